This is an optimization exercise on Yosys and OpenROAD, whose aim is small area, a short achievable clock period and few clock cycles per item, not a production implementation. At most, simulation tests tie the RTL to the original design; equivalence was not proved. Order is by start time. A run may have started before the one above it ended, and the first run may already hold edits. The series may have gaps, and a smaller design here may also do less where the tests do not look. No functional check of the RTL was part of runs 4, 5 and 7 to 9.

File: flow/constraint.sdc
create_clock -name core_clock -period 32.0 [get_ports {clk}]
set_input_delay 6.4000 -clock core_clock [delete_from_list [all_inputs] [get_ports {clk}]]
set_output_delay 6.4000 -clock core_clock [all_outputs]
set_load 0.01 [all_outputs]
File: flow/run.sh
#!/bin/bash
# synth_recipe.tcl (not shown) runs the flow's synth.tcl, then flattens the netlist and writes it again
# the make line also repeats each setting of config.mk as NAME=value (left out here)
make -C /OpenROAD-flow-scripts/flow DESIGN_CONFIG=/design/flow/config.mk WORK_HOME=/design/flow/orfs CLKGATE_MAP_FILE= SYNTH_SCRIPT=/design/flow/synth_recipe.tcl finish
File: flow/design.v
package fpu_pipe_pkg;
  localparam logic [1:0]  OP_ADD   = 2'b00;
  localparam logic [1:0]  OP_MUL   = 2'b01;
  localparam logic        FMT_FP32 = 1'b0;
  localparam logic [31:0] FP_QNAN  = 32'h7FC0_0000;
  function automatic integer fpu_lat(input integer pre_pipe, input integer core_lat,
                                     input integer post_pipe);
    fpu_lat = pre_pipe + core_lat + post_pipe;
  endfunction
  function automatic logic [31:0] fp_pack(input logic s, input logic signed [11:0] e_in,
                                          input logic [26:0] m);
    logic [24:0]        mant;
    logic               up;
    logic signed [11:0] e;
    e    = e_in;
    up   = m[2] && (m[1] || m[0] || m[3]);
    mant = {1'b0, m[26:3]} + {24'd0, up};
    if (mant[24]) begin
      mant = mant >> 1;
      e    = e + 12'sd1;
    end
    if (e >= 12'sd255)    fp_pack = {s, 8'hFF, 23'd0};
    else if (e <= 12'sd0) fp_pack = {s, 31'd0};
    else                  fp_pack = {s, e[7:0], mant[22:0]};
  endfunction
  function automatic logic [31:0] fp_mul(input logic [31:0] x, input logic [31:0] y);
    logic               s;
    logic [47:0]        p;
    logic [26:0]        m;
    logic signed [11:0] e;
    s = x[31] ^ y[31];
    p = {24'd0, 1'b1, x[22:0]} * {24'd0, 1'b1, y[22:0]};
    e = $signed({4'd0, x[30:23]}) + $signed({4'd0, y[30:23]}) - 12'sd127;
    if (p[47]) begin
      m = {p[47:22], |p[21:0]};
      e = e + 12'sd1;
    end else begin
      m = {p[46:21], |p[20:0]};
    end
    if (x[30:23] == 8'hFF || y[30:23] == 8'hFF)      fp_mul = FP_QNAN;
    else if (x[30:23] == 8'h00 || y[30:23] == 8'h00) fp_mul = {s, 31'd0};
    else                                             fp_mul = fp_pack(s, e, m);
  endfunction
  function automatic logic [31:0] fp_add(input logic [31:0] x, input logic [31:0] y);
    logic [31:0]        a, b;
    logic [26:0]        ma, mb, sh, mk, m;
    logic [27:0]        sum;
    logic [7:0]         d;
    logic signed [11:0] e;
    logic               zero;
    zero = 1'b0;
    if (x[30:0] >= y[30:0]) begin a = x; b = y; end
    else                    begin a = y; b = x; end
    d  = a[30:23] - b[30:23];
    e  = $signed({4'd0, a[30:23]});
    ma = {1'b1, a[22:0], 3'b000};
    mb = {1'b1, b[22:0], 3'b000};
    if (d > 8'd26) begin
      sh = 27'd1;
    end else begin
      mk = (27'd1 << d) - 27'd1;
      sh = (mb >> d) | {26'd0, |(mb & mk)};
    end
    if (a[31] == b[31]) begin
      sum = {1'b0, ma} + {1'b0, sh};
      if (sum[27]) begin
        m = {sum[27:2], |sum[1:0]};
        e = e + 12'sd1;
      end else begin
        m = sum[26:0];
      end
    end else begin
      m = ma - sh;
      if (m == 27'd0) zero = 1'b1;
      for (int i = 0; i < 26; i++) begin
        if (!m[26]) begin
          m = m << 1;
          e = e - 12'sd1;
        end
      end
    end
    if (x[30:23] == 8'hFF || y[30:23] == 8'hFF) fp_add = FP_QNAN;
    else if (x[30:23] == 8'h00)                 fp_add = (y[30:23] == 8'h00) ? 32'd0 : y;
    else if (y[30:23] == 8'h00)                 fp_add = x;
    else if (zero)                              fp_add = 32'd0;
    else                                        fp_add = fp_pack(a[31], e, m);
  endfunction
  function automatic logic [31:0] fp_core(input logic [1:0] op, input logic fmt,
                                          input logic [31:0] x, input logic [31:0] y);
    if (fmt != FMT_FP32)   fp_core = FP_QNAN;
    else if (op == OP_ADD) fp_core = fp_add(x, y);
    else if (op == OP_MUL) fp_core = fp_mul(x, y);
    else                   fp_core = FP_QNAN;
  endfunction
endpackage
module fpu_pipe_wrap #(
  parameter int TAG_W = 4
) (
  input  logic             clk,
  input  logic             rst,
  input  logic             in_valid,
  output logic             in_ready,
  input  logic [1:0]       in_opcode,
  input  logic             in_fmt,
  input  logic [31:0]      in_x,
  input  logic [31:0]      in_y,
  input  logic [TAG_W-1:0] in_tag,
  output logic             out_valid,
  input  logic             out_ready,
  output logic [31:0]      out_r,
  output logic [TAG_W-1:0] out_tag
);
  logic v, adv;
  assign adv       = !v || out_ready;
  assign in_ready  = !rst && adv;
  assign out_valid = v;
  always_ff @(posedge clk) begin
    if (rst)      v <= 1'b0;
    else if (adv) v <= in_valid;
  end
  logic [7:0]  ex, ey;
  logic        x_ge;
  logic [31:0] a, b;
  logic [7:0]  ea, eb, d;
  logic [26:0] ma, mb, sh;
  logic        sub;
  logic [27:0] r_add;
  assign ex   = in_x[30:23];
  assign ey   = in_y[30:23];
  assign x_ge = in_x[30:0] >= in_y[30:0];
  assign a    = x_ge ? in_x : in_y;
  assign b    = x_ge ? in_y : in_x;
  assign ea   = a[30:23];
  assign eb   = b[30:23];
  assign d    = ea - eb;
  assign ma   = (ea != 8'd0) ? {1'b1, a[22:0], 3'b000} : 27'd0;
  assign mb   = (eb != 8'd0) ? {1'b1, b[22:0], 3'b000} : 27'd0;
  always_comb begin
    logic [26:0] t;
    t = mb;
    for (int k = 0; k < 5; k++) begin
      if (d[k]) t = (t >> (1 << k)) | {26'd0, |(t & ((27'd1 << (1 << k)) - 27'd1))};
    end
    if (d[7:5] != 3'd0) t = {26'd0, |mb};
    sh = t;
  end
  assign sub   = a[31] ^ b[31];
  assign r_add = sub ? {1'b0, ma - sh} : {1'b0, ma} + {1'b0, sh};
  logic [47:0] pa, pb, p;
  logic [27:0] r_mul;
  fpu_mul24_cs u_mul (
    .a  ({1'b1, in_x[22:0]}),
    .b  ({1'b1, in_y[22:0]}),
    .ra (pa),
    .rb (pb)
  );
  assign p     = pa + pb;
  assign r_mul = {p[47:21], |p[20:0]};
  logic        is_mul, qnan1, zero1, s1;
  logic [9:0]  e1;
  logic [27:0] r1;
  assign is_mul = in_opcode[0];
  assign qnan1  = in_fmt || in_opcode[1] || ex == 8'hFF || ey == 8'hFF;
  assign zero1  = is_mul && (ex == 8'h00 || ey == 8'h00);
  assign s1     = is_mul ? in_x[31] ^ in_y[31] : a[31];
  assign e1     = is_mul ? {2'b00, ex} + {2'b00, ey} - 10'd126 : {2'b00, ea} + 10'd1;
  assign r1     = is_mul ? r_mul : r_add;
  logic             q_qnan, q_zero, q_s;
  logic [9:0]       q_e;
  logic [27:0]      q_r;
  logic [TAG_W-1:0] q_tag;
  always_ff @(posedge clk) begin
    if (adv) begin
      q_qnan <= qnan1;
      q_zero <= zero1;
      q_s    <= s1;
      q_e    <= e1;
      q_r    <= r1;
      q_tag  <= in_tag;
    end
  end
  logic [4:0]  lz;
  logic [27:0] nr;
  logic [26:0] m;
  logic        up;
  logic [24:0] mant;
  logic [9:0]  e2, e3;
  always_comb begin
    lz = 5'd27;
    for (int i = 0; i < 28; i++) if (q_r[i]) lz = 5'(27 - i);
  end
  assign nr   = q_r << lz;
  assign m    = {nr[27:2], nr[1] | nr[0]};
  assign up   = m[2] && (m[1] || m[0] || m[3]);
  assign mant = {1'b0, m[26:3]} + {24'd0, up};
  assign e2   = q_e - {5'd0, lz};
  assign e3   = e2 + {9'd0, mant[24]};
  always_comb begin
    if (q_qnan)                   out_r = 32'h7FC0_0000;
    else if (q_zero)              out_r = {q_s, 31'd0};
    else if (q_r == 28'd0)        out_r = 32'd0;
    else if (!e3[9] && e3 >= 10'd255) out_r = {q_s, 8'hFF, 23'd0};
    else if (e3[9] || e3 == 10'd0) out_r = {q_s, 31'd0};
    else                          out_r = {q_s, e3[7:0], mant[22:0]};
  end
  assign out_tag = q_tag;
endmodule
module fpu_mul24_cs (
  input  logic [23:0] a,
  input  logic [23:0] b,
  output logic [47:0] ra,
  output logic [47:0] rb
);
  logic [23:0] pp [24];
  always_comb for (int i = 0; i < 24; i++) pp[i] = a & {24{b[i]}};
  wire s0 = pp[0][19] ^ pp[1][18];
  wire c0 = pp[0][19] & pp[1][18];
  wire s1 = pp[0][20] ^ pp[1][19] ^ pp[2][18];
  wire c1 = (pp[0][20] & pp[1][19]) | (pp[2][18] & (pp[0][20] ^ pp[1][19]));
  wire s2 = pp[3][17] ^ pp[4][16];
  wire c2 = pp[3][17] & pp[4][16];
  wire s3 = pp[0][21] ^ pp[1][20] ^ pp[2][19];
  wire c3 = (pp[0][21] & pp[1][20]) | (pp[2][19] & (pp[0][21] ^ pp[1][20]));
  wire s4 = pp[3][18] ^ pp[4][17] ^ pp[5][16];
  wire c4 = (pp[3][18] & pp[4][17]) | (pp[5][16] & (pp[3][18] ^ pp[4][17]));
  wire s5 = pp[6][15] ^ pp[7][14];
  wire c5 = pp[6][15] & pp[7][14];
  wire s6 = pp[0][22] ^ pp[1][21] ^ pp[2][20];
  wire c6 = (pp[0][22] & pp[1][21]) | (pp[2][20] & (pp[0][22] ^ pp[1][21]));
  wire s7 = pp[3][19] ^ pp[4][18] ^ pp[5][17];
  wire c7 = (pp[3][19] & pp[4][18]) | (pp[5][17] & (pp[3][19] ^ pp[4][18]));
  wire s8 = pp[6][16] ^ pp[7][15] ^ pp[8][14];
  wire c8 = (pp[6][16] & pp[7][15]) | (pp[8][14] & (pp[6][16] ^ pp[7][15]));
  wire s9 = pp[9][13] ^ pp[10][12];
  wire c9 = pp[9][13] & pp[10][12];
  wire s10 = pp[0][23] ^ pp[1][22] ^ pp[2][21];
  wire c10 = (pp[0][23] & pp[1][22]) | (pp[2][21] & (pp[0][23] ^ pp[1][22]));
  wire s11 = pp[3][20] ^ pp[4][19] ^ pp[5][18];
  wire c11 = (pp[3][20] & pp[4][19]) | (pp[5][18] & (pp[3][20] ^ pp[4][19]));
  wire s12 = pp[6][17] ^ pp[7][16] ^ pp[8][15];
  wire c12 = (pp[6][17] & pp[7][16]) | (pp[8][15] & (pp[6][17] ^ pp[7][16]));
  wire s13 = pp[9][14] ^ pp[10][13] ^ pp[11][12];
  wire c13 = (pp[9][14] & pp[10][13]) | (pp[11][12] & (pp[9][14] ^ pp[10][13]));
  wire s14 = pp[12][11] ^ pp[13][10];
  wire c14 = pp[12][11] & pp[13][10];
  wire s15 = pp[1][23] ^ pp[2][22] ^ pp[3][21];
  wire c15 = (pp[1][23] & pp[2][22]) | (pp[3][21] & (pp[1][23] ^ pp[2][22]));
  wire s16 = pp[4][20] ^ pp[5][19] ^ pp[6][18];
  wire c16 = (pp[4][20] & pp[5][19]) | (pp[6][18] & (pp[4][20] ^ pp[5][19]));
  wire s17 = pp[7][17] ^ pp[8][16] ^ pp[9][15];
  wire c17 = (pp[7][17] & pp[8][16]) | (pp[9][15] & (pp[7][17] ^ pp[8][16]));
  wire s18 = pp[10][14] ^ pp[11][13] ^ pp[12][12];
  wire c18 = (pp[10][14] & pp[11][13]) | (pp[12][12] & (pp[10][14] ^ pp[11][13]));
  wire s19 = pp[13][11] ^ pp[14][10];
  wire c19 = pp[13][11] & pp[14][10];
  wire s20 = pp[2][23] ^ pp[3][22] ^ pp[4][21];
  wire c20 = (pp[2][23] & pp[3][22]) | (pp[4][21] & (pp[2][23] ^ pp[3][22]));
  wire s21 = pp[5][20] ^ pp[6][19] ^ pp[7][18];
  wire c21 = (pp[5][20] & pp[6][19]) | (pp[7][18] & (pp[5][20] ^ pp[6][19]));
  wire s22 = pp[8][17] ^ pp[9][16] ^ pp[10][15];
  wire c22 = (pp[8][17] & pp[9][16]) | (pp[10][15] & (pp[8][17] ^ pp[9][16]));
  wire s23 = pp[11][14] ^ pp[12][13] ^ pp[13][12];
  wire c23 = (pp[11][14] & pp[12][13]) | (pp[13][12] & (pp[11][14] ^ pp[12][13]));
  wire s24 = pp[3][23] ^ pp[4][22] ^ pp[5][21];
  wire c24 = (pp[3][23] & pp[4][22]) | (pp[5][21] & (pp[3][23] ^ pp[4][22]));
  wire s25 = pp[6][20] ^ pp[7][19] ^ pp[8][18];
  wire c25 = (pp[6][20] & pp[7][19]) | (pp[8][18] & (pp[6][20] ^ pp[7][19]));
  wire s26 = pp[9][17] ^ pp[10][16] ^ pp[11][15];
  wire c26 = (pp[9][17] & pp[10][16]) | (pp[11][15] & (pp[9][17] ^ pp[10][16]));
  wire s27 = pp[4][23] ^ pp[5][22] ^ pp[6][21];
  wire c27 = (pp[4][23] & pp[5][22]) | (pp[6][21] & (pp[4][23] ^ pp[5][22]));
  wire s28 = pp[7][20] ^ pp[8][19] ^ pp[9][18];
  wire c28 = (pp[7][20] & pp[8][19]) | (pp[9][18] & (pp[7][20] ^ pp[8][19]));
  wire s29 = pp[5][23] ^ pp[6][22] ^ pp[7][21];
  wire c29 = (pp[5][23] & pp[6][22]) | (pp[7][21] & (pp[5][23] ^ pp[6][22]));
  wire s30 = pp[0][13] ^ pp[1][12];
  wire c30 = pp[0][13] & pp[1][12];
  wire s31 = pp[0][14] ^ pp[1][13] ^ pp[2][12];
  wire c31 = (pp[0][14] & pp[1][13]) | (pp[2][12] & (pp[0][14] ^ pp[1][13]));
  wire s32 = pp[3][11] ^ pp[4][10];
  wire c32 = pp[3][11] & pp[4][10];
  wire s33 = pp[0][15] ^ pp[1][14] ^ pp[2][13];
  wire c33 = (pp[0][15] & pp[1][14]) | (pp[2][13] & (pp[0][15] ^ pp[1][14]));
  wire s34 = pp[3][12] ^ pp[4][11] ^ pp[5][10];
  wire c34 = (pp[3][12] & pp[4][11]) | (pp[5][10] & (pp[3][12] ^ pp[4][11]));
  wire s35 = pp[6][9] ^ pp[7][8];
  wire c35 = pp[6][9] & pp[7][8];
  wire s36 = pp[0][16] ^ pp[1][15] ^ pp[2][14];
  wire c36 = (pp[0][16] & pp[1][15]) | (pp[2][14] & (pp[0][16] ^ pp[1][15]));
  wire s37 = pp[3][13] ^ pp[4][12] ^ pp[5][11];
  wire c37 = (pp[3][13] & pp[4][12]) | (pp[5][11] & (pp[3][13] ^ pp[4][12]));
  wire s38 = pp[6][10] ^ pp[7][9] ^ pp[8][8];
  wire c38 = (pp[6][10] & pp[7][9]) | (pp[8][8] & (pp[6][10] ^ pp[7][9]));
  wire s39 = pp[9][7] ^ pp[10][6];
  wire c39 = pp[9][7] & pp[10][6];
  wire s40 = pp[0][17] ^ pp[1][16] ^ pp[2][15];
  wire c40 = (pp[0][17] & pp[1][16]) | (pp[2][15] & (pp[0][17] ^ pp[1][16]));
  wire s41 = pp[3][14] ^ pp[4][13] ^ pp[5][12];
  wire c41 = (pp[3][14] & pp[4][13]) | (pp[5][12] & (pp[3][14] ^ pp[4][13]));
  wire s42 = pp[6][11] ^ pp[7][10] ^ pp[8][9];
  wire c42 = (pp[6][11] & pp[7][10]) | (pp[8][9] & (pp[6][11] ^ pp[7][10]));
  wire s43 = pp[9][8] ^ pp[10][7] ^ pp[11][6];
  wire c43 = (pp[9][8] & pp[10][7]) | (pp[11][6] & (pp[9][8] ^ pp[10][7]));
  wire s44 = pp[12][5] ^ pp[13][4];
  wire c44 = pp[12][5] & pp[13][4];
  wire s45 = pp[0][18] ^ pp[1][17] ^ pp[2][16];
  wire c45 = (pp[0][18] & pp[1][17]) | (pp[2][16] & (pp[0][18] ^ pp[1][17]));
  wire s46 = pp[3][15] ^ pp[4][14] ^ pp[5][13];
  wire c46 = (pp[3][15] & pp[4][14]) | (pp[5][13] & (pp[3][15] ^ pp[4][14]));
  wire s47 = pp[6][12] ^ pp[7][11] ^ pp[8][10];
  wire c47 = (pp[6][12] & pp[7][11]) | (pp[8][10] & (pp[6][12] ^ pp[7][11]));
  wire s48 = pp[9][9] ^ pp[10][8] ^ pp[11][7];
  wire c48 = (pp[9][9] & pp[10][8]) | (pp[11][7] & (pp[9][9] ^ pp[10][8]));
  wire s49 = pp[12][6] ^ pp[13][5] ^ pp[14][4];
  wire c49 = (pp[12][6] & pp[13][5]) | (pp[14][4] & (pp[12][6] ^ pp[13][5]));
  wire s50 = pp[15][3] ^ pp[16][2];
  wire c50 = pp[15][3] & pp[16][2];
  wire s51 = s0 ^ pp[2][17] ^ pp[3][16];
  wire c51 = (s0 & pp[2][17]) | (pp[3][16] & (s0 ^ pp[2][17]));
  wire s52 = pp[4][15] ^ pp[5][14] ^ pp[6][13];
  wire c52 = (pp[4][15] & pp[5][14]) | (pp[6][13] & (pp[4][15] ^ pp[5][14]));
  wire s53 = pp[7][12] ^ pp[8][11] ^ pp[9][10];
  wire c53 = (pp[7][12] & pp[8][11]) | (pp[9][10] & (pp[7][12] ^ pp[8][11]));
  wire s54 = pp[10][9] ^ pp[11][8] ^ pp[12][7];
  wire c54 = (pp[10][9] & pp[11][8]) | (pp[12][7] & (pp[10][9] ^ pp[11][8]));
  wire s55 = pp[13][6] ^ pp[14][5] ^ pp[15][4];
  wire c55 = (pp[13][6] & pp[14][5]) | (pp[15][4] & (pp[13][6] ^ pp[14][5]));
  wire s56 = pp[16][3] ^ pp[17][2] ^ pp[18][1];
  wire c56 = (pp[16][3] & pp[17][2]) | (pp[18][1] & (pp[16][3] ^ pp[17][2]));
  wire s57 = c0 ^ s1 ^ s2;
  wire c57 = (c0 & s1) | (s2 & (c0 ^ s1));
  wire s58 = pp[5][15] ^ pp[6][14] ^ pp[7][13];
  wire c58 = (pp[5][15] & pp[6][14]) | (pp[7][13] & (pp[5][15] ^ pp[6][14]));
  wire s59 = pp[8][12] ^ pp[9][11] ^ pp[10][10];
  wire c59 = (pp[8][12] & pp[9][11]) | (pp[10][10] & (pp[8][12] ^ pp[9][11]));
  wire s60 = pp[11][9] ^ pp[12][8] ^ pp[13][7];
  wire c60 = (pp[11][9] & pp[12][8]) | (pp[13][7] & (pp[11][9] ^ pp[12][8]));
  wire s61 = pp[14][6] ^ pp[15][5] ^ pp[16][4];
  wire c61 = (pp[14][6] & pp[15][5]) | (pp[16][4] & (pp[14][6] ^ pp[15][5]));
  wire s62 = pp[17][3] ^ pp[18][2] ^ pp[19][1];
  wire c62 = (pp[17][3] & pp[18][2]) | (pp[19][1] & (pp[17][3] ^ pp[18][2]));
  wire s63 = c1 ^ c2 ^ s3;
  wire c63 = (c1 & c2) | (s3 & (c1 ^ c2));
  wire s64 = s4 ^ s5 ^ pp[8][13];
  wire c64 = (s4 & s5) | (pp[8][13] & (s4 ^ s5));
  wire s65 = pp[9][12] ^ pp[10][11] ^ pp[11][10];
  wire c65 = (pp[9][12] & pp[10][11]) | (pp[11][10] & (pp[9][12] ^ pp[10][11]));
  wire s66 = pp[12][9] ^ pp[13][8] ^ pp[14][7];
  wire c66 = (pp[12][9] & pp[13][8]) | (pp[14][7] & (pp[12][9] ^ pp[13][8]));
  wire s67 = pp[15][6] ^ pp[16][5] ^ pp[17][4];
  wire c67 = (pp[15][6] & pp[16][5]) | (pp[17][4] & (pp[15][6] ^ pp[16][5]));
  wire s68 = pp[18][3] ^ pp[19][2] ^ pp[20][1];
  wire c68 = (pp[18][3] & pp[19][2]) | (pp[20][1] & (pp[18][3] ^ pp[19][2]));
  wire s69 = c3 ^ c4 ^ c5;
  wire c69 = (c3 & c4) | (c5 & (c3 ^ c4));
  wire s70 = s6 ^ s7 ^ s8;
  wire c70 = (s6 & s7) | (s8 & (s6 ^ s7));
  wire s71 = s9 ^ pp[11][11] ^ pp[12][10];
  wire c71 = (s9 & pp[11][11]) | (pp[12][10] & (s9 ^ pp[11][11]));
  wire s72 = pp[13][9] ^ pp[14][8] ^ pp[15][7];
  wire c72 = (pp[13][9] & pp[14][8]) | (pp[15][7] & (pp[13][9] ^ pp[14][8]));
  wire s73 = pp[16][6] ^ pp[17][5] ^ pp[18][4];
  wire c73 = (pp[16][6] & pp[17][5]) | (pp[18][4] & (pp[16][6] ^ pp[17][5]));
  wire s74 = pp[19][3] ^ pp[20][2] ^ pp[21][1];
  wire c74 = (pp[19][3] & pp[20][2]) | (pp[21][1] & (pp[19][3] ^ pp[20][2]));
  wire s75 = c6 ^ c7 ^ c8;
  wire c75 = (c6 & c7) | (c8 & (c6 ^ c7));
  wire s76 = c9 ^ s10 ^ s11;
  wire c76 = (c9 & s10) | (s11 & (c9 ^ s10));
  wire s77 = s12 ^ s13 ^ s14;
  wire c77 = (s12 & s13) | (s14 & (s12 ^ s13));
  wire s78 = pp[14][9] ^ pp[15][8] ^ pp[16][7];
  wire c78 = (pp[14][9] & pp[15][8]) | (pp[16][7] & (pp[14][9] ^ pp[15][8]));
  wire s79 = pp[17][6] ^ pp[18][5] ^ pp[19][4];
  wire c79 = (pp[17][6] & pp[18][5]) | (pp[19][4] & (pp[17][6] ^ pp[18][5]));
  wire s80 = pp[20][3] ^ pp[21][2] ^ pp[22][1];
  wire c80 = (pp[20][3] & pp[21][2]) | (pp[22][1] & (pp[20][3] ^ pp[21][2]));
  wire s81 = c10 ^ c11 ^ c12;
  wire c81 = (c10 & c11) | (c12 & (c10 ^ c11));
  wire s82 = c13 ^ c14 ^ s15;
  wire c82 = (c13 & c14) | (s15 & (c13 ^ c14));
  wire s83 = s16 ^ s17 ^ s18;
  wire c83 = (s16 & s17) | (s18 & (s16 ^ s17));
  wire s84 = s19 ^ pp[15][9] ^ pp[16][8];
  wire c84 = (s19 & pp[15][9]) | (pp[16][8] & (s19 ^ pp[15][9]));
  wire s85 = pp[17][7] ^ pp[18][6] ^ pp[19][5];
  wire c85 = (pp[17][7] & pp[18][6]) | (pp[19][5] & (pp[17][7] ^ pp[18][6]));
  wire s86 = pp[20][4] ^ pp[21][3] ^ pp[22][2];
  wire c86 = (pp[20][4] & pp[21][3]) | (pp[22][2] & (pp[20][4] ^ pp[21][3]));
  wire s87 = c15 ^ c16 ^ c17;
  wire c87 = (c15 & c16) | (c17 & (c15 ^ c16));
  wire s88 = c18 ^ c19 ^ s20;
  wire c88 = (c18 & c19) | (s20 & (c18 ^ c19));
  wire s89 = s21 ^ s22 ^ s23;
  wire c89 = (s21 & s22) | (s23 & (s21 ^ s22));
  wire s90 = pp[14][11] ^ pp[15][10] ^ pp[16][9];
  wire c90 = (pp[14][11] & pp[15][10]) | (pp[16][9] & (pp[14][11] ^ pp[15][10]));
  wire s91 = pp[17][8] ^ pp[18][7] ^ pp[19][6];
  wire c91 = (pp[17][8] & pp[18][7]) | (pp[19][6] & (pp[17][8] ^ pp[18][7]));
  wire s92 = pp[20][5] ^ pp[21][4] ^ pp[22][3];
  wire c92 = (pp[20][5] & pp[21][4]) | (pp[22][3] & (pp[20][5] ^ pp[21][4]));
  wire s93 = c20 ^ c21 ^ c22;
  wire c93 = (c20 & c21) | (c22 & (c20 ^ c21));
  wire s94 = c23 ^ s24 ^ s25;
  wire c94 = (c23 & s24) | (s25 & (c23 ^ s24));
  wire s95 = s26 ^ pp[12][14] ^ pp[13][13];
  wire c95 = (s26 & pp[12][14]) | (pp[13][13] & (s26 ^ pp[12][14]));
  wire s96 = pp[14][12] ^ pp[15][11] ^ pp[16][10];
  wire c96 = (pp[14][12] & pp[15][11]) | (pp[16][10] & (pp[14][12] ^ pp[15][11]));
  wire s97 = pp[17][9] ^ pp[18][8] ^ pp[19][7];
  wire c97 = (pp[17][9] & pp[18][8]) | (pp[19][7] & (pp[17][9] ^ pp[18][8]));
  wire s98 = pp[20][6] ^ pp[21][5] ^ pp[22][4];
  wire c98 = (pp[20][6] & pp[21][5]) | (pp[22][4] & (pp[20][6] ^ pp[21][5]));
  wire s99 = c24 ^ c25 ^ c26;
  wire c99 = (c24 & c25) | (c26 & (c24 ^ c25));
  wire s100 = s27 ^ s28 ^ pp[10][17];
  wire c100 = (s27 & s28) | (pp[10][17] & (s27 ^ s28));
  wire s101 = pp[11][16] ^ pp[12][15] ^ pp[13][14];
  wire c101 = (pp[11][16] & pp[12][15]) | (pp[13][14] & (pp[11][16] ^ pp[12][15]));
  wire s102 = pp[14][13] ^ pp[15][12] ^ pp[16][11];
  wire c102 = (pp[14][13] & pp[15][12]) | (pp[16][11] & (pp[14][13] ^ pp[15][12]));
  wire s103 = pp[17][10] ^ pp[18][9] ^ pp[19][8];
  wire c103 = (pp[17][10] & pp[18][9]) | (pp[19][8] & (pp[17][10] ^ pp[18][9]));
  wire s104 = pp[20][7] ^ pp[21][6] ^ pp[22][5];
  wire c104 = (pp[20][7] & pp[21][6]) | (pp[22][5] & (pp[20][7] ^ pp[21][6]));
  wire s105 = c27 ^ c28 ^ s29;
  wire c105 = (c27 & c28) | (s29 & (c27 ^ c28));
  wire s106 = pp[8][20] ^ pp[9][19] ^ pp[10][18];
  wire c106 = (pp[8][20] & pp[9][19]) | (pp[10][18] & (pp[8][20] ^ pp[9][19]));
  wire s107 = pp[11][17] ^ pp[12][16] ^ pp[13][15];
  wire c107 = (pp[11][17] & pp[12][16]) | (pp[13][15] & (pp[11][17] ^ pp[12][16]));
  wire s108 = pp[14][14] ^ pp[15][13] ^ pp[16][12];
  wire c108 = (pp[14][14] & pp[15][13]) | (pp[16][12] & (pp[14][14] ^ pp[15][13]));
  wire s109 = pp[17][11] ^ pp[18][10] ^ pp[19][9];
  wire c109 = (pp[17][11] & pp[18][10]) | (pp[19][9] & (pp[17][11] ^ pp[18][10]));
  wire s110 = pp[20][8] ^ pp[21][7] ^ pp[22][6];
  wire c110 = (pp[20][8] & pp[21][7]) | (pp[22][6] & (pp[20][8] ^ pp[21][7]));
  wire s111 = c29 ^ pp[6][23] ^ pp[7][22];
  wire c111 = (c29 & pp[6][23]) | (pp[7][22] & (c29 ^ pp[6][23]));
  wire s112 = pp[8][21] ^ pp[9][20] ^ pp[10][19];
  wire c112 = (pp[8][21] & pp[9][20]) | (pp[10][19] & (pp[8][21] ^ pp[9][20]));
  wire s113 = pp[11][18] ^ pp[12][17] ^ pp[13][16];
  wire c113 = (pp[11][18] & pp[12][17]) | (pp[13][16] & (pp[11][18] ^ pp[12][17]));
  wire s114 = pp[14][15] ^ pp[15][14] ^ pp[16][13];
  wire c114 = (pp[14][15] & pp[15][14]) | (pp[16][13] & (pp[14][15] ^ pp[15][14]));
  wire s115 = pp[17][12] ^ pp[18][11] ^ pp[19][10];
  wire c115 = (pp[17][12] & pp[18][11]) | (pp[19][10] & (pp[17][12] ^ pp[18][11]));
  wire s116 = pp[20][9] ^ pp[21][8] ^ pp[22][7];
  wire c116 = (pp[20][9] & pp[21][8]) | (pp[22][7] & (pp[20][9] ^ pp[21][8]));
  wire s117 = pp[7][23] ^ pp[8][22] ^ pp[9][21];
  wire c117 = (pp[7][23] & pp[8][22]) | (pp[9][21] & (pp[7][23] ^ pp[8][22]));
  wire s118 = pp[10][20] ^ pp[11][19] ^ pp[12][18];
  wire c118 = (pp[10][20] & pp[11][19]) | (pp[12][18] & (pp[10][20] ^ pp[11][19]));
  wire s119 = pp[13][17] ^ pp[14][16] ^ pp[15][15];
  wire c119 = (pp[13][17] & pp[14][16]) | (pp[15][15] & (pp[13][17] ^ pp[14][16]));
  wire s120 = pp[16][14] ^ pp[17][13] ^ pp[18][12];
  wire c120 = (pp[16][14] & pp[17][13]) | (pp[18][12] & (pp[16][14] ^ pp[17][13]));
  wire s121 = pp[19][11] ^ pp[20][10] ^ pp[21][9];
  wire c121 = (pp[19][11] & pp[20][10]) | (pp[21][9] & (pp[19][11] ^ pp[20][10]));
  wire s122 = pp[8][23] ^ pp[9][22] ^ pp[10][21];
  wire c122 = (pp[8][23] & pp[9][22]) | (pp[10][21] & (pp[8][23] ^ pp[9][22]));
  wire s123 = pp[11][20] ^ pp[12][19] ^ pp[13][18];
  wire c123 = (pp[11][20] & pp[12][19]) | (pp[13][18] & (pp[11][20] ^ pp[12][19]));
  wire s124 = pp[14][17] ^ pp[15][16] ^ pp[16][15];
  wire c124 = (pp[14][17] & pp[15][16]) | (pp[16][15] & (pp[14][17] ^ pp[15][16]));
  wire s125 = pp[17][14] ^ pp[18][13] ^ pp[19][12];
  wire c125 = (pp[17][14] & pp[18][13]) | (pp[19][12] & (pp[17][14] ^ pp[18][13]));
  wire s126 = pp[9][23] ^ pp[10][22] ^ pp[11][21];
  wire c126 = (pp[9][23] & pp[10][22]) | (pp[11][21] & (pp[9][23] ^ pp[10][22]));
  wire s127 = pp[12][20] ^ pp[13][19] ^ pp[14][18];
  wire c127 = (pp[12][20] & pp[13][19]) | (pp[14][18] & (pp[12][20] ^ pp[13][19]));
  wire s128 = pp[15][17] ^ pp[16][16] ^ pp[17][15];
  wire c128 = (pp[15][17] & pp[16][16]) | (pp[17][15] & (pp[15][17] ^ pp[16][16]));
  wire s129 = pp[10][23] ^ pp[11][22] ^ pp[12][21];
  wire c129 = (pp[10][23] & pp[11][22]) | (pp[12][21] & (pp[10][23] ^ pp[11][22]));
  wire s130 = pp[13][20] ^ pp[14][19] ^ pp[15][18];
  wire c130 = (pp[13][20] & pp[14][19]) | (pp[15][18] & (pp[13][20] ^ pp[14][19]));
  wire s131 = pp[11][23] ^ pp[12][22] ^ pp[13][21];
  wire c131 = (pp[11][23] & pp[12][22]) | (pp[13][21] & (pp[11][23] ^ pp[12][22]));
  wire s132 = pp[0][9] ^ pp[1][8];
  wire c132 = pp[0][9] & pp[1][8];
  wire s133 = pp[0][10] ^ pp[1][9] ^ pp[2][8];
  wire c133 = (pp[0][10] & pp[1][9]) | (pp[2][8] & (pp[0][10] ^ pp[1][9]));
  wire s134 = pp[3][7] ^ pp[4][6];
  wire c134 = pp[3][7] & pp[4][6];
  wire s135 = pp[0][11] ^ pp[1][10] ^ pp[2][9];
  wire c135 = (pp[0][11] & pp[1][10]) | (pp[2][9] & (pp[0][11] ^ pp[1][10]));
  wire s136 = pp[3][8] ^ pp[4][7] ^ pp[5][6];
  wire c136 = (pp[3][8] & pp[4][7]) | (pp[5][6] & (pp[3][8] ^ pp[4][7]));
  wire s137 = pp[6][5] ^ pp[7][4];
  wire c137 = pp[6][5] & pp[7][4];
  wire s138 = pp[0][12] ^ pp[1][11] ^ pp[2][10];
  wire c138 = (pp[0][12] & pp[1][11]) | (pp[2][10] & (pp[0][12] ^ pp[1][11]));
  wire s139 = pp[3][9] ^ pp[4][8] ^ pp[5][7];
  wire c139 = (pp[3][9] & pp[4][8]) | (pp[5][7] & (pp[3][9] ^ pp[4][8]));
  wire s140 = pp[6][6] ^ pp[7][5] ^ pp[8][4];
  wire c140 = (pp[6][6] & pp[7][5]) | (pp[8][4] & (pp[6][6] ^ pp[7][5]));
  wire s141 = pp[9][3] ^ pp[10][2];
  wire c141 = pp[9][3] & pp[10][2];
  wire s142 = s30 ^ pp[2][11] ^ pp[3][10];
  wire c142 = (s30 & pp[2][11]) | (pp[3][10] & (s30 ^ pp[2][11]));
  wire s143 = pp[4][9] ^ pp[5][8] ^ pp[6][7];
  wire c143 = (pp[4][9] & pp[5][8]) | (pp[6][7] & (pp[4][9] ^ pp[5][8]));
  wire s144 = pp[7][6] ^ pp[8][5] ^ pp[9][4];
  wire c144 = (pp[7][6] & pp[8][5]) | (pp[9][4] & (pp[7][6] ^ pp[8][5]));
  wire s145 = pp[10][3] ^ pp[11][2] ^ pp[12][1];
  wire c145 = (pp[10][3] & pp[11][2]) | (pp[12][1] & (pp[10][3] ^ pp[11][2]));
  wire s146 = c30 ^ s31 ^ s32;
  wire c146 = (c30 & s31) | (s32 & (c30 ^ s31));
  wire s147 = pp[5][9] ^ pp[6][8] ^ pp[7][7];
  wire c147 = (pp[5][9] & pp[6][8]) | (pp[7][7] & (pp[5][9] ^ pp[6][8]));
  wire s148 = pp[8][6] ^ pp[9][5] ^ pp[10][4];
  wire c148 = (pp[8][6] & pp[9][5]) | (pp[10][4] & (pp[8][6] ^ pp[9][5]));
  wire s149 = pp[11][3] ^ pp[12][2] ^ pp[13][1];
  wire c149 = (pp[11][3] & pp[12][2]) | (pp[13][1] & (pp[11][3] ^ pp[12][2]));
  wire s150 = c31 ^ c32 ^ s33;
  wire c150 = (c31 & c32) | (s33 & (c31 ^ c32));
  wire s151 = s34 ^ s35 ^ pp[8][7];
  wire c151 = (s34 & s35) | (pp[8][7] & (s34 ^ s35));
  wire s152 = pp[9][6] ^ pp[10][5] ^ pp[11][4];
  wire c152 = (pp[9][6] & pp[10][5]) | (pp[11][4] & (pp[9][6] ^ pp[10][5]));
  wire s153 = pp[12][3] ^ pp[13][2] ^ pp[14][1];
  wire c153 = (pp[12][3] & pp[13][2]) | (pp[14][1] & (pp[12][3] ^ pp[13][2]));
  wire s154 = c33 ^ c34 ^ c35;
  wire c154 = (c33 & c34) | (c35 & (c33 ^ c34));
  wire s155 = s36 ^ s37 ^ s38;
  wire c155 = (s36 & s37) | (s38 & (s36 ^ s37));
  wire s156 = s39 ^ pp[11][5] ^ pp[12][4];
  wire c156 = (s39 & pp[11][5]) | (pp[12][4] & (s39 ^ pp[11][5]));
  wire s157 = pp[13][3] ^ pp[14][2] ^ pp[15][1];
  wire c157 = (pp[13][3] & pp[14][2]) | (pp[15][1] & (pp[13][3] ^ pp[14][2]));
  wire s158 = c36 ^ c37 ^ c38;
  wire c158 = (c36 & c37) | (c38 & (c36 ^ c37));
  wire s159 = c39 ^ s40 ^ s41;
  wire c159 = (c39 & s40) | (s41 & (c39 ^ s40));
  wire s160 = s42 ^ s43 ^ s44;
  wire c160 = (s42 & s43) | (s44 & (s42 ^ s43));
  wire s161 = pp[14][3] ^ pp[15][2] ^ pp[16][1];
  wire c161 = (pp[14][3] & pp[15][2]) | (pp[16][1] & (pp[14][3] ^ pp[15][2]));
  wire s162 = c40 ^ c41 ^ c42;
  wire c162 = (c40 & c41) | (c42 & (c40 ^ c41));
  wire s163 = c43 ^ c44 ^ s45;
  wire c163 = (c43 & c44) | (s45 & (c43 ^ c44));
  wire s164 = s46 ^ s47 ^ s48;
  wire c164 = (s46 & s47) | (s48 & (s46 ^ s47));
  wire s165 = s49 ^ s50 ^ pp[17][1];
  wire c165 = (s49 & s50) | (pp[17][1] & (s49 ^ s50));
  wire s166 = c45 ^ c46 ^ c47;
  wire c166 = (c45 & c46) | (c47 & (c45 ^ c46));
  wire s167 = c48 ^ c49 ^ c50;
  wire c167 = (c48 & c49) | (c50 & (c48 ^ c49));
  wire s168 = s51 ^ s52 ^ s53;
  wire c168 = (s51 & s52) | (s53 & (s51 ^ s52));
  wire s169 = s54 ^ s55 ^ s56;
  wire c169 = (s54 & s55) | (s56 & (s54 ^ s55));
  wire s170 = c51 ^ c52 ^ c53;
  wire c170 = (c51 & c52) | (c53 & (c51 ^ c52));
  wire s171 = c54 ^ c55 ^ c56;
  wire c171 = (c54 & c55) | (c56 & (c54 ^ c55));
  wire s172 = s57 ^ s58 ^ s59;
  wire c172 = (s57 & s58) | (s59 & (s57 ^ s58));
  wire s173 = s60 ^ s61 ^ s62;
  wire c173 = (s60 & s61) | (s62 & (s60 ^ s61));
  wire s174 = c57 ^ c58 ^ c59;
  wire c174 = (c57 & c58) | (c59 & (c57 ^ c58));
  wire s175 = c60 ^ c61 ^ c62;
  wire c175 = (c60 & c61) | (c62 & (c60 ^ c61));
  wire s176 = s63 ^ s64 ^ s65;
  wire c176 = (s63 & s64) | (s65 & (s63 ^ s64));
  wire s177 = s66 ^ s67 ^ s68;
  wire c177 = (s66 & s67) | (s68 & (s66 ^ s67));
  wire s178 = c63 ^ c64 ^ c65;
  wire c178 = (c63 & c64) | (c65 & (c63 ^ c64));
  wire s179 = c66 ^ c67 ^ c68;
  wire c179 = (c66 & c67) | (c68 & (c66 ^ c67));
  wire s180 = s69 ^ s70 ^ s71;
  wire c180 = (s69 & s70) | (s71 & (s69 ^ s70));
  wire s181 = s72 ^ s73 ^ s74;
  wire c181 = (s72 & s73) | (s74 & (s72 ^ s73));
  wire s182 = c69 ^ c70 ^ c71;
  wire c182 = (c69 & c70) | (c71 & (c69 ^ c70));
  wire s183 = c72 ^ c73 ^ c74;
  wire c183 = (c72 & c73) | (c74 & (c72 ^ c73));
  wire s184 = s75 ^ s76 ^ s77;
  wire c184 = (s75 & s76) | (s77 & (s75 ^ s76));
  wire s185 = s78 ^ s79 ^ s80;
  wire c185 = (s78 & s79) | (s80 & (s78 ^ s79));
  wire s186 = c75 ^ c76 ^ c77;
  wire c186 = (c75 & c76) | (c77 & (c75 ^ c76));
  wire s187 = c78 ^ c79 ^ c80;
  wire c187 = (c78 & c79) | (c80 & (c78 ^ c79));
  wire s188 = s81 ^ s82 ^ s83;
  wire c188 = (s81 & s82) | (s83 & (s81 ^ s82));
  wire s189 = s84 ^ s85 ^ s86;
  wire c189 = (s84 & s85) | (s86 & (s84 ^ s85));
  wire s190 = c81 ^ c82 ^ c83;
  wire c190 = (c81 & c82) | (c83 & (c81 ^ c82));
  wire s191 = c84 ^ c85 ^ c86;
  wire c191 = (c84 & c85) | (c86 & (c84 ^ c85));
  wire s192 = s87 ^ s88 ^ s89;
  wire c192 = (s87 & s88) | (s89 & (s87 ^ s88));
  wire s193 = s90 ^ s91 ^ s92;
  wire c193 = (s90 & s91) | (s92 & (s90 ^ s91));
  wire s194 = c87 ^ c88 ^ c89;
  wire c194 = (c87 & c88) | (c89 & (c87 ^ c88));
  wire s195 = c90 ^ c91 ^ c92;
  wire c195 = (c90 & c91) | (c92 & (c90 ^ c91));
  wire s196 = s93 ^ s94 ^ s95;
  wire c196 = (s93 & s94) | (s95 & (s93 ^ s94));
  wire s197 = s96 ^ s97 ^ s98;
  wire c197 = (s96 & s97) | (s98 & (s96 ^ s97));
  wire s198 = c93 ^ c94 ^ c95;
  wire c198 = (c93 & c94) | (c95 & (c93 ^ c94));
  wire s199 = c96 ^ c97 ^ c98;
  wire c199 = (c96 & c97) | (c98 & (c96 ^ c97));
  wire s200 = s99 ^ s100 ^ s101;
  wire c200 = (s99 & s100) | (s101 & (s99 ^ s100));
  wire s201 = s102 ^ s103 ^ s104;
  wire c201 = (s102 & s103) | (s104 & (s102 ^ s103));
  wire s202 = c99 ^ c100 ^ c101;
  wire c202 = (c99 & c100) | (c101 & (c99 ^ c100));
  wire s203 = c102 ^ c103 ^ c104;
  wire c203 = (c102 & c103) | (c104 & (c102 ^ c103));
  wire s204 = s105 ^ s106 ^ s107;
  wire c204 = (s105 & s106) | (s107 & (s105 ^ s106));
  wire s205 = s108 ^ s109 ^ s110;
  wire c205 = (s108 & s109) | (s110 & (s108 ^ s109));
  wire s206 = c105 ^ c106 ^ c107;
  wire c206 = (c105 & c106) | (c107 & (c105 ^ c106));
  wire s207 = c108 ^ c109 ^ c110;
  wire c207 = (c108 & c109) | (c110 & (c108 ^ c109));
  wire s208 = s111 ^ s112 ^ s113;
  wire c208 = (s111 & s112) | (s113 & (s111 ^ s112));
  wire s209 = s114 ^ s115 ^ s116;
  wire c209 = (s114 & s115) | (s116 & (s114 ^ s115));
  wire s210 = c111 ^ c112 ^ c113;
  wire c210 = (c111 & c112) | (c113 & (c111 ^ c112));
  wire s211 = c114 ^ c115 ^ c116;
  wire c211 = (c114 & c115) | (c116 & (c114 ^ c115));
  wire s212 = s117 ^ s118 ^ s119;
  wire c212 = (s117 & s118) | (s119 & (s117 ^ s118));
  wire s213 = s120 ^ s121 ^ pp[22][8];
  wire c213 = (s120 & s121) | (pp[22][8] & (s120 ^ s121));
  wire s214 = c117 ^ c118 ^ c119;
  wire c214 = (c117 & c118) | (c119 & (c117 ^ c118));
  wire s215 = c120 ^ c121 ^ s122;
  wire c215 = (c120 & c121) | (s122 & (c120 ^ c121));
  wire s216 = s123 ^ s124 ^ s125;
  wire c216 = (s123 & s124) | (s125 & (s123 ^ s124));
  wire s217 = pp[20][11] ^ pp[21][10] ^ pp[22][9];
  wire c217 = (pp[20][11] & pp[21][10]) | (pp[22][9] & (pp[20][11] ^ pp[21][10]));
  wire s218 = c122 ^ c123 ^ c124;
  wire c218 = (c122 & c123) | (c124 & (c122 ^ c123));
  wire s219 = c125 ^ s126 ^ s127;
  wire c219 = (c125 & s126) | (s127 & (c125 ^ s126));
  wire s220 = s128 ^ pp[18][14] ^ pp[19][13];
  wire c220 = (s128 & pp[18][14]) | (pp[19][13] & (s128 ^ pp[18][14]));
  wire s221 = pp[20][12] ^ pp[21][11] ^ pp[22][10];
  wire c221 = (pp[20][12] & pp[21][11]) | (pp[22][10] & (pp[20][12] ^ pp[21][11]));
  wire s222 = c126 ^ c127 ^ c128;
  wire c222 = (c126 & c127) | (c128 & (c126 ^ c127));
  wire s223 = s129 ^ s130 ^ pp[16][17];
  wire c223 = (s129 & s130) | (pp[16][17] & (s129 ^ s130));
  wire s224 = pp[17][16] ^ pp[18][15] ^ pp[19][14];
  wire c224 = (pp[17][16] & pp[18][15]) | (pp[19][14] & (pp[17][16] ^ pp[18][15]));
  wire s225 = pp[20][13] ^ pp[21][12] ^ pp[22][11];
  wire c225 = (pp[20][13] & pp[21][12]) | (pp[22][11] & (pp[20][13] ^ pp[21][12]));
  wire s226 = c129 ^ c130 ^ s131;
  wire c226 = (c129 & c130) | (s131 & (c129 ^ c130));
  wire s227 = pp[14][20] ^ pp[15][19] ^ pp[16][18];
  wire c227 = (pp[14][20] & pp[15][19]) | (pp[16][18] & (pp[14][20] ^ pp[15][19]));
  wire s228 = pp[17][17] ^ pp[18][16] ^ pp[19][15];
  wire c228 = (pp[17][17] & pp[18][16]) | (pp[19][15] & (pp[17][17] ^ pp[18][16]));
  wire s229 = pp[20][14] ^ pp[21][13] ^ pp[22][12];
  wire c229 = (pp[20][14] & pp[21][13]) | (pp[22][12] & (pp[20][14] ^ pp[21][13]));
  wire s230 = c131 ^ pp[12][23] ^ pp[13][22];
  wire c230 = (c131 & pp[12][23]) | (pp[13][22] & (c131 ^ pp[12][23]));
  wire s231 = pp[14][21] ^ pp[15][20] ^ pp[16][19];
  wire c231 = (pp[14][21] & pp[15][20]) | (pp[16][19] & (pp[14][21] ^ pp[15][20]));
  wire s232 = pp[17][18] ^ pp[18][17] ^ pp[19][16];
  wire c232 = (pp[17][18] & pp[18][17]) | (pp[19][16] & (pp[17][18] ^ pp[18][17]));
  wire s233 = pp[20][15] ^ pp[21][14] ^ pp[22][13];
  wire c233 = (pp[20][15] & pp[21][14]) | (pp[22][13] & (pp[20][15] ^ pp[21][14]));
  wire s234 = pp[13][23] ^ pp[14][22] ^ pp[15][21];
  wire c234 = (pp[13][23] & pp[14][22]) | (pp[15][21] & (pp[13][23] ^ pp[14][22]));
  wire s235 = pp[16][20] ^ pp[17][19] ^ pp[18][18];
  wire c235 = (pp[16][20] & pp[17][19]) | (pp[18][18] & (pp[16][20] ^ pp[17][19]));
  wire s236 = pp[19][17] ^ pp[20][16] ^ pp[21][15];
  wire c236 = (pp[19][17] & pp[20][16]) | (pp[21][15] & (pp[19][17] ^ pp[20][16]));
  wire s237 = pp[14][23] ^ pp[15][22] ^ pp[16][21];
  wire c237 = (pp[14][23] & pp[15][22]) | (pp[16][21] & (pp[14][23] ^ pp[15][22]));
  wire s238 = pp[17][20] ^ pp[18][19] ^ pp[19][18];
  wire c238 = (pp[17][20] & pp[18][19]) | (pp[19][18] & (pp[17][20] ^ pp[18][19]));
  wire s239 = pp[15][23] ^ pp[16][22] ^ pp[17][21];
  wire c239 = (pp[15][23] & pp[16][22]) | (pp[17][21] & (pp[15][23] ^ pp[16][22]));
  wire s240 = pp[0][6] ^ pp[1][5];
  wire c240 = pp[0][6] & pp[1][5];
  wire s241 = pp[0][7] ^ pp[1][6] ^ pp[2][5];
  wire c241 = (pp[0][7] & pp[1][6]) | (pp[2][5] & (pp[0][7] ^ pp[1][6]));
  wire s242 = pp[3][4] ^ pp[4][3];
  wire c242 = pp[3][4] & pp[4][3];
  wire s243 = pp[0][8] ^ pp[1][7] ^ pp[2][6];
  wire c243 = (pp[0][8] & pp[1][7]) | (pp[2][6] & (pp[0][8] ^ pp[1][7]));
  wire s244 = pp[3][5] ^ pp[4][4] ^ pp[5][3];
  wire c244 = (pp[3][5] & pp[4][4]) | (pp[5][3] & (pp[3][5] ^ pp[4][4]));
  wire s245 = pp[6][2] ^ pp[7][1];
  wire c245 = pp[6][2] & pp[7][1];
  wire s246 = s132 ^ pp[2][7] ^ pp[3][6];
  wire c246 = (s132 & pp[2][7]) | (pp[3][6] & (s132 ^ pp[2][7]));
  wire s247 = pp[4][5] ^ pp[5][4] ^ pp[6][3];
  wire c247 = (pp[4][5] & pp[5][4]) | (pp[6][3] & (pp[4][5] ^ pp[5][4]));
  wire s248 = pp[7][2] ^ pp[8][1] ^ pp[9][0];
  wire c248 = (pp[7][2] & pp[8][1]) | (pp[9][0] & (pp[7][2] ^ pp[8][1]));
  wire s249 = c132 ^ s133 ^ s134;
  wire c249 = (c132 & s133) | (s134 & (c132 ^ s133));
  wire s250 = pp[5][5] ^ pp[6][4] ^ pp[7][3];
  wire c250 = (pp[5][5] & pp[6][4]) | (pp[7][3] & (pp[5][5] ^ pp[6][4]));
  wire s251 = pp[8][2] ^ pp[9][1] ^ pp[10][0];
  wire c251 = (pp[8][2] & pp[9][1]) | (pp[10][0] & (pp[8][2] ^ pp[9][1]));
  wire s252 = c133 ^ c134 ^ s135;
  wire c252 = (c133 & c134) | (s135 & (c133 ^ c134));
  wire s253 = s136 ^ s137 ^ pp[8][3];
  wire c253 = (s136 & s137) | (pp[8][3] & (s136 ^ s137));
  wire s254 = pp[9][2] ^ pp[10][1] ^ pp[11][0];
  wire c254 = (pp[9][2] & pp[10][1]) | (pp[11][0] & (pp[9][2] ^ pp[10][1]));
  wire s255 = c135 ^ c136 ^ c137;
  wire c255 = (c135 & c136) | (c137 & (c135 ^ c136));
  wire s256 = s138 ^ s139 ^ s140;
  wire c256 = (s138 & s139) | (s140 & (s138 ^ s139));
  wire s257 = s141 ^ pp[11][1] ^ pp[12][0];
  wire c257 = (s141 & pp[11][1]) | (pp[12][0] & (s141 ^ pp[11][1]));
  wire s258 = c138 ^ c139 ^ c140;
  wire c258 = (c138 & c139) | (c140 & (c138 ^ c139));
  wire s259 = c141 ^ s142 ^ s143;
  wire c259 = (c141 & s142) | (s143 & (c141 ^ s142));
  wire s260 = s144 ^ s145 ^ pp[13][0];
  wire c260 = (s144 & s145) | (pp[13][0] & (s144 ^ s145));
  wire s261 = c142 ^ c143 ^ c144;
  wire c261 = (c142 & c143) | (c144 & (c142 ^ c143));
  wire s262 = c145 ^ s146 ^ s147;
  wire c262 = (c145 & s146) | (s147 & (c145 ^ s146));
  wire s263 = s148 ^ s149 ^ pp[14][0];
  wire c263 = (s148 & s149) | (pp[14][0] & (s148 ^ s149));
  wire s264 = c146 ^ c147 ^ c148;
  wire c264 = (c146 & c147) | (c148 & (c146 ^ c147));
  wire s265 = c149 ^ s150 ^ s151;
  wire c265 = (c149 & s150) | (s151 & (c149 ^ s150));
  wire s266 = s152 ^ s153 ^ pp[15][0];
  wire c266 = (s152 & s153) | (pp[15][0] & (s152 ^ s153));
  wire s267 = c150 ^ c151 ^ c152;
  wire c267 = (c150 & c151) | (c152 & (c150 ^ c151));
  wire s268 = c153 ^ s154 ^ s155;
  wire c268 = (c153 & s154) | (s155 & (c153 ^ s154));
  wire s269 = s156 ^ s157 ^ pp[16][0];
  wire c269 = (s156 & s157) | (pp[16][0] & (s156 ^ s157));
  wire s270 = c154 ^ c155 ^ c156;
  wire c270 = (c154 & c155) | (c156 & (c154 ^ c155));
  wire s271 = c157 ^ s158 ^ s159;
  wire c271 = (c157 & s158) | (s159 & (c157 ^ s158));
  wire s272 = s160 ^ s161 ^ pp[17][0];
  wire c272 = (s160 & s161) | (pp[17][0] & (s160 ^ s161));
  wire s273 = c158 ^ c159 ^ c160;
  wire c273 = (c158 & c159) | (c160 & (c158 ^ c159));
  wire s274 = c161 ^ s162 ^ s163;
  wire c274 = (c161 & s162) | (s163 & (c161 ^ s162));
  wire s275 = s164 ^ s165 ^ pp[18][0];
  wire c275 = (s164 & s165) | (pp[18][0] & (s164 ^ s165));
  wire s276 = c162 ^ c163 ^ c164;
  wire c276 = (c162 & c163) | (c164 & (c162 ^ c163));
  wire s277 = c165 ^ s166 ^ s167;
  wire c277 = (c165 & s166) | (s167 & (c165 ^ s166));
  wire s278 = s168 ^ s169 ^ pp[19][0];
  wire c278 = (s168 & s169) | (pp[19][0] & (s168 ^ s169));
  wire s279 = c166 ^ c167 ^ c168;
  wire c279 = (c166 & c167) | (c168 & (c166 ^ c167));
  wire s280 = c169 ^ s170 ^ s171;
  wire c280 = (c169 & s170) | (s171 & (c169 ^ s170));
  wire s281 = s172 ^ s173 ^ pp[20][0];
  wire c281 = (s172 & s173) | (pp[20][0] & (s172 ^ s173));
  wire s282 = c170 ^ c171 ^ c172;
  wire c282 = (c170 & c171) | (c172 & (c170 ^ c171));
  wire s283 = c173 ^ s174 ^ s175;
  wire c283 = (c173 & s174) | (s175 & (c173 ^ s174));
  wire s284 = s176 ^ s177 ^ pp[21][0];
  wire c284 = (s176 & s177) | (pp[21][0] & (s176 ^ s177));
  wire s285 = c174 ^ c175 ^ c176;
  wire c285 = (c174 & c175) | (c176 & (c174 ^ c175));
  wire s286 = c177 ^ s178 ^ s179;
  wire c286 = (c177 & s178) | (s179 & (c177 ^ s178));
  wire s287 = s180 ^ s181 ^ pp[22][0];
  wire c287 = (s180 & s181) | (pp[22][0] & (s180 ^ s181));
  wire s288 = c178 ^ c179 ^ c180;
  wire c288 = (c178 & c179) | (c180 & (c178 ^ c179));
  wire s289 = c181 ^ s182 ^ s183;
  wire c289 = (c181 & s182) | (s183 & (c181 ^ s182));
  wire s290 = s184 ^ s185 ^ pp[23][0];
  wire c290 = (s184 & s185) | (pp[23][0] & (s184 ^ s185));
  wire s291 = c182 ^ c183 ^ c184;
  wire c291 = (c182 & c183) | (c184 & (c182 ^ c183));
  wire s292 = c185 ^ s186 ^ s187;
  wire c292 = (c185 & s186) | (s187 & (c185 ^ s186));
  wire s293 = s188 ^ s189 ^ pp[23][1];
  wire c293 = (s188 & s189) | (pp[23][1] & (s188 ^ s189));
  wire s294 = c186 ^ c187 ^ c188;
  wire c294 = (c186 & c187) | (c188 & (c186 ^ c187));
  wire s295 = c189 ^ s190 ^ s191;
  wire c295 = (c189 & s190) | (s191 & (c189 ^ s190));
  wire s296 = s192 ^ s193 ^ pp[23][2];
  wire c296 = (s192 & s193) | (pp[23][2] & (s192 ^ s193));
  wire s297 = c190 ^ c191 ^ c192;
  wire c297 = (c190 & c191) | (c192 & (c190 ^ c191));
  wire s298 = c193 ^ s194 ^ s195;
  wire c298 = (c193 & s194) | (s195 & (c193 ^ s194));
  wire s299 = s196 ^ s197 ^ pp[23][3];
  wire c299 = (s196 & s197) | (pp[23][3] & (s196 ^ s197));
  wire s300 = c194 ^ c195 ^ c196;
  wire c300 = (c194 & c195) | (c196 & (c194 ^ c195));
  wire s301 = c197 ^ s198 ^ s199;
  wire c301 = (c197 & s198) | (s199 & (c197 ^ s198));
  wire s302 = s200 ^ s201 ^ pp[23][4];
  wire c302 = (s200 & s201) | (pp[23][4] & (s200 ^ s201));
  wire s303 = c198 ^ c199 ^ c200;
  wire c303 = (c198 & c199) | (c200 & (c198 ^ c199));
  wire s304 = c201 ^ s202 ^ s203;
  wire c304 = (c201 & s202) | (s203 & (c201 ^ s202));
  wire s305 = s204 ^ s205 ^ pp[23][5];
  wire c305 = (s204 & s205) | (pp[23][5] & (s204 ^ s205));
  wire s306 = c202 ^ c203 ^ c204;
  wire c306 = (c202 & c203) | (c204 & (c202 ^ c203));
  wire s307 = c205 ^ s206 ^ s207;
  wire c307 = (c205 & s206) | (s207 & (c205 ^ s206));
  wire s308 = s208 ^ s209 ^ pp[23][6];
  wire c308 = (s208 & s209) | (pp[23][6] & (s208 ^ s209));
  wire s309 = c206 ^ c207 ^ c208;
  wire c309 = (c206 & c207) | (c208 & (c206 ^ c207));
  wire s310 = c209 ^ s210 ^ s211;
  wire c310 = (c209 & s210) | (s211 & (c209 ^ s210));
  wire s311 = s212 ^ s213 ^ pp[23][7];
  wire c311 = (s212 & s213) | (pp[23][7] & (s212 ^ s213));
  wire s312 = c210 ^ c211 ^ c212;
  wire c312 = (c210 & c211) | (c212 & (c210 ^ c211));
  wire s313 = c213 ^ s214 ^ s215;
  wire c313 = (c213 & s214) | (s215 & (c213 ^ s214));
  wire s314 = s216 ^ s217 ^ pp[23][8];
  wire c314 = (s216 & s217) | (pp[23][8] & (s216 ^ s217));
  wire s315 = c214 ^ c215 ^ c216;
  wire c315 = (c214 & c215) | (c216 & (c214 ^ c215));
  wire s316 = c217 ^ s218 ^ s219;
  wire c316 = (c217 & s218) | (s219 & (c217 ^ s218));
  wire s317 = s220 ^ s221 ^ pp[23][9];
  wire c317 = (s220 & s221) | (pp[23][9] & (s220 ^ s221));
  wire s318 = c218 ^ c219 ^ c220;
  wire c318 = (c218 & c219) | (c220 & (c218 ^ c219));
  wire s319 = c221 ^ s222 ^ s223;
  wire c319 = (c221 & s222) | (s223 & (c221 ^ s222));
  wire s320 = s224 ^ s225 ^ pp[23][10];
  wire c320 = (s224 & s225) | (pp[23][10] & (s224 ^ s225));
  wire s321 = c222 ^ c223 ^ c224;
  wire c321 = (c222 & c223) | (c224 & (c222 ^ c223));
  wire s322 = c225 ^ s226 ^ s227;
  wire c322 = (c225 & s226) | (s227 & (c225 ^ s226));
  wire s323 = s228 ^ s229 ^ pp[23][11];
  wire c323 = (s228 & s229) | (pp[23][11] & (s228 ^ s229));
  wire s324 = c226 ^ c227 ^ c228;
  wire c324 = (c226 & c227) | (c228 & (c226 ^ c227));
  wire s325 = c229 ^ s230 ^ s231;
  wire c325 = (c229 & s230) | (s231 & (c229 ^ s230));
  wire s326 = s232 ^ s233 ^ pp[23][12];
  wire c326 = (s232 & s233) | (pp[23][12] & (s232 ^ s233));
  wire s327 = c230 ^ c231 ^ c232;
  wire c327 = (c230 & c231) | (c232 & (c230 ^ c231));
  wire s328 = c233 ^ s234 ^ s235;
  wire c328 = (c233 & s234) | (s235 & (c233 ^ s234));
  wire s329 = s236 ^ pp[22][14] ^ pp[23][13];
  wire c329 = (s236 & pp[22][14]) | (pp[23][13] & (s236 ^ pp[22][14]));
  wire s330 = c234 ^ c235 ^ c236;
  wire c330 = (c234 & c235) | (c236 & (c234 ^ c235));
  wire s331 = s237 ^ s238 ^ pp[20][17];
  wire c331 = (s237 & s238) | (pp[20][17] & (s237 ^ s238));
  wire s332 = pp[21][16] ^ pp[22][15] ^ pp[23][14];
  wire c332 = (pp[21][16] & pp[22][15]) | (pp[23][14] & (pp[21][16] ^ pp[22][15]));
  wire s333 = c237 ^ c238 ^ s239;
  wire c333 = (c237 & c238) | (s239 & (c237 ^ c238));
  wire s334 = pp[18][20] ^ pp[19][19] ^ pp[20][18];
  wire c334 = (pp[18][20] & pp[19][19]) | (pp[20][18] & (pp[18][20] ^ pp[19][19]));
  wire s335 = pp[21][17] ^ pp[22][16] ^ pp[23][15];
  wire c335 = (pp[21][17] & pp[22][16]) | (pp[23][15] & (pp[21][17] ^ pp[22][16]));
  wire s336 = c239 ^ pp[16][23] ^ pp[17][22];
  wire c336 = (c239 & pp[16][23]) | (pp[17][22] & (c239 ^ pp[16][23]));
  wire s337 = pp[18][21] ^ pp[19][20] ^ pp[20][19];
  wire c337 = (pp[18][21] & pp[19][20]) | (pp[20][19] & (pp[18][21] ^ pp[19][20]));
  wire s338 = pp[21][18] ^ pp[22][17] ^ pp[23][16];
  wire c338 = (pp[21][18] & pp[22][17]) | (pp[23][16] & (pp[21][18] ^ pp[22][17]));
  wire s339 = pp[17][23] ^ pp[18][22] ^ pp[19][21];
  wire c339 = (pp[17][23] & pp[18][22]) | (pp[19][21] & (pp[17][23] ^ pp[18][22]));
  wire s340 = pp[20][20] ^ pp[21][19] ^ pp[22][18];
  wire c340 = (pp[20][20] & pp[21][19]) | (pp[22][18] & (pp[20][20] ^ pp[21][19]));
  wire s341 = pp[18][23] ^ pp[19][22] ^ pp[20][21];
  wire c341 = (pp[18][23] & pp[19][22]) | (pp[20][21] & (pp[18][23] ^ pp[19][22]));
  wire s342 = pp[0][4] ^ pp[1][3];
  wire c342 = pp[0][4] & pp[1][3];
  wire s343 = pp[0][5] ^ pp[1][4] ^ pp[2][3];
  wire c343 = (pp[0][5] & pp[1][4]) | (pp[2][3] & (pp[0][5] ^ pp[1][4]));
  wire s344 = pp[3][2] ^ pp[4][1];
  wire c344 = pp[3][2] & pp[4][1];
  wire s345 = s240 ^ pp[2][4] ^ pp[3][3];
  wire c345 = (s240 & pp[2][4]) | (pp[3][3] & (s240 ^ pp[2][4]));
  wire s346 = pp[4][2] ^ pp[5][1] ^ pp[6][0];
  wire c346 = (pp[4][2] & pp[5][1]) | (pp[6][0] & (pp[4][2] ^ pp[5][1]));
  wire s347 = c240 ^ s241 ^ s242;
  wire c347 = (c240 & s241) | (s242 & (c240 ^ s241));
  wire s348 = pp[5][2] ^ pp[6][1] ^ pp[7][0];
  wire c348 = (pp[5][2] & pp[6][1]) | (pp[7][0] & (pp[5][2] ^ pp[6][1]));
  wire s349 = c241 ^ c242 ^ s243;
  wire c349 = (c241 & c242) | (s243 & (c241 ^ c242));
  wire s350 = s244 ^ s245 ^ pp[8][0];
  wire c350 = (s244 & s245) | (pp[8][0] & (s244 ^ s245));
  wire s351 = c243 ^ c244 ^ c245;
  wire c351 = (c243 & c244) | (c245 & (c243 ^ c244));
  wire s352 = s246 ^ s247 ^ s248;
  wire c352 = (s246 & s247) | (s248 & (s246 ^ s247));
  wire s353 = c246 ^ c247 ^ c248;
  wire c353 = (c246 & c247) | (c248 & (c246 ^ c247));
  wire s354 = s249 ^ s250 ^ s251;
  wire c354 = (s249 & s250) | (s251 & (s249 ^ s250));
  wire s355 = c249 ^ c250 ^ c251;
  wire c355 = (c249 & c250) | (c251 & (c249 ^ c250));
  wire s356 = s252 ^ s253 ^ s254;
  wire c356 = (s252 & s253) | (s254 & (s252 ^ s253));
  wire s357 = c252 ^ c253 ^ c254;
  wire c357 = (c252 & c253) | (c254 & (c252 ^ c253));
  wire s358 = s255 ^ s256 ^ s257;
  wire c358 = (s255 & s256) | (s257 & (s255 ^ s256));
  wire s359 = c255 ^ c256 ^ c257;
  wire c359 = (c255 & c256) | (c257 & (c255 ^ c256));
  wire s360 = s258 ^ s259 ^ s260;
  wire c360 = (s258 & s259) | (s260 & (s258 ^ s259));
  wire s361 = c258 ^ c259 ^ c260;
  wire c361 = (c258 & c259) | (c260 & (c258 ^ c259));
  wire s362 = s261 ^ s262 ^ s263;
  wire c362 = (s261 & s262) | (s263 & (s261 ^ s262));
  wire s363 = c261 ^ c262 ^ c263;
  wire c363 = (c261 & c262) | (c263 & (c261 ^ c262));
  wire s364 = s264 ^ s265 ^ s266;
  wire c364 = (s264 & s265) | (s266 & (s264 ^ s265));
  wire s365 = c264 ^ c265 ^ c266;
  wire c365 = (c264 & c265) | (c266 & (c264 ^ c265));
  wire s366 = s267 ^ s268 ^ s269;
  wire c366 = (s267 & s268) | (s269 & (s267 ^ s268));
  wire s367 = c267 ^ c268 ^ c269;
  wire c367 = (c267 & c268) | (c269 & (c267 ^ c268));
  wire s368 = s270 ^ s271 ^ s272;
  wire c368 = (s270 & s271) | (s272 & (s270 ^ s271));
  wire s369 = c270 ^ c271 ^ c272;
  wire c369 = (c270 & c271) | (c272 & (c270 ^ c271));
  wire s370 = s273 ^ s274 ^ s275;
  wire c370 = (s273 & s274) | (s275 & (s273 ^ s274));
  wire s371 = c273 ^ c274 ^ c275;
  wire c371 = (c273 & c274) | (c275 & (c273 ^ c274));
  wire s372 = s276 ^ s277 ^ s278;
  wire c372 = (s276 & s277) | (s278 & (s276 ^ s277));
  wire s373 = c276 ^ c277 ^ c278;
  wire c373 = (c276 & c277) | (c278 & (c276 ^ c277));
  wire s374 = s279 ^ s280 ^ s281;
  wire c374 = (s279 & s280) | (s281 & (s279 ^ s280));
  wire s375 = c279 ^ c280 ^ c281;
  wire c375 = (c279 & c280) | (c281 & (c279 ^ c280));
  wire s376 = s282 ^ s283 ^ s284;
  wire c376 = (s282 & s283) | (s284 & (s282 ^ s283));
  wire s377 = c282 ^ c283 ^ c284;
  wire c377 = (c282 & c283) | (c284 & (c282 ^ c283));
  wire s378 = s285 ^ s286 ^ s287;
  wire c378 = (s285 & s286) | (s287 & (s285 ^ s286));
  wire s379 = c285 ^ c286 ^ c287;
  wire c379 = (c285 & c286) | (c287 & (c285 ^ c286));
  wire s380 = s288 ^ s289 ^ s290;
  wire c380 = (s288 & s289) | (s290 & (s288 ^ s289));
  wire s381 = c288 ^ c289 ^ c290;
  wire c381 = (c288 & c289) | (c290 & (c288 ^ c289));
  wire s382 = s291 ^ s292 ^ s293;
  wire c382 = (s291 & s292) | (s293 & (s291 ^ s292));
  wire s383 = c291 ^ c292 ^ c293;
  wire c383 = (c291 & c292) | (c293 & (c291 ^ c292));
  wire s384 = s294 ^ s295 ^ s296;
  wire c384 = (s294 & s295) | (s296 & (s294 ^ s295));
  wire s385 = c294 ^ c295 ^ c296;
  wire c385 = (c294 & c295) | (c296 & (c294 ^ c295));
  wire s386 = s297 ^ s298 ^ s299;
  wire c386 = (s297 & s298) | (s299 & (s297 ^ s298));
  wire s387 = c297 ^ c298 ^ c299;
  wire c387 = (c297 & c298) | (c299 & (c297 ^ c298));
  wire s388 = s300 ^ s301 ^ s302;
  wire c388 = (s300 & s301) | (s302 & (s300 ^ s301));
  wire s389 = c300 ^ c301 ^ c302;
  wire c389 = (c300 & c301) | (c302 & (c300 ^ c301));
  wire s390 = s303 ^ s304 ^ s305;
  wire c390 = (s303 & s304) | (s305 & (s303 ^ s304));
  wire s391 = c303 ^ c304 ^ c305;
  wire c391 = (c303 & c304) | (c305 & (c303 ^ c304));
  wire s392 = s306 ^ s307 ^ s308;
  wire c392 = (s306 & s307) | (s308 & (s306 ^ s307));
  wire s393 = c306 ^ c307 ^ c308;
  wire c393 = (c306 & c307) | (c308 & (c306 ^ c307));
  wire s394 = s309 ^ s310 ^ s311;
  wire c394 = (s309 & s310) | (s311 & (s309 ^ s310));
  wire s395 = c309 ^ c310 ^ c311;
  wire c395 = (c309 & c310) | (c311 & (c309 ^ c310));
  wire s396 = s312 ^ s313 ^ s314;
  wire c396 = (s312 & s313) | (s314 & (s312 ^ s313));
  wire s397 = c312 ^ c313 ^ c314;
  wire c397 = (c312 & c313) | (c314 & (c312 ^ c313));
  wire s398 = s315 ^ s316 ^ s317;
  wire c398 = (s315 & s316) | (s317 & (s315 ^ s316));
  wire s399 = c315 ^ c316 ^ c317;
  wire c399 = (c315 & c316) | (c317 & (c315 ^ c316));
  wire s400 = s318 ^ s319 ^ s320;
  wire c400 = (s318 & s319) | (s320 & (s318 ^ s319));
  wire s401 = c318 ^ c319 ^ c320;
  wire c401 = (c318 & c319) | (c320 & (c318 ^ c319));
  wire s402 = s321 ^ s322 ^ s323;
  wire c402 = (s321 & s322) | (s323 & (s321 ^ s322));
  wire s403 = c321 ^ c322 ^ c323;
  wire c403 = (c321 & c322) | (c323 & (c321 ^ c322));
  wire s404 = s324 ^ s325 ^ s326;
  wire c404 = (s324 & s325) | (s326 & (s324 ^ s325));
  wire s405 = c324 ^ c325 ^ c326;
  wire c405 = (c324 & c325) | (c326 & (c324 ^ c325));
  wire s406 = s327 ^ s328 ^ s329;
  wire c406 = (s327 & s328) | (s329 & (s327 ^ s328));
  wire s407 = c327 ^ c328 ^ c329;
  wire c407 = (c327 & c328) | (c329 & (c327 ^ c328));
  wire s408 = s330 ^ s331 ^ s332;
  wire c408 = (s330 & s331) | (s332 & (s330 ^ s331));
  wire s409 = c330 ^ c331 ^ c332;
  wire c409 = (c330 & c331) | (c332 & (c330 ^ c331));
  wire s410 = s333 ^ s334 ^ s335;
  wire c410 = (s333 & s334) | (s335 & (s333 ^ s334));
  wire s411 = c333 ^ c334 ^ c335;
  wire c411 = (c333 & c334) | (c335 & (c333 ^ c334));
  wire s412 = s336 ^ s337 ^ s338;
  wire c412 = (s336 & s337) | (s338 & (s336 ^ s337));
  wire s413 = c336 ^ c337 ^ c338;
  wire c413 = (c336 & c337) | (c338 & (c336 ^ c337));
  wire s414 = s339 ^ s340 ^ pp[23][17];
  wire c414 = (s339 & s340) | (pp[23][17] & (s339 ^ s340));
  wire s415 = c339 ^ c340 ^ s341;
  wire c415 = (c339 & c340) | (s341 & (c339 ^ c340));
  wire s416 = pp[21][20] ^ pp[22][19] ^ pp[23][18];
  wire c416 = (pp[21][20] & pp[22][19]) | (pp[23][18] & (pp[21][20] ^ pp[22][19]));
  wire s417 = c341 ^ pp[19][23] ^ pp[20][22];
  wire c417 = (c341 & pp[19][23]) | (pp[20][22] & (c341 ^ pp[19][23]));
  wire s418 = pp[21][21] ^ pp[22][20] ^ pp[23][19];
  wire c418 = (pp[21][21] & pp[22][20]) | (pp[23][19] & (pp[21][21] ^ pp[22][20]));
  wire s419 = pp[20][23] ^ pp[21][22] ^ pp[22][21];
  wire c419 = (pp[20][23] & pp[21][22]) | (pp[22][21] & (pp[20][23] ^ pp[21][22]));
  wire s420 = pp[0][3] ^ pp[1][2];
  wire c420 = pp[0][3] & pp[1][2];
  wire s421 = s342 ^ pp[2][2] ^ pp[3][1];
  wire c421 = (s342 & pp[2][2]) | (pp[3][1] & (s342 ^ pp[2][2]));
  wire s422 = c342 ^ s343 ^ s344;
  wire c422 = (c342 & s343) | (s344 & (c342 ^ s343));
  wire s423 = c343 ^ c344 ^ s345;
  wire c423 = (c343 & c344) | (s345 & (c343 ^ c344));
  wire s424 = c345 ^ c346 ^ s347;
  wire c424 = (c345 & c346) | (s347 & (c345 ^ c346));
  wire s425 = c347 ^ c348 ^ s349;
  wire c425 = (c347 & c348) | (s349 & (c347 ^ c348));
  wire s426 = c349 ^ c350 ^ s351;
  wire c426 = (c349 & c350) | (s351 & (c349 ^ c350));
  wire s427 = c351 ^ c352 ^ s353;
  wire c427 = (c351 & c352) | (s353 & (c351 ^ c352));
  wire s428 = c353 ^ c354 ^ s355;
  wire c428 = (c353 & c354) | (s355 & (c353 ^ c354));
  wire s429 = c355 ^ c356 ^ s357;
  wire c429 = (c355 & c356) | (s357 & (c355 ^ c356));
  wire s430 = c357 ^ c358 ^ s359;
  wire c430 = (c357 & c358) | (s359 & (c357 ^ c358));
  wire s431 = c359 ^ c360 ^ s361;
  wire c431 = (c359 & c360) | (s361 & (c359 ^ c360));
  wire s432 = c361 ^ c362 ^ s363;
  wire c432 = (c361 & c362) | (s363 & (c361 ^ c362));
  wire s433 = c363 ^ c364 ^ s365;
  wire c433 = (c363 & c364) | (s365 & (c363 ^ c364));
  wire s434 = c365 ^ c366 ^ s367;
  wire c434 = (c365 & c366) | (s367 & (c365 ^ c366));
  wire s435 = c367 ^ c368 ^ s369;
  wire c435 = (c367 & c368) | (s369 & (c367 ^ c368));
  wire s436 = c369 ^ c370 ^ s371;
  wire c436 = (c369 & c370) | (s371 & (c369 ^ c370));
  wire s437 = c371 ^ c372 ^ s373;
  wire c437 = (c371 & c372) | (s373 & (c371 ^ c372));
  wire s438 = c373 ^ c374 ^ s375;
  wire c438 = (c373 & c374) | (s375 & (c373 ^ c374));
  wire s439 = c375 ^ c376 ^ s377;
  wire c439 = (c375 & c376) | (s377 & (c375 ^ c376));
  wire s440 = c377 ^ c378 ^ s379;
  wire c440 = (c377 & c378) | (s379 & (c377 ^ c378));
  wire s441 = c379 ^ c380 ^ s381;
  wire c441 = (c379 & c380) | (s381 & (c379 ^ c380));
  wire s442 = c381 ^ c382 ^ s383;
  wire c442 = (c381 & c382) | (s383 & (c381 ^ c382));
  wire s443 = c383 ^ c384 ^ s385;
  wire c443 = (c383 & c384) | (s385 & (c383 ^ c384));
  wire s444 = c385 ^ c386 ^ s387;
  wire c444 = (c385 & c386) | (s387 & (c385 ^ c386));
  wire s445 = c387 ^ c388 ^ s389;
  wire c445 = (c387 & c388) | (s389 & (c387 ^ c388));
  wire s446 = c389 ^ c390 ^ s391;
  wire c446 = (c389 & c390) | (s391 & (c389 ^ c390));
  wire s447 = c391 ^ c392 ^ s393;
  wire c447 = (c391 & c392) | (s393 & (c391 ^ c392));
  wire s448 = c393 ^ c394 ^ s395;
  wire c448 = (c393 & c394) | (s395 & (c393 ^ c394));
  wire s449 = c395 ^ c396 ^ s397;
  wire c449 = (c395 & c396) | (s397 & (c395 ^ c396));
  wire s450 = c397 ^ c398 ^ s399;
  wire c450 = (c397 & c398) | (s399 & (c397 ^ c398));
  wire s451 = c399 ^ c400 ^ s401;
  wire c451 = (c399 & c400) | (s401 & (c399 ^ c400));
  wire s452 = c401 ^ c402 ^ s403;
  wire c452 = (c401 & c402) | (s403 & (c401 ^ c402));
  wire s453 = c403 ^ c404 ^ s405;
  wire c453 = (c403 & c404) | (s405 & (c403 ^ c404));
  wire s454 = c405 ^ c406 ^ s407;
  wire c454 = (c405 & c406) | (s407 & (c405 ^ c406));
  wire s455 = c407 ^ c408 ^ s409;
  wire c455 = (c407 & c408) | (s409 & (c407 ^ c408));
  wire s456 = c409 ^ c410 ^ s411;
  wire c456 = (c409 & c410) | (s411 & (c409 ^ c410));
  wire s457 = c411 ^ c412 ^ s413;
  wire c457 = (c411 & c412) | (s413 & (c411 ^ c412));
  wire s458 = c413 ^ c414 ^ s415;
  wire c458 = (c413 & c414) | (s415 & (c413 ^ c414));
  wire s459 = c415 ^ c416 ^ s417;
  wire c459 = (c415 & c416) | (s417 & (c415 ^ c416));
  wire s460 = c417 ^ c418 ^ s419;
  wire c460 = (c417 & c418) | (s419 & (c417 ^ c418));
  wire s461 = c419 ^ pp[21][23] ^ pp[22][22];
  wire c461 = (c419 & pp[21][23]) | (pp[22][22] & (c419 ^ pp[21][23]));
  wire s462 = pp[0][2] ^ pp[1][1];
  wire c462 = pp[0][2] & pp[1][1];
  wire s463 = s420 ^ pp[2][1] ^ pp[3][0];
  wire c463 = (s420 & pp[2][1]) | (pp[3][0] & (s420 ^ pp[2][1]));
  wire s464 = c420 ^ s421 ^ pp[4][0];
  wire c464 = (c420 & s421) | (pp[4][0] & (c420 ^ s421));
  wire s465 = c421 ^ s422 ^ pp[5][0];
  wire c465 = (c421 & s422) | (pp[5][0] & (c421 ^ s422));
  wire s466 = c422 ^ s423 ^ s346;
  wire c466 = (c422 & s423) | (s346 & (c422 ^ s423));
  wire s467 = c423 ^ s424 ^ s348;
  wire c467 = (c423 & s424) | (s348 & (c423 ^ s424));
  wire s468 = c424 ^ s425 ^ s350;
  wire c468 = (c424 & s425) | (s350 & (c424 ^ s425));
  wire s469 = c425 ^ s426 ^ s352;
  wire c469 = (c425 & s426) | (s352 & (c425 ^ s426));
  wire s470 = c426 ^ s427 ^ s354;
  wire c470 = (c426 & s427) | (s354 & (c426 ^ s427));
  wire s471 = c427 ^ s428 ^ s356;
  wire c471 = (c427 & s428) | (s356 & (c427 ^ s428));
  wire s472 = c428 ^ s429 ^ s358;
  wire c472 = (c428 & s429) | (s358 & (c428 ^ s429));
  wire s473 = c429 ^ s430 ^ s360;
  wire c473 = (c429 & s430) | (s360 & (c429 ^ s430));
  wire s474 = c430 ^ s431 ^ s362;
  wire c474 = (c430 & s431) | (s362 & (c430 ^ s431));
  wire s475 = c431 ^ s432 ^ s364;
  wire c475 = (c431 & s432) | (s364 & (c431 ^ s432));
  wire s476 = c432 ^ s433 ^ s366;
  wire c476 = (c432 & s433) | (s366 & (c432 ^ s433));
  wire s477 = c433 ^ s434 ^ s368;
  wire c477 = (c433 & s434) | (s368 & (c433 ^ s434));
  wire s478 = c434 ^ s435 ^ s370;
  wire c478 = (c434 & s435) | (s370 & (c434 ^ s435));
  wire s479 = c435 ^ s436 ^ s372;
  wire c479 = (c435 & s436) | (s372 & (c435 ^ s436));
  wire s480 = c436 ^ s437 ^ s374;
  wire c480 = (c436 & s437) | (s374 & (c436 ^ s437));
  wire s481 = c437 ^ s438 ^ s376;
  wire c481 = (c437 & s438) | (s376 & (c437 ^ s438));
  wire s482 = c438 ^ s439 ^ s378;
  wire c482 = (c438 & s439) | (s378 & (c438 ^ s439));
  wire s483 = c439 ^ s440 ^ s380;
  wire c483 = (c439 & s440) | (s380 & (c439 ^ s440));
  wire s484 = c440 ^ s441 ^ s382;
  wire c484 = (c440 & s441) | (s382 & (c440 ^ s441));
  wire s485 = c441 ^ s442 ^ s384;
  wire c485 = (c441 & s442) | (s384 & (c441 ^ s442));
  wire s486 = c442 ^ s443 ^ s386;
  wire c486 = (c442 & s443) | (s386 & (c442 ^ s443));
  wire s487 = c443 ^ s444 ^ s388;
  wire c487 = (c443 & s444) | (s388 & (c443 ^ s444));
  wire s488 = c444 ^ s445 ^ s390;
  wire c488 = (c444 & s445) | (s390 & (c444 ^ s445));
  wire s489 = c445 ^ s446 ^ s392;
  wire c489 = (c445 & s446) | (s392 & (c445 ^ s446));
  wire s490 = c446 ^ s447 ^ s394;
  wire c490 = (c446 & s447) | (s394 & (c446 ^ s447));
  wire s491 = c447 ^ s448 ^ s396;
  wire c491 = (c447 & s448) | (s396 & (c447 ^ s448));
  wire s492 = c448 ^ s449 ^ s398;
  wire c492 = (c448 & s449) | (s398 & (c448 ^ s449));
  wire s493 = c449 ^ s450 ^ s400;
  wire c493 = (c449 & s450) | (s400 & (c449 ^ s450));
  wire s494 = c450 ^ s451 ^ s402;
  wire c494 = (c450 & s451) | (s402 & (c450 ^ s451));
  wire s495 = c451 ^ s452 ^ s404;
  wire c495 = (c451 & s452) | (s404 & (c451 ^ s452));
  wire s496 = c452 ^ s453 ^ s406;
  wire c496 = (c452 & s453) | (s406 & (c452 ^ s453));
  wire s497 = c453 ^ s454 ^ s408;
  wire c497 = (c453 & s454) | (s408 & (c453 ^ s454));
  wire s498 = c454 ^ s455 ^ s410;
  wire c498 = (c454 & s455) | (s410 & (c454 ^ s455));
  wire s499 = c455 ^ s456 ^ s412;
  wire c499 = (c455 & s456) | (s412 & (c455 ^ s456));
  wire s500 = c456 ^ s457 ^ s414;
  wire c500 = (c456 & s457) | (s414 & (c456 ^ s457));
  wire s501 = c457 ^ s458 ^ s416;
  wire c501 = (c457 & s458) | (s416 & (c457 ^ s458));
  wire s502 = c458 ^ s459 ^ s418;
  wire c502 = (c458 & s459) | (s418 & (c458 ^ s459));
  wire s503 = c459 ^ s460 ^ pp[23][20];
  wire c503 = (c459 & s460) | (pp[23][20] & (c459 ^ s460));
  wire s504 = c460 ^ s461 ^ pp[23][21];
  wire c504 = (c460 & s461) | (pp[23][21] & (c460 ^ s461));
  wire s505 = c461 ^ pp[22][23] ^ pp[23][22];
  wire c505 = (c461 & pp[22][23]) | (pp[23][22] & (c461 ^ pp[22][23]));
  assign ra[0] = pp[0][0];
  assign rb[0] = 1'b0;
  assign ra[1] = pp[0][1];
  assign rb[1] = pp[1][0];
  assign ra[2] = s462;
  assign rb[2] = pp[2][0];
  assign ra[3] = c462;
  assign rb[3] = s463;
  assign ra[4] = c463;
  assign rb[4] = s464;
  assign ra[5] = c464;
  assign rb[5] = s465;
  assign ra[6] = c465;
  assign rb[6] = s466;
  assign ra[7] = c466;
  assign rb[7] = s467;
  assign ra[8] = c467;
  assign rb[8] = s468;
  assign ra[9] = c468;
  assign rb[9] = s469;
  assign ra[10] = c469;
  assign rb[10] = s470;
  assign ra[11] = c470;
  assign rb[11] = s471;
  assign ra[12] = c471;
  assign rb[12] = s472;
  assign ra[13] = c472;
  assign rb[13] = s473;
  assign ra[14] = c473;
  assign rb[14] = s474;
  assign ra[15] = c474;
  assign rb[15] = s475;
  assign ra[16] = c475;
  assign rb[16] = s476;
  assign ra[17] = c476;
  assign rb[17] = s477;
  assign ra[18] = c477;
  assign rb[18] = s478;
  assign ra[19] = c478;
  assign rb[19] = s479;
  assign ra[20] = c479;
  assign rb[20] = s480;
  assign ra[21] = c480;
  assign rb[21] = s481;
  assign ra[22] = c481;
  assign rb[22] = s482;
  assign ra[23] = c482;
  assign rb[23] = s483;
  assign ra[24] = c483;
  assign rb[24] = s484;
  assign ra[25] = c484;
  assign rb[25] = s485;
  assign ra[26] = c485;
  assign rb[26] = s486;
  assign ra[27] = c486;
  assign rb[27] = s487;
  assign ra[28] = c487;
  assign rb[28] = s488;
  assign ra[29] = c488;
  assign rb[29] = s489;
  assign ra[30] = c489;
  assign rb[30] = s490;
  assign ra[31] = c490;
  assign rb[31] = s491;
  assign ra[32] = c491;
  assign rb[32] = s492;
  assign ra[33] = c492;
  assign rb[33] = s493;
  assign ra[34] = c493;
  assign rb[34] = s494;
  assign ra[35] = c494;
  assign rb[35] = s495;
  assign ra[36] = c495;
  assign rb[36] = s496;
  assign ra[37] = c496;
  assign rb[37] = s497;
  assign ra[38] = c497;
  assign rb[38] = s498;
  assign ra[39] = c498;
  assign rb[39] = s499;
  assign ra[40] = c499;
  assign rb[40] = s500;
  assign ra[41] = c500;
  assign rb[41] = s501;
  assign ra[42] = c501;
  assign rb[42] = s502;
  assign ra[43] = c502;
  assign rb[43] = s503;
  assign ra[44] = c503;
  assign rb[44] = s504;
  assign ra[45] = c504;
  assign rb[45] = s505;
  assign ra[46] = c505;
  assign rb[46] = pp[23][23];
  assign ra[47] = 1'b0;
  assign rb[47] = 1'b0;
endmodule
File: flow/config.mk
export PLATFORM = sky130hd
export DESIGN_NAME = fpu_pipe_wrap
export DESIGN_NICKNAME = fpu_pipe_wrap
export VERILOG_FILES = /design/flow/design.v
export SDC_FILE = /design/flow/constraint.sdc
export NUM_CORES = 4
export LEC_CHECK = 0
export CAP_MARGIN = 20
export CORE_MARGIN = 2
export CORE_UTILIZATION = 40
export SLEW_MARGIN = 20
==> impl_metrics.py, run 1 <==
metrics = {
    "synthesis": {
        "ys_ff_latch": 46,
        "syn_area_per_cell_um2": 8.199,
        "ys_warn_count": 3,
        "syn-num-nets": 4241,
        "syn_area_um2": 28500,
        "async_flop_share_pct": 0,
        "syn_inst": 3476,
        "synth.yosys.seq_area_share_pct": 4.812,
        "synth_cell_type_count": 100,
        "synth_ff_type": "edfxtp_1",
        "synth-edff-count": 45,
    },
    "clock_network": {
        "cts_buffers": 5,
        "cts_resized": 0,
        "cts_tree": "built",
        "insertion_delay_ns": 0.30,
        "post_cts_buffers": 0,
        "path_clk_slew_ns": 0.07,
        "cts_htree_levels": 2,
        "holdBufCountCts": 0,
        "clockRootBuffer": "clkbuf_16",
        "clock_sinks": 46,
        "cts_buffer_depth": 2,
    },
    "timing": {
        "rsz0062_at_grt": "false",
        "hold_viol": 0,
        "min_period_over_period_pct": 50.66,
        "fin_crit_ns": 16.21,
        "clock.fmax_mhz": 61.68,
        "slew_violations": 0,
        "slew_headroom_pct": 33.99,
        "worst_clock_skew_ns": 0.01130,
        "fin_setup_tns_ns": 0,
        "max_slew.worst_pin.slew_ns": 0.9652,
        "report.final.setup_viol": 0,
    },
    "floorplan": {
        "die_w_um": 270.9,
        "rows": 97,
        "start_util_pct": 40.56,
        "chipHeight_um": 270.9,
        "placeableCoreArea_um2": 70270,
        "die_area_um2": 73400,
        "io_pins": 113,
    },
    "routing": {
        "drt_pass1_iterations": 6,
        "drtAntennaViolNets": 0,
        "wl_per_cell_um": 21.50,
        "viasPerCell": 5.660,
        "drcViolationCount": 0,
        "drtIter0Drc": 2180,
        "via_count": 24942,
        "routed_wl_mm": 94.77,
    },
    "global_routing": {
        "grt_pass1_wl_mm": 151.4,
        "grt_pass1_vias": 25851,
        "antenna_found_initial": 5,
        "track_usage_pct": 26.19,
        "overflow": 0,
        "grt_max_degree": 66,
    },
    "final_layout": {
        "fin_util_pct": 43.76,
        "final_nets": 4231,
        "syn2layout_area_growth_pct": 7.907,
        "layout_commonest_cell": "inv_1",
        "drive_gt1_share_pct": 4.644,
        "mostFrequentLayoutCells": "inv_1, fa_1, nand2_1",
        "diodes": 0,
    },
    "setup_path": {
        "critPathKind": "in2reg",
        "endpoint_kind": "flop",
        "path_max_fanout": 42,
        "max_stage_delay_ns": 0.56,
        "cp.arrival_ns": 16.24,
        "critPathRequiredTime_ns": 32.03,
        "cp_common_cell": "a21oi_1",
        "cp-start-kind": "input port",
        "cp_slowest_cell": "clkinv_1",
    },
    "placed_design": {
        "portBuffers": 112,
        "gp_congestion": 0.9475,
        "dpl.hpwl_mm": 70.72,
    },
    "worst_hold_path": {
        "hold_path_class": "reg2reg",
    },
    "run": {
        "maxCapViolations": 0,
    },
    "outcome": {
        "outcome": "finished clean",
    },
}
## synth_stat cells (28+ instances only)
library cell,count,area share [%]
xor2_1,28,0.86
xnor2_1,61,1.9
mux2i_1,112,3.9
nand3_1,46,0.81
a211oi_1,29,0.76
and2_1,193,4.2
nor2_1,239,3.1
o21bai_1,32,0.84
edfxtp_1,45,4.7
nor3_1,47,0.83
ha_1,203,8.9
nor4_1,31,0.68
inv_1,520,6.8
clkbuf_1,165,2.2
a21o_1,43,1.1
o21ai_0,107,1.9
a21oi_1,190,3.3
fa_1,487,34
nand2_1,444,5.8
## worst paths after layout
| path | slack (ns) | endpoint | start | depth (start not counted) |
|---|---|---|---|---|
| worst max-delay path | 15.79 | q_r[26]$_DFFE_PN_ | in_x[0] | 39 |
| worst min-delay path | 0.64 | v$_SDFFE_PP0N_ | v$_SDFFE_PP0N_ | 3 |
| worst max register to register | 30.41 | q_r[24]$_DFFE_PN_ | v$_SDFFE_PP0N_ | 2 |
| worst min register to register | 0.64 | v$_SDFFE_PP0N_ | v$_SDFFE_PP0N_ | 3 |
## routing by layer
layer	global-route usage (%)	up-vias	part of all wire [%]
li1	-	11373	-
met1	35.92	12351	44
met2	42.89	1009	45
met3	4.163	199	8.0
met4	6.906	10	3.0
met5	0	-	0.070
## per-stage QoR
step / std cells / setup WS (ns) / hold WS, ns / cell area, µm²
finish: 4407 / 15.79 / 0.6448 / 30750
detailed placement: 4399 / 15.74 / 0.6419 / 30590
global route: 4407 / 14.87 / 0.7154 / 30750
CTS: 4407 / 16.00 / 0.6539 / 30750
global placement: 4399 / 15.81 / 0.6256 / 30590
floorplan: 3476 / 16.76 / 0.6251 / 28500
## state kept, by name, summed over array words and instances (netlist names)
register  count
q_zero        1
v             1
q_e          10
q_r          28
q_tag         4
q_qnan        1
q_s           1
## critical path, delay by kind of cell
kind / cells / cell delay [ns]
buffers and inverters: 6 / 2.50
AOI/OAI and AO/OA: 19 / 4.13
adders and majority gates: 3 / 1.11
xor gates and xnor gates: 1 / 0.15
muxes: 3 / 0.65
and+or+nand+nor: 7 / 1.24
## area by class of cell
type	count	area (µm²)
Multi-Input combinational cell	2707	24430
Clock buffer	6	128.9
Clock inverter	2	37.54
Timing Repair Buffer	181	1634
Fill cell	7074	39520
Tap cell	940	1176
Inverter	525	1971
Sequential cell	46	1371
## cells by family after synthesis
kind of cell / synth area share, %
adders and majority gates: 43.12
buffers and inverters: 9.650
and+or+nand+nor: 19.16
AOI/OAI and AO/OA: 15.09
muxes: 5.435
DFF: 4.812
xor gates and xnor gates: 2.735
Testbench counts, summed over its fixed seeds: cycles 32,008, items 32,000.
Power of run 1 is not shown: default switching activity piles up to over one toggle a cycle in this logic, so the estimate is an artifact.
==> run 2: changes to the inputs <==
--- a/flow/config.mk
+++ b/flow/config.mk
@@ -7,2 +7,3 @@
 export LEC_CHECK = 0
+export ABC_AREA = 1
 export CAP_MARGIN = 20
==> impl_metrics.py, run 2 <==
metrics = {
    "timing": {
        "clock.fmax_mhz": 63.88,
        "rsz0062_at_grt": "false",
        "slew_headroom_pct": 32.12,
        "worst_clock_skew_ns": 0.003892,
        "max_slew.worst_pin.slew_ns": 1.014,
        "report.final.setup_viol": 0,
        "hold_viol": 0,
        "fin_crit_ns": 15.65,
        "fin_setup_tns_ns": 0,
        "min_period_over_period_pct": 48.92,
        "slew_violations": 0,
    },
    "setup_path": {
        "cp_common_cell": "nand2_1",
        "cp_slowest_cell": "ha_1",
        "endpoint_kind": "flop",
        "critPathKind": "in2reg",
        "critPathRequiredTime_ns": 32.04,
        "path_max_fanout": 59,
        "cp-start-kind": "input port",
        "cp.arrival_ns": 15.69,
        "max_stage_delay_ns": 0.89,
    },
    "synthesis": {
        "synthTopCellsByCount": "nand2_1, inv_1, fa_1",
        "ys_ff_latch": 46,
        "synth.area.top_cells": "fa_1, nand2_1, inv_1",
        "synth_top_area_share_pct": 34.00,
        "syn-num-nets": 5004,
        "syn_area_per_cell_um2": 6.765,
        "syn_inst": 4239,
        "synth-edff-count": 45,
        "ys_warn_count": 3,
        "synth.yosys.seq_area_share_pct": 4.782,
        "synth_cell_type_count": 54,
        "synth_ff_type": "edfxtp_1",
        "syn_area_um2": 28680,
        "yosysMostFrequentCell": "nand2_1",
        "async_flop_share_pct": 0,
        "yosys.area.top_type": "fa_1",
    },
    "clock_network": {
        "cts_htree_levels": 2,
        "cts_tree": "built",
        "clockRootBuffer": "clkbuf_16",
        "holdBufCountCts": 0,
        "post_cts_buffers": 0,
        "path_clk_slew_ns": 0.07,
        "clock_sinks": 46,
        "insertion_delay_ns": 0.30,
        "cts_resized": 0,
        "cts_buffer_depth": 2,
        "cts_buffers": 5,
    },
    "routing": {
        "wl_per_cell_um": 18.90,
        "highest_layer": "met5",
        "dr_wl_met3_mm": 8.139,
        "viasPerCell": 5.265,
        "drtAntennaViolNets": 0,
        "via_count": 27359,
        "drt_pass1_iterations": 6,
        "routed_wl_mm": 98.21,
        "wl_met2_mm": 45.14,
        "drcViolationCount": 0,
        "wl_met1_mm": 41.81,
        "drtIter0Drc": 2368,
    },
    "global_routing": {
        "grt_pass1_wl_mm": 155.6,
        "grt_max_degree": 61,
        "antenna_found_initial": 1,
        "overflow": 0,
        "grt_pass1_vias": 27786,
        "track_usage_pct": 26.90,
    },
    "final_layout": {
        "diodes": 0,
        "layout_commonest_cell": "nand2_1",
        "mostFrequentLayoutCells": "nand2_1, inv_1, fa_1",
        "drive_gt1_share_pct": 2.661,
        "largest_reg_flops": 28,
        "top_register": "q_r",
        "final_nets": 5010,
        "syn2layout_area_growth_pct": 7.827,
        "largestRegisters": "q_r x28, q_e x10, q_tag x4",
    },
    "placed_design": {
        "dpl.hpwl_mm": 75.50,
        "portBuffers": 112,
        "gp_congestion": 0.9711,
    },
    "floorplan": {
        "die_area_um2": 73850,
        "die_w_um": 271.8,
        "start_util_pct": 40.25,
        "chipHeight_um": 271.8,
        "rows": 98,
        "placeableCoreArea_um2": 71240,
        "io_pins": 113,
    },
    "outcome": {
        "outcome": "finished clean",
    },
    "worst_hold_path": {
        "hold_path_class": "reg2reg",
    },
    "run": {
        "maxCapViolations": 0,
    },
}
## run 2: cell types whose count changed after synthesis, sizes merged, moves of 23 or more
cell    change
and2      -188
nand3     +331
mux2i     -112
nand2     +752
a21o       -41
clkbuf     -31
inv       +426
nand2b     -23
xnor2      -49
o21bai     -25
## run 2: cell families (layout without fill, tap and decap cells)
| group | after synthesis | after routing | share of synthesized area (%) |
|---|---|---|---|
| AND/OR/NAND/NOR | 1906 | 1906 | 27.58 |
| buffers and inverters | 1129 | 1136 | 15.07 |
| adder cells (fa/ha/maj) | 690 | 690 | 42.85 |
| AO/OA/AOI/OAI | 427 | 427 | 8.434 |
| flip-flops | 46 | 46 | 4.782 |
| XOR/XNOR | 41 | 41 | 1.278 |
## run 2: through the flow
| stage | std cells | cell area (µm²) | util (%) | hold WS [ns] | worst slack [ns] |
|---|---|---|---|---|---|
| 2_1_floorplan | 4239 | 28680 | - | 1.496 | 18.96 |
| 4_1_cts | 5195 | 30900 | 43.37 | 1.350 | 16.04 |
| 3_3_place_gp | 5187 | 30730 | 43.13 | 1.318 | 16.26 |
| 6_report | 5196 | 30920 | 43.41 | 0.9952 | 16.35 |
| 3_5_place_dp | 5187 | 30730 | 43.13 | 1.345 | 16.22 |
| 5_1_grt | 5196 | 30920 | 43.41 | 1.100 | 15.16 |
## run 2: worst max-delay path, delay by kind of cell
family	cells	cell delay (ns)
adders and majority gates	4	1.86
and+or+nand+nor	23	3.05
AOI/OAI and AO/OA	12	2.09
buffers and inverters	8	2.22
## run 2: path summary, 6_finish.rpt
| check | from | to | slack (ns) | cells after the start |
|---|---|---|---|---|
| setup / recovery | in_y[14] | q_r[25]$_DFFE_PN_ | 16.35 | 47 |
| hold / removal | v$_SDFFE_PP0N_ | v$_SDFFE_PP0N_ | 1.0 | 2 |
| setup reg to reg | v$_SDFFE_PP0N_ | q_r[12]$_DFFE_PN_ | 30.79 | 1 |
| hold reg to reg | v$_SDFFE_PP0N_ | v$_SDFFE_PP0N_ | 1.0 | 2 |
## run 2: layout make-up
cell class / count / area [µm²]
Inverter: 951 / 3570
Fill cell: 7549 / 40320
Clock inverter: 3 / 43.79
Clock buffer: 5 / 125.1
Multi-Input combinational cell: 3064 / 23010
Timing Repair Buffer: 177 / 1617
Tap cell: 950 / 1189
Sequential cell: 46 / 1371
## run 2: routing by layer
layer  vias up  track usage [%]
met3       169            4.582
met1     13198            35.79
met4         2            8.141
met2      1082            44.72
met5         -                0
li1      12908                -
Power of run 2 is not shown: the default activity estimate is doubtful for this run.
==> run 3: changes to the inputs <==
==> flow/flow/run.sh (new file) <==
#!/bin/bash
# Own layout flow: the standard ORFS flow (standard.sh), with one change to synthesis:
# the ABC mapping script is given a delay target (ABC_CLOCK_PERIOD_IN_PS, the {D} of
# yosys's abc pass), so ABC maps for speed rather than ignoring the target.
# Every tool's output goes to a log file in this folder.
set -e
cat standard.sh > standard_sh_copy.log
cp -r "$FLOW_HOME/scripts" ./scripts_local
sed -i 's/^map -B 0.9$/map -D {D} -B 0.9/' scripts_local/abc_speed.script
cat scripts_local/abc_speed.script > abc_script.log
export SCRIPTS_DIR="$PWD/scripts_local"
bash standard.sh > standard_flow.log 2>&1
==> flow/standard.sh (new file) <==
#!/bin/bash
# synth_recipe.tcl (not shown) runs the flow's synth.tcl, then flattens the netlist and writes it again
# the make line also repeats each setting of config.mk as NAME=value (left out here)
make -C /OpenROAD-flow-scripts/flow DESIGN_CONFIG=/design/flow/config.mk WORK_HOME=/design/flow/orfs CLKGATE_MAP_FILE= SYNTH_SCRIPT=/design/flow/synth_recipe.tcl "${@:-finish}"
--- a/flow/config.mk
+++ b/flow/config.mk
@@ -7,3 +7,3 @@
 export LEC_CHECK = 0
-export ABC_AREA = 1
+export ABC_CLOCK_PERIOD_IN_PS = 2500
 export CAP_MARGIN = 20
removed: flow/run.sh
==> impl_metrics.py, run 3 <==
metrics = {
    "final_layout": {
        "drive_gt1_share_pct": 4.644,
        "layout_commonest_cell": "inv_1",
        "fin_util_pct": 43.76,
        "syn2layout_area_growth_pct": 7.907,
        "diodes": 0,
        "final_nets": 4231,
        "finalNonFillerCells": 4407,
        "largestRegisters": "q_r x28, q_e x10, q_tag x4",
        "largest_reg_flops": 28,
        "fillCellCount": 7074,
        "mostFrequentLayoutCells": "inv_1, fa_1, nand2_1",
        "top_register": "q_r",
    },
    "timing": {
        "rsz0062_at_grt": "false",
        "fin_crit_ns": 16.21,
        "hold_viol": 0,
        "clock.fmax_mhz": 61.68,
        "slew_violations": 0,
        "worst_clock_skew_ns": 0.01130,
        "fin_setup_tns_ns": 0,
        "max_slew.worst_pin.slew_ns": 0.9652,
        "min_period_over_period_pct": 50.66,
        "report.final.setup_viol": 0,
        "slew_headroom_pct": 33.99,
        "whs_ns": 0.6448,
    },
    "clock_network": {
        "cts_resized": 0,
        "clock_sinks": 46,
        "holdBufCountCts": 0,
        "cts_htree_levels": 2,
        "path_clk_slew_ns": 0.07,
        "clockRootBuffer": "clkbuf_16",
        "cts_tree": "built",
        "cts_buffers": 5,
        "insertion_delay_ns": 0.30,
        "cts_buffer_depth": 2,
        "post_cts_buffers": 0,
    },
    "global_routing": {
        "overflow": 0,
        "grt_pass1_vias": 25851,
        "grt_pass1_wl_mm": 151.4,
        "antenna_found_initial": 5,
        "grt_max_degree": 66,
        "track_usage_pct": 26.19,
    },
    "setup_path": {
        "cp_slowest_cell": "clkinv_1",
        "cp.arrival_ns": 16.24,
        "r2r_slack_ns": 30.41,
        "critPathRequiredTime_ns": 32.03,
        "endpoint_kind": "flop",
        "critPathKind": "in2reg",
        "max_stage_delay_ns": 0.56,
        "cp-start-kind": "input port",
        "path_max_fanout": 42,
        "rr_endpoint": "q_r[24]$_DFFE_PN_",
        "cp_common_cell": "a21oi_1",
        "rr_startpoint": "v$_SDFFE_PP0N_",
        "ff2ff_path_depth": 2,
    },
    "placed_design": {
        "dp_cells": 4399,
        "dpl.hpwl_mm": 70.72,
        "gp_congestion": 0.9475,
        "portBuffers": 112,
    },
    "outcome": {
        "outcome": "finished clean",
    },
    "synthesis": {
        "synth_ff_type": "edfxtp_1",
        "ys_warn_count": 3,
        "synth_top_area_share_pct": 34.21,
        "yosysMostFrequentCell": "inv_1",
        "async_flop_share_pct": 0,
        "yosys.area.top_type": "fa_1",
        "ys_ff_latch": 46,
        "syn_area_per_cell_um2": 8.199,
        "synth_cell_type_count": 100,
        "syn_inst": 3476,
        "synth.area.top_cells": "fa_1, ha_1, inv_1",
        "syn-num-nets": 4241,
        "synth-edff-count": 45,
        "synthTopCellsByCount": "inv_1, fa_1, nand2_1",
        "synth.yosys.seq_area_share_pct": 4.812,
        "syn_area_um2": 28500,
    },
    "worst_hold_path": {
        "min_path_cells": 3,
        "hold_path_class": "reg2reg",
        "min_from": "v$_SDFFE_PP0N_",
        "min_to": "v$_SDFFE_PP0N_",
    },
    "floorplan": {
        "die_w_um": 270.9,
        "io_pins": 113,
        "rows": 97,
        "die_area_um2": 73400,
        "start_util_pct": 40.56,
        "placeableCoreArea_um2": 70270,
        "chipHeight_um": 270.9,
    },
    "routing": {
        "dr_wl_met3_mm": 7.567,
        "routed_wl_mm": 94.77,
        "wl_per_cell_um": 21.50,
        "drtIter0Drc": 2180,
        "drt_pass1_iterations": 6,
        "drtAntennaViolNets": 0,
        "via_count": 24942,
        "wl_met2_mm": 43.07,
        "drcViolationCount": 0,
        "wl_met1_mm": 41.23,
        "highest_layer": "met5",
        "viasPerCell": 5.660,
    },
    "run": {
        "maxCapViolations": 0,
    },
}
-- run 3: cell types whose count changed in the layout (fill, tap and decap cells not counted), sizes merged, moves of 23 or more --
cell    before  now
nand3      377   46
mux2i        0  112
xnor2       12   61
nand2b       0   23
a21o         2   43
o21bai       7   32
and2         5  193
nand2     1198  446
inv        947  521
-- run 3: per-layer routing --
metal  track usage [%]  vias to the layer above
met5                 0                        -
met4             6.906                       10
met3             4.163                      199
met2             42.89                     1009
met1             35.92                    12351
li1                  -                    11373
-- run 3: worst max-delay path by stage --
stage	startpoint	end	slack (ns)	cells after the start
after floorplan	in_y[11]	q_r[25]$_DFFE_PN_	16.76	51
after global placement	in_x[0]	q_r[26]$_DFFE_PN_	15.81	39
after detailed placement	in_x[0]	q_r[26]$_DFFE_PN_	15.74	39
after CTS	in_x[0]	q_r[26]$_DFFE_PN_	16.00	39
after global routing	in_x[0]	q_r[26]$_DFFE_PN_	14.87	39
final	in_x[0]	q_r[26]$_DFFE_PN_	15.79	39
-- run 3: final cells by class --
class	instances	area (µm²)	share of cell area, %
clock buffers	6	128.9	0.4191
clock inverters	2	37.54	0.1221
inverters	525	1971	6.408
multi-input cells	2707	24430	79.45
flip-flops and latches	46	1371	4.459
well taps	940	1176	3.825
repair buffers	181	1634	5.314
-- run 3: stage by stage --
| stage | setup WS, ns | cell area, µm² |
|---|---|---|
| floorplan | 16.76 | 28500 |
| global placement | 15.81 | 30590 |
| detailed placement | 15.74 | 30590 |
| CTS | 16.00 | 30750 |
| global route | 14.87 | 30750 |
| finish | 15.79 | 30750 |
-- run 3: cells by family (layout without fill, tap and decap cells) --
group                    count (synthesis)  after routing  synth area share (%)
AO/OA/AOI/OAI                          639            639                 15.09
AND/OR/NAND/NOR                       1149           1149                 19.16
multiplexers                           140            140                 5.435
flip-flops                              46             46                 4.812
buffers and inverters                  723            714                 9.650
adder cells (fa/ha/maj)                690            690                 43.12
XOR/XNOR                                89             89                 2.735
-- run 3: critical path, delay by kind of cell --
| kind | cells | cell delay, ns |
|---|---|---|
| AOI/OAI and AO/OA | 19 | 4.13 |
| xor gates and xnor gates | 1 | 0.15 |
| adders and majority gates | 3 | 1.11 |
| buffers and inverters | 6 | 2.50 |
| and+or+nand+nor | 7 | 1.24 |
| muxes | 3 | 0.65 |
Power of run 3 is not shown: default switching activity piles up to over one toggle a cycle in this logic, so the estimate is an artifact.
==> run 4: changes to the inputs <==
--- a/flow/design.v
+++ b/flow/design.v
@@ -120,22 +120,26 @@
   end
-  logic [7:0]  ex, ey;
-  logic        x_ge;
-  logic [31:0] a, b;
-  logic [7:0]  ea, eb, d;
-  logic [26:0] ma, mb, sh;
-  logic        sub;
-  logic [27:0] r_add;
+  logic [7:0]  ex, ey, d;
+  logic [8:0]  dxy;
+  logic        y_gt, e_eq, sub, near;
+  logic [23:0] mx, my, mbig, msml;
+  logic [26:0] sh;
+  logic [27:0] r_far, r_near, r_add;
+  logic [24:0] n_xy, n_yx;
+  logic        s_add;
+  logic [7:0]  emax;
   assign ex   = in_x[30:23];
   assign ey   = in_y[30:23];
-  assign x_ge = in_x[30:0] >= in_y[30:0];
-  assign a    = x_ge ? in_x : in_y;
-  assign b    = x_ge ? in_y : in_x;
-  assign ea   = a[30:23];
-  assign eb   = b[30:23];
-  assign d    = ea - eb;
-  assign ma   = (ea != 8'd0) ? {1'b1, a[22:0], 3'b000} : 27'd0;
-  assign mb   = (eb != 8'd0) ? {1'b1, b[22:0], 3'b000} : 27'd0;
+  assign mx   = (ex != 8'd0) ? {1'b1, in_x[22:0]} : 24'd0;
+  assign my   = (ey != 8'd0) ? {1'b1, in_y[22:0]} : 24'd0;
+  assign dxy  = {1'b0, ex} - {1'b0, ey};
+  assign y_gt = dxy[8];
+  assign e_eq = (ex == ey);
+  assign d    = y_gt ? ey - ex : dxy[7:0];
+  assign mbig = y_gt ? my : mx;
+  assign msml = y_gt ? mx : my;
+  assign emax = y_gt ? ey : ex;
+  assign sub  = in_x[31] ^ in_y[31];
   always_comb begin
     logic [26:0] t;
-    t = mb;
+    t = {msml, 3'b000};
     for (int k = 0; k < 5; k++) begin
@@ -143,7 +147,12 @@
     end
-    if (d[7:5] != 3'd0) t = {26'd0, |mb};
+    if (d[7:5] != 3'd0) t = {26'd0, |msml};
     sh = t;
   end
-  assign sub   = a[31] ^ b[31];
-  assign r_add = sub ? {1'b0, ma - sh} : {1'b0, ma} + {1'b0, sh};
+  assign r_far  = sub ? {1'b0, {mbig, 3'b000} - sh} : {1'b0, mbig, 3'b000} + {1'b0, sh};
+  assign n_xy   = {1'b0, mx} - {1'b0, my};
+  assign n_yx   = {1'b0, my} - {1'b0, mx};
+  assign near   = e_eq && sub;
+  assign r_near = {1'b0, n_xy[24] ? n_yx[23:0] : n_xy[23:0], 3'b000};
+  assign r_add  = near ? r_near : r_far;
+  assign s_add  = near ? (n_xy[24] ? in_y[31] : in_x[31]) : (y_gt ? in_y[31] : in_x[31]);
   logic [47:0] pa, pb, p;
@@ -164,4 +173,4 @@
   assign zero1  = is_mul && (ex == 8'h00 || ey == 8'h00);
-  assign s1     = is_mul ? in_x[31] ^ in_y[31] : a[31];
-  assign e1     = is_mul ? {2'b00, ex} + {2'b00, ey} - 10'd126 : {2'b00, ea} + 10'd1;
+  assign s1     = is_mul ? in_x[31] ^ in_y[31] : s_add;
+  assign e1     = is_mul ? {2'b00, ex} + {2'b00, ey} - 10'd126 : {2'b00, emax} + 10'd1;
   assign r1     = is_mul ? r_mul : r_add;
==> flow/run.sh (new file) <==
#!/bin/bash
# synth_recipe.tcl (not shown) runs the flow's synth.tcl, then flattens the netlist and writes it again
# the make line also repeats each setting of config.mk as NAME=value (left out here)
make -C /OpenROAD-flow-scripts/flow DESIGN_CONFIG=/design/flow/config.mk WORK_HOME=/design/flow/orfs CLKGATE_MAP_FILE= SYNTH_SCRIPT=/design/flow/synth_recipe.tcl finish
--- a/flow/config.mk
+++ b/flow/config.mk
@@ -7,3 +7,2 @@
 export LEC_CHECK = 0
-export ABC_CLOCK_PERIOD_IN_PS = 2500
 export CAP_MARGIN = 20
removed: flow/flow/run.sh
removed: flow/standard.sh
==> impl_metrics.py, run 4 <==
metrics = {
    "timing": {
        "slew_headroom_pct": 32.34,
        "hold_viol": 0,
        "report.final.setup_viol": 0,
        "min_period_over_period_pct": 50.83,
        "worst_clock_skew_ns": 0.007448,
        "fin_setup_tns_ns": 0,
        "clock.fmax_mhz": 61.48,
        "max_slew.worst_pin.slew_ns": 1.008,
        "rsz0062_at_grt": "false",
        "fin_crit_ns": 16.27,
        "slew_violations": 0,
    },
    "setup_path": {
        "path_max_fanout": 31,
        "cp_slowest_cell": "nand3_1",
        "crit_buf_inv": 5,
        "critPathKind": "reg2out",
        "max_stage_delay_ns": 0.63,
        "endpoint_kind": "output port",
        "cp-start-kind": "flop",
        "cp_common_cell": "a21oi_1",
        "cp.arrival_ns": 9.87,
        "cp_top_family": "simple AND/OR/NAND/NOR gates",
        "critPathRequiredTime_ns": 25.60,
    },
    "synthesis": {
        "syn-num-nets": 4574,
        "synth_cell_type_count": 92,
        "synth.yosys.seq_area_share_pct": 4.549,
        "synth_ff_type": "edfxtp_1",
        "synth_top_area_share_pct": 32.61,
        "syn_inst": 3798,
        "syn_area_um2": 30140,
        "async_flop_share_pct": 0,
        "ys_ff_latch": 46,
        "synth.area.top_cells": "fa_1, ha_1, inv_1",
        "yosys.area.top_type": "fa_1",
        "yosysMostFrequentCell": "inv_1",
        "synthTopCellsByCount": "inv_1, fa_1, nand2_1",
        "ys_warn_count": 3,
        "synth-edff-count": 45,
        "syn_area_per_cell_um2": 7.936,
    },
    "routing": {
        "routed_wl_mm": 98.50,
        "drtAntennaViolNets": 0,
        "viasPerCell": 5.653,
        "drtIter0Drc": 2308,
        "wl_per_cell_um": 20.69,
        "via_count": 26907,
        "drcViolationCount": 0,
        "drt_pass1_iterations": 6,
    },
    "placed_design": {
        "portBuffers": 112,
        "dpl.hpwl_mm": 73.63,
        "dp_cells": 4752,
        "gp_congestion": 0.9366,
    },
    "run": {
        "maxCapViolations": 0,
    },
    "floorplan": {
        "io_pins": 113,
        "start_util_pct": 40.42,
        "rows": 100,
        "placeableCoreArea_um2": 74570,
        "chipHeight_um": 278.5,
        "die_w_um": 278.5,
        "die_area_um2": 77570,
    },
    "global_routing": {
        "overflow": 0,
        "track_usage_pct": 25.58,
        "grt_pass1_vias": 27459,
        "grt_pass1_wl_mm": 156.2,
        "grt_max_degree": 80,
        "antenna_found_initial": 0,
    },
    "clock_network": {
        "clockRootBuffer": "clkbuf_16",
        "clock_sinks": 46,
        "cts_resized": 0,
        "cts_htree_levels": 2,
        "holdBufCountCts": 0,
        "cts_buffer_depth": 2,
        "post_cts_buffers": 0,
        "insertion_delay_ns": 0.29,
        "cts_buffers": 5,
        "path_clk_slew_ns": 0.07,
        "cts_tree": "built",
    },
    "final_layout": {
        "top_register": "q_r",
        "layout_commonest_cell": "inv_1",
        "diodes": 0,
        "final_nets": 4566,
        "largest_reg_flops": 28,
        "finalNonFillerCells": 4760,
        "mostFrequentLayoutCells": "inv_1, fa_1, nand2_1",
        "fin_util_pct": 43.44,
        "largestRegisters": "q_r x28, q_e x10, q_tag x4",
        "syn2layout_area_growth_pct": 7.472,
        "drive_gt1_share_pct": 4.247,
        "fillCellCount": 7624,
    },
    "outcome": {
        "outcome": "finished clean",
    },
    "worst_hold_path": {
        "hold_path_class": "reg2reg",
    },
}
==> run 4: cell count changes after synthesis, sizes merged, moves of 26 or more <==
cell and delta:
inv +124, and2 +54, nand2 +35, a211oi +30
nand3 +26
==> run 4: layout make-up <==
cell class | count | area, µm² | share of cell area, %
inverter | 650 | 2445 | 7.547
clock buffer | 5 | 125.1 | 0.3862
timing repair buffer | 178 | 1597 | 4.928
tap | 969 | 1212 | 3.743
sequential | 46 | 1371 | 4.233
multi-input combinational | 2909 | 25600 | 79.02
clock inverter | 3 | 47.55 | 0.1468
==> run 4: layer usage <==
metal	global-route usage [%]	routed length (µm)	part of all wire [%]
met5	0	0	0
met4	7.927	3582	3.6
met3	3.400	8066	8.2
met2	42.72	45510	46
met1	34.43	41350	42
==> run 4: logic make-up (layout without fill, tap and decap cells) <==
| logic type | after synthesis | after routing | synth area share [%] |
|---|---|---|---|
| buf+inv | 843 | 836 | 10.65 |
| compound gates | 707 | 707 | 15.22 |
| simple gates | 1276 | 1276 | 20.19 |
| xor+xnor | 105 | 105 | 3.051 |
| fa+ha+maj | 701 | 701 | 41.33 |
| mux | 120 | 120 | 5.019 |
| flops | 46 | 46 | 4.549 |
==> run 4: stage by stage <==
stage	worst slack [ns]	hold WS, ns	area (µm²)
after floorplan	18.48	0.6251	30140
after global placement	16.26	0.6100	32220
after detailed placement	16.11	0.6277	32220
after CTS	15.75	0.6383	32390
after global routing	14.69	0.7089	32390
final	15.73	0.6286	32390
==> run 4: worst paths after layout <==
path	start	end	slack (ns)	depth (start not counted)
min	v$_SDFFE_PP0N_	v$_SDFFE_PP0N_	0.63	3
max	q_r[1]$_DFFE_PN_	out_r[17]	15.73	39
min reg2reg	v$_SDFFE_PP0N_	v$_SDFFE_PP0N_	0.63	3
max reg2reg	v$_SDFFE_PP0N_	q_r[15]$_DFFE_PN_	30.47	2
==> run 4: worst reg2reg max path: cells and delay by family, from the launching register on <==
family	cells	cell delay [ns]
DFF	1	0.31
buffers and inverters	1	0.65
and+or+nand+nor	1	0.15
Power of run 4 is not shown: the default activity estimate is doubtful for this run.
==> run 5: changes to the inputs <==
--- a/flow/design.v
+++ b/flow/design.v
@@ -165,4 +165,12 @@
   );
+  logic [20:0] ylow;
+  logic        st_mul;
+  always_comb begin
+    ylow[0] = in_y[0];
+    for (int k = 1; k < 21; k++) ylow[k] = ylow[k-1] | in_y[k];
+    st_mul = 1'b0;
+    for (int i = 0; i < 21; i++) st_mul = st_mul | (in_x[i] & ylow[20-i]);
+  end
   assign p     = pa + pb;
-  assign r_mul = {p[47:21], |p[20:0]};
+  assign r_mul = {p[47:21], st_mul};
   logic        is_mul, qnan1, zero1, s1;
@@ -191,7 +199,8 @@
   logic [4:0]  lz;
-  logic [27:0] nr;
+  logic [27:0] n16, n8, n4, n2, nr;
   logic [26:0] m;
-  logic        up;
-  logic [24:0] mant;
-  logic [9:0]  e2, e3;
+  logic        up, ovf, r_zero, inf, uf;
+  logic [23:0] inc;
+  logic [22:0] frac;
+  logic [9:0]  e_lz, e_lz1, e_out;
   always_comb begin
@@ -200,15 +209,26 @@
   end
-  assign nr   = q_r << lz;
-  assign m    = {nr[27:2], nr[1] | nr[0]};
+  assign n16    = lz[4] ? {q_r[11:0], 16'd0} : q_r;
+  assign n8     = lz[3] ? {n16[19:0], 8'd0} : n16;
+  assign n4     = lz[2] ? {n8[23:0], 4'd0} : n8;
+  assign n2     = lz[1] ? {n4[25:0], 2'd0} : n4;
+  assign nr     = lz[0] ? {n2[26:0], 1'b0} : n2;
+  assign m      = {nr[27:2], nr[1] | nr[0]};
+  assign r_zero = (q_r == 28'd0);
   assign up   = m[2] && (m[1] || m[0] || m[3]);
-  assign mant = {1'b0, m[26:3]} + {24'd0, up};
-  assign e2   = q_e - {5'd0, lz};
-  assign e3   = e2 + {9'd0, mant[24]};
+  assign inc  = m[26:3] + 24'd1;
+  assign ovf  = up && (&m[26:3]);
+  assign frac = up ? inc[22:0] : m[25:3];
+  assign e_lz  = q_e - {5'd0, lz};
+  assign e_lz1 = e_lz + 10'd1;
+  assign e_out = ovf ? e_lz1 : e_lz;
+  assign inf   = ovf ? (!e_lz1[9] && (e_lz1[8] || (&e_lz1[7:0])))
+                     : (!e_lz[9] && (e_lz[8] || (&e_lz[7:0])));
+  assign uf    = ovf ? (e_lz1[9] || e_lz1 == 10'd0) : (e_lz[9] || e_lz == 10'd0);
   always_comb begin
-    if (q_qnan)                   out_r = 32'h7FC0_0000;
-    else if (q_zero)              out_r = {q_s, 31'd0};
-    else if (q_r == 28'd0)        out_r = 32'd0;
-    else if (!e3[9] && e3 >= 10'd255) out_r = {q_s, 8'hFF, 23'd0};
-    else if (e3[9] || e3 == 10'd0) out_r = {q_s, 31'd0};
-    else                          out_r = {q_s, e3[7:0], mant[22:0]};
+    if (q_qnan)      out_r = 32'h7FC0_0000;
+    else if (q_zero) out_r = {q_s, 31'd0};
+    else if (r_zero) out_r = 32'd0;
+    else if (inf)    out_r = {q_s, 8'hFF, 23'd0};
+    else if (uf)     out_r = {q_s, 31'd0};
+    else             out_r = {q_s, e_out[7:0], frac};
   end
==> impl_metrics.py, run 5 <==
metrics = {
    "outcome": {
        "outcome": "finished clean",
    },
    "timing": {
        "worst_clock_skew_ns": 0.01090,
        "rsz0062_at_grt": "false",
        "min_period_over_period_pct": 46.83,
        "max_slew.worst_pin.slew_ns": 1.110,
        "slew_violations": 0,
        "fin_setup_tns_ns": 0,
        "setup_slack_ns": 17.01,
        "slew_headroom_pct": 25.80,
        "report.final.setup_viol": 0,
        "hold_viol": 0,
        "fin_crit_ns": 14.99,
        "clock.fmax_mhz": 66.73,
    },
    "global_routing": {
        "antenna_found_initial": 4,
        "overflow": 0,
        "grt_pass1_wl_mm": 160.7,
        "track_usage_pct": 26.45,
        "grt_max_degree": 54,
        "grt_pass1_vias": 27459,
    },
    "routing": {
        "via_count": 26979,
        "viasPerCell": 5.737,
        "drcViolationCount": 0,
        "drtIter0Drc": 2141,
        "drt_pass1_iterations": 8,
        "wl_per_cell_um": 21.62,
        "drtAntennaViolNets": 0,
        "routed_wl_mm": 101.7,
    },
    "setup_path": {
        "cp_top_family": "compound AO/OA/AOI/OAI gates",
        "critPathRequiredTime_ns": 32.02,
        "crit_cells": 31,
        "max_stage_delay_ns": 0.65,
        "ff2ff_path_depth": 2,
        "critPathKind": "in2reg",
        "cp_slowest_cell": "mux4_2",
        "cp-start-kind": "input port",
        "cp_common_cell": "o41ai_1",
        "cp.arrival_ns": 15.00,
        "crit_buf_inv": 4,
        "endpoint_kind": "flop",
        "path_max_fanout": 50,
    },
    "synthesis": {
        "yosysMostFrequentCell": "inv_1",
        "synth.area.top_cells": "fa_1, ha_1, inv_1",
        "ys_ff_latch": 46,
        "synth.yosys.seq_area_share_pct": 4.563,
        "synth_cell_type_count": 102,
        "syn_inst": 3754,
        "yosys.area.top_type": "fa_1",
        "syn_area_um2": 30050,
        "async_flop_share_pct": 0,
        "ys_warn_count": 3,
        "synth_ff_type": "edfxtp_1",
        "syn_area_per_cell_um2": 8.005,
        "synth-edff-count": 45,
        "synth_top_area_share_pct": 32.64,
        "syn-num-nets": 4523,
        "synthTopCellsByCount": "inv_1, fa_1, nand2_1",
    },
    "floorplan": {
        "rows": 100,
        "chipHeight_um": 278.1,
        "die_w_um": 278.1,
        "die_area_um2": 77330,
        "io_pins": 113,
        "placeableCoreArea_um2": 74450,
        "start_util_pct": 40.36,
    },
    "clock_network": {
        "cts_htree_levels": 2,
        "clock_sinks": 46,
        "cts_tree": "built",
        "post_cts_buffers": 0,
        "cts_resized": 0,
        "cts_buffers": 5,
        "clockRootBuffer": "clkbuf_16",
        "insertion_delay_ns": 0.30,
        "path_clk_slew_ns": 0.07,
        "holdBufCountCts": 0,
        "cts_buffer_depth": 2,
    },
    "run": {
        "maxCapViolations": 0,
    },
    "placed_design": {
        "placed_area_um2": 32140,
        "portBuffers": 112,
        "gp_congestion": 0.9659,
        "dp_slack_ns": 16.78,
        "dpl.hpwl_mm": 75.25,
    },
    "final_layout": {
        "mostFrequentLayoutCells": "inv_1, fa_1, nand2_1",
        "largestRegisters": "q_r x28, q_e x10, q_tag x4",
        "top_register": "q_r",
        "layout_commonest_cell": "inv_1",
        "largest_reg_flops": 28,
        "drive_gt1_share_pct": 4.741,
        "final_nets": 4501,
        "fin_area_um2": 32290,
        "syn2layout_area_growth_pct": 7.466,
        "fillCellCount": 7558,
    },
    "worst_hold_path": {
        "min_path_cells": 3,
        "hold_path_class": "reg2reg",
    },
}
-- run 5: cell types whose count changed in the layout (fill, tap and decap cells not counted), sizes merged, moves of 10 or more --
cell,before,now
nor3,71,47
inv,647,598
a221oi,16,6
o21ai,140,185
o22ai,21,7
a211oi,61,35
nand3,72,62
nor2,241,220
xor2,33,45
mux2,9,20
mux2i,87,77
-- run 5: cell families after synthesis --
logic type	Yosys count	synth area share [%]
XOR/XNOR	108	3.148
buffers and inverters	814	10.31
adder cells (fa/ha/maj)	694	41.14
multiplexers	123	5.300
AND/OR/NAND/NOR	1243	19.89
AO/OA/AOI/OAI	726	15.66
flip-flops	46	4.563
-- run 5: final timing paths --
check                                     from            endpoint  slack (ns)
worst max-delay path                  in_x[26]   q_r[26]$_DFFE_PN_       17.01
worst min register to register  v$_SDFFE_PP0N_      v$_SDFFE_PP0N_        0.64
worst max register to register  v$_SDFFE_PP0N_  q_tag[2]$_DFFE_PN_       30.44
worst min-delay path            v$_SDFFE_PP0N_      v$_SDFFE_PP0N_        0.64
-- run 5: tightest hold or removal path, stage by stage (launching register included) --
cell and delay [ns]:
dfxtp_1 0.31, nor2b_1 0.15, nor2_1 0.09, nor2_1 0.04
-- run 5: metal layers --
metal | track usage [%] | vias to the layer above | share of wire (%)
met1 | 36.23 | 13469 | 43
li1 | - | 12127 | -
met2 | 43.45 | 1148 | 46
met4 | 9.633 | 0 | 4.1
met3 | 2.636 | 235 | 6.6
met5 | 0 | - | 0
-- run 5: area by class of cell --
| type | instances | area (µm²) | share of cell area, % |
|---|---|---|---|
| Sequential cell | 46 | 1371 | 4.246 |
| Multi-Input combinational cell | 2894 | 25650 | 79.44 |
| Timing Repair Buffer | 181 | 1634 | 5.060 |
| Inverter | 604 | 2267 | 7.021 |
| Tap cell | 969 | 1212 | 3.754 |
| Clock inverter | 2 | 12.51 | 0.03874 |
| Antenna cell | 1 | 2.502 | 0.007749 |
| Clock buffer | 6 | 138.9 | 0.4301 |
-- run 5: per-stage QoR --
step	utilization [%]	hold WS, ns	cells
4_1_cts	43.37	0.6439	4702
2_1_floorplan	-	0.6251	3754
5_1_grt	43.38	0.6914	4703
3_5_place_dp	43.17	0.6325	4694
3_3_place_gp	43.17	0.6255	4694
6_report	43.38	0.6363	4703
Power of run 5 is not shown: the default activity estimate is doubtful for this run.
==> run 6: changes to the inputs <==
==> flow/design.v: back to that of run 1 <==
==> flow/flow/run.sh (new file) <==
#!/bin/bash
# Own layout flow: the standard ORFS flow (standard.sh) with stronger timing repair.
# The clock and the SDC are the design's; only the resizer's setup target is raised
# (SETUP_SLACK_MARGIN), so repair_timing works on the longest paths until their slack
# is that far above zero, and the ports get stronger buffers (BUFFER_PORTS_ARGS).
# Every tool's output goes to a log file in this folder.
set -e
export SETUP_SLACK_MARGIN=18
export TNS_END_PERCENT=10
export BUFFER_PORTS_ARGS="-buffer_cell sky130_fd_sc_hd__buf_2"
bash standard.sh > standard_flow.log 2>&1
==> flow/standard.sh (new file) <==
#!/bin/bash
# synth_recipe.tcl (not shown) runs the flow's synth.tcl, then flattens the netlist and writes it again
# the make line also repeats each setting of config.mk as NAME=value (left out here)
make -C /OpenROAD-flow-scripts/flow DESIGN_CONFIG=/design/flow/config.mk WORK_HOME=/design/flow/orfs CLKGATE_MAP_FILE= SYNTH_SCRIPT=/design/flow/synth_recipe.tcl "${@:-finish}"
removed: flow/run.sh
==> impl_metrics.py, run 6 <==
metrics = {
    "routing": {
        "drtAntennaViolNets": 0,
        "wl_per_cell_um": 21.77,
        "drtIter0Drc": 2505,
        "viasPerCell": 5.735,
        "routed_wl_mm": 98.03,
        "drt_pass1_iterations": 6,
        "via_count": 25832,
        "drcViolationCount": 0,
    },
    "synthesis": {
        "synth.yosys.seq_area_share_pct": 4.812,
        "synth_comb_area_leader": "adder cells",
        "syn-num-nets": 4241,
        "async_flop_share_pct": 0,
        "synth_ff_type": "edfxtp_1",
        "ys_warn_count": 3,
        "synthTopCellsByCount": "inv_1, fa_1, nand2_1",
        "synth.area.top_cells": "fa_1, ha_1, inv_1",
        "synth-compound-area-share_pct": 15.09,
        "syn_area_um2": 28500,
        "synth_fa_ha_area_share_pct": 43.12,
        "yosys.area.top_type": "fa_1",
        "synth-edff-count": 45,
        "ys_ff_latch": 46,
        "synthMuxAreaShare_pct": 5.435,
        "yosysMostFrequentCell": "inv_1",
        "syn_inst": 3476,
        "syn_area_per_cell_um2": 8.199,
        "synth_cell_type_count": 100,
        "yosys.area_share.simple_pct": 19.16,
        "synth_top_area_share_pct": 34.21,
        "synth_xor_area_share_pct": 2.735,
    },
    "worst_hold_path": {
        "min_path_cells": 3,
        "hold_path_class": "reg2reg",
        "min_from": "v$_SDFFE_PP0N_",
        "min_to": "v$_SDFFE_PP0N_",
    },
    "timing": {
        "fin_setup_tns_ns": 0,
        "clock.fmax_mhz": 72.47,
        "hold_viol": 0,
        "max_slew.worst_pin.slew_ns": 1.013,
        "report.final.setup_viol": 0,
        "worst_clock_skew_ns": 0.008335,
        "rsz0062_at_grt": "true",
        "min_period_over_period_pct": 43.12,
        "slew_violations": 0,
        "fin_crit_ns": 13.80,
        "slew_headroom_pct": 32.45,
    },
    "setup_path": {
        "path_max_fanout": 18,
        "max_stage_delay_ns": 0.46,
        "rr_startpoint": "v$_SDFFE_PP0N_",
        "cp.arrival_ns": 13.95,
        "r2r_slack_ns": 30.40,
        "endpoint_kind": "flop",
        "ff2ff_path_depth": 2,
        "rr_endpoint": "q_r[25]$_DFFE_PN_",
        "cp_slowest_cell": "or3b_2",
        "critPathKind": "in2reg",
        "cp-start-kind": "input port",
        "critPathRequiredTime_ns": 32.15,
    },
    "final_layout": {
        "drive_gt1_share_pct": 13.70,
        "fillCellCount": 6953,
        "largestRegisters": "q_r x28, q_e x10, q_tag x4",
        "top_register": "q_r",
        "mostFrequentLayoutCells": "inv_1, fa_1, nand2_1",
        "final_nets": 4326,
        "largest_reg_flops": 28,
        "layout_commonest_cell": "inv_1",
        "syn2layout_area_growth_pct": 13.47,
    },
    "placed_design": {
        "portBuffers": 112,
        "dpl.hpwl_mm": 71.06,
        "gp_congestion": 0.9622,
    },
    "clock_network": {
        "cts_htree_levels": 2,
        "cts_tree": "built",
        "path_clk_slew_ns": 0.08,
        "clock_sinks": 46,
        "insertion_delay_ns": 0.31,
        "holdBufCountCts": 0,
        "cts_buffer_depth": 2,
        "cts_buffers": 5,
        "clockRootBuffer": "clkbuf_16",
    },
    "global_routing": {
        "overflow": 0,
        "grt_pass1_vias": 25508,
        "grt_max_degree": 67,
        "antenna_found_initial": 5,
        "grt_pass1_wl_mm": 149.0,
        "track_usage_pct": 25.84,
    },
    "floorplan": {
        "die_area_um2": 73400,
        "placeableCoreArea_um2": 70270,
        "start_util_pct": 40.56,
        "chipHeight_um": 270.9,
        "io_pins": 113,
        "rows": 97,
        "die_w_um": 270.9,
    },
    "run": {
        "maxCapViolations": 0,
    },
    "outcome": {
        "outcome": "finished clean",
    },
}
## run 6: critical path, delay by kind of cell
family	cells	cell delay, ns
muxes	2	0.51
buffers and inverters	7	0.97
adders and majority gates	4	1.19
AOI/OAI and AO/OA	21	3.62
and+or+nand+nor	6	1.21
## run 6: per-layer routing
metal / global-route usage, % / vias up / wire, µm
met2: 41.78 / 1167 / 44470
met3: 4.065 / 206 / 8511
met4: 6.005 / 4 / 3249
met5: 0 / - / 27
met1: 36.23 / 12867 / 41780
li1: - / 11588 / -
## run 6: cell families after synthesis
family	count (synthesis)
AND/OR/NAND/NOR	1149
AO/OA/AOI/OAI	639
XOR/XNOR	89
multiplexers	140
adder cells (fa/ha/maj)	690
buffers and inverters	723
flip-flops	46
## run 6: timing repair
item	in CTS	in global routing
gates cloned	6	14
gates resized for setup	123	147
setup buffers	33	64
pin swaps	8	43
setup endpoints to repair	58	46
## run 6: worst max path at each step
stage                           startpoint           endpoint  slack [ns]  cells after the start
after floorplan                   in_y[11]  q_r[26]$_DFFE_PN_       18.00                     41
after global placement            in_y[23]  q_r[25]$_DFFE_PN_       15.56                     40
after detailed placement          in_y[23]  q_r[25]$_DFFE_PN_       15.32                     40
after CTS                         in_y[10]  q_r[25]$_DFFE_PN_       17.95                     40
after global routing      q_r[6]$_DFFE_PN_          out_r[17]       17.89                     35
final                             in_y[12]  q_r[25]$_DFFE_PN_       18.20                     40
## run 6: stage by stage
step                      hold WS [ns]  instances  util (%)  setup WS, ns  cell area [µm²]
after floorplan                 0.6251       3476         -         18.00            28640
after global placement          0.6133       4377     42.56         15.56            29910
after detailed placement        0.6292       4377     42.56         15.32            29910
after CTS                       0.6420       4424     44.07         17.95            30970
after global routing            0.7350       4503     46.01         17.89            32330
final                           0.6291       4504     46.02         18.20            32340
## run 6: area by class of cell
type	count	area (µm²)	area share [%]
repair buffers	270	2440	7.545
well taps	940	1176	3.637
multi-input cells	2713	25160	77.79
clock inverters	3	28.78	0.08900
inverters	525	2034	6.292
clock buffers	5	125.1	0.3869
diodes	2	5.005	0.01548
flip-flops and latches	46	1371	4.241
Testbench counts for the RTL of run 6, summed over its fixed seeds: cycles 32,008, items 32,000.
Power of run 6 is left out: the tool's default activity adds up to more than one toggle a clock period on the data nets, which glitch-free logic cannot reach.
==> run 7: changes to the inputs <==
==> flow/design.v: back to that of run 5 <==
==> impl_metrics.py, run 7 <==
metrics = {
    "outcome": {
        "outcome": "finished clean",
    },
    "setup_path": {
        "endpoint_kind": "flop",
        "cp.arrival_ns": 13.68,
        "critPathKind": "in2reg",
        "cp-start-kind": "input port",
        "path_max_fanout": 21,
        "critPathRequiredTime_ns": 32.03,
    },
    "synthesis": {
        "yosys.area.top_type": "fa_1",
        "ys_ff_latch": 46,
        "synth_cell_type_count": 102,
        "synth-edff-count": 45,
        "synth.yosys.seq_area_share_pct": 4.563,
        "syn_area_um2": 30050,
        "syn_inst": 3754,
        "synthTopCellsByCount": "inv_1, fa_1, nand2_1",
        "synth_ff_type": "edfxtp_1",
        "syn_area_per_cell_um2": 8.005,
        "async_flop_share_pct": 0,
        "ys_warn_count": 3,
        "synth.area.top_cells": "fa_1, ha_1, inv_1",
        "synth_top_area_share_pct": 32.64,
        "syn-num-nets": 4523,
        "yosysMostFrequentCell": "inv_1",
    },
    "clock_network": {
        "cts_buffer_depth": 2,
        "path_clk_slew_ns": 0.07,
        "cts_htree_levels": 2,
        "cts_buffers": 5,
        "clock_sinks": 46,
        "insertion_delay_ns": 0.30,
        "cts_tree": "built",
        "clockRootBuffer": "clkbuf_16",
    },
    "timing": {
        "slew_headroom_pct": 36.62,
        "rsz0062_at_grt": "true",
        "max_slew.worst_pin.slew_ns": 0.9508,
        "min_period_over_period_pct": 42.67,
        "slew_violations": 0,
        "fin_setup_tns_ns": 0,
        "clock.fmax_mhz": 73.24,
        "report.final.setup_viol": 0,
        "worst_clock_skew_ns": 0.003868,
        "setup_slack_ns": 18.35,
        "fin_crit_ns": 13.65,
        "hold_viol": 0,
    },
    "routing": {
        "wl_met1_mm": 43.06,
        "via_count": 26607,
        "drcViolationCount": 0,
        "dr_wl_met3_mm": 6.784,
        "highest_layer": "met4",
        "viasPerCell": 5.679,
        "drt_pass1_iterations": 7,
        "drtIter0Drc": 2228,
        "wl_per_cell_um": 21.21,
        "drtAntennaViolNets": 0,
        "wl_met2_mm": 45.74,
        "routed_wl_mm": 99.36,
    },
    "floorplan": {
        "io_pins": 113,
        "placeableCoreArea_um2": 74450,
        "start_util_pct": 40.36,
        "die_area_um2": 77330,
        "die_w_um": 278.1,
        "chipHeight_um": 278.1,
        "rows": 100,
    },
    "final_layout": {
        "largestRegisters": "q_r x28, q_e x10, q_tag x4",
        "mostFrequentLayoutCells": "inv_1, fa_1, nand2_1",
        "syn2layout_area_growth_pct": 5.600,
        "fillCellCount": 7609,
        "final_nets": 4482,
        "top_register": "q_r",
        "fin_util_pct": 42.63,
        "largest_reg_flops": 28,
        "layout_commonest_cell": "inv_1",
        "drive_gt1_share_pct": 7.458,
    },
    "placed_design": {
        "portBuffers": 112,
        "gp_congestion": 0.9505,
        "dp_slack_ns": 17.42,
        "dpl.hpwl_mm": 74.17,
    },
    "global_routing": {
        "grt_max_degree": 71,
        "grt_pass1_vias": 27026,
        "overflow": 0,
        "track_usage_pct": 25.82,
        "grt_pass1_wl_mm": 157.0,
        "antenna_found_initial": 1,
    },
    "run": {
        "maxCapViolations": 0,
    },
    "worst_hold_path": {
        "hold_path_class": "reg2reg",
    },
}
run 7: what timing repair did:
action / 4_1_cts / 5_1_grt
hold buffers: 0 / 0
gates cloned: 0 / 0
pin swaps: 1 / 1
gates resized for setup: 2 / 36
endpoints found under the setup margin: 4 / 6
setup buffers: 2 / 4
run 7: routing by layer:
layer | up-vias | track usage, %
met5 | - | 0
met4 | 0 | 9.078
met3 | 186 | 2.535
met2 | 1039 | 42.29
met1 | 13288 | 35.60
li1 | 12094 | -
run 7: logic make-up after synthesis:
| logic type | synth area share (%) |
|---|---|
| AO/OA/AOI/OAI | 15.66 |
| AND/OR/NAND/NOR | 19.89 |
| flip-flops | 4.563 |
| adder cells (fa/ha/maj) | 41.14 |
| buffers and inverters | 10.31 |
| XOR/XNOR | 3.148 |
| multiplexers | 5.300 |
run 7: final cells by class:
class	count	area, µm²	area share, %
Antenna cell	2	5.005	0.01577
Clock inverter	3	45.04	0.1419
Multi-Input combinational cell	2894	25700	81.00
Inverter	604	2272	7.160
Timing Repair Buffer	162	999.7	3.150
Sequential cell	46	1371	4.321
Clock buffer	5	125.1	0.3943
Tap cell	969	1212	3.821
run 7: worst max-delay path: stages:
cell and delay, ns:
clkbuf_4 0.35, inv_1 0.32, nor2_1 0.26, fa_1 0.45, fa_1 0.57, fa_1 0.47
fa_1 0.50, fa_1 0.40, fa_1 0.50, fa_1 0.53, ha_1 0.37, a21o_1 0.17
a21o_1 0.16, a21oi_1 0.15, o21ai_0 0.13, nand2b_1 0.09, o211ai_1 0.17, o31ai_1 0.34
a21boi_1 0.19, o31ai_2 0.32, a211oi_1 0.16, o21ai_0 0.25, nand2b_1 0.13, o21ai_0 0.17
o31ai_1 0.09
run 7: final timing paths:
kind	start	endpoint	slack (ns)	depth (start not counted)
worst max-delay path	in_x[18]	q_r[27]$_DFFE_PN_	18.35	25
worst min-delay path	v$_SDFFE_PP0N_	v$_SDFFE_PP0N_	0.64	3
worst max register to register	v$_SDFFE_PP0N_	q_r[9]$_DFFE_PN_	30.46	2
worst min register to register	v$_SDFFE_PP0N_	v$_SDFFE_PP0N_	0.64	3
run 7: stage by stage:
step | instance area (µm²) | std cells | hold slack (ns)
global route | 31730 | 4684 | 0.6853
CTS | 31580 | 4679 | 0.6455
detailed placement | 31390 | 4669 | 0.6323
floorplan | 30050 | 3754 | 0.6251
global placement | 31390 | 4669 | 0.6146
finish | 31730 | 4685 | 0.6372
Power of run 7 is not shown: the default activity estimate is doubtful for this run.
==> run 8: changes to the inputs <==
--- a/flow/design.v
+++ b/flow/design.v
@@ -204,6 +204,30 @@
   logic [22:0] frac;
-  logic [9:0]  e_lz, e_lz1, e_out;
+  logic [7:0]  e_lz, e_out;
+  logic [31:0] zv;
+  logic [15:0] z1, c1;
+  logic [7:0]  z2;
+  logic [1:0]  c2 [8];
+  logic [3:0]  z3;
+  logic [2:0]  c3 [4];
+  logic [1:0]  z4;
+  logic [3:0]  c4 [2];
+  assign zv = {q_r, 4'hF};
   always_comb begin
-    lz = 5'd27;
-    for (int i = 0; i < 28; i++) if (q_r[i]) lz = 5'(27 - i);
+    for (int g = 0; g < 16; g++) begin
+      z1[g] = !zv[2*g+1] && !zv[2*g];
+      c1[g] = !zv[2*g+1];
+    end
+    for (int g = 0; g < 8; g++) begin
+      z2[g] = z1[2*g+1] && z1[2*g];
+      c2[g] = z1[2*g+1] ? {1'b1, c1[2*g]} : {1'b0, c1[2*g+1]};
+    end
+    for (int g = 0; g < 4; g++) begin
+      z3[g] = z2[2*g+1] && z2[2*g];
+      c3[g] = z2[2*g+1] ? {1'b1, c2[2*g]} : {1'b0, c2[2*g+1]};
+    end
+    for (int g = 0; g < 2; g++) begin
+      z4[g] = z3[2*g+1] && z3[2*g];
+      c4[g] = z3[2*g+1] ? {1'b1, c3[2*g]} : {1'b0, c3[2*g+1]};
+    end
+    lz = z4[1] ? {1'b1, c4[0]} : {1'b0, c4[1]};
   end
@@ -220,8 +244,14 @@
   assign frac = up ? inc[22:0] : m[25:3];
-  assign e_lz  = q_e - {5'd0, lz};
-  assign e_lz1 = e_lz + 10'd1;
-  assign e_out = ovf ? e_lz1 : e_lz;
-  assign inf   = ovf ? (!e_lz1[9] && (e_lz1[8] || (&e_lz1[7:0])))
-                     : (!e_lz[9] && (e_lz[8] || (&e_lz[7:0])));
-  assign uf    = ovf ? (e_lz1[9] || e_lz1 == 10'd0) : (e_lz[9] || e_lz == 10'd0);
+  logic       qe_pos, qe_ge254, qe_ge255, qe_ge256, qe_small;
+  assign qe_pos   = !q_e[9];
+  assign qe_ge254 = qe_pos && (q_e[8] || q_e[7:0] >= 8'd254);
+  assign qe_ge255 = qe_pos && (q_e[8] || q_e[7:0] == 8'd255);
+  assign qe_ge256 = qe_pos && q_e[8];
+  assign inf = q_r[27] ? (ovf ? qe_ge254 : qe_ge255)
+             : q_r[26] ? (ovf ? qe_ge255 : qe_ge256)
+             : 1'b0;
+  assign qe_small = qe_pos && (q_e[8:5] == 4'd0);
+  assign uf = q_e[9] || (qe_small && (ovf ? q_e[4:0] < lz : q_e[4:0] <= lz));
+  assign e_lz  = q_e[7:0] - {3'd0, lz};
+  assign e_out = e_lz + {7'd0, ovf};
   always_comb begin
@@ -232,3 +262,3 @@
     else if (uf)     out_r = {q_s, 31'd0};
-    else             out_r = {q_s, e_out[7:0], frac};
+    else             out_r = {q_s, e_out, frac};
   end
--- a/flow/flow/run.sh
+++ b/flow/flow/run.sh
@@ -7,3 +7,3 @@
 set -e
-export SETUP_SLACK_MARGIN=18
+export SETUP_SLACK_MARGIN=18.8
 export TNS_END_PERCENT=10
==> impl_metrics.py, run 8 <==
metrics = {
    "routing": {
        "drt_pass1_iterations": 6,
        "drtIter0Drc": 2526,
        "drcViolationCount": 0,
        "viasPerCell": 5.738,
        "routed_wl_mm": 101.2,
        "drtAntennaViolNets": 0,
        "wl_per_cell_um": 21.68,
        "via_count": 26768,
    },
    "synthesis": {
        "syn-num-nets": 4523,
        "syn_area_per_cell_um2": 8.054,
        "synth_ff_type": "edfxtp_1",
        "synth-edff-count": 45,
        "yosysMostFrequentCell": "inv_1",
        "async_flop_share_pct": 0,
        "ys_warn_count": 6,
        "synth.area.top_cells": "fa_1, ha_1, inv_1",
        "yosys.area.top_type": "fa_1",
        "synthTopCellsByCount": "inv_1, nand2_1, fa_1",
        "synth_cell_type_count": 104,
        "synth_top_area_share_pct": 32.65,
        "syn_inst": 3746,
        "ys_ff_latch": 46,
        "synth.yosys.seq_area_share_pct": 4.545,
        "syn_area_um2": 30170,
    },
    "clock_network": {
        "clockRootBuffer": "clkbuf_16",
        "insertion_delay_ns": 0.30,
        "clock_sinks": 46,
        "holdBufCountCts": 0,
        "cts_buffers": 5,
        "cts_tree": "built",
        "cts_htree_levels": 2,
        "path_clk_slew_ns": 0.06,
        "cts_buffer_depth": 2,
    },
    "floorplan": {
        "chipHeight_um": 278.6,
        "io_pins": 113,
        "rows": 100,
        "die_area_um2": 77630,
        "placeableCoreArea_um2": 74570,
        "start_util_pct": 40.46,
        "die_w_um": 278.6,
    },
    "timing": {
        "hold_viol": 0,
        "slew_headroom_pct": 38.19,
        "clock.fmax_mhz": 75.67,
        "fin_crit_ns": 13.22,
        "max_slew.worst_pin.slew_ns": 0.9037,
        "setup_slack_ns": 18.78,
        "rsz0062_at_grt": "true",
        "worst_clock_skew_ns": 0.009015,
        "slew_violations": 0,
        "report.final.setup_viol": 0,
        "fin_setup_tns_ns": 0,
        "min_period_over_period_pct": 41.30,
    },
    "final_layout": {
        "mostFrequentLayoutCells": "inv_1, nand2_1, fa_1",
        "layout_commonest_cell": "inv_1",
        "top_register": "q_r",
        "final_nets": 4471,
        "syn2layout_area_growth_pct": 6.399,
        "largest_reg_flops": 28,
        "drive_gt1_share_pct": 8.552,
        "fillCellCount": 7617,
        "largestRegisters": "q_r x28, q_e x10, q_tag x4",
    },
    "global_routing": {
        "grt_max_degree": 71,
        "grt_pass1_vias": 27346,
        "antenna_found_initial": 3,
        "grt_pass1_wl_mm": 159.1,
        "overflow": 0,
        "track_usage_pct": 26.16,
    },
    "setup_path": {
        "max_stage_delay_ns": 0.13,
        "cp.arrival_ns": 6.82,
        "critPathRequiredTime_ns": 25.60,
        "path_max_fanout": 3,
        "cp-start-kind": "input port",
        "cp_cell_sequence": "buf_2 -> nor2b_4 -> nor2_1 -> buf_2",
        "cp_common_cell": "buf_2",
        "endpoint_kind": "output port",
        "cp_slowest_cell": "nor2b_4",
        "critPathKind": "in2out",
    },
    "outcome": {
        "outcome": "finished clean",
    },
    "placed_design": {
        "portBuffers": 112,
        "gp_congestion": 0.9936,
        "dpl.hpwl_mm": 76.32,
        "dp_slack_ns": 17.71,
    },
    "run": {
        "maxCapViolations": 0,
    },
    "worst_hold_path": {
        "hold_path_class": "reg2reg",
    },
}
[run 8: changes by cell type after synthesis, sizes merged, moves of 12 or more]
cell	delta
clkbuf	-12
nand3	-12
mux2i	-13
a21o	-14
o21ai	-23
a22oi	+14
[run 8: cells by family after synthesis]
family	after synthesis	share of synthesized area (%)
and+or+nand+nor	1256	20.14
buffers and inverters	799	10.15
AOI/OAI and AO/OA	728	15.95
adders and majority gates	702	41.36
muxes	111	4.840
xor gates and xnor gates	104	3.019
DFF	46	4.545
[run 8: repair_timing]
| item | CTS | global route |
|---|---|---|
| setup buffers | 4 | 6 |
| setup endpoints to repair | 17 | 20 |
| resized for setup | 52 | 67 |
| gates cloned | 0 | 2 |
| pin swaps | 1 | 10 |
[run 8: layer usage]
layer / vias up / track usage (%) / part of all wire [%]
met5: - / 0 / 0
met4: 0 / 8.671 / 3.8
met3: 214 / 2.360 / 7.4
met2: 1191 / 42.34 / 46
met1: 13278 / 36.87 / 43
li1: 12085 / - / -
[run 8: worst paths after layout]
kind / start / end / slack [ns] / cells after the start
max: out_ready / in_ready / 18.78 / 4
min reg2reg: v$_SDFFE_PP0N_ / v$_SDFFE_PP0N_ / 0.61 / 3
max reg2reg: v$_SDFFE_PP0N_ / q_r[17]$_DFFE_PN_ / 30.51 / 2
min: v$_SDFFE_PP0N_ / v$_SDFFE_PP0N_ / 0.61 / 3
[run 8: metrics by stage]
| step | utilization [%] | hold slack [ns] | instances | area [µm²] |
|---|---|---|---|---|
| 2_1_floorplan | - | 0.6251 | 3746 | 30170 |
| 3_3_place_gp | 42.04 | 0.6089 | 4644 | 31350 |
| 3_5_place_dp | 42.04 | 0.6353 | 4644 | 31350 |
| 4_1_cts | 42.56 | 0.6137 | 4656 | 31730 |
| 5_1_grt | 43.04 | 0.6642 | 4664 | 32100 |
| 6_report | 43.05 | 0.6079 | 4665 | 32100 |
[run 8: critical path, delay by kind of cell]
| kind | cells | cell delay, ns |
|---|---|---|
| buf+inv | 2 | 0.24 |
| simple gates | 2 | 0.18 |
[run 8: layout make-up]
| class | instances | area (µm²) | area share [%] |
|---|---|---|---|
| timing repair buffer | 149 | 1055 | 3.286 |
| clock inverter | 3 | 43.79 | 0.1364 |
| multi-input combinational | 2902 | 26050 | 81.15 |
| sequential | 46 | 1371 | 4.272 |
| clock buffer | 5 | 125.1 | 0.3898 |
| antenna | 1 | 2.502 | 0.007796 |
| tap | 969 | 1212 | 3.777 |
| inverter | 590 | 2241 | 6.981 |
Power of run 8 is not shown: the default activity estimate is doubtful for this run.
==> run 9: changes to the inputs <==
--- a/flow/flow/run.sh
+++ b/flow/flow/run.sh
@@ -7,3 +7,3 @@
 set -e
-export SETUP_SLACK_MARGIN=18.8
+export SETUP_SLACK_MARGIN=18
 export TNS_END_PERCENT=10
==> impl_metrics.py, run 9 <==
metrics = {
    "timing": {
        "hold_viol": 0,
        "report.final.setup_viol": 0,
        "max_slew.worst_pin.slew_ns": 1.011,
        "fin_crit_ns": 13.65,
        "worst_clock_skew_ns": 0.006150,
        "slew_headroom_pct": 32.59,
        "min_period_over_period_pct": 42.67,
        "fin_setup_tns_ns": 0,
        "clock.fmax_mhz": 73.23,
        "rsz0062_at_grt": "true",
        "slew_violations": 0,
    },
    "synthesis": {
        "synth_cell_type_count": 104,
        "ys_warn_count": 6,
        "yosysMostFrequentCell": "inv_1",
        "syn_area_per_cell_um2": 8.054,
        "synthTopCellsByCount": "inv_1, nand2_1, fa_1",
        "synth.yosys.seq_area_share_pct": 4.545,
        "syn-num-nets": 4523,
        "synth.area.top_cells": "fa_1, ha_1, inv_1",
        "synth-edff-count": 45,
        "ys_ff_latch": 46,
        "synth_top_area_share_pct": 32.65,
        "yosys.area.top_type": "fa_1",
        "syn_area_um2": 30170,
        "syn_inst": 3746,
        "synth_ff_type": "edfxtp_1",
        "async_flop_share_pct": 0,
    },
    "setup_path": {
        "rr_startpoint": "v$_SDFFE_PP0N_",
        "endpoint_kind": "flop",
        "path_max_fanout": 20,
        "cp.arrival_ns": 13.69,
        "critPathRequiredTime_ns": 32.04,
        "ff2ff_path_depth": 2,
        "critPathKind": "in2reg",
        "rr_endpoint": "q_r[3]$_DFFE_PN_",
        "cp-start-kind": "input port",
        "r2r_slack_ns": 30.47,
        "startpoint": "in_x[19]",
    },
    "final_layout": {
        "layout_commonest_cell": "inv_1",
        "drive_gt1_share_pct": 7.406,
        "largest_reg_flops": 28,
        "mostFrequentLayoutCells": "inv_1, nand2_1, fa_1",
        "syn2layout_area_growth_pct": 4.774,
        "final_nets": 4462,
        "largestRegisters": "q_r x28, q_e x10, q_tag x4",
        "top_register": "q_r",
    },
    "routing": {
        "drt_pass1_iterations": 6,
        "drcViolationCount": 0,
        "viasPerCell": 5.753,
        "routed_wl_mm": 101.6,
        "wl_per_cell_um": 21.81,
        "via_count": 26787,
        "drtIter0Drc": 2527,
        "drtAntennaViolNets": 0,
    },
    "placed_design": {
        "dpl.hpwl_mm": 76.54,
        "portBuffers": 112,
        "gp_congestion": 0.9938,
    },
    "worst_hold_path": {
        "min_from": "v$_SDFFE_PP0N_",
        "min_to": "v$_SDFFE_PP0N_",
        "min_path_cells": 3,
        "hold_path_class": "reg2reg",
    },
    "floorplan": {
        "chipHeight_um": 278.6,
        "start_util_pct": 40.46,
        "die_w_um": 278.6,
        "rows": 100,
        "placeableCoreArea_um2": 74570,
        "die_area_um2": 77630,
        "io_pins": 113,
    },
    "run": {
        "maxCapViolations": 0,
    },
    "clock_network": {
        "cts_buffers": 5,
        "path_clk_slew_ns": 0.06,
        "insertion_delay_ns": 0.29,
        "cts_buffer_depth": 2,
        "clock_sinks": 46,
        "clockRootBuffer": "clkbuf_16",
        "cts_htree_levels": 2,
        "cts_tree": "built",
    },
    "outcome": {
        "outcome": "finished clean",
    },
    "global_routing": {
        "antenna_found_initial": 0,
        "overflow": 0,
        "grt_pass1_vias": 26777,
        "grt_pass1_wl_mm": 158.7,
        "track_usage_pct": 26.14,
        "grt_max_degree": 53,
    },
}
-- run 9: cell counts after synthesis --
No cell type changed its count.
-- run 9: routing by layer --
| layer | share of wire, % | track usage (%) |
|---|---|---|
| met1 | 43 | 36.58 |
| met2 | 46 | 42.84 |
| met3 | 7.2 | 2.661 |
| met4 | 3.4 | 7.692 |
| met5 | 0 | 0 |
-- run 9: cells by family (layout without fill, tap and decap cells) --
logic type      count (synthesis)  in the layout  share of synthesized area [%]
simple gates                 1256           1256                          20.14
xor+xnor                      104            104                          3.019
compound gates                728            728                          15.95
buf+inv                       799            739                          10.15
other cells                     0              1                              0
fa+ha+maj                     702            702                          41.36
mux                           111            111                          4.840
flops                          46             46                          4.545
-- run 9: area by class of cell --
cell class,count,area (µm²)
fillers,7639,42960
multi-input cells,2901,25820
inverters,590,2228
flip-flops and latches,46,1371
well taps,969,1212
repair buffers,141,830.8
clock buffers,5,125.1
clock inverters,3,20.02
diodes,1,2.502
-- run 9: worst max path at each step --
stage                     slack, ns  cells past startpoint                end
after floorplan               18.69                     26  q_r[24]$_DFFE_PN_
after global placement        17.92                     25  q_r[26]$_DFFE_PN_
after detailed placement      17.84                     25  q_r[26]$_DFFE_PN_
after CTS                     18.15                     25  q_r[26]$_DFFE_PN_
after global routing          17.98                     27  q_r[27]$_DFFE_PN_
final                         18.35                     26  q_r[26]$_DFFE_PN_
-- run 9: through the flow --
stage | instances | util [%] | setup slack, ns | hold slack (ns) | area [µm²]
finish | 4656 | 42.39 | 18.35 | 0.6231 | 31610
global route | 4655 | 42.38 | 17.98 | 0.6448 | 31610
CTS | 4649 | 42.21 | 18.15 | 0.6309 | 31470
detailed placement | 4641 | 42.01 | 17.84 | 0.6213 | 31330
global placement | 4641 | 42.01 | 17.92 | 0.6142 | 31330
floorplan | 3746 | - | 18.69 | 0.6251 | 30170
-- run 9: worst max-delay path, stage by stage --
cell and delay [ns]:
clkbuf_4 0.34, clkinvlp_4 0.35, nor2_1 0.24, ha_1 0.16
inv_1 0.05, fa_1 0.52, inv_1 0.06, fa_1 0.52
fa_1 0.53, fa_1 0.42, fa_1 0.46, fa_1 0.51
ha_1 0.38, nand4_1 0.16, a21oi_1 0.25, nand4_1 0.17
nand2_1 0.25, a2111oi_0 0.16, buf_4 0.17, or3_1 0.42
nor2b_1 0.20, o31ai_2 0.38, a21o_1 0.21, xor2_1 0.16
nand2_1 0.07, o31a_1 0.13
-- run 9: repair_timing --
action	CTS	global route
resized for setup	0	27
endpoints found under the setup margin	0	8
setup buffers	0	6
hold buffers	0	0
Power of run 9 is not shown: the default activity estimate is doubtful for this run.
==> run 10: changes to the inputs <==
--- a/flow/design.v
+++ b/flow/design.v
@@ -122,7 +122,6 @@
   logic [8:0]  dxy;
-  logic        y_gt, e_eq, sub, near;
+  logic        y_gt, x_lt, sub;
   logic [23:0] mx, my, mbig, msml;
   logic [26:0] sh;
-  logic [27:0] r_far, r_near, r_add;
-  logic [24:0] n_xy, n_yx;
+  logic [27:0] r_add;
   logic        s_add;
@@ -135,7 +134,8 @@
   assign y_gt = dxy[8];
-  assign e_eq = (ex == ey);
   assign d    = y_gt ? ey - ex : dxy[7:0];
-  assign mbig = y_gt ? my : mx;
-  assign msml = y_gt ? mx : my;
+  assign x_lt = in_x[30:0] < in_y[30:0];
+  assign mbig = x_lt ? my : mx;
+  assign msml = x_lt ? mx : my;
   assign emax = y_gt ? ey : ex;
+  assign s_add = x_lt ? in_y[31] : in_x[31];
   assign sub  = in_x[31] ^ in_y[31];
@@ -150,9 +150,3 @@
   end
-  assign r_far  = sub ? {1'b0, {mbig, 3'b000} - sh} : {1'b0, mbig, 3'b000} + {1'b0, sh};
-  assign n_xy   = {1'b0, mx} - {1'b0, my};
-  assign n_yx   = {1'b0, my} - {1'b0, mx};
-  assign near   = e_eq && sub;
-  assign r_near = {1'b0, n_xy[24] ? n_yx[23:0] : n_xy[23:0], 3'b000};
-  assign r_add  = near ? r_near : r_far;
-  assign s_add  = near ? (n_xy[24] ? in_y[31] : in_x[31]) : (y_gt ? in_y[31] : in_x[31]);
+  assign r_add = sub ? {1'b0, {mbig, 3'b000} - sh} : {1'b0, mbig, 3'b000} + {1'b0, sh};
   logic [47:0] pa, pb, p;
--- a/flow/flow/run.sh
+++ b/flow/flow/run.sh
@@ -7,3 +7,3 @@
 set -e
-export SETUP_SLACK_MARGIN=18
+export SETUP_SLACK_MARGIN=18.8
 export TNS_END_PERCENT=10
==> impl_metrics.py, run 10 <==
metrics = {
    "timing": {
        "report.final.setup_viol": 0,
        "slew_violations": 0,
        "worst_clock_skew_ns": 0.009255,
        "clock.fmax_mhz": 75.79,
        "min_period_over_period_pct": 41.23,
        "hold_viol": 0,
        "rsz0062_at_grt": "true",
        "fin_setup_tns_ns": 0,
        "slew_headroom_pct": 32.24,
        "fin_crit_ns": 13.20,
        "max_slew.worst_pin.slew_ns": 1.015,
    },
    "final_layout": {
        "mostFrequentLayoutCells": "nand2_1, inv_1, fa_1",
        "top_register": "q_r",
        "final_nets": 4331,
        "largestRegisters": "q_r x28, q_e x10, q_tag x4",
        "layout_commonest_cell": "nand2_1",
        "drive_gt1_share_pct": 11.29,
        "ff_latch_area_um2": 1371,
        "fin_util_pct": 44.39,
        "multi_input_area_um2": 24970,
        "largest_reg_flops": 28,
        "fillCellCount": 7162,
        "syn2layout_area_growth_pct": 10.25,
    },
    "floorplan": {
        "die_area_um2": 73870,
        "placeableCoreArea_um2": 71240,
        "rows": 98,
        "start_util_pct": 40.26,
        "io_pins": 113,
        "chipHeight_um": 271.8,
        "die_w_um": 271.8,
    },
    "setup_path": {
        "critPathRequiredTime_ns": 25.60,
        "rr_endpoint": "q_r[19]$_DFFE_PN_",
        "cp_cell_sequence": "buf_6 -> nor2b_4 -> nor2_1 -> buf_2",
        "path_max_fanout": 3,
        "rr_startpoint": "v$_SDFFE_PP0N_",
        "cp.arrival_ns": 6.80,
        "cp_top_family": "buffers and inverters",
        "ff2ff_path_depth": 3,
        "endpoint_kind": "output port",
        "max_stage_delay_ns": 0.13,
        "cp_slowest_cell": "buf_2",
        "r2r_slack_ns": 30.34,
        "critPathKind": "in2out",
        "crit_buf_inv": 2,
        "cp-start-kind": "input port",
    },
    "worst_hold_path": {
        "hold_path_class": "reg2reg",
        "min_to": "v$_SDFFE_PP0N_",
        "min_from": "v$_SDFFE_PP0N_",
        "min_path_cells": 3,
    },
    "global_routing": {
        "grt_pass1_wl_mm": 155.6,
        "antenna_found_initial": 5,
        "track_usage_pct": 27.12,
        "grt_pass1_vias": 26273,
        "overflow": 0,
        "grt_max_degree": 65,
    },
    "synthesis": {
        "syn-num-nets": 4303,
        "synthTopCellsByCount": "nand2_1, inv_1, fa_1",
        "synth_ff_type": "edfxtp_1",
        "ys_warn_count": 6,
        "yosysMostFrequentCell": "nand2_1",
        "syn_inst": 3531,
        "async_flop_share_pct": 0,
        "synth_top_area_share_pct": 34.20,
        "synth.yosys.seq_area_share_pct": 4.781,
        "syn_area_um2": 28690,
        "synth-edff-count": 45,
        "ys_ff_latch": 46,
        "synth.area.top_cells": "fa_1, ha_1, nand2_1",
        "yosys.area.top_type": "fa_1",
        "synth_cell_type_count": 97,
        "syn_area_per_cell_um2": 8.124,
    },
    "clock_network": {
        "holdBufCountCts": 0,
        "insertion_delay_ns": 0.30,
        "cts_buffer_depth": 2,
        "clock_sinks": 46,
        "cts_tree": "built",
        "cts_buffers": 5,
        "cts_htree_levels": 2,
        "clockRootBuffer": "clkbuf_16",
        "path_clk_slew_ns": 0.07,
    },
    "routing": {
        "routed_wl_mm": 101.4,
        "drt_pass1_iterations": 6,
        "via_count": 26090,
        "drtAntennaViolNets": 0,
        "drtIter0Drc": 2598,
        "wl_per_cell_um": 22.46,
        "drcViolationCount": 0,
        "viasPerCell": 5.779,
    },
    "outcome": {
        "outcome": "finished clean",
    },
    "placed_design": {
        "gp_congestion": 1.010,
        "portBuffers": 112,
        "dpl.hpwl_mm": 73.45,
    },
    "run": {
        "maxCapViolations": 0,
    },
}
run 10: cell types whose count changed after synthesis, moves of 9 or more:
| cell | delta |
|---|---|
| nand2_1 | +21 |
| o2111ai_1 | +10 |
| mux4_2 | -14 |
| o21ai_0 | -40 |
| and2_1 | -53 |
| nor2_1 | +23 |
| mux2i_1 | +34 |
| xnor2_1 | -9 |
| inv_1 | -80 |
| a21oi_1 | -33 |
| nand4_1 | -11 |
| a22oi_1 | -13 |
| nor2b_1 | -16 |
| a21o_1 | -19 |
run 10: logic make-up (layout without fill, tap and decap cells):
family / Yosys count / count (layout) / share of synthesized area (%)
buf+inv: 723 / 750 / 9.718
flops: 46 / 46 / 4.781
fa+ha+maj: 697 / 697 / 43.23
other cells: 0 / 5 / 0
compound gates: 625 / 625 / 14.52
mux: 133 / 133 / 5.199
xor+xnor: 92 / 92 / 2.835
simple gates: 1215 / 1217 / 19.72
run 10: what timing repair did:
action | in CTS | in global routing
gates cloned | 1 | 4
pin swaps | 7 | 31
setup buffers | 20 | 45
setup endpoints to repair | 45 | 40
resized for setup | 96 | 127
run 10: layout make-up:
cell class / instances / share of cell area, %
Timing Repair Buffer: 231 / 6.117
Tap cell: 950 / 3.759
Antenna cell: 5 / 0.03956
Clock inverter: 2 / 0.05143
Multi-Input combinational cell: 2764 / 78.94
Clock buffer: 6 / 0.4392
Inverter: 511 / 6.315
Sequential cell: 46 / 4.336
run 10: worst max-delay path by stage:
| stage | startpoint | to | cells past startpoint |
|---|---|---|---|
| after floorplan | in_y[7] | q_r[27]$_DFFE_PN_ | 27 |
| after global placement | in_x[13] | q_r[26]$_DFFE_PN_ | 26 |
| after detailed placement | in_x[13] | q_r[26]$_DFFE_PN_ | 26 |
| after CTS | in_y[3] | q_r[20]$_DFFE_PN_ | 29 |
| after global routing | in_x[11] | q_r[20]$_DFFE_PN_ | 25 |
| final | out_ready | in_ready | 4 |
run 10: worst min-delay path: cells and delay by family, from the launching register on:
family,cells,cell delay [ns]
simple gates,3,0.25
flops,1,0.31
run 10: layer usage:
layer  wire, µm  global-route usage (%)  up-vias
met2      46260                   44.10     1322
met1      42300                   36.79    12942
met3       9321                   4.538      242
li1           -                       -    11582
met5         13                       0        -
met4       3522                   8.661        2
run 10: through the flow:
| stage | hold slack [ns] | instance area (µm²) | instances | setup slack, ns |
|---|---|---|---|---|
| 2_1_floorplan | 0.6251 | 28700 | 3531 | 18.80 |
| 3_3_place_gp | 0.6135 | 29980 | 4431 | 17.58 |
| 3_5_place_dp | 0.6227 | 29980 | 4431 | 17.56 |
| 4_1_cts | 0.6061 | 30660 | 4460 | 18.77 |
| 5_1_grt | 0.6502 | 31610 | 4511 | 18.75 |
| 6_report | 0.6056 | 31620 | 4515 | 18.81 |
Testbench counts for the RTL of run 10, summed over its fixed seeds: cycles 32,008, items 32,000.
Power of run 10 is not shown: the default activity estimate is doubtful for this run.
==> run 11: changes to the inputs <==
--- a/flow/config.mk
+++ b/flow/config.mk
@@ -7,5 +7,6 @@
 export LEC_CHECK = 0
+export ABC_AREA = 1
 export CAP_MARGIN = 20
 export CORE_MARGIN = 2
-export CORE_UTILIZATION = 40
+export CORE_UTILIZATION = 55
 export SLEW_MARGIN = 20
==> impl_metrics.py, run 11 <==
metrics = {
    "setup_path": {
        "critPathRequiredTime_ns": 25.60,
        "cp.arrival_ns": 6.80,
        "cp_top_family": "buffers and inverters",
        "path_max_fanout": 2,
        "cp-start-kind": "input port",
        "critPathKind": "in2out",
        "cp_common_cell": "buf_2",
        "max_stage_delay_ns": 0.14,
        "cp_cell_sequence": "buf_2 -> inv_1 -> a21oi_1 -> buf_2",
        "endpoint_kind": "output port",
        "cp_slowest_cell": "buf_2",
        "crit_buf_inv": 3,
        "r2r_slack_ns": 30.79,
    },
    "timing": {
        "slew_violations": 0,
        "hold_viol": 0,
        "max_slew.worst_pin.slew_ns": 1.037,
        "fin_crit_ns": 13.20,
        "report.final.setup_viol": 0,
        "clock.fmax_mhz": 75.77,
        "fin_setup_tns_ns": 0,
        "setup_slack_ns": 18.80,
        "slew_headroom_pct": 30.67,
        "whs_ns": 0.9760,
        "rsz0062_at_grt": "true",
        "min_period_over_period_pct": 41.24,
        "worst_clock_skew_ns": 0.006607,
    },
    "synthesis": {
        "syn_area_per_cell_um2": 6.856,
        "synth_cell_type_count": 71,
        "synth_ff_type": "edfxtp_1",
        "syn_inst": 4207,
        "async_flop_share_pct": 0,
        "ys_ff_latch": 46,
        "ys_warn_count": 6,
        "syn_area_um2": 28840,
        "syn-num-nets": 4979,
        "synth.yosys.seq_area_share_pct": 4.754,
        "synthTopCellsByCount": "nand2_1, inv_1, fa_1",
        "synth.area.top_cells": "fa_1, nand2_1, inv_1",
        "synth-edff-count": 45,
        "synth_top_area_share_pct": 34.01,
        "yosys.area.top_type": "fa_1",
        "yosysMostFrequentCell": "nand2_1",
    },
    "placed_design": {
        "dp_slack_ns": 18.25,
        "portBuffers": 112,
        "gp_congestion": 1.017,
        "dpl.hpwl_mm": 76.06,
    },
    "clock_network": {
        "path_clk_slew_ns": 0.06,
        "cts_htree_levels": 2,
        "clockRootBuffer": "clkbuf_16",
        "cts_tree": "built",
        "cts_buffer_depth": 2,
        "clock_sinks": 46,
        "post_cts_buffers": 0,
        "insertion_delay_ns": 0.29,
        "cts_buffers": 5,
    },
    "global_routing": {
        "gr-usage-met1_pct": 47.48,
        "met3_usage_pct": 3.922,
        "overflow": 0,
        "met2_usage_pct": 62.95,
        "grt_max_degree": 55,
        "busiest_layer": "met2",
        "grt_pass1_vias": 26897,
        "antenna_found_initial": 3,
        "grt_pass1_wl_mm": 152.7,
        "track_usage_pct": 37.05,
    },
    "routing": {
        "drt_pass1_iterations": 6,
        "wl_per_cell_um": 20.09,
        "viasPerCell": 5.598,
        "via_count": 27298,
        "routed_wl_mm": 97.98,
        "drtIter0Drc": 2363,
        "drcViolationCount": 0,
        "drtAntennaViolNets": 0,
    },
    "final_layout": {
        "largestRegisters": "q_r x28, q_e x10, q_tag x4",
        "mostFrequentLayoutCells": "nand2_1, inv_1, fa_1",
        "drive_gt1_share_pct": 5.912,
        "top_register": "q_r",
        "final_nets": 4966,
        "layout_commonest_cell": "nand2_1",
        "largest_reg_flops": 28,
        "syn2layout_area_growth_pct": 4.186,
    },
    "floorplan": {
        "io_pins": 113,
        "rows": 83,
        "die_w_um": 233,
        "placeableCoreArea_um2": 51610,
        "chipHeight_um": 233,
        "start_util_pct": 55.88,
        "die_area_um2": 54290,
    },
    "run": {
        "maxCapViolations": 0,
    },
    "outcome": {
        "outcome": "finished clean",
    },
    "worst_hold_path": {
        "hold_path_class": "reg2reg",
    },
}
[run 11: changes by cell type after synthesis, moves of 29 or more]
cell      before   now
mux2i_1       97     3
o21ai_1        5    56
xnor2_1       55    11
nand3_1       58   294
inv_1        504   931
clkbuf_1     163   132
nand2_1      514  1115
a21o_1        37     8
and2_1       187     1
[run 11: metrics by stage]
step                      area (µm²)  utilization (%)  std cells
final                          30050            58.22       4876
after global routing           30050            58.22       4876
after CTS                      29980            58.08       4872
after detailed placement       29820            57.77       4864
after global placement         29820            57.77       4864
after floorplan                28840                -       4207
[run 11: logic make-up after synthesis]
group | after synthesis | share of synthesized area, %
and+or+nand+nor | 1784 | 25.75
buffers and inverters | 1130 | 14.96
adders and majority gates | 697 | 42.99
AOI/OAI and AO/OA | 498 | 9.917
xor gates and xnor gates | 48 | 1.484
DFF | 46 | 4.754
muxes | 4 | 0.1432
[run 11: path summary, 6_finish.rpt]
kind	start	to	cells after the start
max	out_ready	in_ready	4
min	v$_SDFFE_PP0N_	v$_SDFFE_PP0N_	2
max reg2reg	v$_SDFFE_PP0N_	q_e[5]$_DFFE_PN_	1
min reg2reg	v$_SDFFE_PP0N_	v$_SDFFE_PP0N_	2
[run 11: repair_timing]
| action | 4_1_cts | 5_1_grt |
|---|---|---|
| pin swaps | 0 | 2 |
| gates resized for setup | 3 | 13 |
| setup endpoints to repair | 5 | 15 |
| cloned | 0 | 3 |
| hold buffers | 0 | 0 |
[run 11: final cells by class]
class | count | area [µm²]
diodes | 1 | 2.502
clock buffers | 6 | 128.9
clock inverters | 2 | 13.76
fillers | 5298 | 21560
inverters | 961 | 3612
multi-input cells | 3033 | 23230
flip-flops and latches | 46 | 1371
well taps | 680 | 850.8
repair buffers | 146 | 834.6
repair inverters | 1 | 5.005
[run 11: metal layers]
layer / wire length, µm / part of all wire, % / vias to the layer above
met1: 38860 / 40 / 13101
met5: 19 / 0.019 / -
li1: - / - / 12765
met3: 7472 / 7.6 / 233
met2: 46340 / 47 / 1195
met4: 5286 / 5.4 / 4
Power of run 11 is not shown: the default activity estimate is doubtful for this run.
==> run 12: changes to the inputs <==
--- a/flow/config.mk
+++ b/flow/config.mk
@@ -10,3 +10,3 @@
 export CORE_MARGIN = 2
-export CORE_UTILIZATION = 55
+export CORE_UTILIZATION = 70
 export SLEW_MARGIN = 20
==> impl_metrics.py, run 12 <==
metrics = {
    "outcome": {
        "outcome": "finished clean",
    },
    "floorplan": {
        "chipHeight_um": 207.0,
        "placeableCoreArea_um2": 40740,
        "rows": 74,
        "die_area_um2": 42840,
        "io_pins": 113,
        "die_w_um": 207.0,
        "start_util_pct": 70.80,
    },
    "setup_path": {
        "rr_endpoint": "q_e[0]$_DFFE_PN_",
        "critPathRequiredTime_ns": 25.60,
        "r2r_slack_ns": 30.75,
        "cp.arrival_ns": 6.79,
        "endpoint_kind": "output port",
        "ff2ff_path_depth": 1,
        "path_max_fanout": 2,
        "critPathKind": "in2out",
        "rr_startpoint": "v$_SDFFE_PP0N_",
        "cp-start-kind": "input port",
    },
    "routing": {
        "wl_met2_mm": 40.09,
        "wl_per_cell_um": 19.98,
        "drt_pass1_iterations": 7,
        "routed_wl_mm": 94.49,
        "drcViolationCount": 0,
        "wl_met1_mm": 36.24,
        "dr_wl_met3_mm": 13.25,
        "drtIter0Drc": 3635,
        "highest_layer": "met4",
        "drtAntennaViolNets": 0,
        "via_count": 28202,
        "viasPerCell": 5.962,
    },
    "synthesis": {
        "syn-num-nets": 4979,
        "synth-compound-area-share_pct": 9.917,
        "syn_area_per_cell_um2": 6.856,
        "synth-edff-count": 45,
        "yosysMostFrequentCell": "nand2_1",
        "synth_top_area_share_pct": 34.01,
        "yosys.area.top_type": "fa_1",
        "synth_fa_ha_area_share_pct": 42.99,
        "synth.yosys.seq_area_share_pct": 4.754,
        "syn_inst": 4207,
        "synth_comb_area_leader": "adder cells",
        "synthMuxAreaShare_pct": 0.1432,
        "synth_xor_area_share_pct": 1.484,
        "syn_area_um2": 28840,
        "synthTopCellsByCount": "nand2_1, inv_1, fa_1",
        "async_flop_share_pct": 0,
        "ys_warn_count": 6,
        "yosys.area_share.simple_pct": 25.75,
        "synth_cell_type_count": 71,
        "synth.area.top_cells": "fa_1, nand2_1, inv_1",
        "ys_ff_latch": 46,
        "synth_ff_type": "edfxtp_1",
    },
    "timing": {
        "worst_clock_skew_ns": 0.01194,
        "hold_viol": 0,
        "min_period_over_period_pct": 41.23,
        "fin_setup_tns_ns": 0,
        "fin_crit_ns": 13.19,
        "max_slew.worst_pin.slew_ns": 1.116,
        "report.final.setup_viol": 0,
        "slew_violations": 0,
        "rsz0062_at_grt": "true",
        "clock.fmax_mhz": 75.79,
        "slew_headroom_pct": 25.44,
    },
    "final_layout": {
        "drive_gt1_share_pct": 6.100,
        "syn2layout_area_growth_pct": 3.987,
        "largest_reg_flops": 28,
        "final_nets": 4968,
        "mostFrequentLayoutCells": "nand2_1, inv_1, fa_1",
        "fillCellCount": 3459,
        "largestRegisters": "q_r x28, q_e x10, q_tag x4",
        "top_register": "q_r",
        "layout_commonest_cell": "nand2_1",
    },
    "run": {
        "maxCapViolations": 0,
    },
    "clock_network": {
        "cts_htree_levels": 2,
        "cts_tree": "built",
        "clock_sinks": 46,
        "holdBufCountCts": 0,
        "path_clk_slew_ns": 0.07,
        "clockRootBuffer": "clkbuf_16",
        "insertion_delay_ns": 0.31,
        "cts_buffers": 5,
        "cts_buffer_depth": 2,
    },
    "global_routing": {
        "grt_pass1_wl_mm": 149.3,
        "track_usage_pct": 45.65,
        "overflow": 0,
        "grt_pass1_vias": 27506,
        "antenna_found_initial": 1,
        "grt_max_degree": 54,
    },
    "placed_design": {
        "portBuffers": 112,
        "dpl.hpwl_mm": 71.46,
        "gp_congestion": 1.035,
    },
    "worst_hold_path": {
        "min_path_cells": 2,
        "min_to": "v$_SDFFE_PP0N_",
        "min_from": "v$_SDFFE_PP0N_",
        "hold_path_class": "reg2reg",
    },
}
run 12: cell count changes in the layout (fill, tap and decap cells not counted), sizes merged:
| cell | previous run | this run |
|---|---|---|
| buf | 140 | 137 |
| bufinv | 0 | 1 |
| clkbuf | 12 | 17 |
| clkinv | 9 | 8 |
| clkinvlp | 2 | 3 |
| nand2 | 1123 | 1122 |
run 12: layer usage:
| metal | global-route usage, % | up-vias |
|---|---|---|
| met5 | 0 | - |
| li1 | - | 12777 |
| met1 | 62.72 | 13122 |
| met2 | 69.30 | 1931 |
| met4 | 19.25 | 0 |
| met3 | 11.37 | 372 |
run 12: cell families (layout without fill, tap and decap cells):
family                   Yosys count  in the layout
multiplexers                       4              4
AO/OA/AOI/OAI                    498            499
XOR/XNOR                          48             48
AND/OR/NAND/NOR                 1784           1784
adder cells (fa/ha/maj)          697            697
flip-flops                        46             46
other                              0              1
buffers and inverters           1130           1119
run 12: how the worst max path moves through the flow:
stage / startpoint / end / cells past startpoint
after floorplan: out_ready / in_ready / 2
after global placement: in_x[23] / q_r[24]$_DFFE_PN_ / 41
after detailed placement: in_x[23] / q_r[26]$_DFFE_PN_ / 39
after CTS: out_ready / in_ready / 4
after global routing: in_x[23] / q_r[24]$_DFFE_PN_ / 41
final: out_ready / in_ready / 4
run 12: repair_timing:
action,4_1_cts,5_1_grt
pin swaps,0,2
setup endpoints to repair,5,15
setup buffers,0,4
gates resized for setup,3,44
gates cloned,0,2
run 12: final cells by class:
type                            instances  area (µm²)  area share [%]
Timing Repair inverter                  1       5.005         0.01669
Inverter                              961        3616           12.06
Timing Repair Buffer                  149       902.1           3.008
Clock buffer                            5       125.1          0.4172
Multi-Input combinational cell       3032       23260           77.56
Antenna cell                            1       2.502        0.008343
Tap cell                              532       665.6           2.219
Sequential cell                        46        1371           4.572
Clock inverter                          3       43.79          0.1460
run 12: stage by stage:
step	std cells	utilization (%)	instance area, µm²	setup WS [ns]	hold WS [ns]
6_report	4730	73.62	29990	18.81	1.040
5_1_grt	4729	73.61	29990	18.76	1.107
4_1_cts	4723	73.15	29800	18.82	1.350
3_5_place_dp	4715	72.71	29620	18.20	1.343
3_3_place_gp	4715	72.71	29620	18.33	1.295
2_1_floorplan	4207	-	28840	18.96	1.496
run 12: worst max-delay path: stages:
cell and delay [ns]:
buf_2 0.09, inv_2 0.05, a21oi_2 0.12, buf_2 0.14
Power of run 12 is not shown: default switching activity piles up to over one toggle a cycle in this logic, so the estimate is an artifact.
==> run 13: changes to the inputs <==
==> flow/flow/run.sh (replaced) <==
#!/bin/bash
# Own layout flow: the standard ORFS flow (standard.sh) with two changes.
# 1. Synthesis maps with ABC for area: flow/abc_area.script replaces ORFS's area script
#    (which ABC_AREA=1 selects). Registers and every other synthesis step are as in the
#    standard flow; the resizer later buffers and sizes the gates for timing.
# 2. Stronger timing repair: the clock and the SDC are the design's; only the resizer's
#    setup target is raised (SETUP_SLACK_MARGIN), so repair_timing works on the longest
#    paths until their slack is that far above zero, and the ports get buf_2 buffers.
# Every tool's output goes to a log file in this folder.
set -e
cp -r "$FLOW_HOME/scripts" ./scripts_local
cp flow/abc_area.script scripts_local/abc_area.script
cat scripts_local/abc_area.script > abc_script.log
export SCRIPTS_DIR="$PWD/scripts_local"
export SETUP_SLACK_MARGIN=18.8
export TNS_END_PERCENT=10
export BUFFER_PORTS_ARGS="-buffer_cell sky130_fd_sc_hd__buf_2"
bash standard.sh > standard_flow.log 2>&1
==> flow/flow/abc_area.script (new file) <==
strash
dc2
dch
amap
topo
--- a/flow/config.mk
+++ b/flow/config.mk
@@ -10,3 +10,3 @@
 export CORE_MARGIN = 2
-export CORE_UTILIZATION = 70
+export CORE_UTILIZATION = 55
 export SLEW_MARGIN = 20
==> impl_metrics.py, run 13 <==
metrics = {
    "synthesis": {
        "yosys.area.top_type": "fa_1",
        "synthTopCellsByCount": "clkinv_1, fa_1, nor2_1",
        "syn_area_um2": 24410,
        "ys_warn_count": 6,
        "ys_ff_latch": 46,
        "syn_inst": 2952,
        "synth_ff_type": "edfxtp_1",
        "synth-edff-count": 45,
        "async_flop_share_pct": 0,
        "yosysMostFrequentCell": "clkinv_1",
        "synth.area.top_cells": "fa_1, ha_1, clkinv_1",
        "synth_top_area_share_pct": 40.18,
        "syn_area_per_cell_um2": 8.270,
        "synth_cell_type_count": 54,
        "syn-num-nets": 3724,
        "synth.yosys.seq_area_share_pct": 5.617,
    },
    "final_layout": {
        "drive_gt1_share_pct": 12.53,
        "top_register": "q_r",
        "syn2layout_area_growth_pct": 17.19,
        "layout_commonest_cell": "clkinv_1",
        "mostFrequentLayoutCells": "clkinv_1, fa_1, nor2_1",
        "largest_reg_flops": 28,
        "largestRegisters": "q_r x28, q_e x10, q_tag x4",
        "final_nets": 4035,
    },
    "timing": {
        "worst_clock_skew_ns": 0.007091,
        "max_slew.worst_pin.slew_ns": 0.9877,
        "hold_viol": 0,
        "fin_crit_ns": 16.83,
        "slew_headroom_pct": 33.74,
        "fin_setup_tns_ns": 0,
        "clock.fmax_mhz": 59.42,
        "min_period_over_period_pct": 52.59,
        "slew_violations": 0,
        "rsz0062_at_grt": "true",
        "report.final.setup_viol": 0,
    },
    "placed_design": {
        "gp_congestion": 1.010,
        "dpl.hpwl_mm": 67.99,
        "portBuffers": 112,
    },
    "clock_network": {
        "insertion_delay_ns": 0.30,
        "clockRootBuffer": "clkbuf_16",
        "path_clk_slew_ns": 0.07,
        "holdBufCountCts": 0,
        "clock_sinks": 46,
        "cts_buffer_depth": 2,
        "cts_htree_levels": 2,
        "cts_buffers": 5,
        "cts_tree": "built",
    },
    "setup_path": {
        "max_stage_delay_ns": 0.56,
        "cp_common_cell": "buf_6",
        "endpoint_kind": "flop",
        "cp_slowest_cell": "fa_1",
        "critPathKind": "in2reg",
        "cp.arrival_ns": 17.00,
        "cp-start-kind": "input port",
        "path_max_fanout": 4,
        "critPathRequiredTime_ns": 32.17,
    },
    "floorplan": {
        "chipHeight_um": 214.7,
        "start_util_pct": 55.45,
        "io_pins": 113,
        "die_area_um2": 46090,
        "placeableCoreArea_um2": 44030,
        "rows": 77,
        "die_w_um": 214.7,
    },
    "global_routing": {
        "busiest_layer": "met2",
        "met3_usage_pct": 7.872,
        "track_usage_pct": 41.77,
        "grt_pass1_vias": 25292,
        "met2_usage_pct": 69.91,
        "grt_max_degree": 58,
        "antenna_found_initial": 2,
        "grt_pass1_wl_mm": 146.2,
        "gr-usage-met1_pct": 50.39,
        "overflow": 0,
    },
    "worst_hold_path": {
        "hold_path_class": "reg2reg",
    },
    "run": {
        "maxCapViolations": 0,
    },
    "routing": {
        "drcViolationCount": 0,
        "drtIter0Drc": 2753,
        "drtAntennaViolNets": 0,
        "drt_pass1_iterations": 7,
        "viasPerCell": 6.404,
        "routed_wl_mm": 99.12,
        "via_count": 24707,
        "wl_per_cell_um": 25.69,
    },
    "outcome": {
        "outcome": "finished clean",
    },
}
[run 13: layout make-up]
cell class	instances	area, µm²
antenna	2	5.005
clock buffer	5	125.1
clock inverter	3	23.77
fill	3739	15420
inverter	605	2561
multi-input combinational	2301	21130
sequential	46	1371
tap	592	740.7
timing repair buffer	304	2655
[run 13: worst max-delay path, delay by kind of cell]
kind | cells | cell delay, ns
AO/OA/AOI/OAI | 13 | 2.52
adder cells (fa/ha/maj) | 5 | 2.21
buffers and inverters | 22 | 2.55
AND/OR/NAND/NOR | 25 | 3.28
[run 13: path summary, 6_finish.rpt]
| check | endpoint | depth (start not counted) | from | slack (ns) |
|---|---|---|---|---|
| worst min register to register | v$_SDFFE_PP0N_ | 3 | v$_SDFFE_PP0N_ | 0.62 |
| worst max register to register | q_r[17]$_DFFE_PN_ | 3 | v$_SDFFE_PP0N_ | 30.64 |
| worst max-delay path | q_r[11]$_DFFE_PN_ | 65 | in_x[6] | 15.17 |
| worst min-delay path | v$_SDFFE_PP0N_ | 3 | v$_SDFFE_PP0N_ | 0.62 |
[run 13: per-stage QoR]
stage	hold slack [ns]	utilization [%]	instance area, µm²	cells	setup WS [ns]
floorplan	0.6287	-	24650	2952	16.57
global placement	0.6051	59.42	26160	3684	14.40
detailed placement	0.6140	59.42	26160	3684	14.17
CTS	0.6258	63.46	27940	3839	15.47
global route	0.6973	64.97	28600	3857	14.76
finish	0.6237	64.97	28610	3858	15.17
[run 13: timing repair]
action | CTS | global route
pin swaps | 42 | 53
cloned | 2 | 0
gates resized for setup | 128 | 139
endpoints found under the setup margin | 59 | 60
setup buffers | 145 | 17
[run 13: cells by family (layout without fill, tap and decap cells)]
group,count (synthesis),in the layout,share of synthesized area [%]
buf+inv,605,917,9.302
fa+ha+maj,697,697,50.79
flops,46,46,5.617
compound gates,605,605,17.07
simple gates,998,998,17.18
xor+xnor,1,1,0.03588
other cells,0,2,0
[run 13: routing by layer]
| layer | vias up | routed length (µm) |
|---|---|---|
| met5 | - | 0 |
| met4 | 0 | 7947 |
| met3 | 606 | 11380 |
| met2 | 1720 | 45680 |
| met1 | 12001 | 34120 |
| li1 | 10380 | - |
Power of run 13 is left out for the same reason.
==> run 14: changes to the inputs <==
==> flow/flow/abc_area.script (replaced) <==
strash
dc2
dch
map -a
topo
stime -c
buffer -c
upsize -c
dnsize -c
==> impl_metrics.py, run 14 <==
metrics = {
    "floorplan": {
        "start_util_pct": 55.34,
        "chipHeight_um": 219.7,
        "placeableCoreArea_um2": 46260,
        "die_w_um": 219.7,
        "io_pins": 113,
        "die_area_um2": 48280,
        "rows": 79,
    },
    "synthesis": {
        "synthTopCellsByCount": "inv_1, nand2_1, fa_1",
        "yosysMostFrequentCell": "inv_1",
        "syn-num-nets": 4213,
        "syn_area_per_cell_um2": 7.439,
        "synth.yosys.seq_area_share_pct": 5.357,
        "ys_ff_latch": 46,
        "async_flop_share_pct": 0,
        "ys_warn_count": 6,
        "synth_cell_type_count": 64,
        "synth.area.top_cells": "fa_1, ha_1, inv_1",
        "synth-edff-count": 45,
        "synth_ff_type": "edfxtp_1",
        "synth_top_area_share_pct": 38.32,
        "syn_area_um2": 25600,
        "yosys.area.top_type": "fa_1",
        "syn_inst": 3441,
    },
    "timing": {
        "slew_headroom_pct": 35.82,
        "clock.fmax_mhz": 66.69,
        "slew_violations": 0,
        "max_slew.worst_pin.slew_ns": 0.9600,
        "worst_clock_skew_ns": 0.006255,
        "fin_setup_tns_ns": 0,
        "hold_viol": 0,
        "rsz0062_at_grt": "true",
        "fin_crit_ns": 15.00,
        "min_period_over_period_pct": 46.86,
        "whs_ns": 1.058,
        "report.final.setup_viol": 0,
    },
    "setup_path": {
        "path_max_fanout": 11,
        "endpoint_kind": "flop",
        "cp_slowest_cell": "fa_1",
        "cp_common_cell": "buf_4",
        "cp-start-kind": "input port",
        "cp.arrival_ns": 15.12,
        "critPathKind": "in2reg",
        "max_stage_delay_ns": 0.57,
        "critPathRequiredTime_ns": 32.12,
    },
    "final_layout": {
        "final_nets": 4405,
        "drive_gt1_share_pct": 14.67,
        "finalNonFillerCells": 4243,
        "mostFrequentLayoutCells": "inv_1, nand2_1, fa_1",
        "layout_commonest_cell": "inv_1",
        "largest_reg_flops": 28,
        "largestRegisters": "q_r x28, q_e x10, q_tag x4",
        "syn2layout_area_growth_pct": 15.06,
        "top_register": "q_r",
    },
    "clock_network": {
        "cts_tree": "built",
        "path_clk_slew_ns": 0.07,
        "insertion_delay_ns": 0.29,
        "cts_buffer_depth": 2,
        "clock_sinks": 46,
        "cts_htree_levels": 2,
        "clockRootBuffer": "clkbuf_16",
        "holdBufCountCts": 0,
        "cts_buffers": 5,
    },
    "routing": {
        "drt_pass1_iterations": 6,
        "drtAntennaViolNets": 0,
        "drtIter0Drc": 2583,
        "drcViolationCount": 0,
        "routed_wl_mm": 99.31,
        "viasPerCell": 5.992,
        "wl_per_cell_um": 23.40,
        "via_count": 25424,
    },
    "worst_hold_path": {
        "hold_path_class": "reg2reg",
    },
    "global_routing": {
        "antenna_found_initial": 2,
        "overflow": 0,
        "track_usage_pct": 41.66,
        "grt_pass1_vias": 26133,
        "grt_pass1_wl_mm": 150.0,
        "grt_max_degree": 47,
    },
    "placed_design": {
        "dpl.hpwl_mm": 71.78,
        "gp_congestion": 1.031,
        "portBuffers": 112,
        "dp_cells": 4036,
    },
    "outcome": {
        "outcome": "finished clean",
    },
    "run": {
        "maxCapViolations": 0,
    },
}
-- run 14: changes by cell type after synthesis, sizes merged, moves of 19 or more --
| cell | change |
|---|---|
| a21oi | +45 |
| buf | +34 |
| clkbuf | +121 |
| clkinv | -595 |
| inv | +691 |
| nand2 | +289 |
| nor2 | +20 |
| nor2b | -20 |
| o21a | -19 |
| o21ai | +154 |
| o22a | -113 |
| o22ai | -41 |
| or2 | -48 |
-- run 14: final timing paths --
| check | startpoint | end | slack (ns) | cells after the start |
|---|---|---|---|---|
| worst min register to register | v$_SDFFE_PP0N_ | v$_SDFFE_PP0N_ | 1.06 | 2 |
| worst min-delay path | v$_SDFFE_PP0N_ | v$_SDFFE_PP0N_ | 1.06 | 2 |
| worst max-delay path | in_x[6] | q_r[9]$_DFFE_PN_ | 17.00 | 58 |
| worst max register to register | v$_SDFFE_PP0N_ | q_r[22]$_DFFE_PN_ | 30.77 | 1 |
-- run 14: cells by family after synthesis --
logic type	Yosys count	synth area share, %
multiplexers	10	0.3910
buffers and inverters	856	12.69
flip-flops	46	5.357
AND/OR/NAND/NOR	1245	19.50
AO/OA/AOI/OAI	569	13.00
adder cells (fa/ha/maj)	697	48.44
XOR/XNOR	18	0.6159
-- run 14: layout make-up --
type | count | area, µm²
Fill cell | 4057 | 16810
Sequential cell | 46 | 1371
Timing Repair Buffer | 339 | 2909
Tap cell | 607 | 759.5
Timing Repair inverter | 1 | 5.005
Inverter | 701 | 2793
Antenna cell | 2 | 5.005
Clock buffer | 5 | 125.1
Clock inverter | 3 | 43.79
Multi-Input combinational cell | 2539 | 21440
-- run 14: repair_timing --
item,CTS,global route
resized for setup,242,69
pin swaps,54,47
setup buffers,161,32
endpoints found under the setup margin,52,52
gates cloned,3,1
endpoints found under the hold margin,0,0
-- run 14: layer usage --
metal / part of all wire [%] / vias up / global-route usage [%]
li1: - / 11033 / -
met1: 35 / 12346 / 49.64
met3: 9.9 / 490 / 7.550
met4: 8.5 / 0 / 26.69
met2: 46 / 1555 / 69.56
met5: 0 / - / 0
-- run 14: worst max-delay path: cells and delay by family --
family	cells	cell delay (ns)
and+or+nand+nor	13	1.31
buffers and inverters	31	3.34
adders and majority gates	7	2.84
AOI/OAI and AO/OA	7	1.21
-- run 14: per-stage QoR --
stage	instance area, µm²	util, %	setup WS (ns)
2_1_floorplan	25660	-	17.79
3_5_place_dp	26560	57.41	15.81
5_1_grt	29450	63.66	16.61
3_3_place_gp	26560	57.41	15.89
6_report	29450	63.67	17.00
4_1_cts	28890	62.46	17.34
Power of run 14 is not shown: the default activity estimate is doubtful for this run.
==> run 15: changes to the inputs <==
==> flow/flow/abc_area.script (replaced) <==
strash
dc2
dch
amap
topo
stime -c
buffer -c
upsize -c
dnsize -c
==> impl_metrics.py, run 15 <==
metrics = {
    "placed_design": {
        "dp_cells": 3710,
        "gp_congestion": 0.9874,
        "dp_slack_ns": 15.06,
        "dpl.hpwl_mm": 68.81,
        "portBuffers": 112,
    },
    "synthesis": {
        "ys_warn_count": 6,
        "async_flop_share_pct": 0,
        "syn_inst": 3109,
        "syn_area_um2": 25140,
        "synth_cell_type_count": 76,
        "synth-edff-count": 45,
        "synth.area.top_cells": "fa_1, ha_1, inv_1",
        "syn-num-nets": 3881,
        "synth_ff_type": "edfxtp_1",
        "yosys.area.top_type": "fa_1",
        "syn_area_per_cell_um2": 8.088,
        "yosysMostFrequentCell": "inv_1",
        "ys_ff_latch": 46,
        "synth_top_area_share_pct": 39.01,
        "synth.yosys.seq_area_share_pct": 5.454,
        "synthTopCellsByCount": "inv_1, fa_1, nor2_1",
    },
    "final_layout": {
        "fin_util_pct": 61.23,
        "mostFrequentLayoutCells": "inv_1, fa_1, nor2_1",
        "top_register": "q_r",
        "multi_input_area_um2": 21220,
        "diodes": 0,
        "syn2layout_area_growth_pct": 10.28,
        "layout_commonest_cell": "inv_1",
        "ff_latch_area_um2": 1371,
        "drive_gt1_share_pct": 13.12,
        "finalNonFillerCells": 3810,
        "largestRegisters": "q_r x28, q_e x10, q_tag x4",
        "final_nets": 3981,
        "largest_reg_flops": 28,
        "fillCellCount": 4103,
    },
    "timing": {
        "fin_crit_ns": 15.99,
        "clock.fmax_mhz": 62.55,
        "hold_viol": 0,
        "slew_headroom_pct": 29.61,
        "worst_clock_skew_ns": 0.009989,
        "report.final.setup_viol": 0,
        "slew_violations": 0,
        "rsz0062_at_grt": "true",
        "max_slew.worst_pin.slew_ns": 1.055,
        "fin_setup_tns_ns": 0,
        "setup_slack_ns": 16.01,
        "min_period_over_period_pct": 49.96,
    },
    "floorplan": {
        "die_area_um2": 47440,
        "start_util_pct": 55.53,
        "io_pins": 113,
        "placeableCoreArea_um2": 45280,
        "rows": 78,
        "chipHeight_um": 217.8,
        "die_w_um": 217.8,
    },
    "clock_network": {
        "cts_htree_levels": 2,
        "clock_sinks": 46,
        "cts_buffer_depth": 2,
        "cts_buffers": 5,
        "cts_tree": "built",
        "insertion_delay_ns": 0.30,
        "path_clk_slew_ns": 0.07,
        "clockRootBuffer": "clkbuf_16",
        "holdBufCountCts": 0,
    },
    "global_routing": {
        "track_usage_pct": 38.51,
        "grt_max_degree": 59,
        "grt_pass1_wl_mm": 138.2,
        "overflow": 0,
        "grt_pass1_vias": 24321,
        "antenna_found_initial": 1,
    },
    "run": {
        "maxCapViolations": 0,
    },
    "worst_hold_path": {
        "hold_path_class": "reg2reg",
    },
    "setup_path": {
        "path_max_fanout": 19,
        "cp_top_family": "adder cells",
        "cp-start-kind": "input port",
        "crit_buf_inv": 19,
        "cp_common_cell": "buf_4",
        "critPathKind": "in2reg",
        "endpoint_kind": "flop",
        "cp_slowest_cell": "fa_1",
        "max_stage_delay_ns": 0.56,
        "cp.arrival_ns": 16.15,
        "critPathRequiredTime_ns": 32.17,
    },
    "routing": {
        "routed_wl_mm": 89.69,
        "drtAntennaViolNets": 0,
        "wl_per_cell_um": 23.54,
        "via_count": 23459,
        "drtIter0Drc": 1986,
        "drt_pass1_iterations": 6,
        "drcViolationCount": 0,
        "viasPerCell": 6.157,
    },
    "outcome": {
        "outcome": "finished clean",
    },
}
-- run 15: cell types whose count changed in the layout (fill, tap and decap cells not counted), sizes merged, moves of 48 or more --
cell   change
nand2    -289
o21ai    -154
o22a     +113
inv       -90
buf       -88
or2       +48
-- run 15: what timing repair did --
action | 4_1_cts | 5_1_grt
pin swaps | 24 | 14
setup buffers | 77 | 12
cloned | 2 | 1
resized for setup | 106 | 57
endpoints found under the hold margin | 0 | 0
setup endpoints to repair | 58 | 59
-- run 15: kinds of logic after synthesis --
family / after synthesis / synth area share, %
xor gates and xnor gates: 1 / 0.03484
adders and majority gates: 697 / 49.31
DFF: 46 / 5.454
buffers and inverters: 762 / 11.46
and+or+nand+nor: 998 / 16.81
AOI/OAI and AO/OA: 605 / 16.92
-- run 15: area by class of cell --
type	instances	area share, %
clock buffers	6	0.4648
clock inverters	2	0.03610
flip-flops and latches	46	4.946
well taps	600	2.707
inverters	605	8.677
multi-input cells	2301	76.52
repair buffers	250	6.651
-- run 15: tightest hold or removal path, cell delays in order (launching register included) --
cell and delay, ns:
dfxtp_1 0.31, nor2b_1 0.18, nor2_1 0.10, nor2_1 0.04
-- run 15: through the flow --
stage / cell area [µm²] / hold slack, ns
2_1_floorplan: 25180 / 0.6251
6_report: 27730 / 0.6670
4_1_cts: 27390 / 0.6751
3_3_place_gp: 26220 / 0.6462
3_5_place_dp: 26220 / 0.6664
5_1_grt: 27730 / 0.7079
-- run 15: final timing paths --
kind | to | slack [ns] | depth (start not counted) | startpoint
max | q_r[10]$_DFFE_PN_ | 16.01 | 52 | in_x[13]
min | v$_SDFFE_PP0N_ | 0.67 | 3 | v$_SDFFE_PP0N_
max reg2reg | q_e[1]$_DFFE_PN_ | 30.41 | 2 | v$_SDFFE_PP0N_
min reg2reg | v$_SDFFE_PP0N_ | 0.67 | 3 | v$_SDFFE_PP0N_
-- run 15: layer usage --
metal	track usage (%)	vias up	part of all wire, %
met4	21.34	0	6.9
met1	47.04	11621	37
met3	6.165	355	8.8
met2	65.21	1255	48
met5	0	-	0
li1	-	10228	-
Power of run 15 is not shown: the default activity estimate is doubtful for this run.
==> run 16: changes to the inputs <==
==> flow/flow/abc_area.script (replaced) <==
strash
dc2
dch
map -D 4000
topo
stime -c
buffer -c
upsize -c
dnsize -c
==> impl_metrics.py, run 16 <==
metrics = {
    "outcome": {
        "outcome": "finished clean",
    },
    "synthesis": {
        "synth-edff-count": 45,
        "synth.yosys.seq_area_share_pct": 5.246,
        "syn-num-nets": 4279,
        "yosysMostFrequentCell": "inv_1",
        "synth-compound-area-share_pct": 13.62,
        "syn_area_per_cell_um2": 7.453,
        "async_flop_share_pct": 0,
        "synth_fa_ha_area_share_pct": 47.44,
        "synthMuxAreaShare_pct": 0.1915,
        "syn_area_um2": 26140,
        "ys_warn_count": 6,
        "ys_ff_latch": 46,
        "synthTopCellsByCount": "inv_1, nand2_1, fa_1",
        "synth_ff_type": "edfxtp_1",
        "synth_xor_area_share_pct": 0.5696,
        "yosys.area_share.simple_pct": 20.41,
        "synth_comb_area_leader": "adder cells",
        "synth_cell_type_count": 61,
        "synth_top_area_share_pct": 37.53,
        "yosys.area.top_type": "fa_1",
        "syn_inst": 3507,
        "synth.area.top_cells": "fa_1, ha_1, inv_1",
    },
    "timing": {
        "rsz0062_at_grt": "true",
        "min_period_over_period_pct": 42.72,
        "fin_crit_ns": 13.67,
        "worst_clock_skew_ns": 0.007663,
        "slew_headroom_pct": 38.27,
        "slew_violations": 0,
        "fin_setup_tns_ns": 0,
        "hold_viol": 0,
        "report.final.setup_viol": 0,
        "clock.fmax_mhz": 73.15,
        "setup_slack_ns": 18.33,
        "max_slew.worst_pin.slew_ns": 0.9234,
    },
    "global_routing": {
        "grt_max_degree": 47,
        "grt_pass1_vias": 27167,
        "track_usage_pct": 41.42,
        "grt_pass1_wl_mm": 155.5,
        "antenna_found_initial": 1,
        "overflow": 0,
    },
    "run": {
        "maxCapViolations": 0,
    },
    "final_layout": {
        "largest_reg_flops": 28,
        "drive_gt1_share_pct": 15.30,
        "syn2layout_area_growth_pct": 16.00,
        "ff_latch_area_um2": 1371,
        "diodes": 0,
        "final_nets": 4457,
        "layout_commonest_cell": "inv_1",
        "mostFrequentLayoutCells": "inv_1, nand2_1, fa_1",
        "multi_input_area_um2": 22250,
        "largestRegisters": "q_r x28, q_e x10, q_tag x4",
        "fin_util_pct": 64.85,
        "top_register": "q_r",
        "fillCellCount": 4132,
    },
    "floorplan": {
        "die_w_um": 222,
        "start_util_pct": 55.91,
        "chipHeight_um": 222,
        "io_pins": 113,
        "die_area_um2": 49280,
        "placeableCoreArea_um2": 46750,
        "rows": 79,
    },
    "clock_network": {
        "cts_buffers": 5,
        "insertion_delay_ns": 0.29,
        "clockRootBuffer": "clkbuf_16",
        "holdBufCountCts": 0,
        "cts_htree_levels": 2,
        "clock_sinks": 46,
        "path_clk_slew_ns": 0.06,
        "cts_buffer_depth": 2,
        "cts_tree": "built",
    },
    "routing": {
        "drt_pass1_iterations": 7,
        "drtIter0Drc": 2939,
        "via_count": 26384,
        "routed_wl_mm": 101.7,
        "viasPerCell": 6.146,
        "drtAntennaViolNets": 0,
        "wl_per_cell_um": 23.70,
        "drcViolationCount": 0,
    },
    "placed_design": {
        "gp_congestion": 1.015,
        "dpl.hpwl_mm": 73.48,
        "dp_slack_ns": 16.06,
        "portBuffers": 112,
    },
    "setup_path": {
        "path_max_fanout": 16,
        "critPathRequiredTime_ns": 32.03,
        "cp-start-kind": "input port",
        "cp_slowest_cell": "a211oi_4",
        "max_stage_delay_ns": 0.40,
        "endpoint_kind": "flop",
        "critPathKind": "in2reg",
        "cp.arrival_ns": 13.70,
    },
    "worst_hold_path": {
        "hold_path_class": "reg2reg",
    },
}
==> run 16: cell types whose count changed in the layout (fill, tap and decap cells not counted), sizes merged, moves of 54 or more <==
cell	delta
o22a	-113
buf	+75
o21ai	+111
o22ai	-54
nand2	+279
inv	+81
nand3	+127
o211ai	+54
==> run 16: final timing paths <==
kind | start | endpoint | slack, ns | depth (start not counted)
worst max register to register | v$_SDFFE_PP0N_ | q_r[22]$_DFFE_PN_ | 30.79 | 1
worst max-delay path | in_y[20] | q_r[27]$_DFFE_PN_ | 18.33 | 44
worst min register to register | v$_SDFFE_PP0N_ | v$_SDFFE_PP0N_ | 0.99 | 2
worst min-delay path | v$_SDFFE_PP0N_ | v$_SDFFE_PP0N_ | 0.99 | 2
==> run 16: repair_timing <==
action / in CTS / in global routing
gates cloned: 11 / 4
setup buffers: 134 / 37
resized for setup: 275 / 93
setup endpoints to repair: 49 / 46
pin swaps: 63 / 59
==> run 16: stage by stage <==
step | cells | hold WS [ns] | cell area [µm²]
finish | 4293 | 0.9914 | 30320
global route | 4293 | 1.072 | 30320
CTS | 4252 | 1.326 | 29570
detailed placement | 4099 | 1.321 | 27080
global placement | 4099 | 1.259 | 27080
floorplan | 3507 | 1.496 | 26160
==> run 16: logic make-up (layout without fill, tap and decap cells) <==
logic type | after synthesis | after routing
AND/OR/NAND/NOR | 1311 | 1312
buffers and inverters | 854 | 1032
adder cells (fa/ha/maj) | 697 | 697
AO/OA/AOI/OAI | 577 | 577
flip-flops | 46 | 46
XOR/XNOR | 17 | 17
multiplexers | 5 | 5
==> run 16: cell type report <==
cell class,count,area share (%)
clock buffer,5,0.4126
clock inverter,3,0.05364
inverter,692,9.260
multi-input combinational,2608,73.38
sequential,46,4.523
tap,607,2.505
timing repair buffer,329,9.800
timing repair inverter,3,0.06602
==> run 16: worst max-delay path: cells and delay by family <==
kind	cells	cell delay (ns)
AND/OR/NAND/NOR	13	1.24
buffers and inverters	5	0.68
AO/OA/AOI/OAI	23	4.54
adder cells (fa/ha/maj)	3	0.80
==> run 16: per-layer routing <==
layer	share of wire [%]	track usage, %
met5	0.013	0
met4	8.6	27.64
met3	11	8.508
met2	45	67.84
met1	35	49.56
Power of run 16 is not shown: the default activity estimate is doubtful for this run.
==> run 17: changes to the inputs <==
==> flow/flow/abc_area.script (replaced) <==
strash
dc2
dch
map -D 1500
topo
stime -c
buffer -c
upsize -c
dnsize -c
==> impl_metrics.py, run 17 <==
metrics = {
    "outcome": {
        "outcome": "finished clean",
    },
    "clock_network": {
        "cts_tree": "built",
        "cts_htree_levels": 2,
        "cts_buffer_depth": 2,
        "insertion_delay_ns": 0.30,
        "cts_buffers": 5,
        "path_clk_slew_ns": 0.07,
        "holdBufCountCts": 0,
        "clockRootBuffer": "clkbuf_16",
        "clock_sinks": 46,
    },
    "final_layout": {
        "syn2layout_area_growth_pct": 15.04,
        "top_register": "q_r",
        "mostFrequentLayoutCells": "inv_1, nand2_1, fa_1",
        "layout_commonest_cell": "inv_1",
        "fin_area_um2": 30390,
        "largestRegisters": "q_r x28, q_e x10, q_tag x4",
        "drive_gt1_share_pct": 15.10,
        "fillCellCount": 4232,
        "largest_reg_flops": 28,
        "final_nets": 4525,
    },
    "global_routing": {
        "track_usage_pct": 39.54,
        "grt_pass1_wl_mm": 149.9,
        "antenna_found_initial": 2,
        "grt_max_degree": 47,
        "grt_pass1_vias": 26573,
        "overflow": 0,
    },
    "synthesis": {
        "synth-edff-count": 45,
        "syn_area_um2": 26410,
        "syn-num-nets": 4369,
        "syn_area_per_cell_um2": 7.343,
        "synth_ff_type": "edfxtp_1",
        "ys_warn_count": 6,
        "synth_top_area_share_pct": 37.14,
        "synthTopCellsByCount": "inv_1, nand2_1, fa_1",
        "synth.area.top_cells": "fa_1, inv_1, ha_1",
        "async_flop_share_pct": 0,
        "synth.yosys.seq_area_share_pct": 5.192,
        "ys_ff_latch": 46,
        "synth_cell_type_count": 64,
        "syn_inst": 3597,
        "yosysMostFrequentCell": "inv_1",
        "yosys.area.top_type": "fa_1",
    },
    "timing": {
        "slew_violations": 0,
        "min_period_over_period_pct": 41.26,
        "worst_clock_skew_ns": 0.008587,
        "fin_setup_tns_ns": 0,
        "slew_headroom_pct": 23.15,
        "rsz0062_at_grt": "true",
        "report.final.setup_viol": 0,
        "max_slew.worst_pin.slew_ns": 1.141,
        "fin_crit_ns": 13.20,
        "clock.fmax_mhz": 75.73,
        "hold_viol": 0,
    },
    "setup_path": {
        "cp.arrival_ns": 6.80,
        "endpoint_kind": "output port",
        "cp_slowest_cell": "buf_2",
        "max_stage_delay_ns": 0.14,
        "startpoint": "out_ready",
        "cp-start-kind": "input port",
        "critPathRequiredTime_ns": 25.60,
        "critPathKind": "in2out",
        "rr_startpoint": "v$_SDFFE_PP0N_",
        "path_max_fanout": 2,
        "cp_cell_sequence": "buf_2 -> inv_1 -> a21oi_1 -> buf_2",
        "cp_common_cell": "buf_2",
    },
    "routing": {
        "via_count": 26362,
        "routed_wl_mm": 100.5,
        "drt_pass1_iterations": 8,
        "drcViolationCount": 0,
        "wl_per_cell_um": 22.99,
        "viasPerCell": 6.032,
        "drtIter0Drc": 2573,
        "drtAntennaViolNets": 0,
    },
    "floorplan": {
        "die_w_um": 223.1,
        "placeableCoreArea_um2": 47550,
        "chipHeight_um": 223.1,
        "die_area_um2": 49790,
        "rows": 80,
        "start_util_pct": 55.56,
        "io_pins": 113,
    },
    "placed_design": {
        "placed_area_um2": 27340,
        "gp_congestion": 0.9681,
        "dpl.hpwl_mm": 72.58,
        "portBuffers": 112,
    },
    "worst_hold_path": {
        "min_from": "v$_SDFFE_PP0N_",
        "hold_path_class": "reg2reg",
    },
    "run": {
        "maxCapViolations": 0,
    },
}
-- run 17: changes by cell type in the layout (fill, tap and decap cells not counted), sizes merged, moves of 14 or more --
| cell | previous run | this run |
|---|---|---|
| nor2 | 436 | 464 |
| nand2 | 639 | 625 |
| o21ai | 194 | 218 |
| o211ai | 65 | 25 |
| inv | 657 | 677 |
| buf | 323 | 296 |
| nand3 | 155 | 198 |
| o22ai | 54 | 32 |
| nand4 | 18 | 43 |
-- run 17: cell families (layout without fill, tap and decap cells) --
kind of cell / after synthesis / count (layout) / share of synthesized area (%)
simple gates: 1392 / 1395 / 21.95
buf+inv: 880 / 1033 / 12.68
fa+ha+maj: 697 / 697 / 46.94
compound gates: 565 / 566 / 12.68
flops: 46 / 46 / 5.192
xor+xnor: 16 / 16 / 0.5306
mux: 1 / 1 / 0.03790
other cells: 0 / 1 / 0
-- run 17: layer usage --
layer / vias to the layer above / track usage (%) / routed length [µm]
li1: 11579 / - / -
met1: 12651 / 49.25 / 36330
met2: 1628 / 64.35 / 45410
met3: 504 / 7.059 / 10750
met4: 0 / 24.20 / 7990
met5: - / 0 / 0
-- run 17: worst paths after layout --
check / slack (ns) / depth (start not counted) / endpoint
max: 18.80 / 4 / in_ready
min: 0.96 / 2 / v$_SDFFE_PP0N_
max reg2reg: 30.80 / 1 / q_r[23]$_DFFE_PN_
min reg2reg: 0.96 / 2 / v$_SDFFE_PP0N_
-- run 17: what timing repair did --
action,4_1_cts,5_1_grt
setup buffers,72,82
resized for setup,127,262
cloned,4,9
endpoints found under the setup margin,53,43
pin swaps,6,97
-- run 17: area by class of cell --
type                    count  area [µm²]  share of cell area [%]
diodes                      1       2.502                0.008235
clock buffers               5       125.1                  0.4117
clock inverters             3       27.53                 0.09058
inverters                 718        2902                   9.548
multi-input cells        2675       22630                   74.46
flip-flops and latches     46        1371                   4.513
well taps                 615       769.5                   2.532
repair buffers            305        2552                   8.400
repair inverters            2       10.01                 0.03294
-- run 17: metrics by stage --
step | setup WS, ns | hold slack [ns] | cells | util (%)
2_1_floorplan | 18.96 | 1.496 | 3597 | -
3_3_place_gp | 17.00 | 1.280 | 4194 | 57.49
3_5_place_dp | 16.87 | 1.298 | 4194 | 57.49
4_1_cts | 18.80 | 1.306 | 4278 | 59.96
5_1_grt | 18.34 | 1.067 | 4369 | 63.91
6_report | 18.80 | 0.9586 | 4370 | 63.91
-- run 17: worst max-delay path: cells and delay by family --
family / cells / cell delay (ns)
compound gates: 1 / 0.07
buf+inv: 3 / 0.33
Power of run 17 is not shown: the default activity estimate is doubtful for this run.
==> run 18: changes to the inputs <==
--- a/flow/flow/run.sh
+++ b/flow/flow/run.sh
@@ -2,5 +2,5 @@
 # Own layout flow: the standard ORFS flow (standard.sh) with two changes.
-# 1. Synthesis maps with ABC for area: flow/abc_area.script replaces ORFS's area script
-#    (which ABC_AREA=1 selects). Registers and every other synthesis step are as in the
-#    standard flow; the resizer later buffers and sizes the gates for timing.
+# 1. Synthesis maps with ABC for area only (map -a instead of map -B 0.9 in the area
+#    script that ABC_AREA=1 selects); registers and everything else in synthesis are as
+#    in the standard flow.
 # 2. Stronger timing repair: the clock and the SDC are the design's; only the resizer's
@@ -11,3 +11,3 @@
 cp -r "$FLOW_HOME/scripts" ./scripts_local
-cp flow/abc_area.script scripts_local/abc_area.script
+printf 'strash\ndch\nmap -a\ntopo\nstime -c\nbuffer -c\nupsize -c\ndnsize -c\n' > scripts_local/abc_area.script
 cat scripts_local/abc_area.script > abc_script.log
removed: flow/flow/abc_area.script
==> impl_metrics.py, run 18 <==
metrics = {
    "setup_path": {
        "endpoint_kind": "output port",
        "r2r_slack_ns": 30.79,
        "cp.arrival_ns": 6.80,
        "critPathRequiredTime_ns": 25.60,
        "cp-start-kind": "input port",
        "path_max_fanout": 2,
        "critPathKind": "in2out",
    },
    "floorplan": {
        "chipHeight_um": 225.3,
        "die_w_um": 225.3,
        "start_util_pct": 55.37,
        "rows": 81,
        "placeableCoreArea_um2": 48650,
        "io_pins": 113,
        "die_area_um2": 50760,
    },
    "final_layout": {
        "fillCellCount": 4577,
        "top_register": "q_r",
        "fin_util_pct": 60.58,
        "final_nets": 4562,
        "drive_gt1_share_pct": 10.95,
        "mostFrequentLayoutCells": "nand2_1, inv_1, nor2_1",
        "diodes": 0,
        "ff_latch_area_um2": 1371,
        "multi_input_area_um2": 22610,
        "largest_reg_flops": 28,
        "layout_commonest_cell": "nand2_1",
        "syn2layout_area_growth_pct": 9.411,
        "largestRegisters": "q_r x28, q_e x10, q_tag x4",
        "fin_area_um2": 29470,
    },
    "synthesis": {
        "synth_top_area_share_pct": 36.42,
        "synth.area.top_cells": "fa_1, nand2_1, ha_1",
        "yosys.area.top_type": "fa_1",
        "yosysMostFrequentCell": "nand2_1",
        "synth_cell_type_count": 76,
        "synth_ff_type": "edfxtp_1",
        "synth-edff-count": 45,
        "ys_warn_count": 6,
        "ys_ff_latch": 46,
        "synthTopCellsByCount": "nand2_1, inv_1, nor2_1",
        "syn-num-nets": 4463,
        "syn_inst": 3691,
        "syn_area_per_cell_um2": 7.297,
        "synth.yosys.seq_area_share_pct": 5.091,
        "syn_area_um2": 26930,
        "async_flop_share_pct": 0,
    },
    "timing": {
        "hold_viol": 0,
        "slew_headroom_pct": 35.92,
        "worst_clock_skew_ns": 0.004078,
        "fin_setup_tns_ns": 0,
        "setup_slack_ns": 18.80,
        "clock.fmax_mhz": 75.73,
        "max_slew.worst_pin.slew_ns": 0.9369,
        "report.final.setup_viol": 0,
        "slew_violations": 0,
        "fin_crit_ns": 13.20,
        "rsz0062_at_grt": "true",
        "min_period_over_period_pct": 41.26,
    },
    "placed_design": {
        "portBuffers": 112,
        "dp_slack_ns": 17.23,
        "placed_area_um2": 27850,
        "gp_congestion": 1.016,
        "dpl.hpwl_mm": 73.69,
    },
    "clock_network": {
        "clock_sinks": 46,
        "cts_buffers": 5,
        "insertion_delay_ns": 0.29,
        "holdBufCountCts": 0,
        "path_clk_slew_ns": 0.07,
        "cts_tree": "built",
        "cts_htree_levels": 2,
        "cts_buffer_depth": 2,
        "clockRootBuffer": "clkbuf_16",
    },
    "routing": {
        "routed_wl_mm": 96.29,
        "wl_per_cell_um": 21.82,
        "drtAntennaViolNets": 0,
        "drt_pass1_iterations": 9,
        "viasPerCell": 5.929,
        "drtIter0Drc": 2136,
        "via_count": 26165,
        "drcViolationCount": 0,
    },
    "global_routing": {
        "overflow": 0,
        "grt_pass1_vias": 26223,
        "grt_pass1_wl_mm": 146.2,
        "track_usage_pct": 37.90,
        "antenna_found_initial": 0,
        "grt_max_degree": 50,
    },
    "run": {
        "maxCapViolations": 0,
    },
    "worst_hold_path": {
        "hold_path_class": "reg2reg",
    },
    "outcome": {
        "outcome": "finished clean",
    },
}
-- run 18: repair_timing --
action	CTS	global route
endpoints found under the setup margin	21	15
resized for setup	39	141
gates cloned	3	6
setup buffers	16	73
pin swaps	3	21
-- run 18: kinds of logic after synthesis --
family                   count (synthesis)  share of synthesized area [%]
AO/OA/AOI/OAI                          612                          13.18
XOR/XNOR                                41                          1.361
adder cells (fa/ha/maj)                697                          46.04
buffers and inverters                  873                          12.64
flip-flops                              46                          5.091
multiplexers                             6                         0.2230
AND/OR/NAND/NOR                       1416                          21.46
-- run 18: metrics by stage --
stage,hold WS [ns],instances
global placement,1.238,4307
detailed placement,1.292,4307
floorplan,1.496,3691
finish,0.9739,4413
CTS,1.299,4334
global route,1.096,4413
-- run 18: final timing paths --
check / from / endpoint / cells after the start
worst max-delay path: out_ready / in_ready / 4
worst min-delay path: v$_SDFFE_PP0N_ / v$_SDFFE_PP0N_ / 2
worst max register to register: v$_SDFFE_PP0N_ / q_e[6]$_DFFE_PN_ / 1
worst min register to register: v$_SDFFE_PP0N_ / v$_SDFFE_PP0N_ / 2
-- run 18: metal layers --
metal	vias up	part of all wire, %	GRT usage, %
met2	1421	48	65.30
met3	342	9.4	6.271
met5	-	0	0
li1	11662	-	-
met1	12740	37	46.67
met4	0	5.3	17.33
-- run 18: worst max-delay path: stages --
cell	delay [ns]
buf_2	0.09
inv_1	0.11
a21oi_2	0.07
buf_2	0.13
-- run 18: final cells by class --
class                           count  share of cell area [%]
Clock buffer                        5                  0.4246
Clock inverter                      3                  0.1613
Inverter                          718                   9.502
Multi-Input combinational cell   2778                   76.71
Sequential cell                    46                   4.653
Tap cell                          622                   2.641
Timing Repair Buffer              239                   5.863
Timing Repair inverter              2                 0.04246
Power of run 18 is not shown: the default activity estimate is doubtful for this run.
==> run 19: changes to the inputs <==
--- a/flow/config.mk
+++ b/flow/config.mk
@@ -11,2 +11,3 @@
 export CORE_UTILIZATION = 55
+export PLACE_DENSITY = 0.75
 export SLEW_MARGIN = 20
==> impl_metrics.py, run 19 <==
metrics = {
    "final_layout": {
        "syn2layout_area_growth_pct": 7.400,
        "largestRegisters": "q_r x28, q_e x10, q_tag x4",
        "drive_gt1_share_pct": 9.521,
        "layout_commonest_cell": "nand2_1",
        "diodes": 0,
        "mostFrequentLayoutCells": "nand2_1, inv_1, nor2_1",
        "top_register": "q_r",
        "largest_reg_flops": 28,
        "fin_area_um2": 28930,
        "final_nets": 4531,
    },
    "outcome": {
        "outcome": "finished clean",
    },
    "placed_design": {
        "gp_congestion": 0.9731,
        "placed_area_um2": 27800,
        "dpl.hpwl_mm": 69.61,
        "portBuffers": 112,
    },
    "synthesis": {
        "synth_top_area_share_pct": 36.42,
        "ys_warn_count": 6,
        "syn_inst": 3691,
        "synth.yosys.seq_area_share_pct": 5.091,
        "syn_area_per_cell_um2": 7.297,
        "synth_cell_type_count": 76,
        "synth.area.top_cells": "fa_1, nand2_1, ha_1",
        "syn-num-nets": 4463,
        "synthTopCellsByCount": "nand2_1, inv_1, nor2_1",
        "async_flop_share_pct": 0,
        "yosys.area.top_type": "fa_1",
        "synth-edff-count": 45,
        "syn_area_um2": 26930,
        "yosysMostFrequentCell": "nand2_1",
        "synth_ff_type": "edfxtp_1",
        "ys_ff_latch": 46,
    },
    "run": {
        "maxCapViolations": 0,
    },
    "routing": {
        "routed_wl_mm": 91.50,
        "drcViolationCount": 0,
        "wl_per_cell_um": 20.88,
        "drtAntennaViolNets": 0,
        "drt_pass1_iterations": 8,
        "viasPerCell": 5.861,
        "via_count": 25682,
        "drtIter0Drc": 2381,
    },
    "clock_network": {
        "cts_buffer_depth": 2,
        "cts_htree_levels": 2,
        "holdBufCountCts": 0,
        "path_clk_slew_ns": 0.06,
        "cts_buffers": 5,
        "clock_sinks": 46,
        "cts_tree": "built",
        "insertion_delay_ns": 0.29,
        "clockRootBuffer": "clkbuf_16",
    },
    "timing": {
        "slew_violations": 0,
        "hold_viol": 0,
        "max_slew.worst_pin.slew_ns": 1.067,
        "worst_clock_skew_ns": 0.005262,
        "rsz0062_at_grt": "true",
        "min_period_over_period_pct": 41.19,
        "slew_headroom_pct": 28.61,
        "clock.fmax_mhz": 75.87,
        "report.final.setup_viol": 0,
        "fin_crit_ns": 13.18,
        "fin_setup_tns_ns": 0,
    },
    "worst_hold_path": {
        "hold_path_class": "reg2reg",
        "min_from": "v$_SDFFE_PP0N_",
    },
    "setup_path": {
        "rr_startpoint": "v$_SDFFE_PP0N_",
        "critPathRequiredTime_ns": 25.60,
        "endpoint_kind": "output port",
        "critPathKind": "in2out",
        "cp.arrival_ns": 6.78,
        "cp-start-kind": "input port",
        "startpoint": "out_ready",
        "path_max_fanout": 2,
    },
    "global_routing": {
        "antenna_found_initial": 1,
        "grt_pass1_wl_mm": 140.3,
        "grt_max_degree": 50,
        "overflow": 0,
        "grt_pass1_vias": 25606,
        "track_usage_pct": 36.18,
    },
    "floorplan": {
        "die_area_um2": 50760,
        "placeableCoreArea_um2": 48650,
        "die_w_um": 225.3,
        "io_pins": 113,
        "chipHeight_um": 225.3,
        "start_util_pct": 55.37,
        "rows": 81,
    },
}
run 19: worst paths after layout:
kind / slack (ns) / end / cells after the start
hold reg to reg: 1.25 / v$_SDFFE_PP0N_ / 2
setup / recovery: 18.82 / in_ready / 4
hold / removal: 1.25 / v$_SDFFE_PP0N_ / 2
setup reg to reg: 30.50 / q_s$_DFFE_PN_ / 1
run 19: per-layer routing:
| metal | routed length, µm | GRT usage [%] |
|---|---|---|
| met5 | 25 | 0.3910 |
| met4 | 5277 | 16.73 |
| met3 | 10540 | 8.735 |
| met2 | 41900 | 59.92 |
| met1 | 33760 | 44.73 |
run 19: logic make-up (layout without fill, tap and decap cells):
| logic type | count (synthesis) | in the layout | synth area share, % |
|---|---|---|---|
| compound gates | 612 | 613 | 13.18 |
| xor+xnor | 41 | 41 | 1.361 |
| fa+ha+maj | 697 | 697 | 46.04 |
| buf+inv | 873 | 940 | 12.64 |
| flops | 46 | 46 | 5.091 |
| mux | 6 | 6 | 0.2230 |
| simple gates | 1416 | 1417 | 21.46 |
run 19: repair_timing:
action | CTS | global route
setup endpoints to repair | 23 | 20
gates resized for setup | 34 | 84
setup buffers | 10 | 59
pin swaps | 1 | 12
gates cloned | 2 | 3
run 19: through the flow:
step                hold slack [ns]  utilization [%]  instances  setup slack, ns
floorplan                     1.496                -       3691            18.96
CTS                           1.276            57.90       4320            18.62
global placement              1.256            57.15       4300            17.25
global route                  1.352            59.47       4382            18.61
detailed placement            1.268            57.15       4300            17.14
finish                        1.247            59.47       4382            18.82
run 19: cell type report:
type                       count  area, µm²
inverter                     718       2798
tap                          622      778.2
timing repair inverter         1      7.507
sequential                    46       1371
clock buffer                   6      128.9
multi-input combinational   2774      22360
clock inverter                 2      13.76
timing repair buffer         213       1468
fill                        4594      19720
run 19: worst max-delay path, stage by stage:
cell,delay [ns]
buf_2,0.07
inv_1,0.04
a21oi_1,0.12
buf_2,0.14
Power of run 19 is not shown: the default activity estimate is doubtful for this run.
==> run 20: changes to the inputs <==
--- a/flow/flow/run.sh
+++ b/flow/flow/run.sh
@@ -14,3 +14,3 @@
 export SCRIPTS_DIR="$PWD/scripts_local"
-export SETUP_SLACK_MARGIN=18.8
+export SETUP_SLACK_MARGIN=18.5
 export TNS_END_PERCENT=10
--- a/flow/config.mk
+++ b/flow/config.mk
@@ -11,3 +11,2 @@
 export CORE_UTILIZATION = 55
-export PLACE_DENSITY = 0.75
 export SLEW_MARGIN = 20
==> impl_metrics.py, run 20 <==
metrics = {
    "outcome": {
        "outcome": "finished clean",
    },
    "global_routing": {
        "antenna_found_initial": 0,
        "met2_usage_pct": 64.89,
        "grt_max_degree": 50,
        "overflow": 0,
        "grt_pass1_wl_mm": 145.7,
        "met3_usage_pct": 6.167,
        "gr-usage-met1_pct": 46.67,
        "busiest_layer": "met2",
        "track_usage_pct": 37.75,
        "grt_pass1_vias": 26147,
    },
    "placed_design": {
        "dp_cells": 4307,
        "dpl.hpwl_mm": 73.69,
        "portBuffers": 112,
        "dp_slack_ns": 17.23,
        "gp_congestion": 1.016,
    },
    "routing": {
        "viasPerCell": 5.931,
        "drtIter0Drc": 2215,
        "wl_per_cell_um": 21.78,
        "routed_wl_mm": 95.36,
        "drcViolationCount": 0,
        "drt_pass1_iterations": 6,
        "via_count": 25964,
        "drtAntennaViolNets": 0,
    },
    "synthesis": {
        "synth_ff_type": "edfxtp_1",
        "syn-num-nets": 4463,
        "yosys.area.top_type": "fa_1",
        "synth_cell_type_count": 76,
        "synth_top_area_share_pct": 36.42,
        "synth.yosys.seq_area_share_pct": 5.091,
        "synth-edff-count": 45,
        "ys_warn_count": 6,
        "syn_area_per_cell_um2": 7.297,
        "synthTopCellsByCount": "nand2_1, inv_1, nor2_1",
        "yosysMostFrequentCell": "nand2_1",
        "syn_inst": 3691,
        "synth.area.top_cells": "fa_1, nand2_1, ha_1",
        "ys_ff_latch": 46,
        "async_flop_share_pct": 0,
        "syn_area_um2": 26930,
    },
    "timing": {
        "max_slew.worst_pin.slew_ns": 0.9427,
        "slew_violations": 0,
        "whs_ns": 0.9589,
        "min_period_over_period_pct": 41.30,
        "fin_setup_tns_ns": 0,
        "setup_slack_ns": 18.78,
        "rsz0062_at_grt": "true",
        "slew_headroom_pct": 35.53,
        "worst_clock_skew_ns": 0.003662,
        "fin_crit_ns": 13.22,
        "hold_viol": 0,
        "report.final.setup_viol": 0,
        "clock.fmax_mhz": 75.66,
    },
    "setup_path": {
        "critPathKind": "in2reg",
        "cp-start-kind": "input port",
        "path_max_fanout": 18,
        "rr_startpoint": "v$_SDFFE_PP0N_",
        "critPathRequiredTime_ns": 32.02,
        "cp.arrival_ns": 13.24,
        "endpoint_kind": "flop",
        "startpoint": "in_x[22]",
    },
    "floorplan": {
        "rows": 81,
        "chipHeight_um": 225.3,
        "start_util_pct": 55.37,
        "placeableCoreArea_um2": 48650,
        "die_area_um2": 50760,
        "die_w_um": 225.3,
        "io_pins": 113,
    },
    "final_layout": {
        "diodes": 0,
        "finalNonFillerCells": 4378,
        "syn2layout_area_growth_pct": 7.307,
        "largest_reg_flops": 28,
        "largestRegisters": "q_r x28, q_e x10, q_tag x4",
        "final_nets": 4527,
        "drive_gt1_share_pct": 9.318,
        "top_register": "q_r",
        "mostFrequentLayoutCells": "nand2_1, inv_1, nor2_1",
        "layout_commonest_cell": "nand2_1",
    },
    "clock_network": {
        "cts_htree_levels": 2,
        "clockRootBuffer": "clkbuf_16",
        "cts_tree": "built",
        "clock_sinks": 46,
        "holdBufCountCts": 0,
        "cts_buffer_depth": 2,
        "cts_buffers": 5,
        "insertion_delay_ns": 0.29,
        "path_clk_slew_ns": 0.07,
    },
    "worst_hold_path": {
        "min_from": "v$_SDFFE_PP0N_",
        "hold_path_class": "reg2reg",
    },
    "run": {
        "maxCapViolations": 0,
    },
}
## run 20: changes by cell type in the layout (fill, tap and decap cells not counted), moves of 2 or more
cell | before | now
clkinv_1 | 3 | 5
a31oi_1 | 40 | 42
o21ai_0 | 168 | 173
clkinv_4 | 4 | 0
buf_2 | 90 | 97
a31oi_2 | 4 | 2
inv_6 | 0 | 2
inv_2 | 24 | 27
nand3_4 | 1 | 4
buf_4 | 101 | 88
clkinvlp_4 | 19 | 17
o21ai_1 | 59 | 54
## run 20: layout make-up
type	count	area, µm²
Tap cell	622	778.2
Clock buffer	5	125.1
Sequential cell	46	1371
Timing Repair inverter	2	12.51
Multi-Input combinational cell	2776	22410
Fill cell	4639	19740
Inverter	718	2773
Timing Repair Buffer	206	1385
Clock inverter	3	47.55
## run 20: worst max-delay path, stage by stage
cell and delay [ns]:
clkbuf_4 0.44, clkinvlp_4 0.43, nor2_1 0.25, fa_1 0.44, inv_1 0.08, fa_1 0.40, inv_1 0.08, fa_1 0.46
fa_1 0.50, fa_1 0.40, fa_1 0.51, fa_1 0.54, ha_1 0.38, a21oi_1 0.22, o21ai_0 0.11, a21oi_1 0.16
inv_1 0.09, a21oi_1 0.20, inv_1 0.08, a21oi_1 0.26, inv_1 0.14, nand3_1 0.08, o2111ai_1 0.16, xor2_2 0.30
o22ai_1 0.11
## run 20: kinds of logic (layout without fill, tap and decap cells)
family / Yosys count / after routing / share of synthesized area (%)
DFF: 46 / 46 / 5.091
and+or+nand+nor: 1416 / 1419 / 21.46
muxes: 6 / 6 / 0.2230
adders and majority gates: 697 / 697 / 46.04
xor gates and xnor gates: 41 / 41 / 1.361
buffers and inverters: 873 / 934 / 12.64
AOI/OAI and AO/OA: 612 / 613 / 13.18
## run 20: per-stage QoR
stage / area (µm²) / util, %
after CTS: 28200 / 57.98
final: 28900 / 59.41
after detailed placement: 27850 / 57.26
after global routing: 28900 / 59.41
after global placement: 27850 / 57.26
after floorplan: 26930 / -
## run 20: final timing paths
| path | endpoint | slack, ns | depth (start not counted) |
|---|---|---|---|
| worst min register to register | v$_SDFFE_PP0N_ | 0.96 | 2 |
| worst max-delay path | q_r[23]$_DFFE_PN_ | 18.78 | 25 |
| worst max register to register | q_e[6]$_DFFE_PN_ | 30.81 | 1 |
| worst min-delay path | v$_SDFFE_PP0N_ | 0.96 | 2 |
## run 20: timing repair
| item | in CTS | in global routing |
|---|---|---|
| pin swaps | 2 | 10 |
| resized for setup | 29 | 65 |
| setup endpoints to repair | 17 | 14 |
| gates cloned | 3 | 4 |
| setup buffers | 5 | 51 |
## run 20: routing by layer
layer,share of wire (%),vias up
li1,-,11578
met1,37,12667
met2,48,1394
met3,9.1,325
met4,5.5,0
met5,0,-
Power of run 20 is not shown: the default activity estimate is doubtful for this run.
==> run 21: changes to the inputs <==
==> flow/flow/run.sh (replaced) <==
#!/bin/bash
# Own layout flow: the standard ORFS flow (standard.sh) with two changes.
# 1. Synthesis maps with ABC for area: flow/abc_area.script (map -a, no upsizing)
#    replaces ORFS's area script, which ABC_AREA=1 selects. Registers and every other
#    synthesis step are as in the standard flow.
# 2. Stronger timing repair: the clock and the SDC are the design's; only the resizer's
#    setup target is raised (SETUP_SLACK_MARGIN), so repair_timing works on the longest
#    paths until their slack is that far above zero, and the ports get buf_2 buffers.
# Every tool's output goes to a log file in this folder.
set -e
cp -r "$FLOW_HOME/scripts" ./scripts_local
cp flow/abc_area.script scripts_local/abc_area.script
cat scripts_local/abc_area.script > abc_script.log
export SCRIPTS_DIR="$PWD/scripts_local"
export SETUP_SLACK_MARGIN=18.8
export TNS_END_PERCENT=10
export BUFFER_PORTS_ARGS="-buffer_cell sky130_fd_sc_hd__buf_2"
bash standard.sh > standard_flow.log 2>&1
==> flow/flow/abc_area.script (new file) <==
strash
dch
map -a
topo
stime -c
buffer -c
dnsize -c
==> impl_metrics.py, run 21 <==
metrics = {
    "synthesis": {
        "synth_cell_type_count": 53,
        "ys_ff_latch": 46,
        "synth.yosys.seq_area_share_pct": 5.183,
        "async_flop_share_pct": 0,
        "syn_inst": 3691,
        "yosysMostFrequentCell": "nand2_1",
        "syn-num-nets": 4463,
        "syn_area_per_cell_um2": 7.168,
        "synth_ff_type": "edfxtp_1",
        "synth_top_area_share_pct": 37.08,
        "syn_area_um2": 26460,
        "synth.area.top_cells": "fa_1, nand2_1, inv_1",
        "yosys.area.top_type": "fa_1",
        "synthTopCellsByCount": "nand2_1, inv_1, nor2_1",
        "synth-edff-count": 45,
        "ys_warn_count": 6,
    },
    "worst_hold_path": {
        "hold_path_class": "reg2reg",
        "min_from": "v$_SDFFE_PP0N_",
        "min_path_cells": 2,
        "min_to": "v$_SDFFE_PP0N_",
    },
    "floorplan": {
        "placeableCoreArea_um2": 47650,
        "die_w_um": 223.3,
        "die_area_um2": 49870,
        "io_pins": 113,
        "chipHeight_um": 223.3,
        "rows": 80,
        "start_util_pct": 55.53,
    },
    "clock_network": {
        "clockRootBuffer": "clkbuf_16",
        "path_clk_slew_ns": 0.06,
        "insertion_delay_ns": 0.29,
        "cts_buffer_depth": 2,
        "cts_tree": "built",
        "clock_sinks": 46,
        "cts_htree_levels": 2,
        "cts_buffers": 5,
        "holdBufCountCts": 0,
    },
    "setup_path": {
        "r2r_slack_ns": 30.81,
        "endpoint_kind": "output port",
        "critPathKind": "in2out",
        "cp-start-kind": "input port",
        "cp.arrival_ns": 6.81,
        "path_max_fanout": 2,
        "rr_startpoint": "v$_SDFFE_PP0N_",
        "rr_endpoint": "q_e[6]$_DFFE_PN_",
        "critPathRequiredTime_ns": 25.60,
        "ff2ff_path_depth": 1,
        "startpoint": "out_ready",
    },
    "timing": {
        "max_slew.worst_pin.slew_ns": 1.144,
        "slew_violations": 0,
        "clock.fmax_mhz": 75.71,
        "slew_headroom_pct": 21.74,
        "fin_setup_tns_ns": 0,
        "worst_clock_skew_ns": 0.003431,
        "fin_crit_ns": 13.21,
        "report.final.setup_viol": 0,
        "rsz0062_at_grt": "true",
        "hold_viol": 0,
        "setup_slack_ns": 18.79,
        "min_period_over_period_pct": 41.28,
    },
    "placed_design": {
        "gp_congestion": 0.9891,
        "dp_slack_ns": 16.74,
        "portBuffers": 112,
        "dpl.hpwl_mm": 73.41,
        "placed_area_um2": 27500,
    },
    "final_layout": {
        "largestRegisters": "q_r x28, q_e x10, q_tag x4",
        "drive_gt1_share_pct": 8.987,
        "fillCellCount": 4514,
        "diodes": 0,
        "layout_commonest_cell": "nand2_1",
        "top_register": "q_r",
        "largest_reg_flops": 28,
        "mostFrequentLayoutCells": "nand2_1, inv_1, nor2_1",
        "fin_area_um2": 28970,
        "syn2layout_area_growth_pct": 9.482,
        "final_nets": 4543,
    },
    "run": {
        "maxCapViolations": 0,
    },
    "global_routing": {
        "track_usage_pct": 38.93,
        "grt_max_degree": 55,
        "grt_pass1_wl_mm": 149.2,
        "grt_pass1_vias": 26991,
        "overflow": 0,
        "antenna_found_initial": 0,
    },
    "routing": {
        "wl_per_cell_um": 22.08,
        "via_count": 26327,
        "drt_pass1_iterations": 6,
        "drtAntennaViolNets": 0,
        "drtIter0Drc": 2341,
        "viasPerCell": 6.001,
        "drcViolationCount": 0,
        "routed_wl_mm": 96.86,
    },
    "outcome": {
        "outcome": "finished clean",
    },
}
run 21: cell types whose count changed after synthesis, moves of 6 or more:
cell      delta
o21ai_0     +54
o21ai_1     -48
inv_2       -25
inv_1       +21
clkbuf_1    +18
nor3_1      +13
buf_6       -12
nor3_2       -9
nor2_1       +7
a21oi_1      +6
buf_4        -6
run 21: worst max path at each step:
stage	slack [ns]	end	depth (start not counted)
after floorplan	18.96	in_ready	2
after global placement	16.97	out_r[29]	33
after detailed placement	16.74	out_r[29]	33
after CTS	18.78	q_r[26]$_DFFE_PN_	51
after global routing	18.61	out_r[29]	33
final	18.79	in_ready	4
run 21: layout make-up:
cell class	instances	area, µm²	share of cell area (%)
Clock buffer	5	125.1	0.4320
Clock inverter	3	48.80	0.1685
Inverter	718	2800	9.667
Multi-Input combinational cell	2777	22320	77.05
Sequential cell	46	1371	4.734
Tap cell	615	769.5	2.657
Timing Repair Buffer	218	1501	5.184
Timing Repair inverter	5	30.03	0.1037
run 21: worst max-delay path, stage by stage:
cell and delay [ns]:
buf_2 0.08, inv_1 0.06, a21oi_1 0.13, buf_2 0.14
run 21: what timing repair did:
action                     CTS  global route
pin swaps                    5            15
gates cloned                 5             9
resized for setup           61           111
setup endpoints to repair   54            46
setup buffers               16            48
run 21: metal layers:
metal  routed length (µm)  vias to the layer above  GRT usage (%)
li1                     -                    11620              -
met1                35070                    12769          47.57
met2                45270                     1512          65.63
met3                 9998                      426          7.783
met4                 6520                        0          19.96
met5                    0                        -              0
run 21: cell families (layout without fill, tap and decap cells):
kind of cell	after synthesis	in the layout	synth area share, %
compound gates	612	612	12.97
mux	6	6	0.2270
flops	46	46	5.183
simple gates	1416	1421	20.97
xor+xnor	41	41	1.357
buf+inv	873	949	12.42
fa+ha+maj	697	697	46.87
run 21: per-stage QoR:
step / std cells / util, % / hold slack [ns]
after floorplan: 3691 / - / 1.496
after global placement: 4301 / 57.72 / 1.243
after detailed placement: 4301 / 57.72 / 1.278
after CTS: 4330 / 58.90 / 1.287
after global routing: 4387 / 60.79 / 1.042
final: 4387 / 60.79 / 0.9456
Power of run 21 is not shown: the default activity estimate is doubtful for this run.
==> run 22: changes to the inputs <==
--- a/flow/config.mk
+++ b/flow/config.mk
@@ -11,2 +11,3 @@
 export CORE_UTILIZATION = 55
+export PLACE_DENSITY = 0.75
 export SLEW_MARGIN = 20
==> impl_metrics.py, run 22 <==
metrics = {
    "routing": {
        "highest_layer": "met4",
        "via_count": 25836,
        "wl_met2_mm": 41.39,
        "drcViolationCount": 0,
        "drtAntennaViolNets": 0,
        "wl_per_cell_um": 20.58,
        "routed_wl_mm": 90.33,
        "viasPerCell": 5.887,
        "drtIter0Drc": 2706,
        "drt_pass1_iterations": 9,
        "dr_wl_met3_mm": 10.01,
        "wl_met1_mm": 33.46,
    },
    "synthesis": {
        "synth.area.top_cells": "fa_1, nand2_1, inv_1",
        "synth_top_area_share_pct": 37.08,
        "yosysMostFrequentCell": "nand2_1",
        "yosys.area_share.simple_pct": 20.97,
        "synth-compound-area-share_pct": 12.97,
        "synth.yosys.seq_area_share_pct": 5.183,
        "syn-num-nets": 4463,
        "synth_comb_area_leader": "adder cells",
        "ys_ff_latch": 46,
        "synthTopCellsByCount": "nand2_1, inv_1, nor2_1",
        "synth-edff-count": 45,
        "synthMuxAreaShare_pct": 0.2270,
        "synth_cell_type_count": 53,
        "syn_area_um2": 26460,
        "async_flop_share_pct": 0,
        "yosys.area.top_type": "fa_1",
        "syn_area_per_cell_um2": 7.168,
        "synth_xor_area_share_pct": 1.357,
        "syn_inst": 3691,
        "synth_fa_ha_area_share_pct": 46.87,
        "ys_warn_count": 6,
        "synth_ff_type": "edfxtp_1",
    },
    "clock_network": {
        "clock_sinks": 46,
        "cts_htree_levels": 2,
        "holdBufCountCts": 0,
        "cts_buffers": 5,
        "path_clk_slew_ns": 0.06,
        "cts_tree": "built",
        "insertion_delay_ns": 0.30,
        "clockRootBuffer": "clkbuf_16",
        "cts_buffer_depth": 2,
    },
    "timing": {
        "clock.fmax_mhz": 75.98,
        "rsz0062_at_grt": "true",
        "whs_ns": 1.245,
        "slew_headroom_pct": 30.40,
        "setup_slack_ns": 18.84,
        "worst_clock_skew_ns": 0.002716,
        "report.final.setup_viol": 0,
        "hold_viol": 0,
        "fin_setup_tns_ns": 0,
        "min_period_over_period_pct": 41.13,
        "slew_violations": 0,
        "fin_crit_ns": 13.16,
        "max_slew.worst_pin.slew_ns": 1.040,
    },
    "placed_design": {
        "dpl.hpwl_mm": 67.74,
        "portBuffers": 112,
        "dp_slack_ns": 17.43,
        "gp_congestion": 1.044,
    },
    "run": {
        "maxCapViolations": 0,
    },
    "worst_hold_path": {
        "min_from": "v$_SDFFE_PP0N_",
        "min_path_cells": 2,
        "min_to": "v$_SDFFE_PP0N_",
        "hold_path_class": "reg2reg",
    },
    "global_routing": {
        "grt_max_degree": 54,
        "grt_pass1_vias": 25586,
        "overflow": 0,
        "antenna_found_initial": 1,
        "track_usage_pct": 36.13,
        "grt_pass1_wl_mm": 139.4,
    },
    "floorplan": {
        "start_util_pct": 55.53,
        "rows": 80,
        "die_area_um2": 49870,
        "placeableCoreArea_um2": 47650,
        "io_pins": 113,
        "chipHeight_um": 223.3,
        "die_w_um": 223.3,
    },
    "final_layout": {
        "fin_util_pct": 60.71,
        "mostFrequentLayoutCells": "nand2_1, inv_1, nor2_1",
        "drive_gt1_share_pct": 8.850,
        "top_register": "q_r",
        "layout_commonest_cell": "nand2_1",
        "largest_reg_flops": 28,
        "largestRegisters": "q_r x28, q_e x10, q_tag x4",
        "final_nets": 4545,
        "diodes": 0,
        "syn2layout_area_growth_pct": 9.336,
    },
    "setup_path": {
        "cp_cell_sequence": "buf_2 -> inv_1 -> a21oi_1 -> buf_2",
        "rr_startpoint": "v$_SDFFE_PP0N_",
        "critPathRequiredTime_ns": 25.60,
        "critPathKind": "in2out",
        "path_max_fanout": 2,
        "cp_slowest_cell": "buf_2",
        "rr_endpoint": "q_e[2]$_DFFE_PN_",
        "cp-start-kind": "input port",
        "crit_buf_inv": 3,
        "max_stage_delay_ns": 0.14,
        "cp_common_cell": "buf_2",
        "cp_top_family": "buffers and inverters",
        "endpoint_kind": "output port",
        "ff2ff_path_depth": 1,
        "r2r_slack_ns": 30.52,
        "cp.arrival_ns": 6.76,
    },
    "outcome": {
        "outcome": "finished clean",
    },
}
run 22: cell counts after synthesis:
No cell type changed its count.
run 22: logic make-up (layout without fill, tap and decap cells):
| group | after synthesis | after routing |
|---|---|---|
| simple gates | 1416 | 1419 |
| xor+xnor | 41 | 41 |
| buf+inv | 873 | 953 |
| mux | 6 | 6 |
| fa+ha+maj | 697 | 697 |
| compound gates | 612 | 612 |
| flops | 46 | 46 |
run 22: stage by stage:
| step | instances | instance area (µm²) |
|---|---|---|
| 6_report | 4389 | 28930 |
| 2_1_floorplan | 3691 | 26460 |
| 3_3_place_gp | 4306 | 27540 |
| 5_1_grt | 4389 | 28930 |
| 3_5_place_dp | 4306 | 27540 |
| 4_1_cts | 4325 | 27930 |
run 22: worst max-delay path by stage:
stage               from                 to  slack, ns  cells after the start
3_3_place_gp    in_x[23]  q_r[26]$_DFFE_PN_      17.48                     46
2_1_floorplan  out_ready           in_ready      18.96                      2
6_report       out_ready           in_ready      18.84                      4
3_5_place_dp    in_x[23]  q_r[26]$_DFFE_PN_      17.43                     46
5_1_grt         in_x[27]  q_r[26]$_DFFE_PN_      18.70                     49
4_1_cts         in_x[27]  q_r[25]$_DFFE_PN_      18.78                     44
run 22: worst min-delay path, delay by kind of cell (launching register included):
family,cells,cell delay [ns]
and+or+nand+nor,1,0.74
AOI/OAI and AO/OA,1,0.13
DFF,1,0.33
run 22: layout make-up:
cell class,instances,area [µm²]
Clock buffer,5,125.1
Inverter,718,2791
Timing Repair Buffer,222,1575
Sequential cell,46,1371
Timing Repair inverter,5,32.53
Tap cell,615,769.5
Fill cell,4433,18720
Multi-Input combinational cell,2775,22240
Clock inverter,3,21.27
run 22: layer usage:
metal	vias to the layer above	GRT usage [%]
met3	385	8.034
met1	12292	45.11
met5	-	0
li1	11616	-
met2	1543	59.61
met4	0	17.55
run 22: repair_timing:
action | 4_1_cts | 5_1_grt
cloned | 3 | 6
pin swaps | 1 | 19
setup buffers | 8 | 58
endpoints found under the setup margin | 48 | 44
gates resized for setup | 45 | 146
Power of run 22 is not shown: the default activity estimate is doubtful for this run.
==> run 23: changes to the inputs <==
==> flow/flow/run.sh (replaced) <==
#!/bin/bash
# Own layout flow: the standard ORFS flow (standard.sh) with two changes.
# 1. Synthesis maps with ABC for area only (map -a instead of map -B 0.9 in the area
#    script that ABC_AREA=1 selects); registers and everything else in synthesis are as
#    in the standard flow.
# 2. Stronger timing repair: the clock and the SDC are the design's; only the resizer's
#    setup target is raised (SETUP_SLACK_MARGIN), so repair_timing works on the longest
#    paths until their slack is that far above zero, and the ports get buf_2 buffers.
# Every tool's output goes to a log file in this folder.
set -e
cp -r "$FLOW_HOME/scripts" ./scripts_local
printf 'strash\ndch\nmap -a\ntopo\nstime -c\nbuffer -c\nupsize -c\ndnsize -c\n' > scripts_local/abc_area.script
cat scripts_local/abc_area.script > abc_script.log
export SCRIPTS_DIR="$PWD/scripts_local"
export SETUP_SLACK_MARGIN=18.5
export TNS_END_PERCENT=10
export BUFFER_PORTS_ARGS="-buffer_cell sky130_fd_sc_hd__buf_2"
bash standard.sh > standard_flow.log 2>&1
removed: flow/flow/abc_area.script
==> impl_metrics.py, run 23 <==
metrics = {
    "outcome": {
        "outcome": "finished clean",
    },
    "synthesis": {
        "yosys.area.top_type": "fa_1",
        "synth.area.top_cells": "fa_1, nand2_1, ha_1",
        "synthTopCellsByCount": "nand2_1, inv_1, nor2_1",
        "synth_ff_type": "edfxtp_1",
        "syn-num-nets": 4463,
        "syn_area_um2": 26930,
        "syn_inst": 3691,
        "synth-edff-count": 45,
        "ys_ff_latch": 46,
        "syn_area_per_cell_um2": 7.297,
        "synth.yosys.seq_area_share_pct": 5.091,
        "yosysMostFrequentCell": "nand2_1",
        "async_flop_share_pct": 0,
        "synth_cell_type_count": 76,
        "synth_top_area_share_pct": 36.42,
        "ys_warn_count": 6,
    },
    "placed_design": {
        "dpl.hpwl_mm": 69.61,
        "gp_congestion": 0.9731,
        "portBuffers": 112,
    },
    "clock_network": {
        "clockRootBuffer": "clkbuf_16",
        "path_clk_slew_ns": 0.07,
        "cts_buffer_depth": 2,
        "clock_sinks": 46,
        "insertion_delay_ns": 0.29,
        "cts_buffers": 5,
        "cts_htree_levels": 2,
        "cts_tree": "built",
    },
    "timing": {
        "report.final.setup_viol": 0,
        "hold_viol": 0,
        "fin_crit_ns": 13.31,
        "slew_violations": 0,
        "worst_clock_skew_ns": 0.005831,
        "rsz0062_at_grt": "true",
        "max_slew.worst_pin.slew_ns": 1.051,
        "whs_ns": 1.238,
        "min_period_over_period_pct": 41.60,
        "fin_setup_tns_ns": 0,
        "clock.fmax_mhz": 75.13,
        "slew_headroom_pct": 29.68,
    },
    "final_layout": {
        "largestRegisters": "q_r x28, q_e x10, q_tag x4",
        "final_nets": 4485,
        "top_register": "q_r",
        "layout_commonest_cell": "nand2_1",
        "syn2layout_area_growth_pct": 5.352,
        "largest_reg_flops": 28,
        "mostFrequentLayoutCells": "nand2_1, inv_1, nor2_1",
        "diodes": 0,
        "drive_gt1_share_pct": 7.943,
    },
    "setup_path": {
        "endpoint_kind": "flop",
        "critPathRequiredTime_ns": 32.03,
        "cp.arrival_ns": 13.34,
        "r2r_slack_ns": 30.51,
        "rr_startpoint": "v$_SDFFE_PP0N_",
        "cp-start-kind": "input port",
        "critPathKind": "in2reg",
        "ff2ff_path_depth": 1,
        "path_max_fanout": 16,
        "rr_endpoint": "q_s$_DFFE_PN_",
    },
    "global_routing": {
        "track_usage_pct": 36.03,
        "antenna_found_initial": 1,
        "grt_pass1_wl_mm": 139.8,
        "grt_max_degree": 84,
        "grt_pass1_vias": 25527,
        "overflow": 0,
    },
    "routing": {
        "drtIter0Drc": 2367,
        "viasPerCell": 5.879,
        "drtAntennaViolNets": 0,
        "drt_pass1_iterations": 6,
        "via_count": 25492,
        "drcViolationCount": 0,
        "wl_per_cell_um": 20.91,
        "routed_wl_mm": 90.67,
    },
    "worst_hold_path": {
        "min_to": "v$_SDFFE_PP0N_",
        "min_path_cells": 2,
        "min_from": "v$_SDFFE_PP0N_",
        "hold_path_class": "reg2reg",
    },
    "floorplan": {
        "chipHeight_um": 225.3,
        "die_area_um2": 50760,
        "placeableCoreArea_um2": 48650,
        "die_w_um": 225.3,
        "io_pins": 113,
        "start_util_pct": 55.37,
        "rows": 81,
    },
    "run": {
        "maxCapViolations": 0,
    },
}
==> run 23: cell types whose count changed after synthesis, moves of 6 or more <==
cell,previous run,this run
clkbuf_1,124,106
inv_2,2,27
buf_6,0,12
a21oi_1,213,207
buf_4,0,6
nor2_1,542,535
o21ai_1,2,50
o21ai_0,232,178
nor3_2,0,9
nor3_1,45,32
inv_1,700,679
==> run 23: worst max-delay path, cell delays in order <==
cell	delay, ns
buf_2	0.49
clkinvlp_4	0.33
nor2_1	0.24
fa_1	0.48
fa_1	0.50
fa_1	0.55
fa_1	0.51
fa_1	0.41
fa_1	0.46
fa_1	0.50
ha_1	0.36
a21oi_1	0.26
o21ai_0	0.13
a21oi_1	0.23
inv_1	0.09
a21oi_1	0.17
inv_1	0.08
a21oi_1	0.21
inv_1	0.07
a21oi_1	0.18
inv_1	0.10
nand3_1	0.08
o2111ai_1	0.14
xor2_1	0.25
o22ai_1	0.11
==> run 23: logic make-up (layout without fill, tap and decap cells) <==
kind of cell             Yosys count  count (layout)  share of synthesized area, %
XOR/XNOR                          41              41                         1.361
multiplexers                       6               6                        0.2230
adder cells (fa/ha/maj)          697             697                         46.04
AO/OA/AOI/OAI                    612             613                         13.18
AND/OR/NAND/NOR                 1416            1416                         21.46
flip-flops                        46              46                         5.091
buffers and inverters            873             895                         12.64
==> run 23: how the worst max path moves through the flow <==
stage | from | end | slack, ns | depth (start not counted)
floorplan | out_ready | in_ready | 18.96 | 2
global placement | in_x[23] | q_r[25]$_DFFE_PN_ | 17.25 | 40
detailed placement | in_x[23] | q_r[25]$_DFFE_PN_ | 17.14 | 40
CTS | in_x[23] | q_r[25]$_DFFE_PN_ | 18.36 | 40
global route | in_y[9] | q_r[26]$_DFFE_PN_ | 18.32 | 48
finish | in_x[19] | q_r[23]$_DFFE_PN_ | 18.69 | 25
==> run 23: what timing repair did <==
item                       in CTS  in global routing
pin swaps                       1                  6
setup endpoints to repair      16                 18
cloned                          1                  2
setup buffers                   2                 23
resized for setup              15                 42
hold buffers                    0                  0
==> run 23: through the flow <==
step                instances  cell area [µm²]  worst slack (ns)  util [%]
finish                   4336            28380             18.69     58.33
global route             4336            28380             18.32     58.33
CTS                      4311            28010             18.36     57.57
detailed placement       4300            27800             17.14     57.15
global placement         4300            27800             17.25     57.15
floorplan                3691            26930             18.96         -
==> run 23: layout make-up <==
| type | count | area (µm²) |
|---|---|---|
| inverter | 718 | 2740 |
| clock buffer | 6 | 128.9 |
| multi-input combinational | 2773 | 22300 |
| clock inverter | 2 | 13.76 |
| fill | 4681 | 20270 |
| sequential | 46 | 1371 |
| timing repair buffer | 168 | 1044 |
| timing repair inverter | 1 | 5.005 |
| tap | 622 | 778.2 |
==> run 23: routing by layer <==
metal / wire (µm) / track usage (%)
met2: 41540 / 59.69
met1: 33550 / 44.72
met3: 10340 / 8.527
met4: 5233 / 16.53
met5: 13 / 0.3910
Power of run 23 is not shown: the default activity estimate is doubtful for this run.
==> run 24: changes to the inputs <==
--- a/flow/config.mk
+++ b/flow/config.mk
@@ -11,3 +11,3 @@
 export CORE_UTILIZATION = 55
-export PLACE_DENSITY = 0.75
+export PLACE_DENSITY = 0.85
 export SLEW_MARGIN = 20
==> impl_metrics.py, run 24 <==
metrics = {
    "synthesis": {
        "yosys.area_share.simple_pct": 21.46,
        "synthTopCellsByCount": "nand2_1, inv_1, nor2_1",
        "synth_fa_ha_area_share_pct": 46.04,
        "synth_cell_type_count": 76,
        "ys_warn_count": 6,
        "synth.area.top_cells": "fa_1, nand2_1, ha_1",
        "synth_top_area_share_pct": 36.42,
        "ys_ff_latch": 46,
        "synth-compound-area-share_pct": 13.18,
        "syn_area_per_cell_um2": 7.297,
        "async_flop_share_pct": 0,
        "synth-edff-count": 45,
        "syn_area_um2": 26930,
        "synth_ff_type": "edfxtp_1",
        "yosys.area.top_type": "fa_1",
        "syn-num-nets": 4463,
        "synth_xor_area_share_pct": 1.361,
        "synth.yosys.seq_area_share_pct": 5.091,
        "yosysMostFrequentCell": "nand2_1",
        "synthMuxAreaShare_pct": 0.2230,
        "syn_inst": 3691,
        "synth_comb_area_leader": "adder cells",
    },
    "placed_design": {
        "gp_congestion": 1.055,
        "dpl.hpwl_mm": 68.63,
        "portBuffers": 112,
        "dp_cells": 4299,
    },
    "clock_network": {
        "cts_htree_levels": 2,
        "clockRootBuffer": "clkbuf_16",
        "path_clk_slew_ns": 0.06,
        "holdBufCountCts": 0,
        "clock_sinks": 46,
        "cts_buffers": 5,
        "insertion_delay_ns": 0.29,
        "cts_tree": "built",
        "cts_buffer_depth": 2,
    },
    "global_routing": {
        "met3_usage_pct": 10.27,
        "grt_pass1_wl_mm": 139.8,
        "overflow": 0,
        "met2_usage_pct": 57.15,
        "antenna_found_initial": 1,
        "grt_pass1_vias": 26349,
        "busiest_layer": "met2",
        "grt_max_degree": 83,
        "gr-usage-met1_pct": 43.13,
        "track_usage_pct": 35.65,
    },
    "worst_hold_path": {
        "min_from": "v$_SDFFE_PP0N_",
        "hold_path_class": "reg2reg",
    },
    "setup_path": {
        "endpoint_kind": "flop",
        "startpoint": "in_x[14]",
        "path_max_fanout": 14,
        "cp.arrival_ns": 13.31,
        "rr_startpoint": "v$_SDFFE_PP0N_",
        "critPathKind": "in2reg",
        "critPathRequiredTime_ns": 32.01,
        "cp-start-kind": "input port",
    },
    "floorplan": {
        "start_util_pct": 55.37,
        "die_w_um": 225.3,
        "io_pins": 113,
        "die_area_um2": 50760,
        "rows": 81,
        "chipHeight_um": 225.3,
        "placeableCoreArea_um2": 48650,
    },
    "timing": {
        "slew_violations": 0,
        "clock.fmax_mhz": 75.19,
        "worst_clock_skew_ns": 0.003895,
        "min_period_over_period_pct": 41.56,
        "max_slew.worst_pin.slew_ns": 1.040,
        "rsz0062_at_grt": "true",
        "whs_ns": 1.236,
        "fin_crit_ns": 13.30,
        "fin_setup_tns_ns": 0,
        "hold_viol": 0,
        "report.final.setup_viol": 0,
        "slew_headroom_pct": 30.39,
    },
    "final_layout": {
        "drive_gt1_share_pct": 8.706,
        "top_register": "q_r",
        "mostFrequentLayoutCells": "nand2_1, inv_1, nor2_1",
        "fin_util_pct": 58.89,
        "syn2layout_area_growth_pct": 6.360,
        "largestRegisters": "q_r x28, q_e x10, q_tag x4",
        "layout_commonest_cell": "nand2_1",
        "finalNonFillerCells": 4356,
        "final_nets": 4504,
        "largest_reg_flops": 28,
    },
    "routing": {
        "viasPerCell": 6.022,
        "drt_pass1_iterations": 7,
        "routed_wl_mm": 89.98,
        "drcViolationCount": 0,
        "drtAntennaViolNets": 0,
        "drtIter0Drc": 2938,
        "via_count": 26233,
        "wl_per_cell_um": 20.66,
    },
    "outcome": {
        "outcome": "finished clean",
    },
    "run": {
        "maxCapViolations": 0,
    },
}
-- run 24: cell count changes in the layout (fill, tap and decap cells not counted), sizes merged --
| cell | previous run | this run |
|---|---|---|
| buf | 162 | 171 |
| clkbuf | 12 | 21 |
| clkinvlp | 10 | 14 |
| diode | 0 | 1 |
| inv | 703 | 699 |
| nand3 | 54 | 55 |
-- run 24: metrics by stage --
stage	cell area, µm²	setup slack, ns
global placement	27800	17.54
detailed placement	27800	17.29
floorplan	26930	18.96
global route	28650	18.42
finish	28650	18.70
CTS	28020	18.46
-- run 24: path summary, 6_finish.rpt --
| kind | endpoint | slack (ns) | depth (start not counted) |
|---|---|---|---|
| min reg2reg | v$_SDFFE_PP0N_ | 1.24 | 2 |
| max | q_r[23]$_DFFE_PN_ | 18.70 | 23 |
| max reg2reg | q_r[4]$_DFFE_PN_ | 30.52 | 1 |
| min | v$_SDFFE_PP0N_ | 1.24 | 2 |
-- run 24: layer usage --
layer  wire length (µm)  vias to the layer above
met5                  0                        -
met4               6780                        0
met3              12050                      523
met2              39850                     1888
met1              31310                    12286
li1                   -                    11536
-- run 24: cell families after synthesis --
group,after synthesis
and+or+nand+nor,1416
buffers and inverters,873
adders and majority gates,697
AOI/OAI and AO/OA,612
DFF,46
xor gates and xnor gates,41
muxes,6
-- run 24: critical path: stages --
cell,delay [ns]
buf_2,0.51
clkinvlp_4,0.49
nor2_1,0.25
fa_1,0.45
fa_1,0.53
fa_1,0.46
fa_1,0.44
fa_1,0.53
fa_1,0.45
fa_1,0.52
ha_1,0.38
a21oi_1,0.25
o21ai_0,0.12
a21oi_1,0.18
inv_1,0.09
a21oi_1,0.25
inv_1,0.08
a21oi_1,0.21
inv_1,0.11
nand3_1,0.08
o2111ai_1,0.15
xor2_1,0.26
o22ai_1,0.11
-- run 24: layout make-up --
class	instances	area, µm²
Sequential cell	46	1371
Clock buffer	6	128.9
Multi-Input combinational cell	2774	22380
Antenna cell	1	2.502
Tap cell	622	778.2
Inverter	718	2763
Timing Repair inverter	1	7.507
Fill cell	4382	20000
Clock inverter	2	8.758
Timing Repair Buffer	186	1212
-- run 24: timing repair --
item / in CTS / in global routing
pin swaps: 1 / 9
setup buffers: 3 / 41
gates resized for setup: 18 / 77
cloned: 1 / 3
endpoints found under the setup margin: 14 / 19
Power of run 24 is not shown: the default activity estimate is doubtful for this run.
==> run 25: changes to the inputs <==
--- a/flow/flow/run.sh
+++ b/flow/flow/run.sh
@@ -15,3 +15,3 @@
 export SETUP_SLACK_MARGIN=18.5
-export TNS_END_PERCENT=10
+export TNS_END_PERCENT=0
 export BUFFER_PORTS_ARGS="-buffer_cell sky130_fd_sc_hd__buf_2"
--- a/flow/config.mk
+++ b/flow/config.mk
@@ -11,3 +11,3 @@
 export CORE_UTILIZATION = 55
-export PLACE_DENSITY = 0.85
+export PLACE_DENSITY = 0.75
 export SLEW_MARGIN = 20
==> impl_metrics.py, run 25 <==
metrics = {
    "synthesis": {
        "ys_warn_count": 6,
        "synth_ff_type": "edfxtp_1",
        "syn-num-nets": 4463,
        "synth.area.top_cells": "fa_1, nand2_1, ha_1",
        "synth.yosys.seq_area_share_pct": 5.091,
        "syn_inst": 3691,
        "yosysMostFrequentCell": "nand2_1",
        "yosys.area.top_type": "fa_1",
        "synth-edff-count": 45,
        "synth_cell_type_count": 76,
        "synth_top_area_share_pct": 36.42,
        "syn_area_per_cell_um2": 7.297,
        "synthTopCellsByCount": "nand2_1, inv_1, nor2_1",
        "async_flop_share_pct": 0,
        "ys_ff_latch": 46,
        "syn_area_um2": 26930,
    },
    "floorplan": {
        "die_area_um2": 50760,
        "start_util_pct": 55.37,
        "chipHeight_um": 225.3,
        "io_pins": 113,
        "placeableCoreArea_um2": 48650,
        "die_w_um": 225.3,
        "rows": 81,
    },
    "outcome": {
        "outcome": "finished clean",
    },
    "setup_path": {
        "ff2ff_path_depth": 1,
        "cp-start-kind": "input port",
        "path_max_fanout": 16,
        "critPathRequiredTime_ns": 32.03,
        "endpoint_kind": "flop",
        "critPathKind": "in2reg",
        "cp.arrival_ns": 13.34,
    },
    "timing": {
        "max_slew.worst_pin.slew_ns": 1.051,
        "worst_clock_skew_ns": 0.005831,
        "slew_violations": 0,
        "hold_viol": 0,
        "whs_ns": 1.238,
        "report.final.setup_viol": 0,
        "fin_setup_tns_ns": 0,
        "rsz0062_at_grt": "true",
        "clock.fmax_mhz": 75.13,
        "min_period_over_period_pct": 41.60,
        "fin_crit_ns": 13.31,
        "slew_headroom_pct": 29.68,
    },
    "global_routing": {
        "met2_usage_pct": 59.69,
        "track_usage_pct": 36.03,
        "grt_pass1_vias": 25527,
        "grt_max_degree": 84,
        "met3_usage_pct": 8.527,
        "gr-usage-met1_pct": 44.72,
        "antenna_found_initial": 1,
        "grt_pass1_wl_mm": 139.8,
        "busiest_layer": "met2",
        "overflow": 0,
    },
    "clock_network": {
        "cts_buffers": 5,
        "cts_tree": "built",
        "cts_buffer_depth": 2,
        "path_clk_slew_ns": 0.07,
        "clock_sinks": 46,
        "insertion_delay_ns": 0.29,
        "clockRootBuffer": "clkbuf_16",
        "cts_htree_levels": 2,
    },
    "final_layout": {
        "largest_reg_flops": 28,
        "fin_util_pct": 58.33,
        "final_nets": 4485,
        "mostFrequentLayoutCells": "nand2_1, inv_1, nor2_1",
        "drive_gt1_share_pct": 7.943,
        "diodes": 0,
        "syn2layout_area_growth_pct": 5.352,
        "layout_commonest_cell": "nand2_1",
        "largestRegisters": "q_r x28, q_e x10, q_tag x4",
        "top_register": "q_r",
    },
    "routing": {
        "drtIter0Drc": 2367,
        "via_count": 25492,
        "viasPerCell": 5.879,
        "drtAntennaViolNets": 0,
        "wl_per_cell_um": 20.91,
        "drt_pass1_iterations": 6,
        "drcViolationCount": 0,
        "routed_wl_mm": 90.67,
    },
    "placed_design": {
        "dpl.hpwl_mm": 69.61,
        "gp_congestion": 0.9731,
        "portBuffers": 112,
    },
    "worst_hold_path": {
        "hold_path_class": "reg2reg",
        "min_path_cells": 2,
    },
    "run": {
        "maxCapViolations": 0,
    },
}
[run 25: per-layer routing]
metal  vias up  routed length (µm)
li1      11483                   -
met1     12100               33550
met2      1511               41540
met3       396               10340
met4         2                5233
met5         -                  13
[run 25: layout make-up]
cell class              instances  area [µm²]
flip-flops and latches         46        1371
fillers                      4681       20270
repair inverters                1       5.005
clock buffers                   6       128.9
clock inverters                 2       13.76
well taps                     622       778.2
repair buffers                168        1044
multi-input cells            2773       22300
inverters                     718        2740
[run 25: repair_timing]
item / in CTS / in global routing
hold endpoints to repair: 0 / 0
setup endpoints to repair: 16 / 18
hold buffers: 0 / 0
gates cloned: 1 / 2
gates resized for setup: 15 / 42
setup buffers: 2 / 23
pin swaps: 1 / 6
[run 25: worst paths after layout]
| check | startpoint | slack, ns | end |
|---|---|---|---|
| max | in_x[19] | 18.69 | q_r[23]$_DFFE_PN_ |
| max reg2reg | v$_SDFFE_PP0N_ | 30.51 | q_s$_DFFE_PN_ |
| min | v$_SDFFE_PP0N_ | 1.24 | v$_SDFFE_PP0N_ |
| min reg2reg | v$_SDFFE_PP0N_ | 1.24 | v$_SDFFE_PP0N_ |
[run 25: critical path, cell delays in order]
cell and delay (ns):
buf_2 0.49, clkinvlp_4 0.33, nor2_1 0.24, fa_1 0.48, fa_1 0.50, fa_1 0.55, fa_1 0.51, fa_1 0.41
fa_1 0.46, fa_1 0.50, ha_1 0.36, a21oi_1 0.26, o21ai_0 0.13, a21oi_1 0.23, inv_1 0.09, a21oi_1 0.17
inv_1 0.08, a21oi_1 0.21, inv_1 0.07, a21oi_1 0.18, inv_1 0.10, nand3_1 0.08, o2111ai_1 0.14, xor2_1 0.25
o22ai_1 0.11
[run 25: cell families after synthesis]
family          Yosys count  share of synthesized area, %
compound gates          612                         13.18
xor+xnor                 41                         1.361
fa+ha+maj               697                         46.04
buf+inv                 873                         12.64
flops                    46                         5.091
mux                       6                        0.2230
simple gates           1416                         21.46
[run 25: metrics by stage]
| stage | std cells | cell area (µm²) | worst slack, ns |
|---|---|---|---|
| detailed placement | 4300 | 27800 | 17.14 |
| CTS | 4311 | 28010 | 18.36 |
| floorplan | 3691 | 26930 | 18.96 |
| global route | 4336 | 28380 | 18.32 |
| global placement | 4300 | 27800 | 17.25 |
| finish | 4336 | 28380 | 18.69 |
Power of run 25 is not shown: the default activity estimate is doubtful for this run.
==> run 26: changes to the inputs <==
==> flow/flow/run.sh (replaced) <==
#!/bin/bash
# Own layout flow: the standard ORFS flow (standard.sh) with two changes.
# 1. Synthesis maps with ABC for area: flow/abc_area.script (map -a, no upsizing)
#    replaces ORFS's area script, which ABC_AREA=1 selects. Registers and every other
#    synthesis step are as in the standard flow.
# 2. Stronger timing repair: the clock and the SDC are the design's; only the resizer's
#    setup target is raised (SETUP_SLACK_MARGIN), so repair_timing works on the longest
#    paths until their slack is that far above zero, and the ports get buf_2 buffers.
# Every tool's output goes to a log file in this folder.
set -e
cp -r "$FLOW_HOME/scripts" ./scripts_local
cp flow/abc_area.script scripts_local/abc_area.script
cat scripts_local/abc_area.script > abc_script.log
export SCRIPTS_DIR="$PWD/scripts_local"
export SETUP_SLACK_MARGIN=18.8
export TNS_END_PERCENT=10
export BUFFER_PORTS_ARGS="-buffer_cell sky130_fd_sc_hd__buf_2"
bash standard.sh > standard_flow.log 2>&1
==> flow/flow/abc_area.script (new file) <==
strash
dch
map -a
topo
stime -c
buffer -c
dnsize -c
--- a/flow/config.mk
+++ b/flow/config.mk
@@ -8,3 +8,3 @@
 export ABC_AREA = 1
-export CAP_MARGIN = 20
+export CAP_MARGIN = 0
 export CORE_MARGIN = 2
@@ -12,2 +12,2 @@
 export PLACE_DENSITY = 0.75
-export SLEW_MARGIN = 20
+export SLEW_MARGIN = 0
==> impl_metrics.py, run 26 <==
metrics = {
    "final_layout": {
        "drive_gt1_share_pct": 8.850,
        "mostFrequentLayoutCells": "nand2_1, inv_1, nor2_1",
        "diodes": 0,
        "largest_reg_flops": 28,
        "fin_area_um2": 28930,
        "top_register": "q_r",
        "final_nets": 4545,
        "largestRegisters": "q_r x28, q_e x10, q_tag x4",
        "fillCellCount": 4434,
        "syn2layout_area_growth_pct": 9.331,
        "layout_commonest_cell": "nand2_1",
    },
    "clock_network": {
        "cts_htree_levels": 2,
        "clock_sinks": 46,
        "insertion_delay_ns": 0.30,
        "cts_buffer_depth": 2,
        "path_clk_slew_ns": 0.06,
        "clockRootBuffer": "clkbuf_16",
        "cts_tree": "built",
        "cts_buffers": 5,
    },
    "routing": {
        "drcViolationCount": 0,
        "viasPerCell": 5.901,
        "drtAntennaViolNets": 0,
        "drt_pass1_iterations": 9,
        "wl_per_cell_um": 20.56,
        "routed_wl_mm": 90.23,
        "via_count": 25898,
        "drtIter0Drc": 2651,
    },
    "floorplan": {
        "chipHeight_um": 223.3,
        "io_pins": 113,
        "placeableCoreArea_um2": 47650,
        "die_area_um2": 49870,
        "die_w_um": 223.3,
        "rows": 80,
        "start_util_pct": 55.53,
    },
    "synthesis": {
        "synth-compound-area-share_pct": 12.97,
        "async_flop_share_pct": 0,
        "synthMuxAreaShare_pct": 0.2270,
        "synth_xor_area_share_pct": 1.357,
        "yosys.area_share.simple_pct": 20.97,
        "synth_top_area_share_pct": 37.08,
        "syn_inst": 3691,
        "synth.area.top_cells": "fa_1, nand2_1, inv_1",
        "synth_comb_area_leader": "adder cells",
        "ys_ff_latch": 46,
        "synth.yosys.seq_area_share_pct": 5.183,
        "synth_fa_ha_area_share_pct": 46.87,
        "yosys.area.top_type": "fa_1",
        "ys_warn_count": 6,
        "syn_area_per_cell_um2": 7.168,
        "synth_cell_type_count": 53,
        "synth-edff-count": 45,
        "syn-num-nets": 4463,
        "yosysMostFrequentCell": "nand2_1",
        "synth_ff_type": "edfxtp_1",
        "synthTopCellsByCount": "nand2_1, inv_1, nor2_1",
        "syn_area_um2": 26460,
    },
    "setup_path": {
        "critPathRequiredTime_ns": 25.60,
        "rr_endpoint": "q_e[2]$_DFFE_PN_",
        "r2r_slack_ns": 30.52,
        "startpoint": "out_ready",
        "endpoint_kind": "output port",
        "ff2ff_path_depth": 1,
        "rr_startpoint": "v$_SDFFE_PP0N_",
        "critPathKind": "in2out",
        "cp.arrival_ns": 6.76,
        "path_max_fanout": 2,
        "cp-start-kind": "input port",
    },
    "worst_hold_path": {
        "min_path_cells": 2,
        "min_from": "v$_SDFFE_PP0N_",
        "min_to": "v$_SDFFE_PP0N_",
        "hold_path_class": "reg2reg",
    },
    "placed_design": {
        "gp_congestion": 1.044,
        "dpl.hpwl_mm": 67.74,
        "portBuffers": 112,
        "placed_area_um2": 27540,
    },
    "global_routing": {
        "grt_pass1_vias": 25586,
        "antenna_found_initial": 1,
        "overflow": 0,
        "track_usage_pct": 36.13,
        "grt_pass1_wl_mm": 139.4,
        "grt_max_degree": 54,
    },
    "timing": {
        "max_slew.worst_pin.slew_ns": 1.317,
        "rsz0062_at_grt": "true",
        "fin_crit_ns": 13.16,
        "whs_ns": 1.245,
        "slew_headroom_pct": 9.909,
        "slew_violations": 0,
        "clock.fmax_mhz": 75.98,
        "min_period_over_period_pct": 41.13,
        "report.final.setup_viol": 0,
        "fin_setup_tns_ns": 0,
        "hold_viol": 0,
        "worst_clock_skew_ns": 0.002864,
    },
    "outcome": {
        "outcome": "finished clean",
    },
    "run": {
        "maxCapViolations": 0,
    },
}
run 26: cell types whose count changed after synthesis, moves of 13 or more:
| cell | before | now |
|---|---|---|
| o21ai_0 | 178 | 232 |
| o21ai_1 | 50 | 2 |
| inv_2 | 27 | 2 |
| inv_1 | 679 | 700 |
| clkbuf_1 | 106 | 124 |
| nor3_1 | 32 | 45 |
run 26: worst max path at each step:
| stage | to | slack (ns) | depth (start not counted) |
|---|---|---|---|
| detailed placement | q_r[26]$_DFFE_PN_ | 17.43 | 46 |
| global placement | q_r[26]$_DFFE_PN_ | 17.48 | 46 |
| finish | in_ready | 18.84 | 4 |
| CTS | q_r[25]$_DFFE_PN_ | 18.78 | 44 |
| floorplan | in_ready | 18.96 | 2 |
| global route | q_r[26]$_DFFE_PN_ | 18.70 | 49 |
run 26: what timing repair did:
item                                    in CTS  in global routing
gates resized for setup                     45                146
cloned                                       3                  6
setup buffers                                8                 58
pin swaps                                    1                 19
hold buffers                                 0                  0
endpoints found under the setup margin      48                 44
run 26: cell families (layout without fill, tap and decap cells):
logic type                 count (synthesis)  count (layout)
AOI/OAI and AO/OA                        612             612
xor gates and xnor gates                  41              41
adders and majority gates                697             697
buffers and inverters                    873             953
DFF                                       46              46
muxes                                      6               6
and+or+nand+nor                         1416            1419
run 26: stage by stage:
step | worst slack, ns | util [%] | instances
3_3_place_gp | 17.48 | 57.80 | 4306
2_1_floorplan | 18.96 | - | 3691
5_1_grt | 18.70 | 60.71 | 4389
6_report | 18.84 | 60.71 | 4389
4_1_cts | 18.78 | 58.61 | 4325
3_5_place_dp | 17.43 | 57.80 | 4306
run 26: worst max-delay path, cell delays in order:
cell	delay (ns)
buf_2	0.07
inv_1	0.05
a21oi_1	0.10
buf_2	0.14
run 26: cell type report:
class	instances	area (µm²)	area share (%)
repair buffers	222	1575	5.446
multi-input cells	2775	22240	76.88
clock buffers	5	125.1	0.4326
flip-flops and latches	46	1371	4.741
well taps	615	769.5	2.660
repair inverters	5	32.53	0.1125
inverters	718	2791	9.651
clock inverters	3	21.27	0.07354
run 26: routing by layer:
metal | global-route usage, % | wire (µm) | vias up
li1 | - | - | 11616
met1 | 45.11 | 33220 | 12259
met2 | 59.61 | 41230 | 1610
met3 | 8.034 | 10140 | 413
met4 | 17.55 | 5639 | 0
met5 | 0 | 0 | -
Power of run 26 is not shown: the default activity estimate is doubtful for this run.
==> run 27: changes to the inputs <==
--- a/flow/flow/run.sh
+++ b/flow/flow/run.sh
@@ -14,3 +14,3 @@
 export SCRIPTS_DIR="$PWD/scripts_local"
-export SETUP_SLACK_MARGIN=18.8
+export SETUP_SLACK_MARGIN=18.65
 export TNS_END_PERCENT=10
--- a/flow/config.mk
+++ b/flow/config.mk
@@ -8,3 +8,3 @@
 export ABC_AREA = 1
-export CAP_MARGIN = 0
+export CAP_MARGIN = 20
 export CORE_MARGIN = 2
@@ -12,2 +12,2 @@
 export PLACE_DENSITY = 0.75
-export SLEW_MARGIN = 0
+export SLEW_MARGIN = 20
==> impl_metrics.py, run 27 <==
metrics = {
    "floorplan": {
        "die_area_um2": 49870,
        "io_pins": 113,
        "rows": 80,
        "placeableCoreArea_um2": 47650,
        "die_w_um": 223.3,
        "chipHeight_um": 223.3,
        "start_util_pct": 55.53,
    },
    "synthesis": {
        "synthTopCellsByCount": "nand2_1, inv_1, nor2_1",
        "syn_inst": 3691,
        "syn-num-nets": 4463,
        "synth_ff_type": "edfxtp_1",
        "async_flop_share_pct": 0,
        "syn_area_um2": 26460,
        "synth_top_area_share_pct": 37.08,
        "yosysMostFrequentCell": "nand2_1",
        "synth.yosys.seq_area_share_pct": 5.183,
        "yosys.area.top_type": "fa_1",
        "synth.area.top_cells": "fa_1, nand2_1, inv_1",
        "synth-edff-count": 45,
        "synth_cell_type_count": 53,
        "ys_warn_count": 6,
        "ys_ff_latch": 46,
        "syn_area_per_cell_um2": 7.168,
    },
    "routing": {
        "drtIter0Drc": 2728,
        "viasPerCell": 5.884,
        "routed_wl_mm": 89.84,
        "drcViolationCount": 0,
        "drtAntennaViolNets": 0,
        "wl_per_cell_um": 20.52,
        "drt_pass1_iterations": 6,
        "via_count": 25759,
    },
    "final_layout": {
        "mostFrequentLayoutCells": "nand2_1, inv_1, nor2_1",
        "top_register": "q_r",
        "layout_commonest_cell": "nand2_1",
        "diodes": 0,
        "largestRegisters": "q_r x28, q_e x10, q_tag x4",
        "fin_util_pct": 60.04,
        "finalNonFillerCells": 4378,
        "largest_reg_flops": 28,
        "multi_input_area_um2": 22090,
        "drive_gt1_share_pct": 7.866,
        "ff_latch_area_um2": 1371,
        "final_nets": 4534,
        "syn2layout_area_growth_pct": 8.134,
        "fillCellCount": 4489,
    },
    "placed_design": {
        "dp_cells": 4306,
        "dpl.hpwl_mm": 67.74,
        "portBuffers": 112,
        "gp_congestion": 1.044,
    },
    "timing": {
        "hold_viol": 0,
        "fin_crit_ns": 13.16,
        "clock.fmax_mhz": 75.98,
        "fin_setup_tns_ns": 0,
        "max_slew.worst_pin.slew_ns": 1.033,
        "worst_clock_skew_ns": 0.003013,
        "slew_violations": 0,
        "report.final.setup_viol": 0,
        "slew_headroom_pct": 30.90,
        "rsz0062_at_grt": "true",
        "min_period_over_period_pct": 41.13,
    },
    "global_routing": {
        "track_usage_pct": 35.96,
        "grt_pass1_wl_mm": 138.8,
        "grt_max_degree": 54,
        "antenna_found_initial": 2,
        "overflow": 0,
        "grt_pass1_vias": 25470,
    },
    "worst_hold_path": {
        "hold_path_class": "reg2reg",
        "min_path_cells": 2,
        "min_to": "v$_SDFFE_PP0N_",
        "min_from": "v$_SDFFE_PP0N_",
    },
    "setup_path": {
        "critPathRequiredTime_ns": 25.60,
        "ff2ff_path_depth": 1,
        "r2r_slack_ns": 30.52,
        "rr_startpoint": "v$_SDFFE_PP0N_",
        "max_stage_delay_ns": 0.14,
        "cp_top_family": "buffers and inverters",
        "endpoint_kind": "output port",
        "path_max_fanout": 2,
        "crit_buf_inv": 3,
        "cp_slowest_cell": "buf_2",
        "cp_cell_sequence": "buf_2 -> inv_1 -> a21oi_1 -> buf_2",
        "cp-start-kind": "input port",
        "rr_endpoint": "q_e[2]$_DFFE_PN_",
        "cp_common_cell": "buf_2",
        "cp.arrival_ns": 6.76,
        "critPathKind": "in2out",
    },
    "clock_network": {
        "clock_sinks": 46,
        "path_clk_slew_ns": 0.06,
        "cts_buffers": 5,
        "cts_buffer_depth": 2,
        "cts_htree_levels": 2,
        "cts_tree": "built",
        "clockRootBuffer": "clkbuf_16",
        "insertion_delay_ns": 0.29,
        "holdBufCountCts": 0,
    },
    "outcome": {
        "outcome": "finished clean",
    },
    "run": {
        "maxCapViolations": 0,
    },
}
-- run 27: layer usage --
metal	GRT usage, %	vias up	wire length (µm)
met2	59.26	1646	41000
met3	8.363	385	10820
met1	44.80	12139	32730
met5	0	-	0
met4	17.27	0	5283
li1	-	11589	-
-- run 27: final cells by class --
class                   count  area share [%]
clock inverters             3         0.07435
clock buffers               5          0.4373
inverters                 718           9.705
flip-flops and latches     46           4.793
repair inverters            4         0.08747
multi-input cells        2775           77.21
well taps                 615           2.690
repair buffers            212           5.003
-- run 27: how the worst max path moves through the flow --
stage,from,endpoint,slack [ns],cells past startpoint
floorplan,out_ready,in_ready,18.96,2
global placement,in_x[23],q_r[26]$_DFFE_PN_,17.48,46
detailed placement,in_x[23],q_r[26]$_DFFE_PN_,17.43,46
CTS,q_r[23]$_DFFE_PN_,out_r[29],18.64,35
global route,in_x[17],q_r[25]$_DFFE_PN_,18.52,22
finish,out_ready,in_ready,18.84,4
-- run 27: what timing repair did --
| action | in CTS | in global routing |
|---|---|---|
| setup buffers | 4 | 52 |
| cloned | 1 | 7 |
| resized for setup | 29 | 94 |
| setup endpoints to repair | 46 | 42 |
| pin swaps | 1 | 14 |
-- run 27: cells by family (layout without fill, tap and decap cells) --
logic type / after synthesis / after routing / synth area share [%]
AO/OA/AOI/OAI: 612 / 612 / 12.97
multiplexers: 6 / 6 / 0.2270
XOR/XNOR: 41 / 41 / 1.357
buffers and inverters: 873 / 942 / 12.42
adder cells (fa/ha/maj): 697 / 697 / 46.87
AND/OR/NAND/NOR: 1416 / 1419 / 20.97
flip-flops: 46 / 46 / 5.183
-- run 27: metrics by stage --
stage	setup WS (ns)	cell area, µm²	hold slack (ns)
2_1_floorplan	18.96	26460	1.496
3_3_place_gp	17.48	27540	1.240
3_5_place_dp	17.43	27540	1.276
4_1_cts	18.64	27830	1.285
5_1_grt	18.52	28610	1.371
6_report	18.84	28610	1.241
Power of run 27 is not shown: the default activity estimate is doubtful for this run.
==> run 28: changes to the inputs <==
==> flow/flow/run.sh (replaced) <==
#!/bin/bash
# Own layout flow: the standard ORFS flow (standard.sh) with these changes.
# 1. Synthesis: before the fine step's quick ABC pass, full adders are extracted as the
#    RTL writes them (extract_fa -fa), so that pass cannot flip their polarity and leave
#    inverters between them; the later adder step then runs as usual. ABC maps for area
#    with flow/abc_area.script (map -a, no upsizing), which replaces ORFS's area script
#    (ABC_AREA=1 selects it). Registers and every other synthesis step are as in the
#    standard flow.
# 2. Stronger timing repair: the clock and the SDC are the design's; only the resizer's
#    setup target is raised (SETUP_SLACK_MARGIN), so repair_timing works on the longest
#    paths until their slack is that far above zero, and the ports get buf_2 buffers.
# Every tool's output goes to a log file in this folder (ORFS's own logs under orfs/logs).
set -e
cp -r "$FLOW_HOME/scripts" ./scripts_local
cp flow/abc_area.script scripts_local/abc_area.script
old='  synth -top $::env(DESIGN_NAME) -run fine: {*}$synth_full_args'
grep -qxF "$old" scripts_local/synth.tcl
awk -v old="$old" '
  $0 == old {
    print "  synth -top $::env(DESIGN_NAME) -run fine: -noabc {*}$synth_full_args"
    print "  extract_fa -fa"
    print "  abc -fast"
    print "  opt -fast"
    next
  }
  { print }' scripts_local/synth.tcl > scripts_local/synth.tcl.new
mv scripts_local/synth.tcl.new scripts_local/synth.tcl
grep -qxF "  extract_fa -fa" scripts_local/synth.tcl
diff "$FLOW_HOME/scripts/synth.tcl" scripts_local/synth.tcl > synth_tcl_patch.log || true
cat scripts_local/abc_area.script > abc_script.log
export SCRIPTS_DIR="$PWD/scripts_local"
export SETUP_SLACK_MARGIN=18.8
export TNS_END_PERCENT=10
export BUFFER_PORTS_ARGS="-buffer_cell sky130_fd_sc_hd__buf_2"
bash standard.sh > standard_flow.log 2>&1
==> impl_metrics.py, run 28 <==
metrics = {
    "synthesis": {
        "async_flop_share_pct": 0,
        "synth.yosys.seq_area_share_pct": 5.484,
        "synth_comb_area_leader": "adder cells",
        "yosys.area_share.simple_pct": 22.37,
        "synth_ff_type": "edfxtp_1",
        "synth-compound-area-share_pct": 13.25,
        "ys_warn_count": 6,
        "syn_area_per_cell_um2": 7.547,
        "syn_area_um2": 25000,
        "synthMuxAreaShare_pct": 0.1201,
        "yosysMostFrequentCell": "nor2_1",
        "synth_cell_type_count": 52,
        "syn_inst": 3313,
        "synthTopCellsByCount": "nor2_1, fa_1, nand2_1",
        "yosys.area.top_type": "fa_1",
        "synth-edff-count": 45,
        "synth_fa_ha_area_share_pct": 49.44,
        "synth_xor_area_share_pct": 1.821,
        "synth.area.top_cells": "fa_1, nor2_1, ha_1",
        "ys_ff_latch": 46,
        "synth_top_area_share_pct": 39.23,
        "syn-num-nets": 4082,
    },
    "setup_path": {
        "critPathRequiredTime_ns": 25.60,
        "cp-start-kind": "input port",
        "path_max_fanout": 2,
        "crit_buf_inv": 3,
        "cp.arrival_ns": 6.78,
        "cp_top_family": "buffers and inverters",
        "endpoint_kind": "output port",
        "cp_common_cell": "buf_2",
        "max_stage_delay_ns": 0.14,
        "cp_slowest_cell": "buf_2",
        "critPathKind": "in2out",
        "cp_cell_sequence": "buf_2 -> inv_1 -> a21oi_1 -> buf_2",
    },
    "final_layout": {
        "final_nets": 4138,
        "largest_reg_flops": 28,
        "syn2layout_area_growth_pct": 8.797,
        "layout_commonest_cell": "nor2_1",
        "fillCellCount": 4131,
        "fin_util_pct": 60.33,
        "drive_gt1_share_pct": 8.754,
        "diodes": 0,
        "mostFrequentLayoutCells": "nor2_1, fa_1, nand2_1",
        "top_register": "q_r",
        "largestRegisters": "q_r x28, q_e x10, q_tag x4",
    },
    "clock_network": {
        "cts_htree_levels": 2,
        "insertion_delay_ns": 0.29,
        "cts_tree": "built",
        "cts_buffer_depth": 2,
        "cts_buffers": 5,
        "path_clk_slew_ns": 0.06,
        "clock_sinks": 46,
        "clockRootBuffer": "clkbuf_16",
    },
    "floorplan": {
        "chipHeight_um": 217.2,
        "rows": 78,
        "io_pins": 113,
        "die_area_um2": 47180,
        "placeableCoreArea_um2": 45090,
        "start_util_pct": 55.46,
        "die_w_um": 217.2,
    },
    "routing": {
        "drtIter0Drc": 2579,
        "drcViolationCount": 0,
        "routed_wl_mm": 93.57,
        "drt_pass1_iterations": 8,
        "wl_per_cell_um": 23.57,
        "via_count": 24953,
        "viasPerCell": 6.285,
        "drtAntennaViolNets": 0,
    },
    "global_routing": {
        "antenna_found_initial": 3,
        "grt_pass1_wl_mm": 141.0,
        "grt_pass1_vias": 25160,
        "track_usage_pct": 39.28,
        "grt_max_degree": 64,
        "overflow": 0,
    },
    "placed_design": {
        "gp_congestion": 1.023,
        "portBuffers": 112,
        "dpl.hpwl_mm": 70.30,
    },
    "timing": {
        "clock.fmax_mhz": 75.88,
        "worst_clock_skew_ns": 0.002924,
        "fin_crit_ns": 13.18,
        "slew_headroom_pct": 34.57,
        "max_slew.worst_pin.slew_ns": 0.9804,
        "slew_violations": 0,
        "min_period_over_period_pct": 41.18,
        "report.final.setup_viol": 0,
        "whs_ns": 0.7442,
        "rsz0062_at_grt": "true",
        "fin_setup_tns_ns": 0,
        "hold_viol": 0,
    },
    "worst_hold_path": {
        "hold_path_class": "reg2reg",
    },
    "outcome": {
        "outcome": "finished clean",
    },
    "run": {
        "maxCapViolations": 0,
    },
}
[run 28: path summary, 6_finish.rpt]
path / start / end / slack, ns / depth (start not counted)
worst min register to register: v$_SDFFE_PP0N_ / v$_SDFFE_PP0N_ / 0.74 / 2
worst max-delay path: out_ready / in_ready / 18.82 / 4
worst min-delay path: v$_SDFFE_PP0N_ / v$_SDFFE_PP0N_ / 0.74 / 2
worst max register to register: v$_SDFFE_PP0N_ / q_zero$_DFFE_PN_ / 30.82 / 2
[run 28: logic make-up (layout without fill, tap and decap cells)]
| family | Yosys count | after routing |
|---|---|---|
| AO/OA/AOI/OAI | 597 | 598 |
| XOR/XNOR | 52 | 52 |
| adder cells (fa/ha/maj) | 694 | 694 |
| buffers and inverters | 496 | 551 |
| flip-flops | 46 | 46 |
| multiplexers | 3 | 3 |
| AND/OR/NAND/NOR | 1425 | 1426 |
[run 28: stage by stage]
stage               setup WS [ns]  std cells  cell area, µm²
detailed placement          17.40       3917           26100
finish                      18.82       3970           27200
global placement            17.57       3917           26100
global route                18.76       3970           27200
floorplan                   18.96       3313           25000
CTS                         18.78       3937           26500
[run 28: per-layer routing]
| metal | wire, µm | up-vias | share of wire, % | track usage [%] |
|---|---|---|---|---|
| li1 | - | 10757 | - | - |
| met1 | 33690 | 12011 | 36 | 47.50 |
| met2 | 41980 | 1722 | 45 | 62.82 |
| met3 | 10990 | 461 | 12 | 11.03 |
| met4 | 6891 | 2 | 7.4 | 23.24 |
| met5 | 13 | - | 0.014 | 0 |
[run 28: cell type report]
cell class              count  area (µm²)  share of cell area [%]
well taps                 600       750.7                   2.760
clock buffers               5       125.1                  0.4599
flip-flops and latches     46        1371                   5.041
inverters                 336        1306                   4.802
multi-input cells        2773       22160                   81.45
repair buffers            201        1415                   5.202
clock inverters             3       43.79                  0.1610
repair inverters            6       35.03                  0.1288
[run 28: worst min-delay path, delay by kind of cell, from the launching register on]
family             cells  cell delay, ns
AOI/OAI and AO/OA      1            0.10
DFF                    1            0.33
and+or+nand+nor        1            0.27
[run 28: what timing repair did]
| action | CTS | global route |
|---|---|---|
| setup buffers | 8 | 23 |
| cloned | 4 | 8 |
| endpoints found under the hold margin | 0 | 0 |
| hold buffers | 0 | 0 |
| pin swaps | 1 | 20 |
| resized for setup | 35 | 111 |
| setup endpoints to repair | 49 | 43 |
Power of run 28 is not shown: the default activity estimate is doubtful for this run.
==> run 29: changes to the inputs <==
--- a/flow/flow/run.sh
+++ b/flow/flow/run.sh
@@ -31,3 +31,3 @@
 export SCRIPTS_DIR="$PWD/scripts_local"
-export SETUP_SLACK_MARGIN=18.8
+export SETUP_SLACK_MARGIN=18.6
 export TNS_END_PERCENT=10
==> impl_metrics.py, run 29 <==
metrics = {
    "synthesis": {
        "synth_ff_type": "edfxtp_1",
        "synth.area.top_cells": "fa_1, nor2_1, ha_1",
        "synth_top_area_share_pct": 39.23,
        "synth-edff-count": 45,
        "syn_area_per_cell_um2": 7.547,
        "ys_ff_latch": 46,
        "syn-num-nets": 4082,
        "synth_cell_type_count": 52,
        "syn_area_um2": 25000,
        "yosysMostFrequentCell": "nor2_1",
        "async_flop_share_pct": 0,
        "synth.yosys.seq_area_share_pct": 5.484,
        "yosys.area.top_type": "fa_1",
        "synthTopCellsByCount": "nor2_1, fa_1, nand2_1",
        "ys_warn_count": 6,
        "syn_inst": 3313,
    },
    "placed_design": {
        "dpl.hpwl_mm": 70.30,
        "portBuffers": 112,
        "gp_congestion": 1.023,
    },
    "setup_path": {
        "critPathKind": "in2out",
        "cp.arrival_ns": 6.78,
        "cp_common_cell": "buf_2",
        "cp_cell_sequence": "buf_2 -> inv_1 -> a21oi_1 -> buf_2",
        "critPathRequiredTime_ns": 25.60,
        "crit_buf_inv": 3,
        "path_max_fanout": 2,
        "cp-start-kind": "input port",
        "max_stage_delay_ns": 0.14,
        "endpoint_kind": "output port",
        "cp_slowest_cell": "buf_2",
        "cp_top_family": "buffers and inverters",
    },
    "routing": {
        "dr_wl_met3_mm": 11.04,
        "drtAntennaViolNets": 0,
        "wl_met2_mm": 41.86,
        "drt_pass1_iterations": 7,
        "wl_met1_mm": 33.24,
        "routed_wl_mm": 92.59,
        "drtIter0Drc": 2581,
        "highest_layer": "met4",
        "wl_per_cell_um": 23.40,
        "drcViolationCount": 0,
        "via_count": 24719,
        "viasPerCell": 6.248,
    },
    "clock_network": {
        "cts_tree": "built",
        "cts_buffer_depth": 2,
        "cts_htree_levels": 2,
        "clock_sinks": 46,
        "insertion_delay_ns": 0.29,
        "path_clk_slew_ns": 0.06,
        "cts_buffers": 5,
        "clockRootBuffer": "clkbuf_16",
    },
    "global_routing": {
        "track_usage_pct": 39.19,
        "grt_pass1_vias": 25081,
        "grt_pass1_wl_mm": 140.6,
        "antenna_found_initial": 1,
        "grt_max_degree": 64,
        "overflow": 0,
    },
    "final_layout": {
        "drive_gt1_share_pct": 7.628,
        "diodes": 0,
        "largestRegisters": "q_r x28, q_e x10, q_tag x4",
        "mostFrequentLayoutCells": "nor2_1, fa_1, nand2_1",
        "top_register": "q_r",
        "largest_reg_flops": 28,
        "syn2layout_area_growth_pct": 7.526,
        "final_nets": 4124,
        "fillCellCount": 4155,
        "layout_commonest_cell": "nor2_1",
    },
    "floorplan": {
        "start_util_pct": 55.46,
        "rows": 78,
        "placeableCoreArea_um2": 45090,
        "io_pins": 113,
        "die_area_um2": 47180,
        "die_w_um": 217.2,
        "chipHeight_um": 217.2,
    },
    "timing": {
        "rsz0062_at_grt": "true",
        "hold_viol": 0,
        "worst_clock_skew_ns": 0.002729,
        "min_period_over_period_pct": 41.18,
        "report.final.setup_viol": 0,
        "clock.fmax_mhz": 75.88,
        "max_slew.worst_pin.slew_ns": 1.182,
        "fin_setup_tns_ns": 0,
        "slew_violations": 0,
        "slew_headroom_pct": 21.09,
        "fin_crit_ns": 13.18,
    },
    "run": {
        "maxCapViolations": 0,
    },
    "outcome": {
        "outcome": "finished clean",
    },
    "worst_hold_path": {
        "hold_path_class": "reg2reg",
    },
}
-- run 29: changes by cell type in the layout (fill, tap and decap cells not counted), moves of 4 or more --
cell        previous run  this run
buf_6                  7         3
o21ai_1               26        12
clkinvlp_4            13         8
o21ai_0              200       220
buf_2                105       110
buf_4                 73        68
buf_12                 5         1
o21ai_2                8         2
-- run 29: final cells by class --
class                      instances  area (µm²)  share of cell area, %
clock buffer                       5       125.1                 0.4654
clock inverter                     3       43.79                 0.1629
inverter                         336        1295                  4.817
multi-input combinational       2773       22040                  81.98
sequential                        46        1371                  5.101
tap                              600       750.7                  2.792
timing repair buffer             190        1245                  4.630
timing repair inverter             3       15.01                0.05585
-- run 29: path summary, 6_finish.rpt --
path | from | to | slack [ns] | depth (start not counted)
hold reg to reg | v$_SDFFE_PP0N_ | v$_SDFFE_PP0N_ | 0.74 | 2
setup reg to reg | v$_SDFFE_PP0N_ | q_zero$_DFFE_PN_ | 30.82 | 2
hold / removal | v$_SDFFE_PP0N_ | v$_SDFFE_PP0N_ | 0.74 | 2
setup / recovery | out_ready | in_ready | 18.82 | 4
-- run 29: logic make-up (layout without fill, tap and decap cells) --
| logic type | count (synthesis) | in the layout | synth area share, % |
|---|---|---|---|
| AND/OR/NAND/NOR | 1425 | 1426 | 22.37 |
| multiplexers | 3 | 3 | 0.1201 |
| flip-flops | 46 | 46 | 5.484 |
| adder cells (fa/ha/maj) | 694 | 694 | 49.44 |
| buffers and inverters | 496 | 537 | 7.516 |
| AO/OA/AOI/OAI | 597 | 598 | 13.25 |
| XOR/XNOR | 52 | 52 | 1.821 |
-- run 29: per-layer routing --
layer | vias to the layer above | GRT usage [%]
met3 | 452 | 11.01
li1 | 10712 | -
met2 | 1708 | 62.99
met4 | 0 | 22.53
met5 | - | 0
met1 | 11847 | 47.36
-- run 29: metrics by stage --
stage / setup slack, ns / cells / cell area (µm²) / hold slack [ns] / utilization [%]
final: 18.82 / 3956 / 26890 / 0.7447 / 59.63
after global routing: 18.50 / 3956 / 26890 / 0.8042 / 59.63
after CTS: 18.56 / 3929 / 26380 / 1.285 / 58.51
after detailed placement: 17.40 / 3917 / 26100 / 1.280 / 57.88
after global placement: 17.57 / 3917 / 26100 / 1.237 / 57.88
after floorplan: 18.96 / 3313 / 25000 / 1.496 / -
-- run 29: worst register-to-register path: stages, from the launching register on --
cell and delay [ns]:
dfxtp_1 0.33, nand2_2 0.27, buf_12 0.26
-- run 29: what timing repair did --
item | in CTS | in global routing
cloned | 3 | 5
setup endpoints to repair | 42 | 43
setup buffers | 1 | 20
pin swaps | 0 | 12
hold buffers | 0 | 0
resized for setup | 23 | 59
Power of run 29 is not shown: the default activity estimate is doubtful for this run.
==> run 30: changes to the inputs <==
--- a/flow/flow/run.sh
+++ b/flow/flow/run.sh
@@ -27,2 +27,5 @@
 mv scripts_local/synth.tcl.new scripts_local/synth.tcl
+# the adder step extracts full adders only (half adders stay plain logic for ABC)
+sed -i 's/^  extract_fa {\*}\[dont_use_extract_fa_args\]$/  extract_fa -fa/' scripts_local/synth.tcl
+grep -qxF "  extract_fa -fa" scripts_local/synth.tcl
 grep -qxF "  extract_fa -fa" scripts_local/synth.tcl
@@ -31,3 +34,3 @@
 export SCRIPTS_DIR="$PWD/scripts_local"
-export SETUP_SLACK_MARGIN=18.6
+export SETUP_SLACK_MARGIN=18.8
 export TNS_END_PERCENT=10
==> impl_metrics.py, run 30 <==
metrics = {
    "final_layout": {
        "mostFrequentLayoutCells": "nor2_1, nand2_1, fa_1",
        "drive_gt1_share_pct": 11.00,
        "syn2layout_area_growth_pct": 12.30,
        "layout_commonest_cell": "nor2_1",
        "finalNonFillerCells": 4212,
        "fillCellCount": 4061,
        "largest_reg_flops": 28,
        "final_nets": 4183,
        "largestRegisters": "q_r x28, q_e x10, q_tag x4",
        "top_register": "q_r",
    },
    "global_routing": {
        "grt_max_degree": 63,
        "antenna_found_initial": 1,
        "grt_pass1_wl_mm": 137.3,
        "grt_pass1_vias": 25100,
        "overflow": 0,
        "track_usage_pct": 38.25,
    },
    "placed_design": {
        "dp_cells": 4107,
        "gp_congestion": 1.025,
        "dp_slack_ns": 17.46,
        "dpl.hpwl_mm": 66.50,
        "portBuffers": 112,
    },
    "clock_network": {
        "cts_buffers": 5,
        "clockRootBuffer": "clkbuf_16",
        "insertion_delay_ns": 0.30,
        "clock_sinks": 46,
        "path_clk_slew_ns": 0.06,
        "cts_htree_levels": 2,
        "cts_buffer_depth": 2,
        "holdBufCountCts": 0,
        "cts_tree": "built",
    },
    "synthesis": {
        "syn_area_um2": 24320,
        "synthTopCellsByCount": "nor2_1, nand2_1, fa_1",
        "synth_ff_type": "edfxtp_1",
        "ys_warn_count": 6,
        "async_flop_share_pct": 0,
        "syn_inst": 3525,
        "ys_ff_latch": 46,
        "synth.area.top_cells": "fa_1, nor2_1, nand2_1",
        "synth_top_area_share_pct": 40.33,
        "yosys.area.top_type": "fa_1",
        "syn-num-nets": 4090,
        "synth_cell_type_count": 54,
        "synth-edff-count": 45,
        "synth.yosys.seq_area_share_pct": 5.638,
        "yosysMostFrequentCell": "nor2_1",
        "syn_area_per_cell_um2": 6.900,
    },
    "routing": {
        "wl_per_cell_um": 21.37,
        "drcViolationCount": 0,
        "via_count": 25390,
        "drtIter0Drc": 3062,
        "drt_pass1_iterations": 6,
        "viasPerCell": 6.028,
        "drtAntennaViolNets": 0,
        "routed_wl_mm": 90.01,
    },
    "timing": {
        "clock.fmax_mhz": 75.77,
        "max_slew.worst_pin.slew_ns": 0.8132,
        "fin_setup_tns_ns": 0,
        "slew_headroom_pct": 45.22,
        "report.final.setup_viol": 0,
        "fin_crit_ns": 13.20,
        "rsz0062_at_grt": "true",
        "min_period_over_period_pct": 41.24,
        "hold_viol": 0,
        "setup_slack_ns": 18.80,
        "worst_clock_skew_ns": 0.01326,
        "slew_violations": 0,
    },
    "setup_path": {
        "path_max_fanout": 2,
        "cp-start-kind": "input port",
        "critPathKind": "in2out",
        "endpoint_kind": "output port",
        "critPathRequiredTime_ns": 25.60,
        "cp.arrival_ns": 6.80,
    },
    "floorplan": {
        "io_pins": 113,
        "rows": 77,
        "chipHeight_um": 214.3,
        "die_w_um": 214.3,
        "placeableCoreArea_um2": 43930,
        "start_util_pct": 55.36,
        "die_area_um2": 45920,
    },
    "outcome": {
        "outcome": "finished clean",
    },
    "worst_hold_path": {
        "hold_path_class": "reg2reg",
    },
    "run": {
        "maxCapViolations": 0,
    },
}
run 30: cell families (layout without fill, tap and decap cells):
logic type	after synthesis	in the layout	share of synthesized area, %
AND/OR/NAND/NOR	1695	1696	27.40
buffers and inverters	608	701	9.415
AO/OA/AOI/OAI	597	597	13.91
adder cells (fa/ha/maj)	491	491	40.37
XOR/XNOR	69	69	2.485
flip-flops	46	46	5.638
multiplexers	19	19	0.7820
other	0	1	0
run 30: what timing repair did:
action	4_1_cts	5_1_grt
resized for setup	74	217
setup buffers	31	43
pin swaps	5	39
setup endpoints to repair	17	46
cloned	10	12
run 30: metal layers:
metal | part of all wire (%) | wire length [µm] | global-route usage [%]
met5 | 0 | 0 | 0
met4 | 6.2 | 5619 | 19.84
met3 | 13 | 11300 | 9.376
met2 | 44 | 39910 | 60.16
met1 | 37 | 33190 | 49.30
run 30: worst max-delay path, stage by stage:
cell and delay (ns):
buf_2 0.09, inv_1 0.10, a21oi_1 0.07, buf_2 0.13
run 30: path summary, 6_finish.rpt:
kind | from | to | slack, ns | cells after the start
worst max-delay path | out_ready | in_ready | 18.80 | 4
worst min-delay path | v$_SDFFE_PP0N_ | v$_SDFFE_PP0N_ | 0.97 | 2
worst max register to register | v$_SDFFE_PP0N_ | q_r[23]$_DFFE_PN_ | 30.80 | 1
worst min register to register | v$_SDFFE_PP0N_ | v$_SDFFE_PP0N_ | 0.97 | 2
run 30: cell type report:
cell class	instances	area, µm²	area share (%)
Inverter	443	1767	6.468
Tap cell	592	740.7	2.712
Antenna cell	1	2.502	0.009162
Clock buffer	5	125.1	0.4581
Clock inverter	3	25.02	0.09162
Sequential cell	46	1371	5.021
Multi-Input combinational cell	2872	21140	77.41
Timing Repair inverter	14	92.59	0.3390
Timing Repair Buffer	236	2047	7.495
run 30: stage by stage:
stage | util (%) | area (µm²) | hold slack [ns]
after floorplan | - | 24320 | 1.496
after global placement | 57.68 | 25340 | 1.279
after detailed placement | 57.68 | 25340 | 1.339
after CTS | 59.27 | 26040 | 1.346
after global routing | 62.17 | 27310 | 1.082
final | 62.17 | 27310 | 0.9656
Power of run 30 is not shown: the default activity estimate is doubtful for this run.
==> run 31: changes to the inputs <==
--- a/flow/flow/run.sh
+++ b/flow/flow/run.sh
@@ -27,5 +27,2 @@
 mv scripts_local/synth.tcl.new scripts_local/synth.tcl
-# the adder step extracts full adders only (half adders stay plain logic for ABC)
-sed -i 's/^  extract_fa {\*}\[dont_use_extract_fa_args\]$/  extract_fa -fa/' scripts_local/synth.tcl
-grep -qxF "  extract_fa -fa" scripts_local/synth.tcl
 grep -qxF "  extract_fa -fa" scripts_local/synth.tcl
@@ -34,3 +31,3 @@
 export SCRIPTS_DIR="$PWD/scripts_local"
-export SETUP_SLACK_MARGIN=18.8
+export SETUP_SLACK_MARGIN=18.6
 export TNS_END_PERCENT=10
--- a/flow/config.mk
+++ b/flow/config.mk
@@ -10,3 +10,3 @@
 export CORE_MARGIN = 2
-export CORE_UTILIZATION = 55
+export CORE_UTILIZATION = 62
 export PLACE_DENSITY = 0.75
==> impl_metrics.py, run 31 <==
metrics = {
    "final_layout": {
        "top_register": "q_r",
        "fillCellCount": 3416,
        "final_nets": 4136,
        "syn2layout_area_growth_pct": 7.296,
        "largest_reg_flops": 28,
        "layout_commonest_cell": "nor2_1",
        "drive_gt1_share_pct": 8.314,
        "largestRegisters": "q_r x28, q_e x10, q_tag x4",
        "mostFrequentLayoutCells": "nor2_1, fa_1, nand2_1",
    },
    "global_routing": {
        "grt_max_degree": 44,
        "track_usage_pct": 44.15,
        "overflow": 0,
        "grt_pass1_vias": 25711,
        "grt_pass1_wl_mm": 140.9,
        "antenna_found_initial": 1,
    },
    "timing": {
        "setup_slack_ns": 18.79,
        "max_slew.worst_pin.slew_ns": 0.9569,
        "worst_clock_skew_ns": 0.01396,
        "rsz0062_at_grt": "true",
        "slew_violations": 0,
        "report.final.setup_viol": 0,
        "slew_headroom_pct": 36.14,
        "clock.fmax_mhz": 75.69,
        "fin_crit_ns": 13.21,
        "min_period_over_period_pct": 41.28,
        "hold_viol": 0,
        "fin_setup_tns_ns": 0,
    },
    "floorplan": {
        "placeableCoreArea_um2": 39730,
        "die_w_um": 204.8,
        "die_area_um2": 41950,
        "chipHeight_um": 204.8,
        "io_pins": 113,
        "start_util_pct": 62.93,
        "rows": 73,
    },
    "setup_path": {
        "cp_top_family": "adder cells",
        "cp_slowest_cell": "fa_1",
        "cp_cell_sequence": "buf_2 -> clkinvlp_4 -> buf_4 -> nor2_1 -> fa_1 -> fa_1 -> fa_1 -> fa_1 -> fa_1 -> fa_1 -> fa_1 -> ha_1 -> inv_1 -> nor3_1 -> a221o_1 -> a31oi_1 -> inv_1 -> a21oi_2 -> inv_1 -> a21oi_1 -> inv_1 -> a31oi_1 -> xor2_1 -> o21ai_0",
        "r2r_slack_ns": 30.65,
        "endpoint_kind": "flop",
        "path_max_fanout": 15,
        "critPathKind": "in2reg",
        "max_stage_delay_ns": 0.62,
        "cp_common_cell": "fa_1",
        "rr_endpoint": "q_e[2]$_DFFE_PN_",
        "rr_startpoint": "v$_SDFFE_PP0N_",
        "ff2ff_path_depth": 2,
        "crit_buf_inv": 7,
        "cp.arrival_ns": 13.23,
        "critPathRequiredTime_ns": 32.02,
        "cp-start-kind": "input port",
    },
    "synthesis": {
        "syn_area_per_cell_um2": 7.547,
        "async_flop_share_pct": 0,
        "synth-edff-count": 45,
        "synthTopCellsByCount": "nor2_1, fa_1, nand2_1",
        "yosysMostFrequentCell": "nor2_1",
        "synth.yosys.seq_area_share_pct": 5.484,
        "yosys.area.top_type": "fa_1",
        "synth.area.top_cells": "fa_1, nor2_1, ha_1",
        "synth_top_area_share_pct": 39.23,
        "synth_ff_type": "edfxtp_1",
        "ys_ff_latch": 46,
        "syn_area_um2": 25000,
        "syn_inst": 3313,
        "synth_cell_type_count": 52,
        "ys_warn_count": 6,
        "syn-num-nets": 4082,
    },
    "routing": {
        "drcViolationCount": 0,
        "wl_per_cell_um": 23.90,
        "viasPerCell": 6.520,
        "drtAntennaViolNets": 0,
        "drtIter0Drc": 3175,
        "routed_wl_mm": 93.09,
        "via_count": 25387,
        "drt_pass1_iterations": 8,
    },
    "outcome": {
        "outcome": "finished clean",
    },
    "clock_network": {
        "cts_buffer_depth": 2,
        "holdBufCountCts": 0,
        "insertion_delay_ns": 0.30,
        "clock_sinks": 46,
        "cts_buffers": 5,
        "path_clk_slew_ns": 0.06,
        "cts_tree": "built",
        "clockRootBuffer": "clkbuf_16",
        "cts_htree_levels": 2,
    },
    "placed_design": {
        "gp_congestion": 1.023,
        "dp_slack_ns": 17.24,
        "portBuffers": 112,
        "dpl.hpwl_mm": 69.66,
    },
    "worst_hold_path": {
        "min_path_cells": 2,
        "min_to": "v$_SDFFE_PP0N_",
        "min_from": "v$_SDFFE_PP0N_",
        "hold_path_class": "reg2reg",
    },
    "run": {
        "maxCapViolations": 0,
    },
}
==> run 31: metrics by stage <==
stage	std cells	cell area [µm²]	util, %	hold WS [ns]
after floorplan	3313	25000	-	1.496
after global placement	3837	25970	65.36	0.6031
after detailed placement	3837	25970	65.36	0.6172
after CTS	3855	26300	66.18	0.6278
after global routing	3894	26830	67.52	0.6752
final	3894	26830	67.52	0.6126
==> run 31: worst max path at each step <==
stage / from / end / slack, ns / cells after the start
2_1_floorplan: out_ready / in_ready / 18.96 / 2
3_3_place_gp: in_x[23] / q_r[25]$_DFFE_PN_ / 17.33 / 45
3_5_place_dp: in_x[23] / q_r[25]$_DFFE_PN_ / 17.24 / 45
4_1_cts: q_r[27]$_DFFE_PN_ / out_r[29] / 18.60 / 36
5_1_grt: in_x[27] / q_r[25]$_DFFE_PN_ / 18.47 / 50
6_report: in_x[15] / q_r[21]$_DFFE_PN_ / 18.79 / 24
==> run 31: area by class of cell <==
class / instances / area [µm²] / area share (%)
clock buffer: 5 / 125.1 / 0.4664
clock inverter: 3 / 23.77 / 0.08861
timing repair inverter: 11 / 55.05 / 0.2052
timing repair buffer: 193 / 1211 / 4.515
multi-input combinational: 2774 / 22060 / 82.22
antenna: 1 / 2.502 / 0.009327
sequential: 46 / 1371 / 5.111
inverter: 336 / 1325 / 4.939
tap: 525 / 656.9 / 2.448
==> run 31: cell families after synthesis <==
logic type                 share of synthesized area (%)
AOI/OAI and AO/OA                                  13.25
DFF                                                5.484
buffers and inverters                              7.516
adders and majority gates                          49.44
muxes                                             0.1201
xor gates and xnor gates                           1.821
and+or+nand+nor                                    22.37
==> run 31: what timing repair did <==
item,4_1_cts,5_1_grt
endpoints found under the setup margin,39,45
gates cloned,7,9
pin swaps,2,9
setup buffers,3,29
resized for setup,28,61
==> run 31: routing by layer <==
metal  vias to the layer above  GRT usage (%)  wire (µm)
li1                      10743              -          -
met1                     12068          53.18      32170
met2                      2035          71.62      42150
met3                       541          10.52      11500
met4                         0          27.46       7269
met5                         -              0          0
==> run 31: worst register-to-register path, delay by kind of cell, from the launching register on <==
family,cells,cell delay [ns]
AND/OR/NAND/NOR,1,0.16
flip-flops,1,0.33
buffers and inverters,1,0.47
Power of run 31 is not shown: the default activity estimate is doubtful for this run.
==> run 32: changes to the inputs <==
--- a/flow/config.mk
+++ b/flow/config.mk
@@ -10,4 +10,4 @@
 export CORE_MARGIN = 2
-export CORE_UTILIZATION = 62
-export PLACE_DENSITY = 0.75
+export CORE_UTILIZATION = 55
+export PLACE_DENSITY = 0.68
 export SLEW_MARGIN = 20
==> impl_metrics.py, run 32 <==
metrics = {
    "clock_network": {
        "cts_buffers": 5,
        "cts_htree_levels": 2,
        "cts_buffer_depth": 2,
        "insertion_delay_ns": 0.29,
        "clock_sinks": 46,
        "holdBufCountCts": 0,
        "path_clk_slew_ns": 0.07,
        "clockRootBuffer": "clkbuf_16",
        "cts_tree": "built",
    },
    "setup_path": {
        "cp_slowest_cell": "fa_1",
        "rr_startpoint": "v$_SDFFE_PP0N_",
        "ff2ff_path_depth": 1,
        "critPathRequiredTime_ns": 32.03,
        "cp-start-kind": "input port",
        "cp_common_cell": "fa_1",
        "cp.arrival_ns": 13.21,
        "path_max_fanout": 11,
        "critPathKind": "in2reg",
        "rr_endpoint": "q_e[9]$_SDFFCE_PN0N_",
        "r2r_slack_ns": 30.51,
        "critPathCapture": "q_r[25]$_DFFE_PN_",
        "startpoint": "in_x[5]",
        "max_stage_delay_ns": 0.57,
        "endpoint_kind": "flop",
    },
    "synthesis": {
        "syn-num-nets": 4082,
        "synth.yosys.seq_area_share_pct": 5.484,
        "syn_area_per_cell_um2": 7.547,
        "synth.area.top_cells": "fa_1, nor2_1, ha_1",
        "ys_ff_latch": 46,
        "synth_ff_type": "edfxtp_1",
        "synth_cell_type_count": 52,
        "yosys.area.top_type": "fa_1",
        "yosysMostFrequentCell": "nor2_1",
        "synth-edff-count": 45,
        "synthTopCellsByCount": "nor2_1, fa_1, nand2_1",
        "async_flop_share_pct": 0,
        "synth_top_area_share_pct": 39.23,
        "syn_area_um2": 25000,
        "syn_inst": 3313,
        "ys_warn_count": 6,
    },
    "timing": {
        "max_slew.worst_pin.slew_ns": 1.053,
        "fin_crit_ns": 13.18,
        "slew_violations": 0,
        "clock.fmax_mhz": 75.85,
        "worst_clock_skew_ns": 0.003495,
        "slew_headroom_pct": 29.55,
        "fin_setup_tns_ns": 0,
        "whs_ns": 1.248,
        "setup_slack_ns": 18.82,
        "min_period_over_period_pct": 41.20,
        "report.final.setup_viol": 0,
        "hold_viol": 0,
        "rsz0062_at_grt": "false",
    },
    "placed_design": {
        "dpl.hpwl_mm": 70.93,
        "gp_congestion": 1.027,
        "dp_slack_ns": 17.77,
        "portBuffers": 112,
    },
    "final_layout": {
        "fin_util_pct": 59.65,
        "mostFrequentLayoutCells": "nor2_1, fa_1, nand2_1",
        "top_register": "q_r",
        "layout_commonest_cell": "nor2_1",
        "fillCellCount": 4272,
        "syn2layout_area_growth_pct": 7.571,
        "drive_gt1_share_pct": 8.138,
        "largest_reg_flops": 28,
        "largestRegisters": "q_r x28, q_e x10, q_tag x4",
        "final_nets": 4135,
    },
    "floorplan": {
        "io_pins": 113,
        "die_w_um": 217.2,
        "chipHeight_um": 217.2,
        "start_util_pct": 55.46,
        "die_area_um2": 47180,
        "rows": 78,
        "placeableCoreArea_um2": 45090,
    },
    "global_routing": {
        "track_usage_pct": 39.38,
        "overflow": 0,
        "grt_max_degree": 67,
        "antenna_found_initial": 2,
        "grt_pass1_vias": 24985,
        "grt_pass1_wl_mm": 142.0,
    },
    "worst_hold_path": {
        "hold_path_class": "reg2reg",
    },
    "routing": {
        "wl_per_cell_um": 23.69,
        "viasPerCell": 6.184,
        "routed_wl_mm": 94.04,
        "drcViolationCount": 0,
        "drtAntennaViolNets": 0,
        "drtIter0Drc": 2504,
        "drt_pass1_iterations": 8,
        "via_count": 24544,
    },
    "outcome": {
        "outcome": "finished clean",
    },
    "run": {
        "maxCapViolations": 0,
    },
}
[run 32: final cells by class]
class	count	area (µm²)	share of cell area (%)
flip-flops and latches	46	1371	5.098
clock buffers	5	125.1	0.4652
multi-input cells	2774	22060	82.01
diodes	2	5.005	0.01861
repair inverters	9	45.04	0.1675
inverters	336	1314	4.884
clock inverters	3	16.27	0.06047
well taps	600	750.7	2.791
repair buffers	194	1212	4.508
[run 32: timing repair]
item,in CTS,in global routing
endpoints found under the setup margin,36,47
pin swaps,0,9
setup buffers,3,27
gates resized for setup,16,83
gates cloned,1,12
[run 32: critical path, delay by kind of cell]
| kind | cells | cell delay [ns] |
|---|---|---|
| AND/OR/NAND/NOR | 6 | 0.72 |
| adder cells (fa/ha/maj) | 7 | 3.37 |
| buffers and inverters | 6 | 1.22 |
| XOR/XNOR | 1 | 0.37 |
| AO/OA/AOI/OAI | 5 | 1.12 |
[run 32: worst min path at each step]
stage	from	endpoint	slack (ns)	depth (start not counted)
after floorplan	v$_SDFFE_PP0N_	v$_SDFFE_PP0N_	1.50	2
after global placement	v$_SDFFE_PP0N_	v$_SDFFE_PP0N_	1.24	2
after detailed placement	v$_SDFFE_PP0N_	v$_SDFFE_PP0N_	1.28	2
after CTS	v$_SDFFE_PP0N_	v$_SDFFE_PP0N_	1.29	2
after global routing	v$_SDFFE_PP0N_	v$_SDFFE_PP0N_	1.37	2
final	v$_SDFFE_PP0N_	v$_SDFFE_PP0N_	1.25	2
[run 32: cells by family (layout without fill, tap and decap cells)]
family / after synthesis / in the layout / synth area share [%]
DFF: 46 / 46 / 5.484
muxes: 3 / 3 / 0.1201
xor gates and xnor gates: 52 / 52 / 1.821
and+or+nand+nor: 1425 / 1428 / 22.37
other: 0 / 2 / 0
AOI/OAI and AO/OA: 597 / 597 / 13.25
buffers and inverters: 496 / 547 / 7.516
adders and majority gates: 694 / 694 / 49.44
[run 32: metal layers]
layer | global-route usage, % | routed length [µm]
met4 | 22.01 | 6380
met1 | 48.58 | 35100
met3 | 7.352 | 9032
met2 | 65.27 | 43520
met5 | 0 | 0
[run 32: metrics by stage]
step / instance area [µm²] / instances
floorplan: 25000 / 3313
global route: 26890 / 3967
global placement: 26090 / 3916
detailed placement: 26090 / 3916
CTS: 26320 / 3928
finish: 26900 / 3969
Power of run 32 is not shown: the default activity estimate is doubtful for this run.
==> run 33: changes to the inputs <==
--- a/flow/design.v
+++ b/flow/design.v
@@ -150,3 +150,5 @@
   end
-  assign r_add = sub ? {1'b0, {mbig, 3'b000} - sh} : {1'b0, mbig, 3'b000} + {1'b0, sh};
+  logic [27:0] sum_add;
+  assign sum_add = {1'b0, mbig, 3'b000} + {1'b0, sh ^ {27{sub}}} + {27'd0, sub};
+  assign r_add   = {sum_add[27] && !sub, sum_add[26:0]};
   logic [47:0] pa, pb, p;
--- a/flow/config.mk
+++ b/flow/config.mk
@@ -11,3 +11,3 @@
 export CORE_UTILIZATION = 55
-export PLACE_DENSITY = 0.68
+export PLACE_DENSITY = 0.75
 export SLEW_MARGIN = 20
==> impl_metrics.py, run 33 <==
metrics = {
    "outcome": {
        "outcome": "finished clean",
    },
    "routing": {
        "drtAntennaViolNets": 0,
        "wl_per_cell_um": 23.47,
        "drcViolationCount": 0,
        "routed_wl_mm": 88.77,
        "drt_pass1_iterations": 6,
        "viasPerCell": 6.223,
        "via_count": 23542,
        "drtIter0Drc": 2708,
    },
    "clock_network": {
        "cts_buffers": 5,
        "clock_sinks": 46,
        "cts_buffer_depth": 2,
        "path_clk_slew_ns": 0.07,
        "cts_htree_levels": 2,
        "insertion_delay_ns": 0.30,
        "clockRootBuffer": "clkbuf_16",
        "cts_tree": "built",
    },
    "timing": {
        "report.final.setup_viol": 0,
        "worst_clock_skew_ns": 0.01230,
        "min_period_over_period_pct": 41.61,
        "fin_crit_ns": 13.31,
        "max_slew.worst_pin.slew_ns": 0.8172,
        "slew_headroom_pct": 45.22,
        "rsz0062_at_grt": "true",
        "hold_viol": 0,
        "clock.fmax_mhz": 75.10,
        "slew_violations": 0,
        "fin_setup_tns_ns": 0,
    },
    "placed_design": {
        "placed_area_um2": 25140,
        "dpl.hpwl_mm": 67.53,
        "portBuffers": 112,
        "gp_congestion": 1.023,
    },
    "synthesis": {
        "synthTopCellsByCount": "nor2_1, fa_1, nand2_1",
        "synth_cell_type_count": 48,
        "syn_area_per_cell_um2": 7.659,
        "synth.area.top_cells": "fa_1, nor2_1, ha_1",
        "ys_warn_count": 6,
        "synth.yosys.seq_area_share_pct": 5.704,
        "synth_ff_type": "edfxtp_1",
        "yosys.area.top_type": "fa_1",
        "ys_ff_latch": 46,
        "synth-edff-count": 45,
        "synth_top_area_share_pct": 40.72,
        "async_flop_share_pct": 0,
        "syn_inst": 3139,
        "yosysMostFrequentCell": "nor2_1",
        "syn_area_um2": 24040,
        "syn-num-nets": 3885,
    },
    "setup_path": {
        "path_max_fanout": 16,
        "max_stage_delay_ns": 0.57,
        "crit_buf_inv": 5,
        "cp_common_cell": "fa_1",
        "cp_cell_sequence": "buf_2 -> clkinvlp_4 -> buf_4 -> nor2_1 -> fa_1 -> fa_1 -> fa_1 -> fa_1 -> fa_1 -> fa_1 -> fa_1 -> ha_1 -> a21oi_1 -> o21ai_0 -> a21oi_2 -> o21ai_0 -> a21oi_2 -> inv_1 -> a21oi_1 -> inv_1 -> nand3_1 -> nand2_1 -> o21ai_0 -> o22ai_1",
        "cp.arrival_ns": 13.34,
        "critPathKind": "in2reg",
        "endpoint_kind": "flop",
        "cp_top_family": "adder cells",
        "cp-start-kind": "input port",
        "r2r_slack_ns": 30.80,
        "cp_slowest_cell": "fa_1",
        "critPathRequiredTime_ns": 32.02,
    },
    "final_layout": {
        "largestRegisters": "q_r x28, q_e x10, q_tag x4",
        "diodes": 0,
        "layout_commonest_cell": "nor2_1",
        "fillCellCount": 3904,
        "mostFrequentLayoutCells": "nor2_1, fa_1, nand2_1",
        "final_nets": 3943,
        "ff_latch_area_um2": 1371,
        "drive_gt1_share_pct": 8.599,
        "syn2layout_area_growth_pct": 7.879,
        "largest_reg_flops": 28,
        "top_register": "q_r",
        "fin_area_um2": 25940,
        "multi_input_area_um2": 21210,
    },
    "global_routing": {
        "grt_pass1_wl_mm": 133.0,
        "overflow": 0,
        "antenna_found_initial": 1,
        "grt_pass1_vias": 23921,
        "track_usage_pct": 38.99,
        "grt_max_degree": 97,
    },
    "floorplan": {
        "placeableCoreArea_um2": 43080,
        "start_util_pct": 55.81,
        "die_area_um2": 45400,
        "die_w_um": 213.1,
        "io_pins": 113,
        "chipHeight_um": 213.1,
        "rows": 76,
    },
    "run": {
        "maxCapViolations": 0,
    },
    "worst_hold_path": {
        "hold_path_class": "reg2reg",
    },
}
[run 33: kinds of logic after synthesis]
group	Yosys count	share of synthesized area, %
xor gates and xnor gates	68	2.477
buffers and inverters	448	7.010
DFF	46	5.704
and+or+nand+nor	1350	21.93
adders and majority gates	671	50.19
muxes	4	0.1665
AOI/OAI and AO/OA	552	12.52
[run 33: timing repair]
item | CTS | global route
pin swaps | 1 | 4
resized for setup | 20 | 64
setup buffers | 3 | 31
gates cloned | 2 | 9
hold buffers | 0 | 0
endpoints found under the setup margin | 59 | 48
endpoints found under the hold margin | 0 | 0
[run 33: per-layer routing]
layer | track usage (%) | share of wire [%] | vias to the layer above
met5 | 0 | 0.015 | -
met4 | 20.45 | 5.8 | 2
met3 | 9.634 | 12 | 381
met2 | 62.32 | 45 | 1680
met1 | 49.15 | 37 | 11332
li1 | - | - | 10147
[run 33: cell type report]
cell class                      count  area share, %
Timing Repair inverter             10         0.2412
Clock inverter                      3         0.1881
Inverter                          293          4.506
Sequential cell                    46          5.287
Multi-Input combinational cell   2646          81.79
Clock buffer                        5         0.4824
Tap cell                          585          2.822
Timing Repair Buffer              195          4.679
[run 33: path summary, 6_finish.rpt]
| path | startpoint | end | depth (start not counted) |
|---|---|---|---|
| setup / recovery | in_y[8] | q_r[24]$_DFFE_PN_ | 24 |
| hold / removal | v$_SDFFE_PP0N_ | v$_SDFFE_PP0N_ | 2 |
| hold reg to reg | v$_SDFFE_PP0N_ | v$_SDFFE_PP0N_ | 2 |
| setup reg to reg | v$_SDFFE_PP0N_ | q_tag[0]$_DFFE_PN_ | 1 |
[run 33: per-stage QoR]
step,hold WS [ns],std cells,utilization (%),setup WS (ns)
6_report,0.9744,3783,60.21,18.69
4_1_cts,1.328,3743,59.03,18.58
5_1_grt,1.061,3783,60.21,18.50
2_1_floorplan,1.496,3139,-,18.96
3_3_place_gp,1.276,3730,58.36,16.70
3_5_place_dp,1.317,3730,58.36,16.88
Testbench counts for the RTL of run 33, summed over its fixed seeds: cycles 32,008, items 32,000.
Power of run 33 is not shown: the default activity estimate is doubtful for this run.
==> run 34: changes to the inputs <==
--- a/flow/flow/run.sh
+++ b/flow/flow/run.sh
@@ -31,3 +31,3 @@
 export SCRIPTS_DIR="$PWD/scripts_local"
-export SETUP_SLACK_MARGIN=18.6
+export SETUP_SLACK_MARGIN=18.8
 export TNS_END_PERCENT=10
==> impl_metrics.py, run 34 <==
metrics = {
    "placed_design": {
        "gp_congestion": 1.023,
        "placed_area_um2": 25140,
        "dpl.hpwl_mm": 67.53,
        "dp_cells": 3730,
        "portBuffers": 112,
    },
    "timing": {
        "slew_headroom_pct": 48.15,
        "rsz0062_at_grt": "true",
        "max_slew.worst_pin.slew_ns": 0.7736,
        "whs_ns": 0.9710,
        "slew_violations": 0,
        "clock.fmax_mhz": 75.69,
        "fin_crit_ns": 13.21,
        "worst_clock_skew_ns": 0.01288,
        "report.final.setup_viol": 0,
        "hold_viol": 0,
        "fin_setup_tns_ns": 0,
        "min_period_over_period_pct": 41.29,
    },
    "synthesis": {
        "syn_area_per_cell_um2": 7.659,
        "synth_ff_type": "edfxtp_1",
        "yosys.area.top_type": "fa_1",
        "synth-edff-count": 45,
        "synthTopCellsByCount": "nor2_1, fa_1, nand2_1",
        "ys_warn_count": 6,
        "synth.yosys.seq_area_share_pct": 5.704,
        "ys_ff_latch": 46,
        "syn_area_um2": 24040,
        "synth.area.top_cells": "fa_1, nor2_1, ha_1",
        "syn-num-nets": 3885,
        "synth_top_area_share_pct": 40.72,
        "async_flop_share_pct": 0,
        "yosysMostFrequentCell": "nor2_1",
        "syn_inst": 3139,
        "synth_cell_type_count": 48,
    },
    "routing": {
        "drcViolationCount": 0,
        "routed_wl_mm": 88.87,
        "drtIter0Drc": 2672,
        "viasPerCell": 6.238,
        "drt_pass1_iterations": 7,
        "drtAntennaViolNets": 0,
        "wl_per_cell_um": 23.41,
        "via_count": 23684,
    },
    "clock_network": {
        "cts_tree": "built",
        "clockRootBuffer": "clkbuf_16",
        "path_clk_slew_ns": 0.06,
        "cts_buffer_depth": 2,
        "cts_buffers": 5,
        "clock_sinks": 46,
        "cts_htree_levels": 2,
        "insertion_delay_ns": 0.30,
    },
    "global_routing": {
        "antenna_found_initial": 0,
        "overflow": 0,
        "grt_max_degree": 97,
        "grt_pass1_wl_mm": 133.8,
        "grt_pass1_vias": 24015,
        "track_usage_pct": 39.21,
    },
    "final_layout": {
        "finalNonFillerCells": 3797,
        "final_nets": 3957,
        "fillCellCount": 3905,
        "fin_area_um2": 26120,
        "syn2layout_area_growth_pct": 8.644,
        "top_register": "q_r",
        "largestRegisters": "q_r x28, q_e x10, q_tag x4",
        "mostFrequentLayoutCells": "nor2_1, fa_1, nand2_1",
        "diodes": 0,
        "largest_reg_flops": 28,
        "layout_commonest_cell": "nor2_1",
        "drive_gt1_share_pct": 9.465,
    },
    "floorplan": {
        "die_w_um": 213.1,
        "start_util_pct": 55.81,
        "chipHeight_um": 213.1,
        "die_area_um2": 45400,
        "placeableCoreArea_um2": 43080,
        "io_pins": 113,
        "rows": 76,
    },
    "run": {
        "maxCapViolations": 0,
    },
    "setup_path": {
        "max_stage_delay_ns": 0.15,
        "cp_common_cell": "buf_2",
        "cp-start-kind": "input port",
        "path_max_fanout": 2,
        "cp.arrival_ns": 6.81,
        "endpoint_kind": "output port",
        "cp_slowest_cell": "buf_2",
        "critPathRequiredTime_ns": 25.60,
        "critPathKind": "in2out",
        "cp_cell_sequence": "buf_2 -> inv_1 -> a21oi_1 -> buf_2",
    },
    "worst_hold_path": {
        "hold_path_class": "reg2reg",
    },
    "outcome": {
        "outcome": "finished clean",
    },
}
[run 34: cell counts after synthesis]
Identical to the previous run, type by type.
[run 34: per-stage QoR]
step,setup WS (ns),utilization [%]
floorplan,18.96,-
global placement,16.70,58.36
detailed placement,16.88,58.36
CTS,18.80,59.28
global route,18.66,60.64
finish,18.79,60.64
[run 34: layout make-up]
class / instances / area [µm²] / share of cell area (%)
multi-input combinational: 2646 / 21270 / 81.43
tap: 585 / 732.0 / 2.802
sequential: 46 / 1371 / 5.250
inverter: 293 / 1176 / 4.503
clock inverter: 3 / 48.80 / 0.1868
timing repair inverter: 10 / 65.06 / 0.2491
clock buffer: 5 / 125.1 / 0.4790
timing repair buffer: 209 / 1333 / 5.102
[run 34: worst max-delay path, delay by kind of cell]
| kind | cells | cell delay [ns] |
|---|---|---|
| buffers and inverters | 3 | 0.28 |
| AOI/OAI and AO/OA | 1 | 0.13 |
[run 34: metal layers]
metal	wire length (µm)	vias to the layer above	part of all wire, %	global-route usage, %
li1	-	10169	-	-
met1	32950	11407	37	49.92
met2	40050	1707	45	62.55
met3	10620	401	12	9.104
met4	5258	0	5.9	20.57
met5	0	-	0	0
[run 34: repair_timing]
action,4_1_cts,5_1_grt
hold buffers,0,0
endpoints found under the setup margin,59,49
pin swaps,2,8
setup buffers,6,42
gates resized for setup,33,77
cloned,6,5
endpoints found under the hold margin,0,0
[run 34: final timing paths]
kind,depth (start not counted),slack (ns),end,startpoint
max reg2reg,1,30.80,q_tag[0]$_DFFE_PN_,v$_SDFFE_PP0N_
max,4,18.79,in_ready,out_ready
min reg2reg,2,0.97,v$_SDFFE_PP0N_,v$_SDFFE_PP0N_
min,2,0.97,v$_SDFFE_PP0N_,v$_SDFFE_PP0N_
[run 34: logic make-up after synthesis]
group,count (synthesis),synth area share [%]
and+or+nand+nor,1350,21.93
AOI/OAI and AO/OA,552,12.52
DFF,46,5.704
muxes,4,0.1665
buffers and inverters,448,7.010
xor gates and xnor gates,68,2.477
adders and majority gates,671,50.19
Power of run 34 is not shown: the default activity estimate is doubtful for this run.
==> run 35: changes to the inputs <==
--- a/flow/design.v
+++ b/flow/design.v
@@ -178,3 +178,4 @@
   assign s1     = is_mul ? in_x[31] ^ in_y[31] : s_add;
-  assign e1     = is_mul ? {2'b00, ex} + {2'b00, ey} - 10'd126 : {2'b00, emax} + 10'd1;
+  assign e1     = {2'b00, is_mul ? ex : emax} + {2'b00, is_mul ? ey : 8'd0}
+                + (is_mul ? 10'h382 : 10'd1);
   assign r1     = is_mul ? r_mul : r_add;
==> impl_metrics.py, run 35 <==
metrics = {
    "clock_network": {
        "insertion_delay_ns": 0.29,
        "holdBufCountCts": 0,
        "cts_htree_levels": 2,
        "clockRootBuffer": "clkbuf_16",
        "clock_sinks": 46,
        "cts_buffer_depth": 2,
        "cts_buffers": 5,
        "path_clk_slew_ns": 0.06,
        "cts_tree": "built",
    },
    "timing": {
        "fin_crit_ns": 13.17,
        "rsz0062_at_grt": "true",
        "fin_setup_tns_ns": 0,
        "clock.fmax_mhz": 75.94,
        "slew_headroom_pct": 30.31,
        "slew_violations": 0,
        "max_slew.worst_pin.slew_ns": 1.040,
        "worst_clock_skew_ns": 0.006278,
        "report.final.setup_viol": 0,
        "hold_viol": 0,
        "min_period_over_period_pct": 41.15,
    },
    "final_layout": {
        "multi_input_area_um2": 21190,
        "final_nets": 3932,
        "diodes": 0,
        "top_register": "q_r",
        "fillCellCount": 3966,
        "syn2layout_area_growth_pct": 8.826,
        "largestRegisters": "q_r x28, q_e x10, q_tag x4",
        "finalNonFillerCells": 3772,
        "mostFrequentLayoutCells": "nor2_1, fa_1, nand2_1",
        "layout_commonest_cell": "nor2_1",
        "ff_latch_area_um2": 1371,
        "largest_reg_flops": 28,
        "drive_gt1_share_pct": 9.413,
    },
    "floorplan": {
        "die_area_um2": 45300,
        "placeableCoreArea_um2": 43080,
        "chipHeight_um": 212.8,
        "rows": 76,
        "start_util_pct": 55.68,
        "die_w_um": 212.8,
        "io_pins": 113,
    },
    "placed_design": {
        "dpl.hpwl_mm": 64.89,
        "gp_congestion": 1.009,
        "portBuffers": 112,
        "dp_cells": 3702,
    },
    "routing": {
        "wl_per_cell_um": 22.62,
        "via_count": 23266,
        "wl_met2_mm": 39.87,
        "drtAntennaViolNets": 0,
        "routed_wl_mm": 85.33,
        "wl_met1_mm": 31.76,
        "viasPerCell": 6.168,
        "drt_pass1_iterations": 8,
        "highest_layer": "met4",
        "drcViolationCount": 0,
        "drtIter0Drc": 2636,
        "dr_wl_met3_mm": 9.080,
    },
    "setup_path": {
        "cp-start-kind": "input port",
        "cp_slowest_cell": "buf_2",
        "cp_top_family": "buffers and inverters",
        "critPathKind": "in2out",
        "cp_common_cell": "buf_2",
        "cp.arrival_ns": 6.77,
        "critPathRequiredTime_ns": 25.60,
        "endpoint_kind": "output port",
        "max_stage_delay_ns": 0.14,
        "path_max_fanout": 2,
        "crit_buf_inv": 3,
        "cp_cell_sequence": "buf_2 -> inv_1 -> a21oi_1 -> buf_2",
    },
    "synthesis": {
        "synth-edff-count": 45,
        "synth_top_area_share_pct": 41.06,
        "syn_area_per_cell_um2": 7.707,
        "synth_ff_type": "edfxtp_1",
        "syn-num-nets": 3858,
        "ys_ff_latch": 46,
        "ys_warn_count": 6,
        "synth_cell_type_count": 48,
        "synth.yosys.seq_area_share_pct": 5.717,
        "yosysMostFrequentCell": "nor2_1",
        "syn_area_um2": 23990,
        "syn_inst": 3112,
        "yosys.area.top_type": "fa_1",
        "async_flop_share_pct": 0,
        "synthTopCellsByCount": "nor2_1, fa_1, nand2_1",
        "synth.area.top_cells": "fa_1, nor2_1, ha_1",
    },
    "global_routing": {
        "grt_max_degree": 83,
        "grt_pass1_vias": 23496,
        "overflow": 0,
        "grt_pass1_wl_mm": 129.0,
        "track_usage_pct": 37.37,
        "antenna_found_initial": 0,
    },
    "worst_hold_path": {
        "hold_path_class": "reg2reg",
    },
    "run": {
        "maxCapViolations": 0,
    },
    "outcome": {
        "outcome": "finished clean",
    },
}
==> run 35: final cells by class <==
| class | instances | area share [%] |
|---|---|---|
| clock inverters | 3 | 0.1534 |
| multi-input cells | 2629 | 81.20 |
| repair inverters | 8 | 0.1917 |
| clock buffers | 5 | 0.4793 |
| well taps | 585 | 2.804 |
| inverters | 284 | 4.415 |
| flip-flops and latches | 46 | 5.254 |
| repair buffers | 212 | 5.508 |
==> run 35: final timing paths <==
check	from	end	slack, ns	cells after the start
max	out_ready	in_ready	18.83	4
min	v$_SDFFE_PP0N_	v$_SDFFE_PP0N_	1.22	2
max reg2reg	v$_SDFFE_PP0N_	q_e[4]$_DFFE_PN_	30.52	1
min reg2reg	v$_SDFFE_PP0N_	v$_SDFFE_PP0N_	1.22	2
==> run 35: per-stage QoR <==
step	cell area [µm²]	hold WS, ns	utilization, %	setup slack [ns]
final	26100	1.222	60.60	18.83
after global routing	26100	1.369	60.60	18.67
after CTS	25370	1.264	58.89	18.75
after detailed placement	25060	1.258	58.17	17.31
after global placement	25060	1.210	58.17	17.21
after floorplan	23990	1.496	-	18.96
==> run 35: timing repair <==
item | CTS | global route
setup buffers | 5 | 47
endpoints found under the setup margin | 36 | 26
gates resized for setup | 29 | 85
gates cloned | 2 | 8
pin swaps | 1 | 13
==> run 35: routing by layer <==
metal / global-route usage, % / up-vias
met4: 16.83 / 0
met5: 0 / -
met3: 8.369 / 352
met2: 61.98 / 1546
li1: - / 10148
met1: 46.85 / 11220
==> run 35: logic make-up after synthesis <==
| logic type | Yosys count | share of synthesized area, % |
|---|---|---|
| adder cells (fa/ha/maj) | 671 | 50.40 |
| multiplexers | 1 | 0.04173 |
| buffers and inverters | 437 | 6.849 |
| AND/OR/NAND/NOR | 1318 | 21.54 |
| flip-flops | 46 | 5.717 |
| XOR/XNOR | 74 | 2.702 |
| AO/OA/AOI/OAI | 565 | 12.75 |
Testbench counts for the RTL of run 35, summed over its fixed seeds: cycles 32,008, items 32,000.
Power of run 35 is not shown: the default activity estimate is doubtful for this run.

## port drivers added, routing unchanged
No port has a modelled driver above. Below, the same layouts with a new extraction and two added sets of constraints. Step 1: set_driving_cell puts a clkbuf_16 on clk and a buf_2 on each other input, an assumption about the parent block. Step 2 also shifts input and output timing later by t, the mid clock arrival at the registers, as if the neighbouring blocks saw the same clock. Slacks: ideal / step 1 / step 2; pairs: ideal / step 1.
run | shift t [ns] | setup slack, ns | worst hold slack (ns) | worst setup path at the end | worst data-port slew with drivers (ns)
run 1 | 0.337 | 15.788 / 15.804 / 15.467 | 0.645 / 0.645 / 0.645 | input to register | 0.07
run 2 | 0.341 | 16.347 / 16.352 / 16.025 | 0.995 / 0.995 / 0.995 | input to register | 0.06
run 3 | 0.337 | 15.788 / 15.804 / 15.467 | 0.645 / 0.645 / 0.645 | input to register | 0.07
run 4 | 0.331 | 15.734 / 15.691 / 16.022 | 0.629 / 0.629 / 0.629 | register to output | 0.07
run 5 | 0.336 | 17.013 / 17.027 / 16.691 | 0.636 / 0.636 / 0.636 | input to register | 0.08
run 6 | 0.345 | 18.201 / 18.224 / 17.879 | 0.629 / 0.629 / 0.629 | input to register | 0.08
run 7 | 0.338 | 18.346 / 18.269 / 17.931 | 0.637 / 0.637 / 0.637 | input to register | 0.11
run 8 | 0.332 | 18.785 / 18.763 / 18.654 | 0.608 / 0.608 / 0.608 | input to register | 0.05
run 9 | 0.326 | 18.345 / 18.358 / 18.032 | 0.623 / 0.623 / 0.623 | input to register | 0.05
run 10 | 0.342 | 18.805 / 18.773 / 18.544 | 0.606 / 0.606 / 0.606 | input to register | 0.16
run 11 | 0.339 | 18.802 / 18.782 / 18.454 | 0.976 / 0.976 / 0.976 | input to register | 0.15
run 12 | 0.351 | 18.805 / 18.784 / 18.566 | 1.040 / 1.040 / 1.040 | input to register | 0.11
run 13 | 0.352 | 15.171 / 15.169 / 14.817 | 0.624 / 0.624 / 0.624 | input to register | 0.08
run 14 | 0.326 | 17.004 / 16.865 / 16.539 | 1.058 / 1.058 / 1.058 | input to register | 0.18
run 15 | 0.340 | 16.012 / 16.026 / 15.686 | 0.667 / 0.667 / 0.667 | input to register | 0.08
run 16 | 0.330 | 18.330 / 18.274 / 17.945 | 0.991 / 0.991 / 0.991 | input to register | 0.13
run 17 | 0.332 | 18.795 / 18.727 / 18.396 | 0.959 / 0.959 / 0.959 | input to register | 0.16
run 18 | 0.329 | 18.795 / 18.777 / 18.664 | 0.974 / 0.974 / 0.974 | input to register | 0.06
run 19 | 0.330 | 18.820 / 18.799 / 18.611 | 1.247 / 1.247 / 1.247 | input to register | 0.05
run 20 | 0.332 | 18.783 / 18.774 / 18.463 | 0.959 / 0.959 / 0.959 | input to register | 0.04
run 21 | 0.335 | 18.792 / 18.772 / 18.509 | 0.946 / 0.946 / 0.946 | input to register | 0.04
run 22 | 0.334 | 18.839 / 18.819 / 18.731 | 1.245 / 1.245 / 1.245 | input to register | 0.05
run 23 | 0.333 | 18.689 / 18.709 / 18.377 | 1.238 / 1.238 / 1.238 | input to register | 0.05
run 24 | 0.326 | 18.701 / 18.716 / 18.391 | 1.236 / 1.236 / 1.236 | input to register | 0.04
run 25 | 0.333 | 18.689 / 18.709 / 18.377 | 1.238 / 1.238 / 1.238 | input to register | 0.05
run 26 | 0.333 | 18.839 / 18.819 / 18.725 | 1.245 / 1.245 / 1.245 | input to register | 0.05
run 27 | 0.331 | 18.838 / 18.818 / 18.545 | 1.241 / 1.241 / 1.241 | input to register | 0.04
run 28 | 0.335 | 18.822 / 18.798 / 18.648 | 0.744 / 0.744 / 0.744 | input to register | 0.04
run 29 | 0.333 | 18.822 / 18.798 / 18.516 | 0.745 / 0.745 / 0.745 | input to register | 0.04
run 30 | 0.331 | 18.803 / 18.785 / 18.520 | 0.966 / 0.966 / 0.966 | input to register | 0.12
run 31 | 0.329 | 18.789 / 18.806 / 18.480 | 0.613 / 0.613 / 0.613 | input to register | 0.04
run 32 | 0.332 | 18.816 / 18.804 / 18.506 | 1.248 / 1.248 / 1.248 | input to register | 0.04
run 33 | 0.339 | 18.685 / 18.711 / 18.372 | 0.974 / 0.974 / 0.974 | input to register | 0.04
run 34 | 0.334 | 18.788 / 18.768 / 18.572 | 0.971 / 0.971 / 0.971 | input to register | 0.04
run 35 | 0.322 | 18.831 / 18.810 / 18.659 | 1.222 / 1.222 / 1.222 | input to register | 0.04
After both steps setup and hold are still met in every run listed. For run 14, which loses most, drivers alone change the setup slack by -0.139 ns; drivers and shift together by -0.465 ns.
